Source: an optimization exercise on an open RTL-to-GDS flow (aim: small area, a short achievable clock period and few clock cycles). Production flows keep margins and buffers that such runs may drop.
RTL that was checked went through simulation tests only; none was proved equivalent to the original.
Order is by start time. A run may have started before the one above it ended, and the first run may already hold edits.
Some runs may be left out. An edit can pass the tests and still lose a function that they never use.
For runs 19 and 20, only the layout was checked, not whether the RTL still works.

**design/flow/run.sh**
```bash
#!/bin/bash
# synth_recipe.tcl (not shown) runs the flow's synth.tcl, then flattens the netlist and writes it again
# the make line also repeats each setting of config.mk as NAME=value (left out here)
make -C /OpenROAD-flow-scripts/flow DESIGN_CONFIG=/design/flow/config.mk WORK_HOME=/design/flow/orfs CLKGATE_MAP_FILE= SYNTH_SCRIPT=/design/flow/synth_recipe.tcl finish
```
**design/flow/config.mk**
```make
export PLATFORM = sky130hd
export DESIGN_NAME = fp_pow_int
export DESIGN_NICKNAME = fp_pow_int
export VERILOG_FILES = /design/flow/design.v
export SDC_FILE = /design/flow/constraint.sdc
export NUM_CORES = 4
export LEC_CHECK = 0
export CAP_MARGIN = 20
export CORE_MARGIN = 2
export CORE_UTILIZATION = 40
export SLEW_MARGIN = 20
```
**design/flow/constraint.sdc**
```tcl
create_clock -name core_clock -period 14.0 [get_ports {CLK}]
set_input_delay 2.8000 -clock core_clock [delete_from_list [all_inputs] [get_ports {CLK}]]
set_output_delay 2.8000 -clock core_clock [all_outputs]
set_load 0.01 [all_outputs]
```
**design/flow/design.v**
```verilog
package fp_pkg;
    localparam logic [31:0] FP_ONE  = 32'h3F80_0000;
    localparam logic [31:0] FP_ZERO = 32'h0000_0000;
    typedef enum logic [1:0] {
        ST_IDLE,
        ST_MULA,
        ST_SQR,
        ST_FIN
    } state_t;
endpackage
module mult (
    input  logic [31:0] a,
    input  logic [31:0] b,
    output logic [31:0] product,
    output logic        overflow,
    output logic        underflow,
    output logic        enable
);
    logic               sign;
    logic               a_nan, a_inf, a_zero, b_nan, b_inf, b_zero;
    logic [47:0]        p, norm;
    logic [23:0]        mant;
    logic               rnd, stk;
    logic [24:0]        mant_r;
    logic [22:0]        frac;
    logic signed [10:0] exp_pre, exp_r;
    assign sign   = a[31] ^ b[31];
    assign a_nan  = (&a[30:23]) & (|a[22:0]);
    assign a_inf  = (&a[30:23]) & ~(|a[22:0]);
    assign a_zero = ~(|a[30:23]);
    assign b_nan  = (&b[30:23]) & (|b[22:0]);
    assign b_inf  = (&b[30:23]) & ~(|b[22:0]);
    assign b_zero = ~(|b[30:23]);
    assign p       = {1'b1, a[22:0]} * {1'b1, b[22:0]};
    assign norm    = p[47] ? p : {p[46:0], 1'b0};
    assign exp_pre = $signed({3'b000, a[30:23]}) + $signed({3'b000, b[30:23]})
                     - 11'sd127 + $signed({10'd0, p[47]});
    assign mant    = norm[47:24];
    assign rnd     = norm[23];
    assign stk     = |norm[22:0];
    assign mant_r  = {1'b0, mant} + {24'd0, rnd & (stk | mant[0])};
    assign exp_r   = exp_pre + $signed({10'd0, mant_r[24]});
    assign frac    = mant_r[24] ? mant_r[23:1] : mant_r[22:0];
    always_comb begin
        product   = '0;
        overflow  = 1'b0;
        underflow = 1'b0;
        enable    = 1'b0;
        if (a_nan || b_nan || (a_inf && b_zero) || (b_inf && a_zero)) begin
            product = 32'h7FC0_0000;
        end else if (a_inf || b_inf) begin
            product = {sign, 8'hFF, 23'd0};
        end else if (a_zero || b_zero) begin
            product = {sign, 31'd0};
        end else begin
            enable = 1'b1;
            if (exp_r >= 11'sd255) begin
                product  = {sign, 8'hFF, 23'd0};
                overflow = 1'b1;
            end else if (exp_r <= 11'sd0) begin
                product   = {sign, 31'd0};
                underflow = 1'b1;
            end else begin
                product = {sign, exp_r[7:0], frac};
            end
        end
    end
endmodule
module fp_pow_int #(
    parameter int unsigned NBITS = 8
) (
    input  logic             CLK,
    input  logic             RST,
    input  logic             start,
    input  logic [31:0]      X,
    input  logic [NBITS-1:0] N,
    output logic             busy,
    output logic             done,
    output logic [31:0]      result,
    output logic             overflow,
    output logic             underflow
);
    fp_pkg::state_t           state;
    logic [31:0]      acc, base;
    logic [NBITS-1:0] e;
    logic [31:0]      op_a, op_b, prod;
    logic             p_ovf, p_unf;
    logic             unused_mult_enable;
    always_comb begin
        op_a = acc;
        op_b = acc;
        case (state)
            fp_pkg::ST_MULA: begin op_a = acc;  op_b = base; end
            fp_pkg::ST_SQR:  begin op_a = base; op_b = base; end
            default: begin op_a = acc;  op_b = acc;  end
        endcase
    end
    mult u_mult (
        .a         (op_a),
        .b         (op_b),
        .product   (prod),
        .overflow  (p_ovf),
        .underflow (p_unf),
        .enable    (unused_mult_enable)
    );
    always_ff @(posedge CLK or negedge RST) begin
        if (!RST) begin
            state     <= fp_pkg::ST_IDLE;
            acc       <= '0;
            base      <= '0;
            e         <= '0;
            busy      <= 1'b0;
            done      <= 1'b0;
            result    <= fp_pkg::FP_ZERO;
            overflow  <= 1'b0;
            underflow <= 1'b0;
        end else begin
            done <= 1'b0;
            case (state)
                fp_pkg::ST_IDLE: begin
                    if (start) begin
                        acc       <= fp_pkg::FP_ONE;
                        base      <= X;
                        e         <= N;
                        overflow  <= 1'b0;
                        underflow <= 1'b0;
                        if (N == '0) begin
                            state  <= fp_pkg::ST_FIN;
                            result <= fp_pkg::FP_ONE;
                            done   <= 1'b1;
                        end else begin
                            state <= fp_pkg::ST_MULA;
                            busy  <= 1'b1;
                        end
                    end
                end
                fp_pkg::ST_MULA: begin
                    if (e[0]) begin
                        acc       <= prod;
                        overflow  <= overflow | p_ovf;
                        underflow <= underflow | p_unf;
                    end
                    if ((e >> 1) != '0) begin
                        state <= fp_pkg::ST_SQR;
                    end else begin
                        state  <= fp_pkg::ST_FIN;
                        busy   <= 1'b0;
                        done   <= 1'b1;
                        result <= e[0] ? prod : acc;
                    end
                end
                fp_pkg::ST_SQR: begin
                    base      <= prod;
                    overflow  <= overflow | p_ovf;
                    underflow <= underflow | p_unf;
                    e         <= e >> 1;
                    state     <= fp_pkg::ST_MULA;
                end
                fp_pkg::ST_FIN: begin
                    state <= fp_pkg::ST_IDLE;
                end
                default: begin
                    state <= fp_pkg::ST_IDLE;
                end
            endcase
        end
    end
endmodule
```
==> results.yml, run 1 <==
status:
  status: "finished clean"
timing:
  min_period_over_period: 0.947
  fin_crit_ps: 13260
  worst_pin_slew_ps: 918
  finalHoldViolations: 0
  setup_viol: 0
  fmax_ghz: 0.0754
  whs_ps: 491
  clock_skew_ps: 11.4
  slew_headroom: 0.381
  setup_tns_ps: 0
  slew_viol_final: 0
layout:
  synthToLayoutAreaGrowth_pct: 9.38
  finalNonFillerCells: 4153
  nets: 3990
  drive_above_1_share: 0.0702
  final_area_um2: 29500
global_routing:
  antenna_found_initial: 5
  grt_max_degree: 69
  grt_usage: 0.264
  gr-total-overflow: 0
  grt_pass1_vias: 22900
  grt_pass1_wl_um: 139000
clock_network:
  cts_tree: "done"
  cts_buffers: 9
  root_buffer: "clkbuf_16"
  cts_setup_buffers: 0
  clock-sinks: 110
  cts_buffer_depth: 2
  h-tree-depth: 3
  cts.clk_slew.worst_paths_ps: 80
  clk_latency_ps: 360
placement:
  port_buffers: 78
  gp_routability_congestion: 0.979
  place_hpwl_um: 73400
  dp.cells: 4133
  place_area_um2: 29100
critical_path:
  crit_buf_inv: 10
  cp_common_cell: "fa_1"
  critical-path-slowest-cell: "or4b_1"
  endpoint_kind: "flip-flop"
  setup.worst_path.start_class: "flip-flop"
  crit_family: "adder cells"
  critPathKind: "flip-flop to flip-flop"
  path_max_fanout: 16
  crit_arrival_ps: 13500
  max_stage_delay_ps: 640
  cp.required_ps: 14240
logic_synthesis:
  synthFlopType: "dfrtp_1"
  yosysUniqueCellTypes: 101
  seq_area_frac_synth: 0.102
  synth_top_cell_area_share: 0.360
  synthArstFlopShare: 1.00
  synth.area.top_cells: "fa_1, dfrtp_1, ha_1"
  syn_area_per_cell_um2: 8.35
  ys_seq_elements: 110
  yosysWarnings: 2
  syn-instance-count: 3227
  netlist_area_um2: 26900
  yosys.area.top_type: "fa_1"
  synth_edf_count: 0
routing:
  postRouteAntennaNets: 0
  avgViaCountPerCell: 5.56
  wl_per_cell_um: 21.8
  vias: 23100
  firstDrtPassIters: 6
  drt_first_iter_violations: 2011
  routed_wl_um: 90700
  drc: 0
floorplanning:
  core_um2: 66900
  start_util: 0.402
  die_area_um2: 69400
  die_h_um: 263
  ioPinCount: 79
  rows: 95
  die_x_um: 263
min_path:
  hold_path.class: "flip-flop to flip-flop"
flow_run:
  drv_cap: 0
## path summary, 6_finish.rpt
kind | from | endpoint | slack (ps) | cells past startpoint
min in group asynchronous | RST | result[15]$_DFFE_PN0P_ | 2420 | 1
worst max register to register | state[0]$_DFFE_PN0P_ | result[14]$_DFFE_PN0P_ | 740 | 48
worst max-delay path | state[0]$_DFFE_PN0P_ | result[14]$_DFFE_PN0P_ | 740 | 48
max in group asynchronous | RST | base[28]$_DFFE_PN0P_ | 10240 | 2
worst min-delay path | result[1]$_DFFE_PN0P_ | result[1]$_DFFE_PN0P_ | 490 | 2
worst min register to register | result[1]$_DFFE_PN0P_ | result[1]$_DFFE_PN0P_ | 490 | 2
## metal layers
metal,up-vias,global-route usage,routed length (µm)
met4,0,0.0865,3240
met3,142,0.0515,9000
met5,-,0,0
met2,1063,0.399,39900
li1,10300,-,-
met1,11600,0.379,38600
## Yosys cell counts (20+ instances only)
| cell type | instances |
|---|---|
| and2_1 | 26 |
| nand3_1 | 30 |
| inv_1 | 608 |
| xor2_1 | 20 |
| nand4_1 | 30 |
| and3_1 | 21 |
| nand2_1 | 421 |
| mux2i_1 | 53 |
| mux2_2 | 36 |
| nor3_1 | 40 |
| o21ai_0 | 116 |
| nor4_1 | 25 |
| ha_1 | 192 |
| fa_1 | 484 |
| xnor2_1 | 32 |
| nor2_1 | 378 |
| a21oi_1 | 140 |
| dfrtp_1 | 110 |
| clkbuf_1 | 113 |
## kinds of logic (layout without fill, tap and decap cells)
| logic type | Yosys count | in the layout | synth area share |
|---|---|---|---|
| other cells | 0 | 4 | 0 |
| mux | 90 | 90 | 0.0352 |
| compound gates | 477 | 477 | 0.115 |
| buf+inv | 771 | 820 | 0.110 |
| flops | 110 | 110 | 0.102 |
| xor+xnor | 53 | 53 | 0.0175 |
| fa+ha+maj | 676 | 676 | 0.449 |
| simple gates | 1050 | 1050 | 0.171 |
## flip-flops by register name, summed over array words and instances, names as in the netlist
register and cells:
acc 32, base 32, result 32, e 8, state 2, busy 1, done 1, overflow 1
underflow 1
## layout make-up
type	instances	area [µm²]
Sequential cell	110	2750
Clock inverter	6	61.3
Timing Repair Buffer	190	1670
Inverter	614	2320
Fill cell	6679	37500
Tap cell	873	1090
Clock buffer	10	229
Antenna cell	4	10.0
Multi-Input combinational cell	2346	21300
## stage by stage
step	setup slack, ps	util
2_1_floorplan	295	-
3_3_place_gp	621	0.435
3_5_place_dp	475	0.435
4_1_cts	388	0.439
5_1_grt	-0.250	0.440
6_report	739	0.440
## cell usage in the layout, fill, tap and decap left out, types with 21 or more instances in the layout
| master | instances |
|---|---|
| xnor2_1 | 32 |
| clkdlybuf4s50_1 | 77 |
| a21oi_1 | 139 |
| and2_1 | 26 |
| buf_4 | 109 |
| mux2i_1 | 43 |
| nor2_1 | 377 |
| nand2_1 | 421 |
| nand3_1 | 30 |
| fa_1 | 484 |
| o21ai_0 | 115 |
| mux2_2 | 35 |
| nor4_1 | 25 |
| nand4_1 | 30 |
| and3_1 | 21 |
| dfrtp_1 | 110 |
| inv_1 | 604 |
| ha_1 | 190 |
| nor3_1 | 39 |
## worst min-delay path: stages (launching register included)
cell and delay [ps]:
dfrtp_1 350, nand2_1 50, o21ai_0 60
## what timing repair did
action                                 in CTS  in global routing
gates resized for setup                     0                 12
setup endpoints to repair                   0                 86
endpoints found under the hold margin       0                  0
hold buffers                                0                  0
Testbench counts, summed over its fixed seeds: cycles 157,367.
Power of run 1 is left out: the tool's default activity adds up to more than one toggle a clock period on the data nets, which glitch-free logic cannot reach.
==> run 2: changes to the inputs <==
==> design/flow/design.v (replaced) <==
package fp_pkg;
    localparam logic [31:0] FP_ONE  = 32'h3F80_0000;
    localparam logic [31:0] FP_ZERO = 32'h0000_0000;
endpackage
module mult (
    input  logic [31:0] a,
    input  logic [31:0] b,
    output logic [31:0] product,
    output logic        overflow,
    output logic        underflow,
    output logic        special
);
    logic               sign;
    logic               a_nan, a_inf, a_zero, b_nan, b_inf, b_zero;
    logic               in_nan, in_inf, in_zero;
    logic [47:0]        sa, sb, p, norm;
    logic [23:0]        mant;
    logic               rnd, stk;
    logic [24:0]        mant_r;
    logic [22:0]        frac;
    logic signed [10:0] exp_pre, exp_r;
    assign sign   = a[31] ^ b[31];
    assign a_nan  = (&a[30:23]) & (|a[22:0]);
    assign a_inf  = (&a[30:23]) & ~(|a[22:0]);
    assign a_zero = ~(|a[30:23]);
    assign b_nan  = (&b[30:23]) & (|b[22:0]);
    assign b_inf  = (&b[30:23]) & ~(|b[22:0]);
    assign b_zero = ~(|b[30:23]);
    assign in_nan  = a_nan | b_nan | (a_inf & b_zero) | (b_inf & a_zero);
    assign in_inf  = a_inf | b_inf;
    assign in_zero = a_zero | b_zero;
    mult_sig u_sig (
        .x  ({1'b1, a[22:0]}),
        .y  ({1'b1, b[22:0]}),
        .sa (sa),
        .sb (sb)
    );
    assign p       = sa + sb;
    assign norm    = p[47] ? p : {p[46:0], 1'b0};
    assign exp_pre = $signed({3'b000, a[30:23]}) + $signed({3'b000, b[30:23]})
                     - 11'sd127 + $signed({10'd0, p[47]});
    assign mant    = norm[47:24];
    assign rnd     = norm[23];
    assign stk     = |norm[22:0];
    assign mant_r  = {1'b0, mant} + {24'd0, rnd & (stk | mant[0])};
    assign exp_r   = exp_pre + $signed({10'd0, mant_r[24]});
    assign frac    = mant_r[24] ? mant_r[23:1] : mant_r[22:0];
    always_comb begin
        product   = '0;
        overflow  = 1'b0;
        underflow = 1'b0;
        if (in_nan) begin
            product = 32'h7FC0_0000;
        end else if (in_inf) begin
            product = {sign, 8'hFF, 23'd0};
        end else if (in_zero) begin
            product = {sign, 31'd0};
        end else begin
            if (exp_r >= 11'sd255) begin
                product  = {sign, 8'hFF, 23'd0};
                overflow = 1'b1;
            end else if (exp_r <= 11'sd0) begin
                product   = {sign, 31'd0};
                underflow = 1'b1;
            end else begin
                product = {sign, exp_r[7:0], frac};
            end
        end
    end
    assign special = in_nan | in_inf | in_zero | overflow | underflow;
endmodule
module mult_sig (
    input  logic [23:0] x,
    input  logic [23:0] y,
    output logic [47:0] sa,
    output logic [47:0] sb
);
    logic [23:0] pp0;
    assign pp0 = y & {24{x[0]}};
    logic [23:0] pp1;
    assign pp1 = y & {24{x[1]}};
    logic [23:0] pp2;
    assign pp2 = y & {24{x[2]}};
    logic [23:0] pp3;
    assign pp3 = y & {24{x[3]}};
    logic [23:0] pp4;
    assign pp4 = y & {24{x[4]}};
    logic [23:0] pp5;
    assign pp5 = y & {24{x[5]}};
    logic [23:0] pp6;
    assign pp6 = y & {24{x[6]}};
    logic [23:0] pp7;
    assign pp7 = y & {24{x[7]}};
    logic [23:0] pp8;
    assign pp8 = y & {24{x[8]}};
    logic [23:0] pp9;
    assign pp9 = y & {24{x[9]}};
    logic [23:0] pp10;
    assign pp10 = y & {24{x[10]}};
    logic [23:0] pp11;
    assign pp11 = y & {24{x[11]}};
    logic [23:0] pp12;
    assign pp12 = y & {24{x[12]}};
    logic [23:0] pp13;
    assign pp13 = y & {24{x[13]}};
    logic [23:0] pp14;
    assign pp14 = y & {24{x[14]}};
    logic [23:0] pp15;
    assign pp15 = y & {24{x[15]}};
    logic [23:0] pp16;
    assign pp16 = y & {24{x[16]}};
    logic [23:0] pp17;
    assign pp17 = y & {24{x[17]}};
    logic [23:0] pp18;
    assign pp18 = y & {24{x[18]}};
    logic [23:0] pp19;
    assign pp19 = y & {24{x[19]}};
    logic [23:0] pp20;
    assign pp20 = y & {24{x[20]}};
    logic [23:0] pp21;
    assign pp21 = y & {24{x[21]}};
    logic [23:0] pp22;
    assign pp22 = y & {24{x[22]}};
    logic [23:0] pp23;
    assign pp23 = y & {24{x[23]}};
    logic s1;
    logic c2;
    logic s3;
    logic c4;
    logic s5;
    logic c6;
    logic s7;
    logic c8;
    logic s9;
    logic c10;
    logic s11;
    logic c12;
    logic s13;
    logic c14;
    logic s15;
    logic c16;
    logic s17;
    logic c18;
    logic s19;
    logic c20;
    logic s21;
    logic c22;
    logic s23;
    logic c24;
    logic s25;
    logic c26;
    logic s27;
    logic c28;
    logic s29;
    logic c30;
    logic s31;
    logic c32;
    logic s33;
    logic c34;
    logic s35;
    logic c36;
    logic s37;
    logic c38;
    logic s39;
    logic c40;
    logic s41;
    logic c42;
    logic s43;
    logic c44;
    logic s45;
    logic c46;
    logic s47;
    logic c48;
    logic s49;
    logic c50;
    logic s51;
    logic c52;
    logic s53;
    logic c54;
    logic s55;
    logic c56;
    logic s57;
    logic c58;
    logic s59;
    logic c60;
    logic s61;
    logic c62;
    logic s63;
    logic c64;
    logic s65;
    logic c66;
    logic s67;
    logic c68;
    logic s69;
    logic c70;
    logic s71;
    logic c72;
    logic s73;
    logic c74;
    logic s75;
    logic c76;
    logic s77;
    logic c78;
    logic s79;
    logic c80;
    logic s81;
    logic c82;
    logic s83;
    logic c84;
    logic s85;
    logic c86;
    logic s87;
    logic c88;
    logic s89;
    logic c90;
    logic s91;
    logic c92;
    logic s93;
    logic c94;
    logic s95;
    logic c96;
    logic s97;
    logic c98;
    logic s99;
    logic c100;
    logic s101;
    logic c102;
    logic s103;
    logic c104;
    logic s105;
    logic c106;
    logic s107;
    logic c108;
    logic s109;
    logic c110;
    logic s111;
    logic c112;
    logic s113;
    logic c114;
    logic s115;
    logic c116;
    logic s117;
    logic c118;
    logic s119;
    logic c120;
    logic s121;
    logic c122;
    logic s123;
    logic c124;
    logic s125;
    logic c126;
    logic s127;
    logic c128;
    logic s129;
    logic c130;
    logic s131;
    logic c132;
    logic s133;
    logic c134;
    logic s135;
    logic c136;
    logic s137;
    logic c138;
    logic s139;
    logic c140;
    logic s141;
    logic c142;
    logic s143;
    logic c144;
    logic s145;
    logic c146;
    logic s147;
    logic c148;
    logic s149;
    logic c150;
    logic s151;
    logic c152;
    logic s153;
    logic c154;
    logic s155;
    logic c156;
    logic s157;
    logic c158;
    logic s159;
    logic c160;
    logic s161;
    logic c162;
    logic s163;
    logic c164;
    logic s165;
    logic c166;
    logic s167;
    logic c168;
    logic s169;
    logic c170;
    logic s171;
    logic c172;
    logic s173;
    logic c174;
    logic s175;
    logic c176;
    logic s177;
    logic c178;
    logic s179;
    logic c180;
    logic s181;
    logic c182;
    logic s183;
    logic c184;
    logic s185;
    logic c186;
    logic s187;
    logic c188;
    logic s189;
    logic c190;
    logic s191;
    logic c192;
    logic s193;
    logic c194;
    logic s195;
    logic c196;
    logic s197;
    logic c198;
    logic s199;
    logic c200;
    logic s201;
    logic c202;
    logic s203;
    logic c204;
    logic s205;
    logic c206;
    logic s207;
    logic c208;
    logic s209;
    logic c210;
    logic s211;
    logic c212;
    logic s213;
    logic c214;
    logic s215;
    logic c216;
    logic s217;
    logic c218;
    logic s219;
    logic c220;
    logic s221;
    logic c222;
    logic s223;
    logic c224;
    logic s225;
    logic c226;
    logic s227;
    logic c228;
    logic s229;
    logic c230;
    logic s231;
    logic c232;
    logic s233;
    logic c234;
    logic s235;
    logic c236;
    logic s237;
    logic c238;
    logic s239;
    logic c240;
    logic s241;
    logic c242;
    logic s243;
    logic c244;
    logic s245;
    logic c246;
    logic s247;
    logic c248;
    logic s249;
    logic c250;
    logic s251;
    logic c252;
    logic s253;
    logic c254;
    logic s255;
    logic c256;
    logic s257;
    logic c258;
    logic s259;
    logic c260;
    logic s261;
    logic c262;
    logic s263;
    logic c264;
    logic s265;
    logic c266;
    logic s267;
    logic c268;
    logic s269;
    logic c270;
    logic s271;
    logic c272;
    logic s273;
    logic c274;
    logic s275;
    logic c276;
    logic s277;
    logic c278;
    logic s279;
    logic c280;
    logic s281;
    logic c282;
    logic s283;
    logic c284;
    logic s285;
    logic c286;
    logic s287;
    logic c288;
    logic s289;
    logic c290;
    logic s291;
    logic c292;
    logic s293;
    logic c294;
    logic s295;
    logic c296;
    logic s297;
    logic c298;
    logic s299;
    logic c300;
    logic s301;
    logic c302;
    logic s303;
    logic c304;
    logic s305;
    logic c306;
    logic s307;
    logic c308;
    logic s309;
    logic c310;
    logic s311;
    logic c312;
    logic s313;
    logic c314;
    logic s315;
    logic c316;
    logic s317;
    logic c318;
    logic s319;
    logic c320;
    logic s321;
    logic c322;
    logic s323;
    logic c324;
    logic s325;
    logic c326;
    logic s327;
    logic c328;
    logic s329;
    logic c330;
    logic s331;
    logic c332;
    logic s333;
    logic c334;
    logic s335;
    logic c336;
    logic s337;
    logic c338;
    logic s339;
    logic c340;
    logic s341;
    logic c342;
    logic s343;
    logic c344;
    logic s345;
    logic c346;
    logic s347;
    logic c348;
    logic s349;
    logic c350;
    logic s351;
    logic c352;
    logic s353;
    logic c354;
    logic s355;
    logic c356;
    logic s357;
    logic c358;
    logic s359;
    logic c360;
    logic s361;
    logic c362;
    logic s363;
    logic c364;
    logic s365;
    logic c366;
    logic s367;
    logic c368;
    logic s369;
    logic c370;
    logic s371;
    logic c372;
    logic s373;
    logic c374;
    logic s375;
    logic c376;
    logic s377;
    logic c378;
    logic s379;
    logic c380;
    logic s381;
    logic c382;
    logic s383;
    logic c384;
    logic s385;
    logic c386;
    logic s387;
    logic c388;
    logic s389;
    logic c390;
    logic s391;
    logic c392;
    logic s393;
    logic c394;
    logic s395;
    logic c396;
    logic s397;
    logic c398;
    logic s399;
    logic c400;
    logic s401;
    logic c402;
    logic s403;
    logic c404;
    logic s405;
    logic c406;
    logic s407;
    logic c408;
    logic s409;
    logic c410;
    logic s411;
    logic c412;
    logic s413;
    logic c414;
    logic s415;
    logic c416;
    logic s417;
    logic c418;
    logic s419;
    logic c420;
    logic s421;
    logic c422;
    logic s423;
    logic c424;
    logic s425;
    logic c426;
    logic s427;
    logic c428;
    logic s429;
    logic c430;
    logic s431;
    logic c432;
    logic s433;
    logic c434;
    logic s435;
    logic c436;
    logic s437;
    logic c438;
    logic s439;
    logic c440;
    logic s441;
    logic c442;
    logic s443;
    logic c444;
    logic s445;
    logic c446;
    logic s447;
    logic c448;
    logic s449;
    logic c450;
    logic s451;
    logic c452;
    logic s453;
    logic c454;
    logic s455;
    logic c456;
    logic s457;
    logic c458;
    logic s459;
    logic c460;
    logic s461;
    logic c462;
    logic s463;
    logic c464;
    logic s465;
    logic c466;
    logic s467;
    logic c468;
    logic s469;
    logic c470;
    logic s471;
    logic c472;
    logic s473;
    logic c474;
    logic s475;
    logic c476;
    logic s477;
    logic c478;
    logic s479;
    logic c480;
    logic s481;
    logic c482;
    logic s483;
    logic c484;
    logic s485;
    logic c486;
    logic s487;
    logic c488;
    logic s489;
    logic c490;
    logic s491;
    logic c492;
    logic s493;
    logic c494;
    logic s495;
    logic c496;
    logic s497;
    logic c498;
    logic s499;
    logic c500;
    logic s501;
    logic c502;
    logic s503;
    logic c504;
    logic s505;
    logic c506;
    logic s507;
    logic c508;
    logic s509;
    logic c510;
    logic s511;
    logic c512;
    logic s513;
    logic c514;
    logic s515;
    logic c516;
    logic s517;
    logic c518;
    logic s519;
    logic c520;
    logic s521;
    logic c522;
    logic s523;
    logic c524;
    logic s525;
    logic c526;
    logic s527;
    logic c528;
    logic s529;
    logic c530;
    logic s531;
    logic c532;
    logic s533;
    logic c534;
    logic s535;
    logic c536;
    logic s537;
    logic c538;
    logic s539;
    logic c540;
    logic s541;
    logic c542;
    logic s543;
    logic c544;
    logic s545;
    logic c546;
    logic s547;
    logic c548;
    logic s549;
    logic c550;
    logic s551;
    logic c552;
    logic s553;
    logic c554;
    logic s555;
    logic c556;
    logic s557;
    logic c558;
    logic s559;
    logic c560;
    logic s561;
    logic c562;
    logic s563;
    logic c564;
    logic s565;
    logic c566;
    logic s567;
    logic c568;
    logic s569;
    logic c570;
    logic s571;
    logic c572;
    logic s573;
    logic c574;
    logic s575;
    logic c576;
    logic s577;
    logic c578;
    logic s579;
    logic c580;
    logic s581;
    logic c582;
    logic s583;
    logic c584;
    logic s585;
    logic c586;
    logic s587;
    logic c588;
    logic s589;
    logic c590;
    logic s591;
    logic c592;
    logic s593;
    logic c594;
    logic s595;
    logic c596;
    logic s597;
    logic c598;
    logic s599;
    logic c600;
    logic s601;
    logic c602;
    logic s603;
    logic c604;
    logic s605;
    logic c606;
    logic s607;
    logic c608;
    logic s609;
    logic c610;
    logic s611;
    logic c612;
    logic s613;
    logic c614;
    logic s615;
    logic c616;
    logic s617;
    logic c618;
    logic s619;
    logic c620;
    logic s621;
    logic c622;
    logic s623;
    logic c624;
    logic s625;
    logic c626;
    logic s627;
    logic c628;
    logic s629;
    logic c630;
    logic s631;
    logic c632;
    logic s633;
    logic c634;
    logic s635;
    logic c636;
    logic s637;
    logic c638;
    logic s639;
    logic c640;
    logic s641;
    logic c642;
    logic s643;
    logic c644;
    logic s645;
    logic c646;
    logic s647;
    logic c648;
    logic s649;
    logic c650;
    logic s651;
    logic c652;
    logic s653;
    logic c654;
    logic s655;
    logic c656;
    logic s657;
    logic c658;
    logic s659;
    logic c660;
    logic s661;
    logic c662;
    logic s663;
    logic c664;
    logic s665;
    logic c666;
    logic s667;
    logic c668;
    logic s669;
    logic c670;
    logic s671;
    logic c672;
    logic s673;
    logic c674;
    logic s675;
    logic c676;
    logic s677;
    logic c678;
    logic s679;
    logic c680;
    logic s681;
    logic c682;
    logic s683;
    logic c684;
    logic s685;
    logic c686;
    logic s687;
    logic c688;
    logic s689;
    logic c690;
    logic s691;
    logic c692;
    logic s693;
    logic c694;
    logic s695;
    logic c696;
    logic s697;
    logic c698;
    logic s699;
    logic c700;
    logic s701;
    logic c702;
    logic s703;
    logic c704;
    logic s705;
    logic c706;
    logic s707;
    logic c708;
    logic s709;
    logic c710;
    logic s711;
    logic c712;
    logic s713;
    logic c714;
    logic s715;
    logic c716;
    logic s717;
    logic c718;
    logic s719;
    logic c720;
    logic s721;
    logic c722;
    logic s723;
    logic c724;
    logic s725;
    logic c726;
    logic s727;
    logic c728;
    logic s729;
    logic c730;
    logic s731;
    logic c732;
    logic s733;
    logic c734;
    logic s735;
    logic c736;
    logic s737;
    logic c738;
    logic s739;
    logic c740;
    logic s741;
    logic c742;
    logic s743;
    logic c744;
    logic s745;
    logic c746;
    logic s747;
    logic c748;
    logic s749;
    logic c750;
    logic s751;
    logic c752;
    logic s753;
    logic c754;
    logic s755;
    logic c756;
    logic s757;
    logic c758;
    logic s759;
    logic c760;
    logic s761;
    logic c762;
    logic s763;
    logic c764;
    logic s765;
    logic c766;
    logic s767;
    logic c768;
    logic s769;
    logic c770;
    logic s771;
    logic c772;
    logic s773;
    logic c774;
    logic s775;
    logic c776;
    logic s777;
    logic c778;
    logic s779;
    logic c780;
    logic s781;
    logic c782;
    logic s783;
    logic c784;
    logic s785;
    logic c786;
    logic s787;
    logic c788;
    logic s789;
    logic c790;
    logic s791;
    logic c792;
    logic s793;
    logic c794;
    logic s795;
    logic c796;
    logic s797;
    logic c798;
    logic s799;
    logic c800;
    logic s801;
    logic c802;
    logic s803;
    logic c804;
    logic s805;
    logic c806;
    logic s807;
    logic c808;
    logic s809;
    logic c810;
    logic s811;
    logic c812;
    logic s813;
    logic c814;
    logic s815;
    logic c816;
    logic s817;
    logic c818;
    logic s819;
    logic c820;
    logic s821;
    logic c822;
    logic s823;
    logic c824;
    logic s825;
    logic c826;
    logic s827;
    logic c828;
    logic s829;
    logic c830;
    logic s831;
    logic c832;
    logic s833;
    logic c834;
    logic s835;
    logic c836;
    logic s837;
    logic c838;
    logic s839;
    logic c840;
    logic s841;
    logic c842;
    logic s843;
    logic c844;
    logic s845;
    logic c846;
    logic s847;
    logic c848;
    logic s849;
    logic c850;
    logic s851;
    logic c852;
    logic s853;
    logic c854;
    logic s855;
    logic c856;
    logic s857;
    logic c858;
    logic s859;
    logic c860;
    logic s861;
    logic c862;
    logic s863;
    logic c864;
    logic s865;
    logic c866;
    logic s867;
    logic c868;
    logic s869;
    logic c870;
    logic s871;
    logic c872;
    logic s873;
    logic c874;
    logic s875;
    logic c876;
    logic s877;
    logic c878;
    logic s879;
    logic c880;
    logic s881;
    logic c882;
    logic s883;
    logic c884;
    logic s885;
    logic c886;
    logic s887;
    logic c888;
    logic s889;
    logic c890;
    logic s891;
    logic c892;
    logic s893;
    logic c894;
    logic s895;
    logic c896;
    logic s897;
    logic c898;
    logic s899;
    logic c900;
    logic s901;
    logic c902;
    logic s903;
    logic c904;
    logic s905;
    logic c906;
    logic s907;
    logic c908;
    logic s909;
    logic c910;
    logic s911;
    logic c912;
    logic s913;
    logic c914;
    logic s915;
    logic c916;
    logic s917;
    logic c918;
    logic s919;
    logic c920;
    logic s921;
    logic c922;
    logic s923;
    logic c924;
    logic s925;
    logic c926;
    logic s927;
    logic c928;
    logic s929;
    logic c930;
    logic s931;
    logic c932;
    logic s933;
    logic c934;
    logic s935;
    logic c936;
    logic s937;
    logic c938;
    logic s939;
    logic c940;
    logic s941;
    logic c942;
    logic s943;
    logic c944;
    logic s945;
    logic c946;
    logic s947;
    logic c948;
    logic s949;
    logic c950;
    logic s951;
    logic c952;
    logic s953;
    logic c954;
    logic s955;
    logic c956;
    logic s957;
    logic c958;
    logic s959;
    logic c960;
    logic s961;
    logic c962;
    logic s963;
    logic c964;
    logic s965;
    logic c966;
    logic s967;
    logic c968;
    logic s969;
    logic c970;
    logic s971;
    logic c972;
    logic s973;
    logic c974;
    logic s975;
    logic c976;
    logic s977;
    logic c978;
    logic s979;
    logic c980;
    logic s981;
    logic c982;
    logic s983;
    logic c984;
    logic s985;
    logic c986;
    logic s987;
    logic c988;
    logic s989;
    logic c990;
    logic s991;
    logic c992;
    logic s993;
    logic c994;
    logic s995;
    logic c996;
    logic s997;
    logic c998;
    logic s999;
    logic c1000;
    logic s1001;
    logic c1002;
    logic s1003;
    logic c1004;
    logic s1005;
    logic c1006;
    logic s1007;
    logic c1008;
    logic s1009;
    logic c1010;
    logic s1011;
    logic c1012;
    assign s1 = pp0[19] ^ pp1[18];
    assign c2 = pp0[19] & pp1[18];
    assign s3 = pp0[20] ^ pp1[19] ^ pp2[18];
    assign c4 = (pp0[20] & pp1[19]) | (pp0[20] & pp2[18]) | (pp1[19] & pp2[18]);
    assign s5 = pp3[17] ^ pp4[16];
    assign c6 = pp3[17] & pp4[16];
    assign s7 = pp0[21] ^ pp1[20] ^ pp2[19];
    assign c8 = (pp0[21] & pp1[20]) | (pp0[21] & pp2[19]) | (pp1[20] & pp2[19]);
    assign s9 = pp3[18] ^ pp4[17] ^ pp5[16];
    assign c10 = (pp3[18] & pp4[17]) | (pp3[18] & pp5[16]) | (pp4[17] & pp5[16]);
    assign s11 = pp6[15] ^ pp7[14];
    assign c12 = pp6[15] & pp7[14];
    assign s13 = pp0[22] ^ pp1[21] ^ pp2[20];
    assign c14 = (pp0[22] & pp1[21]) | (pp0[22] & pp2[20]) | (pp1[21] & pp2[20]);
    assign s15 = pp3[19] ^ pp4[18] ^ pp5[17];
    assign c16 = (pp3[19] & pp4[18]) | (pp3[19] & pp5[17]) | (pp4[18] & pp5[17]);
    assign s17 = pp6[16] ^ pp7[15] ^ pp8[14];
    assign c18 = (pp6[16] & pp7[15]) | (pp6[16] & pp8[14]) | (pp7[15] & pp8[14]);
    assign s19 = pp9[13] ^ pp10[12];
    assign c20 = pp9[13] & pp10[12];
    assign s21 = pp0[23] ^ pp1[22] ^ pp2[21];
    assign c22 = (pp0[23] & pp1[22]) | (pp0[23] & pp2[21]) | (pp1[22] & pp2[21]);
    assign s23 = pp3[20] ^ pp4[19] ^ pp5[18];
    assign c24 = (pp3[20] & pp4[19]) | (pp3[20] & pp5[18]) | (pp4[19] & pp5[18]);
    assign s25 = pp6[17] ^ pp7[16] ^ pp8[15];
    assign c26 = (pp6[17] & pp7[16]) | (pp6[17] & pp8[15]) | (pp7[16] & pp8[15]);
    assign s27 = pp9[14] ^ pp10[13] ^ pp11[12];
    assign c28 = (pp9[14] & pp10[13]) | (pp9[14] & pp11[12]) | (pp10[13] & pp11[12]);
    assign s29 = pp12[11] ^ pp13[10];
    assign c30 = pp12[11] & pp13[10];
    assign s31 = pp1[23] ^ pp2[22] ^ pp3[21];
    assign c32 = (pp1[23] & pp2[22]) | (pp1[23] & pp3[21]) | (pp2[22] & pp3[21]);
    assign s33 = pp4[20] ^ pp5[19] ^ pp6[18];
    assign c34 = (pp4[20] & pp5[19]) | (pp4[20] & pp6[18]) | (pp5[19] & pp6[18]);
    assign s35 = pp7[17] ^ pp8[16] ^ pp9[15];
    assign c36 = (pp7[17] & pp8[16]) | (pp7[17] & pp9[15]) | (pp8[16] & pp9[15]);
    assign s37 = pp10[14] ^ pp11[13] ^ pp12[12];
    assign c38 = (pp10[14] & pp11[13]) | (pp10[14] & pp12[12]) | (pp11[13] & pp12[12]);
    assign s39 = pp13[11] ^ pp14[10];
    assign c40 = pp13[11] & pp14[10];
    assign s41 = pp2[23] ^ pp3[22] ^ pp4[21];
    assign c42 = (pp2[23] & pp3[22]) | (pp2[23] & pp4[21]) | (pp3[22] & pp4[21]);
    assign s43 = pp5[20] ^ pp6[19] ^ pp7[18];
    assign c44 = (pp5[20] & pp6[19]) | (pp5[20] & pp7[18]) | (pp6[19] & pp7[18]);
    assign s45 = pp8[17] ^ pp9[16] ^ pp10[15];
    assign c46 = (pp8[17] & pp9[16]) | (pp8[17] & pp10[15]) | (pp9[16] & pp10[15]);
    assign s47 = pp11[14] ^ pp12[13] ^ pp13[12];
    assign c48 = (pp11[14] & pp12[13]) | (pp11[14] & pp13[12]) | (pp12[13] & pp13[12]);
    assign s49 = pp3[23] ^ pp4[22] ^ pp5[21];
    assign c50 = (pp3[23] & pp4[22]) | (pp3[23] & pp5[21]) | (pp4[22] & pp5[21]);
    assign s51 = pp6[20] ^ pp7[19] ^ pp8[18];
    assign c52 = (pp6[20] & pp7[19]) | (pp6[20] & pp8[18]) | (pp7[19] & pp8[18]);
    assign s53 = pp9[17] ^ pp10[16] ^ pp11[15];
    assign c54 = (pp9[17] & pp10[16]) | (pp9[17] & pp11[15]) | (pp10[16] & pp11[15]);
    assign s55 = pp4[23] ^ pp5[22] ^ pp6[21];
    assign c56 = (pp4[23] & pp5[22]) | (pp4[23] & pp6[21]) | (pp5[22] & pp6[21]);
    assign s57 = pp7[20] ^ pp8[19] ^ pp9[18];
    assign c58 = (pp7[20] & pp8[19]) | (pp7[20] & pp9[18]) | (pp8[19] & pp9[18]);
    assign s59 = pp5[23] ^ pp6[22] ^ pp7[21];
    assign c60 = (pp5[23] & pp6[22]) | (pp5[23] & pp7[21]) | (pp6[22] & pp7[21]);
    assign s61 = pp0[13] ^ pp1[12];
    assign c62 = pp0[13] & pp1[12];
    assign s63 = pp0[14] ^ pp1[13] ^ pp2[12];
    assign c64 = (pp0[14] & pp1[13]) | (pp0[14] & pp2[12]) | (pp1[13] & pp2[12]);
    assign s65 = pp3[11] ^ pp4[10];
    assign c66 = pp3[11] & pp4[10];
    assign s67 = pp0[15] ^ pp1[14] ^ pp2[13];
    assign c68 = (pp0[15] & pp1[14]) | (pp0[15] & pp2[13]) | (pp1[14] & pp2[13]);
    assign s69 = pp3[12] ^ pp4[11] ^ pp5[10];
    assign c70 = (pp3[12] & pp4[11]) | (pp3[12] & pp5[10]) | (pp4[11] & pp5[10]);
    assign s71 = pp6[9] ^ pp7[8];
    assign c72 = pp6[9] & pp7[8];
    assign s73 = pp0[16] ^ pp1[15] ^ pp2[14];
    assign c74 = (pp0[16] & pp1[15]) | (pp0[16] & pp2[14]) | (pp1[15] & pp2[14]);
    assign s75 = pp3[13] ^ pp4[12] ^ pp5[11];
    assign c76 = (pp3[13] & pp4[12]) | (pp3[13] & pp5[11]) | (pp4[12] & pp5[11]);
    assign s77 = pp6[10] ^ pp7[9] ^ pp8[8];
    assign c78 = (pp6[10] & pp7[9]) | (pp6[10] & pp8[8]) | (pp7[9] & pp8[8]);
    assign s79 = pp9[7] ^ pp10[6];
    assign c80 = pp9[7] & pp10[6];
    assign s81 = pp0[17] ^ pp1[16] ^ pp2[15];
    assign c82 = (pp0[17] & pp1[16]) | (pp0[17] & pp2[15]) | (pp1[16] & pp2[15]);
    assign s83 = pp3[14] ^ pp4[13] ^ pp5[12];
    assign c84 = (pp3[14] & pp4[13]) | (pp3[14] & pp5[12]) | (pp4[13] & pp5[12]);
    assign s85 = pp6[11] ^ pp7[10] ^ pp8[9];
    assign c86 = (pp6[11] & pp7[10]) | (pp6[11] & pp8[9]) | (pp7[10] & pp8[9]);
    assign s87 = pp9[8] ^ pp10[7] ^ pp11[6];
    assign c88 = (pp9[8] & pp10[7]) | (pp9[8] & pp11[6]) | (pp10[7] & pp11[6]);
    assign s89 = pp12[5] ^ pp13[4];
    assign c90 = pp12[5] & pp13[4];
    assign s91 = pp0[18] ^ pp1[17] ^ pp2[16];
    assign c92 = (pp0[18] & pp1[17]) | (pp0[18] & pp2[16]) | (pp1[17] & pp2[16]);
    assign s93 = pp3[15] ^ pp4[14] ^ pp5[13];
    assign c94 = (pp3[15] & pp4[14]) | (pp3[15] & pp5[13]) | (pp4[14] & pp5[13]);
    assign s95 = pp6[12] ^ pp7[11] ^ pp8[10];
    assign c96 = (pp6[12] & pp7[11]) | (pp6[12] & pp8[10]) | (pp7[11] & pp8[10]);
    assign s97 = pp9[9] ^ pp10[8] ^ pp11[7];
    assign c98 = (pp9[9] & pp10[8]) | (pp9[9] & pp11[7]) | (pp10[8] & pp11[7]);
    assign s99 = pp12[6] ^ pp13[5] ^ pp14[4];
    assign c100 = (pp12[6] & pp13[5]) | (pp12[6] & pp14[4]) | (pp13[5] & pp14[4]);
    assign s101 = pp15[3] ^ pp16[2];
    assign c102 = pp15[3] & pp16[2];
    assign s103 = s1 ^ pp2[17] ^ pp3[16];
    assign c104 = (s1 & pp2[17]) | (s1 & pp3[16]) | (pp2[17] & pp3[16]);
    assign s105 = pp4[15] ^ pp5[14] ^ pp6[13];
    assign c106 = (pp4[15] & pp5[14]) | (pp4[15] & pp6[13]) | (pp5[14] & pp6[13]);
    assign s107 = pp7[12] ^ pp8[11] ^ pp9[10];
    assign c108 = (pp7[12] & pp8[11]) | (pp7[12] & pp9[10]) | (pp8[11] & pp9[10]);
    assign s109 = pp10[9] ^ pp11[8] ^ pp12[7];
    assign c110 = (pp10[9] & pp11[8]) | (pp10[9] & pp12[7]) | (pp11[8] & pp12[7]);
    assign s111 = pp13[6] ^ pp14[5] ^ pp15[4];
    assign c112 = (pp13[6] & pp14[5]) | (pp13[6] & pp15[4]) | (pp14[5] & pp15[4]);
    assign s113 = pp16[3] ^ pp17[2] ^ pp18[1];
    assign c114 = (pp16[3] & pp17[2]) | (pp16[3] & pp18[1]) | (pp17[2] & pp18[1]);
    assign s115 = c2 ^ s3 ^ s5;
    assign c116 = (c2 & s3) | (c2 & s5) | (s3 & s5);
    assign s117 = pp5[15] ^ pp6[14] ^ pp7[13];
    assign c118 = (pp5[15] & pp6[14]) | (pp5[15] & pp7[13]) | (pp6[14] & pp7[13]);
    assign s119 = pp8[12] ^ pp9[11] ^ pp10[10];
    assign c120 = (pp8[12] & pp9[11]) | (pp8[12] & pp10[10]) | (pp9[11] & pp10[10]);
    assign s121 = pp11[9] ^ pp12[8] ^ pp13[7];
    assign c122 = (pp11[9] & pp12[8]) | (pp11[9] & pp13[7]) | (pp12[8] & pp13[7]);
    assign s123 = pp14[6] ^ pp15[5] ^ pp16[4];
    assign c124 = (pp14[6] & pp15[5]) | (pp14[6] & pp16[4]) | (pp15[5] & pp16[4]);
    assign s125 = pp17[3] ^ pp18[2] ^ pp19[1];
    assign c126 = (pp17[3] & pp18[2]) | (pp17[3] & pp19[1]) | (pp18[2] & pp19[1]);
    assign s127 = c4 ^ c6 ^ s7;
    assign c128 = (c4 & c6) | (c4 & s7) | (c6 & s7);
    assign s129 = s9 ^ s11 ^ pp8[13];
    assign c130 = (s9 & s11) | (s9 & pp8[13]) | (s11 & pp8[13]);
    assign s131 = pp9[12] ^ pp10[11] ^ pp11[10];
    assign c132 = (pp9[12] & pp10[11]) | (pp9[12] & pp11[10]) | (pp10[11] & pp11[10]);
    assign s133 = pp12[9] ^ pp13[8] ^ pp14[7];
    assign c134 = (pp12[9] & pp13[8]) | (pp12[9] & pp14[7]) | (pp13[8] & pp14[7]);
    assign s135 = pp15[6] ^ pp16[5] ^ pp17[4];
    assign c136 = (pp15[6] & pp16[5]) | (pp15[6] & pp17[4]) | (pp16[5] & pp17[4]);
    assign s137 = pp18[3] ^ pp19[2] ^ pp20[1];
    assign c138 = (pp18[3] & pp19[2]) | (pp18[3] & pp20[1]) | (pp19[2] & pp20[1]);
    assign s139 = c8 ^ c10 ^ c12;
    assign c140 = (c8 & c10) | (c8 & c12) | (c10 & c12);
    assign s141 = s13 ^ s15 ^ s17;
    assign c142 = (s13 & s15) | (s13 & s17) | (s15 & s17);
    assign s143 = s19 ^ pp11[11] ^ pp12[10];
    assign c144 = (s19 & pp11[11]) | (s19 & pp12[10]) | (pp11[11] & pp12[10]);
    assign s145 = pp13[9] ^ pp14[8] ^ pp15[7];
    assign c146 = (pp13[9] & pp14[8]) | (pp13[9] & pp15[7]) | (pp14[8] & pp15[7]);
    assign s147 = pp16[6] ^ pp17[5] ^ pp18[4];
    assign c148 = (pp16[6] & pp17[5]) | (pp16[6] & pp18[4]) | (pp17[5] & pp18[4]);
    assign s149 = pp19[3] ^ pp20[2] ^ pp21[1];
    assign c150 = (pp19[3] & pp20[2]) | (pp19[3] & pp21[1]) | (pp20[2] & pp21[1]);
    assign s151 = c14 ^ c16 ^ c18;
    assign c152 = (c14 & c16) | (c14 & c18) | (c16 & c18);
    assign s153 = c20 ^ s21 ^ s23;
    assign c154 = (c20 & s21) | (c20 & s23) | (s21 & s23);
    assign s155 = s25 ^ s27 ^ s29;
    assign c156 = (s25 & s27) | (s25 & s29) | (s27 & s29);
    assign s157 = pp14[9] ^ pp15[8] ^ pp16[7];
    assign c158 = (pp14[9] & pp15[8]) | (pp14[9] & pp16[7]) | (pp15[8] & pp16[7]);
    assign s159 = pp17[6] ^ pp18[5] ^ pp19[4];
    assign c160 = (pp17[6] & pp18[5]) | (pp17[6] & pp19[4]) | (pp18[5] & pp19[4]);
    assign s161 = pp20[3] ^ pp21[2] ^ pp22[1];
    assign c162 = (pp20[3] & pp21[2]) | (pp20[3] & pp22[1]) | (pp21[2] & pp22[1]);
    assign s163 = c22 ^ c24 ^ c26;
    assign c164 = (c22 & c24) | (c22 & c26) | (c24 & c26);
    assign s165 = c28 ^ c30 ^ s31;
    assign c166 = (c28 & c30) | (c28 & s31) | (c30 & s31);
    assign s167 = s33 ^ s35 ^ s37;
    assign c168 = (s33 & s35) | (s33 & s37) | (s35 & s37);
    assign s169 = s39 ^ pp15[9] ^ pp16[8];
    assign c170 = (s39 & pp15[9]) | (s39 & pp16[8]) | (pp15[9] & pp16[8]);
    assign s171 = pp17[7] ^ pp18[6] ^ pp19[5];
    assign c172 = (pp17[7] & pp18[6]) | (pp17[7] & pp19[5]) | (pp18[6] & pp19[5]);
    assign s173 = pp20[4] ^ pp21[3] ^ pp22[2];
    assign c174 = (pp20[4] & pp21[3]) | (pp20[4] & pp22[2]) | (pp21[3] & pp22[2]);
    assign s175 = c32 ^ c34 ^ c36;
    assign c176 = (c32 & c34) | (c32 & c36) | (c34 & c36);
    assign s177 = c38 ^ c40 ^ s41;
    assign c178 = (c38 & c40) | (c38 & s41) | (c40 & s41);
    assign s179 = s43 ^ s45 ^ s47;
    assign c180 = (s43 & s45) | (s43 & s47) | (s45 & s47);
    assign s181 = pp14[11] ^ pp15[10] ^ pp16[9];
    assign c182 = (pp14[11] & pp15[10]) | (pp14[11] & pp16[9]) | (pp15[10] & pp16[9]);
    assign s183 = pp17[8] ^ pp18[7] ^ pp19[6];
    assign c184 = (pp17[8] & pp18[7]) | (pp17[8] & pp19[6]) | (pp18[7] & pp19[6]);
    assign s185 = pp20[5] ^ pp21[4] ^ pp22[3];
    assign c186 = (pp20[5] & pp21[4]) | (pp20[5] & pp22[3]) | (pp21[4] & pp22[3]);
    assign s187 = c42 ^ c44 ^ c46;
    assign c188 = (c42 & c44) | (c42 & c46) | (c44 & c46);
    assign s189 = c48 ^ s49 ^ s51;
    assign c190 = (c48 & s49) | (c48 & s51) | (s49 & s51);
    assign s191 = s53 ^ pp12[14] ^ pp13[13];
    assign c192 = (s53 & pp12[14]) | (s53 & pp13[13]) | (pp12[14] & pp13[13]);
    assign s193 = pp14[12] ^ pp15[11] ^ pp16[10];
    assign c194 = (pp14[12] & pp15[11]) | (pp14[12] & pp16[10]) | (pp15[11] & pp16[10]);
    assign s195 = pp17[9] ^ pp18[8] ^ pp19[7];
    assign c196 = (pp17[9] & pp18[8]) | (pp17[9] & pp19[7]) | (pp18[8] & pp19[7]);
    assign s197 = pp20[6] ^ pp21[5] ^ pp22[4];
    assign c198 = (pp20[6] & pp21[5]) | (pp20[6] & pp22[4]) | (pp21[5] & pp22[4]);
    assign s199 = c50 ^ c52 ^ c54;
    assign c200 = (c50 & c52) | (c50 & c54) | (c52 & c54);
    assign s201 = s55 ^ s57 ^ pp10[17];
    assign c202 = (s55 & s57) | (s55 & pp10[17]) | (s57 & pp10[17]);
    assign s203 = pp11[16] ^ pp12[15] ^ pp13[14];
    assign c204 = (pp11[16] & pp12[15]) | (pp11[16] & pp13[14]) | (pp12[15] & pp13[14]);
    assign s205 = pp14[13] ^ pp15[12] ^ pp16[11];
    assign c206 = (pp14[13] & pp15[12]) | (pp14[13] & pp16[11]) | (pp15[12] & pp16[11]);
    assign s207 = pp17[10] ^ pp18[9] ^ pp19[8];
    assign c208 = (pp17[10] & pp18[9]) | (pp17[10] & pp19[8]) | (pp18[9] & pp19[8]);
    assign s209 = pp20[7] ^ pp21[6] ^ pp22[5];
    assign c210 = (pp20[7] & pp21[6]) | (pp20[7] & pp22[5]) | (pp21[6] & pp22[5]);
    assign s211 = c56 ^ c58 ^ s59;
    assign c212 = (c56 & c58) | (c56 & s59) | (c58 & s59);
    assign s213 = pp8[20] ^ pp9[19] ^ pp10[18];
    assign c214 = (pp8[20] & pp9[19]) | (pp8[20] & pp10[18]) | (pp9[19] & pp10[18]);
    assign s215 = pp11[17] ^ pp12[16] ^ pp13[15];
    assign c216 = (pp11[17] & pp12[16]) | (pp11[17] & pp13[15]) | (pp12[16] & pp13[15]);
    assign s217 = pp14[14] ^ pp15[13] ^ pp16[12];
    assign c218 = (pp14[14] & pp15[13]) | (pp14[14] & pp16[12]) | (pp15[13] & pp16[12]);
    assign s219 = pp17[11] ^ pp18[10] ^ pp19[9];
    assign c220 = (pp17[11] & pp18[10]) | (pp17[11] & pp19[9]) | (pp18[10] & pp19[9]);
    assign s221 = pp20[8] ^ pp21[7] ^ pp22[6];
    assign c222 = (pp20[8] & pp21[7]) | (pp20[8] & pp22[6]) | (pp21[7] & pp22[6]);
    assign s223 = c60 ^ pp6[23] ^ pp7[22];
    assign c224 = (c60 & pp6[23]) | (c60 & pp7[22]) | (pp6[23] & pp7[22]);
    assign s225 = pp8[21] ^ pp9[20] ^ pp10[19];
    assign c226 = (pp8[21] & pp9[20]) | (pp8[21] & pp10[19]) | (pp9[20] & pp10[19]);
    assign s227 = pp11[18] ^ pp12[17] ^ pp13[16];
    assign c228 = (pp11[18] & pp12[17]) | (pp11[18] & pp13[16]) | (pp12[17] & pp13[16]);
    assign s229 = pp14[15] ^ pp15[14] ^ pp16[13];
    assign c230 = (pp14[15] & pp15[14]) | (pp14[15] & pp16[13]) | (pp15[14] & pp16[13]);
    assign s231 = pp17[12] ^ pp18[11] ^ pp19[10];
    assign c232 = (pp17[12] & pp18[11]) | (pp17[12] & pp19[10]) | (pp18[11] & pp19[10]);
    assign s233 = pp20[9] ^ pp21[8] ^ pp22[7];
    assign c234 = (pp20[9] & pp21[8]) | (pp20[9] & pp22[7]) | (pp21[8] & pp22[7]);
    assign s235 = pp7[23] ^ pp8[22] ^ pp9[21];
    assign c236 = (pp7[23] & pp8[22]) | (pp7[23] & pp9[21]) | (pp8[22] & pp9[21]);
    assign s237 = pp10[20] ^ pp11[19] ^ pp12[18];
    assign c238 = (pp10[20] & pp11[19]) | (pp10[20] & pp12[18]) | (pp11[19] & pp12[18]);
    assign s239 = pp13[17] ^ pp14[16] ^ pp15[15];
    assign c240 = (pp13[17] & pp14[16]) | (pp13[17] & pp15[15]) | (pp14[16] & pp15[15]);
    assign s241 = pp16[14] ^ pp17[13] ^ pp18[12];
    assign c242 = (pp16[14] & pp17[13]) | (pp16[14] & pp18[12]) | (pp17[13] & pp18[12]);
    assign s243 = pp19[11] ^ pp20[10] ^ pp21[9];
    assign c244 = (pp19[11] & pp20[10]) | (pp19[11] & pp21[9]) | (pp20[10] & pp21[9]);
    assign s245 = pp8[23] ^ pp9[22] ^ pp10[21];
    assign c246 = (pp8[23] & pp9[22]) | (pp8[23] & pp10[21]) | (pp9[22] & pp10[21]);
    assign s247 = pp11[20] ^ pp12[19] ^ pp13[18];
    assign c248 = (pp11[20] & pp12[19]) | (pp11[20] & pp13[18]) | (pp12[19] & pp13[18]);
    assign s249 = pp14[17] ^ pp15[16] ^ pp16[15];
    assign c250 = (pp14[17] & pp15[16]) | (pp14[17] & pp16[15]) | (pp15[16] & pp16[15]);
    assign s251 = pp17[14] ^ pp18[13] ^ pp19[12];
    assign c252 = (pp17[14] & pp18[13]) | (pp17[14] & pp19[12]) | (pp18[13] & pp19[12]);
    assign s253 = pp9[23] ^ pp10[22] ^ pp11[21];
    assign c254 = (pp9[23] & pp10[22]) | (pp9[23] & pp11[21]) | (pp10[22] & pp11[21]);
    assign s255 = pp12[20] ^ pp13[19] ^ pp14[18];
    assign c256 = (pp12[20] & pp13[19]) | (pp12[20] & pp14[18]) | (pp13[19] & pp14[18]);
    assign s257 = pp15[17] ^ pp16[16] ^ pp17[15];
    assign c258 = (pp15[17] & pp16[16]) | (pp15[17] & pp17[15]) | (pp16[16] & pp17[15]);
    assign s259 = pp10[23] ^ pp11[22] ^ pp12[21];
    assign c260 = (pp10[23] & pp11[22]) | (pp10[23] & pp12[21]) | (pp11[22] & pp12[21]);
    assign s261 = pp13[20] ^ pp14[19] ^ pp15[18];
    assign c262 = (pp13[20] & pp14[19]) | (pp13[20] & pp15[18]) | (pp14[19] & pp15[18]);
    assign s263 = pp11[23] ^ pp12[22] ^ pp13[21];
    assign c264 = (pp11[23] & pp12[22]) | (pp11[23] & pp13[21]) | (pp12[22] & pp13[21]);
    assign s265 = pp0[9] ^ pp1[8];
    assign c266 = pp0[9] & pp1[8];
    assign s267 = pp0[10] ^ pp1[9] ^ pp2[8];
    assign c268 = (pp0[10] & pp1[9]) | (pp0[10] & pp2[8]) | (pp1[9] & pp2[8]);
    assign s269 = pp3[7] ^ pp4[6];
    assign c270 = pp3[7] & pp4[6];
    assign s271 = pp0[11] ^ pp1[10] ^ pp2[9];
    assign c272 = (pp0[11] & pp1[10]) | (pp0[11] & pp2[9]) | (pp1[10] & pp2[9]);
    assign s273 = pp3[8] ^ pp4[7] ^ pp5[6];
    assign c274 = (pp3[8] & pp4[7]) | (pp3[8] & pp5[6]) | (pp4[7] & pp5[6]);
    assign s275 = pp6[5] ^ pp7[4];
    assign c276 = pp6[5] & pp7[4];
    assign s277 = pp0[12] ^ pp1[11] ^ pp2[10];
    assign c278 = (pp0[12] & pp1[11]) | (pp0[12] & pp2[10]) | (pp1[11] & pp2[10]);
    assign s279 = pp3[9] ^ pp4[8] ^ pp5[7];
    assign c280 = (pp3[9] & pp4[8]) | (pp3[9] & pp5[7]) | (pp4[8] & pp5[7]);
    assign s281 = pp6[6] ^ pp7[5] ^ pp8[4];
    assign c282 = (pp6[6] & pp7[5]) | (pp6[6] & pp8[4]) | (pp7[5] & pp8[4]);
    assign s283 = pp9[3] ^ pp10[2];
    assign c284 = pp9[3] & pp10[2];
    assign s285 = s61 ^ pp2[11] ^ pp3[10];
    assign c286 = (s61 & pp2[11]) | (s61 & pp3[10]) | (pp2[11] & pp3[10]);
    assign s287 = pp4[9] ^ pp5[8] ^ pp6[7];
    assign c288 = (pp4[9] & pp5[8]) | (pp4[9] & pp6[7]) | (pp5[8] & pp6[7]);
    assign s289 = pp7[6] ^ pp8[5] ^ pp9[4];
    assign c290 = (pp7[6] & pp8[5]) | (pp7[6] & pp9[4]) | (pp8[5] & pp9[4]);
    assign s291 = pp10[3] ^ pp11[2] ^ pp12[1];
    assign c292 = (pp10[3] & pp11[2]) | (pp10[3] & pp12[1]) | (pp11[2] & pp12[1]);
    assign s293 = c62 ^ s63 ^ s65;
    assign c294 = (c62 & s63) | (c62 & s65) | (s63 & s65);
    assign s295 = pp5[9] ^ pp6[8] ^ pp7[7];
    assign c296 = (pp5[9] & pp6[8]) | (pp5[9] & pp7[7]) | (pp6[8] & pp7[7]);
    assign s297 = pp8[6] ^ pp9[5] ^ pp10[4];
    assign c298 = (pp8[6] & pp9[5]) | (pp8[6] & pp10[4]) | (pp9[5] & pp10[4]);
    assign s299 = pp11[3] ^ pp12[2] ^ pp13[1];
    assign c300 = (pp11[3] & pp12[2]) | (pp11[3] & pp13[1]) | (pp12[2] & pp13[1]);
    assign s301 = c64 ^ c66 ^ s67;
    assign c302 = (c64 & c66) | (c64 & s67) | (c66 & s67);
    assign s303 = s69 ^ s71 ^ pp8[7];
    assign c304 = (s69 & s71) | (s69 & pp8[7]) | (s71 & pp8[7]);
    assign s305 = pp9[6] ^ pp10[5] ^ pp11[4];
    assign c306 = (pp9[6] & pp10[5]) | (pp9[6] & pp11[4]) | (pp10[5] & pp11[4]);
    assign s307 = pp12[3] ^ pp13[2] ^ pp14[1];
    assign c308 = (pp12[3] & pp13[2]) | (pp12[3] & pp14[1]) | (pp13[2] & pp14[1]);
    assign s309 = c68 ^ c70 ^ c72;
    assign c310 = (c68 & c70) | (c68 & c72) | (c70 & c72);
    assign s311 = s73 ^ s75 ^ s77;
    assign c312 = (s73 & s75) | (s73 & s77) | (s75 & s77);
    assign s313 = s79 ^ pp11[5] ^ pp12[4];
    assign c314 = (s79 & pp11[5]) | (s79 & pp12[4]) | (pp11[5] & pp12[4]);
    assign s315 = pp13[3] ^ pp14[2] ^ pp15[1];
    assign c316 = (pp13[3] & pp14[2]) | (pp13[3] & pp15[1]) | (pp14[2] & pp15[1]);
    assign s317 = c74 ^ c76 ^ c78;
    assign c318 = (c74 & c76) | (c74 & c78) | (c76 & c78);
    assign s319 = c80 ^ s81 ^ s83;
    assign c320 = (c80 & s81) | (c80 & s83) | (s81 & s83);
    assign s321 = s85 ^ s87 ^ s89;
    assign c322 = (s85 & s87) | (s85 & s89) | (s87 & s89);
    assign s323 = pp14[3] ^ pp15[2] ^ pp16[1];
    assign c324 = (pp14[3] & pp15[2]) | (pp14[3] & pp16[1]) | (pp15[2] & pp16[1]);
    assign s325 = c82 ^ c84 ^ c86;
    assign c326 = (c82 & c84) | (c82 & c86) | (c84 & c86);
    assign s327 = c88 ^ c90 ^ s91;
    assign c328 = (c88 & c90) | (c88 & s91) | (c90 & s91);
    assign s329 = s93 ^ s95 ^ s97;
    assign c330 = (s93 & s95) | (s93 & s97) | (s95 & s97);
    assign s331 = s99 ^ s101 ^ pp17[1];
    assign c332 = (s99 & s101) | (s99 & pp17[1]) | (s101 & pp17[1]);
    assign s333 = c92 ^ c94 ^ c96;
    assign c334 = (c92 & c94) | (c92 & c96) | (c94 & c96);
    assign s335 = c98 ^ c100 ^ c102;
    assign c336 = (c98 & c100) | (c98 & c102) | (c100 & c102);
    assign s337 = s103 ^ s105 ^ s107;
    assign c338 = (s103 & s105) | (s103 & s107) | (s105 & s107);
    assign s339 = s109 ^ s111 ^ s113;
    assign c340 = (s109 & s111) | (s109 & s113) | (s111 & s113);
    assign s341 = c104 ^ c106 ^ c108;
    assign c342 = (c104 & c106) | (c104 & c108) | (c106 & c108);
    assign s343 = c110 ^ c112 ^ c114;
    assign c344 = (c110 & c112) | (c110 & c114) | (c112 & c114);
    assign s345 = s115 ^ s117 ^ s119;
    assign c346 = (s115 & s117) | (s115 & s119) | (s117 & s119);
    assign s347 = s121 ^ s123 ^ s125;
    assign c348 = (s121 & s123) | (s121 & s125) | (s123 & s125);
    assign s349 = c116 ^ c118 ^ c120;
    assign c350 = (c116 & c118) | (c116 & c120) | (c118 & c120);
    assign s351 = c122 ^ c124 ^ c126;
    assign c352 = (c122 & c124) | (c122 & c126) | (c124 & c126);
    assign s353 = s127 ^ s129 ^ s131;
    assign c354 = (s127 & s129) | (s127 & s131) | (s129 & s131);
    assign s355 = s133 ^ s135 ^ s137;
    assign c356 = (s133 & s135) | (s133 & s137) | (s135 & s137);
    assign s357 = c128 ^ c130 ^ c132;
    assign c358 = (c128 & c130) | (c128 & c132) | (c130 & c132);
    assign s359 = c134 ^ c136 ^ c138;
    assign c360 = (c134 & c136) | (c134 & c138) | (c136 & c138);
    assign s361 = s139 ^ s141 ^ s143;
    assign c362 = (s139 & s141) | (s139 & s143) | (s141 & s143);
    assign s363 = s145 ^ s147 ^ s149;
    assign c364 = (s145 & s147) | (s145 & s149) | (s147 & s149);
    assign s365 = c140 ^ c142 ^ c144;
    assign c366 = (c140 & c142) | (c140 & c144) | (c142 & c144);
    assign s367 = c146 ^ c148 ^ c150;
    assign c368 = (c146 & c148) | (c146 & c150) | (c148 & c150);
    assign s369 = s151 ^ s153 ^ s155;
    assign c370 = (s151 & s153) | (s151 & s155) | (s153 & s155);
    assign s371 = s157 ^ s159 ^ s161;
    assign c372 = (s157 & s159) | (s157 & s161) | (s159 & s161);
    assign s373 = c152 ^ c154 ^ c156;
    assign c374 = (c152 & c154) | (c152 & c156) | (c154 & c156);
    assign s375 = c158 ^ c160 ^ c162;
    assign c376 = (c158 & c160) | (c158 & c162) | (c160 & c162);
    assign s377 = s163 ^ s165 ^ s167;
    assign c378 = (s163 & s165) | (s163 & s167) | (s165 & s167);
    assign s379 = s169 ^ s171 ^ s173;
    assign c380 = (s169 & s171) | (s169 & s173) | (s171 & s173);
    assign s381 = c164 ^ c166 ^ c168;
    assign c382 = (c164 & c166) | (c164 & c168) | (c166 & c168);
    assign s383 = c170 ^ c172 ^ c174;
    assign c384 = (c170 & c172) | (c170 & c174) | (c172 & c174);
    assign s385 = s175 ^ s177 ^ s179;
    assign c386 = (s175 & s177) | (s175 & s179) | (s177 & s179);
    assign s387 = s181 ^ s183 ^ s185;
    assign c388 = (s181 & s183) | (s181 & s185) | (s183 & s185);
    assign s389 = c176 ^ c178 ^ c180;
    assign c390 = (c176 & c178) | (c176 & c180) | (c178 & c180);
    assign s391 = c182 ^ c184 ^ c186;
    assign c392 = (c182 & c184) | (c182 & c186) | (c184 & c186);
    assign s393 = s187 ^ s189 ^ s191;
    assign c394 = (s187 & s189) | (s187 & s191) | (s189 & s191);
    assign s395 = s193 ^ s195 ^ s197;
    assign c396 = (s193 & s195) | (s193 & s197) | (s195 & s197);
    assign s397 = c188 ^ c190 ^ c192;
    assign c398 = (c188 & c190) | (c188 & c192) | (c190 & c192);
    assign s399 = c194 ^ c196 ^ c198;
    assign c400 = (c194 & c196) | (c194 & c198) | (c196 & c198);
    assign s401 = s199 ^ s201 ^ s203;
    assign c402 = (s199 & s201) | (s199 & s203) | (s201 & s203);
    assign s403 = s205 ^ s207 ^ s209;
    assign c404 = (s205 & s207) | (s205 & s209) | (s207 & s209);
    assign s405 = c200 ^ c202 ^ c204;
    assign c406 = (c200 & c202) | (c200 & c204) | (c202 & c204);
    assign s407 = c206 ^ c208 ^ c210;
    assign c408 = (c206 & c208) | (c206 & c210) | (c208 & c210);
    assign s409 = s211 ^ s213 ^ s215;
    assign c410 = (s211 & s213) | (s211 & s215) | (s213 & s215);
    assign s411 = s217 ^ s219 ^ s221;
    assign c412 = (s217 & s219) | (s217 & s221) | (s219 & s221);
    assign s413 = c212 ^ c214 ^ c216;
    assign c414 = (c212 & c214) | (c212 & c216) | (c214 & c216);
    assign s415 = c218 ^ c220 ^ c222;
    assign c416 = (c218 & c220) | (c218 & c222) | (c220 & c222);
    assign s417 = s223 ^ s225 ^ s227;
    assign c418 = (s223 & s225) | (s223 & s227) | (s225 & s227);
    assign s419 = s229 ^ s231 ^ s233;
    assign c420 = (s229 & s231) | (s229 & s233) | (s231 & s233);
    assign s421 = c224 ^ c226 ^ c228;
    assign c422 = (c224 & c226) | (c224 & c228) | (c226 & c228);
    assign s423 = c230 ^ c232 ^ c234;
    assign c424 = (c230 & c232) | (c230 & c234) | (c232 & c234);
    assign s425 = s235 ^ s237 ^ s239;
    assign c426 = (s235 & s237) | (s235 & s239) | (s237 & s239);
    assign s427 = s241 ^ s243 ^ pp22[8];
    assign c428 = (s241 & s243) | (s241 & pp22[8]) | (s243 & pp22[8]);
    assign s429 = c236 ^ c238 ^ c240;
    assign c430 = (c236 & c238) | (c236 & c240) | (c238 & c240);
    assign s431 = c242 ^ c244 ^ s245;
    assign c432 = (c242 & c244) | (c242 & s245) | (c244 & s245);
    assign s433 = s247 ^ s249 ^ s251;
    assign c434 = (s247 & s249) | (s247 & s251) | (s249 & s251);
    assign s435 = pp20[11] ^ pp21[10] ^ pp22[9];
    assign c436 = (pp20[11] & pp21[10]) | (pp20[11] & pp22[9]) | (pp21[10] & pp22[9]);
    assign s437 = c246 ^ c248 ^ c250;
    assign c438 = (c246 & c248) | (c246 & c250) | (c248 & c250);
    assign s439 = c252 ^ s253 ^ s255;
    assign c440 = (c252 & s253) | (c252 & s255) | (s253 & s255);
    assign s441 = s257 ^ pp18[14] ^ pp19[13];
    assign c442 = (s257 & pp18[14]) | (s257 & pp19[13]) | (pp18[14] & pp19[13]);
    assign s443 = pp20[12] ^ pp21[11] ^ pp22[10];
    assign c444 = (pp20[12] & pp21[11]) | (pp20[12] & pp22[10]) | (pp21[11] & pp22[10]);
    assign s445 = c254 ^ c256 ^ c258;
    assign c446 = (c254 & c256) | (c254 & c258) | (c256 & c258);
    assign s447 = s259 ^ s261 ^ pp16[17];
    assign c448 = (s259 & s261) | (s259 & pp16[17]) | (s261 & pp16[17]);
    assign s449 = pp17[16] ^ pp18[15] ^ pp19[14];
    assign c450 = (pp17[16] & pp18[15]) | (pp17[16] & pp19[14]) | (pp18[15] & pp19[14]);
    assign s451 = pp20[13] ^ pp21[12] ^ pp22[11];
    assign c452 = (pp20[13] & pp21[12]) | (pp20[13] & pp22[11]) | (pp21[12] & pp22[11]);
    assign s453 = c260 ^ c262 ^ s263;
    assign c454 = (c260 & c262) | (c260 & s263) | (c262 & s263);
    assign s455 = pp14[20] ^ pp15[19] ^ pp16[18];
    assign c456 = (pp14[20] & pp15[19]) | (pp14[20] & pp16[18]) | (pp15[19] & pp16[18]);
    assign s457 = pp17[17] ^ pp18[16] ^ pp19[15];
    assign c458 = (pp17[17] & pp18[16]) | (pp17[17] & pp19[15]) | (pp18[16] & pp19[15]);
    assign s459 = pp20[14] ^ pp21[13] ^ pp22[12];
    assign c460 = (pp20[14] & pp21[13]) | (pp20[14] & pp22[12]) | (pp21[13] & pp22[12]);
    assign s461 = c264 ^ pp12[23] ^ pp13[22];
    assign c462 = (c264 & pp12[23]) | (c264 & pp13[22]) | (pp12[23] & pp13[22]);
    assign s463 = pp14[21] ^ pp15[20] ^ pp16[19];
    assign c464 = (pp14[21] & pp15[20]) | (pp14[21] & pp16[19]) | (pp15[20] & pp16[19]);
    assign s465 = pp17[18] ^ pp18[17] ^ pp19[16];
    assign c466 = (pp17[18] & pp18[17]) | (pp17[18] & pp19[16]) | (pp18[17] & pp19[16]);
    assign s467 = pp20[15] ^ pp21[14] ^ pp22[13];
    assign c468 = (pp20[15] & pp21[14]) | (pp20[15] & pp22[13]) | (pp21[14] & pp22[13]);
    assign s469 = pp13[23] ^ pp14[22] ^ pp15[21];
    assign c470 = (pp13[23] & pp14[22]) | (pp13[23] & pp15[21]) | (pp14[22] & pp15[21]);
    assign s471 = pp16[20] ^ pp17[19] ^ pp18[18];
    assign c472 = (pp16[20] & pp17[19]) | (pp16[20] & pp18[18]) | (pp17[19] & pp18[18]);
    assign s473 = pp19[17] ^ pp20[16] ^ pp21[15];
    assign c474 = (pp19[17] & pp20[16]) | (pp19[17] & pp21[15]) | (pp20[16] & pp21[15]);
    assign s475 = pp14[23] ^ pp15[22] ^ pp16[21];
    assign c476 = (pp14[23] & pp15[22]) | (pp14[23] & pp16[21]) | (pp15[22] & pp16[21]);
    assign s477 = pp17[20] ^ pp18[19] ^ pp19[18];
    assign c478 = (pp17[20] & pp18[19]) | (pp17[20] & pp19[18]) | (pp18[19] & pp19[18]);
    assign s479 = pp15[23] ^ pp16[22] ^ pp17[21];
    assign c480 = (pp15[23] & pp16[22]) | (pp15[23] & pp17[21]) | (pp16[22] & pp17[21]);
    assign s481 = pp0[6] ^ pp1[5];
    assign c482 = pp0[6] & pp1[5];
    assign s483 = pp0[7] ^ pp1[6] ^ pp2[5];
    assign c484 = (pp0[7] & pp1[6]) | (pp0[7] & pp2[5]) | (pp1[6] & pp2[5]);
    assign s485 = pp3[4] ^ pp4[3];
    assign c486 = pp3[4] & pp4[3];
    assign s487 = pp0[8] ^ pp1[7] ^ pp2[6];
    assign c488 = (pp0[8] & pp1[7]) | (pp0[8] & pp2[6]) | (pp1[7] & pp2[6]);
    assign s489 = pp3[5] ^ pp4[4] ^ pp5[3];
    assign c490 = (pp3[5] & pp4[4]) | (pp3[5] & pp5[3]) | (pp4[4] & pp5[3]);
    assign s491 = pp6[2] ^ pp7[1];
    assign c492 = pp6[2] & pp7[1];
    assign s493 = s265 ^ pp2[7] ^ pp3[6];
    assign c494 = (s265 & pp2[7]) | (s265 & pp3[6]) | (pp2[7] & pp3[6]);
    assign s495 = pp4[5] ^ pp5[4] ^ pp6[3];
    assign c496 = (pp4[5] & pp5[4]) | (pp4[5] & pp6[3]) | (pp5[4] & pp6[3]);
    assign s497 = pp7[2] ^ pp8[1] ^ pp9[0];
    assign c498 = (pp7[2] & pp8[1]) | (pp7[2] & pp9[0]) | (pp8[1] & pp9[0]);
    assign s499 = c266 ^ s267 ^ s269;
    assign c500 = (c266 & s267) | (c266 & s269) | (s267 & s269);
    assign s501 = pp5[5] ^ pp6[4] ^ pp7[3];
    assign c502 = (pp5[5] & pp6[4]) | (pp5[5] & pp7[3]) | (pp6[4] & pp7[3]);
    assign s503 = pp8[2] ^ pp9[1] ^ pp10[0];
    assign c504 = (pp8[2] & pp9[1]) | (pp8[2] & pp10[0]) | (pp9[1] & pp10[0]);
    assign s505 = c268 ^ c270 ^ s271;
    assign c506 = (c268 & c270) | (c268 & s271) | (c270 & s271);
    assign s507 = s273 ^ s275 ^ pp8[3];
    assign c508 = (s273 & s275) | (s273 & pp8[3]) | (s275 & pp8[3]);
    assign s509 = pp9[2] ^ pp10[1] ^ pp11[0];
    assign c510 = (pp9[2] & pp10[1]) | (pp9[2] & pp11[0]) | (pp10[1] & pp11[0]);
    assign s511 = c272 ^ c274 ^ c276;
    assign c512 = (c272 & c274) | (c272 & c276) | (c274 & c276);
    assign s513 = s277 ^ s279 ^ s281;
    assign c514 = (s277 & s279) | (s277 & s281) | (s279 & s281);
    assign s515 = s283 ^ pp11[1] ^ pp12[0];
    assign c516 = (s283 & pp11[1]) | (s283 & pp12[0]) | (pp11[1] & pp12[0]);
    assign s517 = c278 ^ c280 ^ c282;
    assign c518 = (c278 & c280) | (c278 & c282) | (c280 & c282);
    assign s519 = c284 ^ s285 ^ s287;
    assign c520 = (c284 & s285) | (c284 & s287) | (s285 & s287);
    assign s521 = s289 ^ s291 ^ pp13[0];
    assign c522 = (s289 & s291) | (s289 & pp13[0]) | (s291 & pp13[0]);
    assign s523 = c286 ^ c288 ^ c290;
    assign c524 = (c286 & c288) | (c286 & c290) | (c288 & c290);
    assign s525 = c292 ^ s293 ^ s295;
    assign c526 = (c292 & s293) | (c292 & s295) | (s293 & s295);
    assign s527 = s297 ^ s299 ^ pp14[0];
    assign c528 = (s297 & s299) | (s297 & pp14[0]) | (s299 & pp14[0]);
    assign s529 = c294 ^ c296 ^ c298;
    assign c530 = (c294 & c296) | (c294 & c298) | (c296 & c298);
    assign s531 = c300 ^ s301 ^ s303;
    assign c532 = (c300 & s301) | (c300 & s303) | (s301 & s303);
    assign s533 = s305 ^ s307 ^ pp15[0];
    assign c534 = (s305 & s307) | (s305 & pp15[0]) | (s307 & pp15[0]);
    assign s535 = c302 ^ c304 ^ c306;
    assign c536 = (c302 & c304) | (c302 & c306) | (c304 & c306);
    assign s537 = c308 ^ s309 ^ s311;
    assign c538 = (c308 & s309) | (c308 & s311) | (s309 & s311);
    assign s539 = s313 ^ s315 ^ pp16[0];
    assign c540 = (s313 & s315) | (s313 & pp16[0]) | (s315 & pp16[0]);
    assign s541 = c310 ^ c312 ^ c314;
    assign c542 = (c310 & c312) | (c310 & c314) | (c312 & c314);
    assign s543 = c316 ^ s317 ^ s319;
    assign c544 = (c316 & s317) | (c316 & s319) | (s317 & s319);
    assign s545 = s321 ^ s323 ^ pp17[0];
    assign c546 = (s321 & s323) | (s321 & pp17[0]) | (s323 & pp17[0]);
    assign s547 = c318 ^ c320 ^ c322;
    assign c548 = (c318 & c320) | (c318 & c322) | (c320 & c322);
    assign s549 = c324 ^ s325 ^ s327;
    assign c550 = (c324 & s325) | (c324 & s327) | (s325 & s327);
    assign s551 = s329 ^ s331 ^ pp18[0];
    assign c552 = (s329 & s331) | (s329 & pp18[0]) | (s331 & pp18[0]);
    assign s553 = c326 ^ c328 ^ c330;
    assign c554 = (c326 & c328) | (c326 & c330) | (c328 & c330);
    assign s555 = c332 ^ s333 ^ s335;
    assign c556 = (c332 & s333) | (c332 & s335) | (s333 & s335);
    assign s557 = s337 ^ s339 ^ pp19[0];
    assign c558 = (s337 & s339) | (s337 & pp19[0]) | (s339 & pp19[0]);
    assign s559 = c334 ^ c336 ^ c338;
    assign c560 = (c334 & c336) | (c334 & c338) | (c336 & c338);
    assign s561 = c340 ^ s341 ^ s343;
    assign c562 = (c340 & s341) | (c340 & s343) | (s341 & s343);
    assign s563 = s345 ^ s347 ^ pp20[0];
    assign c564 = (s345 & s347) | (s345 & pp20[0]) | (s347 & pp20[0]);
    assign s565 = c342 ^ c344 ^ c346;
    assign c566 = (c342 & c344) | (c342 & c346) | (c344 & c346);
    assign s567 = c348 ^ s349 ^ s351;
    assign c568 = (c348 & s349) | (c348 & s351) | (s349 & s351);
    assign s569 = s353 ^ s355 ^ pp21[0];
    assign c570 = (s353 & s355) | (s353 & pp21[0]) | (s355 & pp21[0]);
    assign s571 = c350 ^ c352 ^ c354;
    assign c572 = (c350 & c352) | (c350 & c354) | (c352 & c354);
    assign s573 = c356 ^ s357 ^ s359;
    assign c574 = (c356 & s357) | (c356 & s359) | (s357 & s359);
    assign s575 = s361 ^ s363 ^ pp22[0];
    assign c576 = (s361 & s363) | (s361 & pp22[0]) | (s363 & pp22[0]);
    assign s577 = c358 ^ c360 ^ c362;
    assign c578 = (c358 & c360) | (c358 & c362) | (c360 & c362);
    assign s579 = c364 ^ s365 ^ s367;
    assign c580 = (c364 & s365) | (c364 & s367) | (s365 & s367);
    assign s581 = s369 ^ s371 ^ pp23[0];
    assign c582 = (s369 & s371) | (s369 & pp23[0]) | (s371 & pp23[0]);
    assign s583 = c366 ^ c368 ^ c370;
    assign c584 = (c366 & c368) | (c366 & c370) | (c368 & c370);
    assign s585 = c372 ^ s373 ^ s375;
    assign c586 = (c372 & s373) | (c372 & s375) | (s373 & s375);
    assign s587 = s377 ^ s379 ^ pp23[1];
    assign c588 = (s377 & s379) | (s377 & pp23[1]) | (s379 & pp23[1]);
    assign s589 = c374 ^ c376 ^ c378;
    assign c590 = (c374 & c376) | (c374 & c378) | (c376 & c378);
    assign s591 = c380 ^ s381 ^ s383;
    assign c592 = (c380 & s381) | (c380 & s383) | (s381 & s383);
    assign s593 = s385 ^ s387 ^ pp23[2];
    assign c594 = (s385 & s387) | (s385 & pp23[2]) | (s387 & pp23[2]);
    assign s595 = c382 ^ c384 ^ c386;
    assign c596 = (c382 & c384) | (c382 & c386) | (c384 & c386);
    assign s597 = c388 ^ s389 ^ s391;
    assign c598 = (c388 & s389) | (c388 & s391) | (s389 & s391);
    assign s599 = s393 ^ s395 ^ pp23[3];
    assign c600 = (s393 & s395) | (s393 & pp23[3]) | (s395 & pp23[3]);
    assign s601 = c390 ^ c392 ^ c394;
    assign c602 = (c390 & c392) | (c390 & c394) | (c392 & c394);
    assign s603 = c396 ^ s397 ^ s399;
    assign c604 = (c396 & s397) | (c396 & s399) | (s397 & s399);
    assign s605 = s401 ^ s403 ^ pp23[4];
    assign c606 = (s401 & s403) | (s401 & pp23[4]) | (s403 & pp23[4]);
    assign s607 = c398 ^ c400 ^ c402;
    assign c608 = (c398 & c400) | (c398 & c402) | (c400 & c402);
    assign s609 = c404 ^ s405 ^ s407;
    assign c610 = (c404 & s405) | (c404 & s407) | (s405 & s407);
    assign s611 = s409 ^ s411 ^ pp23[5];
    assign c612 = (s409 & s411) | (s409 & pp23[5]) | (s411 & pp23[5]);
    assign s613 = c406 ^ c408 ^ c410;
    assign c614 = (c406 & c408) | (c406 & c410) | (c408 & c410);
    assign s615 = c412 ^ s413 ^ s415;
    assign c616 = (c412 & s413) | (c412 & s415) | (s413 & s415);
    assign s617 = s417 ^ s419 ^ pp23[6];
    assign c618 = (s417 & s419) | (s417 & pp23[6]) | (s419 & pp23[6]);
    assign s619 = c414 ^ c416 ^ c418;
    assign c620 = (c414 & c416) | (c414 & c418) | (c416 & c418);
    assign s621 = c420 ^ s421 ^ s423;
    assign c622 = (c420 & s421) | (c420 & s423) | (s421 & s423);
    assign s623 = s425 ^ s427 ^ pp23[7];
    assign c624 = (s425 & s427) | (s425 & pp23[7]) | (s427 & pp23[7]);
    assign s625 = c422 ^ c424 ^ c426;
    assign c626 = (c422 & c424) | (c422 & c426) | (c424 & c426);
    assign s627 = c428 ^ s429 ^ s431;
    assign c628 = (c428 & s429) | (c428 & s431) | (s429 & s431);
    assign s629 = s433 ^ s435 ^ pp23[8];
    assign c630 = (s433 & s435) | (s433 & pp23[8]) | (s435 & pp23[8]);
    assign s631 = c430 ^ c432 ^ c434;
    assign c632 = (c430 & c432) | (c430 & c434) | (c432 & c434);
    assign s633 = c436 ^ s437 ^ s439;
    assign c634 = (c436 & s437) | (c436 & s439) | (s437 & s439);
    assign s635 = s441 ^ s443 ^ pp23[9];
    assign c636 = (s441 & s443) | (s441 & pp23[9]) | (s443 & pp23[9]);
    assign s637 = c438 ^ c440 ^ c442;
    assign c638 = (c438 & c440) | (c438 & c442) | (c440 & c442);
    assign s639 = c444 ^ s445 ^ s447;
    assign c640 = (c444 & s445) | (c444 & s447) | (s445 & s447);
    assign s641 = s449 ^ s451 ^ pp23[10];
    assign c642 = (s449 & s451) | (s449 & pp23[10]) | (s451 & pp23[10]);
    assign s643 = c446 ^ c448 ^ c450;
    assign c644 = (c446 & c448) | (c446 & c450) | (c448 & c450);
    assign s645 = c452 ^ s453 ^ s455;
    assign c646 = (c452 & s453) | (c452 & s455) | (s453 & s455);
    assign s647 = s457 ^ s459 ^ pp23[11];
    assign c648 = (s457 & s459) | (s457 & pp23[11]) | (s459 & pp23[11]);
    assign s649 = c454 ^ c456 ^ c458;
    assign c650 = (c454 & c456) | (c454 & c458) | (c456 & c458);
    assign s651 = c460 ^ s461 ^ s463;
    assign c652 = (c460 & s461) | (c460 & s463) | (s461 & s463);
    assign s653 = s465 ^ s467 ^ pp23[12];
    assign c654 = (s465 & s467) | (s465 & pp23[12]) | (s467 & pp23[12]);
    assign s655 = c462 ^ c464 ^ c466;
    assign c656 = (c462 & c464) | (c462 & c466) | (c464 & c466);
    assign s657 = c468 ^ s469 ^ s471;
    assign c658 = (c468 & s469) | (c468 & s471) | (s469 & s471);
    assign s659 = s473 ^ pp22[14] ^ pp23[13];
    assign c660 = (s473 & pp22[14]) | (s473 & pp23[13]) | (pp22[14] & pp23[13]);
    assign s661 = c470 ^ c472 ^ c474;
    assign c662 = (c470 & c472) | (c470 & c474) | (c472 & c474);
    assign s663 = s475 ^ s477 ^ pp20[17];
    assign c664 = (s475 & s477) | (s475 & pp20[17]) | (s477 & pp20[17]);
    assign s665 = pp21[16] ^ pp22[15] ^ pp23[14];
    assign c666 = (pp21[16] & pp22[15]) | (pp21[16] & pp23[14]) | (pp22[15] & pp23[14]);
    assign s667 = c476 ^ c478 ^ s479;
    assign c668 = (c476 & c478) | (c476 & s479) | (c478 & s479);
    assign s669 = pp18[20] ^ pp19[19] ^ pp20[18];
    assign c670 = (pp18[20] & pp19[19]) | (pp18[20] & pp20[18]) | (pp19[19] & pp20[18]);
    assign s671 = pp21[17] ^ pp22[16] ^ pp23[15];
    assign c672 = (pp21[17] & pp22[16]) | (pp21[17] & pp23[15]) | (pp22[16] & pp23[15]);
    assign s673 = c480 ^ pp16[23] ^ pp17[22];
    assign c674 = (c480 & pp16[23]) | (c480 & pp17[22]) | (pp16[23] & pp17[22]);
    assign s675 = pp18[21] ^ pp19[20] ^ pp20[19];
    assign c676 = (pp18[21] & pp19[20]) | (pp18[21] & pp20[19]) | (pp19[20] & pp20[19]);
    assign s677 = pp21[18] ^ pp22[17] ^ pp23[16];
    assign c678 = (pp21[18] & pp22[17]) | (pp21[18] & pp23[16]) | (pp22[17] & pp23[16]);
    assign s679 = pp17[23] ^ pp18[22] ^ pp19[21];
    assign c680 = (pp17[23] & pp18[22]) | (pp17[23] & pp19[21]) | (pp18[22] & pp19[21]);
    assign s681 = pp20[20] ^ pp21[19] ^ pp22[18];
    assign c682 = (pp20[20] & pp21[19]) | (pp20[20] & pp22[18]) | (pp21[19] & pp22[18]);
    assign s683 = pp18[23] ^ pp19[22] ^ pp20[21];
    assign c684 = (pp18[23] & pp19[22]) | (pp18[23] & pp20[21]) | (pp19[22] & pp20[21]);
    assign s685 = pp0[4] ^ pp1[3];
    assign c686 = pp0[4] & pp1[3];
    assign s687 = pp0[5] ^ pp1[4] ^ pp2[3];
    assign c688 = (pp0[5] & pp1[4]) | (pp0[5] & pp2[3]) | (pp1[4] & pp2[3]);
    assign s689 = pp3[2] ^ pp4[1];
    assign c690 = pp3[2] & pp4[1];
    assign s691 = s481 ^ pp2[4] ^ pp3[3];
    assign c692 = (s481 & pp2[4]) | (s481 & pp3[3]) | (pp2[4] & pp3[3]);
    assign s693 = pp4[2] ^ pp5[1] ^ pp6[0];
    assign c694 = (pp4[2] & pp5[1]) | (pp4[2] & pp6[0]) | (pp5[1] & pp6[0]);
    assign s695 = c482 ^ s483 ^ s485;
    assign c696 = (c482 & s483) | (c482 & s485) | (s483 & s485);
    assign s697 = pp5[2] ^ pp6[1] ^ pp7[0];
    assign c698 = (pp5[2] & pp6[1]) | (pp5[2] & pp7[0]) | (pp6[1] & pp7[0]);
    assign s699 = c484 ^ c486 ^ s487;
    assign c700 = (c484 & c486) | (c484 & s487) | (c486 & s487);
    assign s701 = s489 ^ s491 ^ pp8[0];
    assign c702 = (s489 & s491) | (s489 & pp8[0]) | (s491 & pp8[0]);
    assign s703 = c488 ^ c490 ^ c492;
    assign c704 = (c488 & c490) | (c488 & c492) | (c490 & c492);
    assign s705 = s493 ^ s495 ^ s497;
    assign c706 = (s493 & s495) | (s493 & s497) | (s495 & s497);
    assign s707 = c494 ^ c496 ^ c498;
    assign c708 = (c494 & c496) | (c494 & c498) | (c496 & c498);
    assign s709 = s499 ^ s501 ^ s503;
    assign c710 = (s499 & s501) | (s499 & s503) | (s501 & s503);
    assign s711 = c500 ^ c502 ^ c504;
    assign c712 = (c500 & c502) | (c500 & c504) | (c502 & c504);
    assign s713 = s505 ^ s507 ^ s509;
    assign c714 = (s505 & s507) | (s505 & s509) | (s507 & s509);
    assign s715 = c506 ^ c508 ^ c510;
    assign c716 = (c506 & c508) | (c506 & c510) | (c508 & c510);
    assign s717 = s511 ^ s513 ^ s515;
    assign c718 = (s511 & s513) | (s511 & s515) | (s513 & s515);
    assign s719 = c512 ^ c514 ^ c516;
    assign c720 = (c512 & c514) | (c512 & c516) | (c514 & c516);
    assign s721 = s517 ^ s519 ^ s521;
    assign c722 = (s517 & s519) | (s517 & s521) | (s519 & s521);
    assign s723 = c518 ^ c520 ^ c522;
    assign c724 = (c518 & c520) | (c518 & c522) | (c520 & c522);
    assign s725 = s523 ^ s525 ^ s527;
    assign c726 = (s523 & s525) | (s523 & s527) | (s525 & s527);
    assign s727 = c524 ^ c526 ^ c528;
    assign c728 = (c524 & c526) | (c524 & c528) | (c526 & c528);
    assign s729 = s529 ^ s531 ^ s533;
    assign c730 = (s529 & s531) | (s529 & s533) | (s531 & s533);
    assign s731 = c530 ^ c532 ^ c534;
    assign c732 = (c530 & c532) | (c530 & c534) | (c532 & c534);
    assign s733 = s535 ^ s537 ^ s539;
    assign c734 = (s535 & s537) | (s535 & s539) | (s537 & s539);
    assign s735 = c536 ^ c538 ^ c540;
    assign c736 = (c536 & c538) | (c536 & c540) | (c538 & c540);
    assign s737 = s541 ^ s543 ^ s545;
    assign c738 = (s541 & s543) | (s541 & s545) | (s543 & s545);
    assign s739 = c542 ^ c544 ^ c546;
    assign c740 = (c542 & c544) | (c542 & c546) | (c544 & c546);
    assign s741 = s547 ^ s549 ^ s551;
    assign c742 = (s547 & s549) | (s547 & s551) | (s549 & s551);
    assign s743 = c548 ^ c550 ^ c552;
    assign c744 = (c548 & c550) | (c548 & c552) | (c550 & c552);
    assign s745 = s553 ^ s555 ^ s557;
    assign c746 = (s553 & s555) | (s553 & s557) | (s555 & s557);
    assign s747 = c554 ^ c556 ^ c558;
    assign c748 = (c554 & c556) | (c554 & c558) | (c556 & c558);
    assign s749 = s559 ^ s561 ^ s563;
    assign c750 = (s559 & s561) | (s559 & s563) | (s561 & s563);
    assign s751 = c560 ^ c562 ^ c564;
    assign c752 = (c560 & c562) | (c560 & c564) | (c562 & c564);
    assign s753 = s565 ^ s567 ^ s569;
    assign c754 = (s565 & s567) | (s565 & s569) | (s567 & s569);
    assign s755 = c566 ^ c568 ^ c570;
    assign c756 = (c566 & c568) | (c566 & c570) | (c568 & c570);
    assign s757 = s571 ^ s573 ^ s575;
    assign c758 = (s571 & s573) | (s571 & s575) | (s573 & s575);
    assign s759 = c572 ^ c574 ^ c576;
    assign c760 = (c572 & c574) | (c572 & c576) | (c574 & c576);
    assign s761 = s577 ^ s579 ^ s581;
    assign c762 = (s577 & s579) | (s577 & s581) | (s579 & s581);
    assign s763 = c578 ^ c580 ^ c582;
    assign c764 = (c578 & c580) | (c578 & c582) | (c580 & c582);
    assign s765 = s583 ^ s585 ^ s587;
    assign c766 = (s583 & s585) | (s583 & s587) | (s585 & s587);
    assign s767 = c584 ^ c586 ^ c588;
    assign c768 = (c584 & c586) | (c584 & c588) | (c586 & c588);
    assign s769 = s589 ^ s591 ^ s593;
    assign c770 = (s589 & s591) | (s589 & s593) | (s591 & s593);
    assign s771 = c590 ^ c592 ^ c594;
    assign c772 = (c590 & c592) | (c590 & c594) | (c592 & c594);
    assign s773 = s595 ^ s597 ^ s599;
    assign c774 = (s595 & s597) | (s595 & s599) | (s597 & s599);
    assign s775 = c596 ^ c598 ^ c600;
    assign c776 = (c596 & c598) | (c596 & c600) | (c598 & c600);
    assign s777 = s601 ^ s603 ^ s605;
    assign c778 = (s601 & s603) | (s601 & s605) | (s603 & s605);
    assign s779 = c602 ^ c604 ^ c606;
    assign c780 = (c602 & c604) | (c602 & c606) | (c604 & c606);
    assign s781 = s607 ^ s609 ^ s611;
    assign c782 = (s607 & s609) | (s607 & s611) | (s609 & s611);
    assign s783 = c608 ^ c610 ^ c612;
    assign c784 = (c608 & c610) | (c608 & c612) | (c610 & c612);
    assign s785 = s613 ^ s615 ^ s617;
    assign c786 = (s613 & s615) | (s613 & s617) | (s615 & s617);
    assign s787 = c614 ^ c616 ^ c618;
    assign c788 = (c614 & c616) | (c614 & c618) | (c616 & c618);
    assign s789 = s619 ^ s621 ^ s623;
    assign c790 = (s619 & s621) | (s619 & s623) | (s621 & s623);
    assign s791 = c620 ^ c622 ^ c624;
    assign c792 = (c620 & c622) | (c620 & c624) | (c622 & c624);
    assign s793 = s625 ^ s627 ^ s629;
    assign c794 = (s625 & s627) | (s625 & s629) | (s627 & s629);
    assign s795 = c626 ^ c628 ^ c630;
    assign c796 = (c626 & c628) | (c626 & c630) | (c628 & c630);
    assign s797 = s631 ^ s633 ^ s635;
    assign c798 = (s631 & s633) | (s631 & s635) | (s633 & s635);
    assign s799 = c632 ^ c634 ^ c636;
    assign c800 = (c632 & c634) | (c632 & c636) | (c634 & c636);
    assign s801 = s637 ^ s639 ^ s641;
    assign c802 = (s637 & s639) | (s637 & s641) | (s639 & s641);
    assign s803 = c638 ^ c640 ^ c642;
    assign c804 = (c638 & c640) | (c638 & c642) | (c640 & c642);
    assign s805 = s643 ^ s645 ^ s647;
    assign c806 = (s643 & s645) | (s643 & s647) | (s645 & s647);
    assign s807 = c644 ^ c646 ^ c648;
    assign c808 = (c644 & c646) | (c644 & c648) | (c646 & c648);
    assign s809 = s649 ^ s651 ^ s653;
    assign c810 = (s649 & s651) | (s649 & s653) | (s651 & s653);
    assign s811 = c650 ^ c652 ^ c654;
    assign c812 = (c650 & c652) | (c650 & c654) | (c652 & c654);
    assign s813 = s655 ^ s657 ^ s659;
    assign c814 = (s655 & s657) | (s655 & s659) | (s657 & s659);
    assign s815 = c656 ^ c658 ^ c660;
    assign c816 = (c656 & c658) | (c656 & c660) | (c658 & c660);
    assign s817 = s661 ^ s663 ^ s665;
    assign c818 = (s661 & s663) | (s661 & s665) | (s663 & s665);
    assign s819 = c662 ^ c664 ^ c666;
    assign c820 = (c662 & c664) | (c662 & c666) | (c664 & c666);
    assign s821 = s667 ^ s669 ^ s671;
    assign c822 = (s667 & s669) | (s667 & s671) | (s669 & s671);
    assign s823 = c668 ^ c670 ^ c672;
    assign c824 = (c668 & c670) | (c668 & c672) | (c670 & c672);
    assign s825 = s673 ^ s675 ^ s677;
    assign c826 = (s673 & s675) | (s673 & s677) | (s675 & s677);
    assign s827 = c674 ^ c676 ^ c678;
    assign c828 = (c674 & c676) | (c674 & c678) | (c676 & c678);
    assign s829 = s679 ^ s681 ^ pp23[17];
    assign c830 = (s679 & s681) | (s679 & pp23[17]) | (s681 & pp23[17]);
    assign s831 = c680 ^ c682 ^ s683;
    assign c832 = (c680 & c682) | (c680 & s683) | (c682 & s683);
    assign s833 = pp21[20] ^ pp22[19] ^ pp23[18];
    assign c834 = (pp21[20] & pp22[19]) | (pp21[20] & pp23[18]) | (pp22[19] & pp23[18]);
    assign s835 = c684 ^ pp19[23] ^ pp20[22];
    assign c836 = (c684 & pp19[23]) | (c684 & pp20[22]) | (pp19[23] & pp20[22]);
    assign s837 = pp21[21] ^ pp22[20] ^ pp23[19];
    assign c838 = (pp21[21] & pp22[20]) | (pp21[21] & pp23[19]) | (pp22[20] & pp23[19]);
    assign s839 = pp20[23] ^ pp21[22] ^ pp22[21];
    assign c840 = (pp20[23] & pp21[22]) | (pp20[23] & pp22[21]) | (pp21[22] & pp22[21]);
    assign s841 = pp0[3] ^ pp1[2];
    assign c842 = pp0[3] & pp1[2];
    assign s843 = s685 ^ pp2[2] ^ pp3[1];
    assign c844 = (s685 & pp2[2]) | (s685 & pp3[1]) | (pp2[2] & pp3[1]);
    assign s845 = c686 ^ s687 ^ s689;
    assign c846 = (c686 & s687) | (c686 & s689) | (s687 & s689);
    assign s847 = c688 ^ c690 ^ s691;
    assign c848 = (c688 & c690) | (c688 & s691) | (c690 & s691);
    assign s849 = c692 ^ c694 ^ s695;
    assign c850 = (c692 & c694) | (c692 & s695) | (c694 & s695);
    assign s851 = c696 ^ c698 ^ s699;
    assign c852 = (c696 & c698) | (c696 & s699) | (c698 & s699);
    assign s853 = c700 ^ c702 ^ s703;
    assign c854 = (c700 & c702) | (c700 & s703) | (c702 & s703);
    assign s855 = c704 ^ c706 ^ s707;
    assign c856 = (c704 & c706) | (c704 & s707) | (c706 & s707);
    assign s857 = c708 ^ c710 ^ s711;
    assign c858 = (c708 & c710) | (c708 & s711) | (c710 & s711);
    assign s859 = c712 ^ c714 ^ s715;
    assign c860 = (c712 & c714) | (c712 & s715) | (c714 & s715);
    assign s861 = c716 ^ c718 ^ s719;
    assign c862 = (c716 & c718) | (c716 & s719) | (c718 & s719);
    assign s863 = c720 ^ c722 ^ s723;
    assign c864 = (c720 & c722) | (c720 & s723) | (c722 & s723);
    assign s865 = c724 ^ c726 ^ s727;
    assign c866 = (c724 & c726) | (c724 & s727) | (c726 & s727);
    assign s867 = c728 ^ c730 ^ s731;
    assign c868 = (c728 & c730) | (c728 & s731) | (c730 & s731);
    assign s869 = c732 ^ c734 ^ s735;
    assign c870 = (c732 & c734) | (c732 & s735) | (c734 & s735);
    assign s871 = c736 ^ c738 ^ s739;
    assign c872 = (c736 & c738) | (c736 & s739) | (c738 & s739);
    assign s873 = c740 ^ c742 ^ s743;
    assign c874 = (c740 & c742) | (c740 & s743) | (c742 & s743);
    assign s875 = c744 ^ c746 ^ s747;
    assign c876 = (c744 & c746) | (c744 & s747) | (c746 & s747);
    assign s877 = c748 ^ c750 ^ s751;
    assign c878 = (c748 & c750) | (c748 & s751) | (c750 & s751);
    assign s879 = c752 ^ c754 ^ s755;
    assign c880 = (c752 & c754) | (c752 & s755) | (c754 & s755);
    assign s881 = c756 ^ c758 ^ s759;
    assign c882 = (c756 & c758) | (c756 & s759) | (c758 & s759);
    assign s883 = c760 ^ c762 ^ s763;
    assign c884 = (c760 & c762) | (c760 & s763) | (c762 & s763);
    assign s885 = c764 ^ c766 ^ s767;
    assign c886 = (c764 & c766) | (c764 & s767) | (c766 & s767);
    assign s887 = c768 ^ c770 ^ s771;
    assign c888 = (c768 & c770) | (c768 & s771) | (c770 & s771);
    assign s889 = c772 ^ c774 ^ s775;
    assign c890 = (c772 & c774) | (c772 & s775) | (c774 & s775);
    assign s891 = c776 ^ c778 ^ s779;
    assign c892 = (c776 & c778) | (c776 & s779) | (c778 & s779);
    assign s893 = c780 ^ c782 ^ s783;
    assign c894 = (c780 & c782) | (c780 & s783) | (c782 & s783);
    assign s895 = c784 ^ c786 ^ s787;
    assign c896 = (c784 & c786) | (c784 & s787) | (c786 & s787);
    assign s897 = c788 ^ c790 ^ s791;
    assign c898 = (c788 & c790) | (c788 & s791) | (c790 & s791);
    assign s899 = c792 ^ c794 ^ s795;
    assign c900 = (c792 & c794) | (c792 & s795) | (c794 & s795);
    assign s901 = c796 ^ c798 ^ s799;
    assign c902 = (c796 & c798) | (c796 & s799) | (c798 & s799);
    assign s903 = c800 ^ c802 ^ s803;
    assign c904 = (c800 & c802) | (c800 & s803) | (c802 & s803);
    assign s905 = c804 ^ c806 ^ s807;
    assign c906 = (c804 & c806) | (c804 & s807) | (c806 & s807);
    assign s907 = c808 ^ c810 ^ s811;
    assign c908 = (c808 & c810) | (c808 & s811) | (c810 & s811);
    assign s909 = c812 ^ c814 ^ s815;
    assign c910 = (c812 & c814) | (c812 & s815) | (c814 & s815);
    assign s911 = c816 ^ c818 ^ s819;
    assign c912 = (c816 & c818) | (c816 & s819) | (c818 & s819);
    assign s913 = c820 ^ c822 ^ s823;
    assign c914 = (c820 & c822) | (c820 & s823) | (c822 & s823);
    assign s915 = c824 ^ c826 ^ s827;
    assign c916 = (c824 & c826) | (c824 & s827) | (c826 & s827);
    assign s917 = c828 ^ c830 ^ s831;
    assign c918 = (c828 & c830) | (c828 & s831) | (c830 & s831);
    assign s919 = c832 ^ c834 ^ s835;
    assign c920 = (c832 & c834) | (c832 & s835) | (c834 & s835);
    assign s921 = c836 ^ c838 ^ s839;
    assign c922 = (c836 & c838) | (c836 & s839) | (c838 & s839);
    assign s923 = c840 ^ pp21[23] ^ pp22[22];
    assign c924 = (c840 & pp21[23]) | (c840 & pp22[22]) | (pp21[23] & pp22[22]);
    assign s925 = pp0[2] ^ pp1[1];
    assign c926 = pp0[2] & pp1[1];
    assign s927 = s841 ^ pp2[1] ^ pp3[0];
    assign c928 = (s841 & pp2[1]) | (s841 & pp3[0]) | (pp2[1] & pp3[0]);
    assign s929 = c842 ^ s843 ^ pp4[0];
    assign c930 = (c842 & s843) | (c842 & pp4[0]) | (s843 & pp4[0]);
    assign s931 = c844 ^ s845 ^ pp5[0];
    assign c932 = (c844 & s845) | (c844 & pp5[0]) | (s845 & pp5[0]);
    assign s933 = c846 ^ s847 ^ s693;
    assign c934 = (c846 & s847) | (c846 & s693) | (s847 & s693);
    assign s935 = c848 ^ s849 ^ s697;
    assign c936 = (c848 & s849) | (c848 & s697) | (s849 & s697);
    assign s937 = c850 ^ s851 ^ s701;
    assign c938 = (c850 & s851) | (c850 & s701) | (s851 & s701);
    assign s939 = c852 ^ s853 ^ s705;
    assign c940 = (c852 & s853) | (c852 & s705) | (s853 & s705);
    assign s941 = c854 ^ s855 ^ s709;
    assign c942 = (c854 & s855) | (c854 & s709) | (s855 & s709);
    assign s943 = c856 ^ s857 ^ s713;
    assign c944 = (c856 & s857) | (c856 & s713) | (s857 & s713);
    assign s945 = c858 ^ s859 ^ s717;
    assign c946 = (c858 & s859) | (c858 & s717) | (s859 & s717);
    assign s947 = c860 ^ s861 ^ s721;
    assign c948 = (c860 & s861) | (c860 & s721) | (s861 & s721);
    assign s949 = c862 ^ s863 ^ s725;
    assign c950 = (c862 & s863) | (c862 & s725) | (s863 & s725);
    assign s951 = c864 ^ s865 ^ s729;
    assign c952 = (c864 & s865) | (c864 & s729) | (s865 & s729);
    assign s953 = c866 ^ s867 ^ s733;
    assign c954 = (c866 & s867) | (c866 & s733) | (s867 & s733);
    assign s955 = c868 ^ s869 ^ s737;
    assign c956 = (c868 & s869) | (c868 & s737) | (s869 & s737);
    assign s957 = c870 ^ s871 ^ s741;
    assign c958 = (c870 & s871) | (c870 & s741) | (s871 & s741);
    assign s959 = c872 ^ s873 ^ s745;
    assign c960 = (c872 & s873) | (c872 & s745) | (s873 & s745);
    assign s961 = c874 ^ s875 ^ s749;
    assign c962 = (c874 & s875) | (c874 & s749) | (s875 & s749);
    assign s963 = c876 ^ s877 ^ s753;
    assign c964 = (c876 & s877) | (c876 & s753) | (s877 & s753);
    assign s965 = c878 ^ s879 ^ s757;
    assign c966 = (c878 & s879) | (c878 & s757) | (s879 & s757);
    assign s967 = c880 ^ s881 ^ s761;
    assign c968 = (c880 & s881) | (c880 & s761) | (s881 & s761);
    assign s969 = c882 ^ s883 ^ s765;
    assign c970 = (c882 & s883) | (c882 & s765) | (s883 & s765);
    assign s971 = c884 ^ s885 ^ s769;
    assign c972 = (c884 & s885) | (c884 & s769) | (s885 & s769);
    assign s973 = c886 ^ s887 ^ s773;
    assign c974 = (c886 & s887) | (c886 & s773) | (s887 & s773);
    assign s975 = c888 ^ s889 ^ s777;
    assign c976 = (c888 & s889) | (c888 & s777) | (s889 & s777);
    assign s977 = c890 ^ s891 ^ s781;
    assign c978 = (c890 & s891) | (c890 & s781) | (s891 & s781);
    assign s979 = c892 ^ s893 ^ s785;
    assign c980 = (c892 & s893) | (c892 & s785) | (s893 & s785);
    assign s981 = c894 ^ s895 ^ s789;
    assign c982 = (c894 & s895) | (c894 & s789) | (s895 & s789);
    assign s983 = c896 ^ s897 ^ s793;
    assign c984 = (c896 & s897) | (c896 & s793) | (s897 & s793);
    assign s985 = c898 ^ s899 ^ s797;
    assign c986 = (c898 & s899) | (c898 & s797) | (s899 & s797);
    assign s987 = c900 ^ s901 ^ s801;
    assign c988 = (c900 & s901) | (c900 & s801) | (s901 & s801);
    assign s989 = c902 ^ s903 ^ s805;
    assign c990 = (c902 & s903) | (c902 & s805) | (s903 & s805);
    assign s991 = c904 ^ s905 ^ s809;
    assign c992 = (c904 & s905) | (c904 & s809) | (s905 & s809);
    assign s993 = c906 ^ s907 ^ s813;
    assign c994 = (c906 & s907) | (c906 & s813) | (s907 & s813);
    assign s995 = c908 ^ s909 ^ s817;
    assign c996 = (c908 & s909) | (c908 & s817) | (s909 & s817);
    assign s997 = c910 ^ s911 ^ s821;
    assign c998 = (c910 & s911) | (c910 & s821) | (s911 & s821);
    assign s999 = c912 ^ s913 ^ s825;
    assign c1000 = (c912 & s913) | (c912 & s825) | (s913 & s825);
    assign s1001 = c914 ^ s915 ^ s829;
    assign c1002 = (c914 & s915) | (c914 & s829) | (s915 & s829);
    assign s1003 = c916 ^ s917 ^ s833;
    assign c1004 = (c916 & s917) | (c916 & s833) | (s917 & s833);
    assign s1005 = c918 ^ s919 ^ s837;
    assign c1006 = (c918 & s919) | (c918 & s837) | (s919 & s837);
    assign s1007 = c920 ^ s921 ^ pp23[20];
    assign c1008 = (c920 & s921) | (c920 & pp23[20]) | (s921 & pp23[20]);
    assign s1009 = c922 ^ s923 ^ pp23[21];
    assign c1010 = (c922 & s923) | (c922 & pp23[21]) | (s923 & pp23[21]);
    assign s1011 = c924 ^ pp22[23] ^ pp23[22];
    assign c1012 = (c924 & pp22[23]) | (c924 & pp23[22]) | (pp22[23] & pp23[22]);
    assign sa = {1'b0, c1012, c1010, c1008, c1006, c1004, c1002, c1000, c998, c996, c994, c992, c990, c988, c986, c984, c982, c980, c978, c976, c974, c972, c970, c968, c966, c964, c962, c960, c958, c956, c954, c952, c950, c948, c946, c944, c942, c940, c938, c936, c934, c932, c930, c928, c926, s925, pp0[1], pp0[0]};
    assign sb = {1'b0, pp23[23], s1011, s1009, s1007, s1005, s1003, s1001, s999, s997, s995, s993, s991, s989, s987, s985, s983, s981, s979, s977, s975, s973, s971, s969, s967, s965, s963, s961, s959, s957, s955, s953, s951, s949, s947, s945, s943, s941, s939, s937, s935, s933, s931, s929, s927, pp2[0], pp1[0], 1'b0};
endmodule
module fp_pow_int #(
    parameter int unsigned NBITS = 8
) (
    input  logic             CLK,
    input  logic             RST,
    input  logic             start,
    input  logic [31:0]      X,
    input  logic [NBITS-1:0] N,
    output logic             busy,
    output logic             done,
    output logic [31:0]      result,
    output logic             overflow,
    output logic             underflow
);
    logic [31:0]      acc, base;
    logic [NBITS-1:0] e;
    logic             acc_one;
    logic             do_mul;
    logic [31:0]      op_a, prod, x_canon;
    logic             p_ovf, p_unf, p_spec;
    logic [NBITS-1:0] e_sh, e_nxt;
    assign result = acc;
    always_comb begin
        if ((&X[30:23]) & (|X[22:0]))  x_canon = 32'h7FC0_0000;
        else if (~(|X[30:23]))         x_canon = {X[31], 31'd0};
        else                           x_canon = X;
    end
    assign do_mul = e[0] & ~acc_one;
    assign op_a   = do_mul ? acc : base;
    mult u_mult (
        .a         (op_a),
        .b         (base),
        .product   (prod),
        .overflow  (p_ovf),
        .underflow (p_unf),
        .special   (p_spec)
    );
    assign e_sh  = e >> 1;
    assign e_nxt = p_spec ? NBITS'(1) : e_sh;
    always_ff @(posedge CLK or negedge RST) begin
        if (!RST) begin
            acc       <= fp_pkg::FP_ZERO;
            busy      <= 1'b0;
            done      <= 1'b0;
            overflow  <= 1'b0;
            underflow <= 1'b0;
        end else begin
            done <= 1'b0;
            if (!busy && !done) begin
                if (start) begin
                    acc       <= N[0] ? x_canon : fp_pkg::FP_ONE;
                    overflow  <= 1'b0;
                    underflow <= 1'b0;
                    if ((N >> 1) == '0) done <= 1'b1;
                    else                 busy <= 1'b1;
                end
            end else if (busy) begin
                overflow  <= overflow | p_ovf;
                underflow <= underflow | p_unf;
                if (do_mul) begin
                    acc <= prod;
                    if (e_sh == '0) begin
                        busy <= 1'b0;
                        done <= 1'b1;
                    end
                end else if (acc_one && e_nxt[0]) begin
                    acc <= prod;
                    if ((e_nxt >> 1) == '0) begin
                        busy <= 1'b0;
                        done <= 1'b1;
                    end
                end
            end
        end
    end
    always_ff @(posedge CLK) begin
        if (!busy) begin
            base    <= x_canon;
            e       <= {N[NBITS-1:1], 1'b0};
            acc_one <= ~N[0];
        end else if (do_mul) begin
            e[0] <= 1'b0;
        end else begin
            base <= prod;
            if (acc_one && e_nxt[0]) begin
                e       <= {e_nxt[NBITS-1:1], 1'b0};
                acc_one <= 1'b0;
            end else begin
                e <= e_nxt;
            end
        end
    end
endmodule
==> run 2 against run 1 <==
Flip-flop and latch count is 33 lower. Synthesized area is 9.1% lower. Non-clock buffer count is 20 lower. Still clean on timing, DRC and antenna. Via count is 8.2% lower. Utilization is 0.11 points higher.
==> results.yml, run 2 <==
critical_path:
  crit_family: "adder cells"
  crit_arrival_ps: 13380
  reg2reg_depth: 46
  endpoint_kind: "flip-flop"
  path_max_fanout: 18
  crit_buf_inv: 11
  cp_common_cell: "fa_1"
  max_stage_delay_ps: 600
  setup.worst_path.start_class: "flip-flop"
  cp.required_ps: 14140
  critical-path-slowest-cell: "or4b_1"
  worst-path-stages: 46
  critPathKind: "flip-flop to flip-flop"
logic_synthesis:
  synthFlopType: "edfxtp_1"
  yosysUniqueCellTypes: 93
  netlist_area_um2: 24500
  yosys.area.top_type: "fa_1"
  synth.most_common_cell: "inv_1"
  synth_top_cells_by_count: "inv_1, fa_1, nand2_1"
  yosysWarnings: 2
  synthArstFlopShare: 0.468
  synth.area.top_cells: "fa_1, inv_1, and2_1"
  syn_area_per_cell_um2: 8.45
  ys_seq_elements: 77
  synth_top_cell_area_share: 0.397
  syn-instance-count: 2897
  synth_edf_count: 40
  seq_area_frac_synth: 0.0867
timing:
  fin_crit_ps: 13240
  finalHoldViolations: 0
  worst_pin_slew_ps: 1050
  setup_viol: 0
  rsz0062_at_grt: "false"
  fmax_ghz: 0.0755
  setup_tns_ps: 0
  min_period_over_period: 0.946
  slew_headroom: 0.297
  slew_viol_final: 0
  clock_skew_ps: 12.2
global_routing:
  grt_max_degree: 43
  grt_pass1_wl_um: 137000
  grt_pass1_vias: 22300
  gr-total-overflow: 0
  grt_usage: 0.286
  antenna_found_initial: 4
clock_network:
  h-tree-depth: 3
  cts_buffer_depth: 2
  cts.clk_slew.worst_paths_ps: 60
  root_buffer: "clkbuf_16"
  cts_buffers: 9
  cts_tree: "done"
  clk_latency_ps: 340
  clock-sinks: 77
placement:
  port_buffers: 78
  place_hpwl_um: 70600
  gp_routability_congestion: 0.969
layout:
  nets: 3535
  layout_commonest_cell: "inv_1"
  drive_above_1_share: 0.0512
  synthToLayoutAreaGrowth_pct: 9.04
  most-common-layout-cells: "inv_1, fa_1, nand2_1, and2_1, nor2_1"
  reg_top3: "acc: 32 flops, base: 32 flops, e: 8 flops"
floorplanning:
  die_x_um: 251
  die_area_um2: 63200
  start_util: 0.405
  die_h_um: 251
  ioPinCount: 79
  rows: 90
  core_um2: 60500
routing:
  drt_first_iter_violations: 1978
  wl_per_cell_um: 24.0
  drc: 0
  vias: 21200
  routed_wl_um: 89200
  postRouteAntennaNets: 0
  firstDrtPassIters: 6
  avgViaCountPerCell: 5.71
min_path:
  hold_path.class: "flip-flop to flip-flop"
  hold_depth: 2
status:
  status: "finished clean"
flow_run:
  drv_cap: 0
run 2: changes by cell type in the layout (fill, tap and decap cells not counted), sizes merged, moves of 58 or more:
cell,delta
inv,-99
nand2,-58
dfrtp,-74
ha,-108
nor2,-208
and2,+266
run 2: worst paths after layout:
kind / slack, ps / to / startpoint
setup / recovery: 760 / base[13]$_DFFE_PP_ / acc_one$_SDFFCE_PP0P_
hold / removal: 520 / underflow$_DFFE_PN0P_ / underflow$_DFFE_PN0P_
setup reg to reg: 760 / base[13]$_DFFE_PP_ / acc_one$_SDFFCE_PP0P_
hold reg to reg: 520 / underflow$_DFFE_PN0P_ / underflow$_DFFE_PN0P_
max in group asynchronous: 10790 / acc[30]$_DFFE_PN0P_ / RST
min in group asynchronous: 2600 / acc[6]$_DFFE_PN0P_ / RST
run 2: cells by family after synthesis:
logic type / after synthesis / synth area share
XOR/XNOR: 64 / 0.0229
AND/OR/NAND/NOR: 1060 / 0.216
multiplexers: 28 / 0.0116
buffers and inverters: 666 / 0.104
flip-flops: 77 / 0.0867
AO/OA/AOI/OAI: 433 / 0.119
adder cells (fa/ha/maj): 569 / 0.440
run 2: area by class of cell:
cell class,instances,area [µm²]
antenna,1,2.50
inverter,511,1920
tap,782,978
sequential,77,2120
multi-input combinational,2154,19900
fill,5898,33800
clock buffer,9,225
clock inverter,7,82.6
timing repair buffer,170,1490
run 2: stage by stage:
| stage | util | setup slack, ps | instance area, µm² | hold slack, ps | instances |
|---|---|---|---|---|---|
| after floorplan | - | 390 | 24500 | 518 | 2897 |
| after global placement | 0.435 | 789 | 26300 | 486 | 3692 |
| after detailed placement | 0.435 | 637 | 26300 | 503 | 3692 |
| after CTS | 0.440 | 567 | 26600 | 517 | 3708 |
| after global routing | 0.441 | 50.1 | 26700 | 552 | 3710 |
| final | 0.441 | 762 | 26700 | 521 | 3711 |
run 2: worst min-delay path, stage by stage (launching register included):
cell     delay [ps]
dfrtp_1         380
nand2_1          60
nand2_1          50
run 2: per-layer routing:
layer,track usage,vias to the layer above,share of wire
met2,0.473,988,0.47
li1,-,9208,-
met1,0.382,10800,0.41
met4,0.114,0,0.048
met5,0,-,0
met3,0.0386,181,0.078
run 2: repair_timing:
action | 4_1_cts | 5_1_grt
setup endpoints to repair | 0 | 48
gates resized for setup | 0 | 6
setup buffers | 0 | 2
hold buffers | 0 | 0
Testbench counts for the RTL of run 2, summed over its fixed seeds: cycles 99,052.
Power of run 2 is left out for the same reason.
==> run 3: changes to the inputs <==
--- a/design/flow/design.v
+++ b/design/flow/design.v
@@ -8,16 +8,12 @@
     output logic [31:0] product,
     output logic        overflow,
-    output logic        underflow,
-    output logic        special
+    output logic        underflow
 );
     logic               sign;
     logic               a_nan, a_inf, a_zero, b_nan, b_inf, b_zero;
     logic               in_nan, in_inf, in_zero;
-    logic [47:0]        sa, sb, p, norm;
-    logic [23:0]        mant;
-    logic               rnd, stk;
-    logic [24:0]        mant_r;
+    logic [47:0]        sa, sb, p;
     logic [22:0]        frac;
-    logic signed [10:0] exp_pre, exp_r;
+    logic signed [10:0] exp_r;
     assign sign   = a[31] ^ b[31];
     assign a_nan  = (&a[30:23]) & (|a[22:0]);
@@ -36,14 +32,35 @@
         .sb (sb)
     );
-    assign p       = sa + sb;
-    assign norm    = p[47] ? p : {p[46:0], 1'b0};
-    assign exp_pre = $signed({3'b000, a[30:23]}) + $signed({3'b000, b[30:23]})
-                     - 11'sd127 + $signed({10'd0, p[47]});
-    assign mant    = norm[47:24];
-    assign rnd     = norm[23];
-    assign stk     = |norm[22:0];
-    assign mant_r  = {1'b0, mant} + {24'd0, rnd & (stk | mant[0])};
-    assign exp_r   = exp_pre + $signed({10'd0, mant_r[24]});
-    assign frac    = mant_r[24] ? mant_r[23:1] : mant_r[22:0];
+    assign p = sa + sb;
+    logic [23:0]        mant_a, mant_b, inc_a, inc_b;
+    logic               up_a, up_b, all1_a, all1_b, rovf_a, rovf_b;
+    logic               stk_a, stk_b;
+    logic [23:0]        rnd_a, rnd_b;
+    logic [1:0]         t;
+    logic signed [10:0] e0, e1, e2;
+    assign mant_a = p[47:24];
+    assign mant_b = p[46:23];
+    always_comb begin
+        for (int j = 0; j < 24; j++) begin
+            inc_a[j] = mant_a[j] ^ (&(mant_a | ~((24'd1 << j) - 24'd1)));
+            inc_b[j] = mant_b[j] ^ (&(mant_b | ~((24'd1 << j) - 24'd1)));
+        end
+    end
+    assign all1_a = &mant_a;
+    assign all1_b = &mant_b;
+    assign stk_b  = |p[21:0];
+    assign stk_a  = stk_b | p[22];
+    assign up_a   = p[23] & (stk_a | p[24]);
+    assign up_b   = p[22] & (stk_b | p[23]);
+    assign rovf_a = up_a & all1_a;
+    assign rovf_b = up_b & all1_b;
+    assign rnd_a  = up_a ? inc_a : mant_a;
+    assign rnd_b  = up_b ? inc_b : mant_b;
+    assign t      = p[47] ? {rovf_a, ~rovf_a} : {1'b0, rovf_b};
+    assign frac   = p[47] ? rnd_a[22:0] : rnd_b[22:0];
+    assign e0    = $signed({3'b000, a[30:23]}) + $signed({3'b000, b[30:23]}) - 11'sd127;
+    assign e1    = e0 + 11'sd1;
+    assign e2    = e0 + 11'sd2;
+    assign exp_r = t[1] ? e2 : (t[0] ? e1 : e0);
     always_comb begin
         product   = '0;
@@ -68,5 +85,4 @@
         end
     end
-    assign special = in_nan | in_inf | in_zero | overflow | underflow;
 endmodule
 module mult_sig (
@@ -2165,11 +2181,13 @@
     output logic             underflow
 );
-    logic [31:0]      acc, base;
+    logic [31:0]      acc, base, opa;
     logic [NBITS-1:0] e;
     logic             acc_one;
-    logic             do_mul;
-    logic [31:0]      op_a, prod, x_canon;
-    logic             p_ovf, p_unf, p_spec;
-    logic [NBITS-1:0] e_sh, e_nxt;
+    logic             do_mul, to_mul;
+    logic [31:0]      prod, x_canon, fold;
+    logic             p_ovf, p_unf;
+    logic             b_pzero, b_pinf, b_nan, b_fixed;
+    logic             a_nan, a_inf, a_zero;
+    logic [NBITS-1:0] e_sh;
     assign result = acc;
     always_comb begin
@@ -2178,16 +2196,26 @@
         else                           x_canon = X;
     end
-    assign do_mul = e[0] & ~acc_one;
-    assign op_a   = do_mul ? acc : base;
     mult u_mult (
-        .a         (op_a),
+        .a         (opa),
         .b         (base),
         .product   (prod),
         .overflow  (p_ovf),
-        .underflow (p_unf),
-        .special   (p_spec)
+        .underflow (p_unf)
     );
-    assign e_sh  = e >> 1;
-    assign e_nxt = p_spec ? NBITS'(1) : e_sh;
+    assign b_pzero = (base == 32'h0000_0000);
+    assign b_pinf  = (base == 32'h7F80_0000);
+    assign b_nan   = (base == 32'h7FC0_0000);
+    assign b_fixed = b_pzero | b_pinf | b_nan;
+    assign a_nan   = (&acc[30:23]) & (|acc[22:0]);
+    assign a_inf   = (&acc[30:23]) & ~(|acc[22:0]);
+    assign a_zero  = ~(|acc[30:23]);
+    always_comb begin
+        if (b_nan || a_nan || (b_pinf && a_zero) || (b_pzero && a_inf)) fold = 32'h7FC0_0000;
+        else if (b_pinf)                                                 fold = {acc[31], 8'hFF, 23'd0};
+        else                                                             fold = {acc[31], 31'd0};
+    end
+    assign do_mul = e[0] & ~acc_one;
+    assign e_sh   = e >> 1;
+    assign to_mul = e_sh[0] & ~acc_one;
     always_ff @(posedge CLK or negedge RST) begin
         if (!RST) begin
@@ -2208,17 +2236,23 @@
                 end
             end else if (busy) begin
-                overflow  <= overflow | p_ovf;
-                underflow <= underflow | p_unf;
-                if (do_mul) begin
-                    acc <= prod;
-                    if (e_sh == '0) begin
-                        busy <= 1'b0;
-                        done <= 1'b1;
-                    end
-                end else if (acc_one && e_nxt[0]) begin
-                    acc <= prod;
-                    if ((e_nxt >> 1) == '0) begin
-                        busy <= 1'b0;
-                        done <= 1'b1;
+                if (b_fixed) begin
+                    acc  <= acc_one ? base : fold;
+                    busy <= 1'b0;
+                    done <= 1'b1;
+                end else begin
+                    overflow  <= overflow | p_ovf;
+                    underflow <= underflow | p_unf;
+                    if (do_mul) begin
+                        acc <= prod;
+                        if (e_sh == '0) begin
+                            busy <= 1'b0;
+                            done <= 1'b1;
+                        end
+                    end else if (acc_one && e_sh[0]) begin
+                        acc <= prod;
+                        if ((e_sh >> 1) == '0) begin
+                            busy <= 1'b0;
+                            done <= 1'b1;
+                        end
                     end
                 end
@@ -2229,15 +2263,18 @@
         if (!busy) begin
             base    <= x_canon;
+            opa     <= x_canon;
             e       <= {N[NBITS-1:1], 1'b0};
             acc_one <= ~N[0];
         end else if (do_mul) begin
+            opa  <= base;
             e[0] <= 1'b0;
         end else begin
             base <= prod;
-            if (acc_one && e_nxt[0]) begin
-                e       <= {e_nxt[NBITS-1:1], 1'b0};
+            opa  <= to_mul ? acc : prod;
+            if (acc_one && e_sh[0]) begin
+                e       <= {e_sh[NBITS-1:1], 1'b0};
                 acc_one <= 1'b0;
             end else begin
-                e <= e_nxt;
+                e <= e_sh;
             end
         end
==> run 3 against run 2 <==
Clock skew is 2.2 ps higher. Synthesized area is 6.0% higher. Fmax is 23% higher. Cell area is 4.2% higher. Worst hold slack worse by 36 ps. Routed wire length is 0.76% higher. Utilization is 0.82 points lower. Critical path type unchanged.
==> results.yml, run 3 <==
min_path:
  hold_path.class: "flip-flop to flip-flop"
critical_path:
  path_max_fanout: 59
  cp.required_ps: 14180
  max_stage_delay_ps: 1040
  endpoint_kind: "flip-flop"
  setup.worst_path.start_class: "flip-flop"
  crit_arrival_ps: 10940
  critical-path-slowest-cell: "edfxtp_1"
  cp_common_cell: "fa_1"
  critPathKind: "flip-flop to flip-flop"
logic_synthesis:
  synthFlopType: "edfxtp_1"
  synthArstFlopShare: 0.330
  synth.area.top_cells: "fa_1, and2_1, inv_1"
  synth_comb_area_leader: "adder cells"
  synth_edf_count: 40
  synth_top_cell_area_share: 0.374
  synth-simple-area-share: 0.212
  synth_compound_area_frac: 0.127
  yosysUniqueCellTypes: 92
  syn-instance-count: 3027
  seq_area_frac_synth: 0.107
  synth.most_common_cell: "inv_1"
  synth_top_cells_by_count: "inv_1, fa_1, nand2_1"
  syn_area_per_cell_um2: 8.57
  synth_mux_area_frac: 0.00941
  yosysWarnings: 2
  synth-xor-area-share: 0.0213
  ys_seq_elements: 109
  yosys.area.top_type: "fa_1"
  netlist_area_um2: 25900
  synth_adder_area_share: 0.420
clock_network:
  cts_buffers: 9
  cts_setup_buffers: 0
  cts.clk_slew.worst_paths_ps: 80
  cts_buffer_depth: 2
  cts_tree: "done"
  clk_latency_ps: 370
  root_buffer: "clkbuf_16"
  clock-sinks: 109
  cts_resized: 0
  h-tree-depth: 3
  ctsHoldBuffers: 0
floorplanning:
  die_h_um: 259
  rows: 93
  core_um2: 64200
  die_x_um: 259
  ioPinCount: 79
  die_area_um2: 66900
  start_util: 0.404
routing:
  wl_per_cell_um: 23.3
  postRouteAntennaNets: 0
  drt_first_iter_violations: 2253
  routed_wl_um: 89900
  firstDrtPassIters: 8
  vias: 22300
  avgViaCountPerCell: 5.79
  drc: 0
layout:
  fill_cells: 6338
  most-common-layout-cells: "inv_1, fa_1, nand2_1, and2_1, nor2_1"
  nets: 3623
  reg_top3: "acc: 32 flops, base: 32 flops, opa: 32 flops"
  synthToLayoutAreaGrowth_pct: 7.26
  drive_above_1_share: 0.0406
  layout_commonest_cell: "inv_1"
  n_antenna_cell: 0
timing:
  fin_crit_ps: 10760
  rsz0062_at_grt: "false"
  min_period_over_period: 0.769
  clock_skew_ps: 14.4
  finalHoldViolations: 0
  setup_viol: 0
  fmax_ghz: 0.0929
  worst_pin_slew_ps: 1220
  setup_tns_ps: 0
  slew_viol_final: 0
  slew_headroom: 0.180
global_routing:
  grt_max_degree: 60
  grt_usage: 0.272
  antenna_found_initial: 1
  grt_pass1_wl_um: 140000
  grt_pass1_vias: 23600
  gr-total-overflow: 0
placement:
  gp_routability_congestion: 0.934
  port_buffers: 78
  place_hpwl_um: 66900
flow_run:
  drv_cap: 0
status:
  status: "finished clean"
==> run 3: metal layers <==
metal	global-route usage	vias up	share of wire
li1	-	9663	-
met1	0.374	11400	0.42
met2	0.437	1101	0.46
met3	0.0382	182	0.082
met4	0.103	0	0.039
met5	0	-	0
==> run 3: cell families (layout without fill, tap and decap cells) <==
| kind of cell | Yosys count | count (layout) |
|---|---|---|
| fa+ha+maj | 580 | 580 |
| simple gates | 1072 | 1072 |
| flops | 109 | 109 |
| xor+xnor | 61 | 61 |
| buf+inv | 699 | 677 |
| mux | 23 | 23 |
| compound gates | 483 | 483 |
==> run 3: final timing paths <==
| check | slack, ps | cells past startpoint | to | from |
|---|---|---|---|---|
| max | 3240 | 28 | base[12]$_DFFE_PP_ | base[21]$_DFFE_PP_ |
| min | 490 | 1 | e[0]$_SDFF_PP0_ | e[0]$_SDFF_PP0_ |
| max reg2reg | 3240 | 28 | base[12]$_DFFE_PP_ | base[21]$_DFFE_PP_ |
| min reg2reg | 490 | 1 | e[0]$_SDFF_PP0_ | e[0]$_SDFF_PP0_ |
| max in group asynchronous | 10840 | 1 | acc[28]$_DFFE_PN0P_ | RST |
| min in group asynchronous | 2560 | 1 | acc[4]$_DFFE_PN0P_ | RST |
==> run 3: final cells by class <==
type | instances | area, µm² | share of cell area
multi-input cells | 2219 | 20500 | 0.737
well taps | 855 | 1070 | 0.0385
flip-flops and latches | 109 | 2760 | 0.0994
clock inverters | 7 | 66.3 | 0.00238
inverters | 525 | 1970 | 0.0709
repair buffers | 136 | 1210 | 0.0435
clock buffers | 9 | 225 | 0.00810
==> run 3: worst max-delay path, delay by kind of cell, from the launching register on <==
kind            cells  cell delay [ps]
mux                 1              270
fa+ha+maj           8             3850
flops               1             1040
xor+xnor            1              530
buf+inv             5              270
compound gates      7             2700
simple gates        6             1860
==> run 3: metrics by stage <==
| step | utilization | std cells | hold WS, ps | worst slack (ps) | instance area (µm²) |
|---|---|---|---|---|---|
| 2_1_floorplan | - | 3027 | 529 | 4620 | 25900 |
| 3_3_place_gp | 0.428 | 3844 | 457 | 3460 | 27500 |
| 3_5_place_dp | 0.428 | 3844 | 475 | 3310 | 27500 |
| 4_1_cts | 0.433 | 3860 | 486 | 3290 | 27800 |
| 5_1_grt | 0.433 | 3860 | 505 | 2650 | 27800 |
| 6_report | 0.433 | 3860 | 485 | 3240 | 27800 |
Testbench counts for the RTL of run 3, summed over its fixed seeds: cycles 99,639.
Power of run 3 is left out for the same reason.
==> run 4: changes to the inputs <==
==> design/flow/design.v (replaced) <==
package fp_pkg;
    localparam logic [31:0] FP_ONE  = 32'h3F80_0000;
    localparam logic [31:0] FP_ZERO = 32'h0000_0000;
endpackage
module mult (
    input  logic [31:0] a,
    input  logic [31:0] b,
    output logic [31:0] product,
    output logic        overflow,
    output logic        underflow
);
    logic               sign;
    logic               a_nan, a_inf, a_zero, b_nan, b_inf, b_zero;
    logic               in_nan, in_inf, in_zero;
    logic [47:0]        sa, sb;
    logic [22:0]        frac;
    logic signed [10:0] exp_r;
    assign sign   = a[31] ^ b[31];
    assign a_nan  = (&a[30:23]) & (|a[22:0]);
    assign a_inf  = (&a[30:23]) & ~(|a[22:0]);
    assign a_zero = ~(|a[30:23]);
    assign b_nan  = (&b[30:23]) & (|b[22:0]);
    assign b_inf  = (&b[30:23]) & ~(|b[22:0]);
    assign b_zero = ~(|b[30:23]);
    assign in_nan  = a_nan | b_nan | (a_inf & b_zero) | (b_inf & a_zero);
    assign in_inf  = a_inf | b_inf;
    assign in_zero = a_zero | b_zero;
    mult_sig u_sig (
        .x  ({1'b1, a[22:0]}),
        .y  ({1'b1, b[22:0]}),
        .sa (sa),
        .sb (sb)
    );
    logic [47:23]       hs;
    logic [48:24]       hc;
    logic [23:0]        ua, ub;
    logic [24:0]        u0, u1, lowsum, v_a, v_b;
    logic               c_p, c_a, c_b, stk_a, stk_b, tie_a, tie_b, p47, ovf_a, ovf_b;
    logic [22:0]        frac_a, frac_b;
    logic [1:0]         t;
    logic signed [10:0] e0, e1, e2;
    assign hs = sa[47:23] ^ sb[47:23];
    assign hc = sa[47:23] & sb[47:23];
    assign ua = hs[47:24];
    assign ub = hc[47:24];
    always_comb begin
        logic [23:0] g, pr, gg, pp;
        g  = ua & ub;
        pr = ua ^ ub;
        gg = g;
        pp = pr;
        for (int l = 1; l < 24; l = l * 2) begin
            for (int i = 23; i >= l; i--) begin
                gg[i] = gg[i] | (pp[i] & gg[i - l]);
                pp[i] = pp[i] & pp[i - l];
            end
        end
        u0[0] = pr[0];
        u1[0] = ~pr[0];
        for (int i = 1; i < 24; i++) begin
            u0[i] = pr[i] ^ gg[i - 1];
            u1[i] = pr[i] ^ (gg[i - 1] | pp[i - 1]);
        end
        u0[24] = gg[23];
        u1[24] = gg[23] | pp[23];
    end
    assign lowsum = {1'b0, hs[23], sa[22:0]} + {2'b00, sb[22:0]};
    assign stk_b  = |lowsum[21:0];
    assign stk_a  = stk_b | lowsum[22];
    assign c_p    = lowsum[24];
    assign c_a    = lowsum[24] | lowsum[23];
    assign c_b    = lowsum[24] | (lowsum[23] & lowsum[22]);
    assign tie_a  = lowsum[23] & ~stk_a;
    assign tie_b  = lowsum[22] & ~stk_b;
    assign p47    = c_p ? u1[23] : u0[23];
    assign v_a    = c_a ? u1 : u0;
    assign v_b    = c_b ? u1 : u0;
    assign frac_a = {v_a[22:1], v_a[0] & ~tie_a};
    assign frac_b = {v_b[21:0], (lowsum[23] ^ lowsum[22]) & ~tie_b};
    assign ovf_a  = v_a[24];
    assign ovf_b  = v_b[23];
    assign t      = p47 ? {ovf_a, ~ovf_a} : {1'b0, ovf_b};
    assign frac   = p47 ? frac_a : frac_b;
    assign e0    = $signed({3'b000, a[30:23]}) + $signed({3'b000, b[30:23]}) - 11'sd127;
    assign e1    = e0 + 11'sd1;
    assign e2    = e0 + 11'sd2;
    assign exp_r = t[1] ? e2 : (t[0] ? e1 : e0);
    always_comb begin
        product   = '0;
        overflow  = 1'b0;
        underflow = 1'b0;
        if (in_nan) begin
            product = 32'h7FC0_0000;
        end else if (in_inf) begin
            product = {sign, 8'hFF, 23'd0};
        end else if (in_zero) begin
            product = {sign, 31'd0};
        end else begin
            if (exp_r >= 11'sd255) begin
                product  = {sign, 8'hFF, 23'd0};
                overflow = 1'b1;
            end else if (exp_r <= 11'sd0) begin
                product   = {sign, 31'd0};
                underflow = 1'b1;
            end else begin
                product = {sign, exp_r[7:0], frac};
            end
        end
    end
endmodule
module mult_sig (
    input  logic [23:0] x,
    input  logic [23:0] y,
    output logic [47:0] sa,
    output logic [47:0] sb
);
    logic [23:0] pp0;
    assign pp0 = ~(y & {24{x[0]}});
    logic [23:0] pp1;
    assign pp1 = ~(y & {24{x[1]}});
    logic [23:0] pp2;
    assign pp2 = ~(y & {24{x[2]}});
    logic [23:0] pp3;
    assign pp3 = ~(y & {24{x[3]}});
    logic [23:0] pp4;
    assign pp4 = ~(y & {24{x[4]}});
    logic [23:0] pp5;
    assign pp5 = ~(y & {24{x[5]}});
    logic [23:0] pp6;
    assign pp6 = ~(y & {24{x[6]}});
    logic [23:0] pp7;
    assign pp7 = ~(y & {24{x[7]}});
    logic [23:0] pp8;
    assign pp8 = ~(y & {24{x[8]}});
    logic [23:0] pp9;
    assign pp9 = ~(y & {24{x[9]}});
    logic [23:0] pp10;
    assign pp10 = ~(y & {24{x[10]}});
    logic [23:0] pp11;
    assign pp11 = ~(y & {24{x[11]}});
    logic [23:0] pp12;
    assign pp12 = ~(y & {24{x[12]}});
    logic [23:0] pp13;
    assign pp13 = ~(y & {24{x[13]}});
    logic [23:0] pp14;
    assign pp14 = ~(y & {24{x[14]}});
    logic [23:0] pp15;
    assign pp15 = ~(y & {24{x[15]}});
    logic [23:0] pp16;
    assign pp16 = ~(y & {24{x[16]}});
    logic [23:0] pp17;
    assign pp17 = ~(y & {24{x[17]}});
    logic [23:0] pp18;
    assign pp18 = ~(y & {24{x[18]}});
    logic [23:0] pp19;
    assign pp19 = ~(y & {24{x[19]}});
    logic [23:0] pp20;
    assign pp20 = ~(y & {24{x[20]}});
    logic [23:0] pp21;
    assign pp21 = ~(y & {24{x[21]}});
    logic [23:0] pp22;
    assign pp22 = ~(y & {24{x[22]}});
    logic [23:0] pp23;
    assign pp23 = ~(y & {24{x[23]}});
    logic s1;
    logic c2;
    logic s3;
    logic c4;
    logic s5;
    logic c6;
    logic s7;
    logic c8;
    logic s9;
    logic c10;
    logic s11;
    logic c12;
    logic s13;
    logic c14;
    logic s15;
    logic c16;
    logic s17;
    logic c18;
    logic s19;
    logic c20;
    logic s21;
    logic c22;
    logic s23;
    logic c24;
    logic s25;
    logic c26;
    logic s27;
    logic c28;
    logic s29;
    logic c30;
    logic s31;
    logic c32;
    logic s33;
    logic c34;
    logic s35;
    logic c36;
    logic s37;
    logic c38;
    logic s39;
    logic c40;
    logic s41;
    logic c42;
    logic s43;
    logic c44;
    logic s45;
    logic c46;
    logic s47;
    logic c48;
    logic s49;
    logic c50;
    logic s51;
    logic c52;
    logic s53;
    logic c54;
    logic s55;
    logic c56;
    logic s57;
    logic c58;
    logic s59;
    logic c60;
    logic s61;
    logic c62;
    logic s63;
    logic c64;
    logic s65;
    logic c66;
    logic s67;
    logic c68;
    logic s69;
    logic c70;
    logic s71;
    logic c72;
    logic s73;
    logic c74;
    logic s75;
    logic c76;
    logic s77;
    logic c78;
    logic s79;
    logic c80;
    logic s81;
    logic c82;
    logic s83;
    logic c84;
    logic s85;
    logic c86;
    logic s87;
    logic c88;
    logic s89;
    logic c90;
    logic s91;
    logic c92;
    logic s93;
    logic c94;
    logic s95;
    logic c96;
    logic s97;
    logic c98;
    logic s99;
    logic c100;
    logic s101;
    logic c102;
    logic s103;
    logic c104;
    logic s105;
    logic c106;
    logic s107;
    logic c108;
    logic s109;
    logic c110;
    logic s111;
    logic c112;
    logic s113;
    logic c114;
    logic s115;
    logic c116;
    logic s117;
    logic c118;
    logic s119;
    logic c120;
    logic s121;
    logic c122;
    logic s123;
    logic c124;
    logic s125;
    logic c126;
    logic s127;
    logic c128;
    logic s129;
    logic c130;
    logic s131;
    logic c132;
    logic s133;
    logic c134;
    logic s135;
    logic c136;
    logic s137;
    logic c138;
    logic s139;
    logic c140;
    logic s141;
    logic c142;
    logic s143;
    logic c144;
    logic s145;
    logic c146;
    logic s147;
    logic c148;
    logic s149;
    logic c150;
    logic s151;
    logic c152;
    logic s153;
    logic c154;
    logic s155;
    logic c156;
    logic s157;
    logic c158;
    logic s159;
    logic c160;
    logic s161;
    logic c162;
    logic s163;
    logic c164;
    logic s165;
    logic c166;
    logic s167;
    logic c168;
    logic s169;
    logic c170;
    logic s171;
    logic c172;
    logic s173;
    logic c174;
    logic s175;
    logic c176;
    logic s177;
    logic c178;
    logic s179;
    logic c180;
    logic s181;
    logic c182;
    logic s183;
    logic c184;
    logic s185;
    logic c186;
    logic s187;
    logic c188;
    logic s189;
    logic c190;
    logic s191;
    logic c192;
    logic s193;
    logic c194;
    logic s195;
    logic c196;
    logic s197;
    logic c198;
    logic s199;
    logic c200;
    logic s201;
    logic c202;
    logic s203;
    logic c204;
    logic s205;
    logic c206;
    logic s207;
    logic c208;
    logic s209;
    logic c210;
    logic s211;
    logic c212;
    logic s213;
    logic c214;
    logic s215;
    logic c216;
    logic s217;
    logic c218;
    logic s219;
    logic c220;
    logic s221;
    logic c222;
    logic s223;
    logic c224;
    logic s225;
    logic c226;
    logic s227;
    logic c228;
    logic s229;
    logic c230;
    logic s231;
    logic c232;
    logic s233;
    logic c234;
    logic s235;
    logic c236;
    logic s237;
    logic c238;
    logic s239;
    logic c240;
    logic s241;
    logic c242;
    logic s243;
    logic c244;
    logic s245;
    logic c246;
    logic s247;
    logic c248;
    logic s249;
    logic c250;
    logic s251;
    logic c252;
    logic s253;
    logic c254;
    logic s255;
    logic c256;
    logic s257;
    logic c258;
    logic s259;
    logic c260;
    logic s261;
    logic c262;
    logic s263;
    logic c264;
    logic s265;
    logic c266;
    logic s267;
    logic c268;
    logic s269;
    logic c270;
    logic s271;
    logic c272;
    logic s273;
    logic c274;
    logic s275;
    logic c276;
    logic s277;
    logic c278;
    logic s279;
    logic c280;
    logic s281;
    logic c282;
    logic s283;
    logic c284;
    logic s285;
    logic c286;
    logic s287;
    logic c288;
    logic s289;
    logic c290;
    logic s291;
    logic c292;
    logic s293;
    logic c294;
    logic s295;
    logic c296;
    logic s297;
    logic c298;
    logic s299;
    logic c300;
    logic s301;
    logic c302;
    logic s303;
    logic c304;
    logic s305;
    logic c306;
    logic s307;
    logic c308;
    logic s309;
    logic c310;
    logic s311;
    logic c312;
    logic s313;
    logic c314;
    logic s315;
    logic c316;
    logic s317;
    logic c318;
    logic s319;
    logic c320;
    logic s321;
    logic c322;
    logic s323;
    logic c324;
    logic s325;
    logic c326;
    logic s327;
    logic c328;
    logic s329;
    logic c330;
    logic s331;
    logic c332;
    logic s333;
    logic c334;
    logic s335;
    logic c336;
    logic s337;
    logic c338;
    logic s339;
    logic c340;
    logic s341;
    logic c342;
    logic s343;
    logic c344;
    logic s345;
    logic c346;
    logic s347;
    logic c348;
    logic s349;
    logic c350;
    logic s351;
    logic c352;
    logic s353;
    logic c354;
    logic s355;
    logic c356;
    logic s357;
    logic c358;
    logic s359;
    logic c360;
    logic s361;
    logic c362;
    logic s363;
    logic c364;
    logic s365;
    logic c366;
    logic s367;
    logic c368;
    logic s369;
    logic c370;
    logic s371;
    logic c372;
    logic s373;
    logic c374;
    logic s375;
    logic c376;
    logic s377;
    logic c378;
    logic s379;
    logic c380;
    logic s381;
    logic c382;
    logic s383;
    logic c384;
    logic s385;
    logic c386;
    logic s387;
    logic c388;
    logic s389;
    logic c390;
    logic s391;
    logic c392;
    logic s393;
    logic c394;
    logic s395;
    logic c396;
    logic s397;
    logic c398;
    logic s399;
    logic c400;
    logic s401;
    logic c402;
    logic s403;
    logic c404;
    logic s405;
    logic c406;
    logic s407;
    logic c408;
    logic s409;
    logic c410;
    logic s411;
    logic c412;
    logic s413;
    logic c414;
    logic s415;
    logic c416;
    logic s417;
    logic c418;
    logic s419;
    logic c420;
    logic s421;
    logic c422;
    logic s423;
    logic c424;
    logic s425;
    logic c426;
    logic s427;
    logic c428;
    logic s429;
    logic c430;
    logic s431;
    logic c432;
    logic s433;
    logic c434;
    logic s435;
    logic c436;
    logic s437;
    logic c438;
    logic s439;
    logic c440;
    logic s441;
    logic c442;
    logic s443;
    logic c444;
    logic s445;
    logic c446;
    logic s447;
    logic c448;
    logic s449;
    logic c450;
    logic s451;
    logic c452;
    logic s453;
    logic c454;
    logic s455;
    logic c456;
    logic s457;
    logic c458;
    logic s459;
    logic c460;
    logic s461;
    logic c462;
    logic s463;
    logic c464;
    logic s465;
    logic c466;
    logic s467;
    logic c468;
    logic s469;
    logic c470;
    logic s471;
    logic c472;
    logic s473;
    logic c474;
    logic s475;
    logic c476;
    logic s477;
    logic c478;
    logic s479;
    logic c480;
    logic s481;
    logic c482;
    logic s483;
    logic c484;
    logic s485;
    logic c486;
    logic s487;
    logic c488;
    logic s489;
    logic c490;
    logic s491;
    logic c492;
    logic s493;
    logic c494;
    logic s495;
    logic c496;
    logic s497;
    logic c498;
    logic s499;
    logic c500;
    logic s501;
    logic c502;
    logic s503;
    logic c504;
    logic s505;
    logic c506;
    logic s507;
    logic c508;
    logic s509;
    logic c510;
    logic s511;
    logic c512;
    logic s513;
    logic c514;
    logic s515;
    logic c516;
    logic s517;
    logic c518;
    logic s519;
    logic c520;
    logic s521;
    logic c522;
    logic s523;
    logic c524;
    logic s525;
    logic c526;
    logic s527;
    logic c528;
    logic s529;
    logic c530;
    logic s531;
    logic c532;
    logic s533;
    logic c534;
    logic s535;
    logic c536;
    logic s537;
    logic c538;
    logic s539;
    logic c540;
    logic s541;
    logic c542;
    logic s543;
    logic c544;
    logic s545;
    logic c546;
    logic s547;
    logic c548;
    logic s549;
    logic c550;
    logic s551;
    logic c552;
    logic s553;
    logic c554;
    logic s555;
    logic c556;
    logic s557;
    logic c558;
    logic s559;
    logic c560;
    logic s561;
    logic c562;
    logic s563;
    logic c564;
    logic s565;
    logic c566;
    logic s567;
    logic c568;
    logic s569;
    logic c570;
    logic s571;
    logic c572;
    logic s573;
    logic c574;
    logic s575;
    logic c576;
    logic s577;
    logic c578;
    logic s579;
    logic c580;
    logic s581;
    logic c582;
    logic s583;
    logic c584;
    logic s585;
    logic c586;
    logic s587;
    logic c588;
    logic s589;
    logic c590;
    logic s591;
    logic c592;
    logic s593;
    logic c594;
    logic s595;
    logic c596;
    logic s597;
    logic c598;
    logic s599;
    logic c600;
    logic s601;
    logic c602;
    logic s603;
    logic c604;
    logic s605;
    logic c606;
    logic s607;
    logic c608;
    logic s609;
    logic c610;
    logic s611;
    logic c612;
    logic s613;
    logic c614;
    logic s615;
    logic c616;
    logic s617;
    logic c618;
    logic s619;
    logic c620;
    logic s621;
    logic c622;
    logic s623;
    logic c624;
    logic s625;
    logic c626;
    logic s627;
    logic c628;
    logic s629;
    logic c630;
    logic s631;
    logic c632;
    logic s633;
    logic c634;
    logic s635;
    logic c636;
    logic s637;
    logic c638;
    logic s639;
    logic c640;
    logic s641;
    logic c642;
    logic s643;
    logic c644;
    logic s645;
    logic c646;
    logic s647;
    logic c648;
    logic s649;
    logic c650;
    logic s651;
    logic c652;
    logic s653;
    logic c654;
    logic s655;
    logic c656;
    logic s657;
    logic c658;
    logic s659;
    logic c660;
    logic s661;
    logic c662;
    logic s663;
    logic c664;
    logic s665;
    logic c666;
    logic s667;
    logic c668;
    logic s669;
    logic c670;
    logic s671;
    logic c672;
    logic s673;
    logic c674;
    logic s675;
    logic c676;
    logic s677;
    logic c678;
    logic s679;
    logic c680;
    logic s681;
    logic c682;
    logic s683;
    logic c684;
    logic s685;
    logic c686;
    logic s687;
    logic c688;
    logic s689;
    logic c690;
    logic s691;
    logic c692;
    logic s693;
    logic c694;
    logic s695;
    logic c696;
    logic s697;
    logic c698;
    logic s699;
    logic c700;
    logic s701;
    logic c702;
    logic s703;
    logic c704;
    logic s705;
    logic c706;
    logic s707;
    logic c708;
    logic s709;
    logic c710;
    logic s711;
    logic c712;
    logic s713;
    logic c714;
    logic s715;
    logic c716;
    logic s717;
    logic c718;
    logic s719;
    logic c720;
    logic s721;
    logic c722;
    logic s723;
    logic c724;
    logic s725;
    logic c726;
    logic s727;
    logic c728;
    logic s729;
    logic c730;
    logic s731;
    logic c732;
    logic s733;
    logic c734;
    logic s735;
    logic c736;
    logic s737;
    logic c738;
    logic s739;
    logic c740;
    logic s741;
    logic c742;
    logic s743;
    logic c744;
    logic s745;
    logic c746;
    logic s747;
    logic c748;
    logic s749;
    logic c750;
    logic s751;
    logic c752;
    logic s753;
    logic c754;
    logic s755;
    logic c756;
    logic s757;
    logic c758;
    logic s759;
    logic c760;
    logic s761;
    logic c762;
    logic s763;
    logic c764;
    logic s765;
    logic c766;
    logic s767;
    logic c768;
    logic s769;
    logic c770;
    logic s771;
    logic c772;
    logic s773;
    logic c774;
    logic s775;
    logic c776;
    logic s777;
    logic c778;
    logic s779;
    logic c780;
    logic s781;
    logic c782;
    logic s783;
    logic c784;
    logic s785;
    logic c786;
    logic s787;
    logic c788;
    logic s789;
    logic c790;
    logic s791;
    logic c792;
    logic s793;
    logic c794;
    logic s795;
    logic c796;
    logic s797;
    logic c798;
    logic s799;
    logic c800;
    logic s801;
    logic c802;
    logic s803;
    logic c804;
    logic s805;
    logic c806;
    logic s807;
    logic c808;
    logic s809;
    logic c810;
    logic s811;
    logic c812;
    logic s813;
    logic c814;
    logic s815;
    logic c816;
    logic s817;
    logic c818;
    logic s819;
    logic c820;
    logic s821;
    logic c822;
    logic s823;
    logic c824;
    logic s825;
    logic c826;
    logic s827;
    logic c828;
    logic s829;
    logic c830;
    logic s831;
    logic c832;
    logic s833;
    logic c834;
    logic s835;
    logic c836;
    logic s837;
    logic c838;
    logic s839;
    logic c840;
    logic s841;
    logic c842;
    logic s843;
    logic c844;
    logic s845;
    logic c846;
    logic s847;
    logic c848;
    logic s849;
    logic c850;
    logic s851;
    logic c852;
    logic s853;
    logic c854;
    logic s855;
    logic c856;
    logic s857;
    logic c858;
    logic s859;
    logic c860;
    logic s861;
    logic c862;
    logic s863;
    logic c864;
    logic s865;
    logic c866;
    logic s867;
    logic c868;
    logic s869;
    logic c870;
    logic s871;
    logic c872;
    logic s873;
    logic c874;
    logic s875;
    logic c876;
    logic s877;
    logic c878;
    logic s879;
    logic c880;
    logic s881;
    logic c882;
    logic s883;
    logic c884;
    logic s885;
    logic c886;
    logic s887;
    logic c888;
    logic s889;
    logic c890;
    logic s891;
    logic c892;
    logic s893;
    logic c894;
    logic s895;
    logic c896;
    logic s897;
    logic c898;
    logic s899;
    logic c900;
    logic s901;
    logic c902;
    logic s903;
    logic c904;
    logic s905;
    logic c906;
    logic s907;
    logic c908;
    logic s909;
    logic c910;
    logic s911;
    logic c912;
    logic s913;
    logic c914;
    logic s915;
    logic c916;
    logic s917;
    logic c918;
    logic s919;
    logic c920;
    logic s921;
    logic c922;
    logic s923;
    logic c924;
    logic s925;
    logic c926;
    logic s927;
    logic c928;
    logic s929;
    logic c930;
    logic s931;
    logic c932;
    logic s933;
    logic c934;
    logic s935;
    logic c936;
    logic s937;
    logic c938;
    logic s939;
    logic c940;
    logic s941;
    logic c942;
    logic s943;
    logic c944;
    logic s945;
    logic c946;
    logic s947;
    logic c948;
    logic s949;
    logic c950;
    logic s951;
    logic c952;
    logic s953;
    logic c954;
    logic s955;
    logic c956;
    logic s957;
    logic c958;
    logic s959;
    logic c960;
    logic s961;
    logic c962;
    logic s963;
    logic c964;
    logic s965;
    logic c966;
    logic s967;
    logic c968;
    logic s969;
    logic c970;
    logic s971;
    logic c972;
    logic s973;
    logic c974;
    logic s975;
    logic c976;
    logic s977;
    logic c978;
    logic s979;
    logic c980;
    logic s981;
    logic c982;
    logic s983;
    logic c984;
    logic s985;
    logic c986;
    logic s987;
    logic c988;
    logic s989;
    logic c990;
    logic s991;
    logic c992;
    logic s993;
    logic c994;
    logic s995;
    logic c996;
    logic s997;
    logic c998;
    logic s999;
    logic c1000;
    logic s1001;
    logic c1002;
    logic s1003;
    logic c1004;
    logic s1005;
    logic c1006;
    logic s1007;
    logic c1008;
    logic s1009;
    logic c1010;
    logic s1011;
    logic c1012;
    fa1 u_s1 (.x(pp0[19]), .y(pp1[18]), .z(1'b1), .s(s1), .c(c2));
    fa1 u_s3 (.x(pp0[20]), .y(pp1[19]), .z(pp2[18]), .s(s3), .c(c4));
    fa1 u_s5 (.x(pp3[17]), .y(pp4[16]), .z(1'b1), .s(s5), .c(c6));
    fa1 u_s7 (.x(pp0[21]), .y(pp1[20]), .z(pp2[19]), .s(s7), .c(c8));
    fa1 u_s9 (.x(pp3[18]), .y(pp4[17]), .z(pp5[16]), .s(s9), .c(c10));
    fa1 u_s11 (.x(pp6[15]), .y(pp7[14]), .z(1'b1), .s(s11), .c(c12));
    fa1 u_s13 (.x(pp0[22]), .y(pp1[21]), .z(pp2[20]), .s(s13), .c(c14));
    fa1 u_s15 (.x(pp3[19]), .y(pp4[18]), .z(pp5[17]), .s(s15), .c(c16));
    fa1 u_s17 (.x(pp6[16]), .y(pp7[15]), .z(pp8[14]), .s(s17), .c(c18));
    fa1 u_s19 (.x(pp9[13]), .y(pp10[12]), .z(1'b1), .s(s19), .c(c20));
    fa1 u_s21 (.x(pp0[23]), .y(pp1[22]), .z(pp2[21]), .s(s21), .c(c22));
    fa1 u_s23 (.x(pp3[20]), .y(pp4[19]), .z(pp5[18]), .s(s23), .c(c24));
    fa1 u_s25 (.x(pp6[17]), .y(pp7[16]), .z(pp8[15]), .s(s25), .c(c26));
    fa1 u_s27 (.x(pp9[14]), .y(pp10[13]), .z(pp11[12]), .s(s27), .c(c28));
    fa1 u_s29 (.x(pp12[11]), .y(pp13[10]), .z(1'b1), .s(s29), .c(c30));
    fa1 u_s31 (.x(pp1[23]), .y(pp2[22]), .z(pp3[21]), .s(s31), .c(c32));
    fa1 u_s33 (.x(pp4[20]), .y(pp5[19]), .z(pp6[18]), .s(s33), .c(c34));
    fa1 u_s35 (.x(pp7[17]), .y(pp8[16]), .z(pp9[15]), .s(s35), .c(c36));
    fa1 u_s37 (.x(pp10[14]), .y(pp11[13]), .z(pp12[12]), .s(s37), .c(c38));
    fa1 u_s39 (.x(pp13[11]), .y(pp14[10]), .z(1'b1), .s(s39), .c(c40));
    fa1 u_s41 (.x(pp2[23]), .y(pp3[22]), .z(pp4[21]), .s(s41), .c(c42));
    fa1 u_s43 (.x(pp5[20]), .y(pp6[19]), .z(pp7[18]), .s(s43), .c(c44));
    fa1 u_s45 (.x(pp8[17]), .y(pp9[16]), .z(pp10[15]), .s(s45), .c(c46));
    fa1 u_s47 (.x(pp11[14]), .y(pp12[13]), .z(pp13[12]), .s(s47), .c(c48));
    fa1 u_s49 (.x(pp3[23]), .y(pp4[22]), .z(pp5[21]), .s(s49), .c(c50));
    fa1 u_s51 (.x(pp6[20]), .y(pp7[19]), .z(pp8[18]), .s(s51), .c(c52));
    fa1 u_s53 (.x(pp9[17]), .y(pp10[16]), .z(pp11[15]), .s(s53), .c(c54));
    fa1 u_s55 (.x(pp4[23]), .y(pp5[22]), .z(pp6[21]), .s(s55), .c(c56));
    fa1 u_s57 (.x(pp7[20]), .y(pp8[19]), .z(pp9[18]), .s(s57), .c(c58));
    fa1 u_s59 (.x(pp5[23]), .y(pp6[22]), .z(pp7[21]), .s(s59), .c(c60));
    fa1 u_s61 (.x(pp0[13]), .y(pp1[12]), .z(1'b1), .s(s61), .c(c62));
    fa1 u_s63 (.x(pp0[14]), .y(pp1[13]), .z(pp2[12]), .s(s63), .c(c64));
    fa1 u_s65 (.x(pp3[11]), .y(pp4[10]), .z(1'b1), .s(s65), .c(c66));
    fa1 u_s67 (.x(pp0[15]), .y(pp1[14]), .z(pp2[13]), .s(s67), .c(c68));
    fa1 u_s69 (.x(pp3[12]), .y(pp4[11]), .z(pp5[10]), .s(s69), .c(c70));
    fa1 u_s71 (.x(pp6[9]), .y(pp7[8]), .z(1'b1), .s(s71), .c(c72));
    fa1 u_s73 (.x(pp0[16]), .y(pp1[15]), .z(pp2[14]), .s(s73), .c(c74));
    fa1 u_s75 (.x(pp3[13]), .y(pp4[12]), .z(pp5[11]), .s(s75), .c(c76));
    fa1 u_s77 (.x(pp6[10]), .y(pp7[9]), .z(pp8[8]), .s(s77), .c(c78));
    fa1 u_s79 (.x(pp9[7]), .y(pp10[6]), .z(1'b1), .s(s79), .c(c80));
    fa1 u_s81 (.x(pp0[17]), .y(pp1[16]), .z(pp2[15]), .s(s81), .c(c82));
    fa1 u_s83 (.x(pp3[14]), .y(pp4[13]), .z(pp5[12]), .s(s83), .c(c84));
    fa1 u_s85 (.x(pp6[11]), .y(pp7[10]), .z(pp8[9]), .s(s85), .c(c86));
    fa1 u_s87 (.x(pp9[8]), .y(pp10[7]), .z(pp11[6]), .s(s87), .c(c88));
    fa1 u_s89 (.x(pp12[5]), .y(pp13[4]), .z(1'b1), .s(s89), .c(c90));
    fa1 u_s91 (.x(pp0[18]), .y(pp1[17]), .z(pp2[16]), .s(s91), .c(c92));
    fa1 u_s93 (.x(pp3[15]), .y(pp4[14]), .z(pp5[13]), .s(s93), .c(c94));
    fa1 u_s95 (.x(pp6[12]), .y(pp7[11]), .z(pp8[10]), .s(s95), .c(c96));
    fa1 u_s97 (.x(pp9[9]), .y(pp10[8]), .z(pp11[7]), .s(s97), .c(c98));
    fa1 u_s99 (.x(pp12[6]), .y(pp13[5]), .z(pp14[4]), .s(s99), .c(c100));
    fa1 u_s101 (.x(pp15[3]), .y(pp16[2]), .z(1'b1), .s(s101), .c(c102));
    fa1 u_s103 (.x(s1), .y(pp2[17]), .z(pp3[16]), .s(s103), .c(c104));
    fa1 u_s105 (.x(pp4[15]), .y(pp5[14]), .z(pp6[13]), .s(s105), .c(c106));
    fa1 u_s107 (.x(pp7[12]), .y(pp8[11]), .z(pp9[10]), .s(s107), .c(c108));
    fa1 u_s109 (.x(pp10[9]), .y(pp11[8]), .z(pp12[7]), .s(s109), .c(c110));
    fa1 u_s111 (.x(pp13[6]), .y(pp14[5]), .z(pp15[4]), .s(s111), .c(c112));
    fa1 u_s113 (.x(pp16[3]), .y(pp17[2]), .z(pp18[1]), .s(s113), .c(c114));
    fa1 u_s115 (.x(c2), .y(s3), .z(s5), .s(s115), .c(c116));
    fa1 u_s117 (.x(pp5[15]), .y(pp6[14]), .z(pp7[13]), .s(s117), .c(c118));
    fa1 u_s119 (.x(pp8[12]), .y(pp9[11]), .z(pp10[10]), .s(s119), .c(c120));
    fa1 u_s121 (.x(pp11[9]), .y(pp12[8]), .z(pp13[7]), .s(s121), .c(c122));
    fa1 u_s123 (.x(pp14[6]), .y(pp15[5]), .z(pp16[4]), .s(s123), .c(c124));
    fa1 u_s125 (.x(pp17[3]), .y(pp18[2]), .z(pp19[1]), .s(s125), .c(c126));
    fa1 u_s127 (.x(c4), .y(c6), .z(s7), .s(s127), .c(c128));
    fa1 u_s129 (.x(s9), .y(s11), .z(pp8[13]), .s(s129), .c(c130));
    fa1 u_s131 (.x(pp9[12]), .y(pp10[11]), .z(pp11[10]), .s(s131), .c(c132));
    fa1 u_s133 (.x(pp12[9]), .y(pp13[8]), .z(pp14[7]), .s(s133), .c(c134));
    fa1 u_s135 (.x(pp15[6]), .y(pp16[5]), .z(pp17[4]), .s(s135), .c(c136));
    fa1 u_s137 (.x(pp18[3]), .y(pp19[2]), .z(pp20[1]), .s(s137), .c(c138));
    fa1 u_s139 (.x(c8), .y(c10), .z(c12), .s(s139), .c(c140));
    fa1 u_s141 (.x(s13), .y(s15), .z(s17), .s(s141), .c(c142));
    fa1 u_s143 (.x(s19), .y(pp11[11]), .z(pp12[10]), .s(s143), .c(c144));
    fa1 u_s145 (.x(pp13[9]), .y(pp14[8]), .z(pp15[7]), .s(s145), .c(c146));
    fa1 u_s147 (.x(pp16[6]), .y(pp17[5]), .z(pp18[4]), .s(s147), .c(c148));
    fa1 u_s149 (.x(pp19[3]), .y(pp20[2]), .z(pp21[1]), .s(s149), .c(c150));
    fa1 u_s151 (.x(c14), .y(c16), .z(c18), .s(s151), .c(c152));
    fa1 u_s153 (.x(c20), .y(s21), .z(s23), .s(s153), .c(c154));
    fa1 u_s155 (.x(s25), .y(s27), .z(s29), .s(s155), .c(c156));
    fa1 u_s157 (.x(pp14[9]), .y(pp15[8]), .z(pp16[7]), .s(s157), .c(c158));
    fa1 u_s159 (.x(pp17[6]), .y(pp18[5]), .z(pp19[4]), .s(s159), .c(c160));
    fa1 u_s161 (.x(pp20[3]), .y(pp21[2]), .z(pp22[1]), .s(s161), .c(c162));
    fa1 u_s163 (.x(c22), .y(c24), .z(c26), .s(s163), .c(c164));
    fa1 u_s165 (.x(c28), .y(c30), .z(s31), .s(s165), .c(c166));
    fa1 u_s167 (.x(s33), .y(s35), .z(s37), .s(s167), .c(c168));
    fa1 u_s169 (.x(s39), .y(pp15[9]), .z(pp16[8]), .s(s169), .c(c170));
    fa1 u_s171 (.x(pp17[7]), .y(pp18[6]), .z(pp19[5]), .s(s171), .c(c172));
    fa1 u_s173 (.x(pp20[4]), .y(pp21[3]), .z(pp22[2]), .s(s173), .c(c174));
    fa1 u_s175 (.x(c32), .y(c34), .z(c36), .s(s175), .c(c176));
    fa1 u_s177 (.x(c38), .y(c40), .z(s41), .s(s177), .c(c178));
    fa1 u_s179 (.x(s43), .y(s45), .z(s47), .s(s179), .c(c180));
    fa1 u_s181 (.x(pp14[11]), .y(pp15[10]), .z(pp16[9]), .s(s181), .c(c182));
    fa1 u_s183 (.x(pp17[8]), .y(pp18[7]), .z(pp19[6]), .s(s183), .c(c184));
    fa1 u_s185 (.x(pp20[5]), .y(pp21[4]), .z(pp22[3]), .s(s185), .c(c186));
    fa1 u_s187 (.x(c42), .y(c44), .z(c46), .s(s187), .c(c188));
    fa1 u_s189 (.x(c48), .y(s49), .z(s51), .s(s189), .c(c190));
    fa1 u_s191 (.x(s53), .y(pp12[14]), .z(pp13[13]), .s(s191), .c(c192));
    fa1 u_s193 (.x(pp14[12]), .y(pp15[11]), .z(pp16[10]), .s(s193), .c(c194));
    fa1 u_s195 (.x(pp17[9]), .y(pp18[8]), .z(pp19[7]), .s(s195), .c(c196));
    fa1 u_s197 (.x(pp20[6]), .y(pp21[5]), .z(pp22[4]), .s(s197), .c(c198));
    fa1 u_s199 (.x(c50), .y(c52), .z(c54), .s(s199), .c(c200));
    fa1 u_s201 (.x(s55), .y(s57), .z(pp10[17]), .s(s201), .c(c202));
    fa1 u_s203 (.x(pp11[16]), .y(pp12[15]), .z(pp13[14]), .s(s203), .c(c204));
    fa1 u_s205 (.x(pp14[13]), .y(pp15[12]), .z(pp16[11]), .s(s205), .c(c206));
    fa1 u_s207 (.x(pp17[10]), .y(pp18[9]), .z(pp19[8]), .s(s207), .c(c208));
    fa1 u_s209 (.x(pp20[7]), .y(pp21[6]), .z(pp22[5]), .s(s209), .c(c210));
    fa1 u_s211 (.x(c56), .y(c58), .z(s59), .s(s211), .c(c212));
    fa1 u_s213 (.x(pp8[20]), .y(pp9[19]), .z(pp10[18]), .s(s213), .c(c214));
    fa1 u_s215 (.x(pp11[17]), .y(pp12[16]), .z(pp13[15]), .s(s215), .c(c216));
    fa1 u_s217 (.x(pp14[14]), .y(pp15[13]), .z(pp16[12]), .s(s217), .c(c218));
    fa1 u_s219 (.x(pp17[11]), .y(pp18[10]), .z(pp19[9]), .s(s219), .c(c220));
    fa1 u_s221 (.x(pp20[8]), .y(pp21[7]), .z(pp22[6]), .s(s221), .c(c222));
    fa1 u_s223 (.x(c60), .y(pp6[23]), .z(pp7[22]), .s(s223), .c(c224));
    fa1 u_s225 (.x(pp8[21]), .y(pp9[20]), .z(pp10[19]), .s(s225), .c(c226));
    fa1 u_s227 (.x(pp11[18]), .y(pp12[17]), .z(pp13[16]), .s(s227), .c(c228));
    fa1 u_s229 (.x(pp14[15]), .y(pp15[14]), .z(pp16[13]), .s(s229), .c(c230));
    fa1 u_s231 (.x(pp17[12]), .y(pp18[11]), .z(pp19[10]), .s(s231), .c(c232));
    fa1 u_s233 (.x(pp20[9]), .y(pp21[8]), .z(pp22[7]), .s(s233), .c(c234));
    fa1 u_s235 (.x(pp7[23]), .y(pp8[22]), .z(pp9[21]), .s(s235), .c(c236));
    fa1 u_s237 (.x(pp10[20]), .y(pp11[19]), .z(pp12[18]), .s(s237), .c(c238));
    fa1 u_s239 (.x(pp13[17]), .y(pp14[16]), .z(pp15[15]), .s(s239), .c(c240));
    fa1 u_s241 (.x(pp16[14]), .y(pp17[13]), .z(pp18[12]), .s(s241), .c(c242));
    fa1 u_s243 (.x(pp19[11]), .y(pp20[10]), .z(pp21[9]), .s(s243), .c(c244));
    fa1 u_s245 (.x(pp8[23]), .y(pp9[22]), .z(pp10[21]), .s(s245), .c(c246));
    fa1 u_s247 (.x(pp11[20]), .y(pp12[19]), .z(pp13[18]), .s(s247), .c(c248));
    fa1 u_s249 (.x(pp14[17]), .y(pp15[16]), .z(pp16[15]), .s(s249), .c(c250));
    fa1 u_s251 (.x(pp17[14]), .y(pp18[13]), .z(pp19[12]), .s(s251), .c(c252));
    fa1 u_s253 (.x(pp9[23]), .y(pp10[22]), .z(pp11[21]), .s(s253), .c(c254));
    fa1 u_s255 (.x(pp12[20]), .y(pp13[19]), .z(pp14[18]), .s(s255), .c(c256));
    fa1 u_s257 (.x(pp15[17]), .y(pp16[16]), .z(pp17[15]), .s(s257), .c(c258));
    fa1 u_s259 (.x(pp10[23]), .y(pp11[22]), .z(pp12[21]), .s(s259), .c(c260));
    fa1 u_s261 (.x(pp13[20]), .y(pp14[19]), .z(pp15[18]), .s(s261), .c(c262));
    fa1 u_s263 (.x(pp11[23]), .y(pp12[22]), .z(pp13[21]), .s(s263), .c(c264));
    fa1 u_s265 (.x(pp0[9]), .y(pp1[8]), .z(1'b1), .s(s265), .c(c266));
    fa1 u_s267 (.x(pp0[10]), .y(pp1[9]), .z(pp2[8]), .s(s267), .c(c268));
    fa1 u_s269 (.x(pp3[7]), .y(pp4[6]), .z(1'b1), .s(s269), .c(c270));
    fa1 u_s271 (.x(pp0[11]), .y(pp1[10]), .z(pp2[9]), .s(s271), .c(c272));
    fa1 u_s273 (.x(pp3[8]), .y(pp4[7]), .z(pp5[6]), .s(s273), .c(c274));
    fa1 u_s275 (.x(pp6[5]), .y(pp7[4]), .z(1'b1), .s(s275), .c(c276));
    fa1 u_s277 (.x(pp0[12]), .y(pp1[11]), .z(pp2[10]), .s(s277), .c(c278));
    fa1 u_s279 (.x(pp3[9]), .y(pp4[8]), .z(pp5[7]), .s(s279), .c(c280));
    fa1 u_s281 (.x(pp6[6]), .y(pp7[5]), .z(pp8[4]), .s(s281), .c(c282));
    fa1 u_s283 (.x(pp9[3]), .y(pp10[2]), .z(1'b1), .s(s283), .c(c284));
    fa1 u_s285 (.x(s61), .y(pp2[11]), .z(pp3[10]), .s(s285), .c(c286));
    fa1 u_s287 (.x(pp4[9]), .y(pp5[8]), .z(pp6[7]), .s(s287), .c(c288));
    fa1 u_s289 (.x(pp7[6]), .y(pp8[5]), .z(pp9[4]), .s(s289), .c(c290));
    fa1 u_s291 (.x(pp10[3]), .y(pp11[2]), .z(pp12[1]), .s(s291), .c(c292));
    fa1 u_s293 (.x(c62), .y(s63), .z(s65), .s(s293), .c(c294));
    fa1 u_s295 (.x(pp5[9]), .y(pp6[8]), .z(pp7[7]), .s(s295), .c(c296));
    fa1 u_s297 (.x(pp8[6]), .y(pp9[5]), .z(pp10[4]), .s(s297), .c(c298));
    fa1 u_s299 (.x(pp11[3]), .y(pp12[2]), .z(pp13[1]), .s(s299), .c(c300));
    fa1 u_s301 (.x(c64), .y(c66), .z(s67), .s(s301), .c(c302));
    fa1 u_s303 (.x(s69), .y(s71), .z(pp8[7]), .s(s303), .c(c304));
    fa1 u_s305 (.x(pp9[6]), .y(pp10[5]), .z(pp11[4]), .s(s305), .c(c306));
    fa1 u_s307 (.x(pp12[3]), .y(pp13[2]), .z(pp14[1]), .s(s307), .c(c308));
    fa1 u_s309 (.x(c68), .y(c70), .z(c72), .s(s309), .c(c310));
    fa1 u_s311 (.x(s73), .y(s75), .z(s77), .s(s311), .c(c312));
    fa1 u_s313 (.x(s79), .y(pp11[5]), .z(pp12[4]), .s(s313), .c(c314));
    fa1 u_s315 (.x(pp13[3]), .y(pp14[2]), .z(pp15[1]), .s(s315), .c(c316));
    fa1 u_s317 (.x(c74), .y(c76), .z(c78), .s(s317), .c(c318));
    fa1 u_s319 (.x(c80), .y(s81), .z(s83), .s(s319), .c(c320));
    fa1 u_s321 (.x(s85), .y(s87), .z(s89), .s(s321), .c(c322));
    fa1 u_s323 (.x(pp14[3]), .y(pp15[2]), .z(pp16[1]), .s(s323), .c(c324));
    fa1 u_s325 (.x(c82), .y(c84), .z(c86), .s(s325), .c(c326));
    fa1 u_s327 (.x(c88), .y(c90), .z(s91), .s(s327), .c(c328));
    fa1 u_s329 (.x(s93), .y(s95), .z(s97), .s(s329), .c(c330));
    fa1 u_s331 (.x(s99), .y(s101), .z(pp17[1]), .s(s331), .c(c332));
    fa1 u_s333 (.x(c92), .y(c94), .z(c96), .s(s333), .c(c334));
    fa1 u_s335 (.x(c98), .y(c100), .z(c102), .s(s335), .c(c336));
    fa1 u_s337 (.x(s103), .y(s105), .z(s107), .s(s337), .c(c338));
    fa1 u_s339 (.x(s109), .y(s111), .z(s113), .s(s339), .c(c340));
    fa1 u_s341 (.x(c104), .y(c106), .z(c108), .s(s341), .c(c342));
    fa1 u_s343 (.x(c110), .y(c112), .z(c114), .s(s343), .c(c344));
    fa1 u_s345 (.x(s115), .y(s117), .z(s119), .s(s345), .c(c346));
    fa1 u_s347 (.x(s121), .y(s123), .z(s125), .s(s347), .c(c348));
    fa1 u_s349 (.x(c116), .y(c118), .z(c120), .s(s349), .c(c350));
    fa1 u_s351 (.x(c122), .y(c124), .z(c126), .s(s351), .c(c352));
    fa1 u_s353 (.x(s127), .y(s129), .z(s131), .s(s353), .c(c354));
    fa1 u_s355 (.x(s133), .y(s135), .z(s137), .s(s355), .c(c356));
    fa1 u_s357 (.x(c128), .y(c130), .z(c132), .s(s357), .c(c358));
    fa1 u_s359 (.x(c134), .y(c136), .z(c138), .s(s359), .c(c360));
    fa1 u_s361 (.x(s139), .y(s141), .z(s143), .s(s361), .c(c362));
    fa1 u_s363 (.x(s145), .y(s147), .z(s149), .s(s363), .c(c364));
    fa1 u_s365 (.x(c140), .y(c142), .z(c144), .s(s365), .c(c366));
    fa1 u_s367 (.x(c146), .y(c148), .z(c150), .s(s367), .c(c368));
    fa1 u_s369 (.x(s151), .y(s153), .z(s155), .s(s369), .c(c370));
    fa1 u_s371 (.x(s157), .y(s159), .z(s161), .s(s371), .c(c372));
    fa1 u_s373 (.x(c152), .y(c154), .z(c156), .s(s373), .c(c374));
    fa1 u_s375 (.x(c158), .y(c160), .z(c162), .s(s375), .c(c376));
    fa1 u_s377 (.x(s163), .y(s165), .z(s167), .s(s377), .c(c378));
    fa1 u_s379 (.x(s169), .y(s171), .z(s173), .s(s379), .c(c380));
    fa1 u_s381 (.x(c164), .y(c166), .z(c168), .s(s381), .c(c382));
    fa1 u_s383 (.x(c170), .y(c172), .z(c174), .s(s383), .c(c384));
    fa1 u_s385 (.x(s175), .y(s177), .z(s179), .s(s385), .c(c386));
    fa1 u_s387 (.x(s181), .y(s183), .z(s185), .s(s387), .c(c388));
    fa1 u_s389 (.x(c176), .y(c178), .z(c180), .s(s389), .c(c390));
    fa1 u_s391 (.x(c182), .y(c184), .z(c186), .s(s391), .c(c392));
    fa1 u_s393 (.x(s187), .y(s189), .z(s191), .s(s393), .c(c394));
    fa1 u_s395 (.x(s193), .y(s195), .z(s197), .s(s395), .c(c396));
    fa1 u_s397 (.x(c188), .y(c190), .z(c192), .s(s397), .c(c398));
    fa1 u_s399 (.x(c194), .y(c196), .z(c198), .s(s399), .c(c400));
    fa1 u_s401 (.x(s199), .y(s201), .z(s203), .s(s401), .c(c402));
    fa1 u_s403 (.x(s205), .y(s207), .z(s209), .s(s403), .c(c404));
    fa1 u_s405 (.x(c200), .y(c202), .z(c204), .s(s405), .c(c406));
    fa1 u_s407 (.x(c206), .y(c208), .z(c210), .s(s407), .c(c408));
    fa1 u_s409 (.x(s211), .y(s213), .z(s215), .s(s409), .c(c410));
    fa1 u_s411 (.x(s217), .y(s219), .z(s221), .s(s411), .c(c412));
    fa1 u_s413 (.x(c212), .y(c214), .z(c216), .s(s413), .c(c414));
    fa1 u_s415 (.x(c218), .y(c220), .z(c222), .s(s415), .c(c416));
    fa1 u_s417 (.x(s223), .y(s225), .z(s227), .s(s417), .c(c418));
    fa1 u_s419 (.x(s229), .y(s231), .z(s233), .s(s419), .c(c420));
    fa1 u_s421 (.x(c224), .y(c226), .z(c228), .s(s421), .c(c422));
    fa1 u_s423 (.x(c230), .y(c232), .z(c234), .s(s423), .c(c424));
    fa1 u_s425 (.x(s235), .y(s237), .z(s239), .s(s425), .c(c426));
    fa1 u_s427 (.x(s241), .y(s243), .z(pp22[8]), .s(s427), .c(c428));
    fa1 u_s429 (.x(c236), .y(c238), .z(c240), .s(s429), .c(c430));
    fa1 u_s431 (.x(c242), .y(c244), .z(s245), .s(s431), .c(c432));
    fa1 u_s433 (.x(s247), .y(s249), .z(s251), .s(s433), .c(c434));
    fa1 u_s435 (.x(pp20[11]), .y(pp21[10]), .z(pp22[9]), .s(s435), .c(c436));
    fa1 u_s437 (.x(c246), .y(c248), .z(c250), .s(s437), .c(c438));
    fa1 u_s439 (.x(c252), .y(s253), .z(s255), .s(s439), .c(c440));
    fa1 u_s441 (.x(s257), .y(pp18[14]), .z(pp19[13]), .s(s441), .c(c442));
    fa1 u_s443 (.x(pp20[12]), .y(pp21[11]), .z(pp22[10]), .s(s443), .c(c444));
    fa1 u_s445 (.x(c254), .y(c256), .z(c258), .s(s445), .c(c446));
    fa1 u_s447 (.x(s259), .y(s261), .z(pp16[17]), .s(s447), .c(c448));
    fa1 u_s449 (.x(pp17[16]), .y(pp18[15]), .z(pp19[14]), .s(s449), .c(c450));
    fa1 u_s451 (.x(pp20[13]), .y(pp21[12]), .z(pp22[11]), .s(s451), .c(c452));
    fa1 u_s453 (.x(c260), .y(c262), .z(s263), .s(s453), .c(c454));
    fa1 u_s455 (.x(pp14[20]), .y(pp15[19]), .z(pp16[18]), .s(s455), .c(c456));
    fa1 u_s457 (.x(pp17[17]), .y(pp18[16]), .z(pp19[15]), .s(s457), .c(c458));
    fa1 u_s459 (.x(pp20[14]), .y(pp21[13]), .z(pp22[12]), .s(s459), .c(c460));
    fa1 u_s461 (.x(c264), .y(pp12[23]), .z(pp13[22]), .s(s461), .c(c462));
    fa1 u_s463 (.x(pp14[21]), .y(pp15[20]), .z(pp16[19]), .s(s463), .c(c464));
    fa1 u_s465 (.x(pp17[18]), .y(pp18[17]), .z(pp19[16]), .s(s465), .c(c466));
    fa1 u_s467 (.x(pp20[15]), .y(pp21[14]), .z(pp22[13]), .s(s467), .c(c468));
    fa1 u_s469 (.x(pp13[23]), .y(pp14[22]), .z(pp15[21]), .s(s469), .c(c470));
    fa1 u_s471 (.x(pp16[20]), .y(pp17[19]), .z(pp18[18]), .s(s471), .c(c472));
    fa1 u_s473 (.x(pp19[17]), .y(pp20[16]), .z(pp21[15]), .s(s473), .c(c474));
    fa1 u_s475 (.x(pp14[23]), .y(pp15[22]), .z(pp16[21]), .s(s475), .c(c476));
    fa1 u_s477 (.x(pp17[20]), .y(pp18[19]), .z(pp19[18]), .s(s477), .c(c478));
    fa1 u_s479 (.x(pp15[23]), .y(pp16[22]), .z(pp17[21]), .s(s479), .c(c480));
    fa1 u_s481 (.x(pp0[6]), .y(pp1[5]), .z(1'b1), .s(s481), .c(c482));
    fa1 u_s483 (.x(pp0[7]), .y(pp1[6]), .z(pp2[5]), .s(s483), .c(c484));
    fa1 u_s485 (.x(pp3[4]), .y(pp4[3]), .z(1'b1), .s(s485), .c(c486));
    fa1 u_s487 (.x(pp0[8]), .y(pp1[7]), .z(pp2[6]), .s(s487), .c(c488));
    fa1 u_s489 (.x(pp3[5]), .y(pp4[4]), .z(pp5[3]), .s(s489), .c(c490));
    fa1 u_s491 (.x(pp6[2]), .y(pp7[1]), .z(1'b1), .s(s491), .c(c492));
    fa1 u_s493 (.x(s265), .y(pp2[7]), .z(pp3[6]), .s(s493), .c(c494));
    fa1 u_s495 (.x(pp4[5]), .y(pp5[4]), .z(pp6[3]), .s(s495), .c(c496));
    fa1 u_s497 (.x(pp7[2]), .y(pp8[1]), .z(pp9[0]), .s(s497), .c(c498));
    fa1 u_s499 (.x(c266), .y(s267), .z(s269), .s(s499), .c(c500));
    fa1 u_s501 (.x(pp5[5]), .y(pp6[4]), .z(pp7[3]), .s(s501), .c(c502));
    fa1 u_s503 (.x(pp8[2]), .y(pp9[1]), .z(pp10[0]), .s(s503), .c(c504));
    fa1 u_s505 (.x(c268), .y(c270), .z(s271), .s(s505), .c(c506));
    fa1 u_s507 (.x(s273), .y(s275), .z(pp8[3]), .s(s507), .c(c508));
    fa1 u_s509 (.x(pp9[2]), .y(pp10[1]), .z(pp11[0]), .s(s509), .c(c510));
    fa1 u_s511 (.x(c272), .y(c274), .z(c276), .s(s511), .c(c512));
    fa1 u_s513 (.x(s277), .y(s279), .z(s281), .s(s513), .c(c514));
    fa1 u_s515 (.x(s283), .y(pp11[1]), .z(pp12[0]), .s(s515), .c(c516));
    fa1 u_s517 (.x(c278), .y(c280), .z(c282), .s(s517), .c(c518));
    fa1 u_s519 (.x(c284), .y(s285), .z(s287), .s(s519), .c(c520));
    fa1 u_s521 (.x(s289), .y(s291), .z(pp13[0]), .s(s521), .c(c522));
    fa1 u_s523 (.x(c286), .y(c288), .z(c290), .s(s523), .c(c524));
    fa1 u_s525 (.x(c292), .y(s293), .z(s295), .s(s525), .c(c526));
    fa1 u_s527 (.x(s297), .y(s299), .z(pp14[0]), .s(s527), .c(c528));
    fa1 u_s529 (.x(c294), .y(c296), .z(c298), .s(s529), .c(c530));
    fa1 u_s531 (.x(c300), .y(s301), .z(s303), .s(s531), .c(c532));
    fa1 u_s533 (.x(s305), .y(s307), .z(pp15[0]), .s(s533), .c(c534));
    fa1 u_s535 (.x(c302), .y(c304), .z(c306), .s(s535), .c(c536));
    fa1 u_s537 (.x(c308), .y(s309), .z(s311), .s(s537), .c(c538));
    fa1 u_s539 (.x(s313), .y(s315), .z(pp16[0]), .s(s539), .c(c540));
    fa1 u_s541 (.x(c310), .y(c312), .z(c314), .s(s541), .c(c542));
    fa1 u_s543 (.x(c316), .y(s317), .z(s319), .s(s543), .c(c544));
    fa1 u_s545 (.x(s321), .y(s323), .z(pp17[0]), .s(s545), .c(c546));
    fa1 u_s547 (.x(c318), .y(c320), .z(c322), .s(s547), .c(c548));
    fa1 u_s549 (.x(c324), .y(s325), .z(s327), .s(s549), .c(c550));
    fa1 u_s551 (.x(s329), .y(s331), .z(pp18[0]), .s(s551), .c(c552));
    fa1 u_s553 (.x(c326), .y(c328), .z(c330), .s(s553), .c(c554));
    fa1 u_s555 (.x(c332), .y(s333), .z(s335), .s(s555), .c(c556));
    fa1 u_s557 (.x(s337), .y(s339), .z(pp19[0]), .s(s557), .c(c558));
    fa1 u_s559 (.x(c334), .y(c336), .z(c338), .s(s559), .c(c560));
    fa1 u_s561 (.x(c340), .y(s341), .z(s343), .s(s561), .c(c562));
    fa1 u_s563 (.x(s345), .y(s347), .z(pp20[0]), .s(s563), .c(c564));
    fa1 u_s565 (.x(c342), .y(c344), .z(c346), .s(s565), .c(c566));
    fa1 u_s567 (.x(c348), .y(s349), .z(s351), .s(s567), .c(c568));
    fa1 u_s569 (.x(s353), .y(s355), .z(pp21[0]), .s(s569), .c(c570));
    fa1 u_s571 (.x(c350), .y(c352), .z(c354), .s(s571), .c(c572));
    fa1 u_s573 (.x(c356), .y(s357), .z(s359), .s(s573), .c(c574));
    fa1 u_s575 (.x(s361), .y(s363), .z(pp22[0]), .s(s575), .c(c576));
    fa1 u_s577 (.x(c358), .y(c360), .z(c362), .s(s577), .c(c578));
    fa1 u_s579 (.x(c364), .y(s365), .z(s367), .s(s579), .c(c580));
    fa1 u_s581 (.x(s369), .y(s371), .z(pp23[0]), .s(s581), .c(c582));
    fa1 u_s583 (.x(c366), .y(c368), .z(c370), .s(s583), .c(c584));
    fa1 u_s585 (.x(c372), .y(s373), .z(s375), .s(s585), .c(c586));
    fa1 u_s587 (.x(s377), .y(s379), .z(pp23[1]), .s(s587), .c(c588));
    fa1 u_s589 (.x(c374), .y(c376), .z(c378), .s(s589), .c(c590));
    fa1 u_s591 (.x(c380), .y(s381), .z(s383), .s(s591), .c(c592));
    fa1 u_s593 (.x(s385), .y(s387), .z(pp23[2]), .s(s593), .c(c594));
    fa1 u_s595 (.x(c382), .y(c384), .z(c386), .s(s595), .c(c596));
    fa1 u_s597 (.x(c388), .y(s389), .z(s391), .s(s597), .c(c598));
    fa1 u_s599 (.x(s393), .y(s395), .z(pp23[3]), .s(s599), .c(c600));
    fa1 u_s601 (.x(c390), .y(c392), .z(c394), .s(s601), .c(c602));
    fa1 u_s603 (.x(c396), .y(s397), .z(s399), .s(s603), .c(c604));
    fa1 u_s605 (.x(s401), .y(s403), .z(pp23[4]), .s(s605), .c(c606));
    fa1 u_s607 (.x(c398), .y(c400), .z(c402), .s(s607), .c(c608));
    fa1 u_s609 (.x(c404), .y(s405), .z(s407), .s(s609), .c(c610));
    fa1 u_s611 (.x(s409), .y(s411), .z(pp23[5]), .s(s611), .c(c612));
    fa1 u_s613 (.x(c406), .y(c408), .z(c410), .s(s613), .c(c614));
    fa1 u_s615 (.x(c412), .y(s413), .z(s415), .s(s615), .c(c616));
    fa1 u_s617 (.x(s417), .y(s419), .z(pp23[6]), .s(s617), .c(c618));
    fa1 u_s619 (.x(c414), .y(c416), .z(c418), .s(s619), .c(c620));
    fa1 u_s621 (.x(c420), .y(s421), .z(s423), .s(s621), .c(c622));
    fa1 u_s623 (.x(s425), .y(s427), .z(pp23[7]), .s(s623), .c(c624));
    fa1 u_s625 (.x(c422), .y(c424), .z(c426), .s(s625), .c(c626));
    fa1 u_s627 (.x(c428), .y(s429), .z(s431), .s(s627), .c(c628));
    fa1 u_s629 (.x(s433), .y(s435), .z(pp23[8]), .s(s629), .c(c630));
    fa1 u_s631 (.x(c430), .y(c432), .z(c434), .s(s631), .c(c632));
    fa1 u_s633 (.x(c436), .y(s437), .z(s439), .s(s633), .c(c634));
    fa1 u_s635 (.x(s441), .y(s443), .z(pp23[9]), .s(s635), .c(c636));
    fa1 u_s637 (.x(c438), .y(c440), .z(c442), .s(s637), .c(c638));
    fa1 u_s639 (.x(c444), .y(s445), .z(s447), .s(s639), .c(c640));
    fa1 u_s641 (.x(s449), .y(s451), .z(pp23[10]), .s(s641), .c(c642));
    fa1 u_s643 (.x(c446), .y(c448), .z(c450), .s(s643), .c(c644));
    fa1 u_s645 (.x(c452), .y(s453), .z(s455), .s(s645), .c(c646));
    fa1 u_s647 (.x(s457), .y(s459), .z(pp23[11]), .s(s647), .c(c648));
    fa1 u_s649 (.x(c454), .y(c456), .z(c458), .s(s649), .c(c650));
    fa1 u_s651 (.x(c460), .y(s461), .z(s463), .s(s651), .c(c652));
    fa1 u_s653 (.x(s465), .y(s467), .z(pp23[12]), .s(s653), .c(c654));
    fa1 u_s655 (.x(c462), .y(c464), .z(c466), .s(s655), .c(c656));
    fa1 u_s657 (.x(c468), .y(s469), .z(s471), .s(s657), .c(c658));
    fa1 u_s659 (.x(s473), .y(pp22[14]), .z(pp23[13]), .s(s659), .c(c660));
    fa1 u_s661 (.x(c470), .y(c472), .z(c474), .s(s661), .c(c662));
    fa1 u_s663 (.x(s475), .y(s477), .z(pp20[17]), .s(s663), .c(c664));
    fa1 u_s665 (.x(pp21[16]), .y(pp22[15]), .z(pp23[14]), .s(s665), .c(c666));
    fa1 u_s667 (.x(c476), .y(c478), .z(s479), .s(s667), .c(c668));
    fa1 u_s669 (.x(pp18[20]), .y(pp19[19]), .z(pp20[18]), .s(s669), .c(c670));
    fa1 u_s671 (.x(pp21[17]), .y(pp22[16]), .z(pp23[15]), .s(s671), .c(c672));
    fa1 u_s673 (.x(c480), .y(pp16[23]), .z(pp17[22]), .s(s673), .c(c674));
    fa1 u_s675 (.x(pp18[21]), .y(pp19[20]), .z(pp20[19]), .s(s675), .c(c676));
    fa1 u_s677 (.x(pp21[18]), .y(pp22[17]), .z(pp23[16]), .s(s677), .c(c678));
    fa1 u_s679 (.x(pp17[23]), .y(pp18[22]), .z(pp19[21]), .s(s679), .c(c680));
    fa1 u_s681 (.x(pp20[20]), .y(pp21[19]), .z(pp22[18]), .s(s681), .c(c682));
    fa1 u_s683 (.x(pp18[23]), .y(pp19[22]), .z(pp20[21]), .s(s683), .c(c684));
    fa1 u_s685 (.x(pp0[4]), .y(pp1[3]), .z(1'b1), .s(s685), .c(c686));
    fa1 u_s687 (.x(pp0[5]), .y(pp1[4]), .z(pp2[3]), .s(s687), .c(c688));
    fa1 u_s689 (.x(pp3[2]), .y(pp4[1]), .z(1'b1), .s(s689), .c(c690));
    fa1 u_s691 (.x(s481), .y(pp2[4]), .z(pp3[3]), .s(s691), .c(c692));
    fa1 u_s693 (.x(pp4[2]), .y(pp5[1]), .z(pp6[0]), .s(s693), .c(c694));
    fa1 u_s695 (.x(c482), .y(s483), .z(s485), .s(s695), .c(c696));
    fa1 u_s697 (.x(pp5[2]), .y(pp6[1]), .z(pp7[0]), .s(s697), .c(c698));
    fa1 u_s699 (.x(c484), .y(c486), .z(s487), .s(s699), .c(c700));
    fa1 u_s701 (.x(s489), .y(s491), .z(pp8[0]), .s(s701), .c(c702));
    fa1 u_s703 (.x(c488), .y(c490), .z(c492), .s(s703), .c(c704));
    fa1 u_s705 (.x(s493), .y(s495), .z(s497), .s(s705), .c(c706));
    fa1 u_s707 (.x(c494), .y(c496), .z(c498), .s(s707), .c(c708));
    fa1 u_s709 (.x(s499), .y(s501), .z(s503), .s(s709), .c(c710));
    fa1 u_s711 (.x(c500), .y(c502), .z(c504), .s(s711), .c(c712));
    fa1 u_s713 (.x(s505), .y(s507), .z(s509), .s(s713), .c(c714));
    fa1 u_s715 (.x(c506), .y(c508), .z(c510), .s(s715), .c(c716));
    fa1 u_s717 (.x(s511), .y(s513), .z(s515), .s(s717), .c(c718));
    fa1 u_s719 (.x(c512), .y(c514), .z(c516), .s(s719), .c(c720));
    fa1 u_s721 (.x(s517), .y(s519), .z(s521), .s(s721), .c(c722));
    fa1 u_s723 (.x(c518), .y(c520), .z(c522), .s(s723), .c(c724));
    fa1 u_s725 (.x(s523), .y(s525), .z(s527), .s(s725), .c(c726));
    fa1 u_s727 (.x(c524), .y(c526), .z(c528), .s(s727), .c(c728));
    fa1 u_s729 (.x(s529), .y(s531), .z(s533), .s(s729), .c(c730));
    fa1 u_s731 (.x(c530), .y(c532), .z(c534), .s(s731), .c(c732));
    fa1 u_s733 (.x(s535), .y(s537), .z(s539), .s(s733), .c(c734));
    fa1 u_s735 (.x(c536), .y(c538), .z(c540), .s(s735), .c(c736));
    fa1 u_s737 (.x(s541), .y(s543), .z(s545), .s(s737), .c(c738));
    fa1 u_s739 (.x(c542), .y(c544), .z(c546), .s(s739), .c(c740));
    fa1 u_s741 (.x(s547), .y(s549), .z(s551), .s(s741), .c(c742));
    fa1 u_s743 (.x(c548), .y(c550), .z(c552), .s(s743), .c(c744));
    fa1 u_s745 (.x(s553), .y(s555), .z(s557), .s(s745), .c(c746));
    fa1 u_s747 (.x(c554), .y(c556), .z(c558), .s(s747), .c(c748));
    fa1 u_s749 (.x(s559), .y(s561), .z(s563), .s(s749), .c(c750));
    fa1 u_s751 (.x(c560), .y(c562), .z(c564), .s(s751), .c(c752));
    fa1 u_s753 (.x(s565), .y(s567), .z(s569), .s(s753), .c(c754));
    fa1 u_s755 (.x(c566), .y(c568), .z(c570), .s(s755), .c(c756));
    fa1 u_s757 (.x(s571), .y(s573), .z(s575), .s(s757), .c(c758));
    fa1 u_s759 (.x(c572), .y(c574), .z(c576), .s(s759), .c(c760));
    fa1 u_s761 (.x(s577), .y(s579), .z(s581), .s(s761), .c(c762));
    fa1 u_s763 (.x(c578), .y(c580), .z(c582), .s(s763), .c(c764));
    fa1 u_s765 (.x(s583), .y(s585), .z(s587), .s(s765), .c(c766));
    fa1 u_s767 (.x(c584), .y(c586), .z(c588), .s(s767), .c(c768));
    fa1 u_s769 (.x(s589), .y(s591), .z(s593), .s(s769), .c(c770));
    fa1 u_s771 (.x(c590), .y(c592), .z(c594), .s(s771), .c(c772));
    fa1 u_s773 (.x(s595), .y(s597), .z(s599), .s(s773), .c(c774));
    fa1 u_s775 (.x(c596), .y(c598), .z(c600), .s(s775), .c(c776));
    fa1 u_s777 (.x(s601), .y(s603), .z(s605), .s(s777), .c(c778));
    fa1 u_s779 (.x(c602), .y(c604), .z(c606), .s(s779), .c(c780));
    fa1 u_s781 (.x(s607), .y(s609), .z(s611), .s(s781), .c(c782));
    fa1 u_s783 (.x(c608), .y(c610), .z(c612), .s(s783), .c(c784));
    fa1 u_s785 (.x(s613), .y(s615), .z(s617), .s(s785), .c(c786));
    fa1 u_s787 (.x(c614), .y(c616), .z(c618), .s(s787), .c(c788));
    fa1 u_s789 (.x(s619), .y(s621), .z(s623), .s(s789), .c(c790));
    fa1 u_s791 (.x(c620), .y(c622), .z(c624), .s(s791), .c(c792));
    fa1 u_s793 (.x(s625), .y(s627), .z(s629), .s(s793), .c(c794));
    fa1 u_s795 (.x(c626), .y(c628), .z(c630), .s(s795), .c(c796));
    fa1 u_s797 (.x(s631), .y(s633), .z(s635), .s(s797), .c(c798));
    fa1 u_s799 (.x(c632), .y(c634), .z(c636), .s(s799), .c(c800));
    fa1 u_s801 (.x(s637), .y(s639), .z(s641), .s(s801), .c(c802));
    fa1 u_s803 (.x(c638), .y(c640), .z(c642), .s(s803), .c(c804));
    fa1 u_s805 (.x(s643), .y(s645), .z(s647), .s(s805), .c(c806));
    fa1 u_s807 (.x(c644), .y(c646), .z(c648), .s(s807), .c(c808));
    fa1 u_s809 (.x(s649), .y(s651), .z(s653), .s(s809), .c(c810));
    fa1 u_s811 (.x(c650), .y(c652), .z(c654), .s(s811), .c(c812));
    fa1 u_s813 (.x(s655), .y(s657), .z(s659), .s(s813), .c(c814));
    fa1 u_s815 (.x(c656), .y(c658), .z(c660), .s(s815), .c(c816));
    fa1 u_s817 (.x(s661), .y(s663), .z(s665), .s(s817), .c(c818));
    fa1 u_s819 (.x(c662), .y(c664), .z(c666), .s(s819), .c(c820));
    fa1 u_s821 (.x(s667), .y(s669), .z(s671), .s(s821), .c(c822));
    fa1 u_s823 (.x(c668), .y(c670), .z(c672), .s(s823), .c(c824));
    fa1 u_s825 (.x(s673), .y(s675), .z(s677), .s(s825), .c(c826));
    fa1 u_s827 (.x(c674), .y(c676), .z(c678), .s(s827), .c(c828));
    fa1 u_s829 (.x(s679), .y(s681), .z(pp23[17]), .s(s829), .c(c830));
    fa1 u_s831 (.x(c680), .y(c682), .z(s683), .s(s831), .c(c832));
    fa1 u_s833 (.x(pp21[20]), .y(pp22[19]), .z(pp23[18]), .s(s833), .c(c834));
    fa1 u_s835 (.x(c684), .y(pp19[23]), .z(pp20[22]), .s(s835), .c(c836));
    fa1 u_s837 (.x(pp21[21]), .y(pp22[20]), .z(pp23[19]), .s(s837), .c(c838));
    fa1 u_s839 (.x(pp20[23]), .y(pp21[22]), .z(pp22[21]), .s(s839), .c(c840));
    fa1 u_s841 (.x(pp0[3]), .y(pp1[2]), .z(1'b1), .s(s841), .c(c842));
    fa1 u_s843 (.x(s685), .y(pp2[2]), .z(pp3[1]), .s(s843), .c(c844));
    fa1 u_s845 (.x(c686), .y(s687), .z(s689), .s(s845), .c(c846));
    fa1 u_s847 (.x(c688), .y(c690), .z(s691), .s(s847), .c(c848));
    fa1 u_s849 (.x(c692), .y(c694), .z(s695), .s(s849), .c(c850));
    fa1 u_s851 (.x(c696), .y(c698), .z(s699), .s(s851), .c(c852));
    fa1 u_s853 (.x(c700), .y(c702), .z(s703), .s(s853), .c(c854));
    fa1 u_s855 (.x(c704), .y(c706), .z(s707), .s(s855), .c(c856));
    fa1 u_s857 (.x(c708), .y(c710), .z(s711), .s(s857), .c(c858));
    fa1 u_s859 (.x(c712), .y(c714), .z(s715), .s(s859), .c(c860));
    fa1 u_s861 (.x(c716), .y(c718), .z(s719), .s(s861), .c(c862));
    fa1 u_s863 (.x(c720), .y(c722), .z(s723), .s(s863), .c(c864));
    fa1 u_s865 (.x(c724), .y(c726), .z(s727), .s(s865), .c(c866));
    fa1 u_s867 (.x(c728), .y(c730), .z(s731), .s(s867), .c(c868));
    fa1 u_s869 (.x(c732), .y(c734), .z(s735), .s(s869), .c(c870));
    fa1 u_s871 (.x(c736), .y(c738), .z(s739), .s(s871), .c(c872));
    fa1 u_s873 (.x(c740), .y(c742), .z(s743), .s(s873), .c(c874));
    fa1 u_s875 (.x(c744), .y(c746), .z(s747), .s(s875), .c(c876));
    fa1 u_s877 (.x(c748), .y(c750), .z(s751), .s(s877), .c(c878));
    fa1 u_s879 (.x(c752), .y(c754), .z(s755), .s(s879), .c(c880));
    fa1 u_s881 (.x(c756), .y(c758), .z(s759), .s(s881), .c(c882));
    fa1 u_s883 (.x(c760), .y(c762), .z(s763), .s(s883), .c(c884));
    fa1 u_s885 (.x(c764), .y(c766), .z(s767), .s(s885), .c(c886));
    fa1 u_s887 (.x(c768), .y(c770), .z(s771), .s(s887), .c(c888));
    fa1 u_s889 (.x(c772), .y(c774), .z(s775), .s(s889), .c(c890));
    fa1 u_s891 (.x(c776), .y(c778), .z(s779), .s(s891), .c(c892));
    fa1 u_s893 (.x(c780), .y(c782), .z(s783), .s(s893), .c(c894));
    fa1 u_s895 (.x(c784), .y(c786), .z(s787), .s(s895), .c(c896));
    fa1 u_s897 (.x(c788), .y(c790), .z(s791), .s(s897), .c(c898));
    fa1 u_s899 (.x(c792), .y(c794), .z(s795), .s(s899), .c(c900));
    fa1 u_s901 (.x(c796), .y(c798), .z(s799), .s(s901), .c(c902));
    fa1 u_s903 (.x(c800), .y(c802), .z(s803), .s(s903), .c(c904));
    fa1 u_s905 (.x(c804), .y(c806), .z(s807), .s(s905), .c(c906));
    fa1 u_s907 (.x(c808), .y(c810), .z(s811), .s(s907), .c(c908));
    fa1 u_s909 (.x(c812), .y(c814), .z(s815), .s(s909), .c(c910));
    fa1 u_s911 (.x(c816), .y(c818), .z(s819), .s(s911), .c(c912));
    fa1 u_s913 (.x(c820), .y(c822), .z(s823), .s(s913), .c(c914));
    fa1 u_s915 (.x(c824), .y(c826), .z(s827), .s(s915), .c(c916));
    fa1 u_s917 (.x(c828), .y(c830), .z(s831), .s(s917), .c(c918));
    fa1 u_s919 (.x(c832), .y(c834), .z(s835), .s(s919), .c(c920));
    fa1 u_s921 (.x(c836), .y(c838), .z(s839), .s(s921), .c(c922));
    fa1 u_s923 (.x(c840), .y(pp21[23]), .z(pp22[22]), .s(s923), .c(c924));
    fa1 u_s925 (.x(pp0[2]), .y(pp1[1]), .z(1'b1), .s(s925), .c(c926));
    fa1 u_s927 (.x(s841), .y(pp2[1]), .z(pp3[0]), .s(s927), .c(c928));
    fa1 u_s929 (.x(c842), .y(s843), .z(pp4[0]), .s(s929), .c(c930));
    fa1 u_s931 (.x(c844), .y(s845), .z(pp5[0]), .s(s931), .c(c932));
    fa1 u_s933 (.x(c846), .y(s847), .z(s693), .s(s933), .c(c934));
    fa1 u_s935 (.x(c848), .y(s849), .z(s697), .s(s935), .c(c936));
    fa1 u_s937 (.x(c850), .y(s851), .z(s701), .s(s937), .c(c938));
    fa1 u_s939 (.x(c852), .y(s853), .z(s705), .s(s939), .c(c940));
    fa1 u_s941 (.x(c854), .y(s855), .z(s709), .s(s941), .c(c942));
    fa1 u_s943 (.x(c856), .y(s857), .z(s713), .s(s943), .c(c944));
    fa1 u_s945 (.x(c858), .y(s859), .z(s717), .s(s945), .c(c946));
    fa1 u_s947 (.x(c860), .y(s861), .z(s721), .s(s947), .c(c948));
    fa1 u_s949 (.x(c862), .y(s863), .z(s725), .s(s949), .c(c950));
    fa1 u_s951 (.x(c864), .y(s865), .z(s729), .s(s951), .c(c952));
    fa1 u_s953 (.x(c866), .y(s867), .z(s733), .s(s953), .c(c954));
    fa1 u_s955 (.x(c868), .y(s869), .z(s737), .s(s955), .c(c956));
    fa1 u_s957 (.x(c870), .y(s871), .z(s741), .s(s957), .c(c958));
    fa1 u_s959 (.x(c872), .y(s873), .z(s745), .s(s959), .c(c960));
    fa1 u_s961 (.x(c874), .y(s875), .z(s749), .s(s961), .c(c962));
    fa1 u_s963 (.x(c876), .y(s877), .z(s753), .s(s963), .c(c964));
    fa1 u_s965 (.x(c878), .y(s879), .z(s757), .s(s965), .c(c966));
    fa1 u_s967 (.x(c880), .y(s881), .z(s761), .s(s967), .c(c968));
    fa1 u_s969 (.x(c882), .y(s883), .z(s765), .s(s969), .c(c970));
    fa1 u_s971 (.x(c884), .y(s885), .z(s769), .s(s971), .c(c972));
    fa1 u_s973 (.x(c886), .y(s887), .z(s773), .s(s973), .c(c974));
    fa1 u_s975 (.x(c888), .y(s889), .z(s777), .s(s975), .c(c976));
    fa1 u_s977 (.x(c890), .y(s891), .z(s781), .s(s977), .c(c978));
    fa1 u_s979 (.x(c892), .y(s893), .z(s785), .s(s979), .c(c980));
    fa1 u_s981 (.x(c894), .y(s895), .z(s789), .s(s981), .c(c982));
    fa1 u_s983 (.x(c896), .y(s897), .z(s793), .s(s983), .c(c984));
    fa1 u_s985 (.x(c898), .y(s899), .z(s797), .s(s985), .c(c986));
    fa1 u_s987 (.x(c900), .y(s901), .z(s801), .s(s987), .c(c988));
    fa1 u_s989 (.x(c902), .y(s903), .z(s805), .s(s989), .c(c990));
    fa1 u_s991 (.x(c904), .y(s905), .z(s809), .s(s991), .c(c992));
    fa1 u_s993 (.x(c906), .y(s907), .z(s813), .s(s993), .c(c994));
    fa1 u_s995 (.x(c908), .y(s909), .z(s817), .s(s995), .c(c996));
    fa1 u_s997 (.x(c910), .y(s911), .z(s821), .s(s997), .c(c998));
    fa1 u_s999 (.x(c912), .y(s913), .z(s825), .s(s999), .c(c1000));
    fa1 u_s1001 (.x(c914), .y(s915), .z(s829), .s(s1001), .c(c1002));
    fa1 u_s1003 (.x(c916), .y(s917), .z(s833), .s(s1003), .c(c1004));
    fa1 u_s1005 (.x(c918), .y(s919), .z(s837), .s(s1005), .c(c1006));
    fa1 u_s1007 (.x(c920), .y(s921), .z(pp23[20]), .s(s1007), .c(c1008));
    fa1 u_s1009 (.x(c922), .y(s923), .z(pp23[21]), .s(s1009), .c(c1010));
    fa1 u_s1011 (.x(c924), .y(pp22[23]), .z(pp23[22]), .s(s1011), .c(c1012));
    assign sa = ~{1'b1, c1012, c1010, c1008, c1006, c1004, c1002, c1000, c998, c996, c994, c992, c990, c988, c986, c984, c982, c980, c978, c976, c974, c972, c970, c968, c966, c964, c962, c960, c958, c956, c954, c952, c950, c948, c946, c944, c942, c940, c938, c936, c934, c932, c930, c928, c926, s925, pp0[1], pp0[0]};
    assign sb = ~{1'b1, pp23[23], s1011, s1009, s1007, s1005, s1003, s1001, s999, s997, s995, s993, s991, s989, s987, s985, s983, s981, s979, s977, s975, s973, s971, s969, s967, s965, s963, s961, s959, s957, s955, s953, s951, s949, s947, s945, s943, s941, s939, s937, s935, s933, s931, s929, s927, pp2[0], pp1[0], 1'b1};
endmodule
module fa1 (input logic x, y, z, output logic s, c);
    assign s = x ^ y ^ z;
    assign c = (x & y) | (x & z) | (y & z);
endmodule
module fp_pow_int #(
    parameter int unsigned NBITS = 8
) (
    input  logic             CLK,
    input  logic             RST,
    input  logic             start,
    input  logic [31:0]      X,
    input  logic [NBITS-1:0] N,
    output logic             busy,
    output logic             done,
    output logic [31:0]      result,
    output logic             overflow,
    output logic             underflow
);
    logic [31:0]      acc, base, opa;
    logic [NBITS-1:0] e;
    logic             acc_one;
    logic             do_mul, to_mul;
    logic [31:0]      prod, x_canon, fold;
    logic             p_ovf, p_unf;
    logic             b_pzero, b_pinf, b_nan, b_fixed;
    logic             a_nan, a_inf, a_zero;
    logic [NBITS-1:0] e_sh;
    assign result = acc;
    always_comb begin
        if ((&X[30:23]) & (|X[22:0]))  x_canon = 32'h7FC0_0000;
        else if (~(|X[30:23]))         x_canon = {X[31], 31'd0};
        else                           x_canon = X;
    end
    mult u_mult (
        .a         (opa),
        .b         (base),
        .product   (prod),
        .overflow  (p_ovf),
        .underflow (p_unf)
    );
    assign b_pzero = (base == 32'h0000_0000);
    assign b_pinf  = (base == 32'h7F80_0000);
    assign b_nan   = (base == 32'h7FC0_0000);
    assign b_fixed = b_pzero | b_pinf | b_nan;
    assign a_nan   = (&acc[30:23]) & (|acc[22:0]);
    assign a_inf   = (&acc[30:23]) & ~(|acc[22:0]);
    assign a_zero  = ~(|acc[30:23]);
    always_comb begin
        if (b_nan || a_nan || (b_pinf && a_zero) || (b_pzero && a_inf)) fold = 32'h7FC0_0000;
        else if (b_pinf)                                                 fold = {acc[31], 8'hFF, 23'd0};
        else                                                             fold = {acc[31], 31'd0};
    end
    assign do_mul = e[0] & ~acc_one;
    assign e_sh   = e >> 1;
    assign to_mul = e_sh[0] & ~acc_one;
    always_ff @(posedge CLK or negedge RST) begin
        if (!RST) begin
            acc       <= fp_pkg::FP_ZERO;
            busy      <= 1'b0;
            done      <= 1'b0;
            overflow  <= 1'b0;
            underflow <= 1'b0;
        end else begin
            done <= 1'b0;
            if (!busy && !done) begin
                if (start) begin
                    acc       <= N[0] ? x_canon : fp_pkg::FP_ONE;
                    overflow  <= 1'b0;
                    underflow <= 1'b0;
                    if ((N >> 1) == '0) done <= 1'b1;
                    else                 busy <= 1'b1;
                end
            end else if (busy) begin
                if (b_fixed) begin
                    acc  <= acc_one ? base : fold;
                    busy <= 1'b0;
                    done <= 1'b1;
                end else begin
                    overflow  <= overflow | p_ovf;
                    underflow <= underflow | p_unf;
                    if (do_mul) begin
                        acc <= prod;
                        if (e_sh == '0) begin
                            busy <= 1'b0;
                            done <= 1'b1;
                        end
                    end else if (acc_one && e_sh[0]) begin
                        acc <= prod;
                        if ((e_sh >> 1) == '0) begin
                            busy <= 1'b0;
                            done <= 1'b1;
                        end
                    end
                end
            end
        end
    end
    always_ff @(posedge CLK) begin
        if (!busy) begin
            base    <= x_canon;
            opa     <= x_canon;
            e       <= {N[NBITS-1:1], 1'b0};
            acc_one <= ~N[0];
        end else if (do_mul) begin
            opa  <= base;
            e[0] <= 1'b0;
        end else begin
            base <= prod;
            opa  <= to_mul ? acc : prod;
            if (acc_one && e_sh[0]) begin
                e       <= {e_sh[NBITS-1:1], 1'b0};
                acc_one <= 1'b0;
            end else begin
                e <= e_sh;
            end
        end
    end
endmodule
--- a/design/flow/config.mk
+++ b/design/flow/config.mk
@@ -9,3 +9,5 @@
 export CORE_MARGIN = 2
 export CORE_UTILIZATION = 40
+export SETUP_SLACK_MARGIN = 3
 export SLEW_MARGIN = 20
+export SYNTH_HIERARCHICAL = 1
==> run 4 against run 3 <==
Still clean on timing, DRC and antenna. Via count down 10%. Non-clock buffer count is 1 lower. Register-to-register slack better by 320 ps. Worst hold slack improved by 32 ps. Synthesized area fell by 6.8%. Cell area is 8.6% lower. Flip-flop and latch count did not move. Clock skew is 1.5 ps lower. Synthesized cell count decreased by 16%. Global-route usage down 1.0 points. Critical endpoint is now opa[5]$_DFF_P_.
==> results.yml, run 4 <==
status:
  status: "finished clean"
critical_path:
  critPathKind: "flip-flop to flip-flop"
  max_stage_delay_ps: 990
  critical-path-slowest-cell: "dfxtp_1"
  crit_family: "adder cells"
  reg2reg_from: "opa[11]$_DFF_P_"
  crit_buf_inv: 2
  ff2ff_setup_slack_ps: 3560
  setup.worst_path.start_class: "flip-flop"
  crit_arrival_ps: 10700
  path_max_fanout: 22
  cp.required_ps: 14250
  endpoint_kind: "flip-flop"
  cp_common_cell: "fa_1"
  timing.rr.end: "opa[5]$_DFF_P_"
  reg2reg_depth: 26
floorplanning:
  die_x_um: 250
  start_util: 0.403
  die_h_um: 250
  rows: 90
  ioPinCount: 79
  die_area_um2: 62400
  core_um2: 60000
logic_synthesis:
  syn-instance-count: 2550
  synth_edf_count: 40
  seq_area_frac_synth: 0.114
  synth-xor-area-share: 0.0268
  yosys.area.top_type: "fa_1"
  synth-simple-area-share: 0.176
  synthArstFlopShare: 0.330
  yosysWarnings: 8
  syn_area_per_cell_um2: 9.48
  synth_top_cell_area_share: 0.421
  synth_comb_area_leader: "adder cells"
  synth_adder_area_share: 0.468
  ys_seq_elements: 109
  synth.most_common_cell: "nand2_1"
  netlist_area_um2: 24200
  synth_top_cells_by_count: "nand2_1, fa_1, a21oi_1"
  synth_compound_area_frac: 0.126
  yosysUniqueCellTypes: 81
  synth_mux_area_frac: 0.0130
  synth.area.top_cells: "fa_1, nand2_1, edfxtp_1"
  synthFlopType: "edfxtp_1"
routing:
  postRouteAntennaNets: 0
  routed_wl_um: 81200
  wl_per_cell_um: 24.3
  firstDrtPassIters: 6
  drt_first_iter_violations: 1816
  avgViaCountPerCell: 5.98
  drc: 0
  vias: 20000
clock_network:
  clk_latency_ps: 370
  root_buffer: "clkbuf_16"
  ctsHoldBuffers: 0
  cts_buffer_depth: 2
  clock-sinks: 109
  cts.clk_slew.worst_paths_ps: 80
  h-tree-depth: 3
  cts_tree: "done"
  cts_buffers: 9
global_routing:
  gr-total-overflow: 0
  antenna_found_initial: 0
  grt_pass1_vias: 21200
  grt_pass1_wl_um: 126000
  grt_usage: 0.262
  grt_max_degree: 65
timing:
  fin_crit_ps: 10440
  rsz0062_at_grt: "false"
  setup_viol: 0
  min_period_over_period: 0.746
  setup_tns_ps: 0
  worst_pin_slew_ps: 1140
  fmax_ghz: 0.0958
  whs_ps: 517
  slew_viol_final: 0
  clock_skew_ps: 12.9
  finalHoldViolations: 0
  slew_headroom: 0.240
min_path:
  min_from: "base[10]$_DFFE_PP_"
  hold_path.class: "flip-flop to flip-flop"
  whs_endpoint: "opa[10]$_DFF_P_"
  hold_depth: 1
placement:
  place_hpwl_um: 57900
  gp_routability_congestion: 0.938
  dp.cells: 3328
  port_buffers: 78
layout:
  drive_above_1_share: 0.0503
  nets: 3200
  synthToLayoutAreaGrowth_pct: 5.20
  layout_commonest_cell: "nand2_1"
  multi_input_area_um2: 19800
  fill_cells: 5898
  finalNonFillerCells: 3346
  reg_top3: "acc: 32 flops, base: 32 flops, opa: 32 flops"
  most-common-layout-cells: "nand2_1, fa_1, a21oi_1, inv_1, nor2_1"
  regArea_um2: 2760
flow_run:
  drv_cap: 0
## run 4: cell types whose count changed in the layout (fill, tap and decap cells not counted), sizes merged, moves of 22 or more
| cell | before | now |
|---|---|---|
| nor2 | 152 | 92 |
| and2 | 330 | 19 |
| o31ai | 42 | 11 |
| nand2 | 339 | 737 |
| a221o | 3 | 33 |
| and3 | 40 | 11 |
| a22o | 2 | 24 |
| conb | 0 | 38 |
| fa | 484 | 509 |
| inv | 526 | 117 |
## run 4: routing by layer
layer | track usage | vias to the layer above | part of all wire
met3 | 0.0459 | 184 | 0.085
met5 | 0 | - | 0
met1 | 0.342 | 10300 | 0.40
li1 | - | 8459 | -
met4 | 0.0971 | 0 | 0.039
met2 | 0.436 | 1045 | 0.48
## run 4: logic make-up (layout without fill, tap and decap cells)
family	Yosys count	count (layout)
multiplexers	29	29
other	3	39
XOR/XNOR	74	74
AND/OR/NAND/NOR	1008	1008
adder cells (fa/ha/maj)	599	599
buffers and inverters	286	264
flip-flops	109	109
AO/OA/AOI/OAI	442	442
## run 4: per-stage QoR
step	util	setup slack, ps	cell area, µm²
after global placement	0.418	3560	25100
after detailed placement	0.418	3770	25100
after CTS	0.423	3710	25400
after floorplan	-	5610	24300
final	0.424	3560	25400
after global routing	0.424	3070	25400
## run 4: worst max-delay path by stage
stage | startpoint | endpoint | cells after the start
6_report | opa[11]$_DFF_P_ | opa[5]$_DFF_P_ | 26
5_1_grt | opa[11]$_DFF_P_ | opa[4]$_DFF_P_ | 26
4_1_cts | opa[11]$_DFF_P_ | opa[5]$_DFF_P_ | 26
3_5_place_dp | opa[11]$_DFF_P_ | opa[0]$_DFF_P_ | 26
3_3_place_gp | base[22]$_DFFE_PP_ | opa[6]$_DFF_P_ | 27
2_1_floorplan | base[18]$_DFFE_PP_ | opa[14]$_DFF_P_ | 30
## run 4: what timing repair did
item / in CTS / in global routing
endpoints found under the hold margin: 0 / 0
setup buffers: 0 / 1
setup endpoints to repair: 0 / 3
gates resized for setup: 0 / 0
## run 4: area by class of cell
class                   count  area share
well taps                 782      0.0385
flip-flops and latches    109       0.109
repair buffers            135      0.0475
inverters                 113      0.0167
clock buffers               9     0.00886
multi-input cells        2190       0.777
clock inverters             7     0.00305
diodes                      1   0.0000984
## run 4: per-module statistics from Yosys (local to each module, per instance)
module | cells inside | area (µm²) | flip-flops and latches | times used
fp_pow_int | 517 | 5180 | 109 | 1
mult | 762 | 5260 | 0 | 1
fa1 | 1 | 20.0 | 0 | 506
mult_sig | 765 | 3610 | 0 | 1
Testbench counts for the RTL of run 4, summed over its fixed seeds: cycles 99,639.
Power of run 4 is left out for the same reason.
==> run 5: changes to the inputs <==
--- a/design/flow/config.mk
+++ b/design/flow/config.mk
@@ -9,5 +9,5 @@
 export CORE_MARGIN = 2
 export CORE_UTILIZATION = 40
-export SETUP_SLACK_MARGIN = 3
+export SETUP_SLACK_MARGIN = 5
 export SLEW_MARGIN = 20
 export SYNTH_HIERARCHICAL = 1
==> run 5 against run 4 <==
Still clean on timing, DRC and antenna. Global-route usage increased by 0.94 points. Synthesized area did not move. Critical path depth increased by 5. Fmax is 17% higher. Non-clock buffer count is 112 higher. Via count grew 4.6%. Count of clock-buffer cells in the layout unchanged. Flip-flop and latch count unchanged. Die area unchanged. Utilization is 3.6 points higher. Routed wire length grew 9.1%. Highest routed layer unchanged.
==> results.yml, run 5 <==
status:
  status: "finished clean"
placement:
  gp_routability_congestion: 0.938
  port_buffers: 78
  place_hpwl_um: 57900
routing:
  drt_first_iter_violations: 2492
  avgViaCountPerCell: 6.05
  vias: 20900
  drc: 0
  postRouteAntennaNets: 0
  firstDrtPassIters: 5
  routed_wl_um: 88600
  wl_per_cell_um: 25.6
critical_path:
  path_max_fanout: 7
  critPathKind: "flip-flop to flip-flop"
  crit_arrival_ps: 9260
  max_stage_delay_ps: 560
  setup.worst_path.start_class: "flip-flop"
  endpoint_kind: "flip-flop"
  crit_family: "adder cells"
  cp.required_ps: 14310
  critical-path-slowest-cell: "fa_1"
  cp_common_cell: "fa_1"
  crit_buf_inv: 6
logic_synthesis:
  synth.area.top_cells: "fa_1, nand2_1, edfxtp_1"
  yosysWarnings: 8
  seq_area_frac_synth: 0.114
  synth_top_cells_by_count: "nand2_1, fa_1, a21oi_1"
  netlist_area_um2: 24200
  synthFlopType: "edfxtp_1"
  syn_area_per_cell_um2: 9.48
  synth.most_common_cell: "nand2_1"
  yosys.area.top_type: "fa_1"
  synth_edf_count: 40
  yosysUniqueCellTypes: 81
  syn-instance-count: 2550
  ys_seq_elements: 109
  synthArstFlopShare: 0.330
  synth_top_cell_area_share: 0.421
clock_network:
  cts_buffers: 9
  clock-sinks: 109
  cts_buffer_depth: 2
  cts_tree: "done"
  clk_latency_ps: 370
  root_buffer: "clkbuf_16"
  cts.clk_slew.worst_paths_ps: 90
  ctsHoldBuffers: 0
  h-tree-depth: 3
global_routing:
  antenna_found_initial: 0
  gr-total-overflow: 0
  grt_usage: 0.271
  grt_max_degree: 65
  grt_pass1_vias: 21600
  grt_pass1_wl_um: 130000
layout:
  most-common-layout-cells: "nand2_1, fa_1, a21oi_1, inv_1, buf_4"
  regArea_um2: 2810
  synthToLayoutAreaGrowth_pct: 14.0
  nets: 3315
  multi_input_area_um2: 20200
  fill_cells: 5717
  n_antenna_cell: 0
  reg_top3: "acc: 32 flops, base: 32 flops, opa: 32 flops"
  layout_commonest_cell: "nand2_1"
  drive_above_1_share: 0.125
timing:
  clock_skew_ps: 14.2
  finalHoldViolations: 0
  slew_viol_final: 0
  slew_headroom: 0.236
  min_period_over_period: 0.639
  setup_viol: 0
  fin_crit_ps: 8950
  worst_pin_slew_ps: 1140
  rsz0062_at_grt: "true"
  fmax_ghz: 0.112
  setup_tns_ps: 0
min_path:
  hold_path.class: "flip-flop to flip-flop"
floorplanning:
  ioPinCount: 79
  die_h_um: 250
  core_um2: 60000
  die_x_um: 250
  rows: 90
  start_util: 0.403
  die_area_um2: 62400
flow_run:
  drv_cap: 0
[run 5: timing repair]
| action | in CTS | in global routing |
|---|---|---|
| setup endpoints to repair | 95 | 95 |
| gates resized for setup | 71 | 140 |
| gates cloned | 8 | 14 |
| pin swaps | 8 | 60 |
| setup buffers | 39 | 55 |
| endpoints found under the hold margin | 0 | 0 |
[run 5: through the flow]
| stage | instance area (µm²) | hold WS, ps | util | instances | setup WS (ps) |
|---|---|---|---|---|---|
| CTS | 26300 | 522 | 0.438 | 3391 | 5000 |
| floorplan | 24300 | 543 | - | 2585 | 5610 |
| global placement | 25100 | 492 | 0.418 | 3328 | 3560 |
| global route | 27600 | 585 | 0.459 | 3460 | 4890 |
| finish | 27600 | 558 | 0.459 | 3460 | 5050 |
| detailed placement | 25100 | 499 | 0.418 | 3328 | 3770 |
[run 5: cell families (layout without fill, tap and decap cells)]
kind of cell               Yosys count  count (layout)  synth area share
and+or+nand+nor                   1008            1008             0.176
adders and majority gates          599             599             0.468
AOI/OAI and AO/OA                  442             445             0.126
buffers and inverters              286             376            0.0755
DFF                                109             109             0.114
xor gates and xnor gates            74              74            0.0268
muxes                               29              29            0.0130
other                                3              38          0.000466
[run 5: layout make-up]
| type | count | share of cell area |
|---|---|---|
| Multi-Input combinational cell | 2193 | 0.732 |
| Timing Repair Buffer | 247 | 0.104 |
| Sequential cell | 109 | 0.102 |
| Tap cell | 782 | 0.0355 |
| Inverter | 113 | 0.0154 |
| Clock buffer | 9 | 0.00817 |
| Clock inverter | 7 | 0.00281 |
[run 5: Yosys stat by module (local to each module, per instance)]
module	cell area, µm²	flip-flops and latches	cells inside	copies in the design
fp_pow_int	5180	109	517	1
fa1	20.0	0	1	506
mult	5260	0	762	1
mult_sig	3610	0	765	1
[run 5: path summary, 6_finish.rpt]
path                       cells after the start  slack, ps          startpoint             endpoint
min in group asynchronous                      1       2580                 RST  acc[25]$_DFFE_PN0P_
min reg2reg                                    2        560  acc[0]$_DFFE_PN0P_   acc[0]$_DFFE_PN0P_
max reg2reg                                   31       5050  base[12]$_DFFE_PP_      opa[13]$_DFF_P_
max                                           31       5050  base[12]$_DFFE_PP_      opa[13]$_DFF_P_
max in group asynchronous                      1      10750                 RST     busy$_DFFE_PN0P_
min                                            2        560  acc[0]$_DFFE_PN0P_   acc[0]$_DFFE_PN0P_
[run 5: worst min-delay path, stage by stage, from the launching register on]
cell	delay [ps]
dfrtp_1	400
nand2_1	60
o21ai_0	60
[run 5: routing by layer]
layer  share of wire  vias to the layer above  track usage
li1                -                     8706            -
met2            0.47                     1294        0.444
met3            0.11                      270       0.0525
met1            0.37                    10700        0.351
met4           0.054                        0        0.118
met5               0                        -            0
Power of run 5 is left out for the same reason.
==> run 6: changes to the inputs <==
--- a/design/flow/config.mk
+++ b/design/flow/config.mk
@@ -6,4 +6,5 @@
 export NUM_CORES = 4
 export LEC_CHECK = 0
+export ABC_AREA = 1
 export CAP_MARGIN = 20
 export CORE_MARGIN = 2
==> run 6 against run 5 <==
Setup slack improved by 410 ps. Critical path depth is 5 higher. Clock skew rose by 3.3 ps. Via count rose by 1.6%. Critical endpoint is now opa[0]$_DFF_P_. Count of clock-buffer cells in the layout is the same. Still clean on timing, DRC and antenna. Utilization is 3.3 points lower. Final cell count rose by 12%. Worst hold slack got worse by 34 ps.
==> results.yml, run 6 <==
routing:
  vias: 21300
  avgViaCountPerCell: 5.48
  postRouteAntennaNets: 0
  routed_wl_um: 81100
  wl_per_cell_um: 20.9
  drc: 0
  firstDrtPassIters: 6
  drt_first_iter_violations: 1767
clock_network:
  clk_latency_ps: 360
  cts_buffer_depth: 2
  cts_tree: "done"
  root_buffer: "clkbuf_16"
  cts_buffers: 9
  clock-sinks: 109
  cts.clk_slew.worst_paths_ps: 80
  h-tree-depth: 3
  ctsHoldBuffers: 0
layout:
  regArea_um2: 2790
  reg_top3: "acc: 32 flops, base: 32 flops, opa: 32 flops"
  synthToLayoutAreaGrowth_pct: 5.38
  most-common-layout-cells: "nand2_1, fa_1, inv_1, nor2_1, o21ai_0"
  multi_input_area_um2: 20400
  nets: 3671
  fill_cells: 6455
  drive_above_1_share: 0.0662
  layout_commonest_cell: "nand2_1"
  n_antenna_cell: 0
global_routing:
  grt_max_degree: 72
  grt_pass1_vias: 22200
  grt_usage: 0.249
  antenna_found_initial: 0
  gr-total-overflow: 0
  grt_pass1_wl_um: 128000
logic_synthesis:
  synth_edf_count: 40
  synth_top_cells_by_count: "nand2_1, fa_1, inv_1"
  synth_comb_area_leader: "adder cells"
  synthFlopType: "edfxtp_1"
  synth.area.top_cells: "fa_1, nand2_1, edfxtp_1"
  syn_area_per_cell_um2: 8.46
  yosysUniqueCellTypes: 62
  syn-instance-count: 3015
  synth-simple-area-share: 0.247
  synth-xor-area-share: 0.0223
  synth_top_cell_area_share: 0.399
  synth_adder_area_share: 0.444
  synth.most_common_cell: "nand2_1"
  synth_compound_area_frac: 0.0752
  synth_mux_area_frac: 0.00118
  netlist_area_um2: 25500
  yosysWarnings: 8
  seq_area_frac_synth: 0.108
  ys_seq_elements: 109
  yosys.area.top_type: "fa_1"
  synthArstFlopShare: 0.330
timing:
  setup_tns_ps: 0
  rsz0062_at_grt: "false"
  fmax_ghz: 0.117
  slew_viol_final: 0
  clock_skew_ps: 17.5
  finalHoldViolations: 0
  min_period_over_period: 0.610
  fin_crit_ps: 8540
  worst_pin_slew_ps: 1100
  slew_headroom: 0.263
  setup_viol: 0
critical_path:
  ff2ff_setup_slack_ps: 5460
  cp_common_cell: "nand2_1"
  crit_buf_inv: 4
  reg2reg_depth: 36
  worst-path-stages: 36
  crit_arrival_ps: 8810
  path_max_fanout: 25
  critical-path-slowest-cell: "fa_1"
  crit_family: "adder cells"
  cp.required_ps: 14280
  setup.worst_path.start_class: "flip-flop"
  critPathKind: "flip-flop to flip-flop"
  endpoint_kind: "flip-flop"
  max_stage_delay_ps: 610
  reg2reg_from: "base[22]$_DFFE_PP_"
  timing.rr.end: "opa[0]$_DFF_P_"
  crit_path_end: "opa[0]$_DFF_P_"
  critPathLaunch: "base[22]$_DFFE_PP_"
placement:
  gp_routability_congestion: 0.873
  port_buffers: 78
  place_hpwl_um: 56300
floorplanning:
  die_x_um: 257
  rows: 92
  ioPinCount: 79
  start_util: 0.404
  die_area_um2: 65800
  die_h_um: 257
  core_um2: 63100
flow_run:
  drv_cap: 0
status:
  status: "finished clean"
min_path:
  hold_path.class: "flip-flop to flip-flop"
## run 6: worst min-delay path: cells and delay by family, from the launching register on
| family | cells | cell delay, ps |
|---|---|---|
| DFF | 1 | 380 |
| buffers and inverters | 1 | 50 |
| AOI/OAI and AO/OA | 1 | 50 |
## run 6: kinds of logic after synthesis
kind of cell,after synthesis
other,3
AND/OR/NAND/NOR,1452
AO/OA/AOI/OAI,322
flip-flops,109
buffers and inverters,463
XOR/XNOR,64
adder cells (fa/ha/maj),599
multiplexers,3
## run 6: layout make-up
cell class | instances | share of cell area
multi-input cells | 2480 | 0.757
clock buffers | 9 | 0.00838
well taps | 846 | 0.0394
clock inverters | 7 | 0.00223
flip-flops and latches | 109 | 0.104
repair buffers | 132 | 0.0475
inverters | 297 | 0.0416
## run 6: per-module statistics from Yosys, one instance, submodules excluded
| module | copies in the design | cell area, µm² |
|---|---|---|
| mult_sig | 1 | 3620 |
| mult | 1 | 6130 |
| fa1 | 506 | 20.0 |
| fp_pow_int | 1 | 5630 |
## run 6: routing by layer
metal / vias up / GRT usage / part of all wire
met3: 182 / 0.0357 / 0.079
met5: - / 0 / 0
met1: 10600 / 0.331 / 0.40
met4: 0 / 0.0745 / 0.031
met2: 947 / 0.420 / 0.48
li1: 9496 / - / -
## run 6: what timing repair did
| action | in CTS | in global routing |
|---|---|---|
| setup endpoints to repair | 0 | 95 |
| endpoints found under the hold margin | 0 | 0 |
| setup buffers | 0 | 10 |
| gates resized for setup | 0 | 34 |
## run 6: stage by stage
stage                     hold slack [ps]  setup slack (ps)  area (µm²)   util  instances
final                                 524              5460       26900  0.426       3880
after global routing                  549              5030       26900  0.426       3880
after CTS                             523              5080       26600  0.422       3868
after detailed placement              512              5120       26400  0.418       3852
after global placement                510              5230       26400  0.418       3852
after floorplan                       520              6520       25600      -       3050
## run 6: worst min path at each step
stage | start | endpoint | slack [ps] | depth (start not counted)
floorplan | e[4]$_DFFE_PP_ | e[3]$_DFFE_PP_ | 520 | 2
CTS | overflow$_DFFE_PN0P_ | overflow$_DFFE_PN0P_ | 520 | 2
global placement | underflow$_DFFE_PN0P_ | underflow$_DFFE_PN0P_ | 510 | 2
global route | overflow$_DFFE_PN0P_ | overflow$_DFFE_PN0P_ | 550 | 2
detailed placement | overflow$_DFFE_PN0P_ | overflow$_DFFE_PN0P_ | 510 | 2
finish | overflow$_DFFE_PN0P_ | overflow$_DFFE_PN0P_ | 520 | 2
Power of run 6 is left out for the same reason.
==> run 7: changes to the inputs <==
--- a/design/flow/design.v
+++ b/design/flow/design.v
@@ -14,6 +14,4 @@
     logic               in_nan, in_inf, in_zero;
     logic [47:0]        sa, sb;
-    logic [22:0]        frac;
-    logic signed [10:0] exp_r;
     assign sign   = a[31] ^ b[31];
     assign a_nan  = (&a[30:23]) & (|a[22:0]);
@@ -35,9 +33,13 @@
     logic [48:24]       hc;
     logic [23:0]        ua, ub;
-    logic [24:0]        u0, u1, lowsum, v_a, v_b;
-    logic               c_p, c_a, c_b, stk_a, stk_b, tie_a, tie_b, p47, ovf_a, ovf_b;
+    logic [24:0]        u0, u1, v_a, v_b;
+    logic [4:0]         tz_a, tz_b;
+    logic [5:0]         tz;
+    logic               stk_a, stk_b, c22, c23, l22, l23;
+    logic               c_p, c_a, c_b, tie_a, tie_b, p47, ovf_a, ovf_b;
     logic [22:0]        frac_a, frac_b;
-    logic [1:0]         t;
-    logic signed [10:0] e0, e1, e2;
+    logic signed [10:0] e0, e1, e2, exp_a, exp_b;
+    logic [31:0]        prod_a, prod_b;
+    logic               o_a, u_a, o_b, u_b;
     assign hs = sa[47:23] ^ sb[47:23];
     assign hc = sa[47:23] & sb[47:23];
@@ -65,25 +67,59 @@
         u1[24] = gg[23] | pp[23];
     end
-    assign lowsum = {1'b0, hs[23], sa[22:0]} + {2'b00, sb[22:0]};
-    assign stk_b  = |lowsum[21:0];
-    assign stk_a  = stk_b | lowsum[22];
-    assign c_p    = lowsum[24];
-    assign c_a    = lowsum[24] | lowsum[23];
-    assign c_b    = lowsum[24] | (lowsum[23] & lowsum[22]);
-    assign tie_a  = lowsum[23] & ~stk_a;
-    assign tie_b  = lowsum[22] & ~stk_b;
+    always_comb begin
+        logic [21:0] g, pr;
+        g  = sa[21:0] & sb[21:0];
+        pr = sa[21:0] ^ sb[21:0];
+        for (int l = 1; l < 22; l = l * 2) begin
+            for (int i = 21; i >= l; i--) begin
+                g[i]  = g[i] | (pr[i] & g[i - l]);
+                pr[i] = pr[i] & pr[i - l];
+            end
+        end
+        c22 = g[21];
+    end
+    always_comb begin
+        tz_a = 5'd23;
+        tz_b = 5'd23;
+        for (int i = 22; i >= 0; i--) begin
+            if (a[i]) tz_a = 5'(i);
+            if (b[i]) tz_b = 5'(i);
+        end
+    end
+    assign tz    = {1'b0, tz_a} + {1'b0, tz_b};
+    assign stk_b = tz < 6'd22;
+    assign stk_a = tz < 6'd23;
+    assign l22   = sa[22] ^ sb[22] ^ c22;
+    assign c23   = (sa[22] & sb[22]) | ((sa[22] ^ sb[22]) & c22);
+    assign l23   = hs[23] ^ c23;
+    assign c_p   = hs[23] & c23;
+    assign c_a   = hs[23] | c23;
+    assign c_b   = c_p | (l23 & l22);
+    assign tie_a = l23 & ~stk_a;
+    assign tie_b = l22 & ~stk_b;
     assign p47    = c_p ? u1[23] : u0[23];
     assign v_a    = c_a ? u1 : u0;
     assign v_b    = c_b ? u1 : u0;
     assign frac_a = {v_a[22:1], v_a[0] & ~tie_a};
-    assign frac_b = {v_b[21:0], (lowsum[23] ^ lowsum[22]) & ~tie_b};
-    assign ovf_a  = v_a[24];
+    assign frac_b = {v_b[21:0], (l23 ^ l22) & ~tie_b};
+    assign ovf_a  = ~v_a[23];
     assign ovf_b  = v_b[23];
-    assign t      = p47 ? {ovf_a, ~ovf_a} : {1'b0, ovf_b};
-    assign frac   = p47 ? frac_a : frac_b;
     assign e0    = $signed({3'b000, a[30:23]}) + $signed({3'b000, b[30:23]}) - 11'sd127;
     assign e1    = e0 + 11'sd1;
     assign e2    = e0 + 11'sd2;
-    assign exp_r = t[1] ? e2 : (t[0] ? e1 : e0);
+    assign exp_a = ovf_a ? e2 : e1;
+    assign exp_b = ovf_b ? e1 : e0;
+    assign o_a   = ovf_a ? (e2 >= 11'sd255) : (e1 >= 11'sd255);
+    assign u_a   = ovf_a ? (e2 <= 11'sd0)   : (e1 <= 11'sd0);
+    assign o_b   = ovf_b ? (e1 >= 11'sd255) : (e0 >= 11'sd255);
+    assign u_b   = ovf_b ? (e1 <= 11'sd0)   : (e0 <= 11'sd0);
+    always_comb begin
+        if (o_a)      prod_a = {sign, 8'hFF, 23'd0};
+        else if (u_a) prod_a = {sign, 31'd0};
+        else          prod_a = {sign, exp_a[7:0], frac_a};
+        if (o_b)      prod_b = {sign, 8'hFF, 23'd0};
+        else if (u_b) prod_b = {sign, 31'd0};
+        else          prod_b = {sign, exp_b[7:0], frac_b};
+    end
     always_comb begin
         product   = '0;
@@ -97,13 +133,7 @@
             product = {sign, 31'd0};
         end else begin
-            if (exp_r >= 11'sd255) begin
-                product  = {sign, 8'hFF, 23'd0};
-                overflow = 1'b1;
-            end else if (exp_r <= 11'sd0) begin
-                product   = {sign, 31'd0};
-                underflow = 1'b1;
-            end else begin
-                product = {sign, exp_r[7:0], frac};
-            end
+            product   = p47 ? prod_a : prod_b;
+            overflow  = p47 ? o_a : o_b;
+            underflow = p47 ? u_a : u_b;
         end
     end
==> run 7 against run 6 <==
Largest cell class unchanged. Sequential share of layout area shrank 0.20 points. Worst hold slack improved by 35 ps. Die area increased by 1.0%. Routed wire length grew 1.4%. Synthesized cell count grew 3.9%. Final cell count is 3.4% higher. Highest routed layer unchanged.
==> results.yml, run 7 <==
routing:
  vias: 22100
  routed_wl_um: 82200
  drt_first_iter_violations: 1746
  drc: 0
  firstDrtPassIters: 7
  wl_per_cell_um: 20.5
  postRouteAntennaNets: 0
  avgViaCountPerCell: 5.50
logic_synthesis:
  netlist_area_um2: 25800
  seq_area_frac_synth: 0.107
  yosysUniqueCellTypes: 58
  synthFlopType: "edfxtp_1"
  synth_edf_count: 40
  syn_area_per_cell_um2: 8.22
  ys_seq_elements: 109
  synth_top_cell_area_share: 0.397
  yosys.area.top_type: "fa_1"
  synth_top_cells_by_count: "nand2_1, fa_1, inv_1"
  synth.area.top_cells: "fa_1, nand2_1, ha_1"
  synth.most_common_cell: "nand2_1"
  synthArstFlopShare: 0.330
  yosysWarnings: 8
  syn-instance-count: 3134
global_routing:
  grt_usage: 0.251
  grt_pass1_wl_um: 131000
  gr-total-overflow: 0
  grt_max_degree: 72
  grt_pass1_vias: 22900
  antenna_found_initial: 0
critical_path:
  max_stage_delay_ps: 570
  cp.required_ps: 14300
  reg2reg_depth: 33
  path_max_fanout: 31
  crit_arrival_ps: 8890
  critPathKind: "flip-flop to flip-flop"
  endpoint_kind: "flip-flop"
  cp_common_cell: "fa_1"
  setup.worst_path.start_class: "flip-flop"
  critical-path-slowest-cell: "fa_1"
layout:
  reg_top3: "acc: 32 flops, base: 32 flops, opa: 32 flops"
  regArea_um2: 2770
  drive_above_1_share: 0.0598
  most-common-layout-cells: "nand2_1, fa_1, inv_1, nor2_1, nand3_1"
  n_antenna_cell: 0
  fill_cells: 6432
  layout_commonest_cell: "nand2_1"
  nets: 3806
  synthToLayoutAreaGrowth_pct: 5.49
  multi_input_area_um2: 20500
timing:
  fmax_ghz: 0.116
  fin_ws_ps: 5410
  worst_pin_slew_ps: 1230
  min_period_over_period: 0.614
  clock_skew_ps: 12.3
  setup_tns_ps: 0
  slew_viol_final: 0
  finalHoldViolations: 0
  fin_crit_ps: 8590
  slew_headroom: 0.173
  setup_viol: 0
  rsz0062_at_grt: "true"
clock_network:
  root_buffer: "clkbuf_16"
  clock-sinks: 109
  ctsHoldBuffers: 0
  clk_latency_ps: 370
  cts.clk_slew.worst_paths_ps: 80
  cts_buffer_depth: 2
  cts_tree: "done"
  h-tree-depth: 3
  cts_buffers: 9
floorplanning:
  rows: 93
  core_um2: 64100
  die_area_um2: 66500
  start_util: 0.402
  ioPinCount: 79
  die_h_um: 258
  die_x_um: 258
flow_run:
  drv_cap: 0
placement:
  place_hpwl_um: 58900
  port_buffers: 78
  place_ws_ps: 4720
  gp_routability_congestion: 0.944
min_path:
  hold_depth: 2
  hold_path.class: "flip-flop to flip-flop"
status:
  status: "finished clean"
==> run 7: cell types whose count changed in the layout (fill, tap and decap cells not counted), sizes merged, moves of 15 or more <==
cell / change
nand3: +70
xor2: -18
a21oi: +22
nand2: +51
inv: +40
nor2: -52
nand4: +40
o211ai: -15
==> run 7: path summary, 6_finish.rpt <==
kind | startpoint | end | slack, ps
min in group asynchronous | RST | acc[27]$_DFFE_PN0P_ | 2590
max | base[22]$_DFFE_PP_ | opa[2]$_DFF_P_ | 5410
max reg2reg | base[22]$_DFFE_PP_ | opa[2]$_DFF_P_ | 5410
min | acc[31]$_DFFE_PN0P_ | acc[31]$_DFFE_PN0P_ | 560
min reg2reg | acc[31]$_DFFE_PN0P_ | acc[31]$_DFFE_PN0P_ | 560
max in group asynchronous | RST | acc[11]$_DFFE_PN0P_ | 10800
==> run 7: repair_timing <==
| item | 4_1_cts | 5_1_grt |
|---|---|---|
| setup buffers | 4 | 7 |
| resized for setup | 1 | 13 |
| setup endpoints to repair | 86 | 93 |
| pin swaps | 0 | 0 |
==> run 7: critical path, delay by kind of cell (launching register included) <==
kind                       cells  cell delay [ps]
adders and majority gates      9             4230
DFF                            1              480
AOI/OAI and AO/OA              4              780
buffers and inverters          7              930
and+or+nand+nor               13             2070
==> run 7: modules after synthesis (local to each module, per instance) <==
module | times used | cells | flip-flops and latches
mult | 1 | 1143 | 0
fp_pow_int | 1 | 715 | 109
mult_sig | 1 | 770 | 0
fa1 | 506 | 1 | 0
==> run 7: layout make-up <==
type / instances / area share
Timing Repair Buffer: 141 / 0.0486
Multi-Input combinational cell: 2552 / 0.752
Sequential cell: 109 / 0.102
Clock inverter: 7 / 0.00249
Clock buffer: 9 / 0.00828
Inverter: 340 / 0.0472
Tap cell: 855 / 0.0393
==> run 7: layer usage <==
metal	track usage	wire [µm]	part of all wire	up-vias
met5	0	0	0	-
met4	0.0684	2350	0.029	0
met3	0.0360	5870	0.071	167
met2	0.428	39900	0.48	905
met1	0.335	34200	0.42	11100
li1	-	-	-	9915
==> run 7: kinds of logic (layout without fill, tap and decap cells) <==
| group | Yosys count | after routing | share of synthesized area |
|---|---|---|---|
| AND/OR/NAND/NOR | 1555 | 1555 | 0.259 |
| adder cells (fa/ha/maj) | 610 | 610 | 0.445 |
| buffers and inverters | 508 | 497 | 0.106 |
| AO/OA/AOI/OAI | 315 | 315 | 0.0705 |
| flip-flops | 109 | 109 | 0.107 |
| XOR/XNOR | 34 | 34 | 0.0116 |
| other | 3 | 38 | 0.000437 |
==> run 7: stage by stage <==
| stage | area (µm²) | hold slack (ps) | instances | util |
|---|---|---|---|---|
| floorplan | 25900 | 520 | 3169 | - |
| global placement | 26700 | 537 | 3985 | 0.416 |
| detailed placement | 26700 | 539 | 3985 | 0.416 |
| CTS | 27000 | 560 | 4005 | 0.422 |
| global route | 27200 | 581 | 4013 | 0.424 |
| finish | 27200 | 559 | 4013 | 0.424 |
Testbench counts for the RTL of run 7, summed over its fixed seeds: cycles 99,639.
Power of run 7 is left out for the same reason.
==> run 8: changes to the inputs <==
==> design/flow/flow/run.sh (new file) <==
#!/bin/bash
# The standard layout, with timing repair (after clock tree synthesis and after
# global routing) aiming at a setup slack of SETUP_SLACK_MARGIN ns instead of 0.
# The clock period and constraints are the standard flow's, unchanged.
set -euo pipefail
bash standard.sh SETUP_SLACK_MARGIN=7 finish > layout.log 2>&1
==> design/flow/standard.sh (new file) <==
#!/bin/bash
# synth_recipe.tcl (not shown) runs the flow's synth.tcl, then flattens the netlist and writes it again
# the make line also repeats each setting of config.mk as NAME=value (left out here)
make -C /OpenROAD-flow-scripts/flow DESIGN_CONFIG=/design/flow/config.mk WORK_HOME=/design/flow/orfs CLKGATE_MAP_FILE= SYNTH_SCRIPT=/design/flow/synth_recipe.tcl "${@:-finish}"
--- a/design/flow/config.mk
+++ b/design/flow/config.mk
@@ -10,5 +10,4 @@
 export CORE_MARGIN = 2
 export CORE_UTILIZATION = 40
-export SETUP_SLACK_MARGIN = 5
 export SLEW_MARGIN = 20
 export SYNTH_HIERARCHICAL = 1
removed: design/flow/run.sh
==> run 8 against run 7 <==
Still clean. Register-to-register slack improved by 1000 ps. Fmax increased by 13%. Via count increased by 4.9%. Routed wire length increased by 8.8%. Critical path type unchanged. Largest cell class unchanged. Highest routed layer is now met5.
==> results.yml, run 8 <==
placement:
  place_ws_ps: 5070
  port_buffers: 78
  gp_routability_congestion: 0.911
  place_hpwl_um: 60200
  dp.cells: 3980
global_routing:
  gr-total-overflow: 0
  antenna_found_initial: 1
  grt_pass1_wl_um: 140000
  grt_max_degree: 72
  grt_pass1_vias: 24100
  grt_usage: 0.271
status:
  status: "finished clean"
critical_path:
  path_max_fanout: 8
  crit_arrival_ps: 7880
  cp_common_cell: "fa_1"
  cp.required_ps: 14310
  endpoint_kind: "flip-flop"
  critPathKind: "flip-flop to flip-flop"
  setup.worst_path.start_class: "flip-flop"
  max_stage_delay_ps: 580
  critical-path-slowest-cell: "fa_1"
layout:
  fill_cells: 6199
  nets: 3908
  drive_above_1_share: 0.141
  synthToLayoutAreaGrowth_pct: 15.0
  most-common-layout-cells: "nand2_1, fa_1, inv_1, nor2_1, nand3_1"
  finalNonFillerCells: 4116
  reg_top3: "acc: 32 flops, base: 32 flops, opa: 32 flops"
  layout_commonest_cell: "nand2_1"
timing:
  finalHoldViolations: 0
  slew_viol_final: 0
  fin_crit_ps: 7570
  min_period_over_period: 0.541
  slew_headroom: 0.251
  rsz0062_at_grt: "true"
  setup_viol: 0
  whs_ps: 551
  fmax_ghz: 0.132
  fin_ws_ps: 6430
  worst_pin_slew_ps: 1120
  clock_skew_ps: 18.1
  setup_tns_ps: 0
logic_synthesis:
  syn-instance-count: 3134
  seq_area_frac_synth: 0.107
  synth_edf_count: 40
  synth_top_cell_area_share: 0.397
  yosys.area.top_type: "fa_1"
  synth_top_cells_by_count: "nand2_1, fa_1, inv_1"
  syn_area_per_cell_um2: 8.22
  synthArstFlopShare: 0.330
  synth.most_common_cell: "nand2_1"
  synth.area.top_cells: "fa_1, nand2_1, ha_1"
  yosysWarnings: 8
  synthFlopType: "edfxtp_1"
  netlist_area_um2: 25800
  yosysUniqueCellTypes: 58
  ys_seq_elements: 109
clock_network:
  cts_buffers: 9
  root_buffer: "clkbuf_16"
  cts_tree: "done"
  h-tree-depth: 3
  cts.clk_slew.worst_paths_ps: 80
  clock-sinks: 109
  cts_buffer_depth: 2
  clk_latency_ps: 380
routing:
  firstDrtPassIters: 8
  postRouteAntennaNets: 0
  wl_met1_um: 35200
  wl_per_cell_um: 21.7
  wl_met3_um: 7580
  drc: 0
  vias: 23200
  drt_first_iter_violations: 2128
  avgViaCountPerCell: 5.62
  wl_met2_um: 43100
  top_layer: "met5"
  routed_wl_um: 89500
min_path:
  hold_path.class: "flip-flop to flip-flop"
floorplanning:
  core_um2: 64100
  die_area_um2: 66500
  rows: 93
  die_x_um: 258
  die_h_um: 258
  ioPinCount: 79
  start_util: 0.402
flow_run:
  drv_cap: 0
[run 8: Yosys stat by module (local to each module, per instance)]
module      times used  cells  cell area, µm²  flops+latches
mult_sig             1    770            3620              0
mult                 1   1143            6390              0
fp_pow_int           1    715            5630            109
fa1                506      1            20.0              0
[run 8: metrics by stage]
step | util | cell area [µm²]
after floorplan | - | 26000
after global placement | 0.417 | 26700
after detailed placement | 0.417 | 26800
after CTS | 0.450 | 28900
after global routing | 0.462 | 29600
final | 0.462 | 29600
[run 8: routing by layer]
metal / vias up / global-route usage
met5: - / 0
met4: 2 / 0.0952
met3: 246 / 0.0483
met2: 1139 / 0.455
met1: 11600 / 0.352
li1: 10200 / -
[run 8: repair_timing]
| item | in CTS | in global routing |
|---|---|---|
| resized for setup | 229 | 111 |
| cloned | 17 | 4 |
| setup buffers | 66 | 32 |
| endpoints found under the setup margin | 95 | 95 |
| pin swaps | 109 | 92 |
| hold buffers | 0 | 0 |
[run 8: critical path, delay by kind of cell (launching register included)]
kind                       cells  cell delay [ps]
adders and majority gates     10             4420
and+or+nand+nor               16             1610
buffers and inverters          7              750
DFF                            1              440
AOI/OAI and AO/OA              1              260
[run 8: final timing paths]
path                                    start                   to  slack (ps)  cells past startpoint
max                        base[19]$_DFFE_PP_  acc[25]$_DFFE_PN0P_        6430                     34
max reg2reg                base[19]$_DFFE_PP_  acc[25]$_DFFE_PN0P_        6430                     34
min in group asynchronous                 RST  acc[18]$_DFFE_PN0P_        2590                      1
max in group asynchronous                 RST  acc[10]$_DFFE_PN0P_       10780                      1
min reg2reg                    e[6]$_DFFE_PP_       e[5]$_DFFE_PP_         550                      2
min                            e[6]$_DFFE_PP_       e[5]$_DFFE_PP_         550                      2
[run 8: layout make-up]
type,instances,area [µm²],area share
multi-input cells,2560,21400,0.721
inverters,340,1300,0.0439
well taps,855,1070,0.0361
clock inverters,7,114,0.00384
repair buffers,235,2750,0.0927
clock buffers,9,225,0.00760
flip-flops and latches,109,2800,0.0946
diodes,1,2.50,0.0000844
[run 8: kinds of logic after synthesis]
logic type / after synthesis / synth area share
adders and majority gates: 610 / 0.445
AOI/OAI and AO/OA: 315 / 0.0705
and+or+nand+nor: 1555 / 0.259
other: 3 / 0.000437
DFF: 109 / 0.107
xor gates and xnor gates: 34 / 0.0116
buffers and inverters: 508 / 0.106
Power of run 8 is left out for the same reason.
==> run 9: changes to the inputs <==
--- a/design/flow/config.mk
+++ b/design/flow/config.mk
@@ -9,5 +9,5 @@
 export CAP_MARGIN = 20
 export CORE_MARGIN = 2
-export CORE_UTILIZATION = 40
+export CORE_UTILIZATION = 65
 export SLEW_MARGIN = 20
 export SYNTH_HIERARCHICAL = 1
==> run 9 against run 8 <==
Register-to-register slack worse by 50 ps. Worst hold slack worse by 17 ps. Clock skew is 1.1 ps higher. Die area decreased by 38%. Critical path depth shrank 3. Cell area shrank 0.56%. Non-clock buffer count up 24. Critical path type unchanged. Highest routed layer unchanged.
==> results.yml, run 9 <==
timing:
  rsz0062_at_grt: "true"
  slew_headroom: 0.227
  worst_pin_slew_ps: 1150
  setup_tns_ps: 0
  fin_crit_ps: 7620
  finalHoldViolations: 0
  slew_viol_final: 0
  setup_viol: 0
  clock_skew_ps: 19.2
  fmax_ghz: 0.131
  whs_ps: 535
  min_period_over_period: 0.544
logic_synthesis:
  yosysUniqueCellTypes: 58
  synth_edf_count: 40
  synthArstFlopShare: 0.330
  netlist_area_um2: 25800
  yosysWarnings: 8
  synth.most_common_cell: "nand2_1"
  yosys.area.top_type: "fa_1"
  synth_top_cells_by_count: "nand2_1, fa_1, inv_1"
  synth_top_cell_area_share: 0.397
  ys_seq_elements: 109
  syn-instance-count: 3134
  syn_area_per_cell_um2: 8.22
  synthFlopType: "edfxtp_1"
  seq_area_frac_synth: 0.107
  synth.area.top_cells: "fa_1, nand2_1, ha_1"
routing:
  postRouteAntennaNets: 0
  routed_wl_um: 91700
  firstDrtPassIters: 9
  avgViaCountPerCell: 6.42
  vias: 24400
  drc: 0
  wl_per_cell_um: 24.1
  drt_first_iter_violations: 3327
critical_path:
  critical-path-slowest-cell: "fa_1"
  endpoint_kind: "flip-flop"
  cp_common_cell: "fa_1"
  crit_arrival_ps: 7900
  critPathKind: "flip-flop to flip-flop"
  setup.worst_path.start_class: "flip-flop"
  max_stage_delay_ps: 560
  cp.required_ps: 14280
  path_max_fanout: 13
placement:
  gp_routability_congestion: 0.963
  place_hpwl_um: 58900
  port_buffers: 78
  dp.cells: 3643
floorplanning:
  core_um2: 38900
  die_area_um2: 41300
  rows: 72
  die_h_um: 203
  start_util: 0.662
  ioPinCount: 79
  die_x_um: 203
clock_network:
  clk_latency_ps: 370
  root_buffer: "clkbuf_16"
  ctsHoldBuffers: 0
  cts_buffer_depth: 2
  clock-sinks: 109
  cts_tree: "done"
  cts.clk_slew.worst_paths_ps: 90
  cts_buffers: 9
  h-tree-depth: 3
global_routing:
  antenna_found_initial: 0
  gr-total-overflow: 0
  grt_max_degree: 72
  grt_pass1_vias: 25000
  grt_pass1_wl_um: 137000
  grt_usage: 0.433
layout:
  nets: 3933
  layout_commonest_cell: "nand2_1"
  drive_above_1_share: 0.146
  n_antenna_cell: 0
  finalNonFillerCells: 3803
  final_util: 0.757
  reg_top3: "acc: 32 flops, base: 32 flops, opa: 32 flops"
  fill_cells: 2867
  synthToLayoutAreaGrowth_pct: 14.4
  most-common-layout-cells: "nand2_1, fa_1, inv_1, nor2_1, nand3_1"
flow_run:
  drv_cap: 0
min_path:
  hold_path.class: "flip-flop to flip-flop"
status:
  status: "finished clean"
==> run 9: cell counts after synthesis <==
No cell type changed its count.
==> run 9: kinds of logic (layout without fill, tap and decap cells) <==
| kind of cell | count (synthesis) | after routing | synth area share |
|---|---|---|---|
| XOR/XNOR | 34 | 34 | 0.0116 |
| flip-flops | 109 | 109 | 0.107 |
| AO/OA/AOI/OAI | 315 | 315 | 0.0705 |
| AND/OR/NAND/NOR | 1555 | 1564 | 0.259 |
| other | 3 | 38 | 0.000437 |
| adder cells (fa/ha/maj) | 610 | 610 | 0.445 |
| buffers and inverters | 508 | 615 | 0.106 |
==> run 9: per-module statistics from Yosys, one instance, submodules excluded <==
| module | flip-flops and latches | cell area (µm²) | times used | cells |
|---|---|---|---|---|
| fa1 | 0 | 20.0 | 506 | 1 |
| fp_pow_int | 109 | 5630 | 1 | 715 |
| mult_sig | 0 | 3620 | 1 | 770 |
| mult | 0 | 6390 | 1 | 1143 |
==> run 9: final timing paths <==
check | to | from | slack (ps) | cells past startpoint
max | opa[21]$_DFF_P_ | opa[7]$_DFF_P_ | 6380 | 31
min | acc[31]$_DFFE_PN0P_ | acc[31]$_DFFE_PN0P_ | 530 | 2
max reg2reg | opa[21]$_DFF_P_ | opa[7]$_DFF_P_ | 6380 | 31
min reg2reg | acc[31]$_DFFE_PN0P_ | acc[31]$_DFFE_PN0P_ | 530 | 2
max in group asynchronous | acc[15]$_DFFE_PN0P_ | RST | 10790 | 1
min in group asynchronous | done$_DFF_PN0_ | RST | 2570 | 1
==> run 9: final cells by class <==
cell class,instances,area (µm²),share of cell area
clock buffer,10,229,0.00777
clock inverter,6,56.3,0.00191
inverter,340,1300,0.0440
multi-input combinational,2561,21400,0.727
sequential,109,2800,0.0951
tap,518,648,0.0220
timing repair buffer,259,3020,0.103
==> run 9: per-stage QoR <==
stage          instance area [µm²]  setup slack (ps)
2_1_floorplan                26000              7010
3_3_place_gp                 26300              5020
3_5_place_dp                 26300              5030
4_1_cts                      28100              6490
5_1_grt                      29500              6170
6_report                     29500              6380
==> run 9: worst max-delay path: cells and delay by family (launching register included) <==
kind	cells	cell delay, ps
AND/OR/NAND/NOR	7	680
flip-flops	1	420
adder cells (fa/ha/maj)	9	4100
AO/OA/AOI/OAI	9	1560
buffers and inverters	6	750
==> run 9: per-layer routing <==
layer	wire length, µm	track usage	share of wire
met1	30500	0.524	0.33
met5	64	0	0.00070
met4	7970	0.267	0.087
met3	11200	0.104	0.12
met2	41900	0.704	0.46
==> run 9: repair_timing <==
| action | 4_1_cts | 5_1_grt |
|---|---|---|
| setup endpoints to repair | 95 | 95 |
| setup buffers | 53 | 61 |
| cloned | 15 | 15 |
| gates resized for setup | 200 | 159 |
| pin swaps | 73 | 101 |
Power of run 9 is left out for the same reason.
==> run 10: changes to the inputs <==
==> design/flow/run.sh (new file) <==
#!/bin/bash
# synth_recipe.tcl (not shown) runs the flow's synth.tcl, then flattens the netlist and writes it again
# the make line also repeats each setting of config.mk as NAME=value (left out here)
make -C /OpenROAD-flow-scripts/flow DESIGN_CONFIG=/design/flow/config.mk WORK_HOME=/design/flow/orfs CLKGATE_MAP_FILE= SYNTH_SCRIPT=/design/flow/synth_recipe.tcl finish
--- a/design/flow/config.mk
+++ b/design/flow/config.mk
@@ -10,4 +10,5 @@
 export CORE_MARGIN = 2
 export CORE_UTILIZATION = 65
+export SETUP_SLACK_MARGIN = 5
 export SLEW_MARGIN = 20
 export SYNTH_HIERARCHICAL = 1
removed: design/flow/flow/run.sh
removed: design/flow/standard.sh
==> run 10 against run 9 <==
Still clean. Non-clock buffer count fell by 124. Synthesized area unchanged. Fmax shrank 12%. Worst hold slack improved by 1.1 ps. Flip-flop and latch count stayed put. Sequential share of layout area up 0.86 points. Clock skew decreased by 9.5 ps. Die area did not move. Synthesized cell count unchanged. Via count shrank 5.0%. Global-route usage is 2.0 points lower. Critical endpoint is now opa[11]$_DFF_P_. Highest routed layer is now met4.
==> results.yml, run 10 <==
global_routing:
  grt_pass1_vias: 24500
  antenna_found_initial: 0
  grt_max_degree: 72
  grt_usage: 0.413
  grt_pass1_wl_um: 131000
  gr-total-overflow: 0
placement:
  gp_routability_congestion: 0.967
  place_area_um2: 26300
  dp.cells: 3647
  port_buffers: 78
  place_hpwl_um: 59800
timing:
  rsz0062_at_grt: "false"
  setup_tns_ps: 0
  finalHoldViolations: 0
  worst_pin_slew_ps: 1100
  setup_viol: 0
  min_period_over_period: 0.617
  slew_headroom: 0.266
  fmax_ghz: 0.116
  clock_skew_ps: 9.72
  fin_crit_ps: 8640
  slew_viol_final: 0
routing:
  avgViaCountPerCell: 6.32
  wl_per_cell_um: 22.7
  drc: 0
  postRouteAntennaNets: 0
  vias: 23200
  routed_wl_um: 83100
  firstDrtPassIters: 8
  drt_first_iter_violations: 2628
logic_synthesis:
  yosysUniqueCellTypes: 58
  yosysWarnings: 8
  synth.area.top_cells: "fa_1, nand2_1, ha_1"
  synthArstFlopShare: 0.330
  yosys.area.top_type: "fa_1"
  seq_area_frac_synth: 0.107
  netlist_area_um2: 25800
  synth_top_cell_area_share: 0.397
  synthFlopType: "edfxtp_1"
  syn-instance-count: 3134
  synth.most_common_cell: "nand2_1"
  ys_seq_elements: 109
  synth_edf_count: 40
  syn_area_per_cell_um2: 8.22
  synth_top_cells_by_count: "nand2_1, fa_1, inv_1"
layout:
  layout_commonest_cell: "nand2_1"
  most-common-layout-cells: "nand2_1, fa_1, inv_1, nor2_1, nand3_1"
  synthToLayoutAreaGrowth_pct: 3.47
  reg_top3: "acc: 32 flops, base: 32 flops, opa: 32 flops"
  fill_cells: 3298
  n_antenna_cell: 0
  drive_above_1_share: 0.0571
  final_area_um2: 26700
  final_util: 0.685
  nets: 3800
  finalNonFillerCells: 3670
clock_network:
  cts_tree: "done"
  root_buffer: "clkbuf_16"
  clk_latency_ps: 370
  clock-sinks: 109
  cts_buffers: 9
  ctsHoldBuffers: 0
  cts_buffer_depth: 2
  h-tree-depth: 3
  cts.clk_slew.worst_paths_ps: 80
critical_path:
  ff2ff_setup_slack_ps: 5360
  setup.worst_path.start_class: "flip-flop"
  cp.required_ps: 14280
  cp_common_cell: "fa_1"
  endpoint_kind: "flip-flop"
  path_max_fanout: 31
  crit_arrival_ps: 8930
  max_stage_delay_ps: 570
  critical-path-slowest-cell: "fa_1"
  critPathKind: "flip-flop to flip-flop"
floorplanning:
  die_x_um: 203
  die_area_um2: 41300
  core_um2: 38900
  rows: 72
  start_util: 0.662
  ioPinCount: 79
  die_h_um: 203
flow_run:
  drv_cap: 0
min_path:
  hold_path.class: "flip-flop to flip-flop"
status:
  status: "finished clean"
==> run 10: cell counts after synthesis <==
Identical to the previous run, type by type.
==> run 10: what timing repair did <==
item	4_1_cts	5_1_grt
endpoints found under the setup margin	3	93
setup buffers	0	7
resized for setup	1	6
==> run 10: Yosys stat by module, one instance, submodules excluded <==
module,flops+latches,times used
mult,0,1
fp_pow_int,109,1
fa1,0,506
mult_sig,0,1
==> run 10: per-stage QoR <==
step | hold slack (ps) | worst slack, ps
2_1_floorplan | 520 | 6670
3_3_place_gp | 510 | 5190
3_5_place_dp | 521 | 4990
4_1_cts | 539 | 5110
5_1_grt | 561 | 4990
6_report | 536 | 5360
==> run 10: critical path, delay by kind of cell (launching register included) <==
family | cells | cell delay (ps)
buf+inv | 7 | 1010
compound gates | 4 | 720
fa+ha+maj | 9 | 4250
flops | 1 | 510
simple gates | 13 | 2030
==> run 10: area by class of cell <==
| class | instances | area [µm²] | area share |
|---|---|---|---|
| Clock buffer | 10 | 239 | 0.00896 |
| Sequential cell | 109 | 2770 | 0.104 |
| Clock inverter | 6 | 68.8 | 0.00258 |
| Tap cell | 518 | 648 | 0.0243 |
| Timing Repair Buffer | 135 | 1220 | 0.0457 |
| Inverter | 340 | 1280 | 0.0481 |
| Multi-Input combinational cell | 2552 | 20400 | 0.767 |
==> run 10: cell families after synthesis <==
logic type               after synthesis  share of synthesized area
AO/OA/AOI/OAI                        315                     0.0705
XOR/XNOR                              34                     0.0116
adder cells (fa/ha/maj)              610                      0.445
buffers and inverters                508                      0.106
flip-flops                           109                      0.107
other                                  3                   0.000437
AND/OR/NAND/NOR                     1555                      0.259
==> run 10: path summary, 6_finish.rpt <==
path                            cells past startpoint             startpoint               endpoint
worst min-delay path                                2  underflow$_DFFE_PN0P_  underflow$_DFFE_PN0P_
worst max register to register                     33     base[13]$_DFFE_PP_        opa[11]$_DFF_P_
min in group asynchronous                           1                    RST    acc[27]$_DFFE_PN0P_
max in group asynchronous                           1                    RST     acc[4]$_DFFE_PN0P_
worst min register to register                      2  underflow$_DFFE_PN0P_  underflow$_DFFE_PN0P_
worst max-delay path                               33     base[13]$_DFFE_PP_        opa[11]$_DFF_P_
==> run 10: routing by layer <==
layer | GRT usage | vias to the layer above | routed length [µm]
met2 | 0.685 | 1582 | 40000
met5 | 0 | - | 0
li1 | - | 9900 | -
met3 | 0.0949 | 340 | 8940
met1 | 0.510 | 11400 | 29500
met4 | 0.209 | 0 | 4770
Power of run 10 is left out for the same reason.
==> run 11: changes to the inputs <==
--- a/design/flow/design.v
+++ b/design/flow/design.v
@@ -36,8 +36,8 @@
     logic [4:0]         tz_a, tz_b;
     logic [5:0]         tz;
-    logic               stk_a, stk_b, c22, c23, l22, l23;
+    logic               stk_a, stk_b, c22, c23, l22, l23, u_pall23;
     logic               c_p, c_a, c_b, tie_a, tie_b, p47, ovf_a, ovf_b;
     logic [22:0]        frac_a, frac_b;
-    logic signed [10:0] e0, e1, e2, exp_a, exp_b;
+    logic signed [10:0] e0, e1, exp_a, exp_b;
     logic [31:0]        prod_a, prod_b;
     logic               o_a, u_a, o_b, u_b;
@@ -66,4 +66,5 @@
         u0[24] = gg[23];
         u1[24] = gg[23] | pp[23];
+        u_pall23 = pp[22];
     end
     always_comb begin
@@ -90,52 +91,55 @@
     assign stk_b = tz < 6'd22;
     assign stk_a = tz < 6'd23;
-    assign l22   = sa[22] ^ sb[22] ^ c22;
-    assign c23   = (sa[22] & sb[22]) | ((sa[22] ^ sb[22]) & c22);
-    assign l23   = hs[23] ^ c23;
-    assign c_p   = hs[23] & c23;
-    assign c_a   = hs[23] | c23;
-    assign c_b   = c_p | (l23 & l22);
+    logic g22, o22, p22;
+    assign g22 = sa[22] & sb[22];
+    assign o22 = sa[22] | sb[22];
+    assign p22 = sa[22] ^ sb[22];
+    assign c23 = c22 ? o22 : g22;
+    assign l22 = c22 ? ~p22 : p22;
+    assign l23 = c22 ? (hs[23] ^ o22) : (hs[23] ^ g22);
+    assign c_p = c22 ? (hs[23] & o22) : (hs[23] & g22);
+    assign c_a = c22 ? (hs[23] | o22) : (hs[23] | g22);
+    assign c_b = c22 ? ((hs[23] & o22) | ((hs[23] ^ o22) & ~p22))
+                     : ((hs[23] & g22) | ((hs[23] ^ g22) & p22));
     assign tie_a = l23 & ~stk_a;
     assign tie_b = l22 & ~stk_b;
-    assign p47    = c_p ? u1[23] : u0[23];
     assign v_a    = c_a ? u1 : u0;
     assign v_b    = c_b ? u1 : u0;
     assign frac_a = {v_a[22:1], v_a[0] & ~tie_a};
     assign frac_b = {v_b[21:0], (l23 ^ l22) & ~tie_b};
-    assign ovf_a  = ~v_a[23];
-    assign ovf_b  = v_b[23];
+    assign ovf_a  = 1'b0;
+    assign ovf_b  = c_b & ~c_p & u_pall23 & ~(ua[23] ^ ub[23]);
+    assign p47    = c_p ? u1[23] : u0[23];
     assign e0    = $signed({3'b000, a[30:23]}) + $signed({3'b000, b[30:23]}) - 11'sd127;
     assign e1    = e0 + 11'sd1;
-    assign e2    = e0 + 11'sd2;
-    assign exp_a = ovf_a ? e2 : e1;
+    assign exp_a = e1;
     assign exp_b = ovf_b ? e1 : e0;
-    assign o_a   = ovf_a ? (e2 >= 11'sd255) : (e1 >= 11'sd255);
-    assign u_a   = ovf_a ? (e2 <= 11'sd0)   : (e1 <= 11'sd0);
+    assign o_a   = e1 >= 11'sd255;
+    assign u_a   = e1 <= 11'sd0;
     assign o_b   = ovf_b ? (e1 >= 11'sd255) : (e0 >= 11'sd255);
     assign u_b   = ovf_b ? (e1 <= 11'sd0)   : (e0 <= 11'sd0);
+    logic       k_a, k_b;
+    logic [8:0] hi_a, hi_b;
+    assign k_a = in_nan | in_inf | in_zero | o_a | u_a;
+    assign k_b = in_nan | in_inf | in_zero | o_b | u_b;
     always_comb begin
-        if (o_a)      prod_a = {sign, 8'hFF, 23'd0};
-        else if (u_a) prod_a = {sign, 31'd0};
-        else          prod_a = {sign, exp_a[7:0], frac_a};
-        if (o_b)      prod_b = {sign, 8'hFF, 23'd0};
-        else if (u_b) prod_b = {sign, 31'd0};
-        else          prod_b = {sign, exp_b[7:0], frac_b};
-    end
-    always_comb begin
-        product   = '0;
-        overflow  = 1'b0;
-        underflow = 1'b0;
-        if (in_nan) begin
-            product = 32'h7FC0_0000;
-        end else if (in_inf) begin
-            product = {sign, 8'hFF, 23'd0};
-        end else if (in_zero) begin
-            product = {sign, 31'd0};
-        end else begin
-            product   = p47 ? prod_a : prod_b;
-            overflow  = p47 ? o_a : o_b;
-            underflow = p47 ? u_a : u_b;
-        end
+        if (in_nan)              hi_a = 9'h0FF;
+        else if (in_inf || o_a)  hi_a = {sign, 8'hFF};
+        else if (in_zero || u_a) hi_a = {sign, 8'h00};
+        else                     hi_a = {sign, exp_a[7:0]};
+        if (in_nan)              hi_b = 9'h0FF;
+        else if (in_inf || o_b)  hi_b = {sign, 8'hFF};
+        else if (in_zero || u_b) hi_b = {sign, 8'h00};
+        else                     hi_b = {sign, exp_b[7:0]};
     end
+    assign prod_a = {hi_a, in_nan, frac_a[21:0] & {22{~k_a}}};
+    assign prod_b = {hi_b, in_nan, frac_b[21:0] & {22{~k_b}}};
+    logic f22_a, f22_b;
+    assign f22_a = frac_a[22] & ~k_a;
+    assign f22_b = frac_b[22] & ~k_b;
+    assign product   = p47 ? {prod_a[31:23], prod_a[22] | f22_a, prod_a[21:0]}
+                           : {prod_b[31:23], prod_b[22] | f22_b, prod_b[21:0]};
+    assign overflow  = ~in_nan & ~in_inf & ~in_zero & (p47 ? o_a : o_b);
+    assign underflow = ~in_nan & ~in_inf & ~in_zero & (p47 ? u_a : u_b);
 endmodule
 module mult_sig (
--- a/design/flow/config.mk
+++ b/design/flow/config.mk
@@ -9,5 +9,5 @@
 export CAP_MARGIN = 20
 export CORE_MARGIN = 2
-export CORE_UTILIZATION = 65
+export CORE_UTILIZATION = 40
 export SETUP_SLACK_MARGIN = 5
 export SLEW_MARGIN = 20
==> run 11 against run 10 <==
Still clean. Global-route usage decreased by 16 points. Final cell count increased by 7.6%. Critical path depth decreased by 4. Via count decreased by 8.3%. Die area increased by 58%. Clock skew increased by 3.5 ps. Routed wire length decreased by 3.0%. Register-to-register slack about the same. Flip-flop and latch count unchanged. Synthesized area decreased by 1.8%. Utilization decreased by 26 points.
==> results.yml, run 11 <==
placement:
  place_hpwl_um: 57000
  dp.cells: 3926
  gp_routability_congestion: 0.908
  port_buffers: 78
timing:
  fmax_ghz: 0.116
  min_period_over_period: 0.618
  rsz0062_at_grt: "false"
  setup_viol: 0
  fin_crit_ps: 8650
  worst_pin_slew_ps: 1120
  clock_skew_ps: 13.2
  finalHoldViolations: 0
  slew_headroom: 0.248
  setup_tns_ps: 0
  slew_viol_final: 0
clock_network:
  cts_tree: "done"
  cts_buffers: 9
  clk_latency_ps: 360
  clock-sinks: 109
  ctsHoldBuffers: 0
  cts_buffer_depth: 2
  cts.clk_slew.worst_paths_ps: 80
  root_buffer: "clkbuf_16"
  h-tree-depth: 3
critical_path:
  setup.worst_path.start_class: "flip-flop"
  crit_arrival_ps: 8730
  crit_buf_inv: 6
  path_max_fanout: 22
  cp.required_ps: 14080
  crit_family: "adder cells"
  critical-path-slowest-cell: "fa_1"
  max_stage_delay_ps: 570
  endpoint_kind: "flip-flop"
  critPathKind: "flip-flop to flip-flop"
routing:
  avgViaCountPerCell: 5.38
  drc: 0
  firstDrtPassIters: 5
  wl_per_cell_um: 20.4
  vias: 21300
  routed_wl_um: 80600
  drt_first_iter_violations: 1603
  postRouteAntennaNets: 0
logic_synthesis:
  yosysUniqueCellTypes: 53
  yosysWarnings: 8
  ys_seq_elements: 109
  seq_area_frac_synth: 0.109
  synth_top_cells_by_count: "nand2_1, fa_1, inv_1"
  syn_area_per_cell_um2: 8.21
  synth.most_common_cell: "nand2_1"
  synth.area.top_cells: "fa_1, nand2_1, inv_1"
  syn-instance-count: 3084
  synthFlopType: "edfxtp_1"
  synth_top_cell_area_share: 0.403
  netlist_area_um2: 25300
  synthArstFlopShare: 0.330
  synth_edf_count: 40
  yosys.area.top_type: "fa_1"
min_path:
  hold_path.class: "flip-flop to flip-flop"
global_routing:
  gr-total-overflow: 0
  grt_pass1_wl_um: 128000
  antenna_found_initial: 1
  grt_max_degree: 72
  grt_pass1_vias: 22600
  grt_usage: 0.250
layout:
  nets: 3747
  reg_top3: "acc: 32 flops, base: 32 flops, opa: 32 flops"
  fill_cells: 6419
  n_antenna_cell: 0
  multi_input_area_um2: 19900
  layout_commonest_cell: "nand2_1"
  finalNonFillerCells: 3949
  regArea_um2: 2780
  most-common-layout-cells: "nand2_1, fa_1, inv_1, nor2_1, nand3_1"
  synthToLayoutAreaGrowth_pct: 5.25
  drive_above_1_share: 0.0483
floorplanning:
  core_um2: 62900
  die_area_um2: 65300
  start_util: 0.403
  die_x_um: 256
  die_h_um: 256
  ioPinCount: 79
  rows: 92
flow_run:
  drv_cap: 0
status:
  status: "finished clean"
-- run 11: area by class of cell --
| type | count | area share |
|---|---|---|
| clock buffer | 10 | 0.00897 |
| clock inverter | 6 | 0.00263 |
| inverter | 364 | 0.0513 |
| multi-input combinational | 2485 | 0.748 |
| sequential | 109 | 0.104 |
| tap | 846 | 0.0397 |
| timing repair buffer | 129 | 0.0444 |
-- run 11: cell families (layout without fill, tap and decap cells) --
| logic type | after synthesis | count (layout) | share of synthesized area |
|---|---|---|---|
| buf+inv | 526 | 509 | 0.109 |
| compound gates | 338 | 338 | 0.0794 |
| simple gates | 1464 | 1465 | 0.238 |
| fa+ha+maj | 606 | 606 | 0.451 |
| flops | 109 | 109 | 0.109 |
| xor+xnor | 38 | 38 | 0.0134 |
| other cells | 3 | 38 | 0.000445 |
-- run 11: per-stage QoR --
step,worst slack [ps],instance area (µm²),util,hold WS [ps]
after floorplan,7140,25400,-,520
after detailed placement,5410,26200,0.417,515
after global placement,5530,26200,0.417,507
after CTS,5390,26500,0.422,530
after global routing,5020,26600,0.424,559
final,5350,26600,0.424,528
-- run 11: path summary, 6_finish.rpt --
path | start | to | slack, ps | depth (start not counted)
min | overflow$_DFFE_PN0P_ | overflow$_DFFE_PN0P_ | 530 | 2
max reg2reg | base[15]$_DFFE_PP_ | base[18]$_DFFE_PP_ | 5350 | 29
max | base[15]$_DFFE_PP_ | base[18]$_DFFE_PP_ | 5350 | 29
min reg2reg | overflow$_DFFE_PN0P_ | overflow$_DFFE_PN0P_ | 530 | 2
max in group asynchronous | RST | acc[5]$_DFFE_PN0P_ | 10810 | 1
min in group asynchronous | RST | underflow$_DFFE_PN0P_ | 2580 | 1
-- run 11: what timing repair did --
action                     4_1_cts  5_1_grt
resized for setup                0        5
setup buffers                    0        6
setup endpoints to repair        0       28
-- run 11: metal layers --
metal	part of all wire	routed length, µm	up-vias	global-route usage
li1	-	-	9628	-
met1	0.41	32900	10700	0.324
met2	0.49	39100	796	0.430
met3	0.070	5640	162	0.0339
met4	0.037	2970	0	0.0871
met5	0	0	-	0
-- run 11: worst reg2reg max path, delay by kind of cell (launching register included) --
family / cells / cell delay (ps)
and+or+nand+nor: 12 / 2150
AOI/OAI and AO/OA: 2 / 830
buffers and inverters: 6 / 740
DFF: 1 / 480
adders and majority gates: 9 / 4190
-- run 11: Yosys stat by module, one instance, submodules excluded --
module | area [µm²] | flip-flops and latches | times used | cells inside
fa1 | 20.0 | 0 | 506 | 1
mult | 5930 | 0 | 1 | 1093
mult_sig | 3620 | 0 | 1 | 770
fp_pow_int | 5630 | 109 | 1 | 715
Testbench counts for the RTL of run 11, summed over its fixed seeds: cycles 99,639.
Power of run 11 is left out for the same reason.
==> run 12: changes to the inputs <==
==> design/flow/flow/run.sh (new file) <==
#!/bin/bash
# The standard layout, with timing repair (after clock tree synthesis and after
# global routing) aiming at a setup slack of SETUP_SLACK_MARGIN ns instead of 0.
# The clock period and constraints are the standard flow's, unchanged.
set -euo pipefail
bash standard.sh SETUP_SLACK_MARGIN=7 finish > layout.log 2>&1
==> design/flow/standard.sh (new file) <==
#!/bin/bash
# synth_recipe.tcl (not shown) runs the flow's synth.tcl, then flattens the netlist and writes it again
# the make line also repeats each setting of config.mk as NAME=value (left out here)
make -C /OpenROAD-flow-scripts/flow DESIGN_CONFIG=/design/flow/config.mk WORK_HOME=/design/flow/orfs CLKGATE_MAP_FILE= SYNTH_SCRIPT=/design/flow/synth_recipe.tcl "${@:-finish}"
--- a/design/flow/config.mk
+++ b/design/flow/config.mk
@@ -6,9 +6,7 @@
 export NUM_CORES = 4
 export LEC_CHECK = 0
-export ABC_AREA = 1
 export CAP_MARGIN = 20
 export CORE_MARGIN = 2
 export CORE_UTILIZATION = 40
-export SETUP_SLACK_MARGIN = 5
 export SLEW_MARGIN = 20
 export SYNTH_HIERARCHICAL = 1
removed: design/flow/run.sh
==> run 12 against run 11 <==
Final cell count down 13%. Die area is 4.5% lower. Count of clock-buffer cells in the layout down 1. Clock skew is 2.2 ps higher. Synthesized area is 4.6% lower. First-iteration DRC count increased by 37%. Register-to-register slack improved by 750 ps. Via count decreased by 1.8%. Largest cell class unchanged.
==> results.yml, run 12 <==
status:
  status: "finished clean"
floorplanning:
  die_h_um: 250
  start_util: 0.402
  rows: 90
  core_um2: 60000
  die_area_um2: 62400
  ioPinCount: 79
  die_x_um: 250
logic_synthesis:
  synth_edf_count: 40
  syn_area_per_cell_um2: 9.52
  synth.area.top_cells: "fa_1, nand2_1, ha_1"
  yosysWarnings: 8
  synth_top_cells_by_count: "nand2_1, fa_1, inv_1"
  syn-instance-count: 2537
  synthFlopType: "edfxtp_1"
  synth.most_common_cell: "nand2_1"
  netlist_area_um2: 24200
  seq_area_frac_synth: 0.114
  ys_seq_elements: 109
  synth_top_cell_area_share: 0.422
  yosys.area.top_type: "fa_1"
  yosysUniqueCellTypes: 91
  synthArstFlopShare: 0.330
timing:
  fmax_ghz: 0.127
  setup_viol: 0
  setup_tns_ps: 0
  clock_skew_ps: 15.4
  slew_viol_final: 0
  worst_pin_slew_ps: 1100
  fin_crit_ps: 7900
  slew_headroom: 0.258
  finalHoldViolations: 0
  fin_ws_ps: 6100
  rsz0062_at_grt: "true"
  min_period_over_period: 0.565
routing:
  drt_first_iter_violations: 2189
  firstDrtPassIters: 9
  routed_wl_um: 87400
  wl_per_cell_um: 25.4
  avgViaCountPerCell: 6.06
  postRouteAntennaNets: 0
  vias: 20900
  drc: 0
layout:
  reg_top3: "acc: 32 flops, base: 32 flops, opa: 32 flops"
  most-common-layout-cells: "nand2_1, fa_1, inv_1, a21oi_1, buf_4"
  synthToLayoutAreaGrowth_pct: 16.6
  drive_above_1_share: 0.156
  multi_input_area_um2: 20600
  regArea_um2: 2810
  final_util: 0.469
  fill_cells: 5516
  nets: 3306
  layout_commonest_cell: "nand2_1"
global_routing:
  grt_max_degree: 65
  grt_pass1_vias: 22000
  grt_pass1_wl_um: 133000
  grt_usage: 0.277
  gr-total-overflow: 0
  antenna_found_initial: 1
critical_path:
  critPathKind: "flip-flop to flip-flop"
  critical-path-slowest-cell: "fa_2"
  max_stage_delay_ps: 610
  cp.required_ps: 14280
  crit_arrival_ps: 8180
  setup.worst_path.start_class: "flip-flop"
  endpoint_kind: "flip-flop"
  cp_common_cell: "fa_2"
  path_max_fanout: 8
clock_network:
  ctsHoldBuffers: 0
  clock-sinks: 109
  root_buffer: "clkbuf_16"
  cts_tree: "done"
  clk_latency_ps: 370
  h-tree-depth: 3
  cts_buffer_depth: 2
  cts_buffers: 9
  cts.clk_slew.worst_paths_ps: 80
placement:
  port_buffers: 78
  place_hpwl_um: 56600
  gp_routability_congestion: 0.955
  place_ws_ps: 5080
flow_run:
  drv_cap: 0
min_path:
  hold_path.class: "flip-flop to flip-flop"
-- run 12: per-stage QoR --
step	std cells	instance area (µm²)	hold slack [ps]
6_report	3445	28200	513
5_1_grt	3444	28200	539
4_1_cts	3425	27700	509
3_5_place_dp	3321	25300	490
3_3_place_gp	3321	25200	483
2_1_floorplan	2572	24500	543
-- run 12: path summary, 6_finish.rpt --
path	from	end	slack, ps	depth (start not counted)
setup / recovery	base[10]$_DFFE_PP_	acc[29]$_DFFE_PN0P_	6100	25
hold / removal	base[4]$_DFFE_PP_	opa[4]$_DFF_P_	510	1
setup reg to reg	base[10]$_DFFE_PP_	acc[29]$_DFFE_PN0P_	6100	25
hold reg to reg	base[4]$_DFFE_PP_	opa[4]$_DFF_P_	510	1
max in group asynchronous	RST	acc[20]$_DFFE_PN0P_	10740	2
min in group asynchronous	RST	acc[28]$_DFFE_PN0P_	2890	2
-- run 12: area by class of cell --
cell class	count	share of cell area
well taps	782	0.0347
repair buffers	234	0.103
clock buffers	9	0.00799
clock inverters	7	0.00275
flip-flops and latches	109	0.0996
diodes	1	0.0000888
repair inverters	2	0.000711
inverters	133	0.0188
multi-input cells	2168	0.732
-- run 12: repair_timing --
action / in CTS / in global routing
setup endpoints to repair: 95 / 95
setup buffers: 67 / 14
gates cloned: 21 / 4
pin swaps: 98 / 36
gates resized for setup: 233 / 64
-- run 12: worst max-delay path, delay by kind of cell (launching register included) --
family	cells	cell delay, ps
XOR/XNOR	1	300
flip-flops	1	440
adder cells (fa/ha/maj)	9	3970
buffers and inverters	3	410
AO/OA/AOI/OAI	8	2030
AND/OR/NAND/NOR	4	650
-- run 12: kinds of logic (layout without fill, tap and decap cells) --
logic type / after synthesis / after routing / synth area share
xor gates and xnor gates: 59 / 60 / 0.0222
AOI/OAI and AO/OA: 421 / 421 / 0.120
muxes: 21 / 21 / 0.00958
and+or+nand+nor: 1022 / 1022 / 0.182
buffers and inverters: 296 / 385 / 0.0785
adders and majority gates: 606 / 606 / 0.472
other: 3 / 39 / 0.000466
DFF: 109 / 109 / 0.114
-- run 12: per-module statistics from Yosys, one instance, submodules excluded --
| module | cell area, µm² | times used | cells inside | flops+latches |
|---|---|---|---|---|
| fp_pow_int | 5180 | 1 | 517 | 109 |
| mult | 5230 | 1 | 749 | 0 |
| mult_sig | 3610 | 1 | 765 | 0 |
| fa1 | 20.0 | 506 | 1 | 0 |
-- run 12: metal layers --
layer	part of all wire	routed length, µm	GRT usage
met1	0.37	32800	0.348
met2	0.47	41300	0.459
met3	0.099	8620	0.0591
met4	0.053	4640	0.122
met5	0	0	0.00386
Power of run 12 is left out for the same reason.
==> run 13: changes to the inputs <==
--- a/design/flow/config.mk
+++ b/design/flow/config.mk
@@ -6,4 +6,5 @@
 export NUM_CORES = 4
 export LEC_CHECK = 0
+export ABC_AREA = 1
 export CAP_MARGIN = 20
 export CORE_MARGIN = 2
==> run 13 against run 12 <==
Synthesized area rose by 4.8%. Utilization rose by 1.3 points. Flip-flop and latch count did not move. Non-clock buffer count rose by 29. Die area rose by 4.7%. Register-to-register slack improved by 690 ps. Synthesized cell count rose by 22%. Clock skew fell by 2.6 ps.
==> results.yml, run 13 <==
status:
  status: "finished clean"
critical_path:
  cp_common_cell: "fa_1"
  reg2reg_from: "base[18]$_DFFE_PP_"
  crit_arrival_ps: 7480
  cp.required_ps: 14270
  timing.rr.end: "opa[15]$_DFF_P_"
  crit_path_end: "opa[15]$_DFF_P_"
  critPathLaunch: "base[18]$_DFFE_PP_"
  reg2reg_depth: 31
  critical-path-slowest-cell: "fa_2"
  setup.worst_path.start_class: "flip-flop"
  path_max_fanout: 7
  critPathKind: "flip-flop to flip-flop"
  endpoint_kind: "flip-flop"
  ff2ff_setup_slack_ps: 6790
  max_stage_delay_ps: 620
flow_run:
  drv_cap: 0
logic_synthesis:
  synth_edf_count: 40
  yosysWarnings: 8
  synthFlopType: "edfxtp_1"
  synth.area.top_cells: "fa_1, nand2_1, inv_1"
  synth.most_common_cell: "nand2_1"
  netlist_area_um2: 25300
  syn-instance-count: 3084
  ys_seq_elements: 109
  syn_area_per_cell_um2: 8.21
  synthArstFlopShare: 0.330
  yosysUniqueCellTypes: 53
  synth_top_cells_by_count: "nand2_1, fa_1, inv_1"
  seq_area_frac_synth: 0.109
  synth_top_cell_area_share: 0.403
  yosys.area.top_type: "fa_1"
layout:
  fill_cells: 6008
  most-common-layout-cells: "nand2_1, fa_1, inv_1, nor2_1, buf_4"
  layout_commonest_cell: "nand2_1"
  drive_above_1_share: 0.182
  reg_top3: "acc: 32 flops, base: 32 flops, opa: 32 flops"
  nets: 3883
  synthToLayoutAreaGrowth_pct: 19.8
floorplanning:
  die_area_um2: 65300
  start_util: 0.403
  core_um2: 62900
  rows: 92
  ioPinCount: 79
  die_h_um: 256
  die_x_um: 256
clock_network:
  clock-sinks: 109
  cts_buffer_depth: 2
  cts_buffers: 9
  cts_tree: "done"
  clk_latency_ps: 370
  ctsHoldBuffers: 0
  cts.clk_slew.worst_paths_ps: 80
  h-tree-depth: 3
  root_buffer: "clkbuf_16"
timing:
  min_period_over_period: 0.515
  clock_skew_ps: 12.8
  worst_pin_slew_ps: 1230
  fin_crit_ps: 7210
  setup_tns_ps: 0
  setup_viol: 0
  fmax_ghz: 0.139
  finalHoldViolations: 0
  slew_viol_final: 0
  slew_headroom: 0.179
  rsz0062_at_grt: "true"
placement:
  gp_routability_congestion: 0.908
  port_buffers: 78
  place_hpwl_um: 57000
routing:
  wl_per_cell_um: 22.1
  postRouteAntennaNets: 0
  avgViaCountPerCell: 5.53
  routed_wl_um: 90200
  vias: 22600
  drc: 0
  drt_first_iter_violations: 1890
  firstDrtPassIters: 6
global_routing:
  grt_pass1_wl_um: 137000
  antenna_found_initial: 0
  grt_usage: 0.272
  grt_max_degree: 72
  grt_pass1_vias: 23600
  gr-total-overflow: 0
min_path:
  hold_path.class: "flip-flop to flip-flop"
[run 13: changes by cell type after synthesis, sizes merged, moves of 21 or more]
cell,change
a21oi,-22
a221o,-32
a22o,-26
a22oi,-26
a31oi,+21
inv,+230
nand2,+300
nand3,+92
nand4,+42
nor2,+137
nor4,-36
o211ai,+54
o21ai,+38
xnor2,-37
[run 13: kinds of logic (layout without fill, tap and decap cells)]
family,count (synthesis),in the layout,share of synthesized area
AND/OR/NAND/NOR,1464,1467,0.238
adder cells (fa/ha/maj),606,606,0.451
XOR/XNOR,38,38,0.0134
other,3,39,0.000445
AO/OA/AOI/OAI,338,338,0.0794
buffers and inverters,526,643,0.109
flip-flops,109,109,0.109
[run 13: repair_timing]
action | CTS | global route
cloned | 19 | 5
endpoints found under the hold margin | 0 | 0
pin swaps | 101 | 159
setup buffers | 78 | 41
gates resized for setup | 283 | 279
endpoints found under the setup margin | 95 | 95
[run 13: layout make-up]
class,instances,area [µm²],share of cell area
antenna,1,2.50,0.0000825
clock buffer,10,239,0.00788
clock inverter,6,70.1,0.00231
inverter,364,1400,0.0463
multi-input combinational,2487,21500,0.709
sequential,109,2810,0.0926
tap,846,1060,0.0349
timing repair buffer,263,3250,0.107
[run 13: worst min-delay path by stage]
stage	start	end	slack, ps	depth (start not counted)
floorplan	e[4]$_DFFE_PP_	e[3]$_DFFE_PP_	520	2
global placement	underflow$_DFFE_PN0P_	underflow$_DFFE_PN0P_	510	2
detailed placement	underflow$_DFFE_PN0P_	underflow$_DFFE_PN0P_	520	2
CTS	overflow$_DFFE_PN0P_	overflow$_DFFE_PN0P_	530	2
global route	overflow$_DFFE_PN0P_	overflow$_DFFE_PN0P_	560	2
finish	overflow$_DFFE_PN0P_	overflow$_DFFE_PN0P_	530	2
[run 13: per-stage QoR]
stage	instance area (µm²)	utilization	setup slack, ps	hold slack (ps)	cells
CTS	29000	0.461	7000	530	4039
detailed placement	26200	0.417	5410	515	3926
finish	30300	0.483	6790	528	4086
floorplan	25400	-	7140	520	3119
global route	30300	0.482	6620	559	4085
global placement	26200	0.417	5530	507	3926
[run 13: critical path, delay by kind of cell, from the launching register on]
family          cells  cell delay [ps]
buf+inv             7              860
simple gates       11             1230
fa+ha+maj           9             3930
flops               1              530
compound gates      4              540
[run 13: per-module statistics from Yosys (local to each module, per instance)]
module,flops+latches,cells
mult,0,1093
fa1,0,1
fp_pow_int,109,715
mult_sig,0,770
[run 13: layer usage]
layer	track usage	up-vias	share of wire
met5	0	-	0
met4	0.128	0	0.054
met3	0.0473	277	0.085
met2	0.457	1105	0.48
met1	0.341	11300	0.38
li1	-	9912	-
Power of run 13 is left out for the same reason.
==> run 14: changes to the inputs <==
--- a/design/flow/flow/run.sh
+++ b/design/flow/flow/run.sh
@@ -4,3 +4,3 @@
 # The clock period and constraints are the standard flow's, unchanged.
 set -euo pipefail
-bash standard.sh SETUP_SLACK_MARGIN=7 finish > layout.log 2>&1
+bash standard.sh SETUP_SLACK_MARGIN=6.5 finish > layout.log 2>&1
==> run 14 against run 13 <==
Setup slack worse by 130 ps. Global-route usage down 1.7 points. Sequential share of layout area up 0.62 points. Via count down 3.3%. Die area unchanged. Highest routed layer unchanged. Still clean on timing, DRC and antenna.
==> results.yml, run 14 <==
min_path:
  hold_path.class: "flip-flop to flip-flop"
  min_from: "overflow$_DFFE_PN0P_"
logic_synthesis:
  ys_seq_elements: 109
  synthArstFlopShare: 0.330
  syn_area_per_cell_um2: 8.21
  seq_area_frac_synth: 0.109
  yosys.area.top_type: "fa_1"
  synth.area.top_cells: "fa_1, nand2_1, inv_1"
  yosysWarnings: 8
  synth.most_common_cell: "nand2_1"
  synth_edf_count: 40
  synth_top_cell_area_share: 0.403
  netlist_area_um2: 25300
  synth_top_cells_by_count: "nand2_1, fa_1, inv_1"
  synthFlopType: "edfxtp_1"
  syn-instance-count: 3084
  yosysUniqueCellTypes: 53
clock_network:
  clock-sinks: 109
  clk_latency_ps: 370
  ctsHoldBuffers: 0
  cts_tree: "done"
  root_buffer: "clkbuf_16"
  cts_buffer_depth: 2
  h-tree-depth: 3
  cts_buffers: 9
  cts.clk_slew.worst_paths_ps: 80
critical_path:
  max_stage_delay_ps: 590
  critPathKind: "flip-flop to flip-flop"
  endpoint_kind: "flip-flop"
  path_max_fanout: 7
  critPathLaunch: "base[18]$_DFFE_PP_"
  ff2ff_setup_slack_ps: 6660
  setup.worst_path.start_class: "flip-flop"
  cp.required_ps: 14270
  critical-path-slowest-cell: "edfxtp_1"
  reg2reg_from: "base[18]$_DFFE_PP_"
  crit_arrival_ps: 7620
layout:
  reg_top3: "acc: 32 flops, base: 32 flops, opa: 32 flops"
  synthToLayoutAreaGrowth_pct: 12.0
  n_antenna_cell: 0
  nets: 3811
  most-common-layout-cells: "nand2_1, fa_1, inv_1, nor2_1, nand3_1"
  drive_above_1_share: 0.105
  layout_commonest_cell: "nand2_1"
  final_area_um2: 28300
global_routing:
  grt_pass1_wl_um: 130000
  antenna_found_initial: 1
  gr-total-overflow: 0
  grt_pass1_vias: 22800
  grt_max_degree: 72
  grt_usage: 0.255
routing:
  vias: 21900
  wl_per_cell_um: 21.2
  avgViaCountPerCell: 5.45
  drt_first_iter_violations: 1918
  postRouteAntennaNets: 0
  routed_wl_um: 85200
  drc: 0
  firstDrtPassIters: 5
placement:
  place_hpwl_um: 57000
  gp_routability_congestion: 0.908
  place_area_um2: 26200
  place_ws_ps: 5410
  port_buffers: 78
status:
  status: "finished clean"
floorplanning:
  core_um2: 62900
  ioPinCount: 79
  die_x_um: 256
  rows: 92
  start_util: 0.403
  die_area_um2: 65300
  die_h_um: 256
timing:
  min_period_over_period: 0.525
  finalHoldViolations: 0
  clock_skew_ps: 10.8
  worst_pin_slew_ps: 1070
  fin_crit_ps: 7340
  whs_ps: 528
  slew_headroom: 0.278
  fin_ws_ps: 6660
  setup_viol: 0
  slew_viol_final: 0
  rsz0062_at_grt: "false"
  setup_tns_ps: 0
  fmax_ghz: 0.136
flow_run:
  drv_cap: 0
run 14: cell counts after synthesis:
No cell type changed its count.
run 14: kinds of logic (layout without fill, tap and decap cells):
| logic type | Yosys count | after routing | share of synthesized area |
|---|---|---|---|
| compound gates | 338 | 338 | 0.0794 |
| xor+xnor | 38 | 38 | 0.0134 |
| buf+inv | 526 | 571 | 0.109 |
| flops | 109 | 109 | 0.109 |
| fa+ha+maj | 606 | 606 | 0.451 |
| other cells | 3 | 38 | 0.000445 |
| simple gates | 1464 | 1467 | 0.238 |
run 14: final timing paths:
path / cells after the start / endpoint
setup / recovery: 32 / opa[17]$_DFF_P_
hold / removal: 2 / overflow$_DFFE_PN0P_
setup reg to reg: 32 / opa[17]$_DFF_P_
hold reg to reg: 2 / overflow$_DFFE_PN0P_
max in group asynchronous: 1 / acc[1]$_DFFE_PN0P_
min in group asynchronous: 1 / overflow$_DFFE_PN0P_
run 14: final cells by class:
class | instances | area, µm²
fill | 6279 | 34500
multi-input combinational | 2487 | 20600
sequential | 109 | 2800
timing repair buffer | 191 | 2230
inverter | 364 | 1380
tap | 846 | 1060
clock buffer | 10 | 239
clock inverter | 6 | 70.1
run 14: what timing repair did:
item	4_1_cts	5_1_grt
gates resized for setup	76	167
pin swaps	9	65
setup buffers	23	34
endpoints found under the setup margin	95	95
cloned	3	11
run 14: per-stage QoR:
step           instances  utilization
6_report            4013        0.451
5_1_grt             4013        0.451
4_1_cts             3968        0.432
3_5_place_dp        3926        0.417
3_3_place_gp        3926        0.417
2_1_floorplan       3119            -
run 14: per-layer routing:
layer / wire length [µm] / part of all wire / global-route usage
met1: 34200 / 0.40 / 0.332
met2: 41100 / 0.48 / 0.436
met3: 6640 / 0.078 / 0.0321
met4: 3320 / 0.039 / 0.0919
met5: 0 / 0 / 0
run 14: critical path: cells and delay by family, from the launching register on:
| family | cells | cell delay [ps] |
|---|---|---|
| simple gates | 13 | 1540 |
| compound gates | 4 | 460 |
| flops | 1 | 590 |
| fa+ha+maj | 9 | 4000 |
| buf+inv | 6 | 650 |
run 14: per-module statistics from Yosys (local to each module, per instance):
module	area, µm²	copies in the design
fa1	20.0	506
mult_sig	3620	1
mult	5930	1
fp_pow_int	5630	1
Power of run 14 is left out for the same reason.
==> run 15: changes to the inputs <==
--- a/design/flow/flow/run.sh
+++ b/design/flow/flow/run.sh
@@ -4,3 +4,3 @@
 # The clock period and constraints are the standard flow's, unchanged.
 set -euo pipefail
-bash standard.sh SETUP_SLACK_MARGIN=6.5 finish > layout.log 2>&1
+bash standard.sh SETUP_SLACK_MARGIN=9 finish > layout.log 2>&1
==> run 15 against run 14 <==
Cell area rose by 6.4%. Flip-flop and latch count did not move. Worst hold slack improved by 8.9 ps. Non-clock buffer count rose by 101. Clock skew rose by 5.4 ps. Setup slack improved by 320 ps. Synthesized area did not move. Global-route usage rose by 2.8 points. Die area did not move. Synthesized cell count did not move. Highest routed layer is now met5.
==> results.yml, run 15 <==
timing:
  fmax_ghz: 0.142
  fin_crit_ps: 7020
  setup_viol: 0
  finalHoldViolations: 0
  rsz0062_at_grt: "true"
  worst_pin_slew_ps: 1070
  min_period_over_period: 0.501
  clock_skew_ps: 16.2
  setup_tns_ps: 0
  slew_viol_final: 0
  whs_ps: 537
  slew_headroom: 0.287
logic_synthesis:
  synth_comb_area_leader: "adder cells"
  yosysUniqueCellTypes: 53
  synth_mux_area_frac: 0
  ys_seq_elements: 109
  synth.most_common_cell: "nand2_1"
  synth_top_cells_by_count: "nand2_1, fa_1, inv_1"
  yosys.area.top_type: "fa_1"
  synth-simple-area-share: 0.238
  netlist_area_um2: 25300
  yosysWarnings: 8
  synth_top_cell_area_share: 0.403
  synth_adder_area_share: 0.451
  seq_area_frac_synth: 0.109
  syn_area_per_cell_um2: 8.21
  syn-instance-count: 3084
  synth_edf_count: 40
  synthFlopType: "edfxtp_1"
  synth_compound_area_frac: 0.0793
  synthArstFlopShare: 0.330
  synth-xor-area-share: 0.0134
  synth.area.top_cells: "fa_1, nand2_1, inv_1"
floorplanning:
  die_area_um2: 65300
  start_util: 0.403
  ioPinCount: 79
  rows: 92
  core_um2: 62900
  die_x_um: 256
  die_h_um: 256
routing:
  postRouteAntennaNets: 0
  wl_per_cell_um: 22.3
  avgViaCountPerCell: 5.57
  firstDrtPassIters: 6
  vias: 22900
  drc: 0
  drt_first_iter_violations: 2003
  routed_wl_um: 91900
layout:
  n_antenna_cell: 0
  nets: 3912
  most-common-layout-cells: "nand2_1, fa_1, inv_1, nor2_1, buf_4"
  finalNonFillerCells: 4114
  synthToLayoutAreaGrowth_pct: 19.2
  drive_above_1_share: 0.179
  layout_commonest_cell: "nand2_1"
  reg_top3: "acc: 32 flops, base: 32 flops, opa: 32 flops"
  fill_cells: 6099
critical_path:
  max_stage_delay_ps: 590
  path_max_fanout: 7
  critPathKind: "flip-flop to flip-flop"
  ff2ff_setup_slack_ps: 6980
  reg2reg_from: "base[19]$_DFFE_PP_"
  timing.rr.end: "opa[1]$_DFF_P_"
  crit_path_end: "opa[1]$_DFF_P_"
  reg2reg_depth: 34
  crit_arrival_ps: 7290
  critPathLaunch: "base[19]$_DFFE_PP_"
  setup.worst_path.start_class: "flip-flop"
  critical-path-slowest-cell: "fa_1"
  endpoint_kind: "flip-flop"
  cp.required_ps: 14270
clock_network:
  clock-sinks: 109
  cts_buffers: 9
  clk_latency_ps: 360
  cts_tree: "done"
  ctsHoldBuffers: 0
  root_buffer: "clkbuf_16"
  cts.clk_slew.worst_paths_ps: 70
  h-tree-depth: 3
  cts_buffer_depth: 2
placement:
  place_hpwl_um: 58300
  port_buffers: 78
  dp.cells: 3929
  gp_routability_congestion: 0.903
min_path:
  hold_path.class: "flip-flop to flip-flop"
status:
  status: "finished clean"
global_routing:
  grt_pass1_vias: 24100
  antenna_found_initial: 2
  gr-total-overflow: 0
  grt_pass1_wl_um: 143000
  grt_usage: 0.282
  grt_max_degree: 72
flow_run:
  drv_cap: 0
[run 15: final cells by class]
cell class	instances	area [µm²]	area share
repair buffers	292	3370	0.112
inverters	364	1400	0.0464
clock inverters	6	87.6	0.00290
well taps	846	1060	0.0351
flip-flops and latches	109	2800	0.0927
multi-input cells	2487	21200	0.703
clock buffers	10	229	0.00759
[run 15: modules after synthesis (local to each module, per instance)]
| module | times used | area (µm²) | flip-flops and latches |
|---|---|---|---|
| mult | 1 | 5930 | 0 |
| fp_pow_int | 1 | 5630 | 109 |
| mult_sig | 1 | 3620 | 0 |
| fa1 | 506 | 20.0 | 0 |
[run 15: worst min-delay path by stage]
stage | from | end | slack, ps | cells past startpoint
global placement | overflow$_DFFE_PN0P_ | overflow$_DFFE_PN0P_ | 510 | 2
floorplan | e[4]$_DFFE_PP_ | e[3]$_DFFE_PP_ | 520 | 2
global route | overflow$_DFFE_PN0P_ | overflow$_DFFE_PN0P_ | 550 | 2
detailed placement | overflow$_DFFE_PN0P_ | overflow$_DFFE_PN0P_ | 520 | 2
finish | underflow$_DFFE_PN0P_ | underflow$_DFFE_PN0P_ | 540 | 2
CTS | overflow$_DFFE_PN0P_ | overflow$_DFFE_PN0P_ | 530 | 2
[run 15: metrics by stage]
step / cell area (µm²) / util / worst slack [ps]
floorplan: 25900 / - / 7580
global placement: 26700 / 0.425 / 5820
detailed placement: 26700 / 0.425 / 5710
CTS: 29600 / 0.471 / 7140
global route: 30200 / 0.480 / 6750
finish: 30200 / 0.480 / 6980
[run 15: worst max-delay path: cells and delay by family, from the launching register on]
kind	cells	cell delay, ps
adder cells (fa/ha/maj)	8	3660
AND/OR/NAND/NOR	16	1780
flip-flops	1	430
AO/OA/AOI/OAI	3	290
buffers and inverters	7	750
[run 15: layer usage]
metal,vias to the layer above,global-route usage,share of wire
li1,9979,-,-
met1,11400,0.361,0.39
met2,1260,0.469,0.47
met3,291,0.0509,0.091
met4,4,0.126,0.054
met5,-,0,0.00034
[run 15: repair_timing]
action / in CTS / in global routing
pin swaps: 93 / 62
cloned: 19 / 3
endpoints found under the setup margin: 95 / 95
resized for setup: 280 / 86
setup buffers: 119 / 28
[run 15: kinds of logic after synthesis]
group / count (synthesis)
xor gates and xnor gates: 38
and+or+nand+nor: 1464
DFF: 109
buffers and inverters: 526
other: 3
adders and majority gates: 606
AOI/OAI and AO/OA: 338
Power of run 15 is left out for the same reason.
==> run 16: changes to the inputs <==
--- a/design/flow/flow/run.sh
+++ b/design/flow/flow/run.sh
@@ -4,3 +4,3 @@
 # The clock period and constraints are the standard flow's, unchanged.
 set -euo pipefail
-bash standard.sh SETUP_SLACK_MARGIN=9 finish > layout.log 2>&1
+bash standard.sh SETUP_SLACK_MARGIN=5.5 finish > layout.log 2>&1
==> run 16 against run 15 <==
Via count is 6.8% lower. Critical path depth is 5 lower. Utilization is 5.4 points lower. Die area stayed put. Cell area is 11% lower. Count of clock-buffer cells in the layout stayed put. Critical path type unchanged. Largest cell class unchanged.
==> results.yml, run 16 <==
floorplanning:
  die_area_um2: 65300
  die_h_um: 256
  die_x_um: 256
  ioPinCount: 79
  rows: 92
  start_util: 0.403
  core_um2: 62900
placement:
  place_hpwl_um: 57000
  place_ws_ps: 5410
  gp_routability_congestion: 0.908
  dp.cells: 3926
  port_buffers: 78
  place_area_um2: 26200
logic_synthesis:
  synthArstFlopShare: 0.330
  yosysWarnings: 8
  seq_area_frac_synth: 0.109
  synth_top_cells_by_count: "nand2_1, fa_1, inv_1"
  synth.most_common_cell: "nand2_1"
  yosys.area.top_type: "fa_1"
  yosysUniqueCellTypes: 53
  synth_top_cell_area_share: 0.403
  synth_edf_count: 40
  netlist_area_um2: 25300
  syn_area_per_cell_um2: 8.21
  ys_seq_elements: 109
  syn-instance-count: 3084
  synth.area.top_cells: "fa_1, nand2_1, inv_1"
  synthFlopType: "edfxtp_1"
timing:
  fin_crit_ps: 8130
  fin_ws_ps: 5870
  rsz0062_at_grt: "true"
  worst_pin_slew_ps: 1140
  slew_viol_final: 0
  setup_tns_ps: 0
  fmax_ghz: 0.123
  slew_headroom: 0.235
  min_period_over_period: 0.580
  finalHoldViolations: 0
  clock_skew_ps: 12.4
  setup_viol: 0
clock_network:
  cts_buffers: 9
  ctsHoldBuffers: 0
  clk_latency_ps: 360
  cts_tree: "done"
  h-tree-depth: 3
  cts.clk_slew.worst_paths_ps: 80
  clock-sinks: 109
  root_buffer: "clkbuf_16"
  cts_buffer_depth: 2
routing:
  avgViaCountPerCell: 5.40
  postRouteAntennaNets: 0
  routed_wl_um: 80500
  firstDrtPassIters: 6
  wl_per_cell_um: 20.3
  vias: 21400
  drc: 0
  drt_first_iter_violations: 1724
critical_path:
  reg2reg_from: "base[10]$_DFFE_PP_"
  setup.worst_path.start_class: "flip-flop"
  path_max_fanout: 26
  critPathKind: "flip-flop to flip-flop"
  max_stage_delay_ps: 590
  cp_common_cell: "fa_1"
  critical-path-slowest-cell: "fa_1"
  ff2ff_setup_slack_ps: 5870
  cp.required_ps: 14150
  crit_arrival_ps: 8270
  reg2reg_depth: 29
  endpoint_kind: "flip-flop"
  timing.rr.end: "base[19]$_DFFE_PP_"
min_path:
  whs_endpoint: "overflow$_DFFE_PN0P_"
  hold_depth: 2
  hold_path.class: "flip-flop to flip-flop"
  min_from: "overflow$_DFFE_PN0P_"
layout:
  most-common-layout-cells: "nand2_1, fa_1, inv_1, nor2_1, nand3_1"
  n_antenna_cell: 0
  drive_above_1_share: 0.0517
  final_area_um2: 26800
  finalNonFillerCells: 3958
  reg_top3: "acc: 32 flops, base: 32 flops, opa: 32 flops"
  nets: 3756
  synthToLayoutAreaGrowth_pct: 5.84
  layout_commonest_cell: "nand2_1"
global_routing:
  grt_pass1_vias: 22600
  grt_max_degree: 72
  antenna_found_initial: 0
  gr-total-overflow: 0
  grt_usage: 0.251
  grt_pass1_wl_um: 128000
status:
  status: "finished clean"
flow_run:
  drv_cap: 0
run 16: logic make-up after synthesis:
family | after synthesis | share of synthesized area
AO/OA/AOI/OAI | 338 | 0.0794
XOR/XNOR | 38 | 0.0134
adder cells (fa/ha/maj) | 606 | 0.451
buffers and inverters | 526 | 0.109
flip-flops | 109 | 0.109
other | 3 | 0.000445
AND/OR/NAND/NOR | 1464 | 0.238
run 16: area by class of cell:
cell class | count | area [µm²]
clock buffer | 10 | 239
inverter | 364 | 1370
sequential | 109 | 2780
timing repair buffer | 138 | 1310
fill | 6407 | 36100
tap | 846 | 1060
multi-input combinational | 2485 | 20000
clock inverter | 6 | 70.1
run 16: layer usage:
layer | routed length (µm) | track usage | vias to the layer above
met5 | 0 | 0 | -
met4 | 3040 | 0.0880 | 0
met3 | 5220 | 0.0321 | 178
met2 | 39000 | 0.430 | 810
met1 | 33300 | 0.327 | 10700
li1 | - | - | 9640
run 16: how the worst max path moves through the flow:
stage	from	to	slack, ps	cells after the start
6_report	base[10]$_DFFE_PP_	base[19]$_DFFE_PP_	5870	29
5_1_grt	opa[5]$_DFF_P_	base[18]$_DFFE_PP_	5490	28
4_1_cts	base[15]$_DFFE_PP_	base[18]$_DFFE_PP_	5570	29
3_5_place_dp	base[18]$_DFFE_PP_	opa[3]$_DFF_P_	5410	28
3_3_place_gp	opa[13]$_DFF_P_	base[18]$_DFFE_PP_	5530	28
2_1_floorplan	base[22]$_DFFE_PP_	opa[19]$_DFF_P_	7140	29
run 16: critical path: cells and delay by family, from the launching register on:
family | cells | cell delay [ps]
and+or+nand+nor | 12 | 1930
adders and majority gates | 9 | 4210
AOI/OAI and AO/OA | 2 | 630
DFF | 1 | 350
buffers and inverters | 6 | 750
run 16: stage by stage:
stage                     hold slack, ps   util
after floorplan                      520      -
after global placement               507  0.417
after detailed placement             515  0.417
after CTS                            530  0.424
after global routing                 559  0.426
final                                528  0.426
run 16: Yosys stat by module, one instance, submodules excluded:
module      flops+latches  cells
fa1                     0      1
fp_pow_int            109    715
mult                    0   1093
mult_sig                0    770
run 16: what timing repair did:
| action | CTS | global route |
|---|---|---|
| pin swaps | 1 | 2 |
| setup buffers | 6 | 9 |
| setup endpoints to repair | 12 | 76 |
| resized for setup | 3 | 25 |
| cloned | 1 | 0 |
Power of run 16 is left out for the same reason.
==> run 17: changes to the inputs <==
--- a/design/flow/flow/run.sh
+++ b/design/flow/flow/run.sh
@@ -4,3 +4,3 @@
 # The clock period and constraints are the standard flow's, unchanged.
 set -euo pipefail
-bash standard.sh SETUP_SLACK_MARGIN=5.5 finish > layout.log 2>&1
+bash standard.sh SETUP_SLACK_MARGIN=10 finish > layout.log 2>&1
==> run 17 against run 16 <==
Still clean on timing, DRC and antenna. Setup slack better by 1100 ps. Final cell count rose by 4.9%. Sequential share of layout area decreased by 1.2 points. Routed wire length grew 16%. First-iteration DRC count up 19%. Critical endpoint is now opa[13]$_DFF_P_.
==> results.yml, run 17 <==
status:
  status: "finished clean"
routing:
  wl_per_cell_um: 22.6
  drc: 0
  firstDrtPassIters: 5
  routed_wl_um: 93600
  vias: 23200
  postRouteAntennaNets: 0
  avgViaCountPerCell: 5.58
  drt_first_iter_violations: 2052
placement:
  place_area_um2: 26700
  gp_routability_congestion: 0.903
  port_buffers: 78
  place_hpwl_um: 58300
layout:
  drive_above_1_share: 0.212
  fill_cells: 6072
  final_util: 0.488
  layout_commonest_cell: "nand2_1"
  synthToLayoutAreaGrowth_pct: 21.1
  final_area_um2: 30700
  nets: 3947
  reg_top3: "acc: 32 flops, base: 32 flops, opa: 32 flops"
  most-common-layout-cells: "nand2_1, fa_1, inv_1, nor2_1, buf_4"
clock_network:
  h-tree-depth: 3
  ctsHoldBuffers: 0
  clk_latency_ps: 360
  cts.clk_slew.worst_paths_ps: 80
  cts_buffer_depth: 2
  cts_tree: "done"
  clock-sinks: 109
  cts_buffers: 9
  root_buffer: "clkbuf_16"
logic_synthesis:
  synth_edf_count: 40
  synth_top_cell_area_share: 0.403
  synthArstFlopShare: 0.330
  ys_seq_elements: 109
  synth_top_cells_by_count: "nand2_1, fa_1, inv_1"
  syn-instance-count: 3084
  seq_area_frac_synth: 0.109
  yosys.area.top_type: "fa_1"
  netlist_area_um2: 25300
  syn_area_per_cell_um2: 8.21
  yosysWarnings: 8
  synth.most_common_cell: "nand2_1"
  synthFlopType: "edfxtp_1"
  synth.area.top_cells: "fa_1, nand2_1, inv_1"
  yosysUniqueCellTypes: 53
critical_path:
  cp_common_cell: "fa_1"
  max_stage_delay_ps: 630
  path_max_fanout: 6
  critical-path-slowest-cell: "fa_2"
  endpoint_kind: "flip-flop"
  crit_arrival_ps: 7270
  cp.required_ps: 14270
  critPathKind: "flip-flop to flip-flop"
  setup.worst_path.start_class: "flip-flop"
floorplanning:
  ioPinCount: 79
  rows: 92
  die_x_um: 256
  die_area_um2: 65300
  start_util: 0.403
  die_h_um: 256
  core_um2: 62900
timing:
  min_period_over_period: 0.500
  rsz0062_at_grt: "true"
  fmax_ghz: 0.143
  finalHoldViolations: 0
  setup_viol: 0
  fin_crit_ps: 7010
  slew_viol_final: 0
  worst_pin_slew_ps: 1160
  clock_skew_ps: 16.2
  setup_tns_ps: 0
  slew_headroom: 0.222
flow_run:
  drv_cap: 0
global_routing:
  grt_pass1_vias: 24300
  grt_max_degree: 72
  grt_pass1_wl_um: 144000
  antenna_found_initial: 4
  grt_usage: 0.285
  gr-total-overflow: 0
min_path:
  hold_path.class: "flip-flop to flip-flop"
[run 17: final timing paths]
check / start / end / slack, ps / cells past startpoint
hold / removal: overflow$_DFFE_PN0P_ / overflow$_DFFE_PN0P_ / 520 / 2
hold reg to reg: overflow$_DFFE_PN0P_ / overflow$_DFFE_PN0P_ / 520 / 2
setup reg to reg: base[19]$_DFFE_PP_ / opa[13]$_DFF_P_ / 6990 / 32
max in group asynchronous: RST / busy$_DFFE_PN0P_ / 10640 / 1
min in group asynchronous: RST / acc[15]$_DFFE_PN0P_ / 2620 / 1
setup / recovery: base[19]$_DFFE_PP_ / opa[13]$_DFF_P_ / 6990 / 32
[run 17: area by class of cell]
type | instances | area [µm²] | area share
inverters | 364 | 1430 | 0.0467
well taps | 846 | 1060 | 0.0345
repair buffers | 326 | 3590 | 0.117
clock inverters | 6 | 87.6 | 0.00286
flip-flops and latches | 109 | 2820 | 0.0920
diodes | 1 | 2.50 | 0.0000816
multi-input cells | 2488 | 21400 | 0.699
clock buffers | 10 | 229 | 0.00747
[run 17: routing by layer]
metal,part of all wire,global-route usage,wire length (µm)
met5,0.00033,0,31
met4,0.058,0.129,5430
met3,0.095,0.0496,8920
met2,0.47,0.476,43700
met1,0.38,0.363,35600
[run 17: repair_timing]
item,4_1_cts,5_1_grt
gates resized for setup,411,183
pin swaps,107,106
endpoints found under the setup margin,134,99
setup buffers,143,34
cloned,22,5
[run 17: cell families after synthesis]
kind of cell    synth area share
compound gates            0.0794
xor+xnor                  0.0134
fa+ha+maj                  0.451
buf+inv                    0.109
flops                      0.109
other cells             0.000445
simple gates               0.238
[run 17: through the flow]
stage / setup slack, ps / std cells / hold WS [ps]
after detailed placement: 5710 / 3929 / 522
after floorplan: 7580 / 3119 / 520
after CTS: 7140 / 4110 / 528
final: 6990 / 4150 / 524
after global placement: 5820 / 3928 / 513
after global routing: 6780 / 4149 / 536
[run 17: worst max-delay path, delay by kind of cell, from the launching register on]
kind                     cells  cell delay (ps)
AO/OA/AOI/OAI                5              640
adder cells (fa/ha/maj)      9             3920
buffers and inverters        6              700
flip-flops                   1              410
AND/OR/NAND/NOR             12             1230
[run 17: per-module statistics from Yosys (local to each module, per instance)]
| module | flip-flops and latches | copies in the design | cell area [µm²] | cells |
|---|---|---|---|---|
| fa1 | 0 | 506 | 20.0 | 1 |
| fp_pow_int | 109 | 1 | 5630 | 715 |
| mult | 0 | 1 | 5930 | 1093 |
| mult_sig | 0 | 1 | 3620 | 770 |
Power of run 17 is left out for the same reason.
==> run 18: changes to the inputs <==
--- a/design/flow/flow/run.sh
+++ b/design/flow/flow/run.sh
@@ -4,3 +4,3 @@
 # The clock period and constraints are the standard flow's, unchanged.
 set -euo pipefail
-bash standard.sh SETUP_SLACK_MARGIN=10 finish > layout.log 2>&1
+bash standard.sh SETUP_SLACK_MARGIN=6 finish > layout.log 2>&1
==> run 18 against run 17 <==
Via count decreased by 7.3%. Flip-flop and latch count did not move. Critical path type unchanged. Count of clock-buffer cells in the layout did not move.
==> results.yml, run 18 <==
clock_network:
  cts.clk_slew.worst_paths_ps: 80
  clock-sinks: 109
  cts_buffers: 9
  cts_buffer_depth: 2
  cts_tree: "done"
  h-tree-depth: 3
  clk_latency_ps: 370
  root_buffer: "clkbuf_16"
critical_path:
  crit_family: "adder cells"
  cp_common_cell: "fa_1"
  endpoint_kind: "flip-flop"
  cp.required_ps: 14130
  worst-path-stages: 29
  critical-path-slowest-cell: "fa_1"
  setup.worst_path.start_class: "flip-flop"
  max_stage_delay_ps: 570
  reg2reg_depth: 29
  crit_buf_inv: 6
  critPathKind: "flip-flop to flip-flop"
  path_max_fanout: 26
  crit_arrival_ps: 7780
placement:
  gp_routability_congestion: 0.908
  place_area_um2: 26200
  place_hpwl_um: 57000
  port_buffers: 78
logic_synthesis:
  synth.area.top_cells: "fa_1, nand2_1, inv_1"
  synth.most_common_cell: "nand2_1"
  synth_edf_count: 40
  yosysWarnings: 8
  netlist_area_um2: 25300
  syn-instance-count: 3084
  synth_top_cells_by_count: "nand2_1, fa_1, inv_1"
  seq_area_frac_synth: 0.109
  yosysUniqueCellTypes: 53
  ys_seq_elements: 109
  yosys.area.top_type: "fa_1"
  syn_area_per_cell_um2: 8.21
  synth_top_cell_area_share: 0.403
  synthFlopType: "edfxtp_1"
  synthArstFlopShare: 0.330
layout:
  n_antenna_cell: 0
  fill_cells: 6390
  drive_above_1_share: 0.0595
  nets: 3768
  most-common-layout-cells: "nand2_1, fa_1, inv_1, nor2_1, nand3_1"
  final_util: 0.430
  final_area_um2: 27000
  reg_top3: "acc: 32 flops, base: 32 flops, opa: 32 flops"
  layout_commonest_cell: "nand2_1"
  synthToLayoutAreaGrowth_pct: 6.80
global_routing:
  grt_usage: 0.251
  gr-total-overflow: 0
  grt_max_degree: 72
  antenna_found_initial: 0
  grt_pass1_vias: 22700
  grt_pass1_wl_um: 128000
floorplanning:
  start_util: 0.403
  die_x_um: 256
  rows: 92
  ioPinCount: 79
  die_area_um2: 65300
  core_um2: 62900
  die_h_um: 256
timing:
  slew_headroom: 0.235
  fin_crit_ps: 7640
  fmax_ghz: 0.131
  setup_viol: 0
  clock_skew_ps: 13.1
  min_period_over_period: 0.546
  worst_pin_slew_ps: 1140
  rsz0062_at_grt: "false"
  slew_viol_final: 0
  finalHoldViolations: 0
  setup_tns_ps: 0
routing:
  firstDrtPassIters: 5
  routed_wl_um: 81200
  postRouteAntennaNets: 0
  vias: 21500
  drt_first_iter_violations: 1728
  avgViaCountPerCell: 5.41
  wl_per_cell_um: 20.5
  drc: 0
flow_run:
  drv_cap: 0
status:
  status: "finished clean"
min_path:
  hold_depth: 2
  hold_path.class: "flip-flop to flip-flop"
run 18: cell types whose count changed in the layout (fill, tap and decap cells not counted), sizes merged, moves of 3 or more:
cell	previous run	this run
buf	239	71
bufbuf	13	0
clkbuf	29	11
clkdlybuf4s50	10	77
dlygate4sd2	44	0
inv	361	364
run 18: per-stage QoR:
step	cells	setup WS [ps]	hold slack (ps)
2_1_floorplan	3119	7140	520
3_3_place_gp	3926	5530	507
3_5_place_dp	3926	5410	515
4_1_cts	3952	6010	530
5_1_grt	3970	5950	559
6_report	3970	6360	528
run 18: metal layers:
metal | vias to the layer above | GRT usage | part of all wire
met1 | 10800 | 0.325 | 0.41
met3 | 161 | 0.0325 | 0.068
li1 | 9671 | - | -
met2 | 860 | 0.431 | 0.48
met4 | 0 | 0.0879 | 0.036
met5 | - | 0 | 0
run 18: logic make-up (layout without fill, tap and decap cells):
group,count (synthesis),after routing,synth area share
and+or+nand+nor,1464,1466,0.238
adders and majority gates,606,606,0.451
buffers and inverters,526,529,0.109
AOI/OAI and AO/OA,338,338,0.0794
DFF,109,109,0.109
xor gates and xnor gates,38,38,0.0134
other,3,38,0.000445
run 18: final timing paths:
kind,slack [ps],startpoint,to
min in group asynchronous,2590,RST,underflow$_DFFE_PN0P_
max in group asynchronous,10800,RST,acc[1]$_DFFE_PN0P_
min reg2reg,530,overflow$_DFFE_PN0P_,overflow$_DFFE_PN0P_
max reg2reg,6360,opa[11]$_DFF_P_,base[18]$_DFFE_PP_
min,530,overflow$_DFFE_PN0P_,overflow$_DFFE_PN0P_
max,6360,opa[11]$_DFF_P_,base[18]$_DFFE_PP_
run 18: repair_timing:
action / CTS / global route
gates cloned: 1 / 1
hold buffers: 0 / 0
pin swaps: 1 / 9
setup endpoints to repair: 95 / 95
resized for setup: 24 / 40
setup buffers: 9 / 17
run 18: final cells by class:
class / instances / area (µm²) / area share
Multi-Input combinational cell: 2486 / 20000 / 0.741
Sequential cell: 109 / 2780 / 0.103
Timing Repair Buffer: 149 / 1470 / 0.0545
Inverter: 364 / 1370 / 0.0508
Tap cell: 846 / 1060 / 0.0392
Clock buffer: 10 / 239 / 0.00884
Clock inverter: 6 / 70.1 / 0.00259
run 18: tightest hold or removal path, delay by kind of cell (launching register included):
family          cells  cell delay [ps]
buf+inv             1               60
compound gates      1               60
flops               1              380
run 18: Yosys stat by module (local to each module, per instance):
module / cells / copies in the design / cell area (µm²)
mult_sig: 770 / 1 / 3620
mult: 1093 / 1 / 5930
fp_pow_int: 715 / 1 / 5630
fa1: 1 / 506 / 20.0
Power of run 18 is left out for the same reason.
==> run 19: changes to the inputs <==
--- a/design/flow/design.v
+++ b/design/flow/design.v
@@ -1736,5 +1736,5 @@
     output logic             underflow
 );
-    logic [31:0]      acc, base, opa;
+    logic [31:0]      acc, base, opa, opb;
     logic [NBITS-1:0] e;
     logic             acc_one;
@@ -1753,5 +1753,5 @@
     mult u_mult (
         .a         (opa),
-        .b         (base),
+        .b         (opb),
         .product   (prod),
         .overflow  (p_ovf),
@@ -1819,11 +1819,15 @@
             base    <= x_canon;
             opa     <= x_canon;
+            opb     <= x_canon;
             e       <= {N[NBITS-1:1], 1'b0};
             acc_one <= ~N[0];
         end else if (do_mul) begin
+            base <= opb;
             opa  <= base;
+            opb  <= base;
             e[0] <= 1'b0;
         end else begin
             base <= prod;
+            opb  <= prod;
             opa  <= to_mul ? acc : prod;
             if (acc_one && e_sh[0]) begin
==> run 19 against run 18 <==
Register-to-register slack got worse by 90 ps. Synthesized cell count rose by 5.7%. Fmax fell by 1.2%. Still clean on timing, DRC and antenna. Final cell count rose by 4.8%. Via count rose by 4.1%. Global-route usage rose by 0.70 points.
==> results.yml, run 19 <==
critical_path:
  crit_path_end: "opa[2]$_DFF_P_"
  path_max_fanout: 22
  setup.worst_path.start_class: "flip-flop"
  reg2reg_from: "opb[15]$_DFF_P_"
  crit_arrival_ps: 8040
  cp_common_cell: "fa_1"
  max_stage_delay_ps: 570
  cp.required_ps: 14310
  ff2ff_setup_slack_ps: 6270
  critPathKind: "flip-flop to flip-flop"
  reg2reg_depth: 29
  endpoint_kind: "flip-flop"
  critPathLaunch: "opb[15]$_DFF_P_"
  critical-path-slowest-cell: "fa_1"
  timing.rr.end: "opa[2]$_DFF_P_"
logic_synthesis:
  synth_top_cell_area_share: 0.389
  synth.area.top_cells: "fa_1, nand2_1, dfxtp_1"
  synthArstFlopShare: 0.255
  synthFlopType: "dfxtp_1"
  yosysWarnings: 8
  synth_top_cells_by_count: "nand2_1, fa_1, inv_1"
  synth.most_common_cell: "nand2_1"
  ys_seq_elements: 141
  yosysUniqueCellTypes: 56
  yosys.area.top_type: "fa_1"
  seq_area_frac_synth: 0.118
  syn-instance-count: 3259
  netlist_area_um2: 26200
  synth_edf_count: 8
  syn_area_per_cell_um2: 8.04
layout:
  most-common-layout-cells: "nand2_1, fa_1, inv_1, nor2_1, nand3_1"
  drive_above_1_share: 0.0557
  synthToLayoutAreaGrowth_pct: 7.29
  fill_cells: 6519
  nets: 3940
  n_antenna_cell: 0
  layout_commonest_cell: "nand2_1"
  final_area_um2: 28100
  final_util: 0.435
status:
  status: "finished clean"
timing:
  fmax_ghz: 0.129
  fin_crit_ps: 7730
  slew_headroom: 0.284
  min_period_over_period: 0.552
  clock_skew_ps: 15.5
  slew_viol_final: 0
  rsz0062_at_grt: "false"
  setup_tns_ps: 0
  setup_viol: 0
  finalHoldViolations: 0
  worst_pin_slew_ps: 1070
floorplanning:
  ioPinCount: 79
  start_util: 0.406
  core_um2: 64600
  rows: 93
  die_area_um2: 67600
  die_h_um: 260
  die_x_um: 260
routing:
  drc: 0
  vias: 22400
  avgViaCountPerCell: 5.38
  routed_wl_um: 85600
  wl_per_cell_um: 20.6
  drt_first_iter_violations: 1847
  postRouteAntennaNets: 0
  firstDrtPassIters: 6
placement:
  gp_routability_congestion: 0.906
  place_hpwl_um: 60600
  place_area_um2: 27200
  port_buffers: 78
clock_network:
  root_buffer: "clkbuf_16"
  cts_buffer_depth: 2
  cts.clk_slew.worst_paths_ps: 60
  clock-sinks: 141
  clk_latency_ps: 430
  h-tree-depth: 4
  cts_buffers: 17
  cts_tree: "done"
global_routing:
  grt_max_degree: 53
  gr-total-overflow: 0
  grt_pass1_vias: 23400
  grt_pass1_wl_um: 133000
  antenna_found_initial: 1
  grt_usage: 0.258
min_path:
  hold_path.class: "flip-flop to flip-flop"
flow_run:
  drv_cap: 0
-- run 19: through the flow --
step	setup slack, ps	hold slack (ps)	cells
2_1_floorplan	7210	398	3294
3_3_place_gp	5390	410	4112
3_5_place_dp	5230	415	4113
4_1_cts	6000	423	4149
5_1_grt	5970	449	4159
6_report	6270	423	4159
-- run 19: worst max-delay path, delay by kind of cell, from the launching register on --
family                   cells  cell delay, ps
flip-flops                   1             480
AND/OR/NAND/NOR             15            2120
adder cells (fa/ha/maj)      9            4220
buffers and inverters        4             400
AO/OA/AOI/OAI                1             350
-- run 19: timing repair --
item                                    CTS  global route
setup buffers                             3             9
endpoints found under the setup margin  125           125
hold buffers                              0             0
pin swaps                                 3             6
cloned                                    1             1
gates resized for setup                  20            50
-- run 19: final cells by class --
type,count,area (µm²),area share
well taps,855,1070,0.0380
repair buffers,139,1410,0.0500
clock inverters,7,78.8,0.00280
clock buffers,25,515,0.0183
multi-input cells,2599,20500,0.727
inverters,393,1490,0.0528
flip-flops and latches,141,3110,0.111
-- run 19: cells by family after synthesis --
family / after synthesis / synth area share
other: 3 / 0.000430
flip-flops: 141 / 0.118
adder cells (fa/ha/maj): 606 / 0.435
AND/OR/NAND/NOR: 1607 / 0.249
AO/OA/AOI/OAI: 300 / 0.0714
XOR/XNOR: 38 / 0.0130
multiplexers: 8 / 0.00306
buffers and inverters: 556 / 0.110
-- run 19: how the worst min path moves through the flow --
stage	end	from	cells past startpoint	slack [ps]
after floorplan	e[0]$_SDFF_PP0_	e[0]$_SDFF_PP0_	1	400
after global placement	e[0]$_SDFF_PP0_	e[0]$_SDFF_PP0_	1	410
after detailed placement	e[0]$_SDFF_PP0_	e[0]$_SDFF_PP0_	1	410
after CTS	e[0]$_SDFF_PP0_	e[0]$_SDFF_PP0_	1	420
after global routing	e[0]$_SDFF_PP0_	e[0]$_SDFF_PP0_	1	450
final	e[0]$_SDFF_PP0_	e[0]$_SDFF_PP0_	1	420
-- run 19: metal layers --
metal	part of all wire	vias up	track usage	wire (µm)
met1	0.41	11100	0.333	34900
met3	0.077	146	0.0455	6590
met5	0.00021	-	0	18
met4	0.034	2	0.0908	2880
li1	-	10100	-	-
met2	0.48	947	0.434	41200
-- run 19: Yosys stat by module (local to each module, per instance) --
module	flip-flops and latches	area (µm²)	cells inside
mult	0	5930	1093
mult_sig	0	3620	770
fa1	0	20.0	1
fp_pow_int	141	6530	890
Power of run 19 is left out for the same reason.
==> run 20: changes to the inputs <==
--- a/design/flow/flow/run.sh
+++ b/design/flow/flow/run.sh
@@ -4,3 +4,3 @@
 # The clock period and constraints are the standard flow's, unchanged.
 set -euo pipefail
-bash standard.sh SETUP_SLACK_MARGIN=6 finish > layout.log 2>&1
+bash standard.sh SETUP_SLACK_MARGIN=6.5 finish > layout.log 2>&1
==> run 20 against run 19 <==
Still clean. Global-route usage grew 0.35 points. Worst hold slack barely moved. Utilization grew 2.4 points.
==> results.yml, run 20 <==
clock_network:
  h-tree-depth: 4
  root_buffer: "clkbuf_16"
  cts_buffer_depth: 2
  cts_tree: "done"
  cts_buffers: 17
  clock-sinks: 141
  clk_latency_ps: 430
  ctsHoldBuffers: 0
  cts.clk_slew.worst_paths_ps: 70
layout:
  fill_cells: 6344
  nets: 4008
  drive_above_1_share: 0.0979
  layout_commonest_cell: "nand2_1"
  synthToLayoutAreaGrowth_pct: 13.2
  most-common-layout-cells: "nand2_1, fa_1, inv_1, nor2_1, nand3_1"
critical_path:
  crit_family: "adder cells"
  cp.required_ps: 14250
  setup.worst_path.start_class: "flip-flop"
  worst-path-stages: 25
  endpoint_kind: "flip-flop"
  critical-path-slowest-cell: "fa_1"
  crit_buf_inv: 4
  reg2reg_depth: 25
  path_max_fanout: 10
  max_stage_delay_ps: 580
  cp_common_cell: "fa_1"
  critPathKind: "flip-flop to flip-flop"
  crit_arrival_ps: 7630
timing:
  rsz0062_at_grt: "true"
  finalHoldViolations: 0
  clock_skew_ps: 14.9
  slew_headroom: 0.288
  min_period_over_period: 0.527
  fin_crit_ps: 7380
  setup_tns_ps: 0
  worst_pin_slew_ps: 1070
  setup_viol: 0
  slew_viol_final: 0
  fmax_ghz: 0.136
  whs_ps: 424
routing:
  top_layer: "met5"
  postRouteAntennaNets: 0
  vias: 23100
  drc: 0
  routed_wl_um: 92100
  wl_per_cell_um: 21.8
  wl_met1_um: 37000
  avgViaCountPerCell: 5.47
  drt_first_iter_violations: 2140
  wl_met3_um: 8020
  firstDrtPassIters: 6
  wl_met2_um: 43600
logic_synthesis:
  ys_seq_elements: 141
  syn_area_per_cell_um2: 8.04
  synth.most_common_cell: "nand2_1"
  yosys.area.top_type: "fa_1"
  yosysWarnings: 8
  netlist_area_um2: 26200
  yosysUniqueCellTypes: 56
  synth.area.top_cells: "fa_1, nand2_1, dfxtp_1"
  syn-instance-count: 3259
  synthFlopType: "dfxtp_1"
  synth_edf_count: 8
  synth_top_cells_by_count: "nand2_1, fa_1, inv_1"
  seq_area_frac_synth: 0.118
  synthArstFlopShare: 0.255
  synth_top_cell_area_share: 0.389
global_routing:
  grt_usage: 0.261
  antenna_found_initial: 1
  grt_pass1_wl_um: 135000
  grt_max_degree: 53
  gr-total-overflow: 0
  grt_pass1_vias: 23600
min_path:
  hold_depth: 1
  hold_path.class: "flip-flop to flip-flop"
flow_run:
  drv_cap: 0
floorplanning:
  die_h_um: 260
  rows: 93
  ioPinCount: 79
  core_um2: 64600
  start_util: 0.406
  die_area_um2: 67600
  die_x_um: 260
placement:
  gp_routability_congestion: 0.906
  place_hpwl_um: 60600
  port_buffers: 78
status:
  status: "finished clean"
run 20: kinds of logic after synthesis:
logic type,Yosys count,share of synthesized area
AND/OR/NAND/NOR,1607,0.249
adder cells (fa/ha/maj),606,0.435
buffers and inverters,556,0.110
AO/OA/AOI/OAI,300,0.0714
flip-flops,141,0.118
XOR/XNOR,38,0.0130
multiplexers,8,0.00306
other,3,0.000430
run 20: per-module statistics from Yosys (local to each module, per instance):
module | flops+latches | cell area [µm²]
fa1 | 0 | 20.0
fp_pow_int | 141 | 6530
mult | 0 | 5930
mult_sig | 0 | 3620
run 20: area by class of cell:
class / instances / area (µm²) / share of cell area
sequential: 141 / 3200 / 0.108
multi-input combinational: 2601 / 20800 / 0.700
timing repair buffer: 205 / 2530 / 0.0851
clock inverter: 7 / 78.8 / 0.00266
tap: 855 / 1070 / 0.0361
inverter: 393 / 1490 / 0.0504
antenna: 1 / 2.50 / 0.0000843
clock buffer: 25 / 515 / 0.0174
run 20: routing by layer:
layer / GRT usage / vias to the layer above
li1: - / 10300
met5: 0 / -
met4: 0.0854 / 2
met1: 0.342 / 11500
met3: 0.0394 / 199
met2: 0.442 / 1101
run 20: final timing paths:
path	to	startpoint	slack (ps)
max	opb[17]$_DFF_P_	opb[16]$_DFF_P_	6620
min	e[0]$_SDFF_PP0_	e[0]$_SDFF_PP0_	420
max reg2reg	opb[17]$_DFF_P_	opb[16]$_DFF_P_	6620
min reg2reg	e[0]$_SDFF_PP0_	e[0]$_SDFF_PP0_	420
max in group asynchronous	acc[6]$_DFFE_PN0P_	RST	10800
min in group asynchronous	acc[24]$_DFFE_PN0P_	RST	2550
run 20: what timing repair did:
action | 4_1_cts | 5_1_grt
gates cloned | 4 | 21
setup buffers | 11 | 46
endpoints found under the setup margin | 126 | 126
gates resized for setup | 84 | 155
pin swaps | 7 | 37
run 20: per-stage QoR:
step | instances | area [µm²] | worst slack [ps] | utilization
finish | 4228 | 29700 | 6620 | 0.459
CTS | 4160 | 28300 | 6520 | 0.438
global route | 4227 | 29700 | 6460 | 0.459
global placement | 4112 | 27200 | 5390 | 0.421
detailed placement | 4113 | 27200 | 5230 | 0.421
floorplan | 3294 | 26300 | 7210 | -
run 20: worst register-to-register path, delay by kind of cell (launching register included):
family,cells,cell delay (ps)
adders and majority gates,9,4220
and+or+nand+nor,10,1570
buffers and inverters,4,410
AOI/OAI and AO/OA,2,610
DFF,1,410
Power of run 20 is left out for the same reason.
==> run 21: changes to the inputs <==
--- a/design/flow/design.v
+++ b/design/flow/design.v
@@ -1736,5 +1736,5 @@
     output logic             underflow
 );
-    logic [31:0]      acc, base, opa, opb;
+    logic [31:0]      acc, base, opa;
     logic [NBITS-1:0] e;
     logic             acc_one;
@@ -1753,5 +1753,5 @@
     mult u_mult (
         .a         (opa),
-        .b         (opb),
+        .b         (base),
         .product   (prod),
         .overflow  (p_ovf),
@@ -1819,15 +1819,11 @@
             base    <= x_canon;
             opa     <= x_canon;
-            opb     <= x_canon;
             e       <= {N[NBITS-1:1], 1'b0};
             acc_one <= ~N[0];
         end else if (do_mul) begin
-            base <= opb;
             opa  <= base;
-            opb  <= base;
             e[0] <= 1'b0;
         end else begin
             base <= prod;
-            opb  <= prod;
             opa  <= to_mul ? acc : prod;
             if (acc_one && e_sh[0]) begin
--- a/design/flow/flow/run.sh
+++ b/design/flow/flow/run.sh
@@ -4,3 +4,3 @@
 # The clock period and constraints are the standard flow's, unchanged.
 set -euo pipefail
-bash standard.sh SETUP_SLACK_MARGIN=6.5 finish > layout.log 2>&1
+bash standard.sh SETUP_SLACK_MARGIN=6 finish > layout.log 2>&1
--- a/design/flow/config.mk
+++ b/design/flow/config.mk
@@ -10,4 +10,5 @@
 export CORE_MARGIN = 2
 export CORE_UTILIZATION = 40
+export PLACE_DENSITY = 0.7
 export SLEW_MARGIN = 20
 export SYNTH_HIERARCHICAL = 1
==> run 21 against run 20 <==
Register-to-register slack worse by 290 ps. Global-route usage is 2.3 points lower. Critical endpoint is now opa[1]$_DFF_P_. Critical path depth is 5 higher. Final cell count is 6.1% lower. Flip-flop and latch count is 32 lower. Worst hold slack better by 110 ps. Synthesized area is 3.5% lower. Via count is 5.8% lower. Non-clock buffer count is 58 lower. Setup slack worse by 290 ps. First-iteration DRC count is 7.9% lower. Still clean on timing, DRC and antenna. Utilization is 2.9 points lower.
==> results.yml, run 21 <==
critical_path:
  critPathKind: "flip-flop to flip-flop"
  max_stage_delay_ps: 690
  setup.worst_path.start_class: "flip-flop"
  crit_arrival_ps: 7940
  endpoint_kind: "flip-flop"
  critical-path-slowest-cell: "edfxtp_1"
  cp.required_ps: 14270
  path_max_fanout: 18
  cp_common_cell: "fa_1"
routing:
  wl_per_cell_um: 19.6
  top_layer: "met4"
  drt_first_iter_violations: 1971
  avgViaCountPerCell: 5.49
  vias: 21800
  wl_met2_um: 36700
  drc: 0
  wl_met3_um: 7750
  firstDrtPassIters: 6
  routed_wl_um: 77600
  postRouteAntennaNets: 0
  wl_met1_um: 30400
timing:
  setup_tns_ps: 0
  slew_headroom: 0.280
  setup_viol: 0
  min_period_over_period: 0.548
  fin_crit_ps: 7670
  finalHoldViolations: 0
  slew_viol_final: 0
  fmax_ghz: 0.130
  clock_skew_ps: 11.3
  rsz0062_at_grt: "true"
  worst_pin_slew_ps: 1070
global_routing:
  antenna_found_initial: 0
  grt_usage: 0.238
  grt_pass1_vias: 22300
  gr-total-overflow: 0
  grt_max_degree: 72
  grt_pass1_wl_um: 123000
clock_network:
  ctsHoldBuffers: 0
  root_buffer: "clkbuf_16"
  clock-sinks: 109
  cts_buffer_depth: 2
  h-tree-depth: 3
  cts.clk_slew.worst_paths_ps: 80
  cts_tree: "done"
  cts_buffers: 9
  clk_latency_ps: 350
layout:
  drive_above_1_share: 0.0561
  n_antenna_cell: 0
  reg_top3: "acc: 32 flops, base: 32 flops, opa: 32 flops"
  layout_commonest_cell: "nand2_1"
  nets: 3766
  most-common-layout-cells: "nand2_1, fa_1, inv_1, nor2_1, nand3_1"
  final_util: 0.430
  final_area_um2: 27000
  synthToLayoutAreaGrowth_pct: 6.79
  finalNonFillerCells: 3968
floorplanning:
  die_area_um2: 65300
  rows: 92
  die_h_um: 256
  core_um2: 62900
  start_util: 0.403
  die_x_um: 256
  ioPinCount: 79
logic_synthesis:
  syn-instance-count: 3084
  netlist_area_um2: 25300
  yosysWarnings: 8
  ys_seq_elements: 109
  synth.area.top_cells: "fa_1, nand2_1, inv_1"
  synthFlopType: "edfxtp_1"
  syn_area_per_cell_um2: 8.21
  yosysUniqueCellTypes: 53
  synth.most_common_cell: "nand2_1"
  synth_edf_count: 40
  synthArstFlopShare: 0.330
  synth_top_cell_area_share: 0.403
  yosys.area.top_type: "fa_1"
  synth_top_cells_by_count: "nand2_1, fa_1, inv_1"
  seq_area_frac_synth: 0.109
placement:
  place_area_um2: 26200
  gp_routability_congestion: 0.940
  dp.cells: 3928
  place_hpwl_um: 55200
  port_buffers: 78
flow_run:
  drv_cap: 0
status:
  status: "finished clean"
min_path:
  hold_path.class: "flip-flop to flip-flop"
-- run 21: cell types whose count changed after synthesis, sizes merged, moves of 2 or more --
cell and delta:
dfxtp -64, nand2 -107, nor2 -13, nand3 -44
a21oi +22, nand4 +40, nor3 -18, o221ai -12
inv -28, mux2i -8, o21ai +33, edfxtp +32
o311ai -6, clkbuf -2
-- run 21: cell type report --
class,count,area (µm²)
fillers,6252,35800
multi-input cells,2486,20000
flip-flops and latches,109,2770
repair buffers,147,1500
inverters,364,1370
well taps,846,1060
clock buffers,10,239
clock inverters,6,78.8
-- run 21: critical path: cells and delay by family (launching register included) --
kind / cells / cell delay, ps
fa+ha+maj: 7 / 3340
simple gates: 16 / 2550
flops: 1 / 690
buf+inv: 4 / 630
compound gates: 3 / 340
-- run 21: per-stage QoR --
step	hold slack, ps	setup slack (ps)
detailed placement	520	5600
global placement	510	5690
finish	532	6330
floorplan	520	7140
global route	552	5940
CTS	538	6020
-- run 21: per-module statistics from Yosys, one instance, submodules excluded --
| module | cells inside | copies in the design | cell area (µm²) |
|---|---|---|---|
| mult | 1093 | 1 | 5930 |
| mult_sig | 770 | 1 | 3620 |
| fp_pow_int | 715 | 1 | 5630 |
| fa1 | 1 | 506 | 20.0 |
-- run 21: worst paths after layout --
| path | from | to | slack (ps) | depth (start not counted) |
|---|---|---|---|---|
| setup / recovery | base[7]$_DFFE_PP_ | opa[1]$_DFF_P_ | 6330 | 30 |
| hold / removal | overflow$_DFFE_PN0P_ | overflow$_DFFE_PN0P_ | 530 | 2 |
| setup reg to reg | base[7]$_DFFE_PP_ | opa[1]$_DFF_P_ | 6330 | 30 |
| hold reg to reg | overflow$_DFFE_PN0P_ | overflow$_DFFE_PN0P_ | 530 | 2 |
| max in group asynchronous | RST | acc[5]$_DFFE_PN0P_ | 10810 | 1 |
| min in group asynchronous | RST | done$_DFF_PN0_ | 2600 | 1 |
-- run 21: repair_timing --
action                     CTS  global route
setup endpoints to repair   88            95
cloned                       1             2
setup buffers                6            15
gates resized for setup      6            57
pin swaps                    1             8
-- run 21: kinds of logic (layout without fill, tap and decap cells) --
family / after synthesis / in the layout / share of synthesized area
fa+ha+maj: 606 / 606 / 0.451
xor+xnor: 38 / 38 / 0.0134
buf+inv: 526 / 527 / 0.109
other cells: 3 / 38 / 0.000445
compound gates: 338 / 338 / 0.0794
flops: 109 / 109 / 0.109
simple gates: 1464 / 1466 / 0.238
-- run 21: metal layers --
| metal | vias to the layer above | GRT usage |
|---|---|---|
| li1 | 9685 | - |
| met1 | 10800 | 0.317 |
| met2 | 1144 | 0.394 |
| met3 | 179 | 0.0415 |
| met4 | 0 | 0.0773 |
| met5 | - | 0 |
Testbench counts for the RTL of run 21, summed over its fixed seeds: cycles 99,639.
Power of run 21 is left out for the same reason.
==> run 22: changes to the inputs <==
--- a/design/flow/config.mk
+++ b/design/flow/config.mk
@@ -6,9 +6,7 @@
 export NUM_CORES = 4
 export LEC_CHECK = 0
-export ABC_AREA = 1
 export CAP_MARGIN = 20
 export CORE_MARGIN = 2
 export CORE_UTILIZATION = 40
-export PLACE_DENSITY = 0.7
 export SLEW_MARGIN = 20
 export SYNTH_HIERARCHICAL = 1
==> run 22 against run 21 <==
Utilization rose by 3.4 points. Routed wire length increased by 15%. Highest routed layer is now met5. Die area decreased by 4.5%.
==> results.yml, run 22 <==
status:
  status: "finished clean"
logic_synthesis:
  synth_edf_count: 40
  yosysUniqueCellTypes: 91
  syn-instance-count: 2537
  yosysWarnings: 8
  synth.area.top_cells: "fa_1, nand2_1, ha_1"
  synthFlopType: "edfxtp_1"
  yosys.area.top_type: "fa_1"
  synthArstFlopShare: 0.330
  seq_area_frac_synth: 0.114
  synth_top_cells_by_count: "nand2_1, fa_1, inv_1"
  ys_seq_elements: 109
  netlist_area_um2: 24200
  synth.most_common_cell: "nand2_1"
  syn_area_per_cell_um2: 9.52
  synth_top_cell_area_share: 0.422
routing:
  vias: 21000
  drt_first_iter_violations: 2412
  postRouteAntennaNets: 0
  avgViaCountPerCell: 6.12
  firstDrtPassIters: 6
  drc: 0
  routed_wl_um: 89600
  wl_per_cell_um: 26.1
floorplanning:
  die_area_um2: 62400
  die_h_um: 250
  ioPinCount: 79
  core_um2: 60000
  die_x_um: 250
  start_util: 0.402
  rows: 90
clock_network:
  cts_buffer_depth: 2
  h-tree-depth: 3
  clk_latency_ps: 370
  cts_buffers: 9
  cts_tree: "done"
  clock-sinks: 109
  cts.clk_slew.worst_paths_ps: 80
  root_buffer: "clkbuf_16"
critical_path:
  critPathKind: "flip-flop to flip-flop"
  crit_arrival_ps: 8340
  setup.worst_path.start_class: "flip-flop"
  crit_family: "adder cells"
  endpoint_kind: "flip-flop"
  max_stage_delay_ps: 630
  cp_common_cell: "fa_1"
  critical-path-slowest-cell: "fa_2"
  cp.required_ps: 14280
  path_max_fanout: 6
  crit_buf_inv: 4
layout:
  layout_commonest_cell: "nand2_1"
  n_antenna_cell: 0
  nets: 3300
  reg_top3: "acc: 32 flops, base: 32 flops, opa: 32 flops"
  most-common-layout-cells: "nand2_1, fa_1, inv_1, a21oi_1, buf_4"
  final_area_um2: 27900
  synthToLayoutAreaGrowth_pct: 15.4
  drive_above_1_share: 0.135
flow_run:
  drv_cap: 0
global_routing:
  grt_max_degree: 65
  grt_pass1_vias: 22500
  grt_pass1_wl_um: 136000
  grt_usage: 0.286
  gr-total-overflow: 0
  antenna_found_initial: 3
timing:
  setup_tns_ps: 0
  finalHoldViolations: 0
  worst_pin_slew_ps: 1260
  clock_skew_ps: 11.8
  setup_viol: 0
  min_period_over_period: 0.576
  slew_viol_final: 0
  fin_crit_ps: 8060
  rsz0062_at_grt: "true"
  slew_headroom: 0.155
  fmax_ghz: 0.124
placement:
  place_hpwl_um: 57100
  place_area_um2: 25100
  port_buffers: 78
  gp_routability_congestion: 0.931
min_path:
  hold_path.class: "flip-flop to flip-flop"
==> run 22: changes by cell type in the layout (fill, tap and decap cells not counted), sizes merged, moves of 37 or more <==
cell | before | now
nand3 | 115 | 23
buf | 69 | 126
o21ai | 128 | 90
inv | 364 | 138
nand4 | 66 | 24
nor2 | 210 | 72
xnor2 | 7 | 44
o211ai | 58 | 4
nand2 | 1041 | 740
==> run 22: kinds of logic (layout without fill, tap and decap cells) <==
| group | after synthesis | in the layout | share of synthesized area |
|---|---|---|---|
| AOI/OAI and AO/OA | 421 | 421 | 0.120 |
| xor gates and xnor gates | 59 | 60 | 0.0222 |
| adders and majority gates | 606 | 606 | 0.472 |
| buffers and inverters | 296 | 379 | 0.0785 |
| DFF | 109 | 109 | 0.114 |
| muxes | 21 | 21 | 0.00958 |
| other | 3 | 38 | 0.000466 |
| and+or+nand+nor | 1022 | 1022 | 0.182 |
==> run 22: per-module statistics from Yosys, one instance, submodules excluded <==
module	flops+latches	times used	area, µm²	cells inside
fa1	0	506	20.0	1
fp_pow_int	109	1	5180	517
mult	0	1	5230	749
mult_sig	0	1	3610	765
==> run 22: layer usage <==
layer	up-vias	wire length [µm]	track usage
li1	8615	-	-
met1	10800	33200	0.355
met2	1336	43000	0.477
met3	315	8890	0.0611
met4	2	4490	0.130
met5	-	13	0
==> run 22: what timing repair did <==
item | in CTS | in global routing
setup endpoints to repair | 95 | 94
hold endpoints to repair | 0 | 0
cloned | 25 | 2
resized for setup | 172 | 104
setup buffers | 46 | 27
hold buffers | 0 | 0
pin swaps | 22 | 75
==> run 22: layout make-up <==
class | count | area [µm²]
repair buffers | 229 | 2930
multi-input cells | 2168 | 20300
flip-flops and latches | 109 | 2810
inverters | 133 | 520
fillers | 5613 | 32100
clock inverters | 7 | 71.3
well taps | 782 | 978
repair inverters | 1 | 8.76
clock buffers | 9 | 225
==> run 22: final timing paths <==
kind | cells past startpoint | slack, ps | to | from
max | 26 | 5940 | acc[26]$_DFFE_PN0P_ | base[17]$_DFFE_PP_
max reg2reg | 26 | 5940 | acc[26]$_DFFE_PN0P_ | base[17]$_DFFE_PP_
max in group asynchronous | 2 | 10720 | acc[10]$_DFFE_PN0P_ | RST
min in group asynchronous | 2 | 2880 | acc[24]$_DFFE_PN0P_ | RST
min | 1 | 500 | opa[5]$_DFF_P_ | base[5]$_DFFE_PP_
min reg2reg | 1 | 500 | opa[5]$_DFF_P_ | base[5]$_DFFE_PP_
==> run 22: metrics by stage <==
stage / utilization / setup slack [ps] / hold WS, ps / instances
finish: 0.464 / 5940 / 501 / 3438
CTS: 0.454 / 6000 / 503 / 3409
global placement: 0.418 / 4700 / 489 / 3322
detailed placement: 0.418 / 4610 / 484 / 3322
floorplan: - / 6280 / 543 / 2572
global route: 0.464 / 5810 / 540 / 3438
Power of run 22 is left out for the same reason.

re-timing with driven ports:
The flow's constraints put no driver on any port. The routed layouts listed below were extracted and timed again, unchanged, in two steps.
Step 1, drivers: a clkbuf_16 drives CLK and a buf_2 each remaining input, both assumed.
Step 2 times the ports against the registers' clock, not the clock port: input delays grow and output delays shrink by t, the midpoint of the rising clock arrivals with the driver on.
Three values: ideal ports, drivers, drivers and shift; two values: the first two.
run	shift t [ns]	setup slack, ns	worst setup path after step 2	latest minus earliest clock arrival (ns)	slew at the worst register clock pin (ns)
run 1	0.400	0.739 / 0.739 / 0.739	register to register	0.011 / 0.011	0.08 / 0.08
run 2	0.378	0.762 / 0.762 / 0.762	register to register	0.012 / 0.012	0.07 / 0.07
run 3	0.409	3.237 / 3.237 / 3.237	register to register	0.014 / 0.014	0.09 / 0.09
run 4	0.402	3.560 / 3.560 / 3.560	register to register	0.013 / 0.013	0.09 / 0.09
run 5	0.408	5.052 / 5.052 / 5.052	register to register	0.014 / 0.014	0.09 / 0.09
run 6	0.386	5.461 / 5.461 / 5.461	register to register	0.018 / 0.018	0.08 / 0.08
run 7	0.406	5.408 / 5.408 / 5.408	register to register	0.012 / 0.012	0.09 / 0.09
run 8	0.411	6.428 / 6.428 / 6.428	register to register	0.018 / 0.019	0.09 / 0.09
run 9	0.409	6.377 / 6.377 / 6.377	register to register	0.019 / 0.019	0.09 / 0.09
run 10	0.405	5.359 / 5.359 / 5.359	register to register	0.010 / 0.010	0.08 / 0.08
run 11	0.396	5.348 / 5.348 / 5.348	register to register	0.014 / 0.013	0.08 / 0.08
run 12	0.394	6.097 / 6.097 / 6.097	register to register	0.015 / 0.016	0.08 / 0.08
run 13	0.400	6.787 / 6.787 / 6.787	register to register	0.013 / 0.013	0.08 / 0.08
run 14	0.400	6.655 / 6.655 / 6.655	register to register	0.011 / 0.011	0.08 / 0.08
run 15	0.390	6.980 / 6.980 / 6.980	register to register	0.016 / 0.016	0.08 / 0.08
run 16	0.396	5.874 / 5.874 / 5.874	register to register	0.012 / 0.013	0.08 / 0.08
run 17	0.385	6.994 / 6.994 / 6.994	register to register	0.017 / 0.016	0.08 / 0.08
run 18	0.397	6.355 / 6.355 / 6.355	register to register	0.013 / 0.013	0.08 / 0.08
run 19	0.468	6.266 / 6.266 / 6.266	register to register	0.016 / 0.016	0.07 / 0.07
run 20	0.471	6.625 / 6.625 / 6.625	register to register	0.015 / 0.015	0.07 / 0.07
run 21	0.380	6.331 / 6.331 / 6.331	register to register	0.012 / 0.011	0.08 / 0.08
run 22	0.402	5.939 / 5.939 / 5.939	register to register	0.012 / 0.012	0.08 / 0.08
After both steps setup and hold are still met in every run listed.
